Context: an optimization exercise on an open-source flow, tuned for small area, a short achievable clock period and few clock cycles. The choices shown serve that exercise and are no tape-out recipe.
Where RTL was checked, it was by simulation tests only, not by an equivalence proof against the original.
Runs are listed by start time; runs that overlapped did not see each other's results, and the first one shown may already differ from the original design.
Not every run is shown, and edits may drop behaviour that the tests do not exercise.
Function not checked in runs 5, 6, 9 to 11 and 19 to 21: the RTL went through the layout flow alone.
No activity file was given, so power comes from the tool's default toggle rates.

==> flow/config.mk <==
export PLATFORM = sky130hd
export DESIGN_NAME = y_filter_top
export DESIGN_NICKNAME = y_filter_top
export VERILOG_FILES = /design/flow/design.v
export SDC_FILE = /design/flow/constraint.sdc
export NUM_CORES = 4
export LEC_CHECK = 0
export CAP_MARGIN = 20
export CORE_MARGIN = 2
export CORE_UTILIZATION = 40
export SLEW_MARGIN = 20
==> flow/constraint.sdc <==
create_clock -name core_clock -period 5.5 [get_ports {clock}]
set_input_delay 1.1000 -clock core_clock [delete_from_list [all_inputs] [get_ports {clock}]]
set_output_delay 1.1000 -clock core_clock [all_outputs]
set_load 0.01 [all_outputs]
==> flow/design.v <==
package pix_pkg;
	localparam int PIXEL_BITS = 8;
	localparam int LANES      = 4;                   
	typedef logic [PIXEL_BITS-1:0]       pixel_t;
	typedef logic [LANES*PIXEL_BITS-1:0] beat_t;    
	localparam int LINE_BEATS   = 4;                 
	localparam int STORED_LINES = 4;                 
	typedef logic [1:0] col_t;                       
	typedef logic [2:0] row_cnt_t;                   
endpackage
package filt_pkg;
	typedef logic [1:0] rot_t;
	typedef logic [7:0] coeff_t;
	localparam coeff_t H_EDGE   = 8'd6;
	localparam coeff_t H_NEAR   = 8'd58;
	localparam coeff_t H_CENTER = 8'd128;
	typedef logic [15:0] prod_t;                     
	typedef logic [17:0] sum_t;                      
	localparam sum_t ROUND_BIAS  = 18'd128;
	localparam int   ROUND_SHIFT = 8;
endpackage
`timescale 1ns/1ps
module line_store
(
	input  logic  clock,
	input  logic  reset,
	input  logic  advance,
	input  logic  in_valid,
	input  logic  in_first,
	input  pix_pkg::beat_t in_data,
	output logic  win_valid,
	output filt_pkg::rot_t  win_rot,
	output pix_pkg::beat_t win_line0,
	output pix_pkg::beat_t win_line1,
	output pix_pkg::beat_t win_line2,
	output pix_pkg::beat_t win_line3,
	output pix_pkg::beat_t win_cur
);
	pix_pkg::beat_t    line_mem [pix_pkg::STORED_LINES][pix_pkg::LINE_BEATS];
	logic     accept;
	logic     line_end;
	logic     lines_full;
	pix_pkg::col_t     col;
	pix_pkg::col_t     eff_col;
	pix_pkg::row_cnt_t row_cnt;
	pix_pkg::row_cnt_t eff_row;
	filt_pkg::rot_t     rot;
	filt_pkg::rot_t     eff_rot;
	assign accept = advance && in_valid;
	assign eff_col = in_first ? pix_pkg::col_t'(0) : col;
	assign eff_row = in_first ? pix_pkg::row_cnt_t'(0) : row_cnt;
	assign eff_rot = in_first ? filt_pkg::rot_t'(0) : rot;
	assign line_end   = (eff_col == pix_pkg::col_t'(pix_pkg::LINE_BEATS - 1));
	assign lines_full = (eff_row == pix_pkg::row_cnt_t'(pix_pkg::STORED_LINES));
	always_ff @(posedge clock) begin
		if (reset) begin
			col       <= '0;
			row_cnt   <= '0;
			rot       <= '0;
			win_valid <= 1'b0;
		end else if (advance) begin
			win_valid <= accept && lines_full;           
			if (accept) begin
				if (line_end) begin
					col <= '0;
					rot <= eff_rot + filt_pkg::rot_t'(1);          
					if (lines_full) begin
						row_cnt <= eff_row;
					end else begin
						row_cnt <= eff_row + pix_pkg::row_cnt_t'(1);
					end
				end else begin
					col     <= eff_col + pix_pkg::col_t'(1);
					rot     <= eff_rot;
					row_cnt <= eff_row;
				end
			end
		end
	end
	always_ff @(posedge clock) begin
		if (accept) begin
			line_mem[eff_rot][eff_col] <= in_data;
		end
		if (advance) begin
			win_line0 <= line_mem[0][eff_col];
			win_line1 <= line_mem[1][eff_col];
			win_line2 <= line_mem[2][eff_col];
			win_line3 <= line_mem[3][eff_col];
			win_cur   <= in_data;
			win_rot   <= eff_rot;
		end
	end
endmodule
`timescale 1ns/1ps
module y_window
(
	input  logic   clock,
	input  logic   reset,
	input  logic   advance,
	input  logic   win_valid,
	input  filt_pkg::rot_t   win_rot,
	input  pix_pkg::pixel_t din0,
	input  pix_pkg::pixel_t din1,
	input  pix_pkg::pixel_t din2,
	input  pix_pkg::pixel_t din3,
	input  pix_pkg::pixel_t din4,
	output logic   lane_valid,
	output pix_pkg::pixel_t lane_pixel
);
	filt_pkg::coeff_t coeff0, coeff1, coeff2, coeff3;
	filt_pkg::prod_t  prod0, prod1, prod2, prod3, prod4;
	filt_pkg::sum_t   pair01, pair23, edge_d;
	filt_pkg::sum_t   total;
	filt_pkg::sum_t   rounded;
	logic   valid_prod, valid_pair, valid_total;
	always_comb begin
		case (win_rot)
			2'd0: begin
				coeff0 = filt_pkg::H_EDGE;
				coeff1 = filt_pkg::H_NEAR;
				coeff2 = filt_pkg::H_CENTER;
				coeff3 = filt_pkg::H_NEAR;
			end
			2'd1: begin
				coeff0 = filt_pkg::H_NEAR;
				coeff1 = filt_pkg::H_EDGE;
				coeff2 = filt_pkg::H_NEAR;
				coeff3 = filt_pkg::H_CENTER;
			end
			2'd2: begin
				coeff0 = filt_pkg::H_CENTER;
				coeff1 = filt_pkg::H_NEAR;
				coeff2 = filt_pkg::H_EDGE;
				coeff3 = filt_pkg::H_NEAR;
			end
			default: begin
				coeff0 = filt_pkg::H_NEAR;
				coeff1 = filt_pkg::H_CENTER;
				coeff2 = filt_pkg::H_NEAR;
				coeff3 = filt_pkg::H_EDGE;
			end
		endcase
	end
	assign rounded = total + filt_pkg::ROUND_BIAS;
	always_ff @(posedge clock) begin
		if (advance) begin
			prod0 <= din0 * coeff0;
			prod1 <= din1 * coeff1;
			prod2 <= din2 * coeff2;
			prod3 <= din3 * coeff3;
			prod4 <= din4 * filt_pkg::H_EDGE;                      
			pair01 <= filt_pkg::sum_t'(prod0) + filt_pkg::sum_t'(prod1);
			pair23 <= filt_pkg::sum_t'(prod2) + filt_pkg::sum_t'(prod3);
			edge_d <= filt_pkg::sum_t'(prod4);
			total <= pair01 + pair23 + edge_d;
			lane_pixel <= rounded[filt_pkg::ROUND_SHIFT +: pix_pkg::PIXEL_BITS];
		end
	end
	always_ff @(posedge clock) begin
		if (reset) begin
			valid_prod  <= 1'b0;
			valid_pair  <= 1'b0;
			valid_total <= 1'b0;
			lane_valid  <= 1'b0;
		end else if (advance) begin
			valid_prod  <= win_valid;
			valid_pair  <= valid_prod;
			valid_total <= valid_pair;
			lane_valid  <= valid_total;
		end
	end
endmodule
`timescale 1ns/1ps
module beat_packer
(
	input  logic  clock,
	input  logic  reset,
	input  logic  out_ready,
	input  logic  lane_valid,
	input  pix_pkg::beat_t lane_pixels,
	output logic  advance,
	output logic  out_valid,
	output pix_pkg::beat_t out_data
);
	assign advance = !out_valid || out_ready;
	always_ff @(posedge clock) begin
		if (reset) begin
			out_valid <= 1'b0;
		end else if (advance) begin
			out_valid <= lane_valid;
		end
	end
	always_ff @(posedge clock) begin
		if (advance) begin
			out_data <= lane_pixels;                     
		end
	end
endmodule
`timescale 1ns/1ps
module y_filter_top
(
	input  logic  clock,
	input  logic  reset,
	input  logic  in_valid,
	output logic  in_ready,
	input  pix_pkg::beat_t in_data,
	input  logic  in_first,
	output logic  out_valid,
	input  logic  out_ready,
	output pix_pkg::beat_t out_data
);
	logic             advance;
	logic             win_valid;
	filt_pkg::rot_t             win_rot;
	pix_pkg::beat_t            win_line0, win_line1, win_line2, win_line3, win_cur;
	logic [pix_pkg::LANES-1:0] lane_valid;
	pix_pkg::beat_t            lane_pixels;
	assign in_ready = advance;
	line_store u_line_store (
		.clock     (clock),
		.reset     (reset),
		.advance   (advance),
		.in_valid  (in_valid),
		.in_first  (in_first),
		.in_data   (in_data),
		.win_valid (win_valid),
		.win_rot   (win_rot),
		.win_line0 (win_line0),
		.win_line1 (win_line1),
		.win_line2 (win_line2),
		.win_line3 (win_line3),
		.win_cur   (win_cur)
	);
	for (genvar i = 0; i < pix_pkg::LANES; i++) begin : g_lane
		y_window u_y_window (
			.clock      (clock),
			.reset      (reset),
			.advance    (advance),
			.win_valid  (win_valid),
			.win_rot    (win_rot),
			.din0       (win_line0[i*pix_pkg::PIXEL_BITS +: pix_pkg::PIXEL_BITS]),
			.din1       (win_line1[i*pix_pkg::PIXEL_BITS +: pix_pkg::PIXEL_BITS]),
			.din2       (win_line2[i*pix_pkg::PIXEL_BITS +: pix_pkg::PIXEL_BITS]),
			.din3       (win_line3[i*pix_pkg::PIXEL_BITS +: pix_pkg::PIXEL_BITS]),
			.din4       (win_cur[i*pix_pkg::PIXEL_BITS +: pix_pkg::PIXEL_BITS]),
			.lane_valid (lane_valid[i]),
			.lane_pixel (lane_pixels[i*pix_pkg::PIXEL_BITS +: pix_pkg::PIXEL_BITS])
		);
	end
	beat_packer u_beat_packer (
		.clock       (clock),
		.reset       (reset),
		.out_ready   (out_ready),
		.lane_valid  (lane_valid[0]),
		.lane_pixels (lane_pixels),
		.advance     (advance),
		.out_valid   (out_valid),
		.out_data    (out_data)
	);
endmodule
==> flow/run.sh <==
#!/bin/bash
# synth_recipe.tcl (not shown) runs the flow's synth.tcl, then flattens the netlist and writes it again
# the make line also repeats each setting of config.mk as NAME=value (left out here)
make -C /OpenROAD-flow-scripts/flow DESIGN_CONFIG=/design/flow/config.mk WORK_HOME=/design/flow/orfs CLKGATE_MAP_FILE= SYNTH_SCRIPT=/design/flow/synth_recipe.tcl finish
==> flow_metrics.tcl, run 1 <==
set metrics [dict create \
    dieArea_mm2 0.195 \
    syn-mean-instance-area_um2 12.3 \
    hold_ws_ns 0.406 \
    synth.yosys.warnings 3 \
    design.core.area_mm2 0.190 \
    grt_first_pass_wirelength_um 249000 \
    required_time_at_the_endpoint_of_the_critical_path_ns 6.01 \
    static-leakage-power_nw 36.9 \
    detailedRoute.firstIterationViolations 2792 \
    post_synth_inst_count 6227 \
    max-vdd-ir-drop_mv 0.225 \
    cts_root_buf "clkbuf_16" \
    fin_crit_sh 0.955 \
    remaining_drc_errors 0 \
    detailedRoute.firstPassIterationCount 8 \
    synth_enable_flop_cells 1214 \
    grt.overflow.total 0 \
    critical_path.startpoint_type "flop" \
    post_cts_resized 0 \
    final.fill_count 17300 \
    numClockSinks 1227 \
    die_height_um 441 \
    buffer_ports.inserted 70 \
    power.density_cell_area_mw_per_mm2 384 \
    final.setup.tns_ns 0 \
    tritoncts.num_buffers 138 \
    gpl.final_weighted_congestion 0.839 \
    multi_input_area_mm2 0.0366 \
    synthArstFlopShare 0 \
    path_class "flop to flop" \
    initial_antenna_violation_count 5 \
    synth_seq_cells 1227 \
    setup_repair_after_global_routing_missed_its_margin "false" \
    hold_viol 0 \
    finalMaxSlewViolations 0 \
    dr_total_vias 45300 \
    clock.fmax_mhz 190 \
    ys_seq_area_frac 0.480 \
    grt_max_degree 158 \
    cell_types_occupying_the_most_area_after_synthesis "edfxtp_1 (48%), ha_1 (15%), fa_1 (11%)" \
    yosys_most_used_dff "edfxtp_1" \
    area_delta_synth_final_pct 11.1 \
    cp_max_fo 31 \
    io_pins 71 \
    fp.dieW_um 441 \
    synth_largest_area_cell "edfxtp_1" \
    num-nets-final 7663 \
    post_route_cells_drive_above_1_share 0.0474 \
    clock_tree.htree_level_count 4 \
    detailedPlacementHpwl_um 108000 \
    wl_per_cell_um 17.3 \
    max_cap_violations 0 \
    run_status "finished clean" \
    start_util 0.402 \
    timing.slew.headroom 0.305 \
    worst_setup_hold_path_clk_slew_ns 0.06 \
    routed_vias_inst 5.07 \
    insertion_delay_to_the_later_sink_of_the_worst_skew_pair_ns 0.77 \
    drtAntennaViolNets 0 \
    via_count_of_the_first_global_routing_pass 46800 \
    layout.area.seq_mm2 0.0367 \
    synthDistinctLibCells 77 \
    finalWirelength_um 155000 \
    synth_top_area_share 0.476 \
    rows 160 \
    final_period_minus_worst_setup_slack_ns 5.25 \
    cts-hold-fix-buffers 0 \
    track_usage 0.161 \
    cts_max_path_buffers 3 \
    timing_worst_slew_pin_value_ns 1.04 \
    critical_path_arrival_ns 5.76 \
    cp-end-kind "flop" \
    finClkSkew_ns 0.0246 \
    setup_viol 0 \
    cts_tree "done" \
    synth_area_mm2 0.0765 \
    hp-class "flop to flop" \
]
[Yosys cell counts, types with 7 or more instances]
| cell type | n |
|---|---|
| o211ai_1 | 19 |
| inv_1 | 729 |
| clkbuf_1 | 152 |
| a31oi_1 | 147 |
| a211o_1 | 10 |
| dfxtp_1 | 13 |
| o21ai_0 | 116 |
| nor2_1 | 178 |
| o21bai_1 | 18 |
| a21oi_1 | 207 |
| nand3_1 | 49 |
| a21o_1 | 104 |
| or4_1 | 7 |
| or2_2 | 8 |
| or3_1 | 9 |
| o311ai_0 | 9 |
| a311o_1 | 9 |
| o21a_1 | 32 |
| nand2b_1 | 56 |
| nor3b_1 | 13 |
| a21boi_0 | 20 |
| o31a_1 | 9 |
| edfxtp_1 | 1214 |
| a2111oi_0 | 10 |
| nand4_1 | 20 |
| nor2b_1 | 332 |
| and3_1 | 101 |
| nand2_1 | 429 |
| fa_1 | 402 |
| o2111ai_1 | 7 |
| and2_1 | 274 |
| buf_1 | 7 |
| xor2_1 | 71 |
| xnor2_1 | 244 |
| nand3b_1 | 7 |
| o21ai_1 | 10 |
| ha_1 | 898 |
| a211oi_1 | 137 |
| nor3_1 | 60 |
[path summary, 6_finish.rpt]
kind                                                         startpoint  cells past startpoint  slack [ns]                                  endpoint
worst max-delay path                  u_line_store.win_rot[1]$_DFFE_PN_                     17        0.25  g_lane[0].u_y_window.prod0[15]$_DFFE_PN_
worst max register to register        u_line_store.win_rot[1]$_DFFE_PN_                     17        0.25  g_lane[0].u_y_window.prod0[15]$_DFFE_PN_
worst min-delay path            g_lane[0].u_y_window.prod4[7]$_DFFE_PN_                      0        0.41  g_lane[0].u_y_window.edge_d[7]$_DFFE_PN_
worst min register to register  g_lane[0].u_y_window.prod4[7]$_DFFE_PN_                      0        0.41  g_lane[0].u_y_window.edge_d[7]$_DFFE_PN_
[critical path, stage by stage (launching register included)]
cell      delay [ns]
edfxtp_1        0.57
buf_4           0.29
nor2_4          0.26
buf_12          0.24
nand2_1         0.11
fa_1            0.55
inv_1           0.06
fa_1            0.48
fa_1            0.49
inv_1           0.05
fa_1            0.48
inv_1           0.04
ha_1            0.21
or3_1           0.39
o211ai_1        0.18
nand3_1         0.13
o41ai_1         0.34
xnor2_1         0.11
[power breakdown]
part | internal, mW | switching [mW] | leakage (nW) | total [mW]
Clock | 5.57 | 3.76 | 2.21 | 9.33
Combinational | 4.63 | 5.45 | 22.4 | 10.1
Sequential | 12.5 | 0.733 | 12.3 | 13.3
Total | 22.7 | 9.95 | 36.9 | 32.7
[flip-flops by register name (all words and copies together), names as in the netlist, 36 cells and up]
| signal | cells |
|---|---|
| g_lane.u_y_window.edge_d | 40 |
| u_line_store.line_mem | 512 |
| g_lane.u_y_window.prod1 | 60 |
| g_lane.u_y_window.total | 36 |
| g_lane.u_y_window.prod3 | 60 |
| g_lane.u_y_window.prod4 | 40 |
| g_lane.u_y_window.pair23 | 60 |
| g_lane.u_y_window.pair01 | 60 |
| g_lane.u_y_window.prod2 | 60 |
| g_lane.u_y_window.prod0 | 60 |
[layout by cell type, fill, tap and decap left out, drive strengths merged, types with 49 or more instances in the layout]
cell,netlist,final
xnor2,244,244
a21o,104,104
nand3,49,49
nor2b,332,333
xor2,71,71
fa,402,402
clkinv,0,50
a31oi,148,148
a21oi,212,212
o21ai,128,128
and3,101,101
clkdlybuf4s50,0,69
nor2,178,178
nand2,429,429
nor3,61,61
a211oi,138,138
inv,729,733
nand2b,56,56
ha,898,898
and2,274,274
clkbuf,152,171
edfxtp,1214,1214
[stage by stage]
step | util | total power, mW | instances | setup slack [ns] | area, um2
after global placement | 0.423 | 23.4 | 8691 | 0.309 | 80400
final | 0.447 | 32.7 | 8945 | 0.247 | 85000
after floorplan | - | 20.9 | 6228 | -7.03 | 76600
after detailed placement | 0.423 | 23.6 | 8691 | 0.252 | 80400
after global routing | 0.447 | 34.9 | 8944 | 0.0299 | 85000
after CTS | 0.446 | 33.1 | 8938 | 0.237 | 84900
[final cells by class]
class,instances,share of cell area
clock buffers,171,0.0435
clock inverters,76,0.0101
well taps,2511,0.0370
inverters,729,0.0323
repair buffers,117,0.0144
flip-flops and latches,1227,0.432
diodes,1,0.0000295
multi-input cells,4113,0.431
[per-layer routing]
metal | global-route usage | wire, um
met1 | 0.213 | 70400
met5 | 0 | 27
met4 | 0.0453 | 3470
met3 | 0.0210 | 5620
met2 | 0.276 | 75000
[logic make-up (layout without fill, tap and decap cells)]
family,after synthesis,count (layout),synth area share
AOI/OAI and AO/OA,933,933,0.0813
and+or+nand+nor,1558,1559,0.107
buffers and inverters,889,1093,0.0436
DFF,1227,1227,0.480
xor gates and xnor gates,315,315,0.0361
other,1,3,0.0000490
muxes,4,4,0.000523
adders and majority gates,1300,1300,0.252
[timing repair]
| item | 4_1_cts | 5_1_grt |
|---|---|---|
| setup buffers | 0 | 5 |
| endpoints found under the setup margin | 0 | 6 |
| hold endpoints to repair | 0 | 0 |
Testbench counts, summed over its fixed seeds: cycles 3,120.
==> inputs of run 2 (changes only) <==
==> flow/design.v (replaced) <==
package pix_pkg;
	localparam int PIXEL_BITS = 8;
	localparam int LANES      = 4;                   
	typedef logic [PIXEL_BITS-1:0]       pixel_t;
	typedef logic [LANES*PIXEL_BITS-1:0] beat_t;    
	localparam int LINE_BEATS   = 4;                 
	localparam int STORED_LINES = 4;                 
	typedef logic [1:0] col_t;                       
	typedef logic [2:0] row_cnt_t;                   
endpackage
package filt_pkg;
	typedef logic [1:0] rot_t;
	typedef logic [7:0] coeff_t;
	localparam coeff_t H_EDGE   = 8'd6;
	localparam coeff_t H_NEAR   = 8'd58;
	localparam coeff_t H_CENTER = 8'd128;
	typedef logic [15:0] prod_t;                     
	typedef logic [17:0] sum_t;                      
	localparam sum_t ROUND_BIAS  = 18'd128;
	localparam int   ROUND_SHIFT = 8;
endpackage
`timescale 1ns/1ps
module y_filter_top
(
	input  logic  clock,
	input  logic  reset,
	input  logic  in_valid,
	output logic  in_ready,
	input  pix_pkg::beat_t in_data,
	input  logic  in_first,
	output logic  out_valid,
	input  logic  out_ready,
	output pix_pkg::beat_t out_data
);
	localparam int LANES = pix_pkg::LANES;
	localparam int PB    = pix_pkg::PIXEL_BITS;
	localparam int DEPTH = 15;                           
	logic           adv;                                 
	logic           r_valid;
	logic           r_first;
	pix_pkg::beat_t r_data;
	pix_pkg::beat_t sr [DEPTH];                          
	logic [14:0]    p [LANES];                           
	pix_pkg::col_t  col;
	logic [2:0]     row;
	logic           s_valid;
	pix_pkg::beat_t s_data;
	pix_pkg::beat_t res;
	logic           res_valid;
	logic           shift;
	assign in_ready = adv;
	assign shift    = adv && r_valid;
	always_ff @(posedge clock) begin
		if (reset) begin
			r_valid <= 1'b0;
		end else if (adv) begin
			r_valid <= in_valid;
		end
	end
	always_ff @(posedge clock) begin
		if (adv) begin
			r_data  <= in_data;
			r_first <= in_first;
		end
	end
	pix_pkg::col_t eff_col;
	logic [2:0]    eff_row;
	assign eff_col = r_first ? pix_pkg::col_t'(0) : col;
	assign eff_row = r_first ? 3'd0 : row;
	always_ff @(posedge clock) begin
		if (reset) begin
			col <= '0;
			row <= '0;
		end else if (shift) begin
			col <= eff_col + pix_pkg::col_t'(1);
			if (eff_col == pix_pkg::col_t'(pix_pkg::LINE_BEATS - 1) && !eff_row[2]) begin
				row <= eff_row + 3'd1;
			end else begin
				row <= eff_row;
			end
		end
	end
	always_ff @(posedge clock) begin
		if (shift) begin
			sr[0] <= r_data;
			for (int k = 1; k < DEPTH; k++) begin
				sr[k] <= sr[k-1];
			end
			for (int l = 0; l < LANES; l++) begin
				p[l] <= 15'd29 * (15'(sr[2][l*PB +: PB]) + 15'(sr[10][l*PB +: PB]))
				      + 15'd64 * 15'(sr[6][l*PB +: PB])
				      + 15'd3  * 15'(sr[14][l*PB +: PB])
				      + 15'd64;
			end
		end
	end
	always_comb begin
		for (int l = 0; l < LANES; l++) begin
			logic [14:0] acc;
			acc = p[l] + 15'd3 * 15'(r_data[l*PB +: PB]);
			res[l*PB +: PB] = acc[14:7];
		end
	end
	assign res_valid = r_valid && eff_row[2];
	always_ff @(posedge clock) begin
		if (reset) begin
			out_valid <= 1'b0;
			s_valid   <= 1'b0;
			adv       <= 1'b1;
		end else if (s_valid) begin
			if (out_ready) begin
				s_valid <= 1'b0;
				adv     <= 1'b1;
			end
		end else if (!out_valid || out_ready) begin
			out_valid <= res_valid;
		end else if (res_valid) begin
			s_valid <= 1'b1;
			adv     <= 1'b0;
		end
	end
	always_ff @(posedge clock) begin
		if (!out_valid || out_ready) begin
			out_data <= s_valid ? s_data : res;
		end
		if (adv) begin
			s_data <= res;
		end
	end
endmodule
==> run 2 against run 1 <==
Against the previous run: clock power down 53%; setup slack got worse by 0.15 ns; clock skew is 0.0044 ns lower; utilization increased by 2.9 points; wire length fell by 67%.
==> flow_metrics.tcl, run 2 <==
set metrics [dict create \
    post_synth_inst_count 1840 \
    routed_vias_inst 4.73 \
    max-vdd-ir-drop_mv 0.343 \
    synth_top_area_share 0.640 \
    timing.slew.headroom 0.401 \
    numClockSinks 646 \
    design.core.area_mm2 0.0742 \
    ys_seq_area_frac 0.646 \
    critical_path_arrival_ns 5.74 \
    sequentialPowerShare 0.338 \
    grt_first_pass_wirelength_um 82500 \
    biggest_regs "sr (480), p (60)" \
    buffer_ports.inserted 70 \
    finalWirelength_um 51600 \
    grt_max_degree 119 \
    insertion_delay_to_the_later_sink_of_the_worst_skew_pair_ns 0.60 \
    cell_types_occupying_the_most_area_after_synthesis "edfxtp_1 (64%), fa_1 (10%), ha_1 (10%)" \
    preCtsSetupSlack_ns -0.327 \
    proportion_of_total_power_due_to_net_switching 0.328 \
    run_status "finished clean" \
    p_clk_frac 0.219 \
    power.density_cell_area_mw_per_mm2 572 \
    fin_crit_sh 0.982 \
    tritoncts.num_buffers 70 \
    layout_common_cells "edfxtp_1 (637), inv_1 (257), ha_1 (217)" \
    yosys_most_used_dff "edfxtp_1" \
    internal-power_mw 13.5 \
    track_usage 0.137 \
    cts_tree "done" \
    reg_with_most_ffs "sr" \
    clock_tree.htree_level_count 3 \
    initial_antenna_violation_count 2 \
    fp.dieW_um 277 \
    detailedRoute.firstIterationViolations 808 \
    gpl.final_weighted_congestion 0.791 \
    drtAntennaViolNets 0 \
    setup_repair_after_global_routing_missed_its_margin "true" \
    cp_max_fo 4 \
    detailedRoute.firstPassIterationCount 5 \
    io_pins 71 \
    detailedPlacementHpwl_um 35100 \
    max_cap_violations 0 \
    cts-hold-fix-buffers 0 \
    die_height_um 277 \
    wl_per_cell_um 16.7 \
    hold_ws_ns 0.402 \
    cp-end-kind "flop" \
    dieArea_mm2 0.0769 \
    remaining_drc_errors 0 \
    grt.overflow.total 0 \
    static-leakage-power_nw 13.9 \
    timing_worst_slew_pin_value_ns 0.899 \
    via_count_of_the_first_global_routing_pass 15300 \
    required_time_at_the_endpoint_of_the_critical_path_ns 5.84 \
    final_period_minus_worst_setup_slack_ns 5.40 \
    number_of_antenna_cells_inserted 0 \
    synth_area_mm2 0.0299 \
    num-nets-final 2505 \
    synth_most_common_cell "edfxtp_1" \
    synth.yosys.warnings 3 \
    synthDistinctLibCells 54 \
    cts_max_path_buffers 3 \
    path_class "flop to flop" \
    dr_total_vias 14600 \
    power_switching_mw 6.61 \
    syn-mean-instance-area_um2 16.2 \
    finClkSkew_ns 0.0202 \
    power.share.combinational 0.444 \
    rows 100 \
    layout.cells.most_common "edfxtp_1" \
    setup_viol 0 \
    hold_viol 0 \
    worst_case_setup_margin_in_the_final_layout_ns 0.0965 \
    synth_enable_flop_cells 637 \
    clock.fmax_mhz 185 \
    critical_path.startpoint_type "flop" \
    start_util 0.403 \
    hp-class "flop to flop" \
    cts_root_buf "clkbuf_16" \
    synth_seq_cells 646 \
    worst_setup_hold_path_clk_slew_ns 0.06 \
    finalMaxSlewViolations 0 \
    largest_register_ffs 480 \
    finalPower_mw 20.2 \
    synth_largest_area_cell "edfxtp_1" \
    synthArstFlopShare 0 \
    area_delta_synth_final_pct 18.0 \
    synth_top_cells_by_count "edfxtp_1 (637), inv_1 (267), ha_1 (239)" \
    post_route_cells_drive_above_1_share 0.159 \
]
-- run 2: cell count changes after synthesis, moves of 252 or more --
cell      previous run  this run
nand2_1            429        50
ha_1               898       239
inv_1              729       267
nor2b_1            332        17
fa_1               402       150
edfxtp_1          1214       637
and2_1             274         8
-- run 2: worst paths after layout --
path                                     startpoint                  to  slack (ns)  depth (start not counted)
worst max-delay path            sr[2][24]$_DFFE_PP_  p[3][14]$_DFFE_PP_         0.1                         25
worst min-delay path             sr[5][8]$_DFFE_PP_  sr[6][8]$_DFFE_PP_        0.40                          0
worst max register to register  sr[2][24]$_DFFE_PP_  p[3][14]$_DFFE_PP_         0.1                         25
worst min register to register   sr[5][8]$_DFFE_PP_  sr[6][8]$_DFFE_PP_        0.40                          0
-- run 2: logic make-up after synthesis --
kind of cell | count (synthesis) | share of synthesized area
buffers and inverters | 273 | 0.0343
AO/OA/AOI/OAI | 180 | 0.0403
adder cells (fa/ha/maj) | 389 | 0.200
flip-flops | 646 | 0.646
multiplexers | 31 | 0.0116
XOR/XNOR | 118 | 0.0346
AND/OR/NAND/NOR | 203 | 0.0329
-- run 2: final cells by class --
class                      instances  area, um2
clock buffer                      85       1850
tap                              969       1210
inverter                         267       1000
timing repair buffer             173       1550
clock inverter                    36        275
fill                            6351      38900
multi-input combinational        921      10100
sequential                       646      19300
-- run 2: critical path, cell delays in order (launching register included) --
cell and delay, ns:
edfxtp_1 0.41, ha_2 0.23, fa_2 0.37, a21o_1 0.20
a21oi_2 0.14, o21bai_1 0.10, a21oi_2 0.17, nor2b_1 0.08
o21ai_1 0.13, nand2b_1 0.10, ha_1 0.29, inv_2 0.04
fa_1 0.49, inv_1 0.05, fa_1 0.48, inv_1 0.05
fa_1 0.49, inv_2 0.05, ha_4 0.17, nor3_2 0.10
o211ai_1 0.12, a31oi_2 0.23, nor2b_1 0.07, o21a_1 0.21
o41ai_2 0.27, xnor2_1 0.12
-- run 2: stage by stage --
stage / instances / util / TNS [ns] / area, um2
finish: 3097 / 0.475 / 0 / 35300
CTS: 3085 / 0.468 / -0.0295 / 34700
global placement: 2959 / 0.438 / -0.312 / 32500
global route: 3097 / 0.475 / -0.768 / 35300
detailed placement: 2959 / 0.438 / -1.07 / 32500
floorplan: 1840 / - / 0 / 29900
-- run 2: timing repair --
action / in CTS / in global routing
gates resized for setup: 22 / 89
endpoints found under the setup margin: 12 / 16
setup buffers: 5 / 12
pin swaps: 13 / 56
-- run 2: metal layers --
metal	GRT usage	wire, um
met5	0	0
met4	0.0464	1160
met3	0.0235	1760
met2	0.215	24000
met1	0.193	24600
-- run 2: power groups by stage --
stage,Clock (mW),Sequential (mW),Combinational [mW]
2_1_floorplan,0,6.91,5.51
3_3_place_gp,0,6.90,7.90
3_5_place_dp,0,6.92,7.95
4_1_cts,4.56,6.82,8.23
5_1_grt,4.75,6.87,10.1
6_report,4.41,6.81,8.94
Testbench counts for the RTL of run 2, summed over its fixed seeds: cycles 3,088.
==> inputs of run 3 (changes only) <==
--- a/flow/design.v
+++ b/flow/design.v
@@ -34,46 +34,32 @@
 );
 	localparam int LANES = pix_pkg::LANES;
 	localparam int PB    = pix_pkg::PIXEL_BITS;
-	localparam int DEPTH = 15;                           
+	localparam int LB    = pix_pkg::LINE_BEATS;
+	localparam int DEPTH = LB * pix_pkg::STORED_LINES;
 	logic           adv;                                 
-	logic           r_valid;
-	logic           r_first;
-	pix_pkg::beat_t r_data;
+	logic           accept;
 	pix_pkg::beat_t sr [DEPTH];                          
-	logic [14:0]    p [LANES];                           
+	logic [9:0]     u [LANES];
+	logic [10:0]    f [LANES];
+	logic           uf_valid;
 	pix_pkg::col_t  col;
 	logic [2:0]     row;
 	logic           s_valid;
 	pix_pkg::beat_t s_data;
 	pix_pkg::beat_t res;
-	logic           res_valid;
-	logic           shift;
 	assign in_ready = adv;
-	assign shift    = adv && r_valid;
-	always_ff @(posedge clock) begin
-		if (reset) begin
-			r_valid <= 1'b0;
-		end else if (adv) begin
-			r_valid <= in_valid;
-		end
-	end
-	always_ff @(posedge clock) begin
-		if (adv) begin
-			r_data  <= in_data;
-			r_first <= in_first;
-		end
-	end
+	assign accept   = adv && in_valid;
 	pix_pkg::col_t eff_col;
 	logic [2:0]    eff_row;
-	assign eff_col = r_first ? pix_pkg::col_t'(0) : col;
-	assign eff_row = r_first ? 3'd0 : row;
+	assign eff_col = in_first ? pix_pkg::col_t'(0) : col;
+	assign eff_row = in_first ? 3'd0 : row;
 	always_ff @(posedge clock) begin
 		if (reset) begin
 			col <= '0;
 			row <= '0;
-		end else if (shift) begin
+		end else if (accept) begin
 			col <= eff_col + pix_pkg::col_t'(1);
-			if (eff_col == pix_pkg::col_t'(pix_pkg::LINE_BEATS - 1) && !eff_row[2]) begin
+			if (eff_col == pix_pkg::col_t'(LB - 1) && !eff_row[2]) begin
 				row <= eff_row + 3'd1;
 			end else begin
 				row <= eff_row;
@@ -81,27 +67,33 @@
 		end
 	end
 	always_ff @(posedge clock) begin
-		if (shift) begin
-			sr[0] <= r_data;
+		if (reset) begin
+			uf_valid <= 1'b0;
+		end else if (adv) begin
+			uf_valid <= in_valid && eff_row[2];          
+		end
+	end
+	always_ff @(posedge clock) begin
+		if (accept) begin
+			sr[0] <= in_data;
 			for (int k = 1; k < DEPTH; k++) begin
 				sr[k] <= sr[k-1];
 			end
 			for (int l = 0; l < LANES; l++) begin
-				p[l] <= 15'd29 * (15'(sr[2][l*PB +: PB]) + 15'(sr[10][l*PB +: PB]))
-				      + 15'd64 * 15'(sr[6][l*PB +: PB])
-				      + 15'd3  * 15'(sr[14][l*PB +: PB])
-				      + 15'd64;
+				u[l] <= 10'(sr[11][l*PB +: PB]) + 10'(sr[3][l*PB +: PB])
+				      + {1'b0, sr[7][l*PB +: PB], 1'b0};
+				f[l] <= 11'(sr[15][l*PB +: PB]) + 11'(in_data[l*PB +: PB])
+				      - 11'(sr[11][l*PB +: PB]) - 11'(sr[3][l*PB +: PB]);
 			end
 		end
 	end
 	always_comb begin
 		for (int l = 0; l < LANES; l++) begin
 			logic [14:0] acc;
-			acc = p[l] + 15'd3 * 15'(r_data[l*PB +: PB]);
+			acc = {u[l], 5'd0} + {{4{f[l][10]}}, f[l]} + {{3{f[l][10]}}, f[l], 1'b0} + 15'd64;
 			res[l*PB +: PB] = acc[14:7];
 		end
 	end
-	assign res_valid = r_valid && eff_row[2];
 	always_ff @(posedge clock) begin
 		if (reset) begin
 			out_valid <= 1'b0;
@@ -113,8 +105,8 @@
 				adv     <= 1'b1;
 			end
 		end else if (!out_valid || out_ready) begin
-			out_valid <= res_valid;
-		end else if (res_valid) begin
+			out_valid <= uf_valid;
+		end else if (uf_valid) begin
 			s_valid <= 1'b1;
 			adv     <= 1'b0;
 		end
==> run 3 against run 2 <==
Against the previous run: largest power group is now registers; clock skew grew 0.0020 ns; critical path depth shrank 10; synthesized area shrank 3.5%; synthesized cell count shrank 4.6%; maximum frequency grew 18%; clock power grew 4.5%; power shrank 12%; critical path type is now primary input to flop; sequential power grew 6.3%; setup slack gained 0.82 ns; still clean.
==> flow_metrics.tcl, run 3 <==
set metrics [dict create \
    ys_seq_area_frac 0.693 \
    max-vdd-ir-drop_mv 0.348 \
    detailedRoute.firstIterationViolations 925 \
    routed_vias_inst 4.78 \
    critical_path.startpoint "in_data[25]" \
    dr_total_vias 13900 \
    finClkSkew_ns 0.0222 \
    die_height_um 273 \
    synth_top_cells_by_count "edfxtp_1 (660), inv_1 (214), ha_1 (202)" \
    cts_max_path_buffers 3 \
    final_period_minus_worst_setup_slack_ns 4.58 \
    detailedPlacementHpwl_um 30100 \
    synthArstFlopShare 0 \
    cp_max_fo 3 \
    final_core_area_utilization 0.463 \
    grt_max_degree 91 \
    synth_top_area_share 0.687 \
    cells_along_the_critical_path "clkdlybuf4s50_1, inv_1, fa_1, inv_1, fa_1, a21o_1, a21oi_1, a2bb2oi_1, nor2b_1, xnor2_1, ha_1, o21ai_0, a21boi_0, o41ai_1, a21oi_1" \
    remaining_drc_errors 0 \
    rr_startpoint "sr[11][25]$_DFFE_PP_" \
    fin_crit_sh 0.833 \
    tritoncts.num_buffers 74 \
    reg_with_most_ffs "sr" \
    clock.fmax_mhz 218 \
    synth_area_mm2 0.0288 \
    detailed_place.area_mm2 0.0309 \
    layout.cells.most_common "edfxtp_1" \
    grt.met1_usage 0.175 \
    initial_antenna_violation_count 0 \
    gpl.final_weighted_congestion 0.793 \
    worst-path-buf-inv 3 \
    insertion_delay_to_the_later_sink_of_the_worst_skew_pair_ns 0.60 \
    preCtsSetupSlack_ns 0.413 \
    rows 98 \
    layout_common_cells "edfxtp_1 (660), inv_1 (214), ha_1 (202)" \
    number_of_antenna_cells_inserted 0 \
    timing_worst_slew_pin_value_ns 0.988 \
    stdcell_count 2910 \
    groute.layer.met3.usage 0.0238 \
    yosys_most_used_dff "edfxtp_1" \
    rrSetupSlack_ns 1.53 \
    grt.overflow.total 0 \
    worst_setup_hold_path_clk_slew_ns 0.06 \
    final.setup.tns_ns 0 \
    detailedRoute.firstPassIterationCount 5 \
    number_of_placed_instances_with_taps_included 2782 \
    area_delta_synth_final_pct 14.9 \
    worst_case_setup_margin_in_the_final_layout_ns 0.917 \
    critical_path.endpoint "f[3][9]$_DFFE_PP_" \
    critical_path_arrival_ns 4.90 \
    crit_path_max_incr_delay_ns 0.53 \
    finalMaxSlewViolations 0 \
    hp-class "flop to flop" \
    setup_viol 0 \
    cts-hold-fix-buffers 0 \
    post_synth_inst_count 1756 \
    dieArea_mm2 0.0743 \
    io_pins 71 \
    critical_path_cell_with_the_highest_stage_delay "fa_1" \
    synth_largest_area_cell "edfxtp_1" \
    timing.reg2reg.worst_path_depth 13 \
    cp_num_cells 15 \
    max_cap_violations 0 \
    cp-end-kind "flop" \
    reg2reg_to "f[3][9]$_DFFE_PP_" \
    synth_enable_flop_cells 660 \
    syn-mean-instance-area_um2 16.4 \
    cts_root_buf "clkbuf_16" \
    synth_most_common_cell "edfxtp_1" \
    required_time_at_the_endpoint_of_the_critical_path_ns 5.82 \
    grtUsageMet2 0.188 \
    fp.dieW_um 273 \
    timing.critical_path.max_delay_family "compound AO/OA/AOI/OAI gates" \
    setup_repair_after_global_routing_missed_its_margin "false" \
    cts_tree "done" \
    post_cts_buffers 0 \
    post_route_cells_drive_above_1_share 0.0781 \
    num-nets-final 2239 \
    timing.slew.headroom 0.341 \
    numClockSinks 669 \
    hold_viol 0 \
    busiest_layer "met2" \
    cell_types_occupying_the_most_area_after_synthesis "edfxtp_1 (69%), ha_1 (8.8%), fa_1 (6.4%)" \
    design.core.area_mm2 0.0715 \
    static-leakage-power_nw 12.7 \
    buffer_ports.inserted 70 \
    finalWirelength_um 45400 \
    synth.yosys.warnings 4 \
    largest_register_ffs 512 \
    drtAntennaViolNets 0 \
    via_count_of_the_first_global_routing_pass 14200 \
    wl_per_cell_um 15.6 \
    grt_first_pass_wirelength_um 73000 \
    clock_tree.htree_level_count 3 \
    path_class "primary input to flop" \
    post_cts_resized 0 \
    start_util 0.403 \
    run_status "finished clean" \
    synth_seq_cells 669 \
    track_usage 0.123 \
    power.density_cell_area_mw_per_mm2 537 \
    biggest_regs "sr (512), f (44), u (40)" \
    synthDistinctLibCells 49 \
    post-route-cell-area_mm2 0.0331 \
    critical_path.startpoint_type "primary input" \
]
==> run 3: cell families after synthesis <==
family | share of synthesized area
AND/OR/NAND/NOR | 0.0316
buffers and inverters | 0.0286
AO/OA/AOI/OAI | 0.0563
flip-flops | 0.693
adder cells (fa/ha/maj) | 0.152
XOR/XNOR | 0.0264
multiplexers | 0.0120
==> run 3: stage by stage <==
stage,power [mW],hold WS (ns)
5_1_grt,19.1,0.416
6_report,17.8,0.411
3_3_place_gp,13.2,0.400
3_5_place_dp,13.3,0.405
4_1_cts,18.1,0.411
2_1_floorplan,11.8,0.400
==> run 3: layer usage <==
layer / routed length [um] / up-vias / share of wire
li1: - / 6713 / -
met1: 22100 / 6902 / 0.49
met2: 20500 / 186 / 0.45
met3: 1420 / 99 / 0.031
met4: 1360 / 0 / 0.030
met5: 0 / - / 0
==> run 3: worst min path at each step <==
stage | from | end | slack [ns] | depth (start not counted)
finish | sr[10][30]$_DFFE_PP_ | sr[11][30]$_DFFE_PP_ | 0.41 | 0
global route | sr[10][7]$_DFFE_PP_ | sr[11][7]$_DFFE_PP_ | 0.42 | 0
CTS | sr[6][1]$_DFFE_PP_ | sr[7][1]$_DFFE_PP_ | 0.41 | 0
detailed placement | sr[9][13]$_DFFE_PP_ | sr[10][13]$_DFFE_PP_ | 0.40 | 0
global placement | sr[14][3]$_DFFE_PP_ | sr[15][3]$_DFFE_PP_ | 0.40 | 0
floorplan | sr[9][0]$_DFFE_PP_ | sr[10][0]$_DFFE_PP_ | 0.40 | 0
==> run 3: area by class of cell <==
cell class	count	area [um2]
clock buffers	95	1980
repair buffers	82	878
inverters	214	803
multi-input cells	867	8020
clock inverters	33	260
fillers	6153	38400
well taps	950	1190
flip-flops and latches	669	20000
==> run 3: where the power goes <==
part	internal, mW	total (mW)	switching [mW]	leakage, nW
Clock	2.68	4.61	1.93	1.09
Combinational	2.88	5.93	3.05	5.04
Sequential	6.91	7.24	0.334	6.58
Total	12.5	17.8	5.31	12.7
==> run 3: worst register-to-register path, stage by stage, from the launching register on <==
cell and delay, ns:
edfxtp_1 0.45, fa_1 0.53, inv_1 0.07, fa_1 0.45, a21o_1 0.19, a21oi_1 0.26, a2bb2oi_1 0.31, nor2b_1 0.20
xnor2_1 0.13, ha_1 0.28, o21ai_0 0.14, a21boi_0 0.22, o41ai_1 0.35, a21oi_1 0.12
Testbench counts for the RTL of run 3, summed over its fixed seeds: cycles 3,088.
==> inputs of run 4 (changes only) <==
--- a/flow/config.mk
+++ b/flow/config.mk
@@ -5,7 +5,9 @@
 export SDC_FILE = /design/flow/constraint.sdc
 export NUM_CORES = 4
 export LEC_CHECK = 0
+export ABC_CLOCK_PERIOD_IN_PS = 2300
 export CAP_MARGIN = 20
 export CORE_MARGIN = 2
 export CORE_UTILIZATION = 40
+export SETUP_SLACK_MARGIN = 3.2
 export SLEW_MARGIN = 20
==> run 4 against run 3 <==
Against the previous run: still clean on timing, DRC and antenna; wire length grew 16%; clock skew increased by 0.0022 ns; synthesized cell count stayed put; largest cell class unchanged; setup slack improved by 1.1 ns; utilization up 5.2 points; largest power group is now combinational logic.
==> flow_metrics.tcl, run 4 <==
set metrics [dict create \
    run_status "finished clean" \
    adder_and_majority_gate_portion_of_the_synthesized_area 0.152 \
    synth_top_area_share 0.687 \
    synth_largest_area_cell "edfxtp_1" \
    cp-end-kind "flop" \
    hp-class "flop to flop" \
    biggest_regs "sr (512), f (44), u (40)" \
    io_pins 71 \
    number_of_placed_instances_with_taps_included 2783 \
    power_switching_mw 6.83 \
    cts_tree "done" \
    track_usage 0.139 \
    timing_worst_slew_pin_value_ns 1.07 \
    area_delta_synth_final_pct 27.8 \
    critical_path.endpoint "f[0][9]$_DFFE_PP_" \
    critical_path_arrival_ns 3.85 \
    finalMaxSlewViolations 0 \
    clock.fmax_mhz 285 \
    buffer_ports.inserted 70 \
    insertion_delay_to_the_later_sink_of_the_worst_skew_pair_ns 0.60 \
    synth_seq_cells 669 \
    grt_max_degree 89 \
    synth_comb_area_leader "adder cells" \
    syn-mean-instance-area_um2 16.4 \
    post_synth_inst_count 1756 \
    cp_num_cells 15 \
    critical_path_cell_with_the_highest_stage_delay "fa_1" \
    detailedRoute.firstIterationViolations 754 \
    synthArstFlopShare 0 \
    fp.dieW_um 273 \
    muxShareOfSynthArea 0.0120 \
    dieArea_mm2 0.0743 \
    yosys_most_used_dff "edfxtp_1" \
    detailedPlacementHpwl_um 31400 \
    crit_path_max_incr_delay_ns 0.48 \
    synthSimpleGateAreaFrac 0.0316 \
    number_of_antenna_cells_inserted 0 \
    num-nets-final 2404 \
    grt.overflow.total 0 \
    reg_with_most_ffs "sr" \
    max_cap_violations 0 \
    critical_path.startpoint "in_data[1]" \
    path_class "primary input to flop" \
    synthXorXnorAreaFrac 0.0264 \
    post_route_cells_drive_above_1_share 0.326 \
    layout_common_cells "edfxtp_1 (660), inv_1 (179), ha_1 (139)" \
    timing.critical_path.max_delay_family "compound AO/OA/AOI/OAI gates" \
    timing.slew.headroom 0.284 \
    final_period_minus_worst_setup_slack_ns 3.51 \
    worst-path-buf-inv 3 \
    static-leakage-power_nw 14.2 \
    gpl.final_weighted_congestion 0.777 \
    cell_types_occupying_the_most_area_after_synthesis "edfxtp_1 (69%), ha_1 (8.8%), fa_1 (6.4%)" \
    finalPower_mw 22.2 \
    routed_vias_inst 4.82 \
    grt.met1_usage 0.190 \
    wl_per_cell_um 17.1 \
    cts_root_buf "clkbuf_16" \
    remaining_drc_errors 0 \
    setup_repair_after_global_routing_missed_its_margin "true" \
    dr_total_vias 14800 \
    final.setup.tns_ns 0 \
    fin_crit_sh 0.638 \
    synth_most_common_cell "edfxtp_1" \
    layout.cells.most_common "edfxtp_1" \
    setup_viol 0 \
    ys_seq_area_frac 0.693 \
    p_clk_frac 0.227 \
    numClockSinks 669 \
    cells_along_the_critical_path "buf_8, inv_8, fa_1, inv_2, fa_2, a21o_1, a21oi_2, xnor2_1, ha_1, o21ai_1, a31oi_1, o21ai_2, a21boi_4, o41ai_2, a21oi_1" \
    synth_enable_flop_cells 660 \
    largest_register_ffs 512 \
    clock_tree.htree_level_count 3 \
    detailedRoute.firstPassIterationCount 5 \
    worst_setup_hold_path_clk_slew_ns 0.06 \
    design.core.area_mm2 0.0715 \
    cp_max_fo 3 \
    grtUsageMet2 0.222 \
    via_count_of_the_first_global_routing_pass 15300 \
    rr_startpoint "sr[11][25]$_DFFE_PP_" \
    synth_top_cells_by_count "edfxtp_1 (660), inv_1 (214), ha_1 (202)" \
    detailed_place.area_mm2 0.0316 \
    synthDistinctLibCells 49 \
    critical_path.startpoint_type "primary input" \
    finClkSkew_ns 0.0244 \
    groute.layer.met3.usage 0.0319 \
    finalWirelength_um 52700 \
    rrSetupSlack_ns 2.08 \
    timing.reg2reg.worst_path_depth 13 \
    required_time_at_the_endpoint_of_the_critical_path_ns 5.84 \
    synth.yosys.warnings 4 \
    sequentialPowerShare 0.328 \
    final_core_area_utilization 0.516 \
    hold_viol 0 \
    start_util 0.403 \
    busiest_layer "met2" \
    die_height_um 273 \
    power.density_cell_area_mw_per_mm2 601 \
    power.share.combinational 0.445 \
    cts_max_path_buffers 3 \
    post_synthesis_compound_gate_area_fraction 0.0563 \
    post-route-cell-area_mm2 0.0369 \
    synth_area_mm2 0.0288 \
    drtAntennaViolNets 0 \
    stdcell_count 3081 \
    internal-power_mw 15.3 \
    rows 98 \
    grt_first_pass_wirelength_um 81300 \
    max-vdd-ir-drop_mv 0.421 \
    tritoncts.num_buffers 73 \
    initial_antenna_violation_count 2 \
    proportion_of_total_power_due_to_net_switching 0.308 \
    reg2reg_to "f[3][9]$_DFFE_PP_" \
]
[run 4: cell types whose count changed in the layout (fill, tap and decap cells not counted), moves of 22 or more]
cell	delta
xnor2_1	-22
buf_2	+38
o21ai_2	+25
clkdlybuf4s50_1	-61
a21oi_2	+33
ha_4	+55
buf_4	+108
inv_2	+29
o21ai_0	-50
inv_1	-35
ha_1	-63
buf_6	+52
a21oi_1	-47
[run 4: routing by layer]
layer	up-vias	wire, um
met1	7497	24500
li1	7054	-
met2	199	24700
met4	2	1300
met5	-	13
met3	87	2080
[run 4: final cells by class]
type | instances | area, um2
clock buffers | 85 | 1940
flip-flops and latches | 669 | 20000
clock inverters | 48 | 557
repair buffers | 246 | 2290
multi-input cells | 869 | 10000
well taps | 950 | 1190
fillers | 5832 | 34600
inverters | 214 | 843
[run 4: worst min path at each step]
stage / from / to / cells after the start / slack [ns]
5_1_grt: sr[2][11]$_DFFE_PP_ / sr[3][11]$_DFFE_PP_ / 0 / 0.42
4_1_cts: sr[10][19]$_DFFE_PP_ / sr[11][19]$_DFFE_PP_ / 0 / 0.41
3_5_place_dp: sr[10][19]$_DFFE_PP_ / sr[11][19]$_DFFE_PP_ / 0 / 0.40
3_3_place_gp: sr[2][3]$_DFFE_PP_ / sr[3][3]$_DFFE_PP_ / 0 / 0.40
2_1_floorplan: sr[9][0]$_DFFE_PP_ / sr[10][0]$_DFFE_PP_ / 0 / 0.40
6_report: sr[10][4]$_DFFE_PP_ / sr[11][4]$_DFFE_PP_ / 0 / 0.41
[run 4: stage by stage]
stage          setup WS (ns)  hold WS (ns)
6_report                1.99         0.413
5_1_grt                 1.93         0.420
4_1_cts                 2.02         0.414
3_5_place_dp           0.699         0.405
3_3_place_gp           0.841         0.400
2_1_floorplan           1.63         0.400
[run 4: cell families after synthesis]
| kind of cell | count (synthesis) |
|---|---|
| compound gates | 256 |
| xor+xnor | 87 |
| fa+ha+maj | 294 |
| buf+inv | 220 |
| flops | 669 |
| mux | 31 |
| simple gates | 199 |
[run 4: repair_timing]
action | 4_1_cts | 5_1_grt
setup endpoints to repair | 760 | 519
hold buffers | 0 | 0
cloned | 2 | 5
setup buffers | 105 | 53
pin swaps | 202 | 121
gates resized for setup | 418 | 142
[run 4: power by group through the flow]
| stage | clock network [mW] | logic, mW | registers, mW |
|---|---|---|---|
| global placement | 0 | 6.37 | 7.38 |
| CTS | 5.20 | 8.27 | 7.29 |
| global route | 5.40 | 10.8 | 7.35 |
| floorplan | 0 | 5.07 | 7.31 |
| detailed placement | 0 | 6.57 | 7.40 |
| finish | 5.03 | 9.87 | 7.28 |
==> inputs of run 5 (changes only) <==
--- a/flow/design.v
+++ b/flow/design.v
@@ -39,9 +39,11 @@
 	logic           adv;                                 
 	logic           accept;
 	pix_pkg::beat_t sr [DEPTH];                          
+	logic [9:0]     g2 [LANES];                          
+	logic [11:0]    g3 [LANES];                          
 	logic [9:0]     u [LANES];
-	logic [10:0]    f [LANES];
-	logic           uf_valid;
+	logic [6:0]     w [LANES];
+	logic           uw_valid;
 	pix_pkg::col_t  col;
 	logic [2:0]     row;
 	logic           s_valid;
@@ -68,9 +70,9 @@
 	end
 	always_ff @(posedge clock) begin
 		if (reset) begin
-			uf_valid <= 1'b0;
+			uw_valid <= 1'b0;
 		end else if (adv) begin
-			uf_valid <= in_valid && eff_row[2];          
+			uw_valid <= in_valid && eff_row[2];          
 		end
 	end
 	always_ff @(posedge clock) begin
@@ -80,18 +82,22 @@
 				sr[k] <= sr[k-1];
 			end
 			for (int l = 0; l < LANES; l++) begin
-				u[l] <= 10'(sr[11][l*PB +: PB]) + 10'(sr[3][l*PB +: PB])
-				      + {1'b0, sr[7][l*PB +: PB], 1'b0};
-				f[l] <= 11'(sr[15][l*PB +: PB]) + 11'(in_data[l*PB +: PB])
-				      - 11'(sr[11][l*PB +: PB]) - 11'(sr[3][l*PB +: PB]);
+				logic [11:0] t;
+				g2[l] <= 10'(sr[13][l*PB +: PB]) - 10'(sr[9][l*PB +: PB])
+				       - 10'(sr[1][l*PB +: PB]);
+				g3[l] <= {g2[l][9], g2[l], 1'b0} + {{2{g2[l][9]}}, g2[l]} + 12'd64;
+				t      = g3[l] + {3'd0, in_data[l*PB +: PB], 1'b0} + {4'd0, in_data[l*PB +: PB]};
+				w[l]  <= t[11:5];
+				u[l]  <= 10'(sr[11][l*PB +: PB]) + 10'(sr[3][l*PB +: PB])
+				       + {1'b0, sr[7][l*PB +: PB], 1'b0};
 			end
 		end
 	end
 	always_comb begin
 		for (int l = 0; l < LANES; l++) begin
-			logic [14:0] acc;
-			acc = {u[l], 5'd0} + {{4{f[l][10]}}, f[l]} + {{3{f[l][10]}}, f[l], 1'b0} + 15'd64;
-			res[l*PB +: PB] = acc[14:7];
+			logic [9:0] acc;
+			acc = u[l] + {{3{w[l][6]}}, w[l]};
+			res[l*PB +: PB] = acc[9:2];
 		end
 	end
 	always_ff @(posedge clock) begin
@@ -105,8 +111,8 @@
 				adv     <= 1'b1;
 			end
 		end else if (!out_valid || out_ready) begin
-			out_valid <= uf_valid;
-		end else if (uf_valid) begin
+			out_valid <= uw_valid;
+		end else if (uw_valid) begin
 			s_valid <= 1'b1;
 			adv     <= 1'b0;
 		end
--- a/flow/config.mk
+++ b/flow/config.mk
@@ -5,9 +5,8 @@
 export SDC_FILE = /design/flow/constraint.sdc
 export NUM_CORES = 4
 export LEC_CHECK = 0
-export ABC_CLOCK_PERIOD_IN_PS = 2300
 export CAP_MARGIN = 20
 export CORE_MARGIN = 2
 export CORE_UTILIZATION = 40
-export SETUP_SLACK_MARGIN = 3.2
+export SETUP_SLACK_MARGIN = 2.6
 export SLEW_MARGIN = 20
==> run 5 against run 4 <==
Against the previous run: sequential share of layout area grew 2.7 points; hold slack lost 0.0076 ns; critical path type is now flop to flop; still clean on timing, DRC and antenna; synthesized cell count grew 9.0%; maximum frequency grew 19%; largest cell class unchanged; sequential power grew 3.3%; synthesized area grew 4.2%; first-iteration DRC count grew 15%; cell count grew 2.1%.
==> flow_metrics.tcl, run 5 <==
set metrics [dict create \
    grt_max_degree 105 \
    required_time_at_the_endpoint_of_the_critical_path_ns 5.84 \
    numClockSinks 677 \
    synth_top_area_share 0.667 \
    static-leakage-power_nw 13.6 \
    yosys_most_used_dff "edfxtp_1" \
    critical_path_arrival_ns 3.30 \
    power.density_cell_area_mw_per_mm2 515 \
    remaining_drc_errors 0 \
    die_height_um 278 \
    synth_enable_flop_cells 668 \
    clock.fmax_mhz 338 \
    dr_total_vias 15300 \
    final_period_minus_worst_setup_slack_ns 2.96 \
    path_class "flop to flop" \
    ys_seq_area_frac 0.673 \
    largest_register_ffs 448 \
    dieArea_mm2 0.0774 \
    synth_most_common_cell "edfxtp_1" \
    cts_root_buf "clkbuf_16" \
    buffer_ports.inserted 70 \
    cp-end-kind "flop" \
    timing_worst_slew_pin_value_ns 0.878 \
    cell_types_occupying_the_most_area_after_synthesis "edfxtp_1 (67%), ha_1 (9.9%), fa_1 (4.8%)" \
    setup_viol 0 \
    tritoncts.num_buffers 77 \
    critical_path_cell_with_the_highest_stage_delay "edfxtp_1" \
    cts-hold-fix-buffers 0 \
    reg_with_most_ffs "sr" \
    design.core.area_mm2 0.0744 \
    clock_tree.htree_level_count 3 \
    max_cap_violations 0 \
    synth_top_cells_by_count "edfxtp_1 (668), ha_1 (238), inv_1 (156)" \
    insertion_delay_to_the_later_sink_of_the_worst_skew_pair_ns 0.61 \
    synth.yosys.warnings 6 \
    syn-mean-instance-area_um2 15.7 \
    rows 100 \
    detailedRoute.firstIterationViolations 869 \
    timing.slew.headroom 0.415 \
    grt_first_pass_wirelength_um 83200 \
    cp_max_fo 2 \
    post_route_cells_drive_above_1_share 0.144 \
    hold_viol 0 \
    layout.cells.most_common "edfxtp_1" \
    track_usage 0.136 \
    fp.dieW_um 278 \
    post_synth_inst_count 1914 \
    start_util 0.404 \
    rrSetupSlack_ns 2.54 \
    finClkSkew_ns 0.0228 \
    routed_vias_inst 4.87 \
    fin_crit_sh 0.538 \
    drtAntennaViolNets 0 \
    finalWirelength_um 52200 \
    biggest_regs "sr (448), g3 (48)" \
    detailedRoute.firstPassIterationCount 6 \
    max-vdd-ir-drop_mv 0.230 \
    worst_setup_hold_path_clk_slew_ns 0.06 \
    worst-path-buf-inv 0 \
    initial_antenna_violation_count 1 \
    cts_tree "done" \
    synthDistinctLibCells 56 \
    cells_along_the_critical_path "ha_4, fa_2, nor2b_1, o21ai_1, a21boi_1, o21ai_1, nor2b_4, xnor2_2, ha_1, o21ai_2, nand2b_1, a21oi_2, a21oi_2, xor2_1" \
    timing.critical_path.max_delay_family "adder cells" \
    synth_seq_cells 677 \
    synth_area_mm2 0.0301 \
    hp-class "flop to flop" \
    synthArstFlopShare 0 \
    area_delta_synth_final_pct 18.2 \
    run_status "finished clean" \
    wl_per_cell_um 16.6 \
    io_pins 71 \
    final.setup.tns_ns 0 \
    synth_largest_area_cell "edfxtp_1" \
    number_of_antenna_cells_inserted 0 \
    hold_ws_ns 0.406 \
    num-nets-final 2462 \
    grt.overflow.total 0 \
    critical_path.startpoint_type "flop" \
    crit_path_max_incr_delay_ns 0.43 \
    setup_repair_after_global_routing_missed_its_margin "true" \
    finalMaxSlewViolations 0 \
    gpl.final_weighted_congestion 0.754 \
    cts_max_path_buffers 3 \
    detailedPlacementHpwl_um 34500 \
    layout_common_cells "edfxtp_1 (668), ha_1 (226), inv_1 (154)" \
    via_count_of_the_first_global_routing_pass 15800 \
]
-- run 5: path summary, 6_finish.rpt --
| check | end | from | cells after the start |
|---|---|---|---|
| worst max-delay path | g2[1][8]$_DFFE_PP_ | sr[9][8]$_DFFE_PP_ | 14 |
| worst min-delay path | sr[13][5]$_DFFE_PP_ | sr[12][5]$_DFFE_PP_ | 0 |
| worst max register to register | g2[1][8]$_DFFE_PP_ | sr[9][8]$_DFFE_PP_ | 14 |
| worst min register to register | sr[13][5]$_DFFE_PP_ | sr[12][5]$_DFFE_PP_ | 0 |
-- run 5: where the power goes --
group	internal [mW]	leakage, nW	switching, mW
registers	7.10	6.65	0.426
logic	2.74	5.69	2.91
clock network	3.10	1.26	2.04
total	12.9	13.6	5.38
-- run 5: layer usage --
metal	wire length [um]	track usage	vias up
met3	2000	0.0276	72
met2	24900	0.221	217
met4	946	0.0391	2
met1	24400	0.185	7577
li1	-	-	7458
met5	13	0	-
-- run 5: what timing repair did --
action | 4_1_cts | 5_1_grt
setup buffers | 33 | 13
hold endpoints to repair | 0 | 0
resized for setup | 124 | 71
pin swaps | 41 | 51
setup endpoints to repair | 188 | 29
-- run 5: worst register-to-register path, stage by stage (launching register included) --
cell and delay [ns]:
edfxtp_1 0.43, ha_4 0.20, fa_2 0.39, nor2b_1 0.14, o21ai_1 0.11, a21boi_1 0.20
o21ai_1 0.11, nor2b_4 0.15, xnor2_2 0.14, ha_1 0.31, o21ai_2 0.06, nand2b_1 0.09
a21oi_2 0.19, a21oi_2 0.05, xor2_1 0.15
-- run 5: logic make-up (layout without fill, tap and decap cells) --
group / after synthesis / count (layout) / share of synthesized area
AOI/OAI and AO/OA: 254 / 254 / 0.0553
xor gates and xnor gates: 147 / 147 / 0.0428
adders and majority gates: 310 / 310 / 0.147
buffers and inverters: 164 / 427 / 0.0205
DFF: 677 / 677 / 0.673
muxes: 19 / 19 / 0.00733
and+or+nand+nor: 343 / 343 / 0.0536
-- run 5: final cells by class --
class	instances	area, um2
inverter	156	593
clock buffer	103	2200
multi-input combinational	1073	9730
tap	969	1210
timing repair buffer	130	1190
sequential	677	20200
fill	6224	38900
clock inverter	38	368
-- run 5: stage by stage --
step	power, mW	setup WS (ns)	cells	instance area [um2]	utilization
after floorplan	11.5	1.99	1914	30200	-
after global placement	12.8	1.53	2959	32200	0.433
final	18.3	2.54	3146	35500	0.477
after CTS	18.4	2.55	3133	35200	0.473
after global routing	19.5	2.37	3146	35500	0.477
after detailed placement	13.0	1.43	2959	32200	0.433
==> inputs of run 6 (changes only) <==
--- a/flow/config.mk
+++ b/flow/config.mk
@@ -8,5 +8,5 @@
 export CAP_MARGIN = 20
 export CORE_MARGIN = 2
 export CORE_UTILIZATION = 40
-export SETUP_SLACK_MARGIN = 2.6
+export SETUP_SLACK_MARGIN = 3.1
 export SLEW_MARGIN = 20
==> run 6 against run 5 <==
Against the previous run: hold slack gained 0.0018 ns; largest power group unchanged; wire length grew 8.0%; cell area grew 5.0%; combinational power grew 23%; synthesized area is the same; count of clock-buffer cells in the layout shrank 6; setup slack gained 0.10 ns; clock skew shrank 0.0019 ns; synthesized cell count is the same.
==> flow_metrics.tcl, run 6 <==
set metrics [dict create \
    run_status "finished clean" \
    worst-path-buf-inv 0 \
    crit_path_max_incr_delay_ns 0.43 \
    rrSetupSlack_ns 2.64 \
    rr_startpoint "sr[9][16]$_DFFE_PP_" \
    finalMaxSlewViolations 0 \
    biggest_regs "sr (448), g3 (48)" \
    grt_max_degree 83 \
    via_count_of_the_first_global_routing_pass 16400 \
    power.density_cell_area_mw_per_mm2 515 \
    drtAntennaViolNets 0 \
    setup_viol 0 \
    rows 100 \
    dieArea_mm2 0.0774 \
    start_util 0.404 \
    reg2reg_to "g2[2][8]$_DFFE_PP_" \
    track_usage 0.142 \
    wl_per_cell_um 17.4 \
    reg_with_most_ffs "sr" \
    hold_path_depth 0 \
    static-leakage-power_nw 14.2 \
    post_synth_inst_count 1914 \
    busiest_layer "met2" \
    critical_path_cell_with_the_highest_stage_delay "edfxtp_1" \
    tritoncts.num_buffers 75 \
    preCtsSetupSlack_ns 1.49 \
    synthArstFlopShare 0 \
    number_of_placed_instances_with_taps_included 2960 \
    synth_enable_flop_cells 668 \
    required_time_at_the_endpoint_of_the_critical_path_ns 5.84 \
    final.setup.tns_ns 0 \
    insertion_delay_to_the_later_sink_of_the_worst_skew_pair_ns 0.62 \
    worst_hold_startpoint "sr[2][13]$_DFFE_PP_" \
    synth_largest_area_cell "edfxtp_1" \
    synth_seq_cells 677 \
    layout.cells.most_common "edfxtp_1" \
    groute.layer.met3.usage 0.0273 \
    timing_worst_slew_pin_value_ns 0.867 \
    final_period_minus_worst_setup_slack_ns 2.86 \
    cts_root_buf "clkbuf_16" \
    clock_tree.htree_level_count 3 \
    timing.critical_path.max_delay_family "adder cells" \
    hold_end "sr[3][13]$_DFFE_PP_" \
    cell_types_occupying_the_most_area_after_synthesis "edfxtp_1 (67%), ha_1 (9.9%), fa_1 (4.8%)" \
    cp_max_fo 2 \
    path_class "flop to flop" \
    layout_common_cells "edfxtp_1 (668), ha_1 (191), inv_1 (141)" \
    worst_setup_hold_path_clk_slew_ns 0.06 \
    critical_path.startpoint_type "flop" \
    max_cap_violations 0 \
    dr_total_vias 15900 \
    synthDistinctLibCells 56 \
    finalWirelength_um 56400 \
    cts_tree "done" \
    clock.fmax_mhz 350 \
    cts_max_path_buffers 3 \
    finClkSkew_ns 0.0210 \
    remaining_drc_errors 0 \
    timing.reg2reg.worst_path_depth 14 \
    synth_area_mm2 0.0301 \
    synth_top_cells_by_count "edfxtp_1 (668), ha_1 (238), inv_1 (156)" \
    routed_vias_inst 4.91 \
    fin_crit_sh 0.519 \
    area_delta_synth_final_pct 24.1 \
    grt_first_pass_wirelength_um 87100 \
    ys_seq_area_frac 0.673 \
    grt.met1_usage 0.198 \
    fp.dieW_um 278 \
    numClockSinks 677 \
    syn-mean-instance-area_um2 15.7 \
    post_route_cells_drive_above_1_share 0.270 \
    gpl.final_weighted_congestion 0.791 \
    buffer_ports.inserted 70 \
    grt.overflow.total 0 \
    max-vdd-ir-drop_mv 0.365 \
    die_height_um 278 \
    hold_ws_ns 0.407 \
    detailedPlacementHpwl_um 35500 \
    cells_along_the_critical_path "ha_4, fa_2, nor2b_2, o21ai_2, a21boi_2, o21ai_2, nor2b_4, xnor2_2, ha_1, o21ai_1, nand2b_1, a21oi_2, a21oi_2, xor2_1" \
    detailed_place.area_mm2 0.0324 \
    post-route-cell-area_mm2 0.0373 \
    synth.yosys.warnings 6 \
    grtUsageMet2 0.226 \
    initial_antenna_violation_count 0 \
    largest_register_ffs 448 \
    synth_top_area_share 0.667 \
    synth_most_common_cell "edfxtp_1" \
    worst_case_setup_margin_in_the_final_layout_ns 2.64 \
    timing.slew.headroom 0.420 \
    setup_repair_after_global_routing_missed_its_margin "true" \
    detailedRoute.firstIterationViolations 1072 \
    cp-end-kind "flop" \
    design.core.area_mm2 0.0744 \
    detailedRoute.firstPassIterationCount 7 \
    num-nets-final 2566 \
    io_pins 71 \
    critical_path_arrival_ns 3.20 \
    yosys_most_used_dff "edfxtp_1" \
    hp-class "flop to flop" \
    hold_viol 0 \
    stdcell_count 3248 \
]
==> run 6: cell counts after synthesis <==
Identical to the previous run, type by type.
==> run 6: metal layers <==
metal,vias to the layer above,routed length (um),part of all wire
li1,7676,-,-
met1,7945,26200,0.46
met2,242,26700,0.47
met3,83,2300,0.041
met4,0,1130,0.020
met5,-,0,0
==> run 6: power breakdown <==
| group | total, mW | internal [mW] | switching, mW | leakage [nW] |
|---|---|---|---|---|
| combinational | 6.95 | 3.44 | 3.50 | 6.43 |
| clock | 4.72 | 2.71 | 2.01 | 1.14 |
| sequential | 7.55 | 7.10 | 0.448 | 6.65 |
==> run 6: how the worst max path moves through the flow <==
stage                   startpoint                   to  cells after the start
2_1_floorplan             in_valid  row[1]$_SDFFE_PP0P_                      5
3_3_place_gp            in_data[3]    w[0][6]$_DFFE_PP_                     11
3_5_place_dp           in_data[12]    w[1][5]$_DFFE_PP_                     11
4_1_cts           adv$_SDFFE_PP1P_             in_ready                      1
5_1_grt        sr[13][1]$_DFFE_PP_   g2[0][8]$_DFFE_PP_                     13
6_report       sr[9][16]$_DFFE_PP_   g2[2][8]$_DFFE_PP_                     14
==> run 6: cell families after synthesis <==
| logic type | synth area share |
|---|---|
| and+or+nand+nor | 0.0536 |
| buffers and inverters | 0.0205 |
| adders and majority gates | 0.147 |
| AOI/OAI and AO/OA | 0.0553 |
| DFF | 0.673 |
| xor gates and xnor gates | 0.0428 |
| muxes | 0.00733 |
==> run 6: per-stage QoR <==
step	power, mW	utilization
3_3_place_gp	12.9	0.435
5_1_grt	20.4	0.501
4_1_cts	18.7	0.485
6_report	19.2	0.501
3_5_place_dp	13.1	0.435
2_1_floorplan	11.6	-
==> run 6: what timing repair did <==
| item | in CTS | in global routing |
|---|---|---|
| setup endpoints to repair | 713 | 659 |
| resized for setup | 409 | 163 |
| pin swaps | 179 | 175 |
| endpoints found under the hold margin | 0 | 0 |
| gates cloned | 0 | 2 |
| setup buffers | 95 | 54 |
| hold buffers | 0 | 0 |
==> run 6: final cells by class <==
type	count	area, um2
Sequential cell	677	20200
Timing Repair Buffer	234	2150
Fill cell	6121	37100
Tap cell	969	1210
Inverter	156	601
Multi-Input combinational cell	1075	10800
Antenna cell	1	2.50
Clock buffer	97	2040
Clock inverter	39	258
==> inputs of run 7 (changes only) <==
--- a/flow/design.v
+++ b/flow/design.v
@@ -75,6 +75,13 @@
 			uw_valid <= in_valid && eff_row[2];          
 		end
 	end
+	function automatic logic [23:0] csa(input logic [11:0] a, input logic [11:0] b, input logic [11:0] c);
+		logic [11:0] sum;
+		logic [11:0] maj;
+		sum = a ^ b ^ c;
+		maj = (a & b) | (a & c) | (b & c);
+		csa = {maj[10:0], 1'b0, sum};
+	endfunction
 	always_ff @(posedge clock) begin
 		if (accept) begin
 			sr[0] <= in_data;
@@ -82,14 +89,21 @@
 				sr[k] <= sr[k-1];
 			end
 			for (int l = 0; l < LANES; l++) begin
+				logic [23:0] cs;
+				logic [11:0] g2x;
 				logic [11:0] t;
-				g2[l] <= 10'(sr[13][l*PB +: PB]) - 10'(sr[9][l*PB +: PB])
-				       - 10'(sr[1][l*PB +: PB]);
-				g3[l] <= {g2[l][9], g2[l], 1'b0} + {{2{g2[l][9]}}, g2[l]} + 12'd64;
-				t      = g3[l] + {3'd0, in_data[l*PB +: PB], 1'b0} + {4'd0, in_data[l*PB +: PB]};
+				cs     = csa(12'(sr[9][l*PB +: PB]), 12'(sr[1][l*PB +: PB]), ~(12'(sr[13][l*PB +: PB])));
+				t      = cs[23:12] + cs[11:0] + 12'd1;
+				g2[l] <= t[9:0];
+				g2x    = {{2{g2[l][9]}}, g2[l]};
+				cs     = csa(~{g2x[10:0], 1'b0}, ~g2x, 12'd66);
+				g3[l] <= cs[23:12] + cs[11:0];
+				cs     = csa(g3[l], {3'd0, in_data[l*PB +: PB], 1'b0}, {4'd0, in_data[l*PB +: PB]});
+				t      = cs[23:12] + cs[11:0];
 				w[l]  <= t[11:5];
-				u[l]  <= 10'(sr[11][l*PB +: PB]) + 10'(sr[3][l*PB +: PB])
-				       + {1'b0, sr[7][l*PB +: PB], 1'b0};
+				cs     = csa(12'(sr[11][l*PB +: PB]), 12'(sr[3][l*PB +: PB]), {3'd0, sr[7][l*PB +: PB], 1'b0});
+				t      = cs[23:12] + cs[11:0];
+				u[l]  <= t[9:0];
 			end
 		end
 	end
--- a/flow/config.mk
+++ b/flow/config.mk
@@ -8,5 +8,5 @@
 export CAP_MARGIN = 20
 export CORE_MARGIN = 2
 export CORE_UTILIZATION = 40
-export SETUP_SLACK_MARGIN = 3.1
+export SETUP_SLACK_MARGIN = 2.9
 export SLEW_MARGIN = 20
==> run 7 against run 6 <==
Against the previous run: synthesized area is 0.44% higher; clock power is 4% higher; non-clock buffer count is 118 lower; flip-flop and latch count stayed put; critical endpoint is now u[2][9]$_DFFE_PP_.
==> flow_metrics.tcl, run 7 <==
set metrics [dict create \
    run_status "finished clean" \
    power_switching_mw 5.64 \
    max_cap_violations 0 \
    post_synth_inst_count 1906 \
    synth_enable_flop_cells 668 \
    start_util 0.405 \
    timing_worst_slew_pin_value_ns 0.910 \
    wl_per_cell_um 17.1 \
    detailedRoute.firstIterationViolations 1002 \
    timing.slew.headroom 0.391 \
    synth_seq_cells 677 \
    num-nets-final 2434 \
    cts_max_path_buffers 3 \
    via_count_of_the_first_global_routing_pass 15700 \
    buffer_ports.inserted 70 \
    required_time_at_the_endpoint_of_the_critical_path_ns 5.83 \
    power.share.combinational 0.330 \
    area_delta_synth_final_pct 17.4 \
    worst_case_setup_margin_in_the_final_layout_ns 2.90 \
    hold_path_depth 0 \
    sequentialPowerShare 0.406 \
    post_route_cells_drive_above_1_share 0.146 \
    critical_path_arrival_ns 2.93 \
    detailed_place.area_mm2 0.0324 \
    rows 100 \
    drtAntennaViolNets 0 \
    cts_tree "done" \
    synthDistinctLibCells 56 \
    fin_crit_sh 0.472 \
    critical_path.startpoint_type "flop" \
    cts_root_buf "clkbuf_16" \
    gpl.final_weighted_congestion 0.803 \
    detailedRoute.firstPassIterationCount 5 \
    worst_setup_hold_path_clk_slew_ns 0.06 \
    finClkSkew_ns 0.0189 \
    io_pins 71 \
    internal-power_mw 13.0 \
    power.density_cell_area_mw_per_mm2 525 \
    biggest_regs "sr (448), g3 (48)" \
    synthArstFlopShare 0 \
    grt.overflow.total 0 \
    largest_register_ffs 448 \
    final_period_minus_worst_setup_slack_ns 2.60 \
    ys_seq_area_frac 0.670 \
    initial_antenna_violation_count 2 \
    preCtsSetupSlack_ns 1.73 \
    hold_viol 0 \
    synth_top_area_share 0.664 \
    tritoncts.num_buffers 75 \
    post-route-cell-area_mm2 0.0354 \
    dieArea_mm2 0.0777 \
    proportion_of_total_power_due_to_net_switching 0.303 \
    final.setup.tns_ns 0 \
    design.core.area_mm2 0.0746 \
    hp-class "flop to flop" \
    insertion_delay_to_the_later_sink_of_the_worst_skew_pair_ns 0.60 \
    cell_types_occupying_the_most_area_after_synthesis "edfxtp_1 (66%), ha_1 (8.5%), fa_1 (6.4%)" \
    path_class "flop to flop" \
    final.fill_count 6378 \
    finalMaxSlewViolations 0 \
    clock.fmax_mhz 385 \
    layout.cells.most_common "edfxtp_1" \
    yosys_most_used_dff "edfxtp_1" \
    reg_with_most_ffs "sr" \
    grt_first_pass_wirelength_um 83900 \
    remaining_drc_errors 0 \
    synth.yosys.warnings 6 \
    track_usage 0.137 \
    timing.reg2reg.worst_path_depth 8 \
    synth_most_common_cell "edfxtp_1" \
    cp-end-kind "flop" \
    routed_vias_inst 4.91 \
    cp_max_fo 2 \
    numClockSinks 677 \
    max-vdd-ir-drop_mv 0.263 \
    fp.dieW_um 279 \
    clock_tree.htree_level_count 3 \
    synth_top_cells_by_count "edfxtp_1 (668), ha_1 (206), inv_1 (204)" \
    finalWirelength_um 53300 \
    die_height_um 279 \
    grt_max_degree 116 \
    dr_total_vias 15300 \
    syn-mean-instance-area_um2 15.8 \
    detailedPlacementHpwl_um 34600 \
    p_clk_frac 0.264 \
    layout_common_cells "edfxtp_1 (668), inv_1 (203), ha_1 (187)" \
    static-leakage-power_nw 13.6 \
    synth_area_mm2 0.0302 \
    setup_repair_after_global_routing_missed_its_margin "true" \
    setup_viol 0 \
    synth_largest_area_cell "edfxtp_1" \
    finalPower_mw 18.6 \
]
==> run 7: cell types whose count changed in the layout (fill, tap and decap cells not counted), sizes merged, moves of 24 or more <==
| cell | change |
|---|---|
| buf | -143 |
| inv | +45 |
| ha | -32 |
| fa | +24 |
| nor3 | -27 |
| nand2 | -43 |
==> run 7: worst max-delay path, stage by stage, from the launching register on <==
cell,delay (ns)
edfxtp_1,0.41
fa_1,0.54
ha_4,0.19
fa_2,0.37
a21o_1,0.19
a21oi_2,0.18
nor2b_2,0.08
o31ai_2,0.27
a21oi_1,0.11
==> run 7: final timing paths <==
check	slack, ns	startpoint	to
min	0.41	sr[12][23]$_DFFE_PP_	sr[13][23]$_DFFE_PP_
max	2.90	sr[3][17]$_DFFE_PP_	u[2][9]$_DFFE_PP_
max reg2reg	2.90	sr[3][17]$_DFFE_PP_	u[2][9]$_DFFE_PP_
min reg2reg	0.41	sr[12][23]$_DFFE_PP_	sr[13][23]$_DFFE_PP_
==> run 7: stage by stage <==
stage,std cells,hold WS (ns),util
after floorplan,1906,0.400,-
after global placement,2951,0.401,0.434
after detailed placement,2951,0.405,0.434
after CTS,3096,0.407,0.469
after global routing,3118,0.412,0.475
final,3119,0.408,0.475
==> run 7: repair_timing <==
action,4_1_cts,5_1_grt
setup endpoints to repair,634,410
pin swaps,37,67
hold buffers,0,0
gates resized for setup,148,96
setup buffers,14,19
cloned,0,3
==> run 7: cells by family after synthesis <==
group / Yosys count / synth area share
flops: 677 / 0.670
buf+inv: 210 / 0.0261
fa+ha+maj: 302 / 0.149
simple gates: 259 / 0.0416
compound gates: 295 / 0.0633
mux: 26 / 0.00970
xor+xnor: 137 / 0.0397
==> run 7: final cells by class <==
class | instances | area [um2] | share of cell area
sequential | 677 | 20200 | 0.571
tap | 969 | 1210 | 0.0342
clock inverter | 45 | 398 | 0.0112
multi-input combinational | 1021 | 9740 | 0.275
clock buffer | 86 | 2000 | 0.0565
timing repair buffer | 116 | 1060 | 0.0299
antenna | 1 | 2.50 | 0.0000706
inverter | 204 | 766 | 0.0216
==> run 7: power groups by stage <==
stage	combinational [mW]	sequential, mW	clock, mW
after detailed placement	5.72	7.66	0
after floorplan	4.30	7.51	0
after CTS	5.84	7.57	5.07
final	6.14	7.55	4.91
after global routing	6.88	7.64	5.26
after global placement	5.54	7.65	0
==> run 7: routing by layer <==
layer,track usage,share of wire
met5,0,0
met3,0.0293,0.041
met1,0.192,0.48
met2,0.214,0.45
met4,0.0441,0.028
Testbench counts for the RTL of run 7, summed over its fixed seeds: cycles 3,088.
==> inputs of run 8 (changes only) <==
--- a/flow/config.mk
+++ b/flow/config.mk
@@ -8,5 +8,6 @@
 export CAP_MARGIN = 20
 export CORE_MARGIN = 2
 export CORE_UTILIZATION = 40
+export CTS_BUF_LIST = sky130_fd_sc_hd__clkbuf_8
 export SETUP_SLACK_MARGIN = 2.9
 export SLEW_MARGIN = 20
==> run 8 against run 7 <==
Against the previous run: still clean on timing, DRC and antenna; via count up 1.6%; maximum frequency rose by 0.50%; clock skew up 0.0075 ns; power down 6.3%; critical path type unchanged; critical endpoint unchanged.
==> flow_metrics.tcl, run 8 <==
set metrics [dict create \
    cts_max_path_buffers 3 \
    layout.area.seq_mm2 0.0202 \
    internal-power_mw 11.9 \
    max-vdd-ir-drop_mv 0.256 \
    path_class "flop to flop" \
    cp_max_fo 2 \
    insertion_delay_to_the_later_sink_of_the_worst_skew_pair_ns 0.71 \
    drtAntennaViolNets 0 \
    setup_repair_after_global_routing_missed_its_margin "true" \
    synthDistinctLibCells 56 \
    tritoncts.num_buffers 113 \
    final_period_minus_worst_setup_slack_ns 2.58 \
    hold_ws_ns 0.404 \
    timing.reg2reg.worst_path_depth 8 \
    worst_setup_hold_path_clk_slew_ns 0.06 \
    synthArstFlopShare 0 \
    synth_top_cells_by_count "edfxtp_1 (668), ha_1 (206), inv_1 (204)" \
    wl_per_cell_um 16.8 \
    grt_first_pass_wirelength_um 84400 \
    post_route_cells_drive_above_1_share 0.140 \
    design.core.area_mm2 0.0746 \
    hold_viol 0 \
    synth_seq_cells 677 \
    largest_register_ffs 448 \
    cell_types_occupying_the_most_area_after_synthesis "edfxtp_1 (66%), ha_1 (8.5%), fa_1 (6.4%)" \
    max_cap_violations 0 \
    numClockSinks 677 \
    power_switching_mw 5.53 \
    rr_startpoint "sr[3][17]$_DFFE_PP_" \
    run_status "finished clean" \
    static-leakage-power_nw 13.5 \
    cts-hold-fix-buffers 0 \
    rows 100 \
    reg2reg_to "u[2][9]$_DFFE_PP_" \
    finalMaxSlewViolations 0 \
    grt.overflow.total 0 \
    dieArea_mm2 0.0777 \
    die_height_um 279 \
    biggest_regs "sr (448), g3 (48)" \
    synth_most_common_cell "edfxtp_1" \
    multi_input_area_mm2 0.00958 \
    synth_enable_flop_cells 668 \
    timing.slew.headroom 0.394 \
    synth_top_area_share 0.664 \
    worst_hold_startpoint "sr[6][25]$_DFFE_PP_" \
    power.density_cell_area_mw_per_mm2 501 \
    proportion_of_total_power_due_to_net_switching 0.317 \
    power.share.combinational 0.336 \
    rrSetupSlack_ns 2.92 \
    p_clk_frac 0.231 \
    final.fill_count 6504 \
    start_util 0.405 \
    hp-class "flop to flop" \
    yosys_most_used_dff "edfxtp_1" \
    synth_largest_area_cell "edfxtp_1" \
    cts_tree "done" \
    post-route-cell-area_mm2 0.0348 \
    detailedRoute.firstPassIterationCount 5 \
    cp-end-kind "flop" \
    initial_antenna_violation_count 2 \
    sequentialPowerShare 0.433 \
    hold_end "sr[7][25]$_DFFE_PP_" \
    via_count_of_the_first_global_routing_pass 16000 \
    setup_viol 0 \
    layout_common_cells "edfxtp_1 (668), inv_1 (234), ha_1 (194)" \
    ys_seq_area_frac 0.670 \
    grt_max_degree 116 \
    fp.dieW_um 279 \
    critical_path.startpoint_type "flop" \
    syn-mean-instance-area_um2 15.8 \
    worst_case_setup_margin_in_the_final_layout_ns 2.92 \
    finalWirelength_um 53500 \
    io_pins 71 \
    area_delta_synth_final_pct 15.3 \
    synth.yosys.warnings 6 \
    synth_area_mm2 0.0302 \
    gpl.final_weighted_congestion 0.803 \
    required_time_at_the_endpoint_of_the_critical_path_ns 5.94 \
    fin_crit_sh 0.470 \
    num-nets-final 2464 \
    detailedRoute.firstIterationViolations 1038 \
    timing_worst_slew_pin_value_ns 0.906 \
    hold_path_depth 0 \
    routed_vias_inst 4.89 \
    track_usage 0.138 \
    layout.cells.most_common "edfxtp_1" \
    remaining_drc_errors 0 \
    clock_tree.htree_level_count 3 \
    detailed_place.area_mm2 0.0324 \
    finClkSkew_ns 0.0264 \
    buffer_ports.inserted 70 \
    critical_path_arrival_ns 3.02 \
    clock.fmax_mhz 387 \
    detailedPlacementHpwl_um 34600 \
    final.setup.tns_ns 0 \
    preCtsSetupSlack_ns 1.73 \
    reg_with_most_ffs "sr" \
    cts_root_buf "clkbuf_8" \
    post_synth_inst_count 1906 \
    dr_total_vias 15600 \
]
[run 8: cell count changes in the layout (fill, tap and decap cells not counted), moves of 8 or more]
cell,delta
buf_4,-8
clkbuf_16,-80
clkbuf_8,+116
clkdlybuf4s15_1,+9
clkinv_1,+17
inv_1,+31
[run 8: critical path: stages, from the launching register on]
cell and delay [ns]:
edfxtp_1 0.42, fa_2 0.52, ha_4 0.19, fa_2 0.38
a21o_1 0.19, a21oi_2 0.17, nor2b_2 0.08, o31ai_2 0.26
a21oi_1 0.11
[run 8: timing repair]
action | CTS | global route
pin swaps | 21 | 40
gates cloned | 0 | 1
setup buffers | 15 | 12
endpoints found under the setup margin | 640 | 168
resized for setup | 128 | 61
[run 8: worst max-delay path by stage]
stage / cells past startpoint / end / slack, ns / from
2_1_floorplan: 5 / row[1]$_SDFFE_PP0P_ / 1.99 / in_valid
3_3_place_gp: 8 / w[3][4]$_DFFE_PP_ / 1.77 / in_data[30]
3_5_place_dp: 8 / w[3][4]$_DFFE_PP_ / 1.73 / in_data[30]
4_1_cts: 1 / in_ready / 2.75 / adv$_SDFFE_PP1P_
5_1_grt: 8 / u[3][7]$_DFFE_PP_ / 2.81 / sr[11][25]$_DFFE_PP_
6_report: 8 / u[2][9]$_DFFE_PP_ / 2.92 / sr[3][17]$_DFFE_PP_
[run 8: kinds of logic after synthesis]
kind of cell | after synthesis | share of synthesized area
muxes | 26 | 0.00970
DFF | 677 | 0.670
and+or+nand+nor | 259 | 0.0416
AOI/OAI and AO/OA | 295 | 0.0633
xor gates and xnor gates | 137 | 0.0397
adders and majority gates | 302 | 0.149
buffers and inverters | 210 | 0.0261
[run 8: layout make-up]
| type | count | area share |
|---|---|---|
| Clock buffer | 116 | 0.0459 |
| Inverter | 204 | 0.0220 |
| Sequential cell | 677 | 0.582 |
| Multi-Input combinational cell | 1020 | 0.275 |
| Clock inverter | 86 | 0.0121 |
| Timing Repair Buffer | 109 | 0.0280 |
| Antenna cell | 2 | 0.000144 |
| Tap cell | 969 | 0.0348 |
[run 8: metal layers]
metal	global-route usage	share of wire	vias up
met3	0.0317	0.043	100
li1	-	-	7458
met5	0	0	-
met1	0.193	0.48	7737
met4	0.0466	0.026	0
met2	0.214	0.45	264
[run 8: per-stage QoR]
stage / utilization / power, mW / cells
2_1_floorplan: - / 11.8 / 1906
4_1_cts: 0.463 / 17.5 / 3168
3_5_place_dp: 0.434 / 13.4 / 2951
5_1_grt: 0.467 / 18.7 / 3182
3_3_place_gp: 0.434 / 13.2 / 2951
6_report: 0.467 / 17.4 / 3183
[run 8: power by group through the flow]
stage,Sequential [mW],Combinational [mW],Clock [mW]
global placement,7.65,5.54,0
finish,7.55,5.86,4.02
detailed placement,7.66,5.72,0
floorplan,7.51,4.30,0
CTS,7.57,5.74,4.21
global route,7.64,6.60,4.42
==> inputs of run 9 (changes only) <==
--- a/flow/design.v
+++ b/flow/design.v
@@ -35,20 +35,17 @@
 	localparam int LANES = pix_pkg::LANES;
 	localparam int PB    = pix_pkg::PIXEL_BITS;
 	localparam int LB    = pix_pkg::LINE_BEATS;
-	localparam int DEPTH = LB * pix_pkg::STORED_LINES;
+	localparam int DEPTH = LB * pix_pkg::STORED_LINES - 2;    
 	logic           adv;                                 
 	logic           accept;
 	pix_pkg::beat_t sr [DEPTH];                          
 	logic [9:0]     g2 [LANES];                          
-	logic [11:0]    g3 [LANES];                          
-	logic [9:0]     u [LANES];
-	logic [6:0]     w [LANES];
-	logic           uw_valid;
+	logic [9:0]     u2 [LANES];                          
+	logic [14:0]    p [LANES];                           
 	pix_pkg::col_t  col;
 	logic [2:0]     row;
-	logic           s_valid;
-	pix_pkg::beat_t s_data;
 	pix_pkg::beat_t res;
+	assign adv      = !out_valid || out_ready;
 	assign in_ready = adv;
 	assign accept   = adv && in_valid;
 	pix_pkg::col_t eff_col;
@@ -68,13 +65,6 @@
 			end
 		end
 	end
-	always_ff @(posedge clock) begin
-		if (reset) begin
-			uw_valid <= 1'b0;
-		end else if (adv) begin
-			uw_valid <= in_valid && eff_row[2];          
-		end
-	end
 	function automatic logic [23:0] csa(input logic [11:0] a, input logic [11:0] b, input logic [11:0] c);
 		logic [11:0] sum;
 		logic [11:0] maj;
@@ -90,53 +80,40 @@
 			end
 			for (int l = 0; l < LANES; l++) begin
 				logic [23:0] cs;
-				logic [11:0] g2x;
 				logic [11:0] t;
-				cs     = csa(12'(sr[9][l*PB +: PB]), 12'(sr[1][l*PB +: PB]), ~(12'(sr[13][l*PB +: PB])));
-				t      = cs[23:12] + cs[11:0] + 12'd1;
+				logic [14:0] gx;
+				logic [14:0] ps;
+				logic [14:0] pc;
+				cs     = csa(12'(sr[13][l*PB +: PB]), ~(12'(sr[9][l*PB +: PB])), ~(12'(sr[1][l*PB +: PB])));
+				t      = cs[23:12] + cs[11:0];
 				g2[l] <= t[9:0];
-				g2x    = {{2{g2[l][9]}}, g2[l]};
-				cs     = csa(~{g2x[10:0], 1'b0}, ~g2x, 12'd66);
-				g3[l] <= cs[23:12] + cs[11:0];
-				cs     = csa(g3[l], {3'd0, in_data[l*PB +: PB], 1'b0}, {4'd0, in_data[l*PB +: PB]});
+				cs     = csa(12'(sr[9][l*PB +: PB]), 12'(sr[1][l*PB +: PB]), {3'd0, sr[5][l*PB +: PB], 1'b0});
 				t      = cs[23:12] + cs[11:0];
-				w[l]  <= t[11:5];
-				cs     = csa(12'(sr[11][l*PB +: PB]), 12'(sr[3][l*PB +: PB]), {3'd0, sr[7][l*PB +: PB], 1'b0});
-				t      = cs[23:12] + cs[11:0];
-				u[l]  <= t[9:0];
+				u2[l] <= t[9:0];
+				gx     = {{5{g2[l][9]}}, g2[l]};
+				ps     = {gx[13:0], 1'b0} ^ gx ^ 15'd70;
+				pc     = {(({gx[13:0], 1'b0} & gx) | (({gx[13:0], 1'b0} | gx) & 15'd70)), 1'b0};
+				p[l]  <= ps + pc[14:0] + {u2[l], 5'd0};
 			end
 		end
 	end
 	always_comb begin
 		for (int l = 0; l < LANES; l++) begin
-			logic [9:0] acc;
-			acc = u[l] + {{3{w[l][6]}}, w[l]};
-			res[l*PB +: PB] = acc[9:2];
+			logic [14:0] acc;
+			acc = p[l] + {6'd0, in_data[l*PB +: PB], 1'b0} + {7'd0, in_data[l*PB +: PB]};
+			res[l*PB +: PB] = acc[14:7];
 		end
 	end
 	always_ff @(posedge clock) begin
 		if (reset) begin
 			out_valid <= 1'b0;
-			s_valid   <= 1'b0;
-			adv       <= 1'b1;
-		end else if (s_valid) begin
-			if (out_ready) begin
-				s_valid <= 1'b0;
-				adv     <= 1'b1;
-			end
-		end else if (!out_valid || out_ready) begin
-			out_valid <= uw_valid;
-		end else if (uw_valid) begin
-			s_valid <= 1'b1;
-			adv     <= 1'b0;
+		end else if (adv) begin
+			out_valid <= in_valid && eff_row[2];         
 		end
 	end
 	always_ff @(posedge clock) begin
-		if (!out_valid || out_ready) begin
-			out_data <= s_valid ? s_data : res;
-		end
 		if (adv) begin
-			s_data <= res;
+			out_data <= res;
 		end
 	end
 endmodule
==> run 9 against run 8 <==
Against the previous run: register-to-register slack worse by 0.19 ns; combinational power grew 19%; first-iteration DRC count down 33%; cell area decreased by 2.7%; clock power down 8.2%; critical path depth rose by 2; hold slack worse by 0.014 ns; synthesized cell count decreased by 11%; critical path type unchanged; largest cell class unchanged.
==> flow_metrics.tcl, run 9 <==
set metrics [dict create \
    run_status "finished clean" \
    numClockSinks 626 \
    layout_common_cells "edfxtp_1 (620), inv_1 (221), ha_1 (152)" \
    grt.overflow.total 0 \
    finClkSkew_ns 0.0292 \
    gpl.final_weighted_congestion 0.763 \
    insertion_delay_to_the_later_sink_of_the_worst_skew_pair_ns 0.68 \
    synthDistinctLibCells 49 \
    synth_seq_cells 626 \
    clock.fmax_mhz 360 \
    critical_path_arrival_ns 3.20 \
    critical_path.startpoint_type "flop" \
    hold_viol 0 \
    layout.cells.most_common "edfxtp_1" \
    timing.slew.headroom 0.643 \
    largest_register_ffs 448 \
    static-leakage-power_nw 13.2 \
    detailed_place.area_mm2 0.0302 \
    drtAntennaViolNets 0 \
    grt_first_pass_wirelength_um 77400 \
    remaining_drc_errors 0 \
    cts_tree "done" \
    initial_antenna_violation_count 1 \
    final.fill_count 5775 \
    cts_root_buf "clkbuf_8" \
    path_class "flop to flop" \
    timing_worst_slew_pin_value_ns 0.536 \
    layout.area.seq_mm2 0.0187 \
    start_util 0.406 \
    wl_per_cell_um 16.3 \
    ys_seq_area_frac 0.671 \
    setup_viol 0 \
    required_time_at_the_endpoint_of_the_critical_path_ns 5.92 \
    fin_crit_sh 0.505 \
    multi_input_area_mm2 0.00979 \
    hp-class "flop to flop" \
    clock_tree.htree_level_count 3 \
    setup_repair_after_global_routing_missed_its_margin "true" \
    post-route-cell-area_mm2 0.0339 \
    hold_path_depth 0 \
    detailedRoute.firstPassIterationCount 5 \
    synth_top_area_share 0.667 \
    die_height_um 268 \
    synthArstFlopShare 0 \
    synth_largest_area_cell "edfxtp_1" \
    io_pins 71 \
    post_synth_inst_count 1696 \
    detailedPlacementHpwl_um 31400 \
    timing.reg2reg.worst_path_depth 10 \
    synth_area_mm2 0.0279 \
    cell_types_occupying_the_most_area_after_synthesis "edfxtp_1 (67%), ha_1 (9.6%), fa_1 (8.6%)" \
    biggest_regs "sr (448), p (60)" \
    finalMaxSlewViolations 0 \
    power.density_cell_area_mw_per_mm2 514 \
    design.core.area_mm2 0.0688 \
    rows 96 \
    finalWirelength_um 48600 \
    via_count_of_the_first_global_routing_pass 14900 \
    dieArea_mm2 0.0719 \
    buffer_ports.inserted 70 \
    track_usage 0.138 \
    yosys_most_used_dff "edfxtp_1" \
    final_period_minus_worst_setup_slack_ns 2.78 \
    fp.dieW_um 268 \
    num-nets-final 2331 \
    cts_max_path_buffers 3 \
    area_delta_synth_final_pct 21.2 \
    post_route_cells_drive_above_1_share 0.246 \
    tritoncts.num_buffers 102 \
    routed_vias_inst 4.68 \
    grt_max_degree 106 \
    synth.yosys.warnings 5 \
    syn-mean-instance-area_um2 16.5 \
    synth_top_cells_by_count "edfxtp_1 (620), inv_1 (229), ha_1 (214)" \
    synth_most_common_cell "edfxtp_1" \
    synth_enable_flop_cells 620 \
    cp_max_fo 2 \
    max_cap_violations 0 \
    reg_with_most_ffs "sr" \
    max-vdd-ir-drop_mv 0.326 \
    cts-hold-fix-buffers 0 \
    dr_total_vias 13900 \
    cp-end-kind "flop" \
    detailedRoute.firstIterationViolations 691 \
    final.setup.tns_ns 0 \
    worst_setup_hold_path_clk_slew_ns 0.06 \
]
run 9: changes by cell type after synthesis, moves of 11 or more:
cell      delta
edfxtp_1    -48
a21oi_1     -12
o21ai_0     -30
mux2_2      -22
xnor2_1     -15
nand3_1     -11
nor2_1      -29
fa_1        +24
inv_1       +25
a21boi_0    -16
o21a_1      -13
nor2b_1     -19
run 9: worst paths after layout:
check	start	endpoint	slack, ns
worst max register to register	g2[3][3]$_DFFE_PP_	p[3][13]$_DFFE_PP_	2.72
worst max-delay path	g2[3][3]$_DFFE_PP_	p[3][13]$_DFFE_PP_	2.72
worst min-delay path	sr[8][21]$_DFFE_PP_	sr[9][21]$_DFFE_PP_	0.39
worst min register to register	sr[8][21]$_DFFE_PP_	sr[9][21]$_DFFE_PP_	0.39
run 9: where the power goes:
group          switching, mW  internal, mW  leakage (nW)
sequential             0.371          6.36          6.14
clock                   1.82          1.88          1.04
combinational           3.48          3.49          5.99
run 9: per-stage QoR:
step	util	std cells	hold WS (ns)	setup WS [ns]	power (mW)
final	0.492	2972	0.390	2.72	17.4
after global routing	0.492	2972	0.405	2.58	18.6
after CTS	0.480	2936	0.391	2.70	16.8
after detailed placement	0.439	2713	0.405	1.47	12.1
after global placement	0.439	2713	0.401	1.49	11.9
after floorplan	-	1696	0.400	1.86	10.7
run 9: layout make-up:
| cell class | count | share of cell area |
|---|---|---|
| clock inverter | 81 | 0.0130 |
| clock buffer | 102 | 0.0415 |
| antenna | 2 | 0.000148 |
| sequential | 626 | 0.553 |
| tap | 931 | 0.0344 |
| multi-input combinational | 841 | 0.289 |
| timing repair buffer | 160 | 0.0414 |
| inverter | 229 | 0.0269 |
run 9: metal layers:
metal	up-vias	global-route usage	share of wire
met4	0	0.0464	0.022
met2	213	0.221	0.47
met3	83	0.0299	0.036
met1	6983	0.189	0.47
met5	-	0	0
li1	6637	-	-
run 9: cell families (layout without fill, tap and decap cells):
group / Yosys count / in the layout / share of synthesized area
AND/OR/NAND/NOR: 180 / 181 / 0.0294
other: 0 / 2 / 0
flip-flops: 626 / 626 / 0.671
adder cells (fa/ha/maj): 334 / 334 / 0.182
buffers and inverters: 230 / 572 / 0.0309
AO/OA/AOI/OAI: 204 / 204 / 0.0485
multiplexers: 1 / 1 / 0.000358
XOR/XNOR: 121 / 121 / 0.0379
run 9: critical path, cell delays in order (launching register included):
cell and delay, ns:
edfxtp_1 0.44, ha_4 0.28, ha_4 0.24, ha_4 0.16, fa_2 0.39, a21oi_4 0.20
o21ai_4 0.08, a2111oi_4 0.39, o21bai_1 0.13, a21oi_2 0.14, xnor2_1 0.08
run 9: what timing repair did:
action | in CTS | in global routing
pin swaps | 97 | 144
resized for setup | 293 | 164
cloned | 1 | 0
endpoints found under the setup margin | 681 | 276
setup buffers | 39 | 34
==> inputs of run 10 (changes only) <==
--- a/flow/config.mk
+++ b/flow/config.mk
@@ -8,6 +8,8 @@
 export CAP_MARGIN = 20
 export CORE_MARGIN = 2
 export CORE_UTILIZATION = 40
-export CTS_BUF_LIST = sky130_fd_sc_hd__clkbuf_8
+export CTS_BUF_LIST = sky130_fd_sc_hd__clkbuf_16
+export CTS_CLUSTER_DIAMETER = 60
+export CTS_CLUSTER_SIZE = 24
 export SETUP_SLACK_MARGIN = 2.9
 export SLEW_MARGIN = 20
==> run 10 against run 9 <==
Against the previous run: maximum frequency is 1.4% lower; utilization is 0.60 points higher; register-to-register slack worse by 0.02 ns; clock skew is 0.0013 ns lower; global-route usage is 0.22 points lower; combinational power is 4.2% higher; hold slack better by 0.020 ns; largest power group unchanged.
==> flow_metrics.tcl, run 10 <==
set metrics [dict create \
    run_status "finished clean" \
    detailedPlacementHpwl_um 31400 \
    worst_setup_hold_path_clk_slew_ns 0.08 \
    cell_types_occupying_the_most_area_after_synthesis "edfxtp_1 (67%), ha_1 (9.6%), fa_1 (8.6%)" \
    drtAntennaViolNets 0 \
    rrSetupSlack_ns 2.70 \
    num-nets-final 2298 \
    required_time_at_the_endpoint_of_the_critical_path_ns 5.85 \
    cts_tree "done" \
    internal-power_mw 11.9 \
    worst_case_setup_margin_in_the_final_layout_ns 2.68 \
    io_pins 71 \
    fp.dieW_um 268 \
    cp-end-kind "flop" \
    final.fill_count 5688 \
    routed_vias_inst 4.77 \
    cts_max_path_buffers 3 \
    buffer_ports.inserted 70 \
    rr_startpoint "g2[3][2]$_DFFE_PP_" \
    reg_with_most_ffs "sr" \
    post_synth_inst_count 1696 \
    finalMaxSlewViolations 0 \
    setup_repair_after_global_routing_missed_its_margin "true" \
    hold_path_depth 0 \
    grt.overflow.total 0 \
    start_util 0.406 \
    initial_antenna_violation_count 3 \
    synth_largest_area_cell "edfxtp_1" \
    wl_per_cell_um 16.7 \
    sequentialPowerShare 0.378 \
    reg2reg_to "p[3][13]$_DFFE_PP_" \
    synth_area_mm2 0.0279 \
    grt_first_pass_wirelength_um 76500 \
    setup_viol 0 \
    track_usage 0.136 \
    clock_tree.htree_level_count 2 \
    finalWirelength_um 48400 \
    detailedRoute.firstPassIterationCount 5 \
    grt_max_degree 106 \
    synth_enable_flop_cells 620 \
    fin_crit_sh 0.513 \
    power_switching_mw 5.84 \
    cp_max_fo 5 \
    synth.yosys.warnings 5 \
    remaining_drc_errors 0 \
    final_period_minus_worst_setup_slack_ns 2.82 \
    max-vdd-ir-drop_mv 0.372 \
    p_clk_frac 0.213 \
    largest_register_ffs 448 \
    synth_top_area_share 0.667 \
    critical_path_arrival_ns 3.17 \
    synthArstFlopShare 0 \
    layout_common_cells "edfxtp_1 (620), inv_1 (199), ha_1 (148)" \
    cts_root_buf "clkbuf_16" \
    synth_top_cells_by_count "edfxtp_1 (620), inv_1 (229), ha_1 (214)" \
    timing_worst_slew_pin_value_ns 0.504 \
    timing.reg2reg.worst_path_depth 10 \
    insertion_delay_to_the_later_sink_of_the_worst_skew_pair_ns 0.60 \
    proportion_of_total_power_due_to_net_switching 0.328 \
    design.core.area_mm2 0.0688 \
    hold_end "sr[13][18]$_DFFE_PP_" \
    number_of_antenna_cells_inserted 0 \
    timing.slew.headroom 0.664 \
    dr_total_vias 13800 \
    power.density_cell_area_mw_per_mm2 519 \
    detailedRoute.firstIterationViolations 729 \
    synthDistinctLibCells 49 \
    synth_most_common_cell "edfxtp_1" \
    tritoncts.num_buffers 47 \
    via_count_of_the_first_global_routing_pass 14500 \
    rows 96 \
    post_route_cells_drive_above_1_share 0.257 \
    die_height_um 268 \
    hp-class "flop to flop" \
    clock.fmax_mhz 355 \
    biggest_regs "sr (448), p (60)" \
    synth_seq_cells 626 \
    finClkSkew_ns 0.0280 \
    yosys_most_used_dff "edfxtp_1" \
    power.share.combinational 0.408 \
    path_class "primary input to flop" \
    numClockSinks 626 \
    ys_seq_area_frac 0.671 \
    layout.cells.most_common "edfxtp_1" \
    area_delta_synth_final_pct 22.7 \
    hold_viol 0 \
    critical_path.startpoint_type "primary input" \
    preCtsSetupSlack_ns 1.47 \
    final.setup.tns_ns 0 \
    gpl.final_weighted_congestion 0.763 \
    syn-mean-instance-area_um2 16.5 \
    static-leakage-power_nw 13.2 \
    worst_hold_startpoint "sr[12][18]$_DFFE_PP_" \
    max_cap_violations 0 \
    dieArea_mm2 0.0719 \
]
==> run 10: cell count changes in the layout (fill, tap and decap cells not counted), moves of 6 or more <==
cell | previous run | this run
clkinv_1 | 32 | 1
dlygate4sd2_1 | 27 | 33
clkinv_2 | 14 | 1
fa_1 | 102 | 94
fa_2 | 18 | 26
clkbuf_16 | 0 | 48
ha_4 | 53 | 59
buf_6 | 13 | 24
clkinv_8 | 1 | 7
buf_8 | 0 | 7
inv_1 | 221 | 199
clkbuf_8 | 102 | 0
==> run 10: kinds of logic after synthesis <==
group / count (synthesis) / synth area share
flops: 626 / 0.671
fa+ha+maj: 334 / 0.182
buf+inv: 230 / 0.0309
compound gates: 204 / 0.0485
simple gates: 180 / 0.0294
xor+xnor: 121 / 0.0379
mux: 1 / 0.000358
==> run 10: layer usage <==
metal | vias up | GRT usage | part of all wire
met5 | - | 0 | 0
met2 | 166 | 0.222 | 0.48
li1 | 6551 | - | -
met3 | 72 | 0.0203 | 0.032
met4 | 0 | 0.0420 | 0.023
met1 | 7020 | 0.190 | 0.47
==> run 10: final cells by class <==
cell class                      instances  area, um2  area share
Multi-Input combinational cell        841      10000       0.292
Sequential cell                       626      18700       0.547
Clock inverter                         38        532      0.0155
Clock buffer                           48       1200      0.0350
Inverter                              229        922      0.0269
Tap cell                              931       1160      0.0340
Timing Repair Buffer                  182       1720      0.0502
==> run 10: worst max path at each step <==
stage          cells after the start                     to          startpoint  slack, ns
4_1_cts                           10     p[3][13]$_DFFE_PP_  g2[3][2]$_DFFE_PP_       2.71
5_1_grt                           10     p[3][13]$_DFFE_PP_  g2[3][3]$_DFFE_PP_       2.56
3_5_place_dp                      11  out_data[7]$_DFFE_PN_          in_data[2]       1.47
2_1_floorplan                      5    row[1]$_SDFFE_PP0P_           out_ready       1.86
6_report                           9  out_data[7]$_DFFE_PN_          in_data[6]       2.68
3_3_place_gp                      11  out_data[7]$_DFFE_PN_          in_data[2]       1.49
==> run 10: per-stage QoR <==
stage / hold WS (ns) / instance area (um2) / util / power (mW) / cells
after detailed placement: 0.405 / 30200 / 0.439 / 12.1 / 2713
after floorplan: 0.400 / 28200 / - / 10.7 / 1696
after global routing: 0.413 / 34300 / 0.498 / 19.0 / 2895
after global placement: 0.401 / 30200 / 0.439 / 11.9 / 2713
final: 0.410 / 34300 / 0.498 / 17.8 / 2895
after CTS: 0.410 / 33100 / 0.481 / 16.9 / 2847
==> run 10: repair_timing <==
item	4_1_cts	5_1_grt
resized for setup	321	195
hold endpoints to repair	0	0
cloned	1	0
hold buffers	0	0
pin swaps	107	175
setup buffers	47	48
endpoints found under the setup margin	678	84
==> run 10: worst max-delay path: stages <==
cell and delay (ns):
dlygate4sd2_1 0.29, fa_1 0.50, ha_1 0.45, o21a_1 0.17, o21ai_0 0.09, nand2b_1 0.11, o41a_4 0.23, nand4_4 0.10
xnor2_2 0.14
==> run 10: power groups by stage <==
stage / logic (mW) / clock network, mW / registers [mW]
floorplan: 3.91 / 0 / 6.74
CTS: 6.25 / 3.93 / 6.73
detailed placement: 5.26 / 0 / 6.83
global route: 8.07 / 4.10 / 6.81
global placement: 5.08 / 0 / 6.82
finish: 7.26 / 3.79 / 6.73
==> inputs of run 11 (changes only) <==
--- a/flow/design.v
+++ b/flow/design.v
@@ -65,12 +65,11 @@
 			end
 		end
 	end
-	function automatic logic [23:0] csa(input logic [11:0] a, input logic [11:0] b, input logic [11:0] c);
-		logic [11:0] sum;
-		logic [11:0] maj;
-		sum = a ^ b ^ c;
-		maj = (a & b) | (a & c) | (b & c);
-		csa = {maj[10:0], 1'b0, sum};
+	function automatic logic [29:0] csa(input logic [14:0] a, input logic [14:0] b, input logic [14:0] c);
+		csa = {(a & b) | (a & c) | (b & c), a ^ b ^ c};
+	endfunction
+	function automatic logic [14:0] cpa1(input logic [29:0] cs);
+		cpa1 = cs[14:0] + {cs[28:15], 1'b1};
 	endfunction
 	always_ff @(posedge clock) begin
 		if (accept) begin
@@ -79,28 +78,21 @@
 				sr[k] <= sr[k-1];
 			end
 			for (int l = 0; l < LANES; l++) begin
-				logic [23:0] cs;
-				logic [11:0] t;
+				logic [14:0] t;
 				logic [14:0] gx;
-				logic [14:0] ps;
-				logic [14:0] pc;
-				cs     = csa(12'(sr[13][l*PB +: PB]), ~(12'(sr[9][l*PB +: PB])), ~(12'(sr[1][l*PB +: PB])));
-				t      = cs[23:12] + cs[11:0];
+				t      = cpa1(csa(15'(sr[13][l*PB +: PB]), ~(15'(sr[9][l*PB +: PB])), ~(15'(sr[1][l*PB +: PB]))));
 				g2[l] <= t[9:0];
-				cs     = csa(12'(sr[9][l*PB +: PB]), 12'(sr[1][l*PB +: PB]), {3'd0, sr[5][l*PB +: PB], 1'b0});
-				t      = cs[23:12] + cs[11:0];
+				t      = cpa1(csa(15'(sr[9][l*PB +: PB]), 15'(sr[1][l*PB +: PB]), {6'd0, sr[5][l*PB +: PB], 1'b1}));
 				u2[l] <= t[9:0];
 				gx     = {{5{g2[l][9]}}, g2[l]};
-				ps     = {gx[13:0], 1'b0} ^ gx ^ 15'd70;
-				pc     = {(({gx[13:0], 1'b0} & gx) | (({gx[13:0], 1'b0} | gx) & 15'd70)), 1'b0};
-				p[l]  <= ps + pc[14:0] + {u2[l], 5'd0};
+				p[l]  <= cpa1(csa({gx[13:0], 1'b1}, gx, {u2[l], 5'd0}));
 			end
 		end
 	end
 	always_comb begin
 		for (int l = 0; l < LANES; l++) begin
 			logic [14:0] acc;
-			acc = p[l] + {6'd0, in_data[l*PB +: PB], 1'b0} + {7'd0, in_data[l*PB +: PB]};
+			acc = cpa1(csa(p[l], {6'd0, in_data[l*PB +: PB], 1'b0}, {7'd0, in_data[l*PB +: PB]}));
 			res[l*PB +: PB] = acc[14:7];
 		end
 	end
--- a/flow/config.mk
+++ b/flow/config.mk
@@ -8,8 +8,6 @@
 export CAP_MARGIN = 20
 export CORE_MARGIN = 2
 export CORE_UTILIZATION = 40
-export CTS_BUF_LIST = sky130_fd_sc_hd__clkbuf_16
-export CTS_CLUSTER_DIAMETER = 60
-export CTS_CLUSTER_SIZE = 24
+export CTS_BUF_LIST = sky130_fd_sc_hd__clkbuf_8
 export SETUP_SLACK_MARGIN = 2.9
 export SLEW_MARGIN = 20
==> run 11 against run 10 <==
Against the previous run: wire length increased by 0.31%; die area is 0.96% lower; first-iteration DRC count rose by 4.0%; largest cell class unchanged; clock skew rose by 0.0055 ns; synthesized cell count is 1.6% lower; power decreased by 8.8%; still clean; cell count fell by 0.35%; clock power shrank 2%; highest routed layer unchanged; critical path type unchanged.
==> flow_metrics.tcl, run 11 <==
set metrics [dict create \
    run_status "finished clean" \
    synth_top_cells_by_count "edfxtp_1 (620), ha_1 (178), inv_1 (141)" \
    path_class "primary input to flop" \
    wl_per_cell_um 16.8 \
    buffer_ports.inserted 70 \
    timing.slew.headroom 0.544 \
    largest_register_ffs 448 \
    cts_root_buf "clkbuf_8" \
    worst_hold_startpoint "sr[3][15]$_DFFE_PP_" \
    hold_viol 0 \
    synth_seq_cells 626 \
    initial_antenna_violation_count 1 \
    final.setup.tns_ns 0 \
    num-nets-final 2252 \
    timing_worst_slew_pin_value_ns 0.684 \
    timing.critical_path.max_delay_family "compound AO/OA/AOI/OAI gates" \
    design.core.area_mm2 0.0685 \
    hp-class "flop to flop" \
    ys_seq_area_frac 0.678 \
    dieArea_mm2 0.0713 \
    dr_total_vias 14000 \
    finalMaxSlewViolations 0 \
    critical_path_arrival_ns 3.52 \
    via_count_of_the_first_global_routing_pass 14800 \
    io_pins 71 \
    biggest_regs "sr (448), p (60)" \
    finalPower_mw 16.2 \
    max_cap_violations 0 \
    critical_path.startpoint_type "primary input" \
    layout_common_cells "edfxtp_1 (620), inv_1 (158), ha_1 (151)" \
    rr_startpoint "p[3][3]$_DFFE_PP_" \
    fin_crit_sh 0.564 \
    clock_tree.htree_level_count 3 \
    grt.overflow.total 0 \
    critical_path.startpoint "in_data[10]" \
    post_synth_inst_count 1669 \
    cells_along_the_critical_path "buf_4, fa_1, ha_2, or4_4, a211oi_4, a211oi_2, and2_4, o21a_4, o2111a_1, xor2_1" \
    setup_viol 0 \
    synth_largest_area_cell "edfxtp_1" \
    layout.cells.most_common "edfxtp_1" \
    die_height_um 267 \
    critical_path_cell_with_the_highest_stage_delay "or4_4" \
    synth_top_area_share 0.673 \
    required_time_at_the_endpoint_of_the_critical_path_ns 5.91 \
    synth.yosys.warnings 5 \
    gpl.final_weighted_congestion 0.803 \
    synth_most_common_cell "edfxtp_1" \
    finalWirelength_um 48600 \
    synth_area_mm2 0.0277 \
    start_util 0.404 \
    detailedRoute.firstIterationViolations 758 \
    routed_vias_inst 4.85 \
    crit_path_max_incr_delay_ns 0.56 \
    rows 96 \
    synthDistinctLibCells 52 \
    cts-hold-fix-buffers 0 \
    syn-mean-instance-area_um2 16.6 \
    grt_first_pass_wirelength_um 77500 \
    synth_enable_flop_cells 620 \
    detailedPlacementHpwl_um 29900 \
    cp_max_fo 5 \
    worst-path-buf-inv 1 \
    post_route_cells_drive_above_1_share 0.222 \
    track_usage 0.139 \
    final_period_minus_worst_setup_slack_ns 3.10 \
    cts_tree "done" \
    max-vdd-ir-drop_mv 0.277 \
    cts_max_path_buffers 3 \
    cp-end-kind "flop" \
    area_delta_synth_final_pct 18.8 \
    detailedRoute.firstPassIterationCount 5 \
    insertion_delay_to_the_later_sink_of_the_worst_skew_pair_ns 0.69 \
    reg_with_most_ffs "sr" \
    numClockSinks 626 \
    remaining_drc_errors 0 \
    tritoncts.num_buffers 103 \
    setup_repair_after_global_routing_missed_its_margin "true" \
    drtAntennaViolNets 0 \
    power.density_cell_area_mw_per_mm2 493 \
    clock.fmax_mhz 322 \
    yosys_most_used_dff "edfxtp_1" \
    synthArstFlopShare 0 \
    fp.dieW_um 267 \
    grt_max_degree 96 \
    static-leakage-power_nw 12.6 \
    cell_types_occupying_the_most_area_after_synthesis "edfxtp_1 (67%), fa_1 (8.4%), ha_1 (8.1%)" \
    finClkSkew_ns 0.0335 \
    worst_setup_hold_path_clk_slew_ns 0.06 \
]
==> run 11: cell count changes in the layout (fill, tap and decap cells not counted), moves of 11 or more <==
cell	before	now
a21oi_1	19	49
a21oi_2	44	33
clkbuf_16	48	0
clkbuf_8	0	104
clkinv_1	1	22
clkinv_2	1	14
ha_4	59	16
inv_1	199	158
o21ai_1	13	26
xor2_1	21	41
==> run 11: worst paths after layout <==
| check | endpoint | slack, ns | depth (start not counted) |
|---|---|---|---|
| hold reg to reg | sr[4][15]$_DFFE_PP_ | 0.39 | 0 |
| setup / recovery | out_data[15]$_DFFE_PN_ | 2.40 | 10 |
| setup reg to reg | out_data[31]$_DFFE_PN_ | 2.48 | 9 |
| hold / removal | sr[4][15]$_DFFE_PP_ | 0.39 | 0 |
==> run 11: cells by family after synthesis <==
group,share of synthesized area
XOR/XNOR,0.0399
buffers and inverters,0.0212
AO/OA/AOI/OAI,0.0644
multiplexers,0.000362
flip-flops,0.678
adder cells (fa/ha/maj),0.164
AND/OR/NAND/NOR,0.0321
==> run 11: power by group <==
part | total, mW | internal, mW | switching (mW)
clock network | 3.71 | 1.86 | 1.86
registers | 6.76 | 6.34 | 0.418
logic | 5.75 | 2.80 | 2.95
==> run 11: per-stage QoR <==
stage	cells	hold slack (ns)	utilization	setup WS, ns	area (um2)
after detailed placement	2622	0.405	0.434	1.24	29700
after global routing	2885	0.408	0.480	2.36	32900
after global placement	2622	0.400	0.434	1.28	29700
after CTS	2847	0.389	0.469	2.42	32100
final	2885	0.393	0.480	2.40	32900
after floorplan	1669	0.400	-	1.86	27800
==> run 11: worst register-to-register path, stage by stage (launching register included) <==
cell and delay, ns:
edfxtp_1 0.42, fa_1 0.52, ha_2 0.20, or4_4 0.54, a211oi_2 0.25, a211oi_2 0.07
and2_4 0.16, o21a_4 0.21, o2111a_1 0.24, xor2_1 0.16
==> run 11: layer usage <==
layer | track usage | part of all wire | vias to the layer above
met5 | 0 | 0 | -
met4 | 0.0515 | 0.023 | 0
met3 | 0.0291 | 0.040 | 91
met2 | 0.217 | 0.46 | 255
met1 | 0.193 | 0.47 | 6962
li1 | - | - | 6675
==> run 11: repair_timing <==
item	CTS	global route
endpoints found under the setup margin	671	92
pin swaps	84	116
setup buffers	38	35
gates resized for setup	240	140
gates cloned	3	0
==> run 11: final cells by class <==
| class | instances | area [um2] |
|---|---|---|
| well taps | 882 | 1100 |
| inverters | 142 | 543 |
| clock buffers | 104 | 1430 |
| repair buffers | 158 | 1370 |
| fillers | 5852 | 35600 |
| diodes | 3 | 7.51 |
| multi-input cells | 890 | 9260 |
| clock inverters | 80 | 409 |
| flip-flops and latches | 626 | 18700 |
==> inputs of run 12 (changes only) <==
--- a/flow/design.v
+++ b/flow/design.v
@@ -68,8 +68,29 @@
 	function automatic logic [29:0] csa(input logic [14:0] a, input logic [14:0] b, input logic [14:0] c);
 		csa = {(a & b) | (a & c) | (b & c), a ^ b ^ c};
 	endfunction
+	function automatic logic [14:0] add15(input logic [14:0] a, input logic [14:0] b);
+		logic [14:0] g;
+		logic [14:0] p;
+		logic [14:0] gg;
+		logic [14:0] pp;
+		g  = a & b;
+		p  = a ^ b;
+		gg = g;
+		pp = p;
+		for (int lv = 0; lv < 4; lv++) begin
+			for (int i = 0; i < 15; i++) begin
+				if ((i >> lv) & 1) begin
+					int j;
+					j = ((i >> lv) << lv) - 1;
+					gg[i] = gg[i] | (pp[i] & gg[j]);
+					pp[i] = pp[i] & pp[j];
+				end
+			end
+		end
+		add15 = p ^ {gg[13:0], 1'b0};
+	endfunction
 	function automatic logic [14:0] cpa1(input logic [29:0] cs);
-		cpa1 = cs[14:0] + {cs[28:15], 1'b1};
+		cpa1 = add15(cs[14:0], {cs[28:15], 1'b1});
 	endfunction
 	always_ff @(posedge clock) begin
 		if (accept) begin
==> run 12 against run 11 <==
Against the previous run: setup slack better by 0.064 ns; hold slack better by 0.0019 ns; power is 1.2% higher; sequential share of layout area is 1.4 points lower; critical path type is now flop to flop; flip-flop and latch count stayed put; still clean on timing, DRC and antenna; first-iteration DRC count is 8.8% higher; sequential power is 1% lower; die area is 0.43% lower; register-to-register slack worse by 0.02 ns; critical path depth is 1 lower; clock skew is 0.0051 ns higher; largest cell class unchanged; synthesized area is 0.43% lower.
==> flow_metrics.tcl, run 12 <==
set metrics [dict create \
    run_status "finished clean" \
    stdcell_count 2889 \
    num-nets-final 2273 \
    buffer_ports.inserted 70 \
    path_class "flop to flop" \
    static-leakage-power_nw 13.4 \
    cts_root_buf "clkbuf_8" \
    required_time_at_the_endpoint_of_the_critical_path_ns 5.90 \
    synth_area_mm2 0.0275 \
    synthDistinctLibCells 48 \
    remaining_drc_errors 0 \
    biggest_regs "sr (448), p (60)" \
    critical_path_arrival_ns 3.44 \
    worst_setup_hold_path_clk_slew_ns 0.06 \
    hold_viol 0 \
    fin_crit_sh 0.553 \
    detailedRoute.firstIterationViolations 825 \
    synthArstFlopShare 0 \
    grt_max_degree 128 \
    final_period_minus_worst_setup_slack_ns 3.04 \
    finalPower_mw 16.4 \
    tritoncts.num_buffers 107 \
    worst_path_most_repeated_cell "a21o_1" \
    hp-class "flop to flop" \
    area_delta_synth_final_pct 22.5 \
    layout.cells.most_common "edfxtp_1" \
    finalWirelength_um 46000 \
    gpl.final_weighted_congestion 0.739 \
    detailedPlacementHpwl_um 27100 \
    final.setup.tns_ns 0 \
    clock.fmax_mhz 329 \
    ys_seq_area_frac 0.680 \
    timing.critical_path.max_delay_family "adder cells" \
    max-vdd-ir-drop_mv 0.280 \
    synthXorXnorAreaFrac 0.0315 \
    post-route-cell-area_mm2 0.0337 \
    cts_max_path_buffers 3 \
    post_route_cells_drive_above_1_share 0.250 \
    muxShareOfSynthArea 0.000364 \
    yosys_most_used_dff "edfxtp_1" \
    grt.overflow.total 0 \
    adder_and_majority_gate_portion_of_the_synthesized_area 0.188 \
    fp.dieW_um 266 \
    finClkSkew_ns 0.0386 \
    synth_enable_flop_cells 620 \
    clock_tree.htree_level_count 3 \
    critical_path.startpoint_type "flop" \
    numClockSinks 626 \
    wl_per_cell_um 15.9 \
    cts_tree "done" \
    worst_case_setup_margin_in_the_final_layout_ns 2.46 \
    die_height_um 266 \
    detailedRoute.firstPassIterationCount 4 \
    syn-mean-instance-area_um2 17.0 \
    via_count_of_the_first_global_routing_pass 14300 \
    synth_seq_cells 626 \
    post_synth_inst_count 1616 \
    number_of_placed_instances_with_taps_included 2577 \
    timing_worst_slew_pin_value_ns 0.420 \
    synth_most_common_cell "edfxtp_1" \
    dieArea_mm2 0.0710 \
    io_pins 71 \
    setup_viol 0 \
    start_util 0.403 \
    insertion_delay_to_the_later_sink_of_the_worst_skew_pair_ns 0.69 \
    synth.yosys.warnings 5 \
    cts-hold-fix-buffers 0 \
    synth_largest_area_cell "edfxtp_1" \
    critical_path_cell_with_the_highest_stage_delay "fa_1" \
    dr_total_vias 13400 \
    power.density_cell_area_mw_per_mm2 487 \
    drtAntennaViolNets 0 \
    crit_path_max_incr_delay_ns 0.52 \
    preCtsSetupSlack_ns 1.42 \
    cells_along_the_critical_path "fa_1, fa_2, a21o_1, a21oi_2, o21bai_1, a21o_1, a21o_1, a21o_1, fa_2" \
    cell_types_occupying_the_most_area_after_synthesis "edfxtp_1 (68%), fa_1 (11%), ha_1 (7.7%)" \
    design.core.area_mm2 0.0683 \
    synth_comb_area_leader "adder cells" \
    setup_repair_after_global_routing_missed_its_margin "true" \
    timing.slew.headroom 0.717 \
    post_synthesis_compound_gate_area_fraction 0.0406 \
    track_usage 0.133 \
    reg_with_most_ffs "sr" \
    worst-path-buf-inv 0 \
    synth_top_area_share 0.676 \
    synth_top_cells_by_count "edfxtp_1 (620), inv_1 (277), ha_1 (170)" \
    detailed_place.area_mm2 0.0298 \
    cp-end-kind "flop" \
    grt_first_pass_wirelength_um 73700 \
    largest_register_ffs 448 \
    routed_vias_inst 4.63 \
    cp_max_fo 3 \
    max_cap_violations 0 \
    finalMaxSlewViolations 0 \
    layout_common_cells "edfxtp_1 (620), inv_1 (260), fa_1 (129)" \
    initial_antenna_violation_count 1 \
    rows 96 \
    synthSimpleGateAreaFrac 0.0213 \
]
run 12: report_power, final:
part	switching, mW	leakage (nW)	internal, mW	total [mW]
Clock	1.93	1.23	2.37	4.30
Combinational	2.69	6.01	2.74	5.43
Sequential	0.352	6.14	6.34	6.69
Total	4.97	13.4	11.4	16.4
run 12: worst paths after layout:
check | startpoint | endpoint | slack (ns) | depth (start not counted)
setup / recovery | sr[9][17]$_DFFE_PP_ | u2[2][8]$_DFFE_PP_ | 2.46 | 9
hold / removal | sr[0][21]$_DFFE_PP_ | sr[1][21]$_DFFE_PP_ | 0.39 | 0
setup reg to reg | sr[9][17]$_DFFE_PP_ | u2[2][8]$_DFFE_PP_ | 2.46 | 9
hold reg to reg | sr[0][21]$_DFFE_PP_ | sr[1][21]$_DFFE_PP_ | 0.39 | 0
run 12: layer usage:
metal  wire (um)  global-route usage  vias to the layer above  part of all wire
met3        1860              0.0300                       77             0.040
li1            -                   -                     6346                 -
met4         933              0.0437                        0             0.020
met1       20900               0.178                     6740              0.45
met2       22400               0.215                      218              0.49
met5           0                   0                        -                 0
run 12: final cells by class:
| type | count | area [um2] |
|---|---|---|
| antenna | 2 | 5.00 |
| clock buffer | 108 | 1490 |
| clock inverter | 92 | 713 |
| fill | 5703 | 34600 |
| inverter | 278 | 1120 |
| multi-input combinational | 711 | 8750 |
| sequential | 626 | 18700 |
| tap | 882 | 1100 |
| timing repair buffer | 186 | 1720 |
| timing repair inverter | 4 | 78.8 |
run 12: what timing repair did:
action                                  in CTS  in global routing
resized for setup                          282                 97
pin swaps                                   99                 92
setup buffers                               60                 44
endpoints found under the setup margin     704                109
gates cloned                                 6                  0
run 12: through the flow:
stage,utilization,hold WS (ns)
final,0.493,0.395
after global routing,0.493,0.397
after CTS,0.483,0.388
after detailed placement,0.436,0.405
after global placement,0.436,0.401
after floorplan,-,0.400
run 12: logic make-up (layout without fill, tap and decap cells):
| logic type | Yosys count | after routing |
|---|---|---|
| buf+inv | 279 | 668 |
| fa+ha+maj | 322 | 322 |
| flops | 626 | 626 |
| compound gates | 167 | 167 |
| mux | 1 | 1 |
| other cells | 0 | 2 |
| xor+xnor | 99 | 99 |
| simple gates | 122 | 122 |
Testbench counts for the RTL of run 12, summed over its fixed seeds: cycles 3,080.
==> inputs of run 13 (changes only) <==
--- a/flow/config.mk
+++ b/flow/config.mk
@@ -5,6 +5,7 @@
 export SDC_FILE = /design/flow/constraint.sdc
 export NUM_CORES = 4
 export LEC_CHECK = 0
+export ABC_AREA = 1
 export CAP_MARGIN = 20
 export CORE_MARGIN = 2
 export CORE_UTILIZATION = 40
==> run 13 against run 12 <==
Against the previous run: flip-flop and latch count stayed put; sequential power decreased by 0.9%; synthesized area is 3.9% higher; cell count increased by 13%; combinational power is 11% lower; critical path type is now primary input to output pin; critical endpoint is now in_ready.
==> flow_metrics.tcl, run 13 <==
set metrics [dict create \
    run_status "finished clean" \
    synthXorXnorAreaFrac 0.0172 \
    ys_seq_area_frac 0.655 \
    routed_vias_inst 4.51 \
    largest_register_ffs 448 \
    reg_with_most_ffs "sr" \
    buffer_ports.inserted 70 \
    max-vdd-ir-drop_mv 0.307 \
    layout.cells.most_common "edfxtp_1" \
    setup_viol 0 \
    groute.layer.met3.usage 0.0355 \
    rr_startpoint "sr[1][5]$_DFFE_PP_" \
    via_count_of_the_first_global_routing_pass 15500 \
    synth_enable_flop_cells 620 \
    cts_root_buf "clkbuf_8" \
    timing.slew.headroom 0.636 \
    design.core.area_mm2 0.0711 \
    final_period_minus_worst_setup_slack_ns 2.73 \
    detailed_place.area_mm2 0.0306 \
    start_util 0.402 \
    max_cap_violations 0 \
    synth_area_mm2 0.0286 \
    static-leakage-power_nw 14.2 \
    cp-end-kind "output pin" \
    critical_path.startpoint_type "primary input" \
    rows 98 \
    insertion_delay_to_the_later_sink_of_the_worst_skew_pair_ns 0.70 \
    cts_tree "done" \
    grt_max_degree 103 \
    num-nets-final 2592 \
    remaining_drc_errors 0 \
    number_of_antenna_cells_inserted 0 \
    required_time_at_the_endpoint_of_the_critical_path_ns 4.40 \
    yosys_most_used_dff "edfxtp_1" \
    clock_tree.htree_level_count 3 \
    synthDistinctLibCells 30 \
    synth.yosys.warnings 5 \
    final_core_area_utilization 0.468 \
    cts-hold-fix-buffers 0 \
    path_class "primary input to output pin" \
    post_synth_inst_count 2010 \
    worst_hold_startpoint "sr[8][3]$_DFFE_PP_" \
    grt_first_pass_wirelength_um 79300 \
    wl_per_cell_um 15.1 \
    synthArstFlopShare 0 \
    biggest_regs "sr (448), p (60)" \
    hp-class "flop to flop" \
    synth_top_cells_by_count "edfxtp_1 (620), inv_1 (419), nand2_1 (323)" \
    detailedPlacementHpwl_um 32000 \
    syn-mean-instance-area_um2 14.2 \
    io_pins 71 \
    setup_repair_after_global_routing_missed_its_margin "true" \
    fin_crit_sh 0.496 \
    rrSetupSlack_ns 2.86 \
    worst_setup_hold_path_clk_slew_ns 0.06 \
    timing_worst_slew_pin_value_ns 0.546 \
    synth_most_common_cell "edfxtp_1" \
    cp_max_fo 2 \
    detailedRoute.firstPassIterationCount 7 \
    post_route_cells_drive_above_1_share 0.155 \
    dieArea_mm2 0.0736 \
    hold_end "sr[9][3]$_DFFE_PP_" \
    post_synthesis_compound_gate_area_fraction 0.0206 \
    cell_types_occupying_the_most_area_after_synthesis "edfxtp_1 (65%), fa_1 (11%), ha_1 (7.4%)" \
    grt.met1_usage 0.185 \
    adder_and_majority_gate_portion_of_the_synthesized_area 0.181 \
    finClkSkew_ns 0.0345 \
    timing.reg2reg.worst_path_depth 7 \
    reg2reg_to "u2[0][8]$_DFFE_PP_" \
    post-route-cell-area_mm2 0.0333 \
    dr_total_vias 14700 \
    cts_max_path_buffers 3 \
    fp.dieW_um 271 \
    detailedRoute.firstIterationViolations 871 \
    critical_path_arrival_ns 1.63 \
    synth_seq_cells 626 \
    grtUsageMet2 0.215 \
    die_height_um 271 \
    synth_top_area_share 0.651 \
    layout_common_cells "edfxtp_1 (620), inv_1 (420), nand2_1 (303)" \
    gpl.final_weighted_congestion 0.808 \
    hold_path_depth 0 \
    number_of_placed_instances_with_taps_included 3038 \
    busiest_layer "met2" \
    synth_largest_area_cell "edfxtp_1" \
    synth_comb_area_leader "adder cells" \
    hold_viol 0 \
    tritoncts.num_buffers 103 \
    initial_antenna_violation_count 5 \
    drtAntennaViolNets 0 \
    final.fill_count 6237 \
    finalPower_mw 15.3 \
    grt.overflow.total 0 \
    synthSimpleGateAreaFrac 0.0700 \
    finalMaxSlewViolations 0 \
    finalWirelength_um 49200 \
    power.density_cell_area_mw_per_mm2 458 \
    stdcell_count 3264 \
    muxShareOfSynthArea 0 \
    numClockSinks 626 \
    track_usage 0.136 \
    clock.fmax_mhz 366 \
    final.setup.tns_ns 0 \
    area_delta_synth_final_pct 16.4 \
]
==> run 13: cell types whose count changed after synthesis, moves of 19 or more <==
| cell | delta |
|---|---|
| nand3_1 | +55 |
| xnor2_1 | -33 |
| nand2_1 | +290 |
| a21o_1 | -19 |
| nor2_1 | +22 |
| inv_1 | +142 |
==> run 13: area by class of cell <==
class / count / area [um2] / share of cell area
flip-flops and latches: 626 / 18700 / 0.563
multi-input cells: 957 / 8820 / 0.265
inverters: 428 / 1640 / 0.0492
clock buffers: 106 / 1460 / 0.0438
well taps: 950 / 1190 / 0.0357
repair buffers: 116 / 1010 / 0.0303
clock inverters: 80 / 423 / 0.0127
repair inverters: 1 / 16.3 / 0.000489
==> run 13: report_power, final <==
group | internal, mW | switching (mW) | total (mW)
registers | 6.27 | 0.358 | 6.63
clock network | 1.93 | 1.84 | 3.77
logic | 2.08 | 2.77 | 4.85
total | 10.3 | 4.97 | 15.3
==> run 13: through the flow <==
step	hold slack, ns	setup WS [ns]
3_5_place_dp	0.405	1.50
3_3_place_gp	0.401	1.57
5_1_grt	0.399	2.74
2_1_floorplan	0.400	2.25
4_1_cts	0.385	2.66
6_report	0.392	2.77
==> run 13: kinds of logic (layout without fill, tap and decap cells) <==
group                      count (synthesis)  after routing
adders and majority gates                322            322
xor gates and xnor gates                  56             56
AOI/OAI and AO/OA                         97             97
DFF                                      626            626
buffers and inverters                    428            731
and+or+nand+nor                          481            482
==> run 13: worst max-delay path by stage <==
stage | endpoint | cells past startpoint | start | slack [ns]
floorplan | row[0]$_SDFFE_PP0P_ | 7 | out_ready | 2.25
global placement | out_data[9]$_DFFE_PN_ | 14 | in_data[8] | 1.57
detailed placement | out_data[10]$_DFFE_PN_ | 12 | in_data[11] | 1.50
CTS | in_ready | 4 | out_ready | 2.66
global route | in_ready | 4 | out_ready | 2.74
finish | in_ready | 4 | out_ready | 2.77
==> run 13: routing by layer <==
metal  vias up  share of wire
met5         -        0.00053
met4         4          0.025
met3        98          0.045
met2       237           0.46
met1      7236           0.47
li1       7146              -
==> run 13: critical path: stages <==
cell	delay [ns]
dlygate4sd2_1	0.26
inv_4	0.08
nand2_8	0.07
buf_6	0.12
==> run 13: what timing repair did <==
item,in CTS,in global routing
pin swaps,55,59
cloned,2,0
setup buffers,24,14
endpoints found under the setup margin,472,225
resized for setup,213,103
==> inputs of run 14 (changes only) <==
--- a/flow/config.mk
+++ b/flow/config.mk
@@ -8,7 +8,7 @@
 export ABC_AREA = 1
 export CAP_MARGIN = 20
 export CORE_MARGIN = 2
-export CORE_UTILIZATION = 40
+export CORE_UTILIZATION = 55
 export CTS_BUF_LIST = sky130_fd_sc_hd__clkbuf_8
 export SETUP_SLACK_MARGIN = 2.9
 export SLEW_MARGIN = 20
==> run 14 against run 13 <==
Against the previous run: combinational power is essentially flat; clock power shrank 6.1%; count of clock-buffer cells in the layout shrank 3; wire length shrank 6.2%; utilization grew 17 points; critical path depth grew 6; sequential power is essentially flat; via count shrank 0.65%; power shrank 1.6%; register-to-register slack gained 0.06 ns.
==> flow_metrics.tcl, run 14 <==
set metrics [dict create \
    cp_max_fo 3 \
    syn-mean-instance-area_um2 14.2 \
    num-nets-final 2592 \
    timing.slew.headroom 0.626 \
    cp-end-kind "flop" \
    dieArea_mm2 0.0538 \
    timing.critical_path.max_delay_family "adder cells" \
    run_status "finished clean" \
    rows 83 \
    worst_path_most_repeated_cell "inv_2" \
    initial_antenna_violation_count 2 \
    buffer_ports.inserted 70 \
    max-vdd-ir-drop_mv 0.355 \
    tritoncts.num_buffers 100 \
    final_period_minus_worst_setup_slack_ns 2.64 \
    layout_common_cells "edfxtp_1 (620), inv_1 (418), nand2_1 (306)" \
    cell_types_occupying_the_most_area_after_synthesis "edfxtp_1 (65%), fa_1 (11%), ha_1 (7.4%)" \
    grt_max_degree 105 \
    routed_vias_inst 4.90 \
    wl_per_cell_um 15.5 \
    path_class "primary input to flop" \
    synth_area_mm2 0.0286 \
    clock_tree.htree_level_count 3 \
    worst-path-buf-inv 3 \
    preCtsSetupSlack_ns 1.58 \
    gpl.final_weighted_congestion 0.780 \
    reg_with_most_ffs "sr" \
    start_util 0.556 \
    critical_path.startpoint_type "primary input" \
    fin_crit_sh 0.480 \
    die_height_um 232 \
    rrSetupSlack_ns 2.92 \
    finalMaxSlewViolations 0 \
    fp.dieW_um 232 \
    synthSimpleGateAreaFrac 0.0700 \
    synth_most_common_cell "edfxtp_1" \
    hold_viol 0 \
    required_time_at_the_endpoint_of_the_critical_path_ns 5.92 \
    timing_worst_slew_pin_value_ns 0.561 \
    post_synthesis_compound_gate_area_fraction 0.0206 \
    setup_repair_after_global_routing_missed_its_margin "true" \
    synth_comb_area_leader "adder cells" \
    worst_case_setup_margin_in_the_final_layout_ns 2.86 \
    area_delta_synth_final_pct 14.7 \
    synth.yosys.warnings 5 \
    synthXorXnorAreaFrac 0.0172 \
    post-route-cell-area_mm2 0.0328 \
    drtAntennaViolNets 0 \
    remaining_drc_errors 0 \
    grt_first_pass_wirelength_um 74700 \
    synth_seq_cells 626 \
    final.fill_count 3853 \
    layout.cells.most_common "edfxtp_1" \
    worst_setup_hold_path_clk_slew_ns 0.06 \
    biggest_regs "sr (448), p (60)" \
    finClkSkew_ns 0.0248 \
    finalWirelength_um 46200 \
    synth_enable_flop_cells 620 \
    cts-hold-fix-buffers 0 \
    cts_max_path_buffers 3 \
    dr_total_vias 14600 \
    grt.overflow.total 0 \
    cells_along_the_critical_path "clkdlybuf4s15_2, fa_1, ha_4, nand2_1, nor2_2, nand2_2, nand2_4, inv_2, fa_2, inv_2" \
    final.setup.tns_ns 0 \
    synthDistinctLibCells 30 \
    synth_largest_area_cell "edfxtp_1" \
    crit_path_max_incr_delay_ns 0.52 \
    detailedRoute.firstIterationViolations 787 \
    via_count_of_the_first_global_routing_pass 15000 \
    detailedPlacementHpwl_um 30100 \
    detailedRoute.firstPassIterationCount 5 \
    power.density_cell_area_mw_per_mm2 458 \
    synthArstFlopShare 0 \
    io_pins 71 \
    adder_and_majority_gate_portion_of_the_synthesized_area 0.181 \
    critical_path_arrival_ns 3.06 \
    static-leakage-power_nw 14.1 \
    post_route_cells_drive_above_1_share 0.153 \
    synth_top_cells_by_count "edfxtp_1 (620), inv_1 (419), nand2_1 (323)" \
    insertion_delay_to_the_later_sink_of_the_worst_skew_pair_ns 0.68 \
    muxShareOfSynthArea 0 \
    design.core.area_mm2 0.0514 \
    track_usage 0.179 \
    critical_path_cell_with_the_highest_stage_delay "fa_1" \
    synth_top_area_share 0.651 \
    setup_viol 0 \
    post_synth_inst_count 2010 \
    max_cap_violations 0 \
    final_core_area_utilization 0.638 \
    yosys_most_used_dff "edfxtp_1" \
    clock.fmax_mhz 379 \
    cts_tree "done" \
    numClockSinks 626 \
    hp-class "flop to flop" \
    cts_root_buf "clkbuf_8" \
    detailed_place.area_mm2 0.0303 \
    largest_register_ffs 448 \
    ys_seq_area_frac 0.655 \
]
-- run 14: routing by layer --
| layer | part of all wire | vias to the layer above | global-route usage |
|---|---|---|---|
| li1 | - | 7134 | - |
| met1 | 0.47 | 7152 | 0.254 |
| met2 | 0.46 | 236 | 0.276 |
| met3 | 0.038 | 104 | 0.0388 |
| met4 | 0.030 | 0 | 0.0653 |
| met5 | 0 | - | 0 |
-- run 14: cell families after synthesis --
group,Yosys count
AO/OA/AOI/OAI,97
AND/OR/NAND/NOR,481
flip-flops,626
adder cells (fa/ha/maj),322
buffers and inverters,428
XOR/XNOR,56
-- run 14: worst register-to-register path, cell delays in order (launching register included) --
cell	delay, ns
edfxtp_1	0.39
buf_4	0.14
inv_1	0.04
fa_1	0.51
inv_1	0.05
ha_1	0.18
a21o_1	0.17
a21oi_2	0.13
nand2_2	0.09
a21o_1	0.17
fa_1	0.44
-- run 14: what timing repair did --
item	in CTS	in global routing
cloned	2	0
resized for setup	206	113
pin swaps	46	61
setup endpoints to repair	469	170
setup buffers	29	13
-- run 14: cell type report --
cell class	count	area [um2]	share of cell area
inverter	428	1640	0.0500
sequential	626	18700	0.572
clock inverter	69	329	0.0100
antenna	1	2.50	0.0000763
tap	680	851	0.0259
timing repair buffer	119	1010	0.0308
clock buffer	103	1420	0.0432
timing repair inverter	1	16.3	0.000496
multi-input combinational	957	8780	0.268
-- run 14: power by group --
| part | total (mW) | switching (mW) | internal [mW] |
|---|---|---|---|
| Clock | 3.54 | 1.73 | 1.81 |
| Combinational | 4.88 | 2.78 | 2.10 |
| Sequential | 6.60 | 0.327 | 6.27 |
| Total | 15.0 | 4.84 | 10.2 |
-- run 14: metrics by stage --
step	hold slack (ns)	total power [mW]	std cells
finish	0.400	15.0	2984
global route	0.415	16.2	2984
CTS	0.399	14.9	2970
detailed placement	0.405	11.1	2767
global placement	0.400	11.0	2767
floorplan	0.400	9.87	2010
-- run 14: path summary, 6_finish.rpt --
kind / startpoint / endpoint / cells past startpoint
worst max-delay path: in_data[5] / out_data[1]$_DFFE_PN_ / 10
worst min register to register: sr[10][7]$_DFFE_PP_ / sr[11][7]$_DFFE_PP_ / 0
worst max register to register: sr[1][20]$_DFFE_PP_ / u2[2][8]$_DFFE_PP_ / 10
worst min-delay path: sr[10][7]$_DFFE_PP_ / sr[11][7]$_DFFE_PP_ / 0
==> inputs of run 15 (changes only) <==
--- a/flow/config.mk
+++ b/flow/config.mk
@@ -8,7 +8,7 @@
 export ABC_AREA = 1
 export CAP_MARGIN = 20
 export CORE_MARGIN = 2
-export CORE_UTILIZATION = 55
+export CORE_UTILIZATION = 70
 export CTS_BUF_LIST = sky130_fd_sc_hd__clkbuf_8
 export SETUP_SLACK_MARGIN = 2.9
 export SLEW_MARGIN = 20
==> run 15 against run 14 <==
Against the previous run: die area fell by 21%; largest cell class unchanged; cell count fell by 4.1%; clock power rose by 9.0%; synthesized cell count did not move; register-to-register slack got worse by 0.02 ns; still clean; combinational power rose by 3%; critical path type unchanged; utilization rose by 18 points.
==> flow_metrics.tcl, run 15 <==
set metrics [dict create \
    run_status "finished clean" \
    hold_viol 0 \
    tritoncts.num_buffers 97 \
    layout.area.seq_mm2 0.0187 \
    required_time_at_the_endpoint_of_the_critical_path_ns 5.88 \
    grt.overflow.total 0 \
    power.density_cell_area_mw_per_mm2 469 \
    finClkSkew_ns 0.0219 \
    largest_register_ffs 448 \
    num-nets-final 2609 \
    cts_tree "done" \
    hold_path_depth 0 \
    finalMaxSlewViolations 0 \
    setup_viol 0 \
    multi_input_area_mm2 0.00885 \
    wl_per_cell_um 16.8 \
    start_util 0.705 \
    synth_seq_cells 626 \
    remaining_drc_errors 0 \
    syn-mean-instance-area_um2 14.2 \
    detailed_place.area_mm2 0.0301 \
    rrSetupSlack_ns 2.90 \
    max-vdd-ir-drop_mv 0.308 \
    synth.yosys.warnings 5 \
    dr_total_vias 15000 \
    post-route-cell-area_mm2 0.0330 \
    synth_top_area_share 0.651 \
    die_height_um 206 \
    final_period_minus_worst_setup_slack_ns 2.66 \
    critical_path_arrival_ns 3.04 \
    routed_vias_inst 5.23 \
    number_of_antenna_cells_inserted 0 \
    cp_max_fo 3 \
    critical_path.startpoint_type "primary input" \
    critical_path.startpoint "in_data[21]" \
    cp-end-kind "flop" \
    biggest_regs "sr (448), p (60)" \
    path_class "primary input to flop" \
    io_pins 71 \
    clock_tree.htree_level_count 3 \
    rows 74 \
    cts_root_buf "clkbuf_8" \
    ys_seq_area_frac 0.655 \
    post_synth_inst_count 2010 \
    synthArstFlopShare 0 \
    synth_enable_flop_cells 620 \
    hp-class "flop to flop" \
    design.core.area_mm2 0.0406 \
    detailedRoute.firstPassIterationCount 5 \
    worst_hold_startpoint "sr[2][28]$_DFFE_PP_" \
    via_count_of_the_first_global_routing_pass 15300 \
    track_usage 0.235 \
    cell_types_occupying_the_most_area_after_synthesis "edfxtp_1 (65%), fa_1 (11%), ha_1 (7.4%)" \
    synth_most_common_cell "edfxtp_1" \
    synth_largest_area_cell "edfxtp_1" \
    layout.cells.most_common "edfxtp_1" \
    rr_startpoint "sr[1][4]$_DFFE_PP_" \
    synth_area_mm2 0.0286 \
    layout_common_cells "edfxtp_1 (620), inv_1 (409), nand2_1 (304)" \
    synth_top_cells_by_count "edfxtp_1 (620), inv_1 (419), nand2_1 (323)" \
    cts_max_path_buffers 3 \
    dieArea_mm2 0.0425 \
    numClockSinks 626 \
    area_delta_synth_final_pct 15.4 \
    grt_max_degree 136 \
    reg2reg_to "u2[0][8]$_DFFE_PP_" \
    gpl.final_weighted_congestion 0.847 \
    setup_repair_after_global_routing_missed_its_margin "true" \
    fin_crit_sh 0.484 \
    reg_with_most_ffs "sr" \
    timing.slew.headroom 0.559 \
    timing_worst_slew_pin_value_ns 0.662 \
    worst_setup_hold_path_clk_slew_ns 0.06 \
    hold_end "sr[3][28]$_DFFE_PP_" \
    detailedPlacementHpwl_um 30800 \
    finalWirelength_um 48000 \
    finalPower_mw 15.5 \
    insertion_delay_to_the_later_sink_of_the_worst_skew_pair_ns 0.66 \
    clock.fmax_mhz 376 \
    final.fill_count 2176 \
    cts-hold-fix-buffers 0 \
    post_route_cells_drive_above_1_share 0.166 \
    final.setup.tns_ns 0 \
    fp.dieW_um 206 \
    synthDistinctLibCells 30 \
    timing.reg2reg.worst_path_depth 9 \
    max_cap_violations 0 \
    drtAntennaViolNets 0 \
    static-leakage-power_nw 14.2 \
    grt_first_pass_wirelength_um 76000 \
    initial_antenna_violation_count 1 \
    yosys_most_used_dff "edfxtp_1" \
    buffer_ports.inserted 70 \
    detailedRoute.firstIterationViolations 964 \
]
-- run 15: changes by cell type in the layout (fill, tap and decap cells not counted), moves of 6 or more --
| cell | delta |
|---|---|
| buf_4 | +18 |
| clkinv_1 | +9 |
| clkinv_2 | +7 |
| ha_1 | -7 |
| ha_4 | +6 |
| inv_1 | -9 |
| inv_2 | -11 |
-- run 15: worst max-delay path by stage --
stage                        endpoint  slack (ns)  cells after the start
2_1_floorplan     row[0]$_SDFFE_PP0P_        2.25                      7
3_3_place_gp    out_data[2]$_DFFE_PN_        1.70                     14
3_5_place_dp    out_data[1]$_DFFE_PN_        1.58                     14
4_1_cts                      in_ready        2.73                      4
5_1_grt        out_data[18]$_DFFE_PN_        2.81                     10
6_report       out_data[18]$_DFFE_PN_        2.84                     10
-- run 15: repair_timing --
action | in CTS | in global routing
endpoints found under the setup margin | 414 | 96
gates cloned | 2 | 0
resized for setup | 247 | 75
pin swaps | 70 | 77
setup buffers | 35 | 25
-- run 15: power breakdown --
part	switching (mW)	leakage [nW]	internal, mW
registers	0.348	6.14	6.27
clock network	1.81	1.07	2.05
logic	2.87	7.04	2.14
-- run 15: stage by stage --
step           hold WS [ns]  cells  setup WS (ns)  utilization
2_1_floorplan         0.400   2010           2.25            -
3_3_place_gp          0.400   2621           1.70        0.742
3_5_place_dp          0.405   2621           1.58        0.742
4_1_cts               0.404   2838           2.73        0.803
5_1_grt               0.414   2863           2.81        0.814
6_report              0.403   2863           2.84        0.814
-- run 15: logic make-up (layout without fill, tap and decap cells) --
kind of cell | count (synthesis) | after routing | share of synthesized area
AO/OA/AOI/OAI | 97 | 97 | 0.0206
XOR/XNOR | 56 | 56 | 0.0172
adder cells (fa/ha/maj) | 322 | 322 | 0.181
buffers and inverters | 428 | 748 | 0.0562
flip-flops | 626 | 626 | 0.655
AND/OR/NAND/NOR | 481 | 482 | 0.0700
-- run 15: routing by layer --
layer	up-vias	track usage	routed length, um	share of wire
li1	7182	-	-	-
met1	7385	0.328	21100	0.44
met2	319	0.385	23700	0.49
met3	87	0.0446	2100	0.044
met4	2	0.0696	1040	0.022
met5	-	0	16	0.00033
-- run 15: critical path: stages --
cell,delay [ns]
clkdlybuf4s15_2,0.21
fa_1,0.50
ha_4,0.30
nand2_2,0.07
nor2_2,0.12
nand2_2,0.08
nand2_4,0.09
inv_2,0.04
fa_2,0.37
xnor2_2,0.16
-- run 15: final cells by class --
cell class | instances | area share
clock inverters | 79 | 0.0162
inverters | 428 | 0.0500
clock buffers | 101 | 0.0421
repair inverters | 1 | 0.000493
flip-flops and latches | 626 | 0.568
well taps | 532 | 0.0202
repair buffers | 139 | 0.0349
multi-input cells | 957 | 0.268
==> inputs of run 16 (changes only) <==
--- a/flow/config.mk
+++ b/flow/config.mk
@@ -8,7 +8,7 @@
 export ABC_AREA = 1
 export CAP_MARGIN = 20
 export CORE_MARGIN = 2
-export CORE_UTILIZATION = 70
+export CORE_UTILIZATION = 55
 export CTS_BUF_LIST = sky130_fd_sc_hd__clkbuf_8
-export SETUP_SLACK_MARGIN = 2.9
+export SETUP_SLACK_MARGIN = 3.2
 export SLEW_MARGIN = 20
==> run 16 against run 15 <==
Against the previous run: still clean; maximum frequency grew 1.3%; clock skew grew 0.0055 ns; power grew 4.7%; first-iteration DRC count shrank 16%; cell count grew 7.0%; sequential power is essentially flat; utilization shrank 14 points; clock power shrank 8.3%; critical path depth is the same; highest routed layer is now met4.
==> flow_metrics.tcl, run 16 <==
set metrics [dict create \
    start_util 0.556 \
    cts_root_buf "clkbuf_8" \
    cts-hold-fix-buffers 0 \
    fin_crit_sh 0.478 \
    hp-class "flop to flop" \
    via_count_of_the_first_global_routing_pass 15600 \
    worst_setup_hold_path_clk_slew_ns 0.06 \
    insertion_delay_to_the_later_sink_of_the_worst_skew_pair_ns 0.68 \
    cp-end-kind "flop" \
    clock.fmax_mhz 381 \
    preCtsSetupSlack_ns 1.58 \
    post_route_cells_drive_above_1_share 0.275 \
    io_pins 71 \
    worst_path_most_repeated_cell "nand2_2" \
    yosys_most_used_dff "edfxtp_1" \
    design.core.area_mm2 0.0514 \
    synthDistinctLibCells 30 \
    drtAntennaViolNets 0 \
    stdcell_count 3064 \
    layout.area.seq_mm2 0.0187 \
    ys_seq_area_frac 0.655 \
    syn-mean-instance-area_um2 14.2 \
    synthArstFlopShare 0 \
    required_time_at_the_endpoint_of_the_critical_path_ns 5.93 \
    layout_common_cells "edfxtp_1 (620), inv_1 (389), nand2_1 (224)" \
    initial_antenna_violation_count 2 \
    grt_first_pass_wirelength_um 77200 \
    routed_vias_inst 4.94 \
    path_class "primary input to flop" \
    final_core_area_utilization 0.671 \
    cp_max_fo 3 \
    fp.dieW_um 232 \
    dieArea_mm2 0.0538 \
    finalMaxSlewViolations 0 \
    num-nets-final 2671 \
    detailedRoute.firstPassIterationCount 5 \
    buffer_ports.inserted 70 \
    remaining_drc_errors 0 \
    critical_path_arrival_ns 3.06 \
    multi_input_area_mm2 0.00971 \
    hold_ws_ns 0.396 \
    cts_tree "done" \
    area_delta_synth_final_pct 20.5 \
    top_layer "met4" \
    finalWirelength_um 48700 \
    cells_along_the_critical_path "buf_4, fa_1, ha_4, nand2_2, nor2_1, nand2_2, nand2_2, inv_2, fa_2, inv_1" \
    m1WireLength_um 22400 \
    synth_seq_cells 626 \
    critical_path.startpoint_type "primary input" \
    biggest_regs "sr (448), p (60)" \
    max_cap_violations 0 \
    dr_total_vias 15100 \
    synth_most_common_cell "edfxtp_1" \
    final_period_minus_worst_setup_slack_ns 2.63 \
    met3RoutedLength_um 1890 \
    largest_register_ffs 448 \
    final.setup.tns_ns 0 \
    cts_max_path_buffers 3 \
    wl_per_cell_um 15.9 \
    layout.cells.most_common "edfxtp_1" \
    clock_tree.htree_level_count 3 \
    cell_types_occupying_the_most_area_after_synthesis "edfxtp_1 (65%), fa_1 (11%), ha_1 (7.4%)" \
    power.density_cell_area_mw_per_mm2 470 \
    met2_wirelength_um 23100 \
    post_synth_inst_count 2010 \
    run_status "finished clean" \
    hold_viol 0 \
    worst_case_setup_margin_in_the_final_layout_ns 2.87 \
    numClockSinks 626 \
    detailedRoute.firstIterationViolations 812 \
    reg_with_most_ffs "sr" \
    synth_top_area_share 0.651 \
    timing.slew.headroom 0.647 \
    synth.yosys.warnings 5 \
    synth_largest_area_cell "edfxtp_1" \
    crit_path_max_incr_delay_ns 0.52 \
    detailedPlacementHpwl_um 30100 \
    static-leakage-power_nw 14.7 \
    track_usage 0.186 \
    final.fill_count 3713 \
    synth_area_mm2 0.0286 \
    critical_path_cell_with_the_highest_stage_delay "fa_1" \
    die_height_um 232 \
    gpl.final_weighted_congestion 0.780 \
    number_of_placed_instances_with_taps_included 2767 \
    tritoncts.num_buffers 100 \
    setup_repair_after_global_routing_missed_its_margin "true" \
    grt.overflow.total 0 \
    grt_max_degree 106 \
    synth_top_cells_by_count "edfxtp_1 (620), inv_1 (419), nand2_1 (323)" \
    synth_enable_flop_cells 620 \
    finClkSkew_ns 0.0275 \
    setup_viol 0 \
    rows 83 \
    max-vdd-ir-drop_mv 0.357 \
    timing_worst_slew_pin_value_ns 0.530 \
]
## run 16: final cells by class
class,instances,area share
sequential,626,0.544
clock inverter,69,0.00955
timing repair inverter,1,0.000472
clock buffer,103,0.0411
timing repair buffer,198,0.0502
tap,680,0.0247
inverter,428,0.0485
multi-input combinational,957,0.282
antenna,2,0.000145
## run 16: critical path: cells and delay by family
family | cells | cell delay [ns]
fa+ha+maj | 3 | 1.33
buf+inv | 3 | 0.21
simple gates | 4 | 0.42
## run 16: power by group
| group | leakage, nW | switching, mW | internal, mW | total (mW) |
|---|---|---|---|---|
| combinational | 7.55 | 3.30 | 2.78 | 6.07 |
| sequential | 6.14 | 0.327 | 6.27 | 6.60 |
| clock | 1.03 | 1.73 | 1.81 | 3.54 |
## run 16: path summary, 6_finish.rpt
kind                                              end  slack, ns  cells past startpoint           startpoint
worst min register to register    sr[11][7]$_DFFE_PP_       0.40                      0  sr[10][7]$_DFFE_PP_
worst max register to register     u2[0][8]$_DFFE_PP_       2.93                      9   sr[1][4]$_DFFE_PP_
worst max-delay path            out_data[9]$_DFFE_PN_       2.87                     10          in_data[13]
worst min-delay path              sr[11][7]$_DFFE_PP_       0.40                      0  sr[10][7]$_DFFE_PP_
## run 16: metal layers
| metal | GRT usage | vias to the layer above |
|---|---|---|
| met5 | 0 | - |
| met4 | 0.0669 | 0 |
| met3 | 0.0398 | 105 |
| met2 | 0.292 | 240 |
| met1 | 0.257 | 7490 |
| li1 | - | 7293 |
## run 16: what timing repair did
item	CTS	global route
gates cloned	3	0
gates resized for setup	514	194
setup buffers	88	32
endpoints found under the setup margin	713	253
pin swaps	176	124
## run 16: kinds of logic after synthesis
logic type	Yosys count	synth area share
compound gates	97	0.0206
fa+ha+maj	322	0.181
simple gates	481	0.0700
flops	626	0.655
buf+inv	428	0.0562
xor+xnor	56	0.0172
## run 16: through the flow
step,instance area (um2),power (mW)
3_3_place_gp,30300,11.0
6_report,34500,16.2
5_1_grt,34500,17.4
2_1_floorplan,28600,9.87
3_5_place_dp,30300,11.1
4_1_cts,33500,15.6
==> inputs of run 17 (changes only) <==
--- a/flow/config.mk
+++ b/flow/config.mk
@@ -10,5 +10,7 @@
 export CORE_MARGIN = 2
 export CORE_UTILIZATION = 55
 export CTS_BUF_LIST = sky130_fd_sc_hd__clkbuf_8
-export SETUP_SLACK_MARGIN = 3.2
+export CTS_CLUSTER_DIAMETER = 50
+export CTS_CLUSTER_SIZE = 18
+export SETUP_SLACK_MARGIN = 2.9
 export SLEW_MARGIN = 20
==> run 17 against run 16 <==
Against the previous run: still clean on timing, DRC and antenna; register-to-register slack worse by 0.04 ns; synthesized area did not move; clock skew down 0.0022 ns; via count fell by 4.4%; maximum frequency decreased by 1.7%; combinational power down 19%; first-iteration DRC count up 3.2%; cell count down 4.5%; utilization down 3.8 points; die area is the same; cell area is 5.7% lower; largest cell class unchanged; largest power group unchanged.
==> flow_metrics.tcl, run 17 <==
set metrics [dict create \
    routed_vias_inst 4.95 \
    clock.fmax_mhz 374 \
    final.setup.tns_ns 0 \
    detailedRoute.firstIterationViolations 838 \
    timing.reg2reg.worst_path_depth 10 \
    cp-end-kind "output pin" \
    wl_per_cell_um 15.8 \
    io_pins 71 \
    syn-mean-instance-area_um2 14.2 \
    layout.cells.most_common "edfxtp_1" \
    layout.area.seq_mm2 0.0187 \
    path_class "primary input to output pin" \
    critical_path_cell_with_the_highest_stage_delay "clkdlybuf4s15_1" \
    insertion_delay_to_the_later_sink_of_the_worst_skew_pair_ns 0.70 \
    detailedPlacementHpwl_um 30100 \
    dieArea_mm2 0.0538 \
    hold_ws_ns 0.408 \
    via_count_of_the_first_global_routing_pass 14500 \
    area_delta_synth_final_pct 13.7 \
    timing.slew.headroom 0.648 \
    drtAntennaViolNets 0 \
    finalMaxSlewViolations 0 \
    tritoncts.num_buffers 61 \
    synth_area_mm2 0.0286 \
    finalWirelength_um 46100 \
    cells_along_the_critical_path "clkdlybuf4s15_1, inv_4, nand2_8, buf_2" \
    grt.overflow.total 0 \
    detailed_place.area_mm2 0.0303 \
    detailedRoute.firstPassIterationCount 8 \
    muxShareOfSynthArea 0 \
    max_cap_violations 0 \
    design.core.area_mm2 0.0514 \
    critical_path_arrival_ns 1.57 \
    die_height_um 232 \
    reg2reg_to "u2[3][8]$_DFFE_PP_" \
    dr_total_vias 14500 \
    gpl.final_weighted_congestion 0.780 \
    static-leakage-power_nw 13.8 \
    hold_path_depth 0 \
    stdcell_count 2925 \
    post_route_cells_drive_above_1_share 0.152 \
    synth_comb_area_leader "adder cells" \
    yosys_most_used_dff "edfxtp_1" \
    post-route-cell-area_mm2 0.0325 \
    setup_repair_after_global_routing_missed_its_margin "true" \
    numClockSinks 626 \
    synth_top_area_share 0.651 \
    finClkSkew_ns 0.0253 \
    worst_hold_startpoint "sr[12][10]$_DFFE_PP_" \
    cts_max_path_buffers 3 \
    worst_setup_hold_path_clk_slew_ns 0.10 \
    rows 83 \
    cell_types_occupying_the_most_area_after_synthesis "edfxtp_1 (65%), fa_1 (11%), ha_1 (7.4%)" \
    buffer_ports.inserted 70 \
    grt_max_degree 105 \
    reg_with_most_ffs "sr" \
    hp-class "flop to flop" \
    synth_largest_area_cell "edfxtp_1" \
    clock_tree.htree_level_count 2 \
    largest_register_ffs 448 \
    synthDistinctLibCells 30 \
    required_time_at_the_endpoint_of_the_critical_path_ns 4.40 \
    post_synthesis_compound_gate_area_fraction 0.0206 \
    synth_most_common_cell "edfxtp_1" \
    synthSimpleGateAreaFrac 0.0700 \
    rrSetupSlack_ns 2.89 \
    max-vdd-ir-drop_mv 0.273 \
    post_synth_inst_count 2010 \
    critical_path.startpoint_type "primary input" \
    synth_top_cells_by_count "edfxtp_1 (620), inv_1 (419), nand2_1 (323)" \
    num-nets-final 2556 \
    hold_viol 0 \
    timing_worst_slew_pin_value_ns 0.529 \
    layout_common_cells "edfxtp_1 (620), inv_1 (385), nand2_1 (308)" \
    synth_seq_cells 626 \
    power.density_cell_area_mw_per_mm2 454 \
    fp.dieW_um 232 \
    adder_and_majority_gate_portion_of_the_synthesized_area 0.181 \
    synth.yosys.warnings 5 \
    critical_path.startpoint "out_ready" \
    start_util 0.556 \
    finalPower_mw 14.8 \
    cts_root_buf "clkbuf_8" \
    fin_crit_sh 0.486 \
    synthArstFlopShare 0 \
    synth_enable_flop_cells 620 \
    synthXorXnorAreaFrac 0.0172 \
    run_status "finished clean" \
    rr_startpoint "sr[1][25]$_DFFE_PP_" \
    setup_viol 0 \
    grt_first_pass_wirelength_um 74100 \
    biggest_regs "sr (448), p (60)" \
    cts_tree "done" \
    final.fill_count 3841 \
    initial_antenna_violation_count 2 \
    hold_end "sr[13][10]$_DFFE_PP_" \
    final_period_minus_worst_setup_slack_ns 2.67 \
    remaining_drc_errors 0 \
    crit_path_max_incr_delay_ns 0.20 \
    track_usage 0.178 \
    cp_max_fo 2 \
    number_of_placed_instances_with_taps_included 2767 \
    multi_input_area_mm2 0.00878 \
    ys_seq_area_frac 0.655 \
]
==> run 17: cell counts after synthesis <==
Identical to the previous run, type by type.
==> run 17: report_power, final <==
group	switching, mW	internal (mW)
sequential	0.326	6.25
clock	1.87	1.42
combinational	2.77	2.11
==> run 17: what timing repair did <==
action,in CTS,in global routing
cloned,2,0
hold buffers,0,0
setup endpoints to repair,469,113
setup buffers,29,16
gates resized for setup,189,118
pin swaps,42,59
==> run 17: cell type report <==
class,count,share of cell area
well taps,680,0.0262
repair inverters,1,0.000500
diodes,1,0.0000770
repair buffers,122,0.0315
multi-input cells,957,0.270
inverters,428,0.0504
clock inverters,49,0.0190
clock buffers,61,0.0258
flip-flops and latches,626,0.577
==> run 17: stage by stage <==
step / setup slack [ns] / utilization
after global placement: 1.65 / 0.590
after CTS: 2.68 / 0.625
after floorplan: 2.25 / -
final: 2.83 / 0.632
after global routing: 2.79 / 0.632
after detailed placement: 1.58 / 0.590
==> run 17: worst max-delay path by stage <==
stage                     slack, ns                      to  depth (start not counted)
final                          2.83                in_ready                          4
after global routing           2.79                in_ready                          4
after CTS                      2.68                in_ready                          4
after detailed placement       1.58   out_data[2]$_DFFE_PN_                         14
after global placement         1.65  out_data[10]$_DFFE_PN_                         14
after floorplan                2.25     row[0]$_SDFFE_PP0P_                          7
==> run 17: cells by family (layout without fill, tap and decap cells) <==
kind of cell | Yosys count | in the layout
compound gates | 97 | 97
xor+xnor | 56 | 56
fa+ha+maj | 322 | 322
buf+inv | 428 | 661
flops | 626 | 626
other cells | 0 | 1
simple gates | 481 | 482
==> run 17: worst max-delay path, delay by kind of cell <==
family / cells / cell delay (ns)
buffers and inverters: 3 / 0.43
and+or+nand+nor: 1 / 0.05
==> run 17: routing by layer <==
metal | global-route usage | wire, um | up-vias
met5 | 0 | 0 | -
met4 | 0.0487 | 1120 | 0
met3 | 0.0346 | 1830 | 76
met1 | 0.256 | 21800 | 7149
met2 | 0.279 | 21400 | 195
li1 | - | - | 7048
==> inputs of run 18 (changes only) <==
==> flow/flow/run.sh (new file) <==
#!/bin/bash
# The standard layout, except that clock tree synthesis adds no dummy loads
# (same clustering and buffer as config.mk asks for). The make output goes to
# standard_make.log here; each ORFS step also keeps its own log under orfs/logs.
set -euo pipefail
export CTS_ARGS="-sink_clustering_enable -repair_clock_nets -dont_use_dummy_load -sink_clustering_size 18 -sink_clustering_max_diameter 50 -buf_list sky130_fd_sc_hd__clkbuf_8"
bash standard.sh finish > standard_make.log 2>&1
==> flow/standard.sh (new file) <==
#!/bin/bash
# synth_recipe.tcl (not shown) runs the flow's synth.tcl, then flattens the netlist and writes it again
# the make line also repeats each setting of config.mk as NAME=value (left out here)
make -C /OpenROAD-flow-scripts/flow DESIGN_CONFIG=/design/flow/config.mk WORK_HOME=/design/flow/orfs CLKGATE_MAP_FILE= SYNTH_SCRIPT=/design/flow/synth_recipe.tcl "${@:-finish}"
removed: flow/run.sh
==> run 18 against run 17 <==
Against the previous run: still clean; wire length fell by 0.50%; cell count fell by 1.5%; first-iteration DRC count rose by 2.6%; via count fell by 0.79%; clock skew rose by 0.039 ns; flip-flop and latch count did not move; sequential power barely moved; global-route usage fell by 0.13 points; largest cell class unchanged.
==> flow_metrics.tcl, run 18 <==
set metrics [dict create \
    numClockSinks 626 \
    dr_total_vias 14400 \
    clock_tree.htree_level_count 2 \
    hp-class "flop to flop" \
    setup_repair_after_global_routing_missed_its_margin "true" \
    area_delta_synth_final_pct 11.4 \
    track_usage 0.176 \
    drtAntennaViolNets 0 \
    cts_tree "done" \
    fin_crit_sh 0.485 \
    number_of_placed_instances_with_taps_included 2767 \
    synth_most_common_cell "edfxtp_1" \
    detailedRoute.firstIterationViolations 860 \
    detailedPlacementHpwl_um 30100 \
    final.setup.tns_ns 0 \
    grt.overflow.total 0 \
    synth_enable_flop_cells 620 \
    rows 83 \
    finalWirelength_um 45900 \
    synth_top_area_share 0.651 \
    synth_largest_area_cell "edfxtp_1" \
    yosys_most_used_dff "edfxtp_1" \
    num-nets-final 2559 \
    post_synth_inst_count 2010 \
    stdcell_count 2880 \
    path_class "primary input to flop" \
    fp.dieW_um 232 \
    final_period_minus_worst_setup_slack_ns 2.67 \
    detailed_place.area_mm2 0.0303 \
    post_route_cells_drive_above_1_share 0.131 \
    biggest_regs "sr (448), p (60)" \
    detailedRoute.firstPassIterationCount 5 \
    cts_root_buf "clkbuf_8" \
    required_time_at_the_endpoint_of_the_critical_path_ns 5.90 \
    synth_top_cells_by_count "edfxtp_1 (620), inv_1 (419), nand2_1 (323)" \
    clock.fmax_mhz 375 \
    routed_vias_inst 4.98 \
    timing.slew.headroom 0.647 \
    post-route-cell-area_mm2 0.0319 \
    finalMaxSlewViolations 0 \
    cp-end-kind "flop" \
    dieArea_mm2 0.0538 \
    timing_worst_slew_pin_value_ns 0.529 \
    max_cap_violations 0 \
    synth_area_mm2 0.0286 \
    die_height_um 232 \
    design.core.area_mm2 0.0514 \
    grt_max_degree 105 \
    via_count_of_the_first_global_routing_pass 14500 \
    cts_max_path_buffers 3 \
    run_status "finished clean" \
    max-vdd-ir-drop_mv 0.273 \
    setup_viol 0 \
    critical_path.startpoint_type "primary input" \
    io_pins 71 \
    reg_with_most_ffs "sr" \
    grt_first_pass_wirelength_um 73400 \
    hold_ws_ns 0.373 \
    initial_antenna_violation_count 2 \
    gpl.final_weighted_congestion 0.780 \
    worst_setup_hold_path_clk_slew_ns 0.09 \
    finClkSkew_ns 0.0646 \
    power.density_cell_area_mw_per_mm2 435 \
    critical_path_arrival_ns 3.07 \
    cell_types_occupying_the_most_area_after_synthesis "edfxtp_1 (65%), fa_1 (11%), ha_1 (7.4%)" \
    layout_common_cells "edfxtp_1 (620), inv_1 (388), nand2_1 (309)" \
    buffer_ports.inserted 70 \
    layout.cells.most_common "edfxtp_1" \
    synthDistinctLibCells 30 \
    cp_max_fo 3 \
    synthArstFlopShare 0 \
    wl_per_cell_um 15.9 \
    insertion_delay_to_the_later_sink_of_the_worst_skew_pair_ns 0.70 \
    synth.yosys.warnings 5 \
    hold_viol 0 \
    static-leakage-power_nw 13.5 \
    cts-hold-fix-buffers 0 \
    start_util 0.556 \
    ys_seq_area_frac 0.655 \
    remaining_drc_errors 0 \
    tritoncts.num_buffers 61 \
    syn-mean-instance-area_um2 14.2 \
    largest_register_ffs 448 \
    synth_seq_cells 626 \
]
## run 18: changes by cell type in the layout (fill, tap and decap cells not counted), moves of 4 or more
cell | before | now
inv_6 | 10 | 0
inv_8 | 10 | 0
clkinv_4 | 4 | 0
bufinv_16 | 5 | 0
clkinv_8 | 11 | 1
clkinvlp_4 | 5 | 0
## run 18: worst paths after layout
check / startpoint / to / slack [ns] / cells past startpoint
max reg2reg: sr[1][9]$_DFFE_PP_ / u2[1][8]$_DFFE_PP_ / 2.87 / 9
min reg2reg: sr[12][10]$_DFFE_PP_ / sr[13][10]$_DFFE_PP_ / 0.37 / 0
min: sr[12][10]$_DFFE_PP_ / sr[13][10]$_DFFE_PP_ / 0.37 / 0
max: in_data[5] / out_data[1]$_DFFE_PN_ / 2.83 / 10
## run 18: per-stage QoR
| stage | setup WS [ns] | utilization | power [mW] |
|---|---|---|---|
| after floorplan | 2.25 | - | 9.87 |
| after global placement | 1.65 | 0.590 | 11.0 |
| after detailed placement | 1.58 | 0.590 | 11.1 |
| after CTS | 2.77 | 0.612 | 13.8 |
| after global routing | 2.74 | 0.620 | 15.0 |
| final | 2.83 | 0.620 | 13.9 |
## run 18: where the power goes
group          switching [mW]  leakage, nW  internal [mW]  total (mW)
logic                    2.78         6.97           2.10        4.88
registers               0.324         6.14           6.26        6.58
clock network            1.44        0.439          0.979        2.42
total                    4.54         13.5           9.34        13.9
## run 18: cells by family after synthesis
kind of cell             Yosys count  synth area share
adder cells (fa/ha/maj)          322             0.181
XOR/XNOR                          56            0.0172
AO/OA/AOI/OAI                     97            0.0206
flip-flops                       626             0.655
buffers and inverters            428            0.0562
AND/OR/NAND/NOR                  481            0.0700
## run 18: layer usage
metal  GRT usage  wire, um  vias to the layer above  part of all wire
li1            -         -                     6992                 -
met1       0.253     21800                     7096              0.47
met2       0.279     21200                      196              0.46
met3      0.0344      1840                       69             0.040
met4      0.0477      1050                        0             0.023
met5           0         0                        -                 0
## run 18: final cells by class
class / instances / area [um2]
timing repair inverter: 1 / 16.3
tap: 680 / 851
sequential: 626 / 18700
timing repair buffer: 125 / 1040
antenna: 2 / 5.00
fill: 3893 / 19500
inverter: 428 / 1640
multi-input combinational: 957 / 8740
clock buffer: 61 / 840
## run 18: worst max-delay path, stage by stage
cell and delay [ns]:
clkdlybuf4s15_2 0.22, fa_1 0.53, ha_4 0.30, nand2_1 0.06, nor2_2 0.11, nand2_2 0.07, nand2_4 0.07, inv_2 0.04
fa_2 0.52, inv_2 0.03
## run 18: what timing repair did
item                                    4_1_cts  5_1_grt
resized for setup                           200      101
pin swaps                                    40       57
gates cloned                                  2        0
endpoints found under the setup margin      467      127
setup buffers                                26       22
==> inputs of run 19 (changes only) <==
--- a/flow/design.v
+++ b/flow/design.v
@@ -40,12 +40,15 @@
 	logic           accept;
 	pix_pkg::beat_t sr [DEPTH];                          
 	logic [9:0]     g2 [LANES];                          
-	logic [9:0]     u2 [LANES];                          
-	logic [14:0]    p [LANES];                           
+	logic [11:0]    g3 [LANES];                          
+	logic [9:0]     u [LANES];                           
+	logic [6:0]     w [LANES];
+	logic           uw_valid;
 	pix_pkg::col_t  col;
 	logic [2:0]     row;
+	logic           s_valid;
+	pix_pkg::beat_t s_data;
 	pix_pkg::beat_t res;
-	assign adv      = !out_valid || out_ready;
 	assign in_ready = adv;
 	assign accept   = adv && in_valid;
 	pix_pkg::col_t eff_col;
@@ -65,9 +68,13 @@
 			end
 		end
 	end
-	function automatic logic [29:0] csa(input logic [14:0] a, input logic [14:0] b, input logic [14:0] c);
-		csa = {(a & b) | (a & c) | (b & c), a ^ b ^ c};
-	endfunction
+	always_ff @(posedge clock) begin
+		if (reset) begin
+			uw_valid <= 1'b0;
+		end else if (adv) begin
+			uw_valid <= in_valid && eff_row[2];          
+		end
+	end
 	function automatic logic [14:0] add15(input logic [14:0] a, input logic [14:0] b);
 		logic [14:0] g;
 		logic [14:0] p;
@@ -89,6 +96,9 @@
 		end
 		add15 = p ^ {gg[13:0], 1'b0};
 	endfunction
+	function automatic logic [29:0] csa(input logic [14:0] a, input logic [14:0] b, input logic [14:0] c);
+		csa = {(a & b) | (a & c) | (b & c), a ^ b ^ c};
+	endfunction
 	function automatic logic [14:0] cpa1(input logic [29:0] cs);
 		cpa1 = add15(cs[14:0], {cs[28:15], 1'b1});
 	endfunction
@@ -103,30 +113,46 @@
 				logic [14:0] gx;
 				t      = cpa1(csa(15'(sr[13][l*PB +: PB]), ~(15'(sr[9][l*PB +: PB])), ~(15'(sr[1][l*PB +: PB]))));
 				g2[l] <= t[9:0];
-				t      = cpa1(csa(15'(sr[9][l*PB +: PB]), 15'(sr[1][l*PB +: PB]), {6'd0, sr[5][l*PB +: PB], 1'b1}));
-				u2[l] <= t[9:0];
 				gx     = {{5{g2[l][9]}}, g2[l]};
-				p[l]  <= cpa1(csa({gx[13:0], 1'b1}, gx, {u2[l], 5'd0}));
+				t      = add15({gx[13:0], 1'b1}, gx);
+				g3[l] <= t[11:0];
+				t      = cpa1(csa({{3{g3[l][11]}}, g3[l]}, {6'd0, in_data[l*PB +: PB], 1'b1}, {7'd0, in_data[l*PB +: PB]}));
+				w[l]  <= t[11:5];
+				t      = cpa1(csa(15'(sr[11][l*PB +: PB]), 15'(sr[3][l*PB +: PB]), {6'd0, sr[7][l*PB +: PB], 1'b1}));
+				u[l]  <= t[9:0];
 			end
 		end
 	end
 	always_comb begin
 		for (int l = 0; l < LANES; l++) begin
 			logic [14:0] acc;
-			acc = cpa1(csa(p[l], {6'd0, in_data[l*PB +: PB], 1'b0}, {7'd0, in_data[l*PB +: PB]}));
-			res[l*PB +: PB] = acc[14:7];
+			acc = add15({5'd0, u[l]}, {{8{w[l][6]}}, w[l]});
+			res[l*PB +: PB] = acc[9:2];
 		end
 	end
 	always_ff @(posedge clock) begin
 		if (reset) begin
 			out_valid <= 1'b0;
-		end else if (adv) begin
-			out_valid <= in_valid && eff_row[2];         
+			s_valid   <= 1'b0;
+			adv       <= 1'b1;
+		end else if (s_valid) begin
+			if (out_ready) begin
+				s_valid <= 1'b0;
+				adv     <= 1'b1;
+			end
+		end else if (!out_valid || out_ready) begin
+			out_valid <= uw_valid;
+		end else if (uw_valid) begin
+			s_valid <= 1'b1;
+			adv     <= 1'b0;
 		end
 	end
 	always_ff @(posedge clock) begin
+		if (!out_valid || out_ready) begin
+			out_data <= s_valid ? s_data : res;
+		end
 		if (adv) begin
-			out_data <= res;
+			s_data <= res;
 		end
 	end
 endmodule
==> flow/run.sh (new file) <==
#!/bin/bash
# synth_recipe.tcl (not shown) runs the flow's synth.tcl, then flattens the netlist and writes it again
# the make line also repeats each setting of config.mk as NAME=value (left out here)
make -C /OpenROAD-flow-scripts/flow DESIGN_CONFIG=/design/flow/config.mk WORK_HOME=/design/flow/orfs CLKGATE_MAP_FILE= SYNTH_SCRIPT=/design/flow/synth_recipe.tcl finish
removed: flow/flow/run.sh
removed: flow/standard.sh
==> run 19 against run 18 <==
Against the previous run: clock skew down 0.039 ns; first-iteration DRC count up 23%; combinational power down 5.1%; largest power group unchanged; global-route usage about the same; die area up 4.4%; critical endpoint is now w[1][4]$_DFFE_PP_.
==> flow_metrics.tcl, run 19 <==
set metrics [dict create \
    run_status "finished clean" \
    required_time_at_the_endpoint_of_the_critical_path_ns 5.89 \
    start_util 0.555 \
    cp-end-kind "flop" \
    clock.fmax_mhz 379 \
    finalWirelength_um 47200 \
    reg_with_most_ffs "sr" \
    sequentialPowerShare 0.477 \
    layout.cells.most_common "edfxtp_1" \
    internal-power_mw 10.5 \
    clock_tree.htree_level_count 3 \
    detailedRoute.firstPassIterationCount 5 \
    detailedPlacementHpwl_um 30600 \
    final.setup.tns_ns 0 \
    cell_types_occupying_the_most_area_after_synthesis "edfxtp_1 (67%), fa_1 (9.6%), ha_1 (7.1%)" \
    initial_antenna_violation_count 0 \
    critical_path_arrival_ns 3.03 \
    synthDistinctLibCells 31 \
    max_cap_violations 0 \
    final_core_area_utilization 0.629 \
    critical_path.startpoint "in_data[15]" \
    power_switching_mw 4.95 \
    synth_most_common_cell "edfxtp_1" \
    finalMaxSlewViolations 0 \
    hp-class "flop to flop" \
    cp_max_fo 3 \
    die_height_um 237 \
    post-route-cell-area_mm2 0.0338 \
    post_route_cells_drive_above_1_share 0.161 \
    path_class "primary input to flop" \
    critical_path_cell_with_the_highest_stage_delay "fa_2" \
    synth_top_cells_by_count "edfxtp_1 (668), inv_1 (349), nand2_1 (248)" \
    worst_hold_startpoint "sr[2][27]$_DFFE_PP_" \
    setup_viol 0 \
    dieArea_mm2 0.0562 \
    worst_setup_hold_path_clk_slew_ns 0.08 \
    largest_register_ffs 448 \
    rows 85 \
    timing_worst_slew_pin_value_ns 0.623 \
    cts_tree "done" \
    synth_largest_area_cell "edfxtp_1" \
    num-nets-final 2504 \
    power.share.combinational 0.300 \
    critical_path.startpoint_type "primary input" \
    finClkSkew_ns 0.0260 \
    finalPower_mw 15.4 \
    static-leakage-power_nw 13.9 \
    max-vdd-ir-drop_mv 0.278 \
    cts_max_path_buffers 3 \
    syn-mean-instance-area_um2 15.3 \
    detailed_place.area_mm2 0.0317 \
    biggest_regs "sr (448), g3 (48)" \
    fp.dieW_um 237 \
    buffer_ports.inserted 70 \
    routed_vias_inst 4.98 \
    wl_per_cell_um 16.3 \
    gpl.final_weighted_congestion 0.745 \
    detailedRoute.firstIterationViolations 1059 \
    grt_first_pass_wirelength_um 76800 \
    design.core.area_mm2 0.0538 \
    hold_viol 0 \
    p_clk_frac 0.223 \
    numClockSinks 677 \
    synthArstFlopShare 0 \
    worst_path_most_repeated_cell "fa_2" \
    post_synth_inst_count 1956 \
    io_pins 71 \
    drtAntennaViolNets 0 \
    number_of_antenna_cells_inserted 0 \
    number_of_placed_instances_with_taps_included 2726 \
    ys_seq_area_frac 0.677 \
    power.density_cell_area_mw_per_mm2 456 \
    proportion_of_total_power_due_to_net_switching 0.321 \
    synth_top_area_share 0.671 \
    yosys_most_used_dff "edfxtp_1" \
    grt_max_degree 121 \
    stdcell_count 2902 \
    remaining_drc_errors 0 \
    track_usage 0.176 \
    synth_area_mm2 0.0299 \
    setup_repair_after_global_routing_missed_its_margin "true" \
    cts_root_buf "clkbuf_8" \
    fin_crit_sh 0.480 \
    insertion_delay_to_the_later_sink_of_the_worst_skew_pair_ns 0.66 \
    final_period_minus_worst_setup_slack_ns 2.64 \
    rr_startpoint "sr[3][9]$_DFFE_PP_" \
    tritoncts.num_buffers 68 \
    grt.overflow.total 0 \
    dr_total_vias 14500 \
    final.fill_count 4031 \
    timing.slew.headroom 0.584 \
    crit_path_max_incr_delay_ns 0.59 \
    layout_common_cells "edfxtp_1 (668), inv_1 (336), nand2_1 (241)" \
    via_count_of_the_first_global_routing_pass 14800 \
    synth_seq_cells 677 \
    area_delta_synth_final_pct 13.3 \
    cells_along_the_critical_path "dlygate4sd2_1, fa_2, ha_4, inv_2, o21bai_4, nor2_2, nand2_2, fa_2, xor2_1" \
    synth_enable_flop_cells 668 \
    synth.yosys.warnings 6 \
]
==> run 19: changes by cell type after synthesis, moves of 12 or more <==
cell / delta
nand2_1: -75
o21ai_2: +12
xnor2_1: +22
edfxtp_1: +48
nor2_1: -19
inv_1: -70
==> run 19: repair_timing <==
item | CTS | global route
pin swaps | 33 | 31
cloned | 1 | 0
setup buffers | 34 | 18
setup endpoints to repair | 308 | 80
hold endpoints to repair | 0 | 0
gates resized for setup | 142 | 71
hold buffers | 0 | 0
==> run 19: area by class of cell <==
type | count | area (um2) | area share
flip-flops and latches | 677 | 20200 | 0.598
clock buffers | 70 | 963 | 0.0285
clock inverters | 53 | 551 | 0.0163
repair buffers | 134 | 1130 | 0.0335
multi-input cells | 907 | 8680 | 0.256
well taps | 696 | 871 | 0.0257
inverters | 365 | 1410 | 0.0416
==> run 19: per-layer routing <==
layer	up-vias	routed length [um]	GRT usage	share of wire
met4	0	957	0.0482	0.020
met1	7147	22900	0.259	0.48
met3	76	1830	0.0351	0.039
met2	200	21500	0.273	0.46
met5	-	0	0	0
li1	7037	-	-	-
==> run 19: path summary, 6_finish.rpt <==
| kind | to | slack (ns) | depth (start not counted) |
|---|---|---|---|
| setup / recovery | w[1][4]$_DFFE_PP_ | 2.86 | 9 |
| hold / removal | sr[3][27]$_DFFE_PP_ | 0.41 | 0 |
| setup reg to reg | u[1][8]$_DFFE_PP_ | 2.91 | 10 |
| hold reg to reg | sr[3][27]$_DFFE_PP_ | 0.41 | 0 |
==> run 19: power by group through the flow <==
stage	clock, mW	sequential (mW)	combinational (mW)
2_1_floorplan	0	7.49	3.15
5_1_grt	3.76	7.48	5.38
3_5_place_dp	0	7.51	4.42
4_1_cts	3.57	7.39	4.57
6_report	3.44	7.37	4.63
3_3_place_gp	0	7.49	4.28
==> run 19: cell families after synthesis <==
| group | synth area share |
|---|---|
| flip-flops | 0.677 |
| AND/OR/NAND/NOR | 0.0578 |
| buffers and inverters | 0.0469 |
| adder cells (fa/ha/maj) | 0.168 |
| AO/OA/AOI/OAI | 0.0263 |
| XOR/XNOR | 0.0237 |
==> run 19: critical path, delay by kind of cell <==
family          cells  cell delay (ns)
buf+inv             2             0.36
compound gates      1             0.07
fa+ha+maj           3             1.17
simple gates        2             0.20
xor+xnor            1             0.14
==> run 19: through the flow <==
step | worst slack (ns) | hold slack, ns
5_1_grt | 2.80 | 0.412
6_report | 2.86 | 0.414
3_5_place_dp | 1.69 | 0.405
2_1_floorplan | -5.18 | 0.400
3_3_place_gp | 1.74 | 0.400
4_1_cts | 2.85 | 0.411
==> inputs of run 20 (changes only) <==
--- a/flow/design.v
+++ b/flow/design.v
@@ -40,15 +40,12 @@
 	logic           accept;
 	pix_pkg::beat_t sr [DEPTH];                          
 	logic [9:0]     g2 [LANES];                          
-	logic [11:0]    g3 [LANES];                          
-	logic [9:0]     u [LANES];                           
-	logic [6:0]     w [LANES];
-	logic           uw_valid;
+	logic [9:0]     u2 [LANES];                          
+	logic [14:0]    p [LANES];                           
 	pix_pkg::col_t  col;
 	logic [2:0]     row;
-	logic           s_valid;
-	pix_pkg::beat_t s_data;
 	pix_pkg::beat_t res;
+	assign adv      = !out_valid || out_ready;
 	assign in_ready = adv;
 	assign accept   = adv && in_valid;
 	pix_pkg::col_t eff_col;
@@ -68,13 +65,9 @@
 			end
 		end
 	end
-	always_ff @(posedge clock) begin
-		if (reset) begin
-			uw_valid <= 1'b0;
-		end else if (adv) begin
-			uw_valid <= in_valid && eff_row[2];          
-		end
-	end
+	function automatic logic [29:0] csa(input logic [14:0] a, input logic [14:0] b, input logic [14:0] c);
+		csa = {(a & b) | (a & c) | (b & c), a ^ b ^ c};
+	endfunction
 	function automatic logic [14:0] add15(input logic [14:0] a, input logic [14:0] b);
 		logic [14:0] g;
 		logic [14:0] p;
@@ -96,9 +89,6 @@
 		end
 		add15 = p ^ {gg[13:0], 1'b0};
 	endfunction
-	function automatic logic [29:0] csa(input logic [14:0] a, input logic [14:0] b, input logic [14:0] c);
-		csa = {(a & b) | (a & c) | (b & c), a ^ b ^ c};
-	endfunction
 	function automatic logic [14:0] cpa1(input logic [29:0] cs);
 		cpa1 = add15(cs[14:0], {cs[28:15], 1'b1});
 	endfunction
@@ -113,46 +103,30 @@
 				logic [14:0] gx;
 				t      = cpa1(csa(15'(sr[13][l*PB +: PB]), ~(15'(sr[9][l*PB +: PB])), ~(15'(sr[1][l*PB +: PB]))));
 				g2[l] <= t[9:0];
+				t      = cpa1(csa(15'(sr[9][l*PB +: PB]), 15'(sr[1][l*PB +: PB]), {6'd0, sr[5][l*PB +: PB], 1'b1}));
+				u2[l] <= t[9:0];
 				gx     = {{5{g2[l][9]}}, g2[l]};
-				t      = add15({gx[13:0], 1'b1}, gx);
-				g3[l] <= t[11:0];
-				t      = cpa1(csa({{3{g3[l][11]}}, g3[l]}, {6'd0, in_data[l*PB +: PB], 1'b1}, {7'd0, in_data[l*PB +: PB]}));
-				w[l]  <= t[11:5];
-				t      = cpa1(csa(15'(sr[11][l*PB +: PB]), 15'(sr[3][l*PB +: PB]), {6'd0, sr[7][l*PB +: PB], 1'b1}));
-				u[l]  <= t[9:0];
+				p[l]  <= cpa1(csa({gx[13:0], 1'b1}, gx, {u2[l], 5'd0}));
 			end
 		end
 	end
 	always_comb begin
 		for (int l = 0; l < LANES; l++) begin
 			logic [14:0] acc;
-			acc = add15({5'd0, u[l]}, {{8{w[l][6]}}, w[l]});
-			res[l*PB +: PB] = acc[9:2];
+			acc = cpa1(csa(p[l], {6'd0, in_data[l*PB +: PB], 1'b0}, {7'd0, in_data[l*PB +: PB]}));
+			res[l*PB +: PB] = acc[14:7];
 		end
 	end
 	always_ff @(posedge clock) begin
 		if (reset) begin
 			out_valid <= 1'b0;
-			s_valid   <= 1'b0;
-			adv       <= 1'b1;
-		end else if (s_valid) begin
-			if (out_ready) begin
-				s_valid <= 1'b0;
-				adv     <= 1'b1;
-			end
-		end else if (!out_valid || out_ready) begin
-			out_valid <= uw_valid;
-		end else if (uw_valid) begin
-			s_valid <= 1'b1;
-			adv     <= 1'b0;
+		end else if (adv) begin
+			out_valid <= in_valid && eff_row[2];         
 		end
 	end
 	always_ff @(posedge clock) begin
-		if (!out_valid || out_ready) begin
-			out_data <= s_valid ? s_data : res;
-		end
-		if (adv) begin
-			s_data <= res;
+		if (accept) begin
+			out_data <= res;
 		end
 	end
 endmodule
==> run 20 against run 19 <==
Against the previous run: still clean; die area shrank 4.3%; critical path depth grew 3; cell area shrank 4.2%; synthesized area shrank 4.3%; utilization grew 0.29 points; non-clock buffer count shrank 1; via count shrank 1.1%; count of clock-buffer cells in the layout shrank 9; sequential power shrank 11%; critical endpoint is now out_data[9]$_DFFE_PP_; largest power group unchanged; highest routed layer unchanged.
==> flow_metrics.tcl, run 20 <==
set metrics [dict create \
    fin_crit_sh 0.476 \
    via_count_of_the_first_global_routing_pass 14500 \
    synth_area_mm2 0.0286 \
    detailed_place.area_mm2 0.0303 \
    drtAntennaViolNets 0 \
    layout_common_cells "edfxtp_1 (620), inv_1 (391), nand2_1 (308)" \
    rr_startpoint "sr[9][9]$_DFFE_PP_" \
    syn-mean-instance-area_um2 14.2 \
    reg_with_most_ffs "sr" \
    final_core_area_utilization 0.632 \
    setup_repair_after_global_routing_missed_its_margin "true" \
    dr_total_vias 14300 \
    worst_case_setup_margin_in_the_final_layout_ns 2.88 \
    layout.cells.most_common "edfxtp_1" \
    biggest_regs "sr (448), p (60)" \
    ys_seq_area_frac 0.656 \
    post_route_cells_drive_above_1_share 0.146 \
    run_status "finished clean" \
    clock.fmax_mhz 382 \
    synth_seq_cells 626 \
    area_delta_synth_final_pct 13.4 \
    critical_path_arrival_ns 3.07 \
    num-nets-final 2559 \
    remaining_drc_errors 0 \
    start_util 0.557 \
    timing_worst_slew_pin_value_ns 0.614 \
    post-route-cell-area_mm2 0.0324 \
    track_usage 0.166 \
    synth_enable_flop_cells 620 \
    final_period_minus_worst_setup_slack_ns 2.62 \
    final.setup.tns_ns 0 \
    preCtsSetupSlack_ns 1.64 \
    final.fill_count 3879 \
    cts_tree "done" \
    max_cap_violations 0 \
    initial_antenna_violation_count 0 \
    critical_path.startpoint_type "primary input" \
    detailedPlacementHpwl_um 28700 \
    rrSetupSlack_ns 2.88 \
    numClockSinks 626 \
    cts_root_buf "clkbuf_8" \
    hp-class "flop to flop" \
    timing.slew.headroom 0.590 \
    worst_hold_startpoint "sr[11][12]$_DFFE_PP_" \
    cell_types_occupying_the_most_area_after_synthesis "edfxtp_1 (65%), fa_1 (11%), ha_1 (7.4%)" \
    required_time_at_the_endpoint_of_the_critical_path_ns 5.95 \
    synthArstFlopShare 0 \
    io_pins 71 \
    gpl.final_weighted_congestion 0.765 \
    insertion_delay_to_the_later_sink_of_the_worst_skew_pair_ns 0.68 \
    grt.overflow.total 0 \
    cp_max_fo 3 \
    synth_most_common_cell "edfxtp_1" \
    buffer_ports.inserted 70 \
    finClkSkew_ns 0.0389 \
    synth_top_area_share 0.651 \
    power.density_cell_area_mw_per_mm2 442 \
    post_synth_inst_count 2007 \
    synthDistinctLibCells 28 \
    finalWirelength_um 43200 \
    setup_viol 0 \
    multi_input_area_mm2 0.00876 \
    detailedRoute.firstIterationViolations 755 \
    synth_largest_area_cell "edfxtp_1" \
    grt_first_pass_wirelength_um 70800 \
    grt_max_degree 168 \
    path_class "primary input to flop" \
    synth_top_cells_by_count "edfxtp_1 (620), inv_1 (422), nand2_1 (323)" \
    rows 83 \
    layout.area.seq_mm2 0.0187 \
    largest_register_ffs 448 \
    static-leakage-power_nw 13.8 \
    cts_max_path_buffers 3 \
    die_height_um 232 \
    finalMaxSlewViolations 0 \
    dieArea_mm2 0.0538 \
    critical_path.startpoint "in_data[11]" \
    worst_setup_hold_path_clk_slew_ns 0.10 \
    synth.yosys.warnings 5 \
    tritoncts.num_buffers 58 \
    clock_tree.htree_level_count 2 \
    yosys_most_used_dff "edfxtp_1" \
    finalPower_mw 14.3 \
    hold_viol 0 \
    design.core.area_mm2 0.0513 \
    detailedRoute.firstPassIterationCount 4 \
    number_of_antenna_cells_inserted 0 \
    wl_per_cell_um 14.8 \
    max-vdd-ir-drop_mv 0.262 \
    routed_vias_inst 4.89 \
    fp.dieW_um 232 \
    cp-end-kind "flop" \
]
run 20: cells by family after synthesis:
| group | after synthesis | share of synthesized area |
|---|---|---|
| buffers and inverters | 425 | 0.0558 |
| AND/OR/NAND/NOR | 480 | 0.0697 |
| adder cells (fa/ha/maj) | 322 | 0.181 |
| flip-flops | 626 | 0.656 |
| AO/OA/AOI/OAI | 98 | 0.0208 |
| XOR/XNOR | 56 | 0.0172 |
run 20: report_power, final:
part / leakage, nW / switching, mW / total (mW) / internal (mW)
clock network: 0.659 / 1.74 / 2.98 / 1.24
logic: 6.99 / 2.71 / 4.80 / 2.09
registers: 6.11 / 0.314 / 6.56 / 6.24
total: 13.8 / 4.76 / 14.3 / 9.57
run 20: per-stage QoR:
stage                     hold slack (ns)  cells
after floorplan                     0.400   2007
after global placement              0.400   2765
after detailed placement            0.405   2765
after CTS                           0.411   2906
after global routing                0.417   2924
final                               0.414   2924
run 20: routing by layer:
metal / wire length (um) / track usage
met2: 19800 / 0.263
met1: 21300 / 0.242
met3: 1230 / 0.0260
met4: 924 / 0.0481
met5: 0 / 0
run 20: final cells by class:
cell class / instances / share of cell area
timing repair buffer: 133 / 0.0350
sequential: 626 / 0.578
tap: 680 / 0.0262
inverter: 425 / 0.0506
clock buffer: 61 / 0.0259
multi-input combinational: 956 / 0.270
clock inverter: 43 / 0.0139
run 20: what timing repair did:
action                                  4_1_cts  5_1_grt
endpoints found under the setup margin      234      152
setup buffers                                37       18
resized for setup                           166      126
hold buffers                                  0        0
pin swaps                                    36       65
run 20: critical path, cell delays in order:
cell,delay [ns]
buf_2,0.12
inv_2,0.05
fa_1,0.53
inv_2,0.05
ha_4,0.26
nand2_1,0.06
nor2_1,0.13
nand2_2,0.08
nand2_4,0.09
inv_2,0.04
fa_2,0.53
inv_2,0.03
run 20: final timing paths:
path	to	cells past startpoint
max	out_data[9]$_DFFE_PP_	12
min	sr[12][12]$_DFFE_PP_	0
max reg2reg	u2[1][8]$_DFFE_PP_	9
min reg2reg	sr[12][12]$_DFFE_PP_	0
==> inputs of run 21 (changes only) <==
==> flow/flow/run.sh (new file) <==
#!/bin/bash
set -euo pipefail
export BUFFER_PORTS_ARGS="-buffer_cell sky130_fd_sc_hd__buf_2"
export CTS_ARGS="-sink_clustering_enable -repair_clock_nets -dont_use_dummy_load -sink_clustering_size 18 -sink_clustering_max_diameter 50 -buf_list sky130_fd_sc_hd__clkbuf_8"
bash standard.sh MATCH_CELL_FOOTPRINT=0 finish > standard_make.log 2>&1
==> flow/standard.sh (new file) <==
#!/bin/bash
# synth_recipe.tcl (not shown) runs the flow's synth.tcl, then flattens the netlist and writes it again
# the make line also repeats each setting of config.mk as NAME=value (left out here)
make -C /OpenROAD-flow-scripts/flow DESIGN_CONFIG=/design/flow/config.mk WORK_HOME=/design/flow/orfs CLKGATE_MAP_FILE= SYNTH_SCRIPT=/design/flow/synth_recipe.tcl "${@:-finish}"
removed: flow/run.sh
==> run 21 against run 20 <==
Against the previous run: hold slack got worse by 0.035 ns; clock power shrank 19%; critical path depth grew 2; die area unchanged; wire length rose by 0.63%; synthesized area stayed put; flip-flop and latch count did not move; sequential power is essentially flat; power shrank 3.9%; setup slack better by 0.019 ns; first-iteration DRC count increased by 9.5%; maximum frequency up 0.71%; largest power group unchanged.
==> flow_metrics.tcl, run 21 <==
set metrics [dict create \
    biggest_regs "sr (448), p (60)" \
    reg_with_most_ffs "sr" \
    fin_crit_sh 0.473 \
    hold_viol 0 \
    finalWirelength_um 43500 \
    finClkSkew_ns 0.0558 \
    post_route_cells_drive_above_1_share 0.141 \
    track_usage 0.168 \
    critical_path.startpoint_type "primary input" \
    yosys_most_used_dff "edfxtp_1" \
    syn-mean-instance-area_um2 14.2 \
    critical_path_arrival_ns 3.01 \
    synth_top_cells_by_count "edfxtp_1 (620), inv_1 (422), nand2_1 (323)" \
    setup_viol 0 \
    detailed_place.area_mm2 0.0300 \
    synth_most_common_cell "edfxtp_1" \
    synthDistinctLibCells 28 \
    cp_num_cells 14 \
    io_pins 71 \
    dieArea_mm2 0.0538 \
    timing.reg2reg.worst_path_depth 7 \
    grt_max_degree 165 \
    timing_worst_slew_pin_value_ns 0.804 \
    initial_antenna_violation_count 2 \
    dr_total_vias 14200 \
    critical_path_cell_with_the_highest_stage_delay "fa_2" \
    rows 83 \
    start_util 0.557 \
    layout.cells.most_common "edfxtp_1" \
    hold_path_depth 0 \
    numClockSinks 626 \
    max-vdd-ir-drop_mv 0.296 \
    power.density_cell_area_mw_per_mm2 434 \
    run_status "finished clean" \
    static-leakage-power_nw 13.5 \
    cells_along_the_critical_path "buf_6, inv_4, fa_1, inv_1, ha_1, nand2_1, inv_1, nand2_1, nand2_2, nand2_2, nand2_2, inv_2, fa_2, inv_1" \
    wl_per_cell_um 15.2 \
    synth_largest_area_cell "edfxtp_1" \
    path_class "primary input to flop" \
    max_cap_violations 0 \
    worst_setup_hold_path_clk_slew_ns 0.10 \
    die_height_um 232 \
    hp-class "flop to flop" \
    final.fill_count 3947 \
    cts_root_buf "clkbuf_8" \
    largest_register_ffs 448 \
    layout_common_cells "edfxtp_1 (620), inv_1 (400), nand2_1 (309)" \
    design.core.area_mm2 0.0513 \
    worst-path-buf-inv 6 \
    cts_tree "done" \
    synth_enable_flop_cells 620 \
    post_synth_inst_count 2007 \
    final_period_minus_worst_setup_slack_ns 2.60 \
    cp-end-kind "flop" \
    cp_max_fo 3 \
    post-route-cell-area_mm2 0.0317 \
    setup_repair_after_global_routing_missed_its_margin "true" \
    via_count_of_the_first_global_routing_pass 14600 \
    clock_tree.htree_level_count 2 \
    num-nets-final 2546 \
    ys_seq_area_frac 0.656 \
    multi_input_area_mm2 0.00877 \
    cell_types_occupying_the_most_area_after_synthesis "edfxtp_1 (65%), fa_1 (11%), ha_1 (7.4%)" \
    grt_first_pass_wirelength_um 71200 \
    fp.dieW_um 232 \
    tritoncts.num_buffers 61 \
    insertion_delay_to_the_later_sink_of_the_worst_skew_pair_ns 0.69 \
    detailedRoute.firstIterationViolations 827 \
    required_time_at_the_endpoint_of_the_critical_path_ns 5.91 \
    cts-hold-fix-buffers 0 \
    timing.critical_path.max_delay_family "adder cells" \
    hold_ws_ns 0.379 \
    detailedRoute.firstPassIterationCount 5 \
    remaining_drc_errors 0 \
    grt.overflow.total 0 \
    synth.yosys.warnings 5 \
    synthArstFlopShare 0 \
    cts_max_path_buffers 3 \
    layout.area.seq_mm2 0.0187 \
    buffer_ports.inserted 70 \
    drtAntennaViolNets 0 \
    clock.fmax_mhz 385 \
    gpl.final_weighted_congestion 0.817 \
    synth_seq_cells 626 \
    area_delta_synth_final_pct 11.1 \
    finalMaxSlewViolations 0 \
    synth_area_mm2 0.0286 \
    routed_vias_inst 4.96 \
    crit_path_max_incr_delay_ns 0.52 \
    final.setup.tns_ns 0 \
    synth_top_area_share 0.651 \
    timing.slew.headroom 0.464 \
    detailedPlacementHpwl_um 28900 \
]
run 21: cell counts after synthesis:
Identical to the previous run, type by type.
run 21: worst register-to-register path, cell delays in order, from the launching register on:
cell,delay [ns]
edfxtp_1,0.47
fa_1,0.51
ha_1,0.35
a21o_1,0.20
a21oi_1,0.15
nand2_2,0.08
a21o_1,0.17
fa_1,0.43
run 21: stage by stage:
stage          power, mW  setup WS [ns]  cells   util
2_1_floorplan       9.89           2.44   2007      -
6_report            13.8           2.90   2867  0.619
5_1_grt             14.9           2.78   2867  0.619
4_1_cts             13.7           2.86   2848  0.608
3_3_place_gp        10.8           2.08   2761  0.586
3_5_place_dp        11.0           2.06   2761  0.586
run 21: kinds of logic (layout without fill, tap and decap cells):
| group | Yosys count | in the layout | share of synthesized area |
|---|---|---|---|
| buffers and inverters | 425 | 603 | 0.0558 |
| AO/OA/AOI/OAI | 98 | 98 | 0.0208 |
| AND/OR/NAND/NOR | 480 | 480 | 0.0697 |
| other | 0 | 2 | 0 |
| adder cells (fa/ha/maj) | 322 | 322 | 0.181 |
| XOR/XNOR | 56 | 56 | 0.0172 |
| flip-flops | 626 | 626 | 0.656 |
run 21: per-layer routing:
| layer | GRT usage | up-vias | part of all wire |
|---|---|---|---|
| li1 | - | 6963 | - |
| met1 | 0.242 | 6982 | 0.48 |
| met2 | 0.265 | 186 | 0.46 |
| met3 | 0.0296 | 79 | 0.039 |
| met4 | 0.0519 | 0 | 0.025 |
| met5 | 0 | - | 0 |
run 21: final timing paths:
| check | from | to | slack (ns) |
|---|---|---|---|
| setup / recovery | in_data[2] | out_data[1]$_DFFE_PP_ | 2.90 |
| hold / removal | sr[6][9]$_DFFE_PP_ | sr[7][9]$_DFFE_PP_ | 0.38 |
| setup reg to reg | sr[1][29]$_DFFE_PP_ | u2[3][8]$_DFFE_PP_ | 2.90 |
| hold reg to reg | sr[6][9]$_DFFE_PP_ | sr[7][9]$_DFFE_PP_ | 0.38 |
run 21: area by class of cell:
type	instances	area share
Antenna cell	2	0.000158
Clock buffer	61	0.0265
Inverter	425	0.0534
Multi-Input combinational cell	956	0.276
Sequential cell	626	0.590
Tap cell	680	0.0268
Timing Repair Buffer	117	0.0264
run 21: what timing repair did:
action / CTS / global route
pin swaps: 27 / 59
cloned: 0 / 0
setup buffers: 26 / 17
setup endpoints to repair: 20 / 38
gates resized for setup: 32 / 87
run 21: report_power, final:
group	internal [mW]	switching (mW)
clock network	0.980	1.44
registers	6.25	0.318
logic	2.04	2.74
total	9.27	4.51
==> inputs of run 22 (changes only) <==
--- a/flow/design.v
+++ b/flow/design.v
@@ -87,6 +87,9 @@
 				end
 			end
 		end
+		for (int i = 2; i < 15; i = i * 2) begin
+			gg[i] = (g[i] | (p[i] & g[i-1])) | ((p[i] & p[i-1]) & gg[i-2]);
+		end
 		add15 = p ^ {gg[13:0], 1'b0};
 	endfunction
 	function automatic logic [14:0] cpa1(input logic [29:0] cs);
==> run 22 against run 21 <==
Against the previous run: die area is 0.86% higher; power is 0.27% lower; flip-flop and latch count stayed put; wire length is 0.52% higher; still clean; maximum frequency is 1.9% higher; sequential power hardly changed; clock power is 4% higher; highest routed layer unchanged; cell area is 1.5% lower; global-route usage hardly changed; synthesized area is 0.87% higher.
==> flow_metrics.tcl, run 22 <==
set metrics [dict create \
    run_status "finished clean" \
    final.setup.tns_ns 0 \
    synth.yosys.warnings 5 \
    final_period_minus_worst_setup_slack_ns 2.55 \
    fp.dieW_um 233 \
    clock_tree.htree_level_count 3 \
    multi_input_area_mm2 0.00896 \
    cell_types_occupying_the_most_area_after_synthesis "edfxtp_1 (65%), fa_1 (8.1%), ha_1 (7.9%)" \
    required_time_at_the_endpoint_of_the_critical_path_ns 4.40 \
    sequentialPowerShare 0.478 \
    synth_seq_cells 626 \
    die_height_um 233 \
    setup_viol 0 \
    static-leakage-power_nw 13.3 \
    wl_per_cell_um 14.8 \
    synth_top_area_share 0.646 \
    reg_with_most_ffs "sr" \
    fin_crit_sh 0.464 \
    post_route_cells_drive_above_1_share 0.0892 \
    initial_antenna_violation_count 1 \
    path_class "primary input to output pin" \
    final.fill_count 3931 \
    critical_path.startpoint_type "primary input" \
    synth_area_mm2 0.0288 \
    setup_repair_after_global_routing_missed_its_margin "false" \
    synthDistinctLibCells 30 \
    synth_top_cells_by_count "edfxtp_1 (620), nand2_1 (409), inv_1 (326)" \
    cts_max_path_buffers 3 \
    biggest_regs "sr (448), p (60)" \
    detailedRoute.firstIterationViolations 879 \
    gpl.final_weighted_congestion 0.794 \
    insertion_delay_to_the_later_sink_of_the_worst_skew_pair_ns 0.63 \
    max_cap_violations 0 \
    internal-power_mw 9.19 \
    layout.area.seq_mm2 0.0187 \
    proportion_of_total_power_due_to_net_switching 0.331 \
    start_util 0.559 \
    dieArea_mm2 0.0543 \
    synth_most_common_cell "edfxtp_1" \
    power_switching_mw 4.54 \
    drtAntennaViolNets 0 \
    synth_enable_flop_cells 620 \
    timing_worst_slew_pin_value_ns 0.959 \
    final_core_area_utilization 0.605 \
    finalPower_mw 13.7 \
    preCtsSetupSlack_ns 2.18 \
    layout.cells.most_common "edfxtp_1" \
    track_usage 0.168 \
    yosys_most_used_dff "edfxtp_1" \
    grt_first_pass_wirelength_um 72300 \
    timing.slew.headroom 0.360 \
    remaining_drc_errors 0 \
    hp-class "flop to flop" \
    synthArstFlopShare 0 \
    critical_path_arrival_ns 1.45 \
    cts-hold-fix-buffers 0 \
    synth_largest_area_cell "edfxtp_1" \
    finClkSkew_ns 0.0694 \
    detailedRoute.firstPassIterationCount 8 \
    cp-end-kind "output pin" \
    tritoncts.num_buffers 66 \
    via_count_of_the_first_global_routing_pass 15200 \
    power.density_cell_area_mw_per_mm2 440 \
    dr_total_vias 14900 \
    grt.overflow.total 0 \
    post_synth_inst_count 2116 \
    cp_max_fo 3 \
    grt_max_degree 181 \
    cts_tree "done" \
    layout_common_cells "edfxtp_1 (620), nand2_1 (405), inv_1 (318)" \
    numClockSinks 626 \
    syn-mean-instance-area_um2 13.6 \
    finalMaxSlewViolations 0 \
    num-nets-final 2602 \
    worst_case_setup_margin_in_the_final_layout_ns 2.95 \
    buffer_ports.inserted 70 \
    cts_root_buf "clkbuf_8" \
    power.share.combinational 0.339 \
    design.core.area_mm2 0.0516 \
    rows 83 \
    largest_register_ffs 448 \
    clock.fmax_mhz 392 \
    hold_viol 0 \
    worst_setup_hold_path_clk_slew_ns 0.10 \
    routed_vias_inst 5.07 \
    finalWirelength_um 43700 \
    max-vdd-ir-drop_mv 0.284 \
    io_pins 71 \
    detailedPlacementHpwl_um 29200 \
    ys_seq_area_frac 0.650 \
    p_clk_frac 0.183 \
    area_delta_synth_final_pct 8.40 \
]
==> run 22: timing repair <==
item / in CTS / in global routing
cloned: 0 / 1
setup endpoints to repair: 93 / 110
setup buffers: 0 / 5
gates resized for setup: 3 / 9
pin swaps: 0 / 0
==> run 22: power by group through the flow <==
stage / Sequential, mW / Combinational, mW / Clock (mW)
finish: 6.57 / 4.65 / 2.52
detailed placement: 6.67 / 4.65 / 0
floorplan: 6.71 / 3.61 / 0
CTS: 6.58 / 4.70 / 2.65
global placement: 6.66 / 4.51 / 0
global route: 6.65 / 5.46 / 2.81
==> run 22: area by class of cell <==
class | instances | share of cell area
antenna | 1 | 0.0000801
clock buffer | 66 | 0.0291
inverter | 327 | 0.0412
multi-input combinational | 1163 | 0.287
sequential | 626 | 0.600
tap | 680 | 0.0272
timing repair buffer | 82 | 0.0157
timing repair inverter | 1 | 0.000160
==> run 22: path summary, 6_finish.rpt <==
kind,start,to,slack (ns),cells past startpoint
max reg2reg,sr[1][9]$_DFFE_PP_,u2[1][7]$_DFFE_PP_,3.08,8
max,out_ready,in_ready,2.95,4
min reg2reg,sr[7][26]$_DFFE_PP_,sr[8][26]$_DFFE_PP_,0.38,0
min,sr[7][26]$_DFFE_PP_,sr[8][26]$_DFFE_PP_,0.38,0
==> run 22: worst max-delay path, stage by stage <==
cell	delay, ns
buf_6	0.12
clkinv_16	0.05
nand2_8	0.05
buf_2	0.13
==> run 22: kinds of logic after synthesis <==
logic type | after synthesis | synth area share
AO/OA/AOI/OAI | 162 | 0.0320
XOR/XNOR | 89 | 0.0270
adder cells (fa/ha/maj) | 298 | 0.160
buffers and inverters | 327 | 0.0426
flip-flops | 626 | 0.650
AND/OR/NAND/NOR | 614 | 0.0888
==> run 22: metal layers <==
| layer | vias to the layer above | routed length (um) | track usage |
|---|---|---|---|
| met4 | 0 | 1210 | 0.0545 |
| met2 | 193 | 20000 | 0.269 |
| met5 | - | 0 | 0 |
| met3 | 81 | 1520 | 0.0336 |
| met1 | 7227 | 21000 | 0.232 |
| li1 | 7432 | - | - |
==> run 22: metrics by stage <==
stage,instance area (um2),std cells,hold slack (ns)
detailed placement,30300,2873,0.405
finish,31200,2946,0.380
global placement,30300,2873,0.401
CTS,31200,2939,0.383
global route,31200,2946,0.394
floorplan,29000,2116,0.400
Testbench counts for the RTL of run 22, summed over its fixed seeds: cycles 3,080.
==> inputs of run 23 (changes only) <==
--- a/flow/config.mk
+++ b/flow/config.mk
@@ -12,5 +12,5 @@
 export CTS_BUF_LIST = sky130_fd_sc_hd__clkbuf_8
 export CTS_CLUSTER_DIAMETER = 50
 export CTS_CLUSTER_SIZE = 18
-export SETUP_SLACK_MARGIN = 2.9
+export SETUP_SLACK_MARGIN = 2.75
 export SLEW_MARGIN = 20
==> run 23 against run 22 <==
Against the previous run: still clean on timing, DRC and antenna; synthesized cell count unchanged; first-iteration DRC count shrank 9.9%; cell area down 0.67%; flip-flop and latch count is the same; clock skew shrank 0.0081 ns; critical path type unchanged; largest power group unchanged; highest routed layer unchanged.
==> flow_metrics.tcl, run 23 <==
set metrics [dict create \
    finalPower_mw 13.5 \
    final_core_area_utilization 0.601 \
    detailed_place.area_mm2 0.0302 \
    number_of_placed_instances_with_taps_included 2874 \
    layout_common_cells "edfxtp_1 (620), nand2_1 (407), inv_1 (320)" \
    dieArea_mm2 0.0543 \
    fin_crit_sh 0.483 \
    post_synth_inst_count 2116 \
    timing_worst_slew_pin_value_ns 1.05 \
    gpl.final_weighted_congestion 0.762 \
    finalMaxSlewViolations 0 \
    final_period_minus_worst_setup_slack_ns 2.66 \
    detailedRoute.firstIterationViolations 792 \
    detailedPlacementHpwl_um 29100 \
    track_usage 0.165 \
    timing.reg2reg.worst_path_depth 11 \
    synth.yosys.warnings 5 \
    power.density_cell_area_mw_per_mm2 436 \
    insertion_delay_to_the_later_sink_of_the_worst_skew_pair_ns 0.67 \
    synth_most_common_cell "edfxtp_1" \
    run_status "finished clean" \
    detailedRoute.firstPassIterationCount 5 \
    setup_viol 0 \
    synthArstFlopShare 0 \
    clock.fmax_mhz 376 \
    dr_total_vias 14700 \
    static-leakage-power_nw 13.2 \
    critical_path_arrival_ns 1.56 \
    cts_tree "done" \
    rows 83 \
    cp_max_fo 3 \
    largest_register_ffs 448 \
    critical_path.endpoint "in_ready" \
    finalWirelength_um 42900 \
    synth_enable_flop_cells 620 \
    cell_types_occupying_the_most_area_after_synthesis "edfxtp_1 (65%), fa_1 (8.1%), ha_1 (7.9%)" \
    biggest_regs "sr (448), p (60)" \
    number_of_antenna_cells_inserted 0 \
    io_pins 71 \
    required_time_at_the_endpoint_of_the_critical_path_ns 4.40 \
    grt_first_pass_wirelength_um 71500 \
    cts_max_path_buffers 3 \
    path_class "primary input to output pin" \
    via_count_of_the_first_global_routing_pass 15000 \
    finClkSkew_ns 0.0613 \
    grt_max_degree 187 \
    die_height_um 233 \
    hp-class "flop to flop" \
    initial_antenna_violation_count 0 \
    design.core.area_mm2 0.0516 \
    start_util 0.559 \
    cts_root_buf "clkbuf_8" \
    critical_path.startpoint_type "primary input" \
    synthDistinctLibCells 30 \
    stdcell_count 2933 \
    area_delta_synth_final_pct 7.67 \
    synth_largest_area_cell "edfxtp_1" \
    max_cap_violations 0 \
    post_route_cells_drive_above_1_share 0.0808 \
    synth_seq_cells 626 \
    ys_seq_area_frac 0.650 \
    tritoncts.num_buffers 58 \
    worst_setup_hold_path_clk_slew_ns 0.10 \
    hold_viol 0 \
    numClockSinks 626 \
    fp.dieW_um 233 \
    synth_top_cells_by_count "edfxtp_1 (620), nand2_1 (409), inv_1 (326)" \
    hold_ws_ns 0.398 \
    num-nets-final 2590 \
    yosys_most_used_dff "edfxtp_1" \
    post-route-cell-area_mm2 0.0310 \
    drtAntennaViolNets 0 \
    cp-end-kind "output pin" \
    synth_area_mm2 0.0288 \
    grt.overflow.total 0 \
    max-vdd-ir-drop_mv 0.278 \
    routed_vias_inst 5.03 \
    final.fill_count 3976 \
    wl_per_cell_um 14.6 \
    reg2reg_to "g2[3][8]$_DFFE_PP_" \
    buffer_ports.inserted 70 \
    timing.slew.headroom 0.302 \
    remaining_drc_errors 0 \
    rrSetupSlack_ns 3.01 \
    synth_top_area_share 0.646 \
    layout.cells.most_common "edfxtp_1" \
    reg_with_most_ffs "sr" \
    syn-mean-instance-area_um2 13.6 \
    rr_startpoint "sr[1][24]$_DFFE_PP_" \
    setup_repair_after_global_routing_missed_its_margin "false" \
    critical_path.startpoint "out_ready" \
    clock_tree.htree_level_count 2 \
]
## run 23: kinds of logic after synthesis
kind of cell    Yosys count  share of synthesized area
compound gates          162                     0.0320
xor+xnor                 89                     0.0270
fa+ha+maj               298                      0.160
buf+inv                 327                     0.0426
flops                   626                      0.650
simple gates            614                     0.0888
## run 23: repair_timing
| item | 4_1_cts | 5_1_grt |
|---|---|---|
| gates resized for setup | 1 | 1 |
| cloned | 0 | 0 |
| hold buffers | 0 | 0 |
| setup buffers | 0 | 1 |
| endpoints found under the setup margin | 28 | 15 |
| endpoints found under the hold margin | 0 | 0 |
## run 23: layout make-up
class,count,area (um2),area share
well taps,680,851,0.0274
repair buffers,79,450,0.0145
clock buffers,58,798,0.0257
multi-input cells,1163,8940,0.288
flip-flops and latches,626,18700,0.604
inverters,327,1260,0.0408
## run 23: routing by layer
| layer | GRT usage | vias up | part of all wire |
|---|---|---|---|
| li1 | - | 7409 | - |
| met1 | 0.233 | 7095 | 0.49 |
| met2 | 0.267 | 160 | 0.46 |
| met3 | 0.0257 | 80 | 0.033 |
| met4 | 0.0510 | 0 | 0.023 |
| met5 | 0 | - | 0 |
## run 23: power by group
part	switching (mW)	internal [mW]	leakage, nW
logic	2.77	1.86	6.67
registers	0.307	6.25	6.12
clock network	1.40	0.934	0.417
## run 23: worst min-delay path by stage
| stage | from | to | cells after the start | slack, ns |
|---|---|---|---|---|
| 2_1_floorplan | sr[10][0]$_DFFE_PP_ | sr[11][0]$_DFFE_PP_ | 0 | 0.40 |
| 3_3_place_gp | sr[4][16]$_DFFE_PP_ | sr[5][16]$_DFFE_PP_ | 0 | 0.40 |
| 3_5_place_dp | sr[11][19]$_DFFE_PP_ | sr[12][19]$_DFFE_PP_ | 0 | 0.40 |
| 4_1_cts | sr[3][18]$_DFFE_PP_ | sr[4][18]$_DFFE_PP_ | 0 | 0.40 |
| 5_1_grt | sr[3][18]$_DFFE_PP_ | sr[4][18]$_DFFE_PP_ | 0 | 0.40 |
| 6_report | sr[3][18]$_DFFE_PP_ | sr[4][18]$_DFFE_PP_ | 0 | 0.40 |
## run 23: critical path: stages
cell,delay [ns]
buf_2,0.20
clkinv_16,0.07
nand2_8,0.06
buf_2,0.13
## run 23: per-stage QoR
stage | TNS, ns | worst slack (ns)
2_1_floorplan | -3465.59 | -5.56
3_3_place_gp | 0 | 2.06
3_5_place_dp | 0 | 1.99
4_1_cts | 0 | 2.84
5_1_grt | 0 | 2.80
6_report | 0 | 2.84
==> inputs of run 24 (changes only) <==
--- a/flow/config.mk
+++ b/flow/config.mk
@@ -5,12 +5,11 @@
 export SDC_FILE = /design/flow/constraint.sdc
 export NUM_CORES = 4
 export LEC_CHECK = 0
-export ABC_AREA = 1
 export CAP_MARGIN = 20
 export CORE_MARGIN = 2
 export CORE_UTILIZATION = 55
 export CTS_BUF_LIST = sky130_fd_sc_hd__clkbuf_8
 export CTS_CLUSTER_DIAMETER = 50
 export CTS_CLUSTER_SIZE = 18
-export SETUP_SLACK_MARGIN = 2.75
+export SETUP_SLACK_MARGIN = 2.9
 export SLEW_MARGIN = 20
==> run 24 against run 23 <==
Against the previous run: still clean on timing, DRC and antenna; clock power increased by 3%; synthesized cell count shrank 22%; register-to-register slack got worse by 0.17 ns; cell count fell by 14%; synthesized area down 4.2%; die area shrank 4.1%; non-clock buffer count up 74; utilization is 3.1 points higher.
==> flow_metrics.tcl, run 24 <==
set metrics [dict create \
    run_status "finished clean" \
    hold_path_depth 0 \
    cts_max_path_buffers 3 \
    cp_max_fo 3 \
    remaining_drc_errors 0 \
    static-leakage-power_nw 11.9 \
    synth_seq_cells 626 \
    worst-path-buf-inv 1 \
    worst_setup_hold_path_clk_slew_ns 0.10 \
    wl_per_cell_um 16.4 \
    hold_ws_ns 0.364 \
    dr_total_vias 13100 \
    max-vdd-ir-drop_mv 0.306 \
    crit_path_max_incr_delay_ns 0.59 \
    die_height_um 228 \
    critical_path_cell_with_the_highest_stage_delay "fa_1" \
    post_synth_inst_count 1653 \
    met2_wirelength_um 19000 \
    initial_antenna_violation_count 0 \
    timing_worst_slew_pin_value_ns 0.675 \
    cts_tree "done" \
    met3RoutedLength_um 1370 \
    synth_top_area_share 0.674 \
    path_class "primary input to flop" \
    grt_max_degree 118 \
    final.setup.tns_ns 0 \
    preCtsSetupSlack_ns 1.79 \
    fin_crit_sh 0.497 \
    dieArea_mm2 0.0520 \
    synth_top_cells_by_count "edfxtp_1 (620), inv_1 (183), ha_1 (182)" \
    cells_along_the_critical_path "buf_8, fa_1, ha_4, a2111oi_4, o21ai_2, a31oi_2, nor2_1, o21a_1, o31a_1" \
    cts-hold-fix-buffers 0 \
    buffer_ports.inserted 70 \
    synth_area_mm2 0.0276 \
    final_period_minus_worst_setup_slack_ns 2.73 \
    timing.slew.headroom 0.550 \
    power.density_cell_area_mw_per_mm2 460 \
    io_pins 71 \
    timing.reg2reg.worst_path_depth 9 \
    via_count_of_the_first_global_routing_pass 13400 \
    start_util 0.554 \
    synth.yosys.warnings 5 \
    cts_root_buf "clkbuf_8" \
    clock_tree.htree_level_count 2 \
    hold_viol 0 \
    reg2reg_to "p[0][14]$_DFFE_PP_" \
    design.core.area_mm2 0.0499 \
    num-nets-final 2202 \
    number_of_antenna_cells_inserted 0 \
    layout_common_cells "edfxtp_1 (620), ha_1 (158), inv_1 (141)" \
    detailedRoute.firstPassIterationCount 4 \
    rows 82 \
    rr_startpoint "g2[0][5]$_DFFE_PP_" \
    insertion_delay_to_the_later_sink_of_the_worst_skew_pair_ns 0.68 \
    cp-end-kind "flop" \
    synth_largest_area_cell "edfxtp_1" \
    area_delta_synth_final_pct 14.1 \
    syn-mean-instance-area_um2 16.7 \
    rrSetupSlack_ns 2.84 \
    hp-class "flop to flop" \
    post_route_cells_drive_above_1_share 0.220 \
    synth_most_common_cell "edfxtp_1" \
    cell_types_occupying_the_most_area_after_synthesis "edfxtp_1 (67%), fa_1 (8.4%), ha_1 (8.2%)" \
    critical_path.startpoint_type "primary input" \
    finalPower_mw 14.5 \
    timing.critical_path.max_delay_family "compound AO/OA/AOI/OAI gates" \
    detailedPlacementHpwl_um 26400 \
    synthArstFlopShare 0 \
    reg_with_most_ffs "sr" \
    yosys_most_used_dff "edfxtp_1" \
    synthDistinctLibCells 57 \
    grt_first_pass_wirelength_um 66800 \
    layout.cells.most_common "edfxtp_1" \
    finalMaxSlewViolations 0 \
    required_time_at_the_endpoint_of_the_critical_path_ns 5.91 \
    routed_vias_inst 5.18 \
    grt.overflow.total 0 \
    max_cap_violations 0 \
    top_layer "met4" \
    critical_path_arrival_ns 3.15 \
    finalWirelength_um 41700 \
    worst_case_setup_margin_in_the_final_layout_ns 2.77 \
    biggest_regs "sr (448), p (60)" \
    hold_end "sr[8][6]$_DFFE_PP_" \
    track_usage 0.161 \
    setup_repair_after_global_routing_missed_its_margin "true" \
    final.fill_count 3682 \
    m1WireLength_um 20200 \
    ys_seq_area_frac 0.678 \
    finClkSkew_ns 0.0726 \
    drtAntennaViolNets 0 \
    worst_hold_startpoint "sr[7][6]$_DFFE_PP_" \
    fp.dieW_um 228 \
    setup_viol 0 \
    numClockSinks 626 \
    clock.fmax_mhz 366 \
    detailedRoute.firstIterationViolations 740 \
    largest_register_ffs 448 \
    synth_enable_flop_cells 620 \
    tritoncts.num_buffers 60 \
    gpl.final_weighted_congestion 0.742 \
]
-- run 24: layout make-up --
class	count	area (um2)	share of cell area
Inverter	183	712	0.0226
Clock buffer	60	826	0.0262
Timing Repair Buffer	153	1280	0.0407
Tap cell	672	841	0.0267
Sequential cell	626	18700	0.595
Multi-Input combinational cell	843	9120	0.289
-- run 24: metrics by stage --
stage,utilization,instance area (um2),cells
5_1_grt,0.632,31500,2537
6_report,0.632,31500,2537
3_5_place_dp,0.583,29100,2401
4_1_cts,0.615,30700,2504
2_1_floorplan,-,27800,1653
3_3_place_gp,0.583,29100,2401
-- run 24: worst max-delay path by stage --
stage                                        end  cells after the start                from
final                     out_data[19]$_DFFE_PP_                      9         in_data[21]
after CTS                     p[3][14]$_DFFE_PP_                     10  u2[3][0]$_DFFE_PP_
after global placement    out_data[27]$_DFFE_PP_                     11         in_data[27]
after global routing          p[0][14]$_DFFE_PP_                      9  g2[0][5]$_DFFE_PP_
after detailed placement  out_data[27]$_DFFE_PP_                     11         in_data[27]
after floorplan              row[1]$_SDFFE_PP0P_                      5           out_ready
-- run 24: logic make-up after synthesis --
group / Yosys count / synth area share
flip-flops: 626 / 0.678
adder cells (fa/ha/maj): 298 / 0.166
AO/OA/AOI/OAI: 233 / 0.0575
AND/OR/NAND/NOR: 191 / 0.0343
buffers and inverters: 184 / 0.0250
XOR/XNOR: 120 / 0.0380
multiplexers: 1 / 0.000362
-- run 24: where the power goes --
part	internal, mW	total [mW]	switching [mW]
sequential	6.31	6.65	0.338
clock	0.963	2.39	1.43
combinational	2.72	5.45	2.73
total	10.0	14.5	4.49
-- run 24: what timing repair did --
| action | in CTS | in global routing |
|---|---|---|
| gates cloned | 0 | 0 |
| resized for setup | 110 | 152 |
| endpoints found under the setup margin | 59 | 81 |
| pin swaps | 74 | 120 |
| endpoints found under the hold margin | 0 | 0 |
| setup buffers | 43 | 33 |
-- run 24: per-layer routing --
layer | track usage | vias to the layer above
met3 | 0.0273 | 79
met2 | 0.246 | 149
li1 | - | 6410
met1 | 0.235 | 6508
met4 | 0.0558 | 0
met5 | 0 | -
-- run 24: worst reg2reg max path, stage by stage, from the launching register on --
cell and delay, ns:
edfxtp_1 0.41, buf_6 0.13, fa_1 0.51, ha_4 0.21, o21a_1 0.17, o2111ai_1 0.19, a21oi_1 0.07, o31a_1 0.36
o41ai_2 0.25, xnor2_1 0.10
==> inputs of run 25 (changes only) <==
--- a/flow/config.mk
+++ b/flow/config.mk
@@ -5,11 +5,12 @@
 export SDC_FILE = /design/flow/constraint.sdc
 export NUM_CORES = 4
 export LEC_CHECK = 0
+export ABC_AREA = 1
 export CAP_MARGIN = 20
 export CORE_MARGIN = 2
 export CORE_UTILIZATION = 55
 export CTS_BUF_LIST = sky130_fd_sc_hd__clkbuf_8
 export CTS_CLUSTER_DIAMETER = 50
 export CTS_CLUSTER_SIZE = 18
-export SETUP_SLACK_MARGIN = 2.9
+export SETUP_SLACK_MARGIN = 3.1
 export SLEW_MARGIN = 20
==> run 25 against run 24 <==
Against the previous run: still clean; hold slack improved by 0.030 ns; maximum frequency increased by 8.7%; synthesized cell count increased by 28%; global-route usage increased by 0.73 points; utilization decreased by 1.4 points; sequential share of layout area decreased by 0.76 points; count of clock-buffer cells in the layout decreased by 1; largest power group unchanged.
==> flow_metrics.tcl, run 25 <==
set metrics [dict create \
    run_status "finished clean" \
    grt_max_degree 163 \
    timing.reg2reg.worst_path_depth 10 \
    detailedPlacementHpwl_um 29000 \
    busiest_layer "met2" \
    final_period_minus_worst_setup_slack_ns 2.52 \
    grt_first_pass_wirelength_um 72300 \
    drtAntennaViolNets 0 \
    dr_total_vias 15000 \
    setup_viol 0 \
    cts_root_buf "clkbuf_8" \
    synthDistinctLibCells 30 \
    gpl.final_weighted_congestion 0.770 \
    proportion_of_total_power_due_to_net_switching 0.333 \
    fin_crit_sh 0.457 \
    finalWirelength_um 44400 \
    finClkSkew_ns 0.0633 \
    cts_max_path_buffers 3 \
    cts-hold-fix-buffers 0 \
    sequentialPowerShare 0.470 \
    multi_input_area_mm2 0.00928 \
    ys_seq_area_frac 0.650 \
    grt.overflow.total 0 \
    reg_with_most_ffs "sr" \
    power.density_cell_area_mw_per_mm2 437 \
    crit_path_max_incr_delay_ns 0.12 \
    biggest_regs "sr (448), p (60)" \
    worst_setup_hold_path_clk_slew_ns 0.10 \
    buffer_ports.inserted 70 \
    timing_worst_slew_pin_value_ns 0.888 \
    timing.critical_path.max_delay_family "buffers and inverters" \
    numClockSinks 626 \
    grtUsageMet2 0.272 \
    track_usage 0.168 \
    num-nets-final 2641 \
    cts_tree "done" \
    final.fill_count 4008 \
    synth_most_common_cell "edfxtp_1" \
    path_class "primary input to output pin" \
    syn-mean-instance-area_um2 13.6 \
    layout.area.seq_mm2 0.0187 \
    timing.slew.headroom 0.408 \
    yosys_most_used_dff "edfxtp_1" \
    internal-power_mw 9.30 \
    static-leakage-power_nw 13.5 \
    routed_vias_inst 5.02 \
    largest_register_ffs 448 \
    setup_repair_after_global_routing_missed_its_margin "true" \
    insertion_delay_to_the_later_sink_of_the_worst_skew_pair_ns 0.67 \
    grt.met1_usage 0.236 \
    worst-path-buf-inv 3 \
    finalPower_mw 13.9 \
    max-vdd-ir-drop_mv 0.336 \
    synth_top_area_share 0.646 \
    synth.yosys.warnings 5 \
    detailedRoute.firstPassIterationCount 5 \
    required_time_at_the_endpoint_of_the_critical_path_ns 4.40 \
    cells_along_the_critical_path "buf_12, clkinv_16, nand2_8, buf_6" \
    critical_path.startpoint_type "primary input" \
    fp.dieW_um 233 \
    cp_max_fo 3 \
    post_synth_inst_count 2116 \
    synth_largest_area_cell "edfxtp_1" \
    io_pins 71 \
    synth_enable_flop_cells 620 \
    cell_types_occupying_the_most_area_after_synthesis "edfxtp_1 (65%), fa_1 (8.1%), ha_1 (7.9%)" \
    cp-end-kind "output pin" \
    groute.layer.met3.usage 0.0322 \
    via_count_of_the_first_global_routing_pass 15100 \
    clock_tree.htree_level_count 2 \
    power.share.combinational 0.361 \
    hp-class "flop to flop" \
    max_cap_violations 0 \
    synth_seq_cells 626 \
    area_delta_synth_final_pct 10.7 \
    critical_path_arrival_ns 1.42 \
    tritoncts.num_buffers 59 \
    p_clk_frac 0.169 \
    detailedRoute.firstIterationViolations 870 \
    hold_viol 0 \
    start_util 0.559 \
    final_core_area_utilization 0.619 \
    finalMaxSlewViolations 0 \
    synthArstFlopShare 0 \
    post_route_cells_drive_above_1_share 0.138 \
    layout_common_cells "edfxtp_1 (620), nand2_1 (380), inv_1 (305)" \
    critical_path_cell_with_the_highest_stage_delay "buf_12" \
    synth_area_mm2 0.0288 \
    wl_per_cell_um 14.9 \
    hold_path_depth 0 \
    remaining_drc_errors 0 \
    initial_antenna_violation_count 1 \
    design.core.area_mm2 0.0516 \
    die_height_um 233 \
    cp_num_cells 4 \
    dieArea_mm2 0.0543 \
    power_switching_mw 4.65 \
    rows 83 \
    synth_top_cells_by_count "edfxtp_1 (620), nand2_1 (409), inv_1 (326)" \
    layout.cells.most_common "edfxtp_1" \
    clock.fmax_mhz 397 \
]
==> run 25: changes by cell type in the layout (fill, tap and decap cells not counted), sizes merged, moves of 11 or more <==
cell    previous run  this run
a21o              34        18
a21oi             73       106
buf              153       124
inv              183       325
nand2             21       428
nand2b            12         0
nand3              7        92
nor2b             11         0
nor3              22         4
o21a              24         0
o21ai             30        18
o21bai            20         4
xnor2             89        18
xor2              31        71
==> run 25: cell families (layout without fill, tap and decap cells) <==
logic type | Yosys count | count (layout) | share of synthesized area
AOI/OAI and AO/OA | 162 | 162 | 0.0320
xor gates and xnor gates | 89 | 89 | 0.0270
adders and majority gates | 298 | 298 | 0.160
buffers and inverters | 327 | 515 | 0.0426
DFF | 626 | 626 | 0.650
other | 0 | 1 | 0
and+or+nand+nor | 614 | 614 | 0.0888
==> run 25: metrics by stage <==
step	TNS, ns	std cells	hold slack, ns	instance area, um2	setup WS (ns)
final	0	2985	0.394	31900	2.98
after global routing	0	2985	0.401	31900	2.97
after CTS	0	2948	0.395	31300	2.98
after detailed placement	0	2875	0.405	30300	1.72
after global placement	0	2875	0.400	30300	1.79
after floorplan	-3465.59	2116	0.400	29000	-5.56
==> run 25: layout make-up <==
class	instances	area share
Sequential cell	626	0.587
Multi-Input combinational cell	1163	0.291
Inverter	327	0.0403
Timing Repair Buffer	128	0.0297
Tap cell	680	0.0267
Clock buffer	59	0.0254
Timing Repair inverter	1	0.000157
Antenna cell	1	0.0000784
==> run 25: path summary, 6_finish.rpt <==
kind,from,end,slack [ns]
max reg2reg,g2[2][4]$_DFFE_PP_,p[2][8]$_DFFE_PP_,3.20
max,out_ready,in_ready,2.98
min reg2reg,sr[3][0]$_DFFE_PP_,sr[4][0]$_DFFE_PP_,0.39
min,sr[3][0]$_DFFE_PP_,sr[4][0]$_DFFE_PP_,0.39
==> run 25: worst reg2reg max path, cell delays in order, from the launching register on <==
cell and delay, ns:
edfxtp_1 0.41, inv_1 0.08, fa_1 0.53, inv_1 0.06, ha_4 0.23, nand2_1 0.07
nand2_2 0.07, a21oi_2 0.19, nand2_4 0.11, buf_4 0.15, xor2_1 0.14
==> run 25: routing by layer <==
metal  part of all wire  up-vias  wire, um
li1                   -     7506         -
met1               0.48     7276     21400
met2               0.46      147     20600
met3              0.035       62      1540
met4              0.019        0       841
met5                  0        -         0
==> run 25: what timing repair did <==
item / 4_1_cts / 5_1_grt
setup endpoints to repair: 461 / 344
gates cloned: 2 / 3
setup buffers: 12 / 33
pin swaps: 1 / 39
resized for setup: 18 / 98
==> run 25: power by group through the flow <==
stage	sequential (mW)	combinational (mW)	clock [mW]
2_1_floorplan	6.71	3.61	0
3_3_place_gp	6.66	4.52	0
3_5_place_dp	6.66	4.64	0
4_1_cts	6.57	4.73	2.50
5_1_grt	6.63	5.89	2.65
6_report	6.55	5.04	2.36
==> inputs of run 26 (changes only) <==
--- a/flow/config.mk
+++ b/flow/config.mk
@@ -12,5 +12,5 @@
 export CTS_BUF_LIST = sky130_fd_sc_hd__clkbuf_8
 export CTS_CLUSTER_DIAMETER = 50
 export CTS_CLUSTER_SIZE = 18
-export SETUP_SLACK_MARGIN = 3.1
+export SETUP_SLACK_MARGIN = 3.0
 export SLEW_MARGIN = 20
==> run 26 against run 25 <==
Against the previous run: power down 2.3%; cell count down 1.0%; combinational power down 6.3%; maximum frequency about the same; cell area down 1.7%; sequential power about the same; count of clock-buffer cells in the layout unchanged; wire length down 2.1%; non-clock buffer count down 31; flip-flop and latch count unchanged; highest routed layer unchanged.
==> flow_metrics.tcl, run 26 <==
set metrics [dict create \
    die_height_um 233 \
    drtAntennaViolNets 0 \
    area_delta_synth_final_pct 8.85 \
    critical_path_arrival_ns 1.42 \
    cts_root_buf "clkbuf_8" \
    max_cap_violations 0 \
    synthDistinctLibCells 30 \
    layout.area.seq_mm2 0.0187 \
    finalWirelength_um 43500 \
    layout.cells.most_common "edfxtp_1" \
    rows 83 \
    track_usage 0.168 \
    detailedPlacementHpwl_um 29000 \
    detailedRoute.firstPassIterationCount 5 \
    synth_enable_flop_cells 620 \
    worst_setup_hold_path_clk_slew_ns 0.10 \
    cell_types_occupying_the_most_area_after_synthesis "edfxtp_1 (65%), fa_1 (8.1%), ha_1 (7.9%)" \
    layout_common_cells "edfxtp_1 (620), nand2_1 (397), inv_1 (314)" \
    cts_tree "done" \
    reg_with_most_ffs "sr" \
    biggest_regs "sr (448), p (60)" \
    final.fill_count 4049 \
    dr_total_vias 14900 \
    fp.dieW_um 233 \
    hold_viol 0 \
    syn-mean-instance-area_um2 13.6 \
    synth.yosys.warnings 5 \
    synth_largest_area_cell "edfxtp_1" \
    dieArea_mm2 0.0543 \
    io_pins 71 \
    cp_max_fo 3 \
    wl_per_cell_um 14.7 \
    gpl.final_weighted_congestion 0.770 \
    initial_antenna_violation_count 1 \
    synthArstFlopShare 0 \
    num-nets-final 2610 \
    power.density_cell_area_mw_per_mm2 434 \
    setup_repair_after_global_routing_missed_its_margin "true" \
    final_period_minus_worst_setup_slack_ns 2.52 \
    run_status "finished clean" \
    routed_vias_inst 5.04 \
    grt_max_degree 163 \
    cts-hold-fix-buffers 0 \
    cp-end-kind "output pin" \
    ys_seq_area_frac 0.650 \
    grt.overflow.total 0 \
    yosys_most_used_dff "edfxtp_1" \
    synth_top_area_share 0.646 \
    timing_worst_slew_pin_value_ns 0.875 \
    final_core_area_utilization 0.608 \
    cts_max_path_buffers 3 \
    critical_path.startpoint_type "primary input" \
    detailedRoute.firstIterationViolations 882 \
    static-leakage-power_nw 13.3 \
    tritoncts.num_buffers 59 \
    via_count_of_the_first_global_routing_pass 15100 \
    synth_most_common_cell "edfxtp_1" \
    remaining_drc_errors 0 \
    detailed_place.area_mm2 0.0303 \
    design.core.area_mm2 0.0516 \
    multi_input_area_mm2 0.00903 \
    clock_tree.htree_level_count 2 \
    synth_top_cells_by_count "edfxtp_1 (620), nand2_1 (409), inv_1 (326)" \
    final.setup.tns_ns 0 \
    path_class "primary input to output pin" \
    synth_seq_cells 626 \
    start_util 0.559 \
    clock.fmax_mhz 397 \
    largest_register_ffs 448 \
    synth_area_mm2 0.0288 \
    post-route-cell-area_mm2 0.0314 \
    timing.slew.headroom 0.417 \
    required_time_at_the_endpoint_of_the_critical_path_ns 4.40 \
    preCtsSetupSlack_ns 1.72 \
    setup_viol 0 \
    fin_crit_sh 0.458 \
    hp-class "flop to flop" \
    buffer_ports.inserted 70 \
    post_synth_inst_count 2116 \
    finalMaxSlewViolations 0 \
    insertion_delay_to_the_later_sink_of_the_worst_skew_pair_ns 0.67 \
    worst_case_setup_margin_in_the_final_layout_ns 2.98 \
    max-vdd-ir-drop_mv 0.326 \
    grt_first_pass_wirelength_um 72200 \
    finClkSkew_ns 0.0644 \
    post_route_cells_drive_above_1_share 0.101 \
    numClockSinks 626 \
]
run 26: cell counts after synthesis:
Identical to the previous run, type by type.
run 26: path summary, 6_finish.rpt:
| path | start | to | slack (ns) | cells after the start |
|---|---|---|---|---|
| worst max register to register | sr[1][1]$_DFFE_PP_ | u2[0][7]$_DFFE_PP_ | 3.10 | 8 |
| worst max-delay path | out_ready | in_ready | 2.98 | 4 |
| worst min-delay path | sr[3][0]$_DFFE_PP_ | sr[4][0]$_DFFE_PP_ | 0.39 | 0 |
| worst min register to register | sr[3][0]$_DFFE_PP_ | sr[4][0]$_DFFE_PP_ | 0.39 | 0 |
run 26: cells by family after synthesis:
| family | synth area share |
|---|---|
| AND/OR/NAND/NOR | 0.0888 |
| XOR/XNOR | 0.0270 |
| AO/OA/AOI/OAI | 0.0320 |
| flip-flops | 0.650 |
| adder cells (fa/ha/maj) | 0.160 |
| buffers and inverters | 0.0426 |
run 26: metal layers:
metal,share of wire,global-route usage
met1,0.48,0.236
met2,0.46,0.271
met3,0.036,0.0322
met4,0.019,0.0422
met5,0,0
run 26: critical path: stages:
cell and delay, ns:
buf_12 0.11, clkinv_16 0.04, nand2_8 0.04, buf_6 0.12
run 26: timing repair:
action	in CTS	in global routing
setup buffers	4	12
pin swaps	0	3
gates resized for setup	10	34
endpoints found under the setup margin	285	44
gates cloned	2	1
run 26: cell type report:
type	instances	area share
clock buffers	59	0.0259
multi-input cells	1163	0.288
repair inverters	1	0.000159
diodes	1	0.0000797
flip-flops and latches	626	0.597
repair buffers	97	0.0209
well taps	680	0.0271
inverters	327	0.0410
run 26: report_power, final:
group	internal (mW)	switching, mW	leakage [nW]
Combinational	1.91	2.81	6.80
Sequential	6.25	0.301	6.12
Clock	0.948	1.41	0.424
Total	9.11	4.52	13.3
run 26: through the flow:
stage | hold WS [ns] | instances | total power [mW]
final | 0.394 | 2954 | 13.6
after global routing | 0.397 | 2954 | 14.9
after detailed placement | 0.405 | 2875 | 11.3
after global placement | 0.400 | 2875 | 11.2
after CTS | 0.395 | 2940 | 13.8
after floorplan | 0.400 | 2116 | 10.3
==> inputs of run 27 (changes only) <==
==> flow/flow/run.sh (replaced) <==
#!/bin/bash
set -euo pipefail
export BUFFER_PORTS_ARGS="-buffer_cell sky130_fd_sc_hd__buf_2"
export CTS_ARGS="-sink_clustering_enable -repair_clock_nets -dont_use_dummy_load -sink_clustering_size 30 -sink_clustering_max_diameter 60 -buf_list sky130_fd_sc_hd__clkbuf_16"
bash standard.sh MATCH_CELL_FOOTPRINT=0 finish > standard_make.log 2>&1
==> run 27 against run 26 <==
Against the previous run: critical path depth unchanged; register-to-register slack about the same; combinational power up 4%; clock skew up 0.0089 ns; sequential share of layout area down 1.2 points.
==> flow_metrics.tcl, run 27 <==
set metrics [dict create \
    run_status "finished clean" \
    synthArstFlopShare 0 \
    timing_worst_slew_pin_value_ns 0.904 \
    number_of_antenna_cells_inserted 0 \
    synth_top_area_share 0.646 \
    dieArea_mm2 0.0543 \
    synth.yosys.warnings 5 \
    synth_most_common_cell "edfxtp_1" \
    hp-class "flop to flop" \
    power.share.combinational 0.340 \
    synth_largest_area_cell "edfxtp_1" \
    static-leakage-power_nw 13.6 \
    finalMaxSlewViolations 0 \
    reg_with_most_ffs "sr" \
    sequentialPowerShare 0.454 \
    stdcell_count 2951 \
    cell_types_occupying_the_most_area_after_synthesis "edfxtp_1 (65%), fa_1 (8.1%), ha_1 (7.9%)" \
    path_class "primary input to output pin" \
    finalWirelength_um 43500 \
    io_pins 71 \
    buffer_ports.inserted 70 \
    detailedRoute.firstPassIterationCount 5 \
    critical_path.startpoint_type "primary input" \
    critical_path_arrival_ns 1.42 \
    clock_tree.htree_level_count 2 \
    gpl.final_weighted_congestion 0.770 \
    insertion_delay_to_the_later_sink_of_the_worst_skew_pair_ns 0.62 \
    ys_seq_area_frac 0.650 \
    routed_vias_inst 5.04 \
    numClockSinks 626 \
    fin_crit_sh 0.458 \
    synthDistinctLibCells 30 \
    setup_viol 0 \
    power_switching_mw 4.67 \
    area_delta_synth_final_pct 11.1 \
    clock.fmax_mhz 397 \
    final_period_minus_worst_setup_slack_ns 2.52 \
    remaining_drc_errors 0 \
    hold_ws_ns 0.349 \
    dr_total_vias 14900 \
    die_height_um 233 \
    proportion_of_total_power_due_to_net_switching 0.323 \
    fp.dieW_um 233 \
    syn-mean-instance-area_um2 13.6 \
    detailedRoute.firstIterationViolations 879 \
    final.setup.tns_ns 0 \
    tritoncts.num_buffers 47 \
    finalPower_mw 14.4 \
    layout.cells.most_common "edfxtp_1" \
    post_synth_inst_count 2116 \
    number_of_placed_instances_with_taps_included 2875 \
    hold_viol 0 \
    synth_top_cells_by_count "edfxtp_1 (620), nand2_1 (409), inv_1 (326)" \
    yosys_most_used_dff "edfxtp_1" \
    p_clk_frac 0.206 \
    track_usage 0.168 \
    grt_max_degree 163 \
    cp_max_fo 3 \
    synth_area_mm2 0.0288 \
    via_count_of_the_first_global_routing_pass 15100 \
    layout_common_cells "edfxtp_1 (620), nand2_1 (383), inv_1 (311)" \
    synth_enable_flop_cells 620 \
    wl_per_cell_um 14.7 \
    final_core_area_utilization 0.620 \
    cts_max_path_buffers 3 \
    timing.slew.headroom 0.397 \
    biggest_regs "sr (448), p (60)" \
    cts_tree "done" \
    rows 83 \
    power.density_cell_area_mw_per_mm2 451 \
    largest_register_ffs 448 \
    grt_first_pass_wirelength_um 72100 \
    max-vdd-ir-drop_mv 0.364 \
    start_util 0.559 \
    cp-end-kind "output pin" \
    internal-power_mw 9.77 \
    num-nets-final 2608 \
    worst_setup_hold_path_clk_slew_ns 0.10 \
    synth_seq_cells 626 \
    cts_root_buf "clkbuf_16" \
    max_cap_violations 0 \
    post_route_cells_drive_above_1_share 0.111 \
    drtAntennaViolNets 0 \
    grt.overflow.total 0 \
    design.core.area_mm2 0.0516 \
    detailedPlacementHpwl_um 29000 \
    initial_antenna_violation_count 0 \
    required_time_at_the_endpoint_of_the_critical_path_ns 4.40 \
    setup_repair_after_global_routing_missed_its_margin "true" \
    finClkSkew_ns 0.0732 \
]
-- run 27: cell counts after synthesis --
Identical to the previous run, type by type.
-- run 27: path summary, 6_finish.rpt --
path / startpoint / to / slack [ns] / depth (start not counted)
max: out_ready / in_ready / 2.98 / 4
min: sr[3][6]$_DFFE_PP_ / sr[4][6]$_DFFE_PP_ / 0.35 / 0
max reg2reg: sr[1][1]$_DFFE_PP_ / u2[0][7]$_DFFE_PP_ / 3.09 / 8
min reg2reg: sr[3][6]$_DFFE_PP_ / sr[4][6]$_DFFE_PP_ / 0.35 / 0
-- run 27: logic make-up after synthesis --
logic type / synth area share
AND/OR/NAND/NOR: 0.0888
XOR/XNOR: 0.0270
AO/OA/AOI/OAI: 0.0320
flip-flops: 0.650
adder cells (fa/ha/maj): 0.160
buffers and inverters: 0.0426
-- run 27: repair_timing --
action,4_1_cts,5_1_grt
gates resized for setup,18,77
setup buffers,4,22
endpoints found under the setup margin,450,54
hold buffers,0,0
gates cloned,3,0
pin swaps,0,35
-- run 27: area by class of cell --
class | instances | area, um2
Timing Repair inverter | 1 | 5.00
Sequential cell | 626 | 18700
Clock buffer | 47 | 1180
Timing Repair Buffer | 107 | 796
Multi-Input combinational cell | 1163 | 9160
Tap cell | 680 | 851
Fill cell | 3963 | 19600
Inverter | 327 | 1290
-- run 27: metal layers --
| metal | GRT usage | part of all wire | up-vias |
|---|---|---|---|
| li1 | - | - | 7458 |
| met1 | 0.236 | 0.49 | 7197 |
| met2 | 0.274 | 0.47 | 157 |
| met3 | 0.0243 | 0.030 | 51 |
| met4 | 0.0488 | 0.019 | 0 |
| met5 | 0 | 0 | - |
-- run 27: stage by stage --
| step | area [um2] | setup WS [ns] |
|---|---|---|
| after floorplan | 29000 | -5.56 |
| after global placement | 30300 | 1.79 |
| after detailed placement | 30300 | 1.72 |
| after CTS | 31600 | 2.98 |
| after global routing | 32000 | 2.94 |
| final | 32000 | 2.98 |
-- run 27: power groups by stage --
stage / sequential [mW] / combinational (mW) / clock (mW)
final: 6.56 / 4.91 / 2.97
after global routing: 6.64 / 5.76 / 3.24
after CTS: 6.57 / 4.73 / 3.10
after detailed placement: 6.66 / 4.64 / 0
after global placement: 6.66 / 4.52 / 0
after floorplan: 6.71 / 3.61 / 0
-- run 27: critical path, stage by stage --
cell and delay (ns):
buf_12 0.11, clkinv_16 0.04, nand2_8 0.04, buf_6 0.12
==> inputs of run 28 (changes only) <==
==> flow/flow/run.sh (replaced) <==
#!/bin/bash
set -euo pipefail
export BUFFER_PORTS_ARGS="-buffer_cell sky130_fd_sc_hd__buf_2"
export CTS_ARGS="-sink_clustering_enable -repair_clock_nets -dont_use_dummy_load -sink_clustering_size 10 -sink_clustering_max_diameter 40 -buf_list sky130_fd_sc_hd__clkbuf_4"
bash standard.sh MATCH_CELL_FOOTPRINT=0 finish > standard_make.log 2>&1
==> run 28 against run 27 <==
Against the previous run: sequential power hardly changed; register-to-register slack worse by 0.04 ns; largest power group unchanged; global-route usage is 0.29 points higher; first-iteration DRC count is 4.0% higher; die area stayed put.
==> flow_metrics.tcl, run 28 <==
set metrics [dict create \
    numClockSinks 626 \
    timing.critical_path.max_delay_family "buffers and inverters" \
    clock_tree.htree_level_count 3 \
    io_pins 71 \
    worst_setup_hold_path_clk_slew_ns 0.10 \
    detailedPlacementHpwl_um 29000 \
    preCtsSetupSlack_ns 1.72 \
    worst_hold_startpoint "sr[0][20]$_DFFE_PP_" \
    synth_largest_area_cell "edfxtp_1" \
    yosys_most_used_dff "edfxtp_1" \
    grt_first_pass_wirelength_um 73100 \
    multi_input_area_mm2 0.00898 \
    cell_types_occupying_the_most_area_after_synthesis "edfxtp_1 (65%), fa_1 (8.1%), ha_1 (7.9%)" \
    finalMaxSlewViolations 0 \
    insertion_delay_to_the_later_sink_of_the_worst_skew_pair_ns 0.81 \
    grt.met1_usage 0.237 \
    path_class "primary input to output pin" \
    cts_max_path_buffers 3 \
    power.density_cell_area_mw_per_mm2 431 \
    num-nets-final 2646 \
    synth_seq_cells 626 \
    post_synth_inst_count 2116 \
    synth_area_mm2 0.0288 \
    initial_antenna_violation_count 1 \
    finalWirelength_um 43800 \
    final.setup.tns_ns 0 \
    max-vdd-ir-drop_mv 0.324 \
    dr_total_vias 15100 \
    crit_path_max_incr_delay_ns 0.11 \
    synth_top_cells_by_count "edfxtp_1 (620), nand2_1 (409), inv_1 (326)" \
    critical_path_cell_with_the_highest_stage_delay "buf_12" \
    worst-path-buf-inv 3 \
    p_clk_frac 0.166 \
    tritoncts.num_buffers 95 \
    synth.yosys.warnings 5 \
    setup_repair_after_global_routing_missed_its_margin "true" \
    ys_seq_area_frac 0.650 \
    hold_path_depth 0 \
    syn-mean-instance-area_um2 13.6 \
    start_util 0.559 \
    track_usage 0.171 \
    required_time_at_the_endpoint_of_the_critical_path_ns 4.40 \
    die_height_um 233 \
    rr_startpoint "sr[1][17]$_DFFE_PP_" \
    cp_max_fo 3 \
    detailedRoute.firstPassIterationCount 5 \
    buffer_ports.inserted 70 \
    critical_path.startpoint_type "primary input" \
    layout.area.seq_mm2 0.0187 \
    post_route_cells_drive_above_1_share 0.110 \
    final_period_minus_worst_setup_slack_ns 2.51 \
    grt_max_degree 163 \
    reg_with_most_ffs "sr" \
    synthArstFlopShare 0 \
    synth_most_common_cell "edfxtp_1" \
    design.core.area_mm2 0.0516 \
    timing_worst_slew_pin_value_ns 0.900 \
    layout.cells.most_common "edfxtp_1" \
    sequentialPowerShare 0.487 \
    internal-power_mw 8.93 \
    fin_crit_sh 0.457 \
    static-leakage-power_nw 13.3 \
    synth_top_area_share 0.646 \
    detailedRoute.firstIterationViolations 914 \
    timing.reg2reg.worst_path_depth 9 \
    dieArea_mm2 0.0543 \
    max_cap_violations 0 \
    remaining_drc_errors 0 \
    run_status "finished clean" \
    synthDistinctLibCells 30 \
    cells_along_the_critical_path "buf_12, clkinv_16, nand2_8, buf_6" \
    power_switching_mw 4.52 \
    cp-end-kind "output pin" \
    worst_case_setup_margin_in_the_final_layout_ns 2.99 \
    layout_common_cells "edfxtp_1 (620), nand2_1 (405), inv_1 (317)" \
    synth_enable_flop_cells 620 \
    critical_path_arrival_ns 1.41 \
    rows 83 \
    critical_path.startpoint "out_ready" \
    cts_tree "done" \
    area_delta_synth_final_pct 8.33 \
    final_core_area_utilization 0.605 \
    finClkSkew_ns 0.0804 \
    wl_per_cell_um 14.6 \
    grtUsageMet2 0.271 \
    drtAntennaViolNets 0 \
    final.fill_count 4096 \
    hp-class "flop to flop" \
    biggest_regs "sr (448), p (60)" \
    hold_viol 0 \
    setup_viol 0 \
    largest_register_ffs 448 \
    cp_num_cells 4 \
    cts_root_buf "clkbuf_4" \
    busiest_layer "met2" \
    clock.fmax_mhz 398 \
    via_count_of_the_first_global_routing_pass 15400 \
    timing.slew.headroom 0.400 \
    proportion_of_total_power_due_to_net_switching 0.336 \
    grt.overflow.total 0 \
    gpl.final_weighted_congestion 0.770 \
    fp.dieW_um 233 \
    groute.layer.met3.usage 0.0342 \
    routed_vias_inst 5.05 \
    power.share.combinational 0.348 \
]
-- run 28: cell counts after synthesis --
No cell type changed its count.
-- run 28: per-layer routing --
layer  part of all wire  vias up
met5                  0        -
met4              0.028        0
met3              0.034       90
met2               0.46      194
met1               0.48     7255
li1                   -     7554
-- run 28: stage by stage --
stage | std cells | power, mW | hold WS (ns) | instance area (um2)
after global placement | 2875 | 11.2 | 0.400 | 30300
after detailed placement | 2875 | 11.3 | 0.405 | 30300
final | 2990 | 13.4 | 0.375 | 31200
after CTS | 2972 | 13.7 | 0.376 | 31100
after floorplan | 2116 | 10.3 | 0.400 | 29000
after global routing | 2990 | 14.7 | 0.373 | 31200
-- run 28: power by group through the flow --
| stage | Sequential (mW) | Combinational, mW | Clock, mW |
|---|---|---|---|
| floorplan | 6.71 | 3.61 | 0 |
| finish | 6.55 | 4.67 | 2.23 |
| global placement | 6.66 | 4.52 | 0 |
| global route | 6.63 | 5.52 | 2.54 |
| detailed placement | 6.66 | 4.64 | 0 |
| CTS | 6.57 | 4.70 | 2.38 |
-- run 28: timing repair --
item                       CTS  global route
pin swaps                    0             3
hold buffers                 0             0
hold endpoints to repair     0             0
setup endpoints to repair  304           278
setup buffers                1            16
gates cloned                 1             1
resized for setup           11            16
-- run 28: cell families after synthesis --
group / synth area share
AO/OA/AOI/OAI: 0.0320
AND/OR/NAND/NOR: 0.0888
flip-flops: 0.650
adder cells (fa/ha/maj): 0.160
XOR/XNOR: 0.0270
buffers and inverters: 0.0426
-- run 28: layout make-up --
cell class | count | area share
clock buffers | 95 | 0.0228
repair buffers | 97 | 0.0206
flip-flops and latches | 626 | 0.600
diodes | 1 | 0.0000801
repair inverters | 1 | 0.000160
well taps | 680 | 0.0272
inverters | 327 | 0.0412
multi-input cells | 1163 | 0.288
-- run 28: worst paths after layout --
kind,end,slack [ns]
worst max register to register,u2[2][9]$_DFFE_PP_,3.05
worst min-delay path,sr[1][20]$_DFFE_PP_,0.37
worst max-delay path,in_ready,2.99
worst min register to register,sr[1][20]$_DFFE_PP_,0.37
==> inputs of run 29 (changes only) <==
==> flow/run.sh (new file) <==
#!/bin/bash
# synth_recipe.tcl (not shown) runs the flow's synth.tcl, then flattens the netlist and writes it again
# the make line also repeats each setting of config.mk as NAME=value (left out here)
make -C /OpenROAD-flow-scripts/flow DESIGN_CONFIG=/design/flow/config.mk WORK_HOME=/design/flow/orfs CLKGATE_MAP_FILE= SYNTH_SCRIPT=/design/flow/synth_recipe.tcl finish
--- a/flow/config.mk
+++ b/flow/config.mk
@@ -12,5 +12,5 @@
 export CTS_BUF_LIST = sky130_fd_sc_hd__clkbuf_8
 export CTS_CLUSTER_DIAMETER = 50
 export CTS_CLUSTER_SIZE = 18
-export SETUP_SLACK_MARGIN = 3.0
+export SETUP_SLACK_MARGIN = 2.9
 export SLEW_MARGIN = 20
removed: flow/flow/run.sh
removed: flow/standard.sh
==> run 29 against run 28 <==
Against the previous run: still clean; combinational power is 3% higher; register-to-register slack hardly changed; critical path depth is 7 higher; via count is 0.23% lower; count of clock-buffer cells in the layout fell by 24; setup slack lost 0.066 ns; die area stayed put; global-route usage grew 0.20 points; hold slack better by 0.032 ns; largest cell class unchanged.
==> flow_metrics.tcl, run 29 <==
set metrics [dict create \
    run_status "finished clean" \
    finalWirelength_um 44500 \
    design.core.area_mm2 0.0516 \
    via_count_of_the_first_global_routing_pass 15400 \
    ys_seq_area_frac 0.650 \
    max-vdd-ir-drop_mv 0.277 \
    p_clk_frac 0.232 \
    power.share.combinational 0.324 \
    biggest_regs "sr (448), p (60)" \
    synth.yosys.warnings 5 \
    cts_max_path_buffers 3 \
    synth_most_common_cell "edfxtp_1" \
    final_core_area_utilization 0.624 \
    tritoncts.num_buffers 66 \
    wl_per_cell_um 14.8 \
    cell_types_occupying_the_most_area_after_synthesis "edfxtp_1 (65%), fa_1 (8.1%), ha_1 (7.9%)" \
    die_height_um 233 \
    detailedPlacementHpwl_um 29800 \
    hp-class "flop to flop" \
    detailedRoute.firstPassIterationCount 4 \
    fp.dieW_um 233 \
    synthArstFlopShare 0 \
    dieArea_mm2 0.0543 \
    reg_with_most_ffs "sr" \
    power.density_cell_area_mw_per_mm2 459 \
    grt_first_pass_wirelength_um 74200 \
    setup_viol 0 \
    clock.fmax_mhz 388 \
    rows 83 \
    setup_repair_after_global_routing_missed_its_margin "true" \
    cts-hold-fix-buffers 0 \
    synth_area_mm2 0.0288 \
    insertion_delay_to_the_later_sink_of_the_worst_skew_pair_ns 0.65 \
    finalMaxSlewViolations 0 \
    power_switching_mw 5.04 \
    crit_path_max_incr_delay_ns 0.51 \
    timing_worst_slew_pin_value_ns 0.701 \
    detailedRoute.firstIterationViolations 894 \
    num-nets-final 2606 \
    finalPower_mw 14.8 \
    remaining_drc_errors 0 \
    finClkSkew_ns 0.0248 \
    syn-mean-instance-area_um2 13.6 \
    cts_root_buf "clkbuf_8" \
    proportion_of_total_power_due_to_net_switching 0.341 \
    layout_common_cells "edfxtp_1 (620), nand2_1 (402), inv_1 (319)" \
    cts_tree "done" \
    stdcell_count 3003 \
    final_period_minus_worst_setup_slack_ns 2.58 \
    synth_seq_cells 626 \
    clock_tree.htree_level_count 3 \
    post_synthesis_compound_gate_area_fraction 0.0320 \
    final.setup.tns_ns 0 \
    drtAntennaViolNets 0 \
    post_synth_inst_count 2116 \
    critical_path_cell_with_the_highest_stage_delay "fa_1" \
    yosys_most_used_dff "edfxtp_1" \
    numClockSinks 626 \
    muxShareOfSynthArea 0 \
    number_of_placed_instances_with_taps_included 2877 \
    area_delta_synth_final_pct 11.7 \
    critical_path_arrival_ns 2.99 \
    internal-power_mw 9.74 \
    synthXorXnorAreaFrac 0.0270 \
    adder_and_majority_gate_portion_of_the_synthesized_area 0.160 \
    synth_top_area_share 0.646 \
    synth_largest_area_cell "edfxtp_1" \
    buffer_ports.inserted 70 \
    max_cap_violations 0 \
    critical_path.startpoint_type "primary input" \
    start_util 0.559 \
    hold_viol 0 \
    path_class "primary input to flop" \
    synth_enable_flop_cells 620 \
    cp-end-kind "flop" \
    sequentialPowerShare 0.444 \
    io_pins 71 \
    synth_comb_area_leader "adder cells" \
    synth_top_cells_by_count "edfxtp_1 (620), nand2_1 (409), inv_1 (326)" \
    largest_register_ffs 448 \
    grt.overflow.total 0 \
    static-leakage-power_nw 13.7 \
    fin_crit_sh 0.469 \
    cells_along_the_critical_path "dlygate4sd2_1, fa_1, ha_1, a21oi_2, nand2_2, nand2_2, nand2_4, nand2_1, nand2_1, nand2_1, nand2_1" \
    dr_total_vias 15100 \
    grt_max_degree 144 \
    post_route_cells_drive_above_1_share 0.0909 \
    layout.cells.most_common "edfxtp_1" \
    gpl.final_weighted_congestion 0.787 \
    routed_vias_inst 5.01 \
    initial_antenna_violation_count 1 \
    cp_max_fo 6 \
    synthSimpleGateAreaFrac 0.0888 \
    synthDistinctLibCells 30 \
    worst_path_most_repeated_cell "nand2_1" \
    required_time_at_the_endpoint_of_the_critical_path_ns 5.91 \
    timing.slew.headroom 0.530 \
    worst_setup_hold_path_clk_slew_ns 0.10 \
    track_usage 0.173 \
    timing.reg2reg.worst_path_depth 8 \
    hold_path_depth 0 \
]
run 29: cell counts after synthesis:
No cell type changed its count.
run 29: logic make-up after synthesis:
group,after synthesis
fa+ha+maj,298
compound gates,162
buf+inv,327
xor+xnor,89
simple gates,614
flops,626
run 29: layout make-up:
class,instances,area (um2)
Fill cell,3900,19400
Sequential cell,626,18700
Multi-Input combinational cell,1163,9010
Inverter,327,1300
Clock buffer,71,977
Tap cell,680,851
Timing Repair Buffer,86,743
Clock inverter,48,583
Timing Repair inverter,1,5.00
Antenna cell,1,2.50
run 29: per-layer routing:
layer | up-vias | share of wire | global-route usage
met5 | - | 0 | 0
met4 | 0 | 0.025 | 0.0631
met3 | 83 | 0.031 | 0.0276
met2 | 179 | 0.45 | 0.273
met1 | 7291 | 0.49 | 0.244
li1 | 7505 | - | -
run 29: worst max-delay path, delay by kind of cell:
| kind | cells | cell delay, ns |
|---|---|---|
| AOI/OAI and AO/OA | 1 | 0.19 |
| and+or+nand+nor | 7 | 0.54 |
| adders and majority gates | 2 | 0.87 |
| buffers and inverters | 1 | 0.27 |
run 29: final timing paths:
check                                    startpoint               endpoint  slack [ns]
worst max-delay path                     in_data[3]  out_data[4]$_DFFE_PP_        2.92
worst min register to register  sr[2][23]$_DFFE_PP_    sr[3][23]$_DFFE_PP_        0.41
worst min-delay path            sr[2][23]$_DFFE_PP_    sr[3][23]$_DFFE_PP_        0.41
worst max register to register   sr[1][9]$_DFFE_PP_     u2[1][7]$_DFFE_PP_        3.05
run 29: repair_timing:
item                       CTS  global route
setup endpoints to repair  656            37
pin swaps                    4             9
setup buffers                0             5
gates cloned                 1             0
resized for setup           81            50
run 29: power by group through the flow:
| stage | sequential [mW] | clock, mW | combinational, mW |
|---|---|---|---|
| 3_5_place_dp | 6.67 | 0 | 4.78 |
| 6_report | 6.57 | 3.43 | 4.79 |
| 2_1_floorplan | 6.71 | 0 | 3.61 |
| 4_1_cts | 6.58 | 3.57 | 4.76 |
| 3_3_place_gp | 6.67 | 0 | 4.62 |
| 5_1_grt | 6.64 | 3.73 | 5.59 |
run 29: through the flow:
step | instance area [um2] | setup slack, ns | hold WS [ns]
after floorplan | 29000 | -5.57 | 0.400
after global placement | 30700 | 1.82 | 0.400
after detailed placement | 30700 | 1.80 | 0.405
after CTS | 32200 | 2.77 | 0.399
after global routing | 32200 | 2.86 | 0.408
final | 32200 | 2.92 | 0.407
==> inputs of run 30 (changes only) <==
==> flow/flow/run.sh (new file) <==
#!/bin/bash
set -euo pipefail
export BUFFER_PORTS_ARGS="-buffer_cell sky130_fd_sc_hd__buf_2"
export CTS_ARGS="-sink_clustering_enable -repair_clock_nets -dont_use_dummy_load -sink_clustering_size 10 -sink_clustering_max_diameter 40 -buf_list sky130_fd_sc_hd__clkbuf_4"
bash standard.sh MATCH_CELL_FOOTPRINT=0 finish > standard_make.log 2>&1
==> flow/standard.sh (new file) <==
#!/bin/bash
# synth_recipe.tcl (not shown) runs the flow's synth.tcl, then flattens the netlist and writes it again
# the make line also repeats each setting of config.mk as NAME=value (left out here)
make -C /OpenROAD-flow-scripts/flow DESIGN_CONFIG=/design/flow/config.mk WORK_HOME=/design/flow/orfs CLKGATE_MAP_FILE= SYNTH_SCRIPT=/design/flow/synth_recipe.tcl "${@:-finish}"
--- a/flow/config.mk
+++ b/flow/config.mk
@@ -8,9 +8,9 @@
 export ABC_AREA = 1
 export CAP_MARGIN = 20
 export CORE_MARGIN = 2
-export CORE_UTILIZATION = 55
+export CORE_UTILIZATION = 62
 export CTS_BUF_LIST = sky130_fd_sc_hd__clkbuf_8
 export CTS_CLUSTER_DIAMETER = 50
 export CTS_CLUSTER_SIZE = 18
-export SETUP_SLACK_MARGIN = 2.9
+export SETUP_SLACK_MARGIN = 3.0
 export SLEW_MARGIN = 20
removed: flow/run.sh
==> run 30 against run 29 <==
Against the previous run: combinational power fell by 2%; via count grew 0.17%; synthesized cell count unchanged; cell count decreased by 3.3%; cell area down 3.7%; first-iteration DRC count grew 5.8%; synthesized area unchanged; highest routed layer unchanged.
==> flow_metrics.tcl, run 30 <==
set metrics [dict create \
    run_status "finished clean" \
    timing_worst_slew_pin_value_ns 0.912 \
    timing.critical_path.max_delay_family "buffers and inverters" \
    io_pins 71 \
    final.fill_count 3371 \
    setup_repair_after_global_routing_missed_its_margin "true" \
    max_cap_violations 0 \
    p_clk_frac 0.163 \
    grt_first_pass_wirelength_um 72100 \
    synthDistinctLibCells 30 \
    max-vdd-ir-drop_mv 0.310 \
    yosys_most_used_dff "edfxtp_1" \
    post_route_cells_drive_above_1_share 0.106 \
    worst_setup_hold_path_clk_slew_ns 0.10 \
    rr_startpoint "sr[1][1]$_DFFE_PP_" \
    track_usage 0.190 \
    dr_total_vias 15100 \
    cp_max_fo 2 \
    synth_top_area_share 0.646 \
    required_time_at_the_endpoint_of_the_critical_path_ns 4.40 \
    clock_tree.htree_level_count 3 \
    detailedRoute.firstPassIterationCount 7 \
    setup_viol 0 \
    stdcell_count 2905 \
    cells_along_the_critical_path "buf_6, clkinv_16, nand2_8, buf_6" \
    die_height_um 220 \
    critical_path.startpoint_type "primary input" \
    cts_root_buf "clkbuf_4" \
    routed_vias_inst 5.19 \
    hold_ws_ns 0.357 \
    grt.overflow.total 0 \
    power.share.combinational 0.349 \
    layout_common_cells "edfxtp_1 (620), nand2_1 (406), inv_1 (318)" \
    remaining_drc_errors 0 \
    timing.slew.headroom 0.392 \
    critical_path_cell_with_the_highest_stage_delay "buf_6" \
    num-nets-final 2634 \
    layout.cells.most_common "edfxtp_1" \
    gpl.final_weighted_congestion 0.796 \
    critical_path_arrival_ns 1.42 \
    synth_top_cells_by_count "edfxtp_1 (620), nand2_1 (409), inv_1 (326)" \
    cp-end-kind "output pin" \
    detailedRoute.firstIterationViolations 946 \
    design.core.area_mm2 0.0463 \
    power_switching_mw 4.55 \
    hold_viol 0 \
    timing.reg2reg.worst_path_depth 7 \
    synth_largest_area_cell "edfxtp_1" \
    hp-class "flop to flop" \
    start_util 0.623 \
    finalMaxSlewViolations 0 \
    cts-hold-fix-buffers 0 \
    crit_path_max_incr_delay_ns 0.12 \
    post_synth_inst_count 2116 \
    tritoncts.num_buffers 94 \
    detailedPlacementHpwl_um 29400 \
    synth_seq_cells 626 \
    area_delta_synth_final_pct 7.63 \
    reg2reg_to "u2[0][6]$_DFFE_PP_" \
    drtAntennaViolNets 0 \
    synth_most_common_cell "edfxtp_1" \
    clock.fmax_mhz 397 \
    syn-mean-instance-area_um2 13.6 \
    synth_area_mm2 0.0288 \
    fin_crit_sh 0.458 \
    largest_register_ffs 448 \
    buffer_ports.inserted 70 \
    worst_path_most_repeated_cell "buf_6" \
    rrSetupSlack_ns 3.10 \
    worst-path-buf-inv 3 \
    hold_path_depth 0 \
    insertion_delay_to_the_later_sink_of_the_worst_skew_pair_ns 0.81 \
    final_period_minus_worst_setup_slack_ns 2.52 \
    static-leakage-power_nw 13.3 \
    synthArstFlopShare 0 \
    synth.yosys.warnings 5 \
    internal-power_mw 8.92 \
    grt_max_degree 151 \
    ys_seq_area_frac 0.650 \
    worst_hold_startpoint "sr[2][31]$_DFFE_PP_" \
    cell_types_occupying_the_most_area_after_synthesis "edfxtp_1 (65%), fa_1 (8.1%), ha_1 (7.9%)" \
    dieArea_mm2 0.0482 \
    cts_max_path_buffers 3 \
    reg_with_most_ffs "sr" \
    finalWirelength_um 43600 \
    fp.dieW_um 220 \
    biggest_regs "sr (448), p (60)" \
    wl_per_cell_um 15.0 \
    synth_enable_flop_cells 620 \
    via_count_of_the_first_global_routing_pass 15300 \
    path_class "primary input to output pin" \
    cts_tree "done" \
    sequentialPowerShare 0.487 \
    numClockSinks 626 \
    initial_antenna_violation_count 1 \
    rows 79 \
    proportion_of_total_power_due_to_net_switching 0.338 \
    preCtsSetupSlack_ns 2.31 \
    hold_end "sr[3][31]$_DFFE_PP_" \
    worst_case_setup_margin_in_the_final_layout_ns 2.98 \
    power.density_cell_area_mw_per_mm2 434 \
    finClkSkew_ns 0.0799 \
    number_of_placed_instances_with_taps_included 2800 \
]
run 30: what timing repair did:
action                                  CTS  global route
pin swaps                                 1             1
endpoints found under the setup margin   30            48
resized for setup                         7            17
gates cloned                              0             0
setup buffers                             6             4
run 30: worst max-delay path by stage:
| stage | start | cells after the start | slack [ns] | endpoint |
|---|---|---|---|---|
| global placement | out_ready | 7 | 2.37 | p[0][3]$_DFFE_PP_ |
| detailed placement | out_ready | 7 | 2.31 | p[0][3]$_DFFE_PP_ |
| floorplan | out_ready | 4 | -5.56 | g2[0][0]$_DFFE_PP_ |
| global route | out_valid$_SDFFE_PP0N_ | 2 | 2.93 | in_ready |
| finish | out_ready | 4 | 2.98 | in_ready |
| CTS | out_data[25]$_DFFE_PP_ | 1 | 2.93 | out_data[25] |
run 30: cells by family (layout without fill, tap and decap cells):
kind of cell,after synthesis,in the layout,synth area share
flip-flops,626,626,0.650
AND/OR/NAND/NOR,614,614,0.0888
buffers and inverters,327,508,0.0426
adder cells (fa/ha/maj),298,298,0.160
AO/OA/AOI/OAI,162,162,0.0320
XOR/XNOR,89,89,0.0270
other,0,1,0
run 30: metrics by stage:
step                      utilization   TNS, ns  power [mW]  instance area (um2)
after floorplan                     -  -3465.59        10.3                29000
after global placement          0.652         0        11.1                30200
after detailed placement        0.652         0        11.3                30200
after CTS                       0.669         0        13.6                30900
after global routing            0.671         0        14.6                31000
final                           0.671         0        13.5                31000
run 30: metal layers:
layer | track usage | part of all wire
met5 | 0 | 0
met4 | 0.0720 | 0.024
met3 | 0.0360 | 0.040
met2 | 0.300 | 0.46
met1 | 0.266 | 0.48
run 30: power groups by stage:
stage               Sequential (mW)  Combinational [mW]  Clock [mW]
floorplan                      6.71                3.61           0
global placement               6.65                4.48           0
detailed placement             6.67                4.65           0
CTS                            6.57                4.70        2.34
global route                   6.64                5.47        2.52
finish                         6.56                4.71        2.20
run 30: cell type report:
cell class | count | area, um2 | share of cell area
multi-input combinational | 1163 | 8990 | 0.290
sequential | 626 | 18700 | 0.604
inverter | 327 | 1290 | 0.0415
timing repair buffer | 87 | 541 | 0.0174
tap | 607 | 759 | 0.0245
clock buffer | 94 | 706 | 0.0227
antenna | 1 | 2.50 | 0.0000807
==> inputs of run 31 (changes only) <==
--- a/flow/config.mk
+++ b/flow/config.mk
@@ -8,7 +8,7 @@
 export ABC_AREA = 1
 export CAP_MARGIN = 20
 export CORE_MARGIN = 2
-export CORE_UTILIZATION = 62
+export CORE_UTILIZATION = 48
 export CTS_BUF_LIST = sky130_fd_sc_hd__clkbuf_8
 export CTS_CLUSTER_DIAMETER = 50
 export CTS_CLUSTER_SIZE = 18
==> run 31 against run 30 <==
Against the previous run: synthesized area unchanged; critical path type unchanged; non-clock buffer count increased by 11; sequential share of layout area decreased by 0.82 points; still clean on timing, DRC and antenna; clock skew increased by 0.027 ns; wire length increased by 2.1%.
==> flow_metrics.tcl, run 31 <==
set metrics [dict create \
    critical_path_arrival_ns 1.41 \
    max_cap_violations 0 \
    num-nets-final 2655 \
    setup_viol 0 \
    synth_most_common_cell "edfxtp_1" \
    power_switching_mw 4.64 \
    synth_top_cells_by_count "edfxtp_1 (620), nand2_1 (409), inv_1 (326)" \
    remaining_drc_errors 0 \
    post_synth_inst_count 2116 \
    preCtsSetupSlack_ns 2.25 \
    synth_seq_cells 626 \
    proportion_of_total_power_due_to_net_switching 0.339 \
    insertion_delay_to_the_later_sink_of_the_worst_skew_pair_ns 0.85 \
    sequentialPowerShare 0.480 \
    synth_top_area_share 0.646 \
    routed_vias_inst 4.94 \
    p_clk_frac 0.171 \
    buffer_ports.inserted 70 \
    cp-end-kind "output pin" \
    detailed_place.area_mm2 0.0304 \
    reg_with_most_ffs "sr" \
    static-leakage-power_nw 13.4 \
    design.core.area_mm2 0.0592 \
    setup_repair_after_global_routing_missed_its_margin "true" \
    rows 89 \
    cts_max_path_buffers 3 \
    grt.overflow.total 0 \
    via_count_of_the_first_global_routing_pass 15900 \
    internal-power_mw 9.03 \
    detailedPlacementHpwl_um 29900 \
    final_period_minus_worst_setup_slack_ns 2.51 \
    start_util 0.487 \
    yosys_most_used_dff "edfxtp_1" \
    syn-mean-instance-area_um2 13.6 \
    clock.fmax_mhz 398 \
    synthDistinctLibCells 30 \
    fp.dieW_um 249 \
    fin_crit_sh 0.457 \
    stdcell_count 3094 \
    grt_max_degree 171 \
    grt_first_pass_wirelength_um 75100 \
    path_class "primary input to output pin" \
    timing.slew.headroom 0.357 \
    biggest_regs "sr (448), p (60)" \
    synthArstFlopShare 0 \
    critical_path.startpoint_type "primary input" \
    layout.cells.most_common "edfxtp_1" \
    post-route-cell-area_mm2 0.0315 \
    clock_tree.htree_level_count 3 \
    power.density_cell_area_mw_per_mm2 435 \
    finalMaxSlewViolations 0 \
    detailedRoute.firstIterationViolations 784 \
    track_usage 0.148 \
    cp_max_fo 3 \
    worst_case_setup_margin_in_the_final_layout_ns 2.99 \
    cell_types_occupying_the_most_area_after_synthesis "edfxtp_1 (65%), fa_1 (8.1%), ha_1 (7.9%)" \
    number_of_placed_instances_with_taps_included 2972 \
    synth_largest_area_cell "edfxtp_1" \
    hold_ws_ns 0.351 \
    run_status "finished clean" \
    synth.yosys.warnings 5 \
    hold_viol 0 \
    tritoncts.num_buffers 104 \
    finClkSkew_ns 0.107 \
    post_route_cells_drive_above_1_share 0.116 \
    io_pins 71 \
    cts_tree "done" \
    largest_register_ffs 448 \
    finalWirelength_um 44500 \
    gpl.final_weighted_congestion 0.792 \
    drtAntennaViolNets 0 \
    timing_worst_slew_pin_value_ns 0.964 \
    rrSetupSlack_ns 3.13 \
    finalPower_mw 13.7 \
    detailedRoute.firstPassIterationCount 5 \
    hp-class "flop to flop" \
    die_height_um 249 \
    area_delta_synth_final_pct 9.11 \
    dr_total_vias 15300 \
    max-vdd-ir-drop_mv 0.275 \
    numClockSinks 626 \
    initial_antenna_violation_count 2 \
    cts-hold-fix-buffers 0 \
    final.fill_count 5004 \
    dieArea_mm2 0.0620 \
    cts_root_buf "clkbuf_4" \
    synth_area_mm2 0.0288 \
    layout_common_cells "edfxtp_1 (620), nand2_1 (405), inv_1 (317)" \
    ys_seq_area_frac 0.650 \
    required_time_at_the_endpoint_of_the_critical_path_ns 4.40 \
    worst_setup_hold_path_clk_slew_ns 0.10 \
    wl_per_cell_um 14.4 \
    synth_enable_flop_cells 620 \
    power.share.combinational 0.348 \
]
==> run 31: cell counts after synthesis <==
Identical to the previous run, type by type.
==> run 31: cell families after synthesis <==
logic type / count (synthesis) / synth area share
simple gates: 614 / 0.0888
buf+inv: 327 / 0.0426
compound gates: 162 / 0.0320
flops: 626 / 0.650
xor+xnor: 89 / 0.0270
fa+ha+maj: 298 / 0.160
==> run 31: worst paths after layout <==
| check | startpoint | to | cells past startpoint |
|---|---|---|---|
| hold / removal | sr[11][26]$_DFFE_PP_ | sr[12][26]$_DFFE_PP_ | 0 |
| hold reg to reg | sr[11][26]$_DFFE_PP_ | sr[12][26]$_DFFE_PP_ | 0 |
| setup / recovery | out_ready | in_ready | 4 |
| setup reg to reg | g2[2][5]$_DFFE_PP_ | p[2][11]$_DFFE_PP_ | 11 |
==> run 31: through the flow <==
stage | TNS (ns) | utilization
2_1_floorplan | -3465.59 | -
3_3_place_gp | 0 | 0.514
3_5_place_dp | 0 | 0.514
4_1_cts | 0 | 0.528
5_1_grt | 0 | 0.531
6_report | 0 | 0.531
==> run 31: power groups by stage <==
stage                     Clock [mW]  Combinational [mW]  Sequential, mW
final                           2.34                4.76            6.57
after global routing            2.66                5.55            6.65
after CTS                       2.49                4.74            6.58
after detailed placement           0                4.68            6.67
after global placement             0                4.53            6.67
after floorplan                    0                3.61            6.71
==> run 31: layout make-up <==
cell class	instances	area [um2]	area share
flip-flops and latches	626	18700	0.596
repair buffers	98	657	0.0209
multi-input cells	1163	9010	0.287
well taps	773	967	0.0307
diodes	3	7.51	0.000239
inverters	327	1290	0.0409
clock buffers	104	781	0.0248
==> run 31: what timing repair did <==
| item | 4_1_cts | 5_1_grt |
|---|---|---|
| setup buffers | 4 | 11 |
| setup endpoints to repair | 37 | 56 |
| pin swaps | 0 | 4 |
| resized for setup | 5 | 27 |
==> run 31: worst max-delay path, cell delays in order <==
cell and delay (ns):
buf_12 0.11, clkinv_16 0.04, nand2_8 0.04, buf_6 0.11
==> run 31: metal layers <==
metal / up-vias / wire (um) / track usage
met5: - / 0 / 0
met4: 0 / 1300 / 0.0552
li1: 7592 / - / -
met1: 7333 / 21500 / 0.204
met3: 107 / 1660 / 0.0330
met2: 240 / 20000 / 0.234
==> inputs of run 32 (changes only) <==
--- a/flow/config.mk
+++ b/flow/config.mk
@@ -8,9 +8,10 @@
 export ABC_AREA = 1
 export CAP_MARGIN = 20
 export CORE_MARGIN = 2
-export CORE_UTILIZATION = 48
+export CORE_UTILIZATION = 55
 export CTS_BUF_LIST = sky130_fd_sc_hd__clkbuf_8
 export CTS_CLUSTER_DIAMETER = 50
 export CTS_CLUSTER_SIZE = 18
 export SETUP_SLACK_MARGIN = 3.0
 export SLEW_MARGIN = 20
+export TNS_END_PERCENT = 30
==> run 32 against run 31 <==
Against the previous run: still clean on timing, DRC and antenna; synthesized cell count stayed put; register-to-register slack worse by 0.07 ns; wire length is 2.4% lower; maximum frequency is 2.1% lower; combinational power is 3% lower; cell count is 3.6% lower; sequential share of layout area is 0.71 points higher; count of clock-buffer cells in the layout is 14 lower; via count is 2.1% lower; hold slack worse by 0.0099 ns; sequential power hardly changed; global-route usage is 1.8 points higher.
==> flow_metrics.tcl, run 32 <==
set metrics [dict create \
    internal-power_mw 8.84 \
    synth_seq_cells 626 \
    synth.yosys.warnings 5 \
    detailedPlacementHpwl_um 29400 \
    power.density_cell_area_mw_per_mm2 428 \
    via_count_of_the_first_global_routing_pass 15300 \
    final_period_minus_worst_setup_slack_ns 2.57 \
    biggest_regs "sr (448), p (60)" \
    num-nets-final 2637 \
    critical_path.startpoint_type "primary input" \
    critical_path_arrival_ns 1.47 \
    cts_tree "done" \
    ys_seq_area_frac 0.650 \
    detailedRoute.firstPassIterationCount 5 \
    p_clk_frac 0.162 \
    synth_largest_area_cell "edfxtp_1" \
    clock.fmax_mhz 389 \
    synth_enable_flop_cells 620 \
    remaining_drc_errors 0 \
    fp.dieW_um 233 \
    finalMaxSlewViolations 0 \
    syn-mean-instance-area_um2 13.6 \
    sequentialPowerShare 0.493 \
    grt_max_degree 100 \
    die_height_um 233 \
    post_route_cells_drive_above_1_share 0.102 \
    run_status "finished clean" \
    max-vdd-ir-drop_mv 0.301 \
    synthDistinctLibCells 30 \
    design.core.area_mm2 0.0516 \
    dieArea_mm2 0.0543 \
    proportion_of_total_power_due_to_net_switching 0.336 \
    numClockSinks 626 \
    cts_max_path_buffers 3 \
    worst_setup_hold_path_clk_slew_ns 0.09 \
    fin_crit_sh 0.467 \
    gpl.final_weighted_congestion 0.790 \
    synth_top_cells_by_count "edfxtp_1 (620), nand2_1 (409), inv_1 (326)" \
    setup_repair_after_global_routing_missed_its_margin "true" \
    power.share.combinational 0.345 \
    setup_viol 0 \
    cp_max_fo 3 \
    hold_ws_ns 0.341 \
    dr_total_vias 15000 \
    timing_worst_slew_pin_value_ns 0.502 \
    synth_area_mm2 0.0288 \
    rows 83 \
    io_pins 71 \
    hold_viol 0 \
    reg_with_most_ffs "sr" \
    tritoncts.num_buffers 90 \
    drtAntennaViolNets 0 \
    cell_types_occupying_the_most_area_after_synthesis "edfxtp_1 (65%), fa_1 (8.1%), ha_1 (7.9%)" \
    static-leakage-power_nw 13.3 \
    largest_register_ffs 448 \
    cts_root_buf "clkbuf_4" \
    wl_per_cell_um 14.6 \
    grt_first_pass_wirelength_um 71800 \
    buffer_ports.inserted 70 \
    hp-class "flop to flop" \
    timing.slew.headroom 0.665 \
    finClkSkew_ns 0.0944 \
    detailed_place.area_mm2 0.0302 \
    yosys_most_used_dff "edfxtp_1" \
    routed_vias_inst 5.02 \
    synth_most_common_cell "edfxtp_1" \
    post-route-cell-area_mm2 0.0311 \
    insertion_delay_to_the_later_sink_of_the_worst_skew_pair_ns 0.80 \
    finalWirelength_um 43400 \
    final.fill_count 4040 \
    cp-end-kind "output pin" \
    grt.overflow.total 0 \
    finalPower_mw 13.3 \
    detailedRoute.firstIterationViolations 784 \
    initial_antenna_violation_count 2 \
    layout_common_cells "edfxtp_1 (620), nand2_1 (407), inv_1 (323)" \
    track_usage 0.167 \
    clock_tree.htree_level_count 3 \
    start_util 0.559 \
    max_cap_violations 0 \
    path_class "primary input to output pin" \
    synth_top_area_share 0.646 \
    required_time_at_the_endpoint_of_the_critical_path_ns 4.40 \
    layout.cells.most_common "edfxtp_1" \
    post_synth_inst_count 2116 \
    power_switching_mw 4.48 \
    area_delta_synth_final_pct 7.83 \
    synthArstFlopShare 0 \
]
-- run 32: path summary, 6_finish.rpt --
check | cells after the start | to | start | slack [ns]
worst max-delay path | 4 | in_ready | out_ready | 2.93
worst min-delay path | 0 | sr[3][18]$_DFFE_PP_ | sr[2][18]$_DFFE_PP_ | 0.34
worst max register to register | 8 | u2[1][7]$_DFFE_PP_ | sr[1][9]$_DFFE_PP_ | 3.06
worst min register to register | 0 | sr[3][18]$_DFFE_PP_ | sr[2][18]$_DFFE_PP_ | 0.34
-- run 32: metrics by stage --
| step | utilization | worst slack (ns) | cells | setup TNS (ns) |
|---|---|---|---|---|
| after floorplan | - | -5.56 | 2116 | -3465.30 |
| after global placement | 0.586 | 2.25 | 2879 | 0 |
| after detailed placement | 0.586 | 2.21 | 2879 | 0 |
| after CTS | 0.599 | 2.84 | 2969 | 0 |
| after global routing | 0.602 | 2.85 | 2982 | 0 |
| final | 0.602 | 2.93 | 2982 | 0 |
-- run 32: what timing repair did --
item	in CTS	in global routing
pin swaps	0	2
setup endpoints to repair	34	51
hold buffers	0	0
setup buffers	0	10
gates resized for setup	3	18
-- run 32: kinds of logic (layout without fill, tap and decap cells) --
| kind of cell | Yosys count | in the layout | share of synthesized area |
|---|---|---|---|
| adder cells (fa/ha/maj) | 298 | 298 | 0.160 |
| other | 0 | 2 | 0 |
| flip-flops | 626 | 626 | 0.650 |
| AO/OA/AOI/OAI | 162 | 162 | 0.0320 |
| buffers and inverters | 327 | 511 | 0.0426 |
| XOR/XNOR | 89 | 89 | 0.0270 |
| AND/OR/NAND/NOR | 614 | 614 | 0.0888 |
-- run 32: worst max-delay path, cell delays in order --
cell and delay, ns:
buf_4 0.15, clkinv_16 0.06, nand2_8 0.06, buf_6 0.09
-- run 32: final cells by class --
type | instances | area (um2) | share of cell area
Antenna cell | 2 | 5.00 | 0.000161
Clock buffer | 90 | 676 | 0.0217
Inverter | 327 | 1260 | 0.0405
Multi-Input combinational cell | 1163 | 8930 | 0.287
Sequential cell | 626 | 18700 | 0.603
Tap cell | 680 | 851 | 0.0274
Timing Repair Buffer | 94 | 627 | 0.0202
-- run 32: power groups by stage --
stage                     registers, mW  clock network [mW]  logic (mW)
final                              6.56                2.15        4.60
after global routing               6.64                2.46        5.39
after CTS                          6.58                2.29        4.64
after detailed placement           6.67                   0        4.58
after global placement             6.67                   0        4.46
after floorplan                    6.71                   0        3.56
-- run 32: layer usage --
layer,vias up,global-route usage,part of all wire
li1,7532,-,-
met1,7148,0.232,0.49
met2,194,0.263,0.45
met3,83,0.0376,0.039
met4,0,0.0523,0.024
met5,-,0,0
==> inputs of run 33 (changes only) <==
--- a/flow/design.v
+++ b/flow/design.v
@@ -45,7 +45,7 @@
 	pix_pkg::col_t  col;
 	logic [2:0]     row;
 	pix_pkg::beat_t res;
-	assign adv      = !out_valid || out_ready;
+	assign adv      = out_ready;
 	assign in_ready = adv;
 	assign accept   = adv && in_valid;
 	pix_pkg::col_t eff_col;
--- a/flow/config.mk
+++ b/flow/config.mk
@@ -14,4 +14,3 @@
 export CTS_CLUSTER_SIZE = 18
 export SETUP_SLACK_MARGIN = 3.0
 export SLEW_MARGIN = 20
-export TNS_END_PERCENT = 30
==> run 33 against run 32 <==
Against the previous run: still clean; sequential power fell by 11%; flip-flop and latch count did not move; setup slack improved by 0.075 ns; via count rose by 0.72%; register-to-register slack barely moved; hold slack got worse by 0.011 ns; synthesized area barely moved; synthesized cell count did not move; critical endpoint is now out_data[1]; highest routed layer unchanged.
==> flow_metrics.tcl, run 33 <==
set metrics [dict create \
    run_status "finished clean" \
    synth_largest_area_cell "edfxtp_1" \
    synthArstFlopShare 0 \
    gpl.final_weighted_congestion 0.813 \
    final_period_minus_worst_setup_slack_ns 2.49 \
    hold_viol 0 \
    worst-path-buf-inv 1 \
    detailedPlacementHpwl_um 29500 \
    worst_hold_startpoint "sr[4][23]$_DFFE_PP_" \
    cp_max_fo 1 \
    wl_per_cell_um 14.8 \
    synth_area_mm2 0.0288 \
    syn-mean-instance-area_um2 13.6 \
    synth.yosys.warnings 5 \
    timing_worst_slew_pin_value_ns 0.963 \
    layout_common_cells "edfxtp_1 (620), nand2_1 (408), inv_1 (318)" \
    biggest_regs "sr (448), p (60)" \
    start_util 0.559 \
    num-nets-final 2638 \
    routed_vias_inst 5.05 \
    crit_path_max_incr_delay_ns 0.41 \
    track_usage 0.173 \
    fin_crit_sh 0.453 \
    cp-end-kind "output pin" \
    timing.slew.headroom 0.358 \
    layout.cells.most_common "edfxtp_1" \
    critical_path_cell_with_the_highest_stage_delay "edfxtp_1" \
    critical_path.startpoint "out_data[1]$_DFFE_PP_" \
    path_class "flop to output pin" \
    clock.fmax_mhz 401 \
    grt.overflow.total 0 \
    design.core.area_mm2 0.0516 \
    yosys_most_used_dff "edfxtp_1" \
    dieArea_mm2 0.0543 \
    synth_enable_flop_cells 620 \
    rows 83 \
    remaining_drc_errors 0 \
    synthDistinctLibCells 33 \
    initial_antenna_violation_count 2 \
    detailedRoute.firstIterationViolations 905 \
    synth_seq_cells 626 \
    hp-class "flop to flop" \
    critical_path_arrival_ns 1.39 \
    critical_path.startpoint_type "flop" \
    static-leakage-power_nw 13.0 \
    grt_first_pass_wirelength_um 74100 \
    setup_viol 0 \
    finalWirelength_um 44100 \
    dr_total_vias 15100 \
    numClockSinks 626 \
    area_delta_synth_final_pct 7.69 \
    cts_tree "done" \
    timing.critical_path.max_delay_family "flip-flops" \
    synth_top_area_share 0.646 \
    tritoncts.num_buffers 96 \
    detailedRoute.firstPassIterationCount 5 \
    fp.dieW_um 233 \
    die_height_um 233 \
    drtAntennaViolNets 0 \
    largest_register_ffs 448 \
    io_pins 71 \
    max-vdd-ir-drop_mv 0.228 \
    worst_setup_hold_path_clk_slew_ns 0.10 \
    max_cap_violations 0 \
    required_time_at_the_endpoint_of_the_critical_path_ns 4.40 \
    final.setup.tns_ns 0 \
    rr_startpoint "sr[1][9]$_DFFE_PP_" \
    cts_max_path_buffers 3 \
    cts_root_buf "clkbuf_4" \
    grt_max_degree 187 \
    cells_along_the_critical_path "buf_2" \
    clock_tree.htree_level_count 3 \
    hold_ws_ns 0.330 \
    synth_most_common_cell "edfxtp_1" \
    setup_repair_after_global_routing_missed_its_margin "true" \
    insertion_delay_to_the_later_sink_of_the_worst_skew_pair_ns 0.85 \
    ys_seq_area_frac 0.650 \
    reg_with_most_ffs "sr" \
    finalMaxSlewViolations 0 \
    via_count_of_the_first_global_routing_pass 15500 \
    finClkSkew_ns 0.0907 \
    synth_top_cells_by_count "edfxtp_1 (620), nand2_1 (410), inv_1 (320)" \
    cell_types_occupying_the_most_area_after_synthesis "edfxtp_1 (65%), fa_1 (8.1%), ha_1 (7.9%)" \
    power.density_cell_area_mw_per_mm2 328 \
    post_route_cells_drive_above_1_share 0.106 \
    buffer_ports.inserted 70 \
    cts-hold-fix-buffers 0 \
    post_synth_inst_count 2116 \
]
## run 33: stage by stage
step | setup slack (ns) | cells | util | instance area, um2 | power (mW)
6_report | 3.01 | 2984 | 0.602 | 31000 | 10.2
5_1_grt | 2.88 | 2984 | 0.602 | 31000 | 10.9
4_1_cts | 2.89 | 2969 | 0.598 | 30800 | 10.3
3_5_place_dp | 2.18 | 2873 | 0.584 | 30100 | 8.00
3_3_place_gp | 2.21 | 2873 | 0.584 | 30100 | 7.94
2_1_floorplan | -5.47 | 2116 | - | 28800 | 7.58
## run 33: power breakdown
part	total, mW	internal, mW	switching [mW]
combinational	2.11	0.840	1.27
sequential	5.82	5.68	0.138
clock	2.24	0.796	1.44
## run 33: path summary, 6_finish.rpt
check / to / slack [ns] / cells past startpoint
worst max-delay path: out_data[1] / 3.01 / 1
worst min-delay path: sr[5][23]$_DFFE_PP_ / 0.33 / 0
worst min register to register: sr[5][23]$_DFFE_PP_ / 0.33 / 0
worst max register to register: u2[1][7]$_DFFE_PP_ / 3.05 / 8
## run 33: timing repair
| action | in CTS | in global routing |
|---|---|---|
| setup buffers | 0 | 11 |
| pin swaps | 0 | 2 |
| resized for setup | 0 | 21 |
| gates cloned | 0 | 0 |
| endpoints found under the setup margin | 30 | 53 |
## run 33: logic make-up after synthesis
| group | count (synthesis) | synth area share |
|---|---|---|
| AOI/OAI and AO/OA | 160 | 0.0318 |
| and+or+nand+nor | 616 | 0.0891 |
| DFF | 626 | 0.650 |
| xor gates and xnor gates | 89 | 0.0270 |
| buffers and inverters | 327 | 0.0427 |
| adders and majority gates | 298 | 0.160 |
## run 33: per-layer routing
layer / track usage / vias up / share of wire
met5: 0 / - / 0
met4: 0.0613 / 0 / 0.026
met3: 0.0373 / 97 / 0.037
met2: 0.269 / 213 / 0.45
met1: 0.242 / 7221 / 0.48
li1: - / 7534 / -
## run 33: layout make-up
type | count | area, um2
Fill cell | 4028 | 20600
Timing Repair Buffer | 90 | 544
Multi-Input combinational cell | 1163 | 8960
Clock buffer | 96 | 721
Tap cell | 680 | 851
Inverter | 326 | 1230
Antenna cell | 3 | 7.51
Sequential cell | 626 | 18700
Testbench counts for the RTL of run 33, summed over its fixed seeds: cycles 3,080.
==> inputs of run 34 (changes only) <==
==> flow/flow/run.sh (replaced) <==
#!/bin/bash
# The standard layout (standard.sh: its synthesis, floorplan, power grid,
# placement, routing), with three changes to how the layout is made:
#  - the ports are buffered with buf_2 instead of the default delay buffer,
#  - the resizer may swap a cell for one of another footprint,
#  - clock tree synthesis uses clkbuf_4, clusters of at most 10 sinks within
#    40 um, and adds no dummy loads.
# The make output goes to standard_make.log here; each ORFS step also keeps its
# own log under orfs/logs.
set -euo pipefail
export BUFFER_PORTS_ARGS="-buffer_cell sky130_fd_sc_hd__buf_2"
export CTS_ARGS="-sink_clustering_enable -repair_clock_nets -dont_use_dummy_load -sink_clustering_size 10 -sink_clustering_max_diameter 40 -buf_list sky130_fd_sc_hd__clkbuf_4"
bash standard.sh MATCH_CELL_FOOTPRINT=0 finish > standard_make.log 2>&1
--- a/flow/config.mk
+++ b/flow/config.mk
@@ -9,8 +9,5 @@
 export CAP_MARGIN = 20
 export CORE_MARGIN = 2
 export CORE_UTILIZATION = 55
-export CTS_BUF_LIST = sky130_fd_sc_hd__clkbuf_8
-export CTS_CLUSTER_DIAMETER = 50
-export CTS_CLUSTER_SIZE = 18
 export SETUP_SLACK_MARGIN = 3.0
 export SLEW_MARGIN = 20
==> run 34 against run 33 <==
Against the previous run: still clean on timing, DRC and antenna; via count unchanged; utilization unchanged; non-clock buffer count unchanged; wire length is the same; clock skew stayed put; die area is the same; hold slack did not move; register-to-register slack about the same; synthesized area unchanged; global-route usage unchanged; synthesized cell count did not move; setup slack did not move; critical endpoint unchanged; largest cell class unchanged; highest routed layer unchanged.
==> flow_metrics.tcl, run 34 <==
set metrics [dict create \
    run_status "finished clean" \
    power.density_cell_area_mw_per_mm2 328 \
    synth_top_cells_by_count "edfxtp_1 (620), nand2_1 (410), inv_1 (320)" \
    worst_case_setup_margin_in_the_final_layout_ns 3.01 \
    numClockSinks 626 \
    timing.reg2reg.worst_path_depth 8 \
    final.setup.tns_ns 0 \
    grt_max_degree 187 \
    cts-hold-fix-buffers 0 \
    timing.slew.headroom 0.358 \
    post_route_cells_drive_above_1_share 0.106 \
    die_height_um 233 \
    timing.critical_path.max_delay_family "flip-flops" \
    grtUsageMet2 0.269 \
    synthArstFlopShare 0 \
    insertion_delay_to_the_later_sink_of_the_worst_skew_pair_ns 0.85 \
    dr_total_vias 15100 \
    rows 83 \
    yosys_most_used_dff "edfxtp_1" \
    grt.overflow.total 0 \
    track_usage 0.173 \
    post_synth_inst_count 2116 \
    detailedRoute.firstPassIterationCount 5 \
    cp_max_fo 1 \
    layout_common_cells "edfxtp_1 (620), nand2_1 (408), inv_1 (318)" \
    cp-end-kind "output pin" \
    wl_per_cell_um 14.8 \
    grt_first_pass_wirelength_um 74100 \
    routed_vias_inst 5.05 \
    stdcell_count 2984 \
    finalPower_mw 10.2 \
    final_period_minus_worst_setup_slack_ns 2.49 \
    dieArea_mm2 0.0543 \
    tritoncts.num_buffers 96 \
    cp_num_cells 1 \
    finalWirelength_um 44100 \
    ys_seq_area_frac 0.650 \
    via_count_of_the_first_global_routing_pass 15500 \
    fp.dieW_um 233 \
    hp-class "flop to flop" \
    layout.cells.most_common "edfxtp_1" \
    critical_path.startpoint_type "flop" \
    clock_tree.htree_level_count 3 \
    grt.met1_usage 0.242 \
    cell_types_occupying_the_most_area_after_synthesis "edfxtp_1 (65%), fa_1 (8.1%), ha_1 (7.9%)" \
    largest_register_ffs 448 \
    setup_viol 0 \
    num-nets-final 2638 \
    finalMaxSlewViolations 0 \
    cts_tree "done" \
    finClkSkew_ns 0.0907 \
    buffer_ports.inserted 70 \
    static-leakage-power_nw 13.0 \
    detailed_place.area_mm2 0.0301 \
    busiest_layer "met2" \
    worst-path-buf-inv 1 \
    area_delta_synth_final_pct 7.69 \
    synth_seq_cells 626 \
    fin_crit_sh 0.453 \
    number_of_placed_instances_with_taps_included 2873 \
    synth_top_area_share 0.646 \
    setup_repair_after_global_routing_missed_its_margin "true" \
    required_time_at_the_endpoint_of_the_critical_path_ns 4.40 \
    remaining_drc_errors 0 \
    hold_path_depth 0 \
    initial_antenna_violation_count 2 \
    reg_with_most_ffs "sr" \
    preCtsSetupSlack_ns 2.18 \
    max-vdd-ir-drop_mv 0.228 \
    syn-mean-instance-area_um2 13.6 \
    design.core.area_mm2 0.0516 \
    gpl.final_weighted_congestion 0.813 \
    detailedRoute.firstIterationViolations 905 \
    synth_most_common_cell "edfxtp_1" \
    cells_along_the_critical_path "buf_2" \
    crit_path_max_incr_delay_ns 0.41 \
    drtAntennaViolNets 0 \
    detailedPlacementHpwl_um 29500 \
    synth_largest_area_cell "edfxtp_1" \
    timing_worst_slew_pin_value_ns 0.963 \
    synth_area_mm2 0.0288 \
    critical_path_arrival_ns 1.39 \
    critical_path_cell_with_the_highest_stage_delay "edfxtp_1" \
    hold_ws_ns 0.330 \
    cts_root_buf "clkbuf_4" \
    final_core_area_utilization 0.602 \
    groute.layer.met3.usage 0.0373 \
    path_class "flop to output pin" \
    biggest_regs "sr (448), p (60)" \
    hold_viol 0 \
    post-route-cell-area_mm2 0.0310 \
    start_util 0.559 \
    synthDistinctLibCells 33 \
    cts_max_path_buffers 3 \
    worst_setup_hold_path_clk_slew_ns 0.10 \
    synth.yosys.warnings 5 \
    io_pins 71 \
    max_cap_violations 0 \
    clock.fmax_mhz 401 \
    synth_enable_flop_cells 620 \
]
run 34: routing by layer:
layer  up-vias  routed length (um)  share of wire
met4         0                1140          0.026
met2       213               20000           0.45
met3        97                1640          0.037
met1      7221               21300           0.48
li1       7534                   -              -
met5         -                   0              0
run 34: path summary, 6_finish.rpt:
| kind | slack (ns) | from | end |
|---|---|---|---|
| min reg2reg | 0.33 | sr[4][23]$_DFFE_PP_ | sr[5][23]$_DFFE_PP_ |
| max reg2reg | 3.05 | sr[1][9]$_DFFE_PP_ | u2[1][7]$_DFFE_PP_ |
| min | 0.33 | sr[4][23]$_DFFE_PP_ | sr[5][23]$_DFFE_PP_ |
| max | 3.01 | out_data[1]$_DFFE_PP_ | out_data[1] |
run 34: cell families after synthesis:
group	after synthesis	synth area share
buffers and inverters	327	0.0427
adders and majority gates	298	0.160
and+or+nand+nor	616	0.0891
xor gates and xnor gates	89	0.0270
DFF	626	0.650
AOI/OAI and AO/OA	160	0.0318
run 34: area by class of cell:
type                    instances  area, um2
inverters                     326       1230
multi-input cells            1163       8960
flip-flops and latches        626      18700
fillers                      4028      20600
well taps                     680        851
diodes                          3       7.51
clock buffers                  96        721
repair buffers                 90        544
run 34: repair_timing:
item | in CTS | in global routing
gates cloned | 0 | 0
endpoints found under the hold margin | 0 | 0
setup endpoints to repair | 30 | 53
pin swaps | 0 | 2
setup buffers | 0 | 11
resized for setup | 0 | 21
run 34: report_power, final:
group	leakage, nW	total, mW	switching (mW)	internal (mW)
combinational	6.71	2.11	1.27	0.840
sequential	5.87	5.82	0.138	5.68
clock	0.442	2.24	1.44	0.796
total	13.0	10.2	2.86	7.32
==> inputs of run 35 (changes only) <==
--- a/flow/flow/run.sh
+++ b/flow/flow/run.sh
@@ -9,5 +9,5 @@
 # own log under orfs/logs.
 set -euo pipefail
 export BUFFER_PORTS_ARGS="-buffer_cell sky130_fd_sc_hd__buf_2"
-export CTS_ARGS="-sink_clustering_enable -repair_clock_nets -dont_use_dummy_load -sink_clustering_size 10 -sink_clustering_max_diameter 40 -buf_list sky130_fd_sc_hd__clkbuf_4"
+export CTS_ARGS="-sink_clustering_enable -repair_clock_nets -dont_use_dummy_load -sink_clustering_size 10 -sink_clustering_max_diameter 40 -root_buf sky130_fd_sc_hd__clkbuf_16 -buf_list {sky130_fd_sc_hd__clkbuf_4 sky130_fd_sc_hd__clkbuf_16} -sink_clustering_buffer sky130_fd_sc_hd__clkbuf_4"
 bash standard.sh MATCH_CELL_FOOTPRINT=0 finish > standard_make.log 2>&1
==> run 35 against run 34 <==
Against the previous run: still clean; hold slack improved by 0.030 ns; wire length is 1.8% higher; utilization grew 0.81 points; first-iteration DRC count rose by 2.1%; global-route usage rose by 0.21 points; cell area up 1.3%; flip-flop and latch count unchanged; cell count about the same; setup slack gained 0.015 ns; power up 3.6%; synthesized cell count is the same; critical endpoint is now out_data[17]$_DFFE_PP_; largest cell class unchanged; largest power group unchanged; highest routed layer unchanged.
==> flow_metrics.tcl, run 35 <==
set metrics [dict create \
    timing_worst_slew_pin_value_ns 0.947 \
    grt.overflow.total 0 \
    io_pins 71 \
    synth_enable_flop_cells 620 \
    syn-mean-instance-area_um2 13.6 \
    synth_most_common_cell "edfxtp_1" \
    static-leakage-power_nw 13.1 \
    synth_top_area_share 0.646 \
    cp_max_fo 6 \
    worst_setup_hold_path_clk_slew_ns 0.10 \
    path_class "primary input to flop" \
    max-vdd-ir-drop_mv 0.212 \
    number_of_antenna_cells_inserted 0 \
    fp.dieW_um 233 \
    ys_seq_area_frac 0.650 \
    drtAntennaViolNets 0 \
    area_delta_synth_final_pct 9.14 \
    track_usage 0.175 \
    via_count_of_the_first_global_routing_pass 15600 \
    final_period_minus_worst_setup_slack_ns 2.48 \
    clock_tree.htree_level_count 3 \
    post_synth_inst_count 2116 \
    fin_crit_sh 0.450 \
    critical_path.startpoint_type "primary input" \
    run_status "finished clean" \
    synth.yosys.warnings 5 \
    finalMaxSlewViolations 0 \
    rows 83 \
    initial_antenna_violation_count 0 \
    required_time_at_the_endpoint_of_the_critical_path_ns 5.81 \
    synth_top_cells_by_count "edfxtp_1 (620), nand2_1 (410), inv_1 (320)" \
    detailedRoute.firstPassIterationCount 5 \
    largest_register_ffs 448 \
    grt_first_pass_wirelength_um 74800 \
    synth_largest_area_cell "edfxtp_1" \
    dr_total_vias 15200 \
    synth_seq_cells 626 \
    max_cap_violations 0 \
    remaining_drc_errors 0 \
    routed_vias_inst 5.08 \
    reg_with_most_ffs "sr" \
    wl_per_cell_um 15.0 \
    num-nets-final 2642 \
    biggest_regs "sr (448), p (60)" \
    design.core.area_mm2 0.0516 \
    die_height_um 233 \
    final.fill_count 3985 \
    layout.area.seq_mm2 0.0187 \
    cts_tree "done" \
    cts_root_buf "clkbuf_16" \
    hold_viol 0 \
    final_core_area_utilization 0.610 \
    power.density_cell_area_mw_per_mm2 335 \
    critical_path_arrival_ns 2.78 \
    cp-end-kind "flop" \
    setup_repair_after_global_routing_missed_its_margin "true" \
    cts_max_path_buffers 3 \
    hold_path_depth 0 \
    timing.reg2reg.worst_path_depth 8 \
    grt_max_degree 187 \
    synth_area_mm2 0.0288 \
    gpl.final_weighted_congestion 0.813 \
    tritoncts.num_buffers 96 \
    buffer_ports.inserted 70 \
    dieArea_mm2 0.0543 \
    hp-class "flop to flop" \
    post_route_cells_drive_above_1_share 0.130 \
    numClockSinks 626 \
    layout.cells.most_common "edfxtp_1" \
    preCtsSetupSlack_ns 2.18 \
    synthArstFlopShare 0 \
    yosys_most_used_dff "edfxtp_1" \
    finalWirelength_um 44900 \
    layout_common_cells "edfxtp_1 (620), nand2_1 (380), inv_1 (307)" \
    insertion_delay_to_the_later_sink_of_the_worst_skew_pair_ns 0.59 \
    start_util 0.559 \
    detailedRoute.firstIterationViolations 924 \
    timing.slew.headroom 0.369 \
    cell_types_occupying_the_most_area_after_synthesis "edfxtp_1 (65%), fa_1 (8.1%), ha_1 (7.9%)" \
    finClkSkew_ns 0.0634 \
    setup_viol 0 \
    synthDistinctLibCells 33 \
    detailedPlacementHpwl_um 29500 \
    multi_input_area_mm2 0.00916 \
    clock.fmax_mhz 404 \
    worst_case_setup_margin_in_the_final_layout_ns 3.02 \
]
## run 35: cell counts after synthesis
Identical to the previous run, type by type.
## run 35: worst paths after layout
kind,from,slack [ns],end
hold / removal,sr[4][23]$_DFFE_PP_,0.36,sr[5][23]$_DFFE_PP_
setup / recovery,in_data[22],3.02,out_data[17]$_DFFE_PP_
setup reg to reg,sr[1][1]$_DFFE_PP_,3.08,u2[0][7]$_DFFE_PP_
hold reg to reg,sr[4][23]$_DFFE_PP_,0.36,sr[5][23]$_DFFE_PP_
## run 35: area by class of cell
class / count / area share
tap: 680 / 0.0270
timing repair buffer: 92 / 0.0190
multi-input combinational: 1163 / 0.291
sequential: 626 / 0.595
timing repair inverter: 2 / 0.000398
clock buffer: 96 / 0.0279
inverter: 326 / 0.0392
## run 35: power breakdown
part           total, mW  switching [mW]  leakage, nW  internal, mW
Sequential          5.82           0.138         5.87          5.69
Clock               2.50            1.47        0.511          1.03
Combinational       2.22            1.33         6.76         0.888
## run 35: routing by layer
layer  track usage  up-vias  wire length [um]
li1              -     7544                 -
met2         0.271      208             20500
met3        0.0382       96              1650
met5             0        -                 0
met4        0.0607        0              1080
met1         0.246     7303             21700
## run 35: kinds of logic (layout without fill, tap and decap cells)
family	count (synthesis)	in the layout	synth area share
AOI/OAI and AO/OA	160	160	0.0318
adders and majority gates	298	298	0.160
buffers and inverters	327	516	0.0427
and+or+nand+nor	616	616	0.0891
DFF	626	626	0.650
xor gates and xnor gates	89	89	0.0270
## run 35: worst max-delay path, stage by stage
cell and delay [ns]:
buf_2 0.14, fa_1 0.49, ha_1 0.37, nand2_1 0.10, inv_1 0.05, a21oi_2 0.16, nand2_4 0.10, buf_4 0.15
xor2_1 0.13
## run 35: stage by stage
step                      setup TNS (ns)  power (mW)  hold WS [ns]  area (um2)  cells
after CTS                              0        10.6         0.368       31000   2972
after global routing                   0        11.2         0.385       31500   2985
final                                  0        10.5         0.360       31500   2985
after global placement                 0        7.94         0.401       30100   2873
after floorplan                 -3414.05        7.58         0.400       28800   2116
after detailed placement               0        8.00         0.405       30100   2873
## run 35: what timing repair did
action                     in CTS  in global routing
setup buffers                   2                 12
pin swaps                       0                 44
setup endpoints to repair     520                298
hold endpoints to repair        0                  0
hold buffers                    0                  0
gates resized for setup         4                 96
cloned                          1                  1
==> inputs of run 36 (changes only) <==
==> flow/run.sh (new file) <==
#!/bin/bash
# synth_recipe.tcl (not shown) runs the flow's synth.tcl, then flattens the netlist and writes it again
# the make line also repeats each setting of config.mk as NAME=value (left out here)
make -C /OpenROAD-flow-scripts/flow DESIGN_CONFIG=/design/flow/config.mk WORK_HOME=/design/flow/orfs CLKGATE_MAP_FILE= SYNTH_SCRIPT=/design/flow/synth_recipe.tcl finish
--- a/flow/config.mk
+++ b/flow/config.mk
@@ -9,5 +9,8 @@
 export CAP_MARGIN = 20
 export CORE_MARGIN = 2
 export CORE_UTILIZATION = 55
+export CTS_BUF_LIST = sky130_fd_sc_hd__clkbuf_8
+export CTS_CLUSTER_DIAMETER = 50
+export CTS_CLUSTER_SIZE = 18
 export SETUP_SLACK_MARGIN = 3.0
 export SLEW_MARGIN = 20
removed: flow/flow/run.sh
removed: flow/standard.sh
==> run 36 against run 35 <==
Against the previous run: still clean on timing, DRC and antenna; cell count is 0.80% higher; count of clock-buffer cells in the layout decreased by 25; critical path depth increased by 1; power increased by 6.8%; register-to-register slack lost 0.03 ns; maximum frequency shrank 1.3%; clock power rose by about 30%; global-route usage decreased by 0.22 points; critical path type unchanged; highest routed layer unchanged.
==> flow_metrics.tcl, run 36 <==
set metrics [dict create \
    worst_hold_startpoint "sr[8][1]$_DFFE_PP_" \
    timing_worst_slew_pin_value_ns 0.666 \
    tritoncts.num_buffers 67 \
    synth_top_area_share 0.646 \
    finalMaxSlewViolations 0 \
    final.setup.tns_ns 0 \
    layout.area.seq_mm2 0.0187 \
    hold_end "sr[9][1]$_DFFE_PP_" \
    synth_area_mm2 0.0288 \
    post_route_cells_drive_above_1_share 0.106 \
    crit_path_max_incr_delay_ns 0.54 \
    cts_tree "done" \
    fp.dieW_um 233 \
    io_pins 71 \
    remaining_drc_errors 0 \
    detailedPlacementHpwl_um 29300 \
    synth_largest_area_cell "edfxtp_1" \
    buffer_ports.inserted 70 \
    dieArea_mm2 0.0543 \
    synth_top_cells_by_count "edfxtp_1 (620), nand2_1 (410), inv_1 (320)" \
    detailed_place.area_mm2 0.0306 \
    power.density_cell_area_mw_per_mm2 350 \
    hold_path_depth 0 \
    hold_viol 0 \
    adder_and_majority_gate_portion_of_the_synthesized_area 0.160 \
    timing.critical_path.max_delay_family "adder cells" \
    required_time_at_the_endpoint_of_the_critical_path_ns 5.88 \
    drtAntennaViolNets 0 \
    insertion_delay_to_the_later_sink_of_the_worst_skew_pair_ns 0.65 \
    grt_first_pass_wirelength_um 73400 \
    layout.cells.most_common "edfxtp_1" \
    worst_setup_hold_path_clk_slew_ns 0.10 \
    max-vdd-ir-drop_mv 0.261 \
    power_switching_mw 3.25 \
    layout_common_cells "edfxtp_1 (620), nand2_1 (395), inv_1 (314)" \
    rr_startpoint "sr[1][9]$_DFFE_PP_" \
    syn-mean-instance-area_um2 13.6 \
    gpl.final_weighted_congestion 0.799 \
    post_synth_inst_count 2116 \
    setup_repair_after_global_routing_missed_its_margin "true" \
    final_period_minus_worst_setup_slack_ns 2.51 \
    reg_with_most_ffs "sr" \
    yosys_most_used_dff "edfxtp_1" \
    design.core.area_mm2 0.0516 \
    max_cap_violations 0 \
    largest_register_ffs 448 \
    finalPower_mw 11.3 \
    ys_seq_area_frac 0.650 \
    cell_types_occupying_the_most_area_after_synthesis "edfxtp_1 (65%), fa_1 (8.1%), ha_1 (7.9%)" \
    rrSetupSlack_ns 3.05 \
    clock_tree.htree_level_count 3 \
    synthSimpleGateAreaFrac 0.0891 \
    synth_enable_flop_cells 620 \
    stdcell_count 3009 \
    setup_viol 0 \
    initial_antenna_violation_count 0 \
    clock.fmax_mhz 398 \
    critical_path.startpoint_type "primary input" \
    power.share.combinational 0.195 \
    cts_root_buf "clkbuf_8" \
    biggest_regs "sr (448), p (60)" \
    sequentialPowerShare 0.517 \
    synth_seq_cells 626 \
    rows 83 \
    muxShareOfSynthArea 0 \
    proportion_of_total_power_due_to_net_switching 0.288 \
    cts_max_path_buffers 3 \
    number_of_placed_instances_with_taps_included 2875 \
    timing.reg2reg.worst_path_depth 8 \
    finalWirelength_um 44900 \
    critical_path_arrival_ns 2.89 \
    critical_path_cell_with_the_highest_stage_delay "fa_1" \
    timing.slew.headroom 0.556 \
    detailedRoute.firstPassIterationCount 5 \
    path_class "primary input to flop" \
    routed_vias_inst 5.03 \
    synthDistinctLibCells 33 \
    post-route-cell-area_mm2 0.0322 \
    detailedRoute.firstIterationViolations 805 \
    synthXorXnorAreaFrac 0.0270 \
    dr_total_vias 15100 \
    synthArstFlopShare 0 \
    p_clk_frac 0.288 \
    cells_along_the_critical_path "dlygate4sd2_1, fa_1, ha_4, a21o_1, nor2_1, nand2_4, nand2_2, nand2_1, nand2_1, nand2_1" \
    fin_crit_sh 0.456 \
    area_delta_synth_final_pct 11.5 \
    worst-path-buf-inv 1 \
    start_util 0.559 \
    num-nets-final 2614 \
    cp_max_fo 6 \
    synth_comb_area_leader "adder cells" \
    finClkSkew_ns 0.0390 \
    grt.overflow.total 0 \
    final.fill_count 3935 \
    multi_input_area_mm2 0.00908 \
    wl_per_cell_um 14.9 \
    grt_max_degree 127 \
    hold_ws_ns 0.385 \
    track_usage 0.173 \
    cp-end-kind "flop" \
    internal-power_mw 8.01 \
    synth_most_common_cell "edfxtp_1" \
    run_status "finished clean" \
    die_height_um 233 \
    post_synthesis_compound_gate_area_fraction 0.0318 \
    via_count_of_the_first_global_routing_pass 15300 \
    worst_path_most_repeated_cell "nand2_1" \
    synth.yosys.warnings 5 \
    numClockSinks 626 \
    reg2reg_to "u2[1][7]$_DFFE_PP_" \
    static-leakage-power_nw 13.4 \
    hp-class "flop to flop" \
    cts-hold-fix-buffers 0 \
]
[run 36: kinds of logic (layout without fill, tap and decap cells)]
kind of cell / after synthesis / in the layout
AND/OR/NAND/NOR: 616 / 616
XOR/XNOR: 89 / 89
flip-flops: 626 / 626
other: 0 / 1
buffers and inverters: 327 / 539
adder cells (fa/ha/maj): 298 / 298
AO/OA/AOI/OAI: 160 / 160
[run 36: worst max path at each step]
stage          cells after the start        start  slack, ns                endpoint
2_1_floorplan                      4     in_valid       2.70     row[1]$_SDFFE_PP0P_
3_3_place_gp                      15   in_data[1]       1.86   out_data[4]$_DFFE_PP_
3_5_place_dp                      15   in_data[1]       1.81   out_data[4]$_DFFE_PP_
4_1_cts                            2    out_ready       2.80                in_ready
5_1_grt                           15   in_data[9]       2.96  out_data[12]$_DFFE_PP_
6_report                          10  in_data[15]       2.99  out_data[12]$_DFFE_PP_
[run 36: worst register-to-register path: stages (launching register included)]
cell	delay [ns]
edfxtp_1	0.45
buf_4	0.18
fa_1	0.53
fa_1	0.45
nand3_1	0.10
nand2_1	0.16
nand3_1	0.12
nand2_1	0.08
xor2_1	0.15
[run 36: layout make-up]
cell class,count,area share
diodes,1,0.0000778
clock buffers,71,0.0304
clock inverters,47,0.0143
inverters,326,0.0404
multi-input cells,1163,0.282
flip-flops and latches,626,0.583
well taps,680,0.0265
repair buffers,94,0.0228
repair inverters,1,0.000506
[run 36: per-layer routing]
metal / part of all wire / wire (um) / vias up / track usage
met5: 0 / 0 / - / 0
met4: 0.027 / 1210 / 0 / 0.0547
met3: 0.034 / 1520 / 81 / 0.0344
met2: 0.45 / 20300 / 193 / 0.272
met1: 0.49 / 21800 / 7338 / 0.244
li1: - / - / 7516 / -
[run 36: repair_timing]
item / in CTS / in global routing
cloned: 1 / 0
pin swaps: 4 / 15
setup buffers: 2 / 12
setup endpoints to repair: 334 / 52
resized for setup: 121 / 76
[run 36: power by group through the flow]
| stage | sequential [mW] | clock (mW) | combinational [mW] |
|---|---|---|---|
| 2_1_floorplan | 5.91 | 0 | 1.62 |
| 3_3_place_gp | 5.93 | 0 | 2.09 |
| 3_5_place_dp | 5.93 | 0 | 2.15 |
| 4_1_cts | 5.82 | 3.39 | 2.17 |
| 5_1_grt | 5.85 | 3.54 | 2.56 |
| 6_report | 5.82 | 3.24 | 2.20 |
[run 36: through the flow]
step           setup WS [ns]   util
5_1_grt                 2.96  0.623
6_report                2.99  0.623
2_1_floorplan           2.70      -
4_1_cts                 2.80  0.621
3_3_place_gp            1.86  0.593
3_5_place_dp            1.81  0.593
==> inputs of run 37 (changes only) <==
==> flow/flow/run.sh (new file) <==
#!/bin/bash
# The standard layout (standard.sh: its synthesis, floorplan, power grid,
# placement, routing), with three changes to how the layout is made:
#  - the ports are buffered with buf_2 instead of the default delay buffer,
#  - the resizer may swap a cell for one of another footprint,
#  - clock tree synthesis uses clkbuf_4, clusters of at most 10 sinks within
#    40 um, and adds no dummy loads.
# The make output goes to standard_make.log here; each ORFS step also keeps its
# own log under orfs/logs.
set -euo pipefail
export BUFFER_PORTS_ARGS="-buffer_cell sky130_fd_sc_hd__buf_2"
export CTS_ARGS="-sink_clustering_enable -repair_clock_nets -dont_use_dummy_load -sink_clustering_size 10 -sink_clustering_max_diameter 40 -buf_list sky130_fd_sc_hd__clkbuf_4"
bash standard.sh MATCH_CELL_FOOTPRINT=0 finish > standard_make.log 2>&1
==> flow/standard.sh (new file) <==
#!/bin/bash
# synth_recipe.tcl (not shown) runs the flow's synth.tcl, then flattens the netlist and writes it again
# the make line also repeats each setting of config.mk as NAME=value (left out here)
make -C /OpenROAD-flow-scripts/flow DESIGN_CONFIG=/design/flow/config.mk WORK_HOME=/design/flow/orfs CLKGATE_MAP_FILE= SYNTH_SCRIPT=/design/flow/synth_recipe.tcl "${@:-finish}"
--- a/flow/config.mk
+++ b/flow/config.mk
@@ -9,8 +9,6 @@
 export CAP_MARGIN = 20
 export CORE_MARGIN = 2
 export CORE_UTILIZATION = 55
-export CTS_BUF_LIST = sky130_fd_sc_hd__clkbuf_8
-export CTS_CLUSTER_DIAMETER = 50
-export CTS_CLUSTER_SIZE = 18
+export PLACE_DENSITY = 0.8
 export SETUP_SLACK_MARGIN = 3.0
 export SLEW_MARGIN = 20
removed: flow/run.sh
==> run 37 against run 36 <==
Against the previous run: count of clock-buffer cells in the layout up 19; setup slack worse by 0.027 ns; critical path depth down 9; via count up 2.2%; clock power down 33%; die area unchanged; critical path type is now flop to output pin; critical endpoint is now out_data[24]; largest power group unchanged.
==> flow_metrics.tcl, run 37 <==
set metrics [dict create \
    run_status "finished clean" \
    critical_path.startpoint "out_data[24]$_DFFE_PP_" \
    worst_case_setup_margin_in_the_final_layout_ns 2.96 \
    rr_startpoint "sr[1][9]$_DFFE_PP_" \
    internal-power_mw 7.26 \
    post_synth_inst_count 2116 \
    required_time_at_the_endpoint_of_the_critical_path_ns 4.40 \
    number_of_placed_instances_with_taps_included 2872 \
    cts_tree "done" \
    critical_path_cell_with_the_highest_stage_delay "edfxtp_1" \
    finClkSkew_ns 0.0647 \
    static-leakage-power_nw 13.0 \
    drtAntennaViolNets 0 \
    finalPower_mw 10.1 \
    start_util 0.559 \
    rows 83 \
    timing.critical_path.max_delay_family "flip-flops" \
    initial_antenna_violation_count 4 \
    gpl.final_weighted_congestion 0.792 \
    num-nets-final 2629 \
    insertion_delay_to_the_later_sink_of_the_worst_skew_pair_ns 0.81 \
    via_count_of_the_first_global_routing_pass 15700 \
    synthDistinctLibCells 33 \
    critical_path.startpoint_type "flop" \
    synth_enable_flop_cells 620 \
    clock_tree.htree_level_count 3 \
    reg_with_most_ffs "sr" \
    setup_viol 0 \
    remaining_drc_errors 0 \
    p_clk_frac 0.215 \
    grt_max_degree 138 \
    detailedRoute.firstPassIterationCount 5 \
    cts_max_path_buffers 3 \
    proportion_of_total_power_due_to_net_switching 0.284 \
    synth.yosys.warnings 5 \
    grt.overflow.total 0 \
    hold_ws_ns 0.374 \
    area_delta_synth_final_pct 7.39 \
    design.core.area_mm2 0.0516 \
    worst-path-buf-inv 1 \
    cp-end-kind "output pin" \
    synthArstFlopShare 0 \
    final.fill_count 3818 \
    hold_viol 0 \
    power_switching_mw 2.88 \
    crit_path_max_incr_delay_ns 0.49 \
    die_height_um 233 \
    sequentialPowerShare 0.575 \
    ys_seq_area_frac 0.650 \
    cts_root_buf "clkbuf_4" \
    critical_path_arrival_ns 1.44 \
    finalWirelength_um 45400 \
    timing_worst_slew_pin_value_ns 0.977 \
    fin_crit_sh 0.461 \
    worst_setup_hold_path_clk_slew_ns 0.09 \
    cells_along_the_critical_path "buf_6" \
    detailedRoute.firstIterationViolations 970 \
    largest_register_ffs 448 \
    wl_per_cell_um 15.3 \
    stdcell_count 2978 \
    hp-class "flop to flop" \
    layout_common_cells "edfxtp_1 (620), nand2_1 (406), inv_1 (317)" \
    synth_seq_cells 626 \
    synth_area_mm2 0.0288 \
    routed_vias_inst 5.19 \
    worst_hold_startpoint "sr[3][13]$_DFFE_PP_" \
    final_period_minus_worst_setup_slack_ns 2.54 \
    cp_max_fo 1 \
    max-vdd-ir-drop_mv 0.212 \
    setup_repair_after_global_routing_missed_its_margin "true" \
    synth_top_cells_by_count "edfxtp_1 (620), nand2_1 (410), inv_1 (320)" \
    synth_most_common_cell "edfxtp_1" \
    fp.dieW_um 233 \
    layout.cells.most_common "edfxtp_1" \
    power.share.combinational 0.210 \
    tritoncts.num_buffers 90 \
    synth_largest_area_cell "edfxtp_1" \
    grt_first_pass_wirelength_um 74000 \
    post_route_cells_drive_above_1_share 0.103 \
    biggest_regs "sr (448), p (60)" \
    finalMaxSlewViolations 0 \
    dr_total_vias 15500 \
    timing.slew.headroom 0.348 \
    yosys_most_used_dff "edfxtp_1" \
    clock.fmax_mhz 394 \
    numClockSinks 626 \
    power.density_cell_area_mw_per_mm2 327 \
    max_cap_violations 0 \
    preCtsSetupSlack_ns 2.30 \
    track_usage 0.172 \
    path_class "flop to output pin" \
    cts-hold-fix-buffers 0 \
    detailedPlacementHpwl_um 30700 \
    dieArea_mm2 0.0543 \
    buffer_ports.inserted 70 \
    final.setup.tns_ns 0 \
    cell_types_occupying_the_most_area_after_synthesis "edfxtp_1 (65%), fa_1 (8.1%), ha_1 (7.9%)" \
    io_pins 71 \
    synth_top_area_share 0.646 \
    rrSetupSlack_ns 3.07 \
    syn-mean-instance-area_um2 13.6 \
]
## run 37: metal layers
metal | up-vias | global-route usage | routed length [um]
met4 | 0 | 0.0601 | 1210
met1 | 7563 | 0.227 | 20500
met3 | 104 | 0.0390 | 1960
met5 | - | 0 | 0
met2 | 280 | 0.283 | 21800
li1 | 7515 | - | -
## run 37: cell families after synthesis
logic type	after synthesis	synth area share
DFF	626	0.650
and+or+nand+nor	616	0.0891
buffers and inverters	327	0.0427
adders and majority gates	298	0.160
AOI/OAI and AO/OA	160	0.0318
xor gates and xnor gates	89	0.0270
## run 37: worst paths after layout
kind,end,depth (start not counted)
setup reg to reg,u2[1][8]$_DFFE_PP_,8
hold / removal,sr[4][13]$_DFFE_PP_,0
setup / recovery,out_data[24],1
hold reg to reg,sr[4][13]$_DFFE_PP_,0
## run 37: power by group through the flow
stage | Sequential (mW) | Combinational (mW) | Clock, mW
2_1_floorplan | 5.98 | 1.60 | 0
3_3_place_gp | 5.93 | 1.97 | 0
3_5_place_dp | 5.93 | 2.09 | 0
4_1_cts | 5.83 | 2.11 | 2.30
5_1_grt | 5.86 | 2.46 | 2.45
6_report | 5.83 | 2.13 | 2.18
## run 37: cell type report
class                   instances  area, um2  share of cell area
multi-input cells            1163       8930               0.288
diodes                          6       15.0            0.000485
inverters                     326       1230              0.0396
flip-flops and latches        626      18700               0.605
repair buffers                 87        528              0.0171
clock buffers                  90        676              0.0218
well taps                     680        851              0.0275
## run 37: repair_timing
item	CTS	global route
gates cloned	0	0
endpoints found under the setup margin	33	51
setup buffers	1	9
pin swaps	0	3
resized for setup	3	20
## run 37: per-stage QoR
step	utilization	cell area, um2
floorplan	-	28800
global placement	0.584	30100
detailed placement	0.584	30100
CTS	0.597	30800
global route	0.600	31000
finish	0.600	31000
==> inputs of run 38 (changes only) <==
--- a/flow/config.mk
+++ b/flow/config.mk
@@ -9,6 +9,6 @@
 export CAP_MARGIN = 20
 export CORE_MARGIN = 2
 export CORE_UTILIZATION = 55
-export PLACE_DENSITY = 0.8
+export GPL_ROUTABILITY_DRIVEN = 0
 export SETUP_SLACK_MARGIN = 3.0
 export SLEW_MARGIN = 20
==> run 38 against run 37 <==
Against the previous run: count of clock-buffer cells in the layout up 6; combinational power about the same; utilization is 0.17 points higher; highest routed layer unchanged; global-route usage increased by 0.064 points; wire length down 3.0%; power grew 0.43%; cell count rose by 0.20%.
==> flow_metrics.tcl, run 38 <==
set metrics [dict create \
    worst_case_setup_margin_in_the_final_layout_ns 3.01 \
    layout.cells.most_common "edfxtp_1" \
    stdcell_count 2984 \
    area_delta_synth_final_pct 7.69 \
    max-vdd-ir-drop_mv 0.228 \
    die_height_um 233 \
    grt_max_degree 187 \
    cell_types_occupying_the_most_area_after_synthesis "edfxtp_1 (65%), fa_1 (8.1%), ha_1 (7.9%)" \
    run_status "finished clean" \
    largest_register_ffs 448 \
    grt_first_pass_wirelength_um 74100 \
    drtAntennaViolNets 0 \
    clock.fmax_mhz 401 \
    synth_comb_area_leader "adder cells" \
    final_core_area_utilization 0.602 \
    max_cap_violations 0 \
    synth_area_mm2 0.0288 \
    setup_repair_after_global_routing_missed_its_margin "true" \
    critical_path_cell_with_the_highest_stage_delay "edfxtp_1" \
    fp.dieW_um 233 \
    static-leakage-power_nw 13.0 \
    reg2reg_to "u2[1][7]$_DFFE_PP_" \
    timing_worst_slew_pin_value_ns 0.963 \
    cts_tree "done" \
    routed_vias_inst 5.05 \
    path_class "flop to output pin" \
    num-nets-final 2638 \
    rr_startpoint "sr[1][9]$_DFFE_PP_" \
    critical_path.startpoint_type "flop" \
    synth.yosys.warnings 5 \
    final_period_minus_worst_setup_slack_ns 2.49 \
    initial_antenna_violation_count 2 \
    critical_path.startpoint "out_data[1]$_DFFE_PP_" \
    cts-hold-fix-buffers 0 \
    required_time_at_the_endpoint_of_the_critical_path_ns 4.40 \
    remaining_drc_errors 0 \
    start_util 0.559 \
    io_pins 71 \
    rows 83 \
    synthArstFlopShare 0 \
    critical_path.endpoint "out_data[1]" \
    clock_tree.htree_level_count 3 \
    number_of_placed_instances_with_taps_included 2873 \
    buffer_ports.inserted 70 \
    finalWirelength_um 44100 \
    rrSetupSlack_ns 3.05 \
    cts_root_buf "clkbuf_4" \
    setup_viol 0 \
    design.core.area_mm2 0.0516 \
    finalMaxSlewViolations 0 \
    timing.critical_path.max_delay_family "flip-flops" \
    post_route_cells_drive_above_1_share 0.106 \
    cp_num_cells 1 \
    synth_most_common_cell "edfxtp_1" \
    worst-path-buf-inv 1 \
    timing.reg2reg.worst_path_depth 8 \
    track_usage 0.173 \
    post_synth_inst_count 2116 \
    timing.slew.headroom 0.358 \
    dr_total_vias 15100 \
    reg_with_most_ffs "sr" \
    muxShareOfSynthArea 0 \
    synthXorXnorAreaFrac 0.0270 \
    synth_top_area_share 0.646 \
    power.density_cell_area_mw_per_mm2 328 \
    preCtsSetupSlack_ns 2.18 \
    synth_enable_flop_cells 620 \
    worst_setup_hold_path_clk_slew_ns 0.10 \
    finClkSkew_ns 0.0907 \
    tritoncts.num_buffers 96 \
    via_count_of_the_first_global_routing_pass 15500 \
    cp-end-kind "output pin" \
    fin_crit_sh 0.453 \
    syn-mean-instance-area_um2 13.6 \
    detailedRoute.firstIterationViolations 905 \
    biggest_regs "sr (448), p (60)" \
    critical_path_arrival_ns 1.39 \
    synth_seq_cells 626 \
    yosys_most_used_dff "edfxtp_1" \
    hp-class "flop to flop" \
    synthDistinctLibCells 33 \
    hold_viol 0 \
    detailedRoute.firstPassIterationCount 5 \
    dieArea_mm2 0.0543 \
    crit_path_max_incr_delay_ns 0.41 \
    adder_and_majority_gate_portion_of_the_synthesized_area 0.160 \
    layout_common_cells "edfxtp_1 (620), nand2_1 (408), inv_1 (318)" \
    cts_max_path_buffers 3 \
    synthSimpleGateAreaFrac 0.0891 \
    grt.overflow.total 0 \
    cells_along_the_critical_path "buf_2" \
    wl_per_cell_um 14.8 \
    post_synthesis_compound_gate_area_fraction 0.0318 \
    final.fill_count 4028 \
    insertion_delay_to_the_later_sink_of_the_worst_skew_pair_ns 0.85 \
    numClockSinks 626 \
    cp_max_fo 1 \
    ys_seq_area_frac 0.650 \
    synth_top_cells_by_count "edfxtp_1 (620), nand2_1 (410), inv_1 (320)" \
    detailedPlacementHpwl_um 29500 \
    synth_largest_area_cell "edfxtp_1" \
    hold_path_depth 0 \
]
[run 38: cell types whose count changed in the layout (fill, tap and decap cells not counted), sizes merged]
cell and delta:
diode -3, clkbuf +6, buf +3
[run 38: where the power goes]
part / internal (mW) / switching (mW) / total (mW) / leakage (nW)
combinational: 0.840 / 1.27 / 2.11 / 6.71
sequential: 5.68 / 0.138 / 5.82 / 5.87
clock: 0.796 / 1.44 / 2.24 / 0.442
total: 7.32 / 2.86 / 10.2 / 13.0
[run 38: area by class of cell]
type | instances | area (um2) | area share
well taps | 680 | 851 | 0.0274
repair buffers | 90 | 544 | 0.0175
clock buffers | 96 | 721 | 0.0232
inverters | 326 | 1230 | 0.0395
multi-input cells | 1163 | 8960 | 0.289
diodes | 3 | 7.51 | 0.000242
flip-flops and latches | 626 | 18700 | 0.603
[run 38: metrics by stage]
step                power [mW]  hold slack [ns]  setup TNS, ns  area (um2)
finish                    10.2            0.330              0       31000
global route              10.9            0.362              0       31000
CTS                       10.3            0.353              0       30800
detailed placement        8.00            0.405              0       30100
global placement          7.94            0.401              0       30100
floorplan                 7.58            0.400       -3414.05       28800
[run 38: timing repair]
item                                    CTS  global route
endpoints found under the setup margin   30            53
setup buffers                             0            11
gates resized for setup                   0            21
pin swaps                                 0             2
[run 38: kinds of logic (layout without fill, tap and decap cells)]
group	after synthesis	in the layout
flops	626	626
simple gates	616	616
buf+inv	327	512
fa+ha+maj	298	298
compound gates	160	160
xor+xnor	89	89
other cells	0	3
[run 38: how the worst min path moves through the flow]
stage,start,to,slack [ns]
after global placement,sr[2][24]$_DFFE_PP_,sr[3][24]$_DFFE_PP_,0.40
after floorplan,sr[10][0]$_DFFE_PP_,sr[11][0]$_DFFE_PP_,0.40
after CTS,in_data[1],sr[0][1]$_DFFE_PP_,0.35
after global routing,in_data[9],sr[0][9]$_DFFE_PP_,0.36
after detailed placement,sr[10][10]$_DFFE_PP_,sr[11][10]$_DFFE_PP_,0.40
final,sr[4][23]$_DFFE_PP_,sr[5][23]$_DFFE_PP_,0.33
[run 38: layer usage]
metal | up-vias | part of all wire | global-route usage
met4 | 0 | 0.026 | 0.0613
met5 | - | 0 | 0
met1 | 7221 | 0.48 | 0.242
met3 | 97 | 0.037 | 0.0373
met2 | 213 | 0.45 | 0.269
li1 | 7534 | - | -

[static timing again, ports no longer ideal]
No port has a modelled driver above. Below, the same layouts with a new extraction and two added sets of constraints. Step 1: set_driving_cell puts a clkbuf_16 on clock and a buf_2 on each other input, an assumption about the parent block. Step 2 also shifts input and output timing later by t, the mid clock arrival at the registers, as if the neighbouring blocks saw the same clock. Slacks: ideal ports / drivers / drivers and shift; pairs: ideal ports / drivers.
run | shift t [ns] | setup slack, ns | worst hold slack (ns) | slew at the worst register clock pin (ns)
run 1 | 0.843 | 0.247 / 0.247 / 0.247 | 0.406 / 0.406 / 0.406 | 0.06 / 0.06
run 2 | 0.655 | 0.096 / 0.096 / 0.096 | 0.402 / 0.402 / 0.402 | 0.06 / 0.06
run 3 | 0.648 | 0.917 / 0.945 / 0.297 | 0.411 / 0.411 / 0.411 | 0.06 / 0.06
run 4 | 0.652 | 1.992 / 2.001 / 1.349 | 0.413 / 0.413 / 0.413 | 0.06 / 0.06
run 5 | 0.657 | 2.541 / 2.541 / 1.966 | 0.406 / 0.406 / 0.406 | 0.06 / 0.06
run 6 | 0.665 | 2.643 / 2.643 / 2.124 | 0.407 / 0.407 / 0.407 | 0.06 / 0.06
run 7 | 0.649 | 2.903 / 2.903 / 2.274 | 0.408 / 0.408 / 0.408 | 0.06 / 0.06
run 8 | 0.756 | 2.916 / 2.915 / 2.214 | 0.404 / 0.404 / 0.404 | 0.07 / 0.07
run 9 | 0.716 | 2.721 / 2.721 / 2.080 | 0.390 / 0.390 / 0.390 | 0.07 / 0.07
run 10 | 0.649 | 2.680 / 2.695 / 2.073 | 0.410 / 0.410 / 0.410 | 0.09 / 0.09
run 11 | 0.732 | 2.395 / 2.419 / 1.687 | 0.393 / 0.393 / 0.393 | 0.07 / 0.07
run 12 | 0.728 | 2.459 / 2.459 / 2.022 | 0.395 / 0.395 / 0.395 | 0.07 / 0.07
run 13 | 0.724 | 2.771 / 2.746 / 2.148 | 0.392 / 0.392 / 0.392 | 0.07 / 0.07
run 14 | 0.715 | 2.861 / 2.888 / 2.173 | 0.400 / 0.400 / 0.400 | 0.07 / 0.07
run 15 | 0.701 | 2.838 / 2.863 / 2.162 | 0.403 / 0.403 / 0.403 | 0.07 / 0.07
run 16 | 0.718 | 2.872 / 2.890 / 2.172 | 0.396 / 0.396 / 0.396 | 0.07 / 0.07
run 17 | 0.738 | 2.827 / 2.803 / 2.177 | 0.408 / 0.408 / 0.408 | 0.11 / 0.11
run 18 | 0.720 | 2.832 / 2.865 / 2.146 | 0.373 / 0.373 / 0.373 | 0.11 / 0.11
run 19 | 0.704 | 2.860 / 2.898 / 2.194 | 0.414 / 0.414 / 0.414 | 0.11 / 0.11
run 20 | 0.710 | 2.881 / 2.882 / 2.203 | 0.414 / 0.414 / 0.414 | 0.10 / 0.10
run 21 | 0.713 | 2.900 / 2.889 / 2.196 | 0.379 / 0.379 / 0.379 | 0.11 / 0.11
run 22 | 0.653 | 2.949 / 2.910 / 2.383 | 0.380 / 0.380 / 0.380 | 0.10 / 0.10
run 23 | 0.698 | 2.843 / 2.819 / 2.283 | 0.398 / 0.398 / 0.398 | 0.10 / 0.10
run 24 | 0.707 | 2.766 / 2.779 / 2.072 | 0.364 / 0.364 / 0.364 | 0.11 / 0.11
run 25 | 0.706 | 2.984 / 2.925 / 2.411 | 0.394 / 0.394 / 0.394 | 0.11 / 0.11
run 26 | 0.704 | 2.982 / 2.935 / 2.359 | 0.394 / 0.394 / 0.394 | 0.11 / 0.11
run 27 | 0.640 | 2.982 / 2.935 / 2.416 | 0.349 / 0.349 / 0.349 | 0.10 / 0.10
run 28 | 0.830 | 2.989 / 2.940 / 2.211 | 0.375 / 0.375 / 0.375 | 0.11 / 0.11
run 29 | 0.697 | 2.923 / 2.909 / 2.237 | 0.407 / 0.407 / 0.407 | 0.11 / 0.11
run 30 | 0.833 | 2.978 / 2.938 / 2.251 | 0.357 / 0.357 / 0.357 | 0.11 / 0.11
run 31 | 0.846 | 2.986 / 2.935 / 2.305 | 0.351 / 0.351 / 0.351 | 0.11 / 0.11
run 32 | 0.812 | 2.932 / 2.904 / 2.345 | 0.341 / 0.341 / 0.341 | 0.11 / 0.11
run 33 | 0.858 | 3.008 / 2.958 / 2.332 | 0.330 / 0.330 / 0.330 | 0.11 / 0.11
run 34 | 0.858 | 3.008 / 2.958 / 2.332 | 0.330 / 0.330 / 0.330 | 0.11 / 0.11
run 35 | 0.617 | 3.023 / 3.019 / 2.429 | 0.360 / 0.360 / 0.360 | 0.11 / 0.11
run 36 | 0.683 | 2.989 / 3.001 / 2.339 | 0.385 / 0.385 / 0.385 | 0.10 / 0.10
run 37 | 0.832 | 2.962 / 2.909 / 2.271 | 0.374 / 0.374 / 0.374 | 0.11 / 0.11
run 38 | 0.858 | 3.008 / 2.958 / 2.332 | 0.330 / 0.330 / 0.330 | 0.11 / 0.11
After both steps setup and hold are still met in every run listed. The setup slack of run 28, which loses most, moves by -0.049 ns with the drivers and by -0.778 ns with both steps.
